This is an optimization exercise on Yosys and OpenROAD, whose aim is small area, a short achievable clock period and few clock cycles per item, not a production implementation. RTL that was checked went through simulation tests only; none was proved equivalent to the original. The runs stand in the order in which they began. Some may have run side by side, so a run need not build on the results above it, and the first need not be the original design. Not every run is shown, and edits may drop behaviour that the tests do not exercise. The RTL of runs 3, 4, 6, 7, 9 and 10 was laid out without a check of its function.

**design/flow/run.sh**
```bash
#!/bin/bash
# synth_recipe.tcl (not shown) runs the flow's synth.tcl, then flattens the netlist and writes it again
# the make line also repeats each setting of config.mk as NAME=value (left out here)
make -C /OpenROAD-flow-scripts/flow DESIGN_CONFIG=/design/flow/config.mk WORK_HOME=/design/flow/orfs CLKGATE_MAP_FILE= SYNTH_SCRIPT=/design/flow/synth_recipe.tcl finish
```
**design/flow/config.mk**
```make
export PLATFORM = sky130hd
export DESIGN_NAME = mac_accumulator
export DESIGN_NICKNAME = mac_accumulator
export VERILOG_FILES = /design/flow/design.v
export SDC_FILE = /design/flow/constraint.sdc
export NUM_CORES = 4
export LEC_CHECK = 0
export CAP_MARGIN = 20
export CORE_MARGIN = 2
export CORE_UTILIZATION = 40
export SLEW_MARGIN = 20
```
**design/flow/constraint.sdc**
```tcl
create_clock -name core_clock -period 12.0 [get_ports {clk}]
set_input_delay 2.4000 -clock core_clock [delete_from_list [all_inputs] [get_ports {clk}]]
set_output_delay 2.4000 -clock core_clock [all_outputs]
set_load 0.01 [all_outputs]
```
**design/flow/design.v**
```verilog
module array_multiplier #(
  parameter int WIDTH = 25
) (
  input  logic [WIDTH-1:0]   a_i,
  input  logic [WIDTH-1:0]   b_i,
  output logic [2*WIDTH-1:0] p_o
);
  logic [2*WIDTH-1:0] row [WIDTH+1];
  assign row[0] = '0;
  for (genvar i = 0; i < WIDTH; i++) begin : g_row
    logic [2*WIDTH-1:0] pp;
    assign pp         = b_i[i] ? ((2*WIDTH)'(a_i) << i) : '0;
    assign row[i + 1] = row[i] + pp;
  end
  assign p_o = row[WIDTH];
endmodule
module mac_accumulator #(
  parameter int WIDTH     = 25,
  parameter int ACC_WIDTH = 64
) (
  input  logic                 clk,
  input  logic                 rst,
  input  logic                 in_valid,
  output logic                 in_ready,
  input  logic [WIDTH-1:0]     in_a,
  input  logic [WIDTH-1:0]     in_x,
  input  logic                 in_last,
  output logic                 out_valid,
  input  logic                 out_ready,
  output logic [ACC_WIDTH-1:0] out_sum,
  output logic [15:0]          out_count,
  output logic                 out_ovf
);
  typedef enum logic [1:0] {
    IDLE  = 2'd0,
    ACCUM = 2'd1,
    HOLD  = 2'd2
  } state_t;
  state_t               state_q;
  logic                 s1_valid_q;
  logic                 s1_last_q;
  logic [WIDTH-1:0]     s1_a_q;
  logic [WIDTH-1:0]     s1_x_q;
  logic [ACC_WIDTH-1:0] acc_q;
  logic [15:0]          count_q;
  logic                 ovf_q;
  logic [2*WIDTH-1:0]   prod;
  logic [ACC_WIDTH-1:0] prod_ext;
  logic [ACC_WIDTH:0]   sum_d;
  logic [15:0]          count_d;
  logic                 accept;
  array_multiplier #(.WIDTH(WIDTH)) u_mult (
    .a_i (s1_a_q),
    .b_i (s1_x_q),
    .p_o (prod)
  );
  assign prod_ext = ACC_WIDTH'(prod);
  assign sum_d    = {1'b0, acc_q} + {1'b0, prod_ext};
  assign count_d  = (count_q == 16'hFFFF) ? count_q : count_q + 16'd1;
  assign in_ready = (state_q != HOLD) && !(s1_valid_q && s1_last_q);
  assign accept   = in_valid && in_ready;
  always_ff @(posedge clk or posedge rst) begin
    if (rst) begin
      s1_valid_q <= 1'b0;
      s1_last_q  <= 1'b0;
      s1_a_q     <= '0;
      s1_x_q     <= '0;
    end else begin
      s1_valid_q <= accept;
      if (accept) begin
        s1_a_q    <= in_a;
        s1_x_q    <= in_x;
        s1_last_q <= in_last;
      end
    end
  end
  always_ff @(posedge clk or posedge rst) begin
    if (rst) begin
      state_q <= IDLE;
      acc_q   <= '0;
      count_q <= '0;
      ovf_q   <= 1'b0;
    end else begin
      case (state_q)
        IDLE: begin
          if (s1_valid_q) begin
            acc_q   <= prod_ext;
            count_q <= 16'd1;
            ovf_q   <= 1'b0;
            state_q <= s1_last_q ? HOLD : ACCUM;
          end
        end
        ACCUM: begin
          if (s1_valid_q) begin
            acc_q   <= sum_d[ACC_WIDTH-1:0];
            ovf_q   <= ovf_q | sum_d[ACC_WIDTH];
            count_q <= count_d;
            if (s1_last_q) state_q <= HOLD;
          end
        end
        HOLD: begin
          if (out_ready) state_q <= IDLE;
        end
        default: state_q <= IDLE;
      endcase
    end
  end
  assign out_valid = (state_q == HOLD);
  assign out_sum   = out_valid ? acc_q   : '0;
  assign out_count = out_valid ? count_q : '0;
  assign out_ovf   = out_valid & ovf_q;
endmodule
```
==> results of run 1 <==
[cells by family after synthesis]
kind of cell    count (synthesis)  synth area share
mux                            15           0.00517
xor+xnor                       98            0.0295
compound gates                411            0.0878
buf+inv                       713            0.0929
flops                         135             0.116
fa+ha+maj                     756             0.463
simple gates                 1275             0.205
[layout make-up]
type,instances,area share
Tap cell,950,0.0375
Inverter,525,0.0623
Multi-Input combinational cell,2555,0.725
Timing Repair Buffer,171,0.0513
Sequential cell,135,0.107
Clock buffer,18,0.0135
Clock inverter,12,0.00406
[sequential cells by signal, summed over array words and instances (netlist names)]
name	count
count_q	16
s1_last_q	1
s1_valid_q	1
state_q	2
s1_x_q	25
ovf_q	1
s1_a_q	25
acc_q	64
[worst min path at each step]
stage | startpoint | cells after the start | end
4_1_cts | s1_x_q[19]$_DFFE_PP0P_ | 2 | s1_x_q[19]$_DFFE_PP0P_
3_3_place_gp | s1_x_q[22]$_DFFE_PP0P_ | 2 | s1_x_q[22]$_DFFE_PP0P_
5_1_grt | s1_x_q[22]$_DFFE_PP0P_ | 2 | s1_x_q[22]$_DFFE_PP0P_
6_report | s1_a_q[19]$_DFFE_PP0P_ | 2 | s1_a_q[19]$_DFFE_PP0P_
3_5_place_dp | s1_x_q[22]$_DFFE_PP0P_ | 2 | s1_x_q[22]$_DFFE_PP0P_
2_1_floorplan | ovf_q$_DFFE_PP0P_ | 2 | ovf_q$_DFFE_PP0P_
[layer usage]
layer  track usage  wire, µm  vias up
li1              -         -    10500
met1         0.297     34900    11600
met2         0.365     38200      528
met3        0.0177      3190      100
met4        0.0617      1840        0
met5             0         0        -
[critical path, delay by kind of cell (launching register included)]
kind / cells / cell delay [ps]
AO/OA/AOI/OAI: 15 / 3600
XOR/XNOR: 1 / 180
adder cells (fa/ha/maj): 9 / 4310
buffers and inverters: 5 / 260
flip-flops: 1 / 1070
AND/OR/NAND/NOR: 3 / 360
[cells in the final DEF, fill, tap and decap left out, types with 81 or more instances in the layout]
master / Yosys / layout
a21oi_1: 138 / 138
and2_1: 298 / 298
clkdlybuf4s50_1: 0 / 137
dfrtp_1: 135 / 134
fa_1: 532 / 532
ha_1: 224 / 224
inv_1: 524 / 522
nand2_1: 708 / 707
nor2_1: 106 / 105
o21ai_0: 81 / 81
[through the flow]
stage	hold slack (ps)	cell area, µm²
global route	522	31700
detailed placement	465	31200
floorplan	454	29000
finish	475	31700
CTS	482	31700
global placement	460	31200
==> flow_metrics.py, run 1 <==
metrics = {
    "run_status": {
        "outcome": "finished clean",
    },
    "logic_synthesis": {
        "synth.cell_area_um2": 29000,
        "ys_warn_count": 3,
        "async_flop_share": 1.00,
        "synth_top_area_frac": 0.367,
        "yosys_register_bits": 135,
        "ys_top_cells_by_area": "fa_1 37%, dfrtp_1 12%, ha_1 9.6%, nand2_1 9.1%, inv_1 6.8%",
        "synthCells": 3403,
        "synth_commonest_cells": "708 x nand2_1, 532 x fa_1, 524 x inv_1",
        "synth_top_area_cell": "fa_1",
        "syn_area_per_cell_um2": 8.54,
        "ys_seq_area_frac": 0.116,
        "ys_types": 75,
        "yosysMostFrequentCell": "nand2_1",
        "synth_edf_count": 0,
        "synth_top_flop_cell": "dfrtp_1",
    },
    "setup_path": {
        "cpMostUsedCell": "fa_1",
        "r2r-start": "s1_x_q[7]$_DFFE_PP0P_",
        "cp.required_ps": 12360,
        "cpPeakStageDelay_ps": 1070,
        "r2r_cells": 33,
        "cp_max_fo": 26,
        "slowest_stage": "dfrtp_1",
        "cp-start-kind": "flop",
        "critical_path_class": "reg -> reg",
        "cp-endpoint": "ovf_q$_DFFE_PP0P_",
        "r2r_slack_ps": 2070,
        "critical_path.startpoint": "s1_x_q[7]$_DFFE_PP0P_",
        "worst_r2r_endpoint": "ovf_q$_DFFE_PP0P_",
        "cp.arrival_ps": 10290,
        "end_kind": "flop",
    },
    "global_route": {
        "grt_max_degree": 81,
        "grt_pass1_vias": 23500,
        "grt_overflow": 0,
        "antenna_found_initial": 2,
        "grt_pass1_wl_um": 127000,
        "gr-usage-all-layers": 0.216,
    },
    "final_layout": {
        "fin_cells": 4366,
        "seq_area_um2": 3380,
        "fillers": 7223,
        "area_growth_pct": 9.18,
        "layout.nets": 4216,
        "antenna_cells": 0,
        "multi_input_area_um2": 23000,
        "drive_gt1_frac": 0.0266,
        "postLayoutCoreUtil": 0.442,
    },
    "timing": {
        "fmax_mhz": 101,
        "slew_viol_final": 0,
        "tightestPinTransition_ps": 1110,
        "setup_tns_ps": 0,
        "finClkSkew_ps": 15.7,
        "hold_violations": 0,
        "setup_viol": 0,
        "period_needed_ps": 9930,
        "fin_crit_sh": 0.828,
        "fin_ws_ps": 2070,
        "rsz0062_at_grt": "false",
        "max_slew_margin": 0.258,
    },
    "drt": {
        "routed_wl_um": 78100,
        "first_iter_violations": 1404,
        "drc": 0,
        "route.vias.total": 22800,
        "first_pass_iters": 5,
        "antenna_left": 0,
        "wire_per_inst_um": 17.9,
        "viasPerCell": 5.21,
    },
    "die": {
        "die_area_um2": 74800,
        "coreArea_um2": 71700,
        "rows": 98,
        "ios": 138,
        "fp.dieW_um": 273,
        "fp.dieH_um": 273,
        "start_util": 0.405,
    },
    "place": {
        "dp_worst_setup_slack_ps": 2120,
        "gp_congestion": 0.905,
        "dp_hpwl_um": 61500,
        "port_buffers": 137,
        "dpl.cell_count": 4336,
    },
    "cts": {
        "ctsHoldBuffers": 0,
        "root_buffer": "clkbuf_16",
        "clk_latency_ps": 480,
        "postCtsSetupBuffers": 0,
        "cts_tree": "built",
        "clockBufferDepth": 2,
        "post_cts_resize_count": 0,
        "cts_sinks": 135,
        "path_clk_slew_ps": 70,
        "cts-buffers-inserted": 17,
        "cts.htree.levels": 4,
    },
    "flow_run": {
        "drv_cap": 0,
    },
    "min_path": {
        "hold_path_class": "reg -> reg",
    },
}
Testbench counts, summed over its fixed seeds: cycles 19,488, beats 16,288.
Power of run 1 is left out: the tool's default activity adds up to more than one toggle a clock period on the data nets, which glitch-free logic cannot reach.
==> run 2: too many edits to list; what changed since run 1 <==
design/flow/design.v: 112 -> 2137 lines; modules unchanged: 0
  mac_accumulator: edited, 96 -> 2137 lines, shown in part
  removed: array_multiplier
==> module mac_accumulator, changes in run 2, first 59 of 2191 lines <==
@@ -17,43 +17,30 @@
 );
-  typedef enum logic [1:0] {
-    IDLE  = 2'd0,
-    ACCUM = 2'd1,
-    HOLD  = 2'd2
-  } state_t;
-  state_t               state_q;
-  logic                 s1_valid_q;
-  logic                 s1_last_q;
-  logic [WIDTH-1:0]     s1_a_q;
-  logic [WIDTH-1:0]     s1_x_q;
-  logic [ACC_WIDTH-1:0] acc_q;
-  logic [15:0]          count_q;
-  logic                 ovf_q;
-  logic [2*WIDTH-1:0]   prod;
-  logic [ACC_WIDTH-1:0] prod_ext;
-  logic [ACC_WIDTH:0]   sum_d;
-  logic [15:0]          count_d;
-  logic                 accept;
-  array_multiplier #(.WIDTH(WIDTH)) u_mult (
-    .a_i (s1_a_q),
-    .b_i (s1_x_q),
-    .p_o (prod)
-  );
-  assign prod_ext = ACC_WIDTH'(prod);
-  assign sum_d    = {1'b0, acc_q} + {1'b0, prod_ext};
-  assign count_d  = (count_q == 16'hFFFF) ? count_q : count_q + 16'd1;
-  assign in_ready = (state_q != HOLD) && !(s1_valid_q && s1_last_q);
-  assign accept   = in_valid && in_ready;
-  always_ff @(posedge clk or posedge rst) begin
-    if (rst) begin
-      s1_valid_q <= 1'b0;
-      s1_last_q  <= 1'b0;
-      s1_a_q     <= '0;
-      s1_x_q     <= '0;
-    end else begin
-      s1_valid_q <= accept;
-      if (accept) begin
-        s1_a_q    <= in_a;
-        s1_x_q    <= in_x;
-        s1_last_q <= in_last;
-      end
+  logic in_ready_q, skid_v, v0, v1, outv, first;
+  logic adv, accept;
+  assign adv      = ~(outv & ~out_ready);
+  assign accept   = in_valid & in_ready_q;
+  assign in_ready = in_ready_q;
+  logic [24:0] skid_a, skid_x;
+  logic        skid_l;
+  logic [24:0] s0_a;
+  logic [12:0] s0_one, s0_two;
+  logic [11:0] s0_neg;
+  logic        l0;
+  logic [24:0] m_a, m_x;
+  logic        m_l;
+  logic [25:0] xe;
+  logic [12:0] e_one, e_two, e_neg;
+  assign m_a = skid_v ? skid_a : in_a;
==> flow_metrics.py, run 2 <==
metrics = {
    "logic_synthesis": {
        "synth.cell_area_um2": 28600,
        "synthCells": 2710,
        "synth_top_area_cell": "edfxtp_1",
        "synth_commonest_cells": "488 x inv_1, 311 x fa_1, 304 x a22oi_1",
        "ys_warn_count": 1,
        "syn_area_per_cell_um2": 10.5,
        "ys_top_cells_by_area": "edfxtp_1 31%, fa_1 22%, a22oi_1 8.0%, inv_1 6.4%, xor2_1 6.1%",
        "async_flop_share": 0.0198,
        "ys_seq_area_frac": 0.317,
        "synth_top_area_frac": 0.312,
        "yosys_register_bits": 303,
        "synth_top_flop_cell": "edfxtp_1",
        "synth_edf_count": 297,
        "ys_types": 70,
        "yosysMostFrequentCell": "inv_1",
    },
    "final_layout": {
        "drive_gt1_frac": 0.0688,
        "antenna_cells": 0,
        "mostFrequentLayoutCell": "inv_1",
        "largest_register_ffs": 64,
        "area_growth_pct": 11.7,
        "largest-register": "acc",
        "reg.largest.list": "acc x64, s1_ps x50, s1_pc x49",
        "layout.nets": 3189,
        "final_cell_mix": "487 x inv_1, 311 x fa_1, 304 x a22oi_1",
        "finalInstanceArea_um2": 31900,
        "fillers": 6631,
        "seq_area_um2": 9070,
        "multi_input_area_um2": 16800,
    },
    "cts": {
        "root_buffer": "clkbuf_16",
        "cts_tree": "built",
        "ctsHoldBuffers": 0,
        "postCtsSetupBuffers": 0,
        "clockBufferDepth": 3,
        "cts_sinks": 303,
        "post_cts_resize_count": 0,
        "cts-buffers-inserted": 37,
        "clk_latency_ps": 570,
        "cts.htree.levels": 2,
        "path_clk_slew_ps": 60,
    },
    "place": {
        "dp_hpwl_um": 54800,
        "dp_worst_setup_slack_ps": 6240,
        "placedInstanceArea_um2": 30800,
        "gp_congestion": 0.948,
        "port_buffers": 137,
    },
    "drt": {
        "wire_per_inst_um": 21.8,
        "drc": 0,
        "routed_wl_um": 80400,
        "first_iter_violations": 1802,
        "first_pass_iters": 6,
        "antenna_left": 0,
        "route.vias.total": 20300,
        "viasPerCell": 5.48,
    },
    "min_path": {
        "hold_path_class": "reg -> reg",
        "min_path_cells": 0,
    },
    "die": {
        "fp.dieH_um": 271,
        "coreArea_um2": 71100,
        "die_area_um2": 73600,
        "fp.dieW_um": 271,
        "rows": 98,
        "start_util": 0.402,
        "ios": 138,
    },
    "global_route": {
        "grt_max_degree": 73,
        "grt_pass1_vias": 21600,
        "gr-usage-all-layers": 0.218,
        "grt_pass1_wl_um": 126000,
        "antenna_found_initial": 1,
        "grt_overflow": 0,
    },
    "setup_path": {
        "r2r-start": "first$_DFFE_PP1P_",
        "cp.arrival_ps": 6120,
        "cpMostUsedCell": "ha_1",
        "r2r_slack_ps": 6270,
        "critical_path.startpoint": "first$_DFFE_PP1P_",
        "cp.required_ps": 12390,
        "r2r_cells": 19,
        "path_cells": "buf_4 -> nand2b_1 -> fa_1 -> inv_1 -> ha_1 -> nand3_1 -> nor2_1 -> o211ai_1 -> a211oi_1 -> nor4_4 -> a211oi_2 -> o21ai_0 -> nand2_1 -> ha_1 -> ha_1 -> nand3_1 -> or3_1 -> or3_1 -> a21oi_1",
        "slowest_stage": "dfstp_2",
        "cp-endpoint": "acc[62]$_DFFE_PP_",
        "critical_path_class": "reg -> reg",
        "cp_max_fo": 58,
        "cp-start-kind": "flop",
        "worst_r2r_endpoint": "acc[62]$_DFFE_PP_",
        "cpPeakStageDelay_ps": 850,
        "end_kind": "flop",
    },
    "timing": {
        "finClkSkew_ps": 30.4,
        "whs_ps": 420,
        "setup_viol": 0,
        "rsz0062_at_grt": "false",
        "fin_ws_ps": 6270,
        "max_slew_margin": 0.158,
        "setup_tns_ps": 0,
        "tightestPinTransition_ps": 1260,
        "slew_viol_final": 0,
        "period_needed_ps": 5730,
        "hold_violations": 0,
        "fmax_mhz": 175,
        "fin_crit_sh": 0.477,
    },
    "run_status": {
        "outcome": "finished clean",
    },
    "flow_run": {
        "drv_cap": 0,
    },
}
==> run 2: changes by cell type in the layout (fill, tap and decap cells not counted), moves of 39 or more <==
cell      previous run  this run
a21oi_1            138        55
a22oi_1              2       304
and2_1             298         3
dfrtp_1            134         3
edfxtp_1             0       297
fa_1               532       311
ha_1               224       103
nand2_1            707        93
nand2b_1            13        52
nor2_1             105        64
o21ai_0             81        36
xnor2_1             53       181
xor2_1              45       199
==> run 2: kinds of logic (layout without fill, tap and decap cells) <==
family,after synthesis,count (layout),synth area share
adder cells (fa/ha/maj),414,414,0.263
multiplexers,59,59,0.0222
XOR/XNOR,380,380,0.116
AO/OA/AOI/OAI,505,505,0.128
flip-flops,303,303,0.317
buffers and inverters,724,761,0.0954
AND/OR/NAND/NOR,325,325,0.0577
==> run 2: per-layer routing <==
metal,GRT usage,part of all wire
met1,0.296,0.42
met4,0.0834,0.035
met3,0.0488,0.094
met2,0.341,0.45
met5,0,0.00017
==> run 2: final cells by class <==
class,instances,area share
inverter,491,0.0577
clock buffer,42,0.0296
clock inverter,24,0.00517
tap,950,0.0372
timing repair buffer,204,0.0600
sequential,303,0.284
multi-input combinational,1683,0.526
==> run 2: worst min path at each step <==
stage	startpoint	endpoint	slack, ps
2_1_floorplan	l0$_DFFE_PN_	l1$_DFFE_PN_	400
3_3_place_gp	l0$_DFFE_PN_	l1$_DFFE_PN_	410
3_5_place_dp	l0$_DFFE_PN_	l1$_DFFE_PN_	410
4_1_cts	l0$_DFFE_PN_	l1$_DFFE_PN_	420
5_1_grt	l0$_DFFE_PN_	l1$_DFFE_PN_	450
6_report	l0$_DFFE_PN_	l1$_DFFE_PN_	420
==> run 2: worst max-delay path: cells and delay by family, from the launching register on <==
kind / cells / cell delay, ps
AO/OA/AOI/OAI: 5 / 1340
adder cells (fa/ha/maj): 4 / 1020
buffers and inverters: 2 / 660
flip-flops: 1 / 850
AND/OR/NAND/NOR: 8 / 1640
==> run 2: through the flow <==
stage,utilization,instances
2_1_floorplan,-,2710
3_3_place_gp,0.432,3627
3_5_place_dp,0.433,3630
4_1_cts,0.449,3696
5_1_grt,0.449,3697
6_report,0.449,3697
Testbench counts for the RTL of run 2, summed over its fixed seeds: cycles 16,312, beats 16,288.
Power of run 2 is left out for the same reason.
==> run 3: too many edits to list; what changed since run 2 <==
design/flow/design.v: 2137 -> 2445 lines; modules unchanged: 0
  mac_fa: new, 10 lines
  mac_ha: new, 9 lines
  mac_accumulator: edited, 2137 -> 2426 lines, shown in part
==> module mac_fa as of run 3 <==
module mac_fa (
  input  logic a,
  input  logic b,
  input  logic c,
  output logic s,
  output logic co
);
  assign s  = a ^ b ^ c;
  assign co = (a & b) | (a & c) | (b & c);
endmodule
==> module mac_ha as of run 3 <==
module mac_ha (
  input  logic a,
  input  logic b,
  output logic s,
  output logic co
);
  assign s  = a ^ b;
  assign co = a & b;
endmodule
==> module mac_accumulator as of run 3, first 59 of 2426 lines <==
module mac_accumulator #(
  parameter int WIDTH     = 25,
  parameter int ACC_WIDTH = 64
) (
  input  logic                 clk,
  input  logic                 rst,
  input  logic                 in_valid,
  output logic                 in_ready,
  input  logic [WIDTH-1:0]     in_a,
  input  logic [WIDTH-1:0]     in_x,
  input  logic                 in_last,
  output logic                 out_valid,
  input  logic                 out_ready,
  output logic [ACC_WIDTH-1:0] out_sum,
  output logic [15:0]          out_count,
  output logic                 out_ovf
);
  logic in_ready_q, skid_v, v0, v1, outv, first;
  logic adv, accept;
  assign adv      = ~(outv & ~out_ready);
  assign accept   = in_valid & in_ready_q;
  assign in_ready = in_ready_q;
  logic [24:0] skid_a, skid_x;
  logic        skid_l;
  logic [24:0] s0_a;
  logic [12:0] s0_one, s0_two;
  logic [11:0] s0_neg;
  logic        l0;
  logic [24:0] m_a, m_x;
  logic        m_l;
  logic [25:0] xe;
  logic [12:0] e_one, e_two, e_neg;
  assign m_a = skid_v ? skid_a : in_a;
  assign m_x = skid_v ? skid_x : in_x;
  assign m_l = skid_v ? skid_l : in_last;
  assign xe  = {1'b0, m_x};
  always_comb begin
    for (int i = 0; i < 13; i++) begin
      logic b2, b1, b0;
      b2 = xe[2*i+1];
      b1 = xe[2*i];
      b0 = (i == 0) ? 1'b0 : xe[2*i-1];
      e_one[i] = b1 ^ b0;
      e_two[i] = (b2 & ~b1 & ~b0) | (~b2 & b1 & b0);
      e_neg[i] = b2 & ~(b1 & b0);
    end
  end
  always_ff @(posedge clk or posedge rst) begin
    if (rst) begin
      in_ready_q <= 1'b1;
      skid_v     <= 1'b0;
      v0         <= 1'b0;
      v1         <= 1'b0;
      outv       <= 1'b0;
      first      <= 1'b1;
    end else begin
      if (adv) begin
        skid_v     <= 1'b0;
        in_ready_q <= 1'b1;
removed: design/flow/run.sh
==> design/flow/flow/run.sh (new file) <==
#!/bin/bash
# The standard layout (standard.sh), with repair_timing aiming for more setup slack than the
# 12 ns clock needs, so that the achieved period shrinks. Everything else is unchanged.
set -euo pipefail
sed 's/^make -C /make SETUP_SLACK_MARGIN=8.0 -C /' standard.sh > standard_margin.sh
bash standard_margin.sh > flow_make.log 2>&1
==> design/flow/standard.sh (new file) <==
#!/bin/bash
# synth_recipe.tcl (not shown) runs the flow's synth.tcl, then flattens the netlist and writes it again
# the make line also repeats each setting of config.mk as NAME=value (left out here)
make -C /OpenROAD-flow-scripts/flow DESIGN_CONFIG=/design/flow/config.mk WORK_HOME=/design/flow/orfs CLKGATE_MAP_FILE= SYNTH_SCRIPT=/design/flow/synth_recipe.tcl "${@:-finish}"
--- a/design/flow/config.mk
+++ b/design/flow/config.mk
@@ -11 +11,3 @@
 export SLEW_MARGIN = 20
+export SYNTH_HIERARCHICAL = 1
+export SYNTH_MINIMUM_KEEP_SIZE = 0
==> flow_metrics.py, run 3 <==
metrics = {
    "run_status": {
        "outcome": "finished clean",
    },
    "min_path": {
        "min_path_cells": 0,
        "hp-start": "l0$_DFFE_PN_",
        "hold_path_end": "l1$_DFFE_PN_",
        "hold_path_class": "reg -> reg",
    },
    "place": {
        "placedInstanceArea_um2": 28600,
        "dpl.cell_count": 3023,
        "dp_hpwl_um": 48100,
        "gp_congestion": 0.855,
        "port_buffers": 137,
    },
    "setup_path": {
        "path_cells": "buf_8 -> buf_16 -> nor2b_1 -> fa_1 -> ha_4 -> nand4_1 -> inv_2 -> a211oi_4 -> buf_12 -> a2111oi_4 -> o41ai_4 -> buf_6 -> buf_6 -> a2111oi_4 -> xnor2_1 -> nor2_1",
        "cp_max_fo": 5,
        "slowest_stage": "dfstp_4",
        "cp.arrival_ps": 4430,
        "r2r_slack_ps": 7900,
        "cpPeakStageDelay_ps": 700,
        "critical_path_class": "reg -> reg",
        "worst_r2r_endpoint": "acc[61]$_DFFE_PP_",
        "r2r-start": "first$_DFFE_PP1P_",
        "cp.required_ps": 12330,
        "end_kind": "flop",
        "cp-start-kind": "flop",
        "r2r_cells": 16,
    },
    "logic_synthesis": {
        "synth_commonest_cells": "352 x xnor2_1, 322 x fa_1, 297 x edfxtp_1",
        "synth_top_area_cell": "edfxtp_1",
        "synth_top_flop_cell": "edfxtp_1",
        "synth_edf_count": 297,
        "syn_area_per_cell_um2": 12.2,
        "synthCells": 2165,
        "yosys_register_bits": 303,
        "ys_warn_count": 7,
        "ys_types": 66,
        "yosysMostFrequentCell": "xnor2_1",
        "ys_seq_area_frac": 0.343,
        "async_flop_share": 0.0198,
        "ys_top_cells_by_area": "edfxtp_1 34%, fa_1 24%, xnor2_1 12%, a22oi_1 8.4%, ha_1 4.9%",
        "synth.cell_area_um2": 26400,
        "synth_top_area_frac": 0.338,
    },
    "final_layout": {
        "fin_cells": 3184,
        "finalInstanceArea_um2": 32300,
        "largest_register_ffs": 64,
        "final_cell_mix": "352 x xnor2_1, 316 x fa_1, 297 x edfxtp_1",
        "seq_area_um2": 9080,
        "area_growth_pct": 22.2,
        "layout.nets": 2771,
        "fillers": 5710,
        "antenna_cells": 0,
        "drive_gt1_frac": 0.176,
        "largest-register": "acc",
        "mostFrequentLayoutCell": "xnor2_1",
        "reg.largest.list": "acc x64, s1_ps x50, s1_pc x49",
        "multi_input_area_um2": 17300,
    },
    "timing": {
        "fmax_mhz": 244,
        "slew_viol_final": 0,
        "setup_viol": 0,
        "max_slew_margin": 0.344,
        "fin_crit_sh": 0.342,
        "tightestPinTransition_ps": 984,
        "setup_tns_ps": 0,
        "hold_violations": 0,
        "rsz0062_at_grt": "true",
        "period_needed_ps": 4100,
        "finClkSkew_ps": 26.4,
    },
    "die": {
        "die_area_um2": 68100,
        "start_util": 0.403,
        "ios": 138,
        "coreArea_um2": 65600,
        "rows": 94,
        "fp.dieW_um": 261,
        "fp.dieH_um": 261,
    },
    "global_route": {
        "grt_pass1_wl_um": 122000,
        "grt_overflow": 0,
        "grt_max_degree": 71,
        "gr-usage-all-layers": 0.235,
        "antenna_found_initial": 0,
        "grt_pass1_vias": 20400,
    },
    "drt": {
        "first_iter_violations": 1837,
        "routed_wl_um": 80800,
        "wire_per_inst_um": 25.4,
        "route.vias.total": 18600,
        "antenna_left": 0,
        "drc": 0,
        "first_pass_iters": 6,
        "viasPerCell": 5.85,
    },
    "cts": {
        "cts-buffers-inserted": 39,
        "clk_latency_ps": 570,
        "cts_tree": "built",
        "root_buffer": "clkbuf_16",
        "path_clk_slew_ps": 60,
        "cts.htree.levels": 2,
        "clockBufferDepth": 3,
        "ctsHoldBuffers": 0,
        "cts_sinks": 303,
    },
    "flow_run": {
        "drv_cap": 0,
    },
}
-- run 3: cell types whose count changed after synthesis, sizes merged, moves of 12 or more --
cell,previous run,this run
nand2b,53,6
a21oi,58,43
nand2,93,68
nor2b,13,58
a22o,8,20
o21ai,47,26
inv,489,95
nand4,25,12
a21o,27,5
clkbuf,205,174
xor2,199,19
xnor2,181,352
-- run 3: layout make-up --
cell class | count | area share
inverters | 95 | 0.0112
clock buffers | 41 | 0.0305
clock inverters | 30 | 0.00826
flip-flops and latches | 303 | 0.281
repair buffers | 288 | 0.0988
multi-input cells | 1563 | 0.537
well taps | 864 | 0.0335
-- run 3: worst max path at each step --
stage | from | endpoint | slack, ps | cells past startpoint
2_1_floorplan | out_ready | acc[0]$_DFFE_PP_ | 7600 | 4
3_3_place_gp | first$_DFFE_PP1P_ | acc[63]$_DFFE_PP_ | 7020 | 12
3_5_place_dp | first$_DFFE_PP1P_ | acc[63]$_DFFE_PP_ | 6970 | 12
4_1_cts | first$_DFFE_PP1P_ | acc[31]$_DFFE_PP_ | 7840 | 14
5_1_grt | first$_DFFE_PP1P_ | acc[61]$_DFFE_PP_ | 7770 | 15
6_report | first$_DFFE_PP1P_ | acc[61]$_DFFE_PP_ | 7900 | 16
-- run 3: cell families after synthesis --
logic type                 synth area share
AOI/OAI and AO/OA                     0.122
xor gates and xnor gates              0.123
adders and majority gates             0.293
buffers and inverters                0.0430
DFF                                   0.343
muxes                                0.0224
other                              0.000284
and+or+nand+nor                      0.0524
-- run 3: metrics by stage --
| stage | worst slack, ps | utilization | hold slack, ps |
|---|---|---|---|
| finish | 7900 | 0.492 | 427 |
| global route | 7770 | 0.492 | 442 |
| CTS | 7840 | 0.478 | 421 |
| detailed placement | 6970 | 0.436 | 408 |
| global placement | 7020 | 0.436 | 402 |
| floorplan | 7600 | - | 400 |
-- run 3: per-layer routing --
metal,wire length [µm],track usage
met5,0,0
met4,2620,0.0878
met3,7980,0.0631
met2,37800,0.368
met1,32500,0.315
-- run 3: per-module statistics from Yosys, one instance, submodules excluded --
module,copies in the design,flops+latches
mac_ha,33,0
mac_accumulator,1,303
mac_fa,317,0
-- run 3: timing repair --
| action | CTS | global route |
|---|---|---|
| endpoints found under the setup margin | 319 | 99 |
| cloned | 9 | 1 |
| pin swaps | 56 | 61 |
| hold endpoints to repair | 0 | 0 |
| resized for setup | 125 | 156 |
| setup buffers | 60 | 20 |
-- run 3: critical path, delay by kind of cell, from the launching register on --
| family | cells | cell delay [ps] |
|---|---|---|
| compound gates | 4 | 910 |
| xor+xnor | 1 | 150 |
| fa+ha+maj | 2 | 850 |
| buf+inv | 6 | 900 |
| flops | 1 | 700 |
| simple gates | 3 | 300 |
Power of run 3 is left out for the same reason.
==> run 4: changes to the inputs <==
--- a/design/flow/flow/run.sh
+++ b/design/flow/flow/run.sh
@@ -4,3 +4,3 @@
 set -euo pipefail
-sed 's/^make -C /make SETUP_SLACK_MARGIN=8.0 -C /' standard.sh > standard_margin.sh
+sed 's/^make -C /make SETUP_SLACK_MARGIN=8.8 -C /' standard.sh > standard_margin.sh
 bash standard_margin.sh > flow_make.log 2>&1
==> flow_metrics.py, run 4 <==
metrics = {
    "run_status": {
        "outcome": "finished clean",
    },
    "logic_synthesis": {
        "synth_edf_count": 297,
        "synth_top_flop_cell": "edfxtp_1",
        "synth-xor-area-share": 0.123,
        "muxShareOfSynthArea": 0.0224,
        "yosys.area_share.simple": 0.0524,
        "synth_compound_gate_area_share": 0.122,
        "synth_top_area_frac": 0.338,
        "synth.cell_area_um2": 26400,
        "ys_types": 66,
        "yosysMostFrequentCell": "xnor2_1",
        "yosys_register_bits": 303,
        "async_flop_share": 0.0198,
        "synthCells": 2165,
        "ys_seq_area_frac": 0.343,
        "ys_warn_count": 7,
        "syn_area_per_cell_um2": 12.2,
        "yosys.area_share.adder": 0.293,
        "ys_top_cells_by_area": "edfxtp_1 34%, fa_1 24%, xnor2_1 12%, a22oi_1 8.4%, ha_1 4.9%",
        "synth_top_area_cell": "edfxtp_1",
        "synth_comb_area_leader": "adder cells",
        "synth_commonest_cells": "352 x xnor2_1, 322 x fa_1, 297 x edfxtp_1",
    },
    "setup_path": {
        "critical_path_class": "reg -> reg",
        "cp-start-kind": "flop",
        "cp.required_ps": 12350,
        "cpMostUsedCell": "a2111oi_4",
        "cp_max_fo": 8,
        "end_kind": "flop",
        "path_cells": "buf_12 -> nor2b_2 -> fa_1 -> ha_4 -> nand4_1 -> nor3_4 -> nand4_4 -> a2111oi_4 -> o41ai_4 -> buf_6 -> a2111oi_4 -> xnor2_1 -> nor2_1",
        "slowest_stage": "dfstp_4",
        "cp.arrival_ps": 4420,
        "r2r_cells": 13,
        "cpPeakStageDelay_ps": 740,
    },
    "final_layout": {
        "fillers": 5346,
        "largest_register_ffs": 64,
        "final_cell_mix": "309 x xnor2_1, 297 x edfxtp_1, 197 x fa_1",
        "postLayoutCoreUtil": 0.550,
        "drive_gt1_frac": 0.403,
        "largest-register": "acc",
        "antenna_cells": 0,
        "area_growth_pct": 36.7,
        "layout.nets": 2964,
        "mostFrequentLayoutCell": "xnor2_1",
        "reg.largest.list": "acc x64, s1_ps x50, s1_pc x49",
    },
    "drt": {
        "viasPerCell": 5.76,
        "first_iter_violations": 1722,
        "route.vias.total": 19400,
        "antenna_left": 0,
        "first_pass_iters": 5,
        "wire_per_inst_um": 25.8,
        "routed_wl_um": 87000,
        "drc": 0,
    },
    "place": {
        "gp_congestion": 0.854,
        "dp_worst_setup_slack_ps": 6770,
        "port_buffers": 137,
        "dp_hpwl_um": 48200,
    },
    "cts": {
        "path_clk_slew_ps": 60,
        "cts_sinks": 303,
        "cts.htree.levels": 2,
        "clockBufferDepth": 3,
        "ctsHoldBuffers": 0,
        "cts_tree": "built",
        "cts-buffers-inserted": 38,
        "clk_latency_ps": 600,
        "root_buffer": "clkbuf_16",
    },
    "timing": {
        "hold_violations": 0,
        "period_needed_ps": 4060,
        "slew_viol_final": 0,
        "rsz0062_at_grt": "true",
        "fmax_mhz": 246,
        "setup_viol": 0,
        "max_slew_margin": 0.340,
        "finClkSkew_ps": 42.6,
        "fin_crit_sh": 0.339,
        "tightestPinTransition_ps": 990,
        "fin_ws_ps": 7940,
        "setup_tns_ps": 0,
    },
    "die": {
        "die_area_um2": 68100,
        "ios": 138,
        "fp.dieW_um": 261,
        "start_util": 0.403,
        "coreArea_um2": 65600,
        "fp.dieH_um": 261,
        "rows": 94,
    },
    "global_route": {
        "antenna_found_initial": 0,
        "gr-usage-all-layers": 0.255,
        "grt_max_degree": 66,
        "grt_pass1_wl_um": 130000,
        "grt_pass1_vias": 21000,
        "grt_overflow": 0,
    },
    "min_path": {
        "hold_path_class": "reg -> reg",
        "min_path_cells": 0,
    },
    "flow_run": {
        "drv_cap": 0,
    },
}
-- run 4: cell counts after synthesis --
Identical to the previous run, type by type.
-- run 4: area by class of cell --
type,instances,area (µm²),share of cell area
timing repair buffer,483,5410,0.150
tap,864,1080,0.0299
inverter,95,360,0.00998
clock buffer,52,1000,0.0278
multi-input combinational,1562,19000,0.525
sequential,303,9080,0.251
clock inverter,17,221,0.00613
-- run 4: metal layers --
metal	GRT usage	vias to the layer above	wire (µm)
met5	0	-	0
met4	0.121	0	4520
met3	0.0545	273	7750
met2	0.413	999	40500
met1	0.327	9905	34300
li1	-	8263	-
-- run 4: worst paths after layout --
| kind | start | to | slack [ps] |
|---|---|---|---|
| max | first$_DFFE_PP1P_ | acc[61]$_DFFE_PP_ | 7940 |
| min | l0$_DFFE_PN_ | l1$_DFFE_PN_ | 420 |
| max reg2reg | first$_DFFE_PP1P_ | acc[61]$_DFFE_PP_ | 7940 |
| min reg2reg | l0$_DFFE_PN_ | l1$_DFFE_PN_ | 420 |
| max in group asynchronous | rst | in_ready_q$_DFFE_PP1P_ | 9660 |
| min in group asynchronous | rst | outv$_DFFE_PP0N_ | 2060 |
-- run 4: metrics by stage --
| stage | instances | cell area, µm² | hold WS [ps] |
|---|---|---|---|
| after floorplan | 2167 | 29300 | 400 |
| after CTS | 3314 | 34800 | 424 |
| after global placement | 3024 | 30200 | 413 |
| after detailed placement | 3026 | 30200 | 411 |
| after global routing | 3376 | 36100 | 439 |
| final | 3376 | 36100 | 419 |
-- run 4: what timing repair did --
item                       4_1_cts  5_1_grt
gates resized for setup        663      144
cloned                          27        7
pin swaps                      186      139
setup buffers                  192       55
setup endpoints to repair      514      307
-- run 4: worst max-delay path, delay by kind of cell (launching register included) --
kind	cells	cell delay [ps]
xor+xnor	1	150
compound gates	3	860
fa+ha+maj	2	790
buf+inv	2	360
flops	1	740
simple gates	5	920
-- run 4: per-module statistics from Yosys, one instance, submodules excluded --
module / flops+latches / copies in the design
mac_ha: 0 / 33
mac_fa: 0 / 317
mac_accumulator: 303 / 1
-- run 4: cells by family (layout without fill, tap and decap cells) --
family                   count (synthesis)  after routing
other                                    2              4
XOR/XNOR                               371            371
AND/OR/NAND/NOR                        271            271
AO/OA/AOI/OAI                          435            435
adder cells (fa/ha/maj)                426            426
flip-flops                             303            303
multiplexers                            55             55
buffers and inverters                  302            647
Power of run 4 is left out for the same reason.
==> run 5: changes to the inputs <==
--- a/design/flow/design.v
+++ b/design/flow/design.v
@@ -1402,11 +1402,11 @@
   assign pp338 = (s0_two[12] & s0_a[24]);
-  mac_ha u_hs339 (.a(pp17), .b(pp41), .s(hs339), .co(hc340));
+  mac_ha u_hs339 (.a(s0_neg[8]), .b(pp17), .s(hs339), .co(hc340));
   mac_ha u_hs341 (.a(pp18), .b(pp42), .s(hs341), .co(hc342));
-  mac_fa u_fs343 (.a(pp19), .b(pp43), .c(pp67), .s(fs343), .co(fc344));
-  mac_ha u_hs345 (.a(pp91), .b(pp115), .s(hs345), .co(hc346));
+  mac_fa u_fs343 (.a(s0_neg[9]), .b(pp19), .c(pp43), .s(fs343), .co(fc344));
+  mac_ha u_hs345 (.a(pp67), .b(pp91), .s(hs345), .co(hc346));
   mac_fa u_fs347 (.a(pp20), .b(pp44), .c(pp68), .s(fs347), .co(fc348));
   mac_ha u_hs349 (.a(pp92), .b(pp116), .s(hs349), .co(hc350));
-  mac_fa u_fs351 (.a(pp21), .b(pp45), .c(pp69), .s(fs351), .co(fc352));
-  mac_fa u_fs353 (.a(pp93), .b(pp117), .c(pp141), .s(fs353), .co(fc354));
-  mac_ha u_hs355 (.a(pp165), .b(pp189), .s(hs355), .co(hc356));
+  mac_fa u_fs351 (.a(s0_neg[10]), .b(pp21), .c(pp45), .s(fs351), .co(fc352));
+  mac_fa u_fs353 (.a(pp69), .b(pp93), .c(pp117), .s(fs353), .co(fc354));
+  mac_ha u_hs355 (.a(pp141), .b(pp165), .s(hs355), .co(hc356));
   mac_fa u_fs357 (.a(pp22), .b(pp46), .c(pp70), .s(fs357), .co(fc358));
@@ -1414,6 +1414,6 @@
   mac_ha u_hs361 (.a(pp166), .b(pp190), .s(hs361), .co(hc362));
-  mac_fa u_fs363 (.a(pp23), .b(pp47), .c(pp71), .s(fs363), .co(fc364));
-  mac_fa u_fs365 (.a(pp95), .b(pp119), .c(pp143), .s(fs365), .co(fc366));
-  mac_fa u_fs367 (.a(pp167), .b(pp191), .c(pp215), .s(fs367), .co(fc368));
-  mac_ha u_hs369 (.a(pp239), .b(pp263), .s(hs369), .co(hc370));
+  mac_fa u_fs363 (.a(s0_neg[11]), .b(pp23), .c(pp47), .s(fs363), .co(fc364));
+  mac_fa u_fs365 (.a(pp71), .b(pp95), .c(pp119), .s(fs365), .co(fc366));
+  mac_fa u_fs367 (.a(pp143), .b(pp167), .c(pp191), .s(fs367), .co(fc368));
+  mac_ha u_hs369 (.a(pp215), .b(pp239), .s(hs369), .co(hc370));
   mac_fa u_fs371 (.a(pp24), .b(pp48), .c(pp72), .s(fs371), .co(fc372));
@@ -1430,18 +1430,19 @@
   mac_fa u_fs393 (.a(pp242), .b(pp266), .c(pp290), .s(fs393), .co(fc394));
-  mac_fa u_fs395 (.a(pp51), .b(pp75), .c(pp99), .s(fs395), .co(fc396));
-  mac_fa u_fs397 (.a(pp123), .b(pp147), .c(pp171), .s(fs397), .co(fc398));
-  mac_fa u_fs399 (.a(pp195), .b(pp219), .c(pp243), .s(fs399), .co(fc400));
-  mac_fa u_fs401 (.a(pp267), .b(pp291), .c(pp315), .s(fs401), .co(fc402));
-  mac_fa u_fs403 (.a(pp52), .b(pp76), .c(pp100), .s(fs403), .co(fc404));
-  mac_fa u_fs405 (.a(pp124), .b(pp148), .c(pp172), .s(fs405), .co(fc406));
-  mac_fa u_fs407 (.a(pp196), .b(pp220), .c(pp244), .s(fs407), .co(fc408));
-  mac_fa u_fs409 (.a(pp268), .b(pp292), .c(pp316), .s(fs409), .co(fc410));
-  mac_fa u_fs411 (.a(~s0_neg[1]), .b(pp77), .c(pp101), .s(fs411), .co(fc412));
-  mac_fa u_fs413 (.a(pp125), .b(pp149), .c(pp173), .s(fs413), .co(fc414));
-  mac_fa u_fs415 (.a(pp197), .b(pp221), .c(pp245), .s(fs415), .co(fc416));
-  mac_fa u_fs417 (.a(pp269), .b(pp293), .c(pp317), .s(fs417), .co(fc418));
-  mac_fa u_fs419 (.a(pp78), .b(pp102), .c(pp126), .s(fs419), .co(fc420));
-  mac_fa u_fs421 (.a(pp150), .b(pp174), .c(pp198), .s(fs421), .co(fc422));
-  mac_fa u_fs423 (.a(pp222), .b(pp246), .c(pp270), .s(fs423), .co(fc424));
-  mac_ha u_hs425 (.a(pp294), .b(pp318), .s(hs425), .co(hc426));
+  mac_fa u_fs395 (.a(s0_neg[0]), .b(pp51), .c(pp75), .s(fs395), .co(fc396));
+  mac_fa u_fs397 (.a(pp99), .b(pp123), .c(pp147), .s(fs397), .co(fc398));
+  mac_fa u_fs399 (.a(pp171), .b(pp195), .c(pp219), .s(fs399), .co(fc400));
+  mac_fa u_fs401 (.a(pp243), .b(pp267), .c(pp291), .s(fs401), .co(fc402));
+  mac_fa u_fs403 (.a(s0_neg[0]), .b(pp52), .c(pp76), .s(fs403), .co(fc404));
+  mac_fa u_fs405 (.a(pp100), .b(pp124), .c(pp148), .s(fs405), .co(fc406));
+  mac_fa u_fs407 (.a(pp172), .b(pp196), .c(pp220), .s(fs407), .co(fc408));
+  mac_fa u_fs409 (.a(pp244), .b(pp268), .c(pp292), .s(fs409), .co(fc410));
+  mac_fa u_fs411 (.a(~s0_neg[1]), .b(~s0_neg[0]), .c(pp77), .s(fs411), .co(fc412));
+  mac_fa u_fs413 (.a(pp101), .b(pp125), .c(pp149), .s(fs413), .co(fc414));
+  mac_fa u_fs415 (.a(pp173), .b(pp197), .c(pp221), .s(fs415), .co(fc416));
+  mac_fa u_fs417 (.a(pp245), .b(pp269), .c(pp293), .s(fs417), .co(fc418));
+  assign fs419 = ~(pp78 ^ pp102);
+  assign fc420 = pp78 | pp102;
+  mac_fa u_fs421 (.a(pp126), .b(pp150), .c(pp174), .s(fs421), .co(fc422));
+  mac_fa u_fs423 (.a(pp198), .b(pp222), .c(pp246), .s(fs423), .co(fc424));
+  mac_ha u_hs425 (.a(pp270), .b(pp294), .s(hs425), .co(hc426));
   mac_fa u_fs427 (.a(~s0_neg[2]), .b(pp103), .c(pp127), .s(fs427), .co(fc428));
@@ -1449,20 +1450,22 @@
   mac_fa u_fs431 (.a(pp223), .b(pp247), .c(pp271), .s(fs431), .co(fc432));
-  mac_fa u_fs433 (.a(pp104), .b(pp128), .c(pp152), .s(fs433), .co(fc434));
-  mac_fa u_fs435 (.a(pp176), .b(pp200), .c(pp224), .s(fs435), .co(fc436));
-  mac_ha u_hs437 (.a(pp248), .b(pp272), .s(hs437), .co(hc438));
+  assign fs433 = ~(pp104 ^ pp128);
+  assign fc434 = pp104 | pp128;
+  mac_fa u_fs435 (.a(pp152), .b(pp176), .c(pp200), .s(fs435), .co(fc436));
+  mac_ha u_hs437 (.a(pp224), .b(pp248), .s(hs437), .co(hc438));
   mac_fa u_fs439 (.a(~s0_neg[3]), .b(pp129), .c(pp153), .s(fs439), .co(fc440));
   mac_fa u_fs441 (.a(pp177), .b(pp201), .c(pp225), .s(fs441), .co(fc442));
-  mac_fa u_fs443 (.a(pp130), .b(pp154), .c(pp178), .s(fs443), .co(fc444));
-  mac_ha u_hs445 (.a(pp202), .b(pp226), .s(hs445), .co(hc446));
+  assign fs443 = ~(pp130 ^ pp154);
+  assign fc444 = pp130 | pp154;
+  mac_ha u_hs445 (.a(pp178), .b(pp202), .s(hs445), .co(hc446));
   mac_fa u_fs447 (.a(~s0_neg[4]), .b(pp155), .c(pp179), .s(fs447), .co(fc448));
-  mac_ha u_hs449 (.a(pp156), .b(pp180), .s(hs449), .co(hc450));
-  mac_ha u_hs451 (.a(pp11), .b(pp35), .s(hs451), .co(hc452));
+  mac_ha u_hs449 (.a(1'b1), .b(pp156), .s(hs449), .co(hc450));
+  mac_ha u_hs451 (.a(s0_neg[5]), .b(pp11), .s(hs451), .co(hc452));
   mac_ha u_hs453 (.a(pp12), .b(pp36), .s(hs453), .co(hc454));
-  mac_fa u_fs455 (.a(pp13), .b(pp37), .c(pp61), .s(fs455), .co(fc456));
-  mac_ha u_hs457 (.a(pp85), .b(pp109), .s(hs457), .co(hc458));
+  mac_fa u_fs455 (.a(s0_neg[6]), .b(pp13), .c(pp37), .s(fs455), .co(fc456));
+  mac_ha u_hs457 (.a(pp61), .b(pp85), .s(hs457), .co(hc458));
   mac_fa u_fs459 (.a(pp14), .b(pp38), .c(pp62), .s(fs459), .co(fc460));
   mac_ha u_hs461 (.a(pp86), .b(pp110), .s(hs461), .co(hc462));
-  mac_fa u_fs463 (.a(pp15), .b(pp39), .c(pp63), .s(fs463), .co(fc464));
-  mac_fa u_fs465 (.a(pp87), .b(pp111), .c(pp135), .s(fs465), .co(fc466));
-  mac_ha u_hs467 (.a(pp159), .b(pp183), .s(hs467), .co(hc468));
+  mac_fa u_fs463 (.a(s0_neg[7]), .b(pp15), .c(pp39), .s(fs463), .co(fc464));
+  mac_fa u_fs465 (.a(pp63), .b(pp87), .c(pp111), .s(fs465), .co(fc466));
+  mac_ha u_hs467 (.a(pp135), .b(pp159), .s(hs467), .co(hc468));
   mac_fa u_fs469 (.a(pp16), .b(pp40), .c(pp64), .s(fs469), .co(fc470));
@@ -1470,66 +1473,62 @@
   mac_ha u_hs473 (.a(pp160), .b(pp184), .s(hs473), .co(hc474));
-  mac_fa u_fs475 (.a(hs339), .b(pp65), .c(pp89), .s(fs475), .co(fc476));
+  mac_fa u_fs475 (.a(pp41), .b(pp65), .c(pp89), .s(fs475), .co(fc476));
   mac_fa u_fs477 (.a(pp113), .b(pp137), .c(pp161), .s(fs477), .co(fc478));
-  mac_fa u_fs479 (.a(pp185), .b(pp209), .c(s0_neg[8]), .s(fs479), .co(fc480));
-  mac_fa u_fs481 (.a(hs341), .b(pp66), .c(pp90), .s(fs481), .co(fc482));
-  mac_fa u_fs483 (.a(pp114), .b(pp138), .c(pp162), .s(fs483), .co(fc484));
-  mac_fa u_fs485 (.a(pp186), .b(pp210), .c(hc340), .s(fs485), .co(fc486));
-  mac_fa u_fs487 (.a(fs343), .b(hs345), .c(pp139), .s(fs487), .co(fc488));
-  mac_fa u_fs489 (.a(pp163), .b(pp187), .c(pp211), .s(fs489), .co(fc490));
-  mac_fa u_fs491 (.a(pp235), .b(s0_neg[9]), .c(hc342), .s(fs491), .co(fc492));
-  mac_fa u_fs493 (.a(fs347), .b(hs349), .c(pp140), .s(fs493), .co(fc494));
-  mac_fa u_fs495 (.a(pp164), .b(pp188), .c(pp212), .s(fs495), .co(fc496));
-  mac_fa u_fs497 (.a(pp236), .b(fc344), .c(hc346), .s(fs497), .co(fc498));
-  mac_fa u_fs499 (.a(fs351), .b(fs353), .c(hs355), .s(fs499), .co(fc500));
-  mac_fa u_fs501 (.a(pp213), .b(pp237), .c(pp261), .s(fs501), .co(fc502));
-  mac_fa u_fs503 (.a(s0_neg[10]), .b(fc348), .c(hc350), .s(fs503), .co(fc504));
-  mac_fa u_fs505 (.a(fs357), .b(fs359), .c(hs361), .s(fs505), .co(fc506));
-  mac_fa u_fs507 (.a(pp214), .b(pp238), .c(pp262), .s(fs507), .co(fc508));
-  mac_fa u_fs509 (.a(fc352), .b(fc354), .c(hc356), .s(fs509), .co(fc510));
-  mac_fa u_fs511 (.a(fs363), .b(fs365), .c(fs367), .s(fs511), .co(fc512));
-  mac_fa u_fs513 (.a(hs369), .b(pp287), .c(s0_neg[11]), .s(fs513), .co(fc514));
-  mac_fa u_fs515 (.a(fc358), .b(fc360), .c(hc362), .s(fs515), .co(fc516));
-  mac_fa u_fs517 (.a(fs371), .b(fs373), .c(fs375), .s(fs517), .co(fc518));
-  mac_fa u_fs519 (.a(hs377), .b(pp288), .c(fc364), .s(fs519), .co(fc520));
-  mac_fa u_fs521 (.a(fc366), .b(fc368), .c(hc370), .s(fs521), .co(fc522));
-  mac_fa u_fs523 (.a(fs379), .b(fs381), .c(fs383), .s(fs523), .co(fc524));
-  mac_fa u_fs525 (.a(fs385), .b(pp313), .c(fc372), .s(fs525), .co(fc526));
-  mac_fa u_fs527 (.a(fc374), .b(fc376), .c(hc378), .s(fs527), .co(fc528));
-  mac_fa u_fs529 (.a(fs387), .b(fs389), .c(fs391), .s(fs529), .co(fc530));
-  mac_fa u_fs531 (.a(fs393), .b(pp314), .c(fc380), .s(fs531), .co(fc532));
-  mac_fa u_fs533 (.a(fc382), .b(fc384), .c(fc386), .s(fs533), .co(fc534));
-  mac_fa u_fs535 (.a(fs395), .b(fs397), .c(fs399), .s(fs535), .co(fc536));
-  mac_fa u_fs537 (.a(fs401), .b(s0_neg[0]), .c(fc388), .s(fs537), .co(fc538));
-  mac_fa u_fs539 (.a(fc390), .b(fc392), .c(fc394), .s(fs539), .co(fc540));
-  mac_fa u_fs541 (.a(fs403), .b(fs405), .c(fs407), .s(fs541), .co(fc542));
-  mac_fa u_fs543 (.a(fs409), .b(s0_neg[0]), .c(fc396), .s(fs543), .co(fc544));
-  mac_fa u_fs545 (.a(fc398), .b(fc400), .c(fc402), .s(fs545), .co(fc546));
-  mac_fa u_fs547 (.a(fs411), .b(fs413), .c(fs415), .s(fs547), .co(fc548));
-  mac_fa u_fs549 (.a(fs417), .b(~s0_neg[0]), .c(fc404), .s(fs549), .co(fc550));
-  mac_fa u_fs551 (.a(fc406), .b(fc408), .c(fc410), .s(fs551), .co(fc552));
-  mac_fa u_fs553 (.a(fs419), .b(fs421), .c(fs423), .s(fs553), .co(fc554));
-  assign fs555 = ~(hs425 ^ fc412);
-  assign fc556 = hs425 | fc412;
-  mac_fa u_fs557 (.a(fc414), .b(fc416), .c(fc418), .s(fs557), .co(fc558));
-  mac_fa u_fs559 (.a(fs427), .b(fs429), .c(fs431), .s(fs559), .co(fc560));
-  mac_fa u_fs561 (.a(pp295), .b(pp319), .c(fc420), .s(fs561), .co(fc562));
-  mac_fa u_fs563 (.a(fc422), .b(fc424), .c(hc426), .s(fs563), .co(fc564));
-  mac_fa u_fs565 (.a(fs433), .b(fs435), .c(hs437), .s(fs565), .co(fc566));
-  assign fs567 = ~(pp296 ^ pp320);
-  assign fc568 = pp296 | pp320;
-  mac_fa u_fs569 (.a(fc428), .b(fc430), .c(fc432), .s(fs569), .co(fc570));
-  mac_fa u_fs571 (.a(fs439), .b(fs441), .c(pp249), .s(fs571), .co(fc572));
-  mac_fa u_fs573 (.a(pp273), .b(pp297), .c(pp321), .s(fs573), .co(fc574));
-  mac_fa u_fs575 (.a(fc434), .b(fc436), .c(hc438), .s(fs575), .co(fc576));
-  mac_fa u_fs577 (.a(fs443), .b(hs445), .c(pp250), .s(fs577), .co(fc578));
+  mac_fa u_fs479 (.a(pp185), .b(pp209), .c(hs339), .s(fs479), .co(fc480));
+  mac_fa u_fs481 (.a(pp66), .b(pp90), .c(pp114), .s(fs481), .co(fc482));
+  mac_fa u_fs483 (.a(pp138), .b(pp162), .c(pp186), .s(fs483), .co(fc484));
+  mac_fa u_fs485 (.a(pp210), .b(hc340), .c(hs341), .s(fs485), .co(fc486));
+  mac_fa u_fs487 (.a(pp115), .b(pp139), .c(pp163), .s(fs487), .co(fc488));
+  mac_fa u_fs489 (.a(pp187), .b(pp211), .c(pp235), .s(fs489), .co(fc490));
+  mac_fa u_fs491 (.a(hc342), .b(hs345), .c(fs343), .s(fs491), .co(fc492));
+  mac_fa u_fs493 (.a(pp140), .b(pp164), .c(pp188), .s(fs493), .co(fc494));
+  mac_fa u_fs495 (.a(pp212), .b(pp236), .c(hc346), .s(fs495), .co(fc496));
+  mac_fa u_fs497 (.a(hs349), .b(fc344), .c(fs347), .s(fs497), .co(fc498));
+  mac_fa u_fs499 (.a(pp189), .b(pp213), .c(pp237), .s(fs499), .co(fc500));
+  mac_fa u_fs501 (.a(pp261), .b(hc350), .c(hs355), .s(fs501), .co(fc502));
+  mac_fa u_fs503 (.a(fc348), .b(fs351), .c(fs353), .s(fs503), .co(fc504));
+  mac_fa u_fs505 (.a(pp214), .b(pp238), .c(pp262), .s(fs505), .co(fc506));
+  mac_fa u_fs507 (.a(hc356), .b(hs361), .c(fc352), .s(fs507), .co(fc508));
+  mac_fa u_fs509 (.a(fc354), .b(fs357), .c(fs359), .s(fs509), .co(fc510));
+  mac_fa u_fs511 (.a(pp263), .b(pp287), .c(hc362), .s(fs511), .co(fc512));
+  mac_fa u_fs513 (.a(hs369), .b(fc358), .c(fc360), .s(fs513), .co(fc514));
+  mac_fa u_fs515 (.a(fs363), .b(fs365), .c(fs367), .s(fs515), .co(fc516));
+  mac_fa u_fs517 (.a(pp288), .b(hc370), .c(hs377), .s(fs517), .co(fc518));
+  mac_fa u_fs519 (.a(fc364), .b(fc366), .c(fc368), .s(fs519), .co(fc520));
+  mac_fa u_fs521 (.a(fs371), .b(fs373), .c(fs375), .s(fs521), .co(fc522));
+  mac_fa u_fs523 (.a(pp313), .b(hc378), .c(fc372), .s(fs523), .co(fc524));
+  mac_fa u_fs525 (.a(fc374), .b(fc376), .c(fs379), .s(fs525), .co(fc526));
+  mac_fa u_fs527 (.a(fs381), .b(fs383), .c(fs385), .s(fs527), .co(fc528));
+  mac_fa u_fs529 (.a(pp314), .b(fc380), .c(fc382), .s(fs529), .co(fc530));
+  mac_fa u_fs531 (.a(fc384), .b(fc386), .c(fs387), .s(fs531), .co(fc532));
+  mac_fa u_fs533 (.a(fs389), .b(fs391), .c(fs393), .s(fs533), .co(fc534));
+  mac_fa u_fs535 (.a(pp315), .b(fc388), .c(fc390), .s(fs535), .co(fc536));
+  mac_fa u_fs537 (.a(fc392), .b(fc394), .c(fs395), .s(fs537), .co(fc538));
+  mac_fa u_fs539 (.a(fs397), .b(fs399), .c(fs401), .s(fs539), .co(fc540));
+  mac_fa u_fs541 (.a(pp316), .b(fc396), .c(fc398), .s(fs541), .co(fc542));
+  mac_fa u_fs543 (.a(fc400), .b(fc402), .c(fs403), .s(fs543), .co(fc544));
+  mac_fa u_fs545 (.a(fs405), .b(fs407), .c(fs409), .s(fs545), .co(fc546));
+  mac_fa u_fs547 (.a(pp317), .b(fc404), .c(fc406), .s(fs547), .co(fc548));
+  mac_fa u_fs549 (.a(fc408), .b(fc410), .c(fs411), .s(fs549), .co(fc550));
+  mac_fa u_fs551 (.a(fs413), .b(fs415), .c(fs417), .s(fs551), .co(fc552));
+  mac_fa u_fs553 (.a(fs419), .b(pp318), .c(hs425), .s(fs553), .co(fc554));
+  mac_fa u_fs555 (.a(fc412), .b(fc414), .c(fc416), .s(fs555), .co(fc556));
+  mac_fa u_fs557 (.a(fc418), .b(fs421), .c(fs423), .s(fs557), .co(fc558));
+  mac_fa u_fs559 (.a(fc420), .b(pp295), .c(pp319), .s(fs559), .co(fc560));
+  mac_fa u_fs561 (.a(hc426), .b(fc422), .c(fc424), .s(fs561), .co(fc562));
+  mac_fa u_fs563 (.a(fs427), .b(fs429), .c(fs431), .s(fs563), .co(fc564));
+  mac_fa u_fs565 (.a(fs433), .b(pp272), .c(pp296), .s(fs565), .co(fc566));
+  mac_fa u_fs567 (.a(pp320), .b(hs437), .c(fc428), .s(fs567), .co(fc568));
+  mac_fa u_fs569 (.a(fc430), .b(fc432), .c(fs435), .s(fs569), .co(fc570));
+  mac_fa u_fs571 (.a(fc434), .b(pp249), .c(pp273), .s(fs571), .co(fc572));
+  mac_fa u_fs573 (.a(pp297), .b(pp321), .c(hc438), .s(fs573), .co(fc574));
+  mac_fa u_fs575 (.a(fc436), .b(fs439), .c(fs441), .s(fs575), .co(fc576));
+  mac_fa u_fs577 (.a(fs443), .b(pp226), .c(pp250), .s(fs577), .co(fc578));
   mac_fa u_fs579 (.a(pp274), .b(pp298), .c(pp322), .s(fs579), .co(fc580));
-  assign fs581 = ~(fc440 ^ fc442);
-  assign fc582 = fc440 | fc442;
-  mac_fa u_fs583 (.a(fs447), .b(pp203), .c(pp227), .s(fs583), .co(fc584));
+  mac_fa u_fs581 (.a(hs445), .b(fc440), .c(fc442), .s(fs581), .co(fc582));
+  mac_fa u_fs583 (.a(fc444), .b(pp203), .c(pp227), .s(fs583), .co(fc584));
   mac_fa u_fs585 (.a(pp251), .b(pp275), .c(pp299), .s(fs585), .co(fc586));
-  mac_fa u_fs587 (.a(pp323), .b(fc444), .c(hc446), .s(fs587), .co(fc588));
-  mac_fa u_fs589 (.a(hs449), .b(pp204), .c(pp228), .s(fs589), .co(fc590));
+  mac_fa u_fs587 (.a(pp323), .b(hc446), .c(fs447), .s(fs587), .co(fc588));
+  mac_fa u_fs589 (.a(pp180), .b(pp204), .c(pp228), .s(fs589), .co(fc590));
   mac_fa u_fs591 (.a(pp252), .b(pp276), .c(pp300), .s(fs591), .co(fc592));
-  assign fs593 = ~(pp324 ^ fc448);
-  assign fc594 = pp324 | fc448;
+  mac_fa u_fs593 (.a(pp324), .b(hs449), .c(fc448), .s(fs593), .co(fc594));
   mac_fa u_fs595 (.a(~s0_neg[5]), .b(pp181), .c(pp205), .s(fs595), .co(fc596));
@@ -1537,184 +1536,183 @@
   mac_fa u_fs599 (.a(pp301), .b(pp325), .c(hc450), .s(fs599), .co(fc600));
-  mac_fa u_fs601 (.a(pp182), .b(pp206), .c(pp230), .s(fs601), .co(fc602));
-  mac_fa u_fs603 (.a(pp254), .b(pp278), .c(pp302), .s(fs603), .co(fc604));
-  mac_ha u_hs605 (.a(pp326), .b(1'b1), .s(hs605), .co(hc606));
+  assign fs601 = ~(pp182 ^ pp206);
+  assign fc602 = pp182 | pp206;
+  mac_fa u_fs603 (.a(pp230), .b(pp254), .c(pp278), .s(fs603), .co(fc604));
+  mac_ha u_hs605 (.a(pp302), .b(pp326), .s(hs605), .co(hc606));
   mac_fa u_fs607 (.a(~s0_neg[6]), .b(pp207), .c(pp231), .s(fs607), .co(fc608));
   mac_fa u_fs609 (.a(pp255), .b(pp279), .c(pp303), .s(fs609), .co(fc610));
-  mac_fa u_fs611 (.a(pp208), .b(pp232), .c(pp256), .s(fs611), .co(fc612));
-  mac_ha u_hs613 (.a(pp280), .b(pp304), .s(hs613), .co(hc614));
+  assign fs611 = ~(pp208 ^ pp232);
+  assign fc612 = pp208 | pp232;
+  mac_ha u_hs613 (.a(pp256), .b(pp280), .s(hs613), .co(hc614));
   mac_fa u_fs615 (.a(~s0_neg[7]), .b(pp233), .c(pp257), .s(fs615), .co(fc616));
-  mac_ha u_hs617 (.a(pp234), .b(pp258), .s(hs617), .co(hc618));
-  mac_ha u_hs619 (.a(pp7), .b(pp31), .s(hs619), .co(hc620));
+  mac_ha u_hs617 (.a(1'b1), .b(pp234), .s(hs617), .co(hc618));
+  mac_ha u_hs619 (.a(s0_neg[3]), .b(pp7), .s(hs619), .co(hc620));
   mac_ha u_hs621 (.a(pp8), .b(pp32), .s(hs621), .co(hc622));
-  mac_fa u_fs623 (.a(pp9), .b(pp33), .c(pp57), .s(fs623), .co(fc624));
-  mac_ha u_hs625 (.a(pp81), .b(pp105), .s(hs625), .co(hc626));
+  mac_fa u_fs623 (.a(s0_neg[4]), .b(pp9), .c(pp33), .s(fs623), .co(fc624));
+  mac_ha u_hs625 (.a(pp57), .b(pp81), .s(hs625), .co(hc626));
   mac_fa u_fs627 (.a(pp10), .b(pp34), .c(pp58), .s(fs627), .co(fc628));
   mac_ha u_hs629 (.a(pp82), .b(pp106), .s(hs629), .co(hc630));
-  mac_fa u_fs631 (.a(hs451), .b(pp59), .c(pp83), .s(fs631), .co(fc632));
-  mac_fa u_fs633 (.a(pp107), .b(pp131), .c(s0_neg[5]), .s(fs633), .co(fc634));
-  mac_fa u_fs635 (.a(hs453), .b(pp60), .c(pp84), .s(fs635), .co(fc636));
-  mac_fa u_fs637 (.a(pp108), .b(pp132), .c(hc452), .s(fs637), .co(fc638));
-  mac_fa u_fs639 (.a(fs455), .b(hs457), .c(pp133), .s(fs639), .co(fc640));
-  mac_fa u_fs641 (.a(pp157), .b(s0_neg[6]), .c(hc454), .s(fs641), .co(fc642));
-  mac_fa u_fs643 (.a(fs459), .b(hs461), .c(pp134), .s(fs643), .co(fc644));
-  mac_fa u_fs645 (.a(pp158), .b(fc456), .c(hc458), .s(fs645), .co(fc646));
-  mac_fa u_fs647 (.a(fs463), .b(fs465), .c(hs467), .s(fs647), .co(fc648));
-  mac_fa u_fs649 (.a(s0_neg[7]), .b(fc460), .c(hc462), .s(fs649), .co(fc650));
-  mac_fa u_fs651 (.a(fs469), .b(fs471), .c(hs473), .s(fs651), .co(fc652));
-  mac_fa u_fs653 (.a(fc464), .b(fc466), .c(hc468), .s(fs653), .co(fc654));
-  mac_fa u_fs655 (.a(fs475), .b(fs477), .c(fs479), .s(fs655), .co(fc656));
-  mac_fa u_fs657 (.a(fc470), .b(fc472), .c(hc474), .s(fs657), .co(fc658));
-  mac_fa u_fs659 (.a(fs481), .b(fs483), .c(fs485), .s(fs659), .co(fc660));
-  mac_fa u_fs661 (.a(fc476), .b(fc478), .c(fc480), .s(fs661), .co(fc662));
-  mac_fa u_fs663 (.a(fs487), .b(fs489), .c(fs491), .s(fs663), .co(fc664));
-  mac_fa u_fs665 (.a(fc482), .b(fc484), .c(fc486), .s(fs665), .co(fc666));
-  mac_fa u_fs667 (.a(fs493), .b(fs495), .c(fs497), .s(fs667), .co(fc668));
-  mac_fa u_fs669 (.a(fc488), .b(fc490), .c(fc492), .s(fs669), .co(fc670));
-  mac_fa u_fs671 (.a(fs499), .b(fs501), .c(fs503), .s(fs671), .co(fc672));
-  mac_fa u_fs673 (.a(fc494), .b(fc496), .c(fc498), .s(fs673), .co(fc674));
-  mac_fa u_fs675 (.a(fs505), .b(fs507), .c(fs509), .s(fs675), .co(fc676));
-  mac_fa u_fs677 (.a(fc500), .b(fc502), .c(fc504), .s(fs677), .co(fc678));
-  mac_fa u_fs679 (.a(fs511), .b(fs513), .c(fs515), .s(fs679), .co(fc680));
-  mac_fa u_fs681 (.a(fc506), .b(fc508), .c(fc510), .s(fs681), .co(fc682));
-  mac_fa u_fs683 (.a(fs517), .b(fs519), .c(fs521), .s(fs683), .co(fc684));
-  mac_fa u_fs685 (.a(fc512), .b(fc514), .c(fc516), .s(fs685), .co(fc686));
-  mac_fa u_fs687 (.a(fs523), .b(fs525), .c(fs527), .s(fs687), .co(fc688));
-  mac_fa u_fs689 (.a(fc518), .b(fc520), .c(fc522), .s(fs689), .co(fc690));
-  mac_fa u_fs691 (.a(fs529), .b(fs531), .c(fs533), .s(fs691), .co(fc692));
-  mac_fa u_fs693 (.a(fc524), .b(fc526), .c(fc528), .s(fs693), .co(fc694));
-  mac_fa u_fs695 (.a(fs535), .b(fs537), .c(fs539), .s(fs695), .co(fc696));
-  mac_fa u_fs697 (.a(fc530), .b(fc532), .c(fc534), .s(fs697), .co(fc698));
-  mac_fa u_fs699 (.a(fs541), .b(fs543), .c(fs545), .s(fs699), .co(fc700));
-  mac_fa u_fs701 (.a(fc536), .b(fc538), .c(fc540), .s(fs701), .co(fc702));
-  mac_fa u_fs703 (.a(fs547), .b(fs549), .c(fs551), .s(fs703), .co(fc704));
-  mac_fa u_fs705 (.a(fc542), .b(fc544), .c(fc546), .s(fs705), .co(fc706));
-  mac_fa u_fs707 (.a(fs553), .b(fs555), .c(fs557), .s(fs707), .co(fc708));
-  mac_fa u_fs709 (.a(fc548), .b(fc550), .c(fc552), .s(fs709), .co(fc710));
-  mac_fa u_fs711 (.a(fs559), .b(fs561), .c(fs563), .s(fs711), .co(fc712));
-  mac_fa u_fs713 (.a(fc554), .b(fc556), .c(fc558), .s(fs713), .co(fc714));
-  mac_fa u_fs715 (.a(fs565), .b(fs567), .c(fs569), .s(fs715), .co(fc716));
-  mac_fa u_fs717 (.a(fc560), .b(fc562), .c(fc564), .s(fs717), .co(fc718));
-  mac_fa u_fs719 (.a(fs571), .b(fs573), .c(fs575), .s(fs719), .co(fc720));
-  mac_fa u_fs721 (.a(fc566), .b(fc568), .c(fc570), .s(fs721), .co(fc722));
-  mac_fa u_fs723 (.a(fs577), .b(fs579), .c(fs581), .s(fs723), .co(fc724));
-  mac_fa u_fs725 (.a(fc572), .b(fc574), .c(fc576), .s(fs725), .co(fc726));
-  mac_fa u_fs727 (.a(fs583), .b(fs585), .c(fs587), .s(fs727), .co(fc728));
-  mac_fa u_fs729 (.a(fc578), .b(fc580), .c(fc582), .s(fs729), .co(fc730));
-  mac_fa u_fs731 (.a(fs589), .b(fs591), .c(fs593), .s(fs731), .co(fc732));
-  mac_fa u_fs733 (.a(fc584), .b(fc586), .c(fc588), .s(fs733), .co(fc734));
-  mac_fa u_fs735 (.a(fs595), .b(fs597), .c(fs599), .s(fs735), .co(fc736));
-  mac_fa u_fs737 (.a(fc590), .b(fc592), .c(fc594), .s(fs737), .co(fc738));
-  mac_fa u_fs739 (.a(fs601), .b(fs603), .c(hs605), .s(fs739), .co(fc740));
-  mac_fa u_fs741 (.a(fc596), .b(fc598), .c(fc600), .s(fs741), .co(fc742));
-  mac_fa u_fs743 (.a(fs607), .b(fs609), .c(pp327), .s(fs743), .co(fc744));
-  mac_fa u_fs745 (.a(fc602), .b(fc604), .c(hc606), .s(fs745), .co(fc746));
-  mac_fa u_fs747 (.a(fs611), .b(hs613), .c(pp328), .s(fs747), .co(fc748));
-  assign fs749 = ~(fc608 ^ fc610);
-  assign fc750 = fc608 | fc610;
-  mac_fa u_fs751 (.a(fs615), .b(pp281), .c(pp305), .s(fs751), .co(fc752));
-  mac_fa u_fs753 (.a(pp329), .b(fc612), .c(hc614), .s(fs753), .co(fc754));
-  mac_fa u_fs755 (.a(hs617), .b(pp282), .c(pp306), .s(fs755), .co(fc756));
-  assign fs757 = ~(pp330 ^ fc616);
-  assign fc758 = pp330 | fc616;
+  mac_fa u_fs631 (.a(pp35), .b(pp59), .c(pp83), .s(fs631), .co(fc632));
+  mac_fa u_fs633 (.a(pp107), .b(pp131), .c(hs451), .s(fs633), .co(fc634));
+  mac_fa u_fs635 (.a(pp60), .b(pp84), .c(pp108), .s(fs635), .co(fc636));
+  mac_fa u_fs637 (.a(pp132), .b(hc452), .c(hs453), .s(fs637), .co(fc638));
+  mac_fa u_fs639 (.a(pp109), .b(pp133), .c(pp157), .s(fs639), .co(fc640));
+  mac_fa u_fs641 (.a(hc454), .b(hs457), .c(fs455), .s(fs641), .co(fc642));
+  mac_fa u_fs643 (.a(pp134), .b(pp158), .c(hc458), .s(fs643), .co(fc644));
+  mac_fa u_fs645 (.a(hs461), .b(fc456), .c(fs459), .s(fs645), .co(fc646));
+  mac_fa u_fs647 (.a(pp183), .b(hc462), .c(hs467), .s(fs647), .co(fc648));
+  mac_fa u_fs649 (.a(fc460), .b(fs463), .c(fs465), .s(fs649), .co(fc650));
+  mac_fa u_fs651 (.a(hc468), .b(hs473), .c(fc464), .s(fs651), .co(fc652));
+  mac_fa u_fs653 (.a(fc466), .b(fs469), .c(fs471), .s(fs653), .co(fc654));
+  mac_fa u_fs655 (.a(hc474), .b(fc470), .c(fc472), .s(fs655), .co(fc656));
+  mac_fa u_fs657 (.a(fs475), .b(fs477), .c(fs479), .s(fs657), .co(fc658));
+  mac_fa u_fs659 (.a(fc476), .b(fc478), .c(fs481), .s(fs659), .co(fc660));
+  mac_fa u_fs661 (.a(fs483), .b(fc480), .c(fs485), .s(fs661), .co(fc662));
+  mac_fa u_fs663 (.a(fc482), .b(fc484), .c(fs487), .s(fs663), .co(fc664));
+  mac_fa u_fs665 (.a(fs489), .b(fc486), .c(fs491), .s(fs665), .co(fc666));
+  mac_fa u_fs667 (.a(fc488), .b(fc490), .c(fs493), .s(fs667), .co(fc668));
+  mac_fa u_fs669 (.a(fs495), .b(fc492), .c(fs497), .s(fs669), .co(fc670));
+  mac_fa u_fs671 (.a(fc494), .b(fs499), .c(fc496), .s(fs671), .co(fc672));
+  mac_fa u_fs673 (.a(fs501), .b(fc498), .c(fs503), .s(fs673), .co(fc674));
+  mac_fa u_fs675 (.a(fc500), .b(fs505), .c(fc502), .s(fs675), .co(fc676));
+  mac_fa u_fs677 (.a(fs507), .b(fc504), .c(fs509), .s(fs677), .co(fc678));
+  mac_fa u_fs679 (.a(fc506), .b(fs511), .c(fc508), .s(fs679), .co(fc680));
+  mac_fa u_fs681 (.a(fs513), .b(fc510), .c(fs515), .s(fs681), .co(fc682));
+  mac_fa u_fs683 (.a(fc512), .b(fs517), .c(fc514), .s(fs683), .co(fc684));
+  mac_fa u_fs685 (.a(fs519), .b(fc516), .c(fs521), .s(fs685), .co(fc686));
+  mac_fa u_fs687 (.a(fc518), .b(fc520), .c(fs523), .s(fs687), .co(fc688));
+  mac_fa u_fs689 (.a(fc522), .b(fs525), .c(fs527), .s(fs689), .co(fc690));
+  mac_fa u_fs691 (.a(fc524), .b(fs529), .c(fc526), .s(fs691), .co(fc692));
+  mac_fa u_fs693 (.a(fc528), .b(fs531), .c(fs533), .s(fs693), .co(fc694));
+  mac_fa u_fs695 (.a(fc530), .b(fs535), .c(fc532), .s(fs695), .co(fc696));
+  mac_fa u_fs697 (.a(fc534), .b(fs537), .c(fs539), .s(fs697), .co(fc698));
+  mac_fa u_fs699 (.a(fc536), .b(fs541), .c(fc538), .s(fs699), .co(fc700));
+  mac_fa u_fs701 (.a(fc540), .b(fs543), .c(fs545), .s(fs701), .co(fc702));
+  mac_fa u_fs703 (.a(fc542), .b(fs547), .c(fc544), .s(fs703), .co(fc704));
+  mac_fa u_fs705 (.a(fc546), .b(fs549), .c(fs551), .s(fs705), .co(fc706));
+  mac_fa u_fs707 (.a(fs553), .b(fc548), .c(fs555), .s(fs707), .co(fc708));
+  mac_fa u_fs709 (.a(fc550), .b(fc552), .c(fs557), .s(fs709), .co(fc710));
+  mac_fa u_fs711 (.a(fs559), .b(fc554), .c(fc556), .s(fs711), .co(fc712));
+  mac_fa u_fs713 (.a(fs561), .b(fc558), .c(fs563), .s(fs713), .co(fc714));
+  mac_fa u_fs715 (.a(fc560), .b(fs565), .c(fc562), .s(fs715), .co(fc716));
+  mac_fa u_fs717 (.a(fs567), .b(fc564), .c(fs569), .s(fs717), .co(fc718));
+  mac_fa u_fs719 (.a(fc566), .b(fs571), .c(fs573), .s(fs719), .co(fc720));
+  mac_fa u_fs721 (.a(fc568), .b(fc570), .c(fs575), .s(fs721), .co(fc722));
+  mac_fa u_fs723 (.a(fc572), .b(fs577), .c(fs579), .s(fs723), .co(fc724));
+  mac_fa u_fs725 (.a(fc574), .b(fs581), .c(fc576), .s(fs725), .co(fc726));
+  mac_fa u_fs727 (.a(fc578), .b(fc580), .c(fs583), .s(fs727), .co(fc728));
+  mac_fa u_fs729 (.a(fs585), .b(fc582), .c(fs587), .s(fs729), .co(fc730));
+  mac_fa u_fs731 (.a(fc584), .b(fc586), .c(fs589), .s(fs731), .co(fc732));
+  mac_fa u_fs733 (.a(fs591), .b(fs593), .c(fc588), .s(fs733), .co(fc734));
+  mac_fa u_fs735 (.a(fc590), .b(fc592), .c(fs595), .s(fs735), .co(fc736));
+  mac_fa u_fs737 (.a(fs597), .b(fs599), .c(fc594), .s(fs737), .co(fc738));
+  mac_fa u_fs739 (.a(fs601), .b(hs605), .c(fc596), .s(fs739), .co(fc740));
+  mac_fa u_fs741 (.a(fc598), .b(fs603), .c(fc600), .s(fs741), .co(fc742));
+  mac_fa u_fs743 (.a(fc602), .b(pp327), .c(hc606), .s(fs743), .co(fc744));
+  mac_fa u_fs745 (.a(fc604), .b(fs607), .c(fs609), .s(fs745), .co(fc746));
+  mac_fa u_fs747 (.a(fs611), .b(pp304), .c(pp328), .s(fs747), .co(fc748));
+  mac_fa u_fs749 (.a(hs613), .b(fc608), .c(fc610), .s(fs749), .co(fc750));
+  mac_fa u_fs751 (.a(fc612), .b(pp281), .c(pp305), .s(fs751), .co(fc752));
+  mac_fa u_fs753 (.a(pp329), .b(hc614), .c(fs615), .s(fs753), .co(fc754));
+  mac_fa u_fs755 (.a(pp258), .b(pp282), .c(pp306), .s(fs755), .co(fc756));
+  mac_fa u_fs757 (.a(pp330), .b(hs617), .c(fc616), .s(fs757), .co(fc758));
   mac_fa u_fs759 (.a(~s0_neg[8]), .b(pp259), .c(pp283), .s(fs759), .co(fc760));
   mac_fa u_fs761 (.a(pp307), .b(pp331), .c(hc618), .s(fs761), .co(fc762));
-  mac_fa u_fs763 (.a(pp260), .b(pp284), .c(pp308), .s(fs763), .co(fc764));
-  mac_ha u_hs765 (.a(pp332), .b(1'b1), .s(hs765), .co(hc766));
+  assign fs763 = ~(pp260 ^ pp284);
+  assign fc764 = pp260 | pp284;
+  mac_ha u_hs765 (.a(pp308), .b(pp332), .s(hs765), .co(hc766));
   mac_fa u_fs767 (.a(~s0_neg[9]), .b(pp285), .c(pp309), .s(fs767), .co(fc768));
-  mac_ha u_hs769 (.a(pp286), .b(pp310), .s(hs769), .co(hc770));
-  mac_ha u_hs771 (.a(pp5), .b(pp29), .s(hs771), .co(hc772));
+  mac_ha u_hs769 (.a(1'b1), .b(pp286), .s(hs769), .co(hc770));
+  mac_ha u_hs771 (.a(s0_neg[2]), .b(pp5), .s(hs771), .co(hc772));
   mac_ha u_hs773 (.a(pp6), .b(pp30), .s(hs773), .co(hc774));
-  mac_fa u_fs775 (.a(hs619), .b(pp55), .c(pp79), .s(fs775), .co(fc776));
-  mac_fa u_fs777 (.a(hs621), .b(pp56), .c(pp80), .s(fs777), .co(fc778));
-  mac_fa u_fs779 (.a(fs623), .b(hs625), .c(s0_neg[4]), .s(fs779), .co(fc780));
-  mac_fa u_fs781 (.a(fs627), .b(hs629), .c(fc624), .s(fs781), .co(fc782));
-  mac_fa u_fs783 (.a(fs631), .b(fs633), .c(fc628), .s(fs783), .co(fc784));
-  mac_fa u_fs785 (.a(fs635), .b(fs637), .c(fc632), .s(fs785), .co(fc786));
-  mac_fa u_fs787 (.a(fs639), .b(fs641), .c(fc636), .s(fs787), .co(fc788));
-  mac_fa u_fs789 (.a(fs643), .b(fs645), .c(fc640), .s(fs789), .co(fc790));
-  mac_fa u_fs791 (.a(fs647), .b(fs649), .c(fc644), .s(fs791), .co(fc792));
-  mac_fa u_fs793 (.a(fs651), .b(fs653), .c(fc648), .s(fs793), .co(fc794));
-  mac_fa u_fs795 (.a(fs655), .b(fs657), .c(fc652), .s(fs795), .co(fc796));
-  mac_fa u_fs797 (.a(fs659), .b(fs661), .c(fc656), .s(fs797), .co(fc798));
-  mac_fa u_fs799 (.a(fs663), .b(fs665), .c(fc660), .s(fs799), .co(fc800));
-  mac_fa u_fs801 (.a(fs667), .b(fs669), .c(fc664), .s(fs801), .co(fc802));
-  mac_fa u_fs803 (.a(fs671), .b(fs673), .c(fc668), .s(fs803), .co(fc804));
-  mac_fa u_fs805 (.a(fs675), .b(fs677), .c(fc672), .s(fs805), .co(fc806));
-  mac_fa u_fs807 (.a(fs679), .b(fs681), .c(fc676), .s(fs807), .co(fc808));
-  mac_fa u_fs809 (.a(fs683), .b(fs685), .c(fc680), .s(fs809), .co(fc810));
-  mac_fa u_fs811 (.a(fs687), .b(fs689), .c(fc684), .s(fs811), .co(fc812));
-  mac_fa u_fs813 (.a(fs691), .b(fs693), .c(fc688), .s(fs813), .co(fc814));
-  mac_fa u_fs815 (.a(fs695), .b(fs697), .c(fc692), .s(fs815), .co(fc816));
-  mac_fa u_fs817 (.a(fs699), .b(fs701), .c(fc696), .s(fs817), .co(fc818));
-  mac_fa u_fs819 (.a(fs703), .b(fs705), .c(fc700), .s(fs819), .co(fc820));
-  mac_fa u_fs821 (.a(fs707), .b(fs709), .c(fc704), .s(fs821), .co(fc822));
-  mac_fa u_fs823 (.a(fs711), .b(fs713), .c(fc708), .s(fs823), .co(fc824));
-  mac_fa u_fs825 (.a(fs715), .b(fs717), .c(fc712), .s(fs825), .co(fc826));
-  mac_fa u_fs827 (.a(fs719), .b(fs721), .c(fc716), .s(fs827), .co(fc828));
-  mac_fa u_fs829 (.a(fs723), .b(fs725), .c(fc720), .s(fs829), .co(fc830));
-  mac_fa u_fs831 (.a(fs727), .b(fs729), .c(fc724), .s(fs831), .co(fc832));
-  mac_fa u_fs833 (.a(fs731), .b(fs733), .c(fc728), .s(fs833), .co(fc834));
-  mac_fa u_fs835 (.a(fs735), .b(fs737), .c(fc732), .s(fs835), .co(fc836));
-  mac_fa u_fs837 (.a(fs739), .b(fs741), .c(fc736), .s(fs837), .co(fc838));
-  mac_fa u_fs839 (.a(fs743), .b(fs745), .c(fc740), .s(fs839), .co(fc840));
-  mac_fa u_fs841 (.a(fs747), .b(fs749), .c(fc744), .s(fs841), .co(fc842));
-  mac_fa u_fs843 (.a(fs751), .b(fs753), .c(fc748), .s(fs843), .co(fc844));
-  mac_fa u_fs845 (.a(fs755), .b(fs757), .c(fc752), .s(fs845), .co(fc846));
-  mac_fa u_fs847 (.a(fs759), .b(fs761), .c(fc756), .s(fs847), .co(fc848));
+  mac_fa u_fs775 (.a(pp31), .b(pp55), .c(pp79), .s(fs775), .co(fc776));
+  mac_fa u_fs777 (.a(pp56), .b(pp80), .c(hc620), .s(fs777), .co(fc778));
+  mac_fa u_fs779 (.a(pp105), .b(hc622), .c(hs625), .s(fs779), .co(fc780));
+  mac_fa u_fs781 (.a(hc626), .b(hs629), .c(fc624), .s(fs781), .co(fc782));
+  mac_fa u_fs783 (.a(hc630), .b(fc628), .c(fs631), .s(fs783), .co(fc784));
+  mac_fa u_fs785 (.a(fc632), .b(fs635), .c(fc634), .s(fs785), .co(fc786));
+  mac_fa u_fs787 (.a(fc636), .b(fs639), .c(fc638), .s(fs787), .co(fc788));
+  mac_fa u_fs789 (.a(fc640), .b(fs643), .c(fc642), .s(fs789), .co(fc790));
+  mac_fa u_fs791 (.a(fc644), .b(fs647), .c(fc646), .s(fs791), .co(fc792));
+  mac_fa u_fs793 (.a(fc648), .b(fs651), .c(fc650), .s(fs793), .co(fc794));
+  mac_fa u_fs795 (.a(fc652), .b(fs655), .c(fc654), .s(fs795), .co(fc796));
+  mac_fa u_fs797 (.a(fc656), .b(fs659), .c(fc658), .s(fs797), .co(fc798));
+  mac_fa u_fs799 (.a(fc660), .b(fs663), .c(fc662), .s(fs799), .co(fc800));
+  mac_fa u_fs801 (.a(fc664), .b(fs667), .c(fc666), .s(fs801), .co(fc802));
+  mac_fa u_fs803 (.a(fc668), .b(fs671), .c(fc670), .s(fs803), .co(fc804));
+  mac_fa u_fs805 (.a(fc672), .b(fs675), .c(fc674), .s(fs805), .co(fc806));
+  mac_fa u_fs807 (.a(fc676), .b(fs679), .c(fc678), .s(fs807), .co(fc808));
+  mac_fa u_fs809 (.a(fc680), .b(fs683), .c(fc682), .s(fs809), .co(fc810));
+  mac_fa u_fs811 (.a(fc684), .b(fs687), .c(fc686), .s(fs811), .co(fc812));
+  mac_fa u_fs813 (.a(fc688), .b(fs691), .c(fc690), .s(fs813), .co(fc814));
+  mac_fa u_fs815 (.a(fc692), .b(fs695), .c(fc694), .s(fs815), .co(fc816));
+  mac_fa u_fs817 (.a(fc696), .b(fs699), .c(fc698), .s(fs817), .co(fc818));
+  mac_fa u_fs819 (.a(fc700), .b(fs703), .c(fc702), .s(fs819), .co(fc820));
+  mac_fa u_fs821 (.a(fc704), .b(fs707), .c(fc706), .s(fs821), .co(fc822));
+  mac_fa u_fs823 (.a(fc708), .b(fs711), .c(fc710), .s(fs823), .co(fc824));
+  mac_fa u_fs825 (.a(fc712), .b(fs715), .c(fc714), .s(fs825), .co(fc826));
+  mac_fa u_fs827 (.a(fs719), .b(fc716), .c(fc718), .s(fs827), .co(fc828));
+  mac_fa u_fs829 (.a(fs723), .b(fc720), .c(fs725), .s(fs829), .co(fc830));
+  mac_fa u_fs831 (.a(fc724), .b(fs727), .c(fc726), .s(fs831), .co(fc832));
+  mac_fa u_fs833 (.a(fc728), .b(fs731), .c(fs733), .s(fs833), .co(fc834));
+  mac_fa u_fs835 (.a(fc732), .b(fs735), .c(fc734), .s(fs835), .co(fc836));
+  mac_fa u_fs837 (.a(fs739), .b(fc736), .c(fs741), .s(fs837), .co(fc838));
+  mac_fa u_fs839 (.a(fs743), .b(fc740), .c(fs745), .s(fs839), .co(fc840));
+  mac_fa u_fs841 (.a(fs747), .b(fc744), .c(fs749), .s(fs841), .co(fc842));
+  mac_fa u_fs843 (.a(fc748), .b(fs751), .c(fc750), .s(fs843), .co(fc844));
+  mac_fa u_fs845 (.a(fc752), .b(fs755), .c(fs757), .s(fs845), .co(fc846));
+  mac_fa u_fs847 (.a(fc756), .b(fs759), .c(fs761), .s(fs847), .co(fc848));
   mac_fa u_fs849 (.a(fs763), .b(hs765), .c(fc760), .s(fs849), .co(fc850));
-  mac_fa u_fs851 (.a(fs767), .b(pp333), .c(fc764), .s(fs851), .co(fc852));
-  assign fs853 = ~(hs769 ^ pp334);
-  assign fc854 = hs769 | pp334;
+  mac_fa u_fs851 (.a(fc764), .b(pp333), .c(hc766), .s(fs851), .co(fc852));
+  mac_fa u_fs853 (.a(pp310), .b(pp334), .c(hs769), .s(fs853), .co(fc854));
   mac_fa u_fs855 (.a(~s0_neg[10]), .b(pp311), .c(pp335), .s(fs855), .co(fc856));
-  mac_ha u_hs857 (.a(pp312), .b(pp336), .s(hs857), .co(hc858));
-  mac_ha u_hs859 (.a(pp3), .b(pp27), .s(hs859), .co(hc860));
+  mac_ha u_hs857 (.a(1'b1), .b(pp312), .s(hs857), .co(hc858));
+  mac_ha u_hs859 (.a(s0_neg[1]), .b(pp3), .s(hs859), .co(hc860));
   mac_ha u_hs861 (.a(pp4), .b(pp28), .s(hs861), .co(hc862));
-  mac_fa u_fs863 (.a(hs771), .b(pp53), .c(s0_neg[2]), .s(fs863), .co(fc864));
-  mac_fa u_fs865 (.a(hs773), .b(pp54), .c(hc772), .s(fs865), .co(fc866));
-  mac_fa u_fs867 (.a(fs775), .b(s0_neg[3]), .c(hc774), .s(fs867), .co(fc868));
-  mac_fa u_fs869 (.a(fs777), .b(hc620), .c(fc776), .s(fs869), .co(fc870));
-  mac_fa u_fs871 (.a(fs779), .b(hc622), .c(fc778), .s(fs871), .co(fc872));
-  mac_fa u_fs873 (.a(fs781), .b(hc626), .c(fc780), .s(fs873), .co(fc874));
-  mac_fa u_fs875 (.a(fs783), .b(hc630), .c(fc782), .s(fs875), .co(fc876));
-  mac_fa u_fs877 (.a(fs785), .b(fc634), .c(fc784), .s(fs877), .co(fc878));
-  mac_fa u_fs879 (.a(fs787), .b(fc638), .c(fc786), .s(fs879), .co(fc880));
-  mac_fa u_fs881 (.a(fs789), .b(fc642), .c(fc788), .s(fs881), .co(fc882));
-  mac_fa u_fs883 (.a(fs791), .b(fc646), .c(fc790), .s(fs883), .co(fc884));
-  mac_fa u_fs885 (.a(fs793), .b(fc650), .c(fc792), .s(fs885), .co(fc886));
-  mac_fa u_fs887 (.a(fs795), .b(fc654), .c(fc794), .s(fs887), .co(fc888));
-  mac_fa u_fs889 (.a(fs797), .b(fc658), .c(fc796), .s(fs889), .co(fc890));
-  mac_fa u_fs891 (.a(fs799), .b(fc662), .c(fc798), .s(fs891), .co(fc892));
-  mac_fa u_fs893 (.a(fs801), .b(fc666), .c(fc800), .s(fs893), .co(fc894));
-  mac_fa u_fs895 (.a(fs803), .b(fc670), .c(fc802), .s(fs895), .co(fc896));
-  mac_fa u_fs897 (.a(fs805), .b(fc674), .c(fc804), .s(fs897), .co(fc898));
-  mac_fa u_fs899 (.a(fs807), .b(fc678), .c(fc806), .s(fs899), .co(fc900));
-  mac_fa u_fs901 (.a(fs809), .b(fc682), .c(fc808), .s(fs901), .co(fc902));
-  mac_fa u_fs903 (.a(fs811), .b(fc686), .c(fc810), .s(fs903), .co(fc904));
-  mac_fa u_fs905 (.a(fs813), .b(fc690), .c(fc812), .s(fs905), .co(fc906));
-  mac_fa u_fs907 (.a(fs815), .b(fc694), .c(fc814), .s(fs907), .co(fc908));
-  mac_fa u_fs909 (.a(fs817), .b(fc698), .c(fc816), .s(fs909), .co(fc910));
-  mac_fa u_fs911 (.a(fs819), .b(fc702), .c(fc818), .s(fs911), .co(fc912));
-  mac_fa u_fs913 (.a(fs821), .b(fc706), .c(fc820), .s(fs913), .co(fc914));
-  mac_fa u_fs915 (.a(fs823), .b(fc710), .c(fc822), .s(fs915), .co(fc916));
-  mac_fa u_fs917 (.a(fs825), .b(fc714), .c(fc824), .s(fs917), .co(fc918));
-  mac_fa u_fs919 (.a(fs827), .b(fc718), .c(fc826), .s(fs919), .co(fc920));
-  mac_fa u_fs921 (.a(fs829), .b(fc722), .c(fc828), .s(fs921), .co(fc922));
-  mac_fa u_fs923 (.a(fs831), .b(fc726), .c(fc830), .s(fs923), .co(fc924));
-  mac_fa u_fs925 (.a(fs833), .b(fc730), .c(fc832), .s(fs925), .co(fc926));
-  mac_fa u_fs927 (.a(fs835), .b(fc734), .c(fc834), .s(fs927), .co(fc928));
-  mac_fa u_fs929 (.a(fs837), .b(fc738), .c(fc836), .s(fs929), .co(fc930));
-  mac_fa u_fs931 (.a(fs839), .b(fc742), .c(fc838), .s(fs931), .co(fc932));
-  mac_fa u_fs933 (.a(fs841), .b(fc746), .c(fc840), .s(fs933), .co(fc934));
-  mac_fa u_fs935 (.a(fs843), .b(fc750), .c(fc842), .s(fs935), .co(fc936));
-  mac_fa u_fs937 (.a(fs845), .b(fc754), .c(fc844), .s(fs937), .co(fc938));
-  mac_fa u_fs939 (.a(fs847), .b(fc758), .c(fc846), .s(fs939), .co(fc940));
-  mac_fa u_fs941 (.a(fs849), .b(fc762), .c(fc848), .s(fs941), .co(fc942));
-  mac_fa u_fs943 (.a(fs851), .b(hc766), .c(fc850), .s(fs943), .co(fc944));
-  mac_fa u_fs945 (.a(fs853), .b(fc768), .c(fc852), .s(fs945), .co(fc946));
-  mac_fa u_fs947 (.a(fs855), .b(hc770), .c(fc854), .s(fs947), .co(fc948));
-  assign fs949 = ~(hs857 ^ fc856);
-  assign fc950 = hs857 | fc856;
+  mac_fa u_fs863 (.a(pp29), .b(pp53), .c(hs771), .s(fs863), .co(fc864));
+  mac_fa u_fs865 (.a(pp54), .b(hc772), .c(hs773), .s(fs865), .co(fc866));
+  mac_fa u_fs867 (.a(hc774), .b(hs619), .c(fs775), .s(fs867), .co(fc868));
+  mac_fa u_fs869 (.a(hs621), .b(fc776), .c(fs777), .s(fs869), .co(fc870));
+  mac_fa u_fs871 (.a(fs623), .b(fc778), .c(fs779), .s(fs871), .co(fc872));
+  mac_fa u_fs873 (.a(fs627), .b(fc780), .c(fs781), .s(fs873), .co(fc874));
+  mac_fa u_fs875 (.a(fs633), .b(fc782), .c(fs783), .s(fs875), .co(fc876));
+  mac_fa u_fs877 (.a(fs637), .b(fc784), .c(fs785), .s(fs877), .co(fc878));
+  mac_fa u_fs879 (.a(fs641), .b(fc786), .c(fs787), .s(fs879), .co(fc880));
+  mac_fa u_fs881 (.a(fs645), .b(fc788), .c(fs789), .s(fs881), .co(fc882));
+  mac_fa u_fs883 (.a(fs649), .b(fc790), .c(fs791), .s(fs883), .co(fc884));
+  mac_fa u_fs885 (.a(fs653), .b(fc792), .c(fs793), .s(fs885), .co(fc886));
+  mac_fa u_fs887 (.a(fs657), .b(fc794), .c(fs795), .s(fs887), .co(fc888));
+  mac_fa u_fs889 (.a(fs661), .b(fc796), .c(fs797), .s(fs889), .co(fc890));
+  mac_fa u_fs891 (.a(fs665), .b(fc798), .c(fs799), .s(fs891), .co(fc892));
+  mac_fa u_fs893 (.a(fs669), .b(fc800), .c(fs801), .s(fs893), .co(fc894));
+  mac_fa u_fs895 (.a(fs673), .b(fc802), .c(fs803), .s(fs895), .co(fc896));
+  mac_fa u_fs897 (.a(fs677), .b(fc804), .c(fs805), .s(fs897), .co(fc898));
+  mac_fa u_fs899 (.a(fs681), .b(fc806), .c(fs807), .s(fs899), .co(fc900));
+  mac_fa u_fs901 (.a(fs685), .b(fc808), .c(fs809), .s(fs901), .co(fc902));
+  mac_fa u_fs903 (.a(fs689), .b(fc810), .c(fs811), .s(fs903), .co(fc904));
+  mac_fa u_fs905 (.a(fs693), .b(fc812), .c(fs813), .s(fs905), .co(fc906));
+  mac_fa u_fs907 (.a(fs697), .b(fc814), .c(fs815), .s(fs907), .co(fc908));
+  mac_fa u_fs909 (.a(fs701), .b(fc816), .c(fs817), .s(fs909), .co(fc910));
+  mac_fa u_fs911 (.a(fs705), .b(fc818), .c(fs819), .s(fs911), .co(fc912));
+  mac_fa u_fs913 (.a(fs709), .b(fc820), .c(fs821), .s(fs913), .co(fc914));
+  mac_fa u_fs915 (.a(fs713), .b(fc822), .c(fs823), .s(fs915), .co(fc916));
+  mac_fa u_fs917 (.a(fs717), .b(fc824), .c(fs825), .s(fs917), .co(fc918));
+  mac_fa u_fs919 (.a(fs721), .b(fc826), .c(fs827), .s(fs919), .co(fc920));
+  mac_fa u_fs921 (.a(fc722), .b(fc828), .c(fs829), .s(fs921), .co(fc922));
+  mac_fa u_fs923 (.a(fs729), .b(fs831), .c(fc830), .s(fs923), .co(fc924));
+  mac_fa u_fs925 (.a(fc730), .b(fc832), .c(fs833), .s(fs925), .co(fc926));
+  mac_fa u_fs927 (.a(fs737), .b(fs835), .c(fc834), .s(fs927), .co(fc928));
+  mac_fa u_fs929 (.a(fc738), .b(fs837), .c(fc836), .s(fs929), .co(fc930));
+  mac_fa u_fs931 (.a(fc742), .b(fs839), .c(fc838), .s(fs931), .co(fc932));
+  mac_fa u_fs933 (.a(fc746), .b(fs841), .c(fc840), .s(fs933), .co(fc934));
+  mac_fa u_fs935 (.a(fs753), .b(fc842), .c(fs843), .s(fs935), .co(fc936));
+  mac_fa u_fs937 (.a(fc754), .b(fc844), .c(fs845), .s(fs937), .co(fc938));
+  mac_fa u_fs939 (.a(fc758), .b(fs847), .c(fc846), .s(fs939), .co(fc940));
+  mac_fa u_fs941 (.a(fc762), .b(fs849), .c(fc848), .s(fs941), .co(fc942));
+  mac_fa u_fs943 (.a(fs767), .b(fs851), .c(fc850), .s(fs943), .co(fc944));
+  mac_fa u_fs945 (.a(fc768), .b(fc852), .c(fs853), .s(fs945), .co(fc946));
+  mac_fa u_fs947 (.a(hc770), .b(fs855), .c(fc854), .s(fs947), .co(fc948));
+  mac_fa u_fs949 (.a(pp336), .b(hs857), .c(fc856), .s(fs949), .co(fc950));
   mac_fa u_fs951 (.a(~s0_neg[11]), .b(pp337), .c(hc858), .s(fs951), .co(fc952));
-  mac_ha u_hs953 (.a(pp338), .b(1'b1), .s(hs953), .co(hc954));
-  assign t_ps[0] = pp1;
+  mac_ha u_hs953 (.a(1'b1), .b(pp338), .s(hs953), .co(hc954));
+  assign t_ps[0] = s0_neg[0];
   assign t_ps[1] = pp2;
@@ -1768,5 +1766,5 @@
   assign t_ps[49] = hs953;
-  assign t_pc[0] = s0_neg[0];
+  assign t_pc[0] = pp1;
   assign t_pc[1] = 1'b0;
-  assign t_pc[2] = s0_neg[1];
+  assign t_pc[2] = pp27;
   assign t_pc[3] = hc860;
@@ -1843,3 +1841,3 @@
   for (genvar j = 0; j < 50; j++) begin : g_csa
-    mac_fa u_fa (.a(g_lo[j]), .b(s1_ps[j]), .c(s1_pc[j]), .s(cs_s[j]), .co(cs_c[j+1]));
+    mac_fa u_fa (.a(s1_ps[j]), .b(s1_pc[j]), .c(g_lo[j]), .s(cs_s[j]), .co(cs_c[j+1]));
   end
==> design/flow/flow/run.sh (replaced) <==
#!/bin/bash
# The standard layout (standard.sh) with two changes: repair_timing aims for
# 8.2 ns of setup slack on the 12 ns clock (so the achieved period shrinks), and the
# port buffers that buffer_ports inserts use sky130_fd_sc_hd__buf_2.
set -euo pipefail
EXTRA='SETUP_SLACK_MARGIN=8.2 "BUFFER_PORTS_ARGS=-buffer_cell sky130_fd_sc_hd__buf_2"'
sed "s|^make -C |make $EXTRA -C |" standard.sh > standard_tuned.sh
bash standard_tuned.sh > flow_make.log 2>&1
--- a/design/flow/config.mk
+++ b/design/flow/config.mk
@@ -9,3 +9,3 @@
 export CORE_MARGIN = 2
-export CORE_UTILIZATION = 40
+export CORE_UTILIZATION = 55
 export SLEW_MARGIN = 20
==> flow_metrics.py, run 5 <==
metrics = {
    "run_status": {
        "outcome": "finished clean",
    },
    "final_layout": {
        "antenna_cells": 0,
        "seq_area_um2": 9080,
        "largest-register": "acc",
        "finalInstanceArea_um2": 30600,
        "largest_register_ffs": 64,
        "final_cell_mix": "344 x xnor2_1, 311 x fa_1, 297 x edfxtp_1",
        "fillers": 3644,
        "area_growth_pct": 16.5,
        "reg.largest.list": "acc x64, s1_ps x50, s1_pc x49",
        "layout.nets": 2733,
        "drive_gt1_frac": 0.221,
        "multi_input_area_um2": 17100,
        "mostFrequentLayoutCell": "xnor2_1",
        "postLayoutCoreUtil": 0.644,
    },
    "logic_synthesis": {
        "syn_area_per_cell_um2": 12.3,
        "ys_types": 64,
        "synth-xor-area-share": 0.122,
        "synthCells": 2130,
        "ys_warn_count": 7,
        "async_flop_share": 0.0198,
        "synth.cell_area_um2": 26200,
        "synth_comb_area_leader": "adder cells",
        "yosysMostFrequentCell": "xnor2_1",
        "synth_top_area_cell": "edfxtp_1",
        "ys_seq_area_frac": 0.346,
        "muxShareOfSynthArea": 0.0238,
        "synth_top_area_frac": 0.340,
        "synth_commonest_cells": "344 x xnor2_1, 324 x fa_1, 297 x edfxtp_1",
        "yosys_register_bits": 303,
        "synth_edf_count": 297,
        "yosys.area_share.adder": 0.296,
        "ys_top_cells_by_area": "edfxtp_1 34%, fa_1 25%, xnor2_1 11%, a22oi_1 8.3%, ha_1 4.9%",
        "synth_compound_gate_area_share": 0.119,
        "synth_top_flop_cell": "edfxtp_1",
        "yosys.area_share.simple": 0.0525,
    },
    "drt": {
        "first_iter_violations": 1784,
        "viasPerCell": 6.29,
        "antenna_left": 0,
        "route.vias.total": 18200,
        "routed_wl_um": 76800,
        "wire_per_inst_um": 26.6,
        "first_pass_iters": 6,
        "drc": 0,
    },
    "die": {
        "start_util": 0.553,
        "fp.dieW_um": 222,
        "fp.dieH_um": 222,
        "ios": 138,
        "die_area_um2": 49400,
        "rows": 80,
        "coreArea_um2": 47400,
    },
    "global_route": {
        "grt_max_degree": 72,
        "grt_pass1_vias": 19300,
        "grt_pass1_wl_um": 116000,
        "antenna_found_initial": 0,
        "use_met2": 0.471,
        "gr-usage-all-layers": 0.312,
        "grt_use_met3": 0.0782,
        "met1_usage": 0.445,
        "busiest_layer": "met2",
        "grt_overflow": 0,
    },
    "cts": {
        "cts_tree": "built",
        "root_buffer": "clkbuf_16",
        "cts-buffers-inserted": 35,
        "path_clk_slew_ps": 60,
        "clk_latency_ps": 560,
        "clockBufferDepth": 3,
        "cts.htree.levels": 2,
        "cts_sinks": 303,
    },
    "min_path": {
        "hp-start": "l0$_DFFE_PN_",
        "min_path_cells": 0,
        "hold_path_end": "l1$_DFFE_PN_",
        "hold_path_class": "reg -> reg",
    },
    "timing": {
        "period_needed_ps": 4120,
        "rsz0062_at_grt": "true",
        "finClkSkew_ps": 13.0,
        "setup_tns_ps": 0,
        "slew_viol_final": 0,
        "fmax_mhz": 243,
        "hold_violations": 0,
        "fin_crit_sh": 0.344,
        "setup_viol": 0,
        "tightestPinTransition_ps": 939,
        "max_slew_margin": 0.373,
    },
    "setup_path": {
        "cp.arrival_ps": 4430,
        "critical_path_class": "reg -> reg",
        "worst_r2r_endpoint": "acc[46]$_DFFE_PP_",
        "r2r_cells": 16,
        "end_kind": "flop",
        "cp_max_fo": 7,
        "r2r-start": "first$_DFFE_PP1P_",
        "r2r_slack_ps": 7880,
        "cp.required_ps": 12310,
        "cp-start-kind": "flop",
    },
    "place": {
        "gp_congestion": 0.869,
        "dp_hpwl_um": 46500,
        "port_buffers": 137,
        "placedInstanceArea_um2": 27500,
    },
    "flow_run": {
        "drv_cap": 0,
    },
}
-- run 5: worst max path at each step --
stage	from	end	slack [ps]	cells after the start
2_1_floorplan	out_ready	acc[0]$_DFFE_PP_	7590	4
3_3_place_gp	first$_DFFE_PP1P_	acc[59]$_DFFE_PP_	6750	13
3_5_place_dp	first$_DFFE_PP1P_	acc[59]$_DFFE_PP_	6610	13
4_1_cts	first$_DFFE_PP1P_	acc[62]$_DFFE_PP_	7870	16
5_1_grt	first$_DFFE_PP1P_	acc[58]$_DFFE_PP_	7730	16
6_report	first$_DFFE_PP1P_	acc[46]$_DFFE_PP_	7880	16
-- run 5: cell type report --
| type | count | area share |
|---|---|---|
| Inverter | 70 | 0.00872 |
| Clock buffer | 42 | 0.0302 |
| Tap cell | 615 | 0.0252 |
| Sequential cell | 303 | 0.297 |
| Timing Repair Buffer | 286 | 0.0775 |
| Clock inverter | 17 | 0.00315 |
| Multi-Input combinational cell | 1556 | 0.558 |
-- run 5: logic make-up (layout without fill, tap and decap cells) --
logic type / count (synthesis) / count (layout)
adder cells (fa/ha/maj): 426 / 426
AO/OA/AOI/OAI: 421 / 422
XOR/XNOR: 365 / 365
flip-flops: 303 / 303
AND/OR/NAND/NOR: 278 / 279
buffers and inverters: 277 / 415
multiplexers: 58 / 58
other: 2 / 6
-- run 5: repair_timing --
| action | CTS | global route |
|---|---|---|
| setup endpoints to repair | 155 | 75 |
| gates cloned | 8 | 0 |
| pin swaps | 31 | 36 |
| hold buffers | 0 | 0 |
| resized for setup | 113 | 130 |
| setup buffers | 63 | 14 |
-- run 5: metrics by stage --
| step | hold slack [ps] | std cells | setup WS [ps] |
|---|---|---|---|
| 2_1_floorplan | 400 | 2134 | 7590 |
| 3_3_place_gp | 412 | 2743 | 6750 |
| 3_5_place_dp | 411 | 2744 | 6610 |
| 4_1_cts | 427 | 2874 | 7870 |
| 5_1_grt | 427 | 2889 | 7730 |
| 6_report | 423 | 2889 | 7880 |
-- run 5: per-layer routing --
layer | wire length (µm) | vias to the layer above
met3 | 7230 | 184
met4 | 2290 | 0
met5 | 0 | -
met1 | 32900 | 9285
li1 | - | 7727
met2 | 34500 | 967
-- run 5: worst max-delay path: stages (launching register included) --
cell and delay, ps:
dfstp_4 750, buf_12 170, buf_16 150, nor2b_4 50, fa_1 450, ha_1 320
nand4_1 180, inv_2 80, a211oi_4 320, a211oi_2 130, a211o_4 320, buf_4 150
buf_6 130, nor2_4 150, o22ai_4 100, o31a_1 260, xor2_1 140
-- run 5: Yosys stat by module (local to each module, per instance) --
module	times used	cell area [µm²]
mac_accumulator	1	19400
mac_ha	33	12.5
mac_fa	319	20.0
Testbench counts for the RTL of run 5, summed over its fixed seeds: cycles 16,312, beats 16,288.
Power of run 5 is left out for the same reason.
==> run 6: changes to the inputs <==
--- a/design/flow/design.v
+++ b/design/flow/design.v
@@ -36,3 +36,3 @@
 );
-  logic in_ready_q, skid_v, v0, v1, outv, first;
+  logic in_ready_q, skid_v, v0, v1, outv, cont;
   logic adv, accept;
@@ -73,3 +73,3 @@
       outv       <= 1'b0;
-      first      <= 1'b1;
+      cont       <= 1'b0;
     end else begin
@@ -82,3 +82,3 @@
           outv  <= l1;
-          first <= l1;
+          cont  <= ~l1;
         end else begin
@@ -1837,4 +1837,4 @@
   assign hi_p1 = g_hi + 14'd1;
-  assign g_lo = first ? 50'd0 : acc[49:0];
-  assign g_hi = first ? 14'd0 : acc[63:50];
+  assign g_lo = cont ? acc[49:0] : 50'd0;
+  assign g_hi = cont ? acc[63:50] : 14'd0;
   assign cs_c[0] = 1'b0;
@@ -2434,4 +2434,4 @@
       acc[63:50] <= inc ? hi_p1 : g_hi;
-      ovf        <= (ovf & ~first) | (inc & (&g_hi));
-      cnt        <= first ? 16'd1 : ((&cnt) ? cnt : cnt + 16'd1);
+      ovf        <= (ovf & cont) | (inc & (&g_hi));
+      cnt        <= cont ? ((&cnt) ? cnt : cnt + 16'd1) : 16'd1;
     end
==> design/flow/flow/run.sh (replaced) <==
#!/bin/bash
# The standard layout (standard.sh) with two changes: repair_timing aims for
# 8.4 ns of setup slack on the 12 ns clock (so the achieved period shrinks), and the
# port buffers that buffer_ports inserts use sky130_fd_sc_hd__buf_2.
set -euo pipefail
EXTRA='SETUP_SLACK_MARGIN=8.4 "BUFFER_PORTS_ARGS=-buffer_cell sky130_fd_sc_hd__buf_2"'
sed "s|^make -C |make $EXTRA -C |" standard.sh > standard_tuned.sh
bash standard_tuned.sh > flow_make.log 2>&1
--- a/design/flow/config.mk
+++ b/design/flow/config.mk
@@ -9,3 +9,3 @@
 export CORE_MARGIN = 2
-export CORE_UTILIZATION = 55
+export CORE_UTILIZATION = 45
 export SLEW_MARGIN = 20
==> flow_metrics.py, run 6 <==
metrics = {
    "run_status": {
        "outcome": "finished clean",
    },
    "final_layout": {
        "reg.largest.list": "acc x64, s1_ps x50, s1_pc x49",
        "fillers": 4664,
        "layout.nets": 2807,
        "final_cell_mix": "311 x xnor2_1, 297 x edfxtp_1, 217 x fa_1",
        "area_growth_pct": 24.0,
        "largest_register_ffs": 64,
        "largest-register": "acc",
        "drive_gt1_frac": 0.310,
        "antenna_cells": 0,
        "mostFrequentLayoutCell": "xnor2_1",
        "finalInstanceArea_um2": 32700,
    },
    "logic_synthesis": {
        "synthCells": 2159,
        "yosys_register_bits": 303,
        "syn_area_per_cell_um2": 12.2,
        "yosys.area_share.simple": 0.0547,
        "ys_warn_count": 7,
        "ys_top_cells_by_area": "edfxtp_1 34%, fa_1 25%, xnor2_1 11%, a22oi_1 8.2%, ha_1 4.8%",
        "synth_edf_count": 297,
        "synth_top_area_frac": 0.339,
        "synth_top_flop_cell": "edfxtp_1",
        "synth.cell_area_um2": 26300,
        "ys_types": 65,
        "synth_commonest_cells": "339 x xnor2_1, 324 x fa_1, 297 x edfxtp_1",
        "muxShareOfSynthArea": 0.0223,
        "ys_seq_area_frac": 0.344,
        "yosysMostFrequentCell": "xnor2_1",
        "yosys.area_share.adder": 0.295,
        "synth-xor-area-share": 0.121,
        "synth_top_area_cell": "edfxtp_1",
        "synth_compound_gate_area_share": 0.123,
        "synth_comb_area_leader": "adder cells",
        "async_flop_share": 0.0198,
    },
    "setup_path": {
        "cpPeakStageDelay_ps": 490,
        "critical_path_class": "reg -> reg",
        "crit_buf_inv": 3,
        "cp_max_fo": 17,
        "crit_family": "compound AO/OA/AOI/OAI gates",
        "cp-start-kind": "flop",
        "path_cells": "buf_12 -> and2_1 -> fa_1 -> ha_4 -> o211ai_1 -> nor3_4 -> o2111ai_4 -> buf_12 -> a211oi_4 -> buf_6 -> nor3_4 -> o311ai_4 -> o22a_1 -> xor2_1",
        "slowest_stage": "dfrtp_2",
        "cp.arrival_ps": 4320,
        "cp.required_ps": 12410,
        "end_kind": "flop",
    },
    "global_route": {
        "grt_overflow": 0,
        "grt_use_met3": 0.0709,
        "use_met2": 0.388,
        "grt_max_degree": 71,
        "met1_usage": 0.355,
        "antenna_found_initial": 2,
        "busiest_layer": "met2",
        "gr-usage-all-layers": 0.258,
        "grt_pass1_wl_um": 119000,
        "grt_pass1_vias": 19700,
    },
    "place": {
        "dp_worst_setup_slack_ps": 7260,
        "gp_congestion": 0.839,
        "dp_hpwl_um": 45800,
        "placedInstanceArea_um2": 27800,
        "port_buffers": 137,
    },
    "timing": {
        "fin_ws_ps": 8090,
        "finClkSkew_ps": 20.2,
        "setup_tns_ps": 0,
        "setup_viol": 0,
        "slew_viol_final": 0,
        "max_slew_margin": 0.384,
        "fin_crit_sh": 0.326,
        "tightestPinTransition_ps": 917,
        "hold_violations": 0,
        "period_needed_ps": 3910,
        "fmax_mhz": 256,
        "rsz0062_at_grt": "true",
    },
    "die": {
        "fp.dieW_um": 246,
        "start_util": 0.456,
        "die_area_um2": 60500,
        "coreArea_um2": 57800,
        "fp.dieH_um": 246,
        "rows": 88,
        "ios": 138,
    },
    "cts": {
        "clockBufferDepth": 3,
        "clk_latency_ps": 570,
        "ctsHoldBuffers": 0,
        "cts.htree.levels": 2,
        "path_clk_slew_ps": 60,
        "cts-buffers-inserted": 38,
        "cts_sinks": 303,
        "root_buffer": "clkbuf_16",
        "cts_tree": "built",
    },
    "drt": {
        "viasPerCell": 6.02,
        "routed_wl_um": 78700,
        "antenna_left": 0,
        "route.vias.total": 18800,
        "first_pass_iters": 6,
        "first_iter_violations": 1795,
        "wire_per_inst_um": 25.3,
        "drc": 0,
    },
    "min_path": {
        "hold_path_class": "reg -> reg",
    },
    "flow_run": {
        "drv_cap": 0,
    },
}
run 6: cell types whose count changed after synthesis, sizes merged, moves of 6 or more:
cell   previous run  this run
nor2             70        59
inv              70        76
and2              5        58
nand2            66        77
nor2b            65         2
run 6: worst paths after layout:
path / startpoint / endpoint / slack, ps / cells past startpoint
worst max-delay path: cont$_DFFE_PP0P_ / acc[37]$_DFFE_PP_ / 8090 / 14
worst min-delay path: l0$_DFFE_PN_ / l1$_DFFE_PN_ / 440 / 0
worst max register to register: cont$_DFFE_PP0P_ / acc[37]$_DFFE_PP_ / 8090 / 14
worst min register to register: l0$_DFFE_PN_ / l1$_DFFE_PN_ / 440 / 0
max in group asynchronous: rst / in_ready_q$_DFFE_PP1P_ / 9970 / 2
min in group asynchronous: rst / v1$_DFFE_PP0N_ / 1760 / 2
run 6: cell families (layout without fill, tap and decap cells):
| group | Yosys count | after routing |
|---|---|---|
| mux | 55 | 55 |
| compound gates | 441 | 442 |
| fa+ha+maj | 426 | 426 |
| simple gates | 286 | 287 |
| flops | 303 | 303 |
| buf+inv | 283 | 470 |
| xor+xnor | 363 | 363 |
| other cells | 2 | 6 |
run 6: cell type report:
type	count	area, µm²	share of cell area
Clock inverter	21	224	0.00686
Timing Repair Buffer	328	3360	0.103
Clock buffer	45	987	0.0302
Multi-Input combinational cell	1579	17800	0.544
Inverter	76	289	0.00885
Tap cell	765	957	0.0293
Sequential cell	303	9070	0.278
run 6: layer usage:
| metal | up-vias | part of all wire |
|---|---|---|
| li1 | 7990 | - |
| met1 | 9481 | 0.41 |
| met2 | 1035 | 0.45 |
| met3 | 249 | 0.10 |
| met4 | 0 | 0.040 |
| met5 | - | 0 |
run 6: per-module statistics from Yosys (local to each module, per instance):
module	copies in the design	flops+latches	cells	cell area, µm²
mac_accumulator	1	303	1807	19500
mac_fa	319	0	1	20.0
mac_ha	33	0	1	12.5
run 6: repair_timing:
action / 4_1_cts / 5_1_grt
cloned: 20 / 6
resized for setup: 269 / 195
endpoints found under the setup margin: 296 / 209
setup buffers: 75 / 29
pin swaps: 89 / 135
run 6: through the flow:
step | hold slack [ps] | utilization | instances
2_1_floorplan | 400 | - | 2163
3_3_place_gp | 405 | 0.481 | 2921
3_5_place_dp | 429 | 0.481 | 2921
4_1_cts | 444 | 0.544 | 3082
5_1_grt | 460 | 0.565 | 3117
6_report | 435 | 0.565 | 3117
Power of run 6 is left out for the same reason.
==> run 7: changes to the inputs <==
==> design/flow/flow/run.sh (replaced) <==
#!/bin/bash
# The standard layout (standard.sh) with two changes: repair_timing aims for
# 8.2 ns of setup slack on the 12 ns clock (so the achieved period shrinks), and the
# port buffers that buffer_ports inserts use sky130_fd_sc_hd__buf_2.
set -euo pipefail
EXTRA='SETUP_SLACK_MARGIN=8.2 "BUFFER_PORTS_ARGS=-buffer_cell sky130_fd_sc_hd__buf_2"'
sed "s|^make -C |make $EXTRA -C |" standard.sh > standard_tuned.sh
bash standard_tuned.sh > flow_make.log 2>&1
--- a/design/flow/config.mk
+++ b/design/flow/config.mk
@@ -9,3 +9,3 @@
 export CORE_MARGIN = 2
-export CORE_UTILIZATION = 45
+export CORE_UTILIZATION = 40
 export SLEW_MARGIN = 20
==> flow_metrics.py, run 7 <==
metrics = {
    "run_status": {
        "outcome": "finished clean",
    },
    "timing": {
        "setup_viol": 0,
        "rsz0062_at_grt": "true",
        "max_slew_margin": 0.197,
        "fmax_mhz": 245,
        "fin_crit_sh": 0.341,
        "setup_tns_ps": 0,
        "hold_violations": 0,
        "period_needed_ps": 4090,
        "fin_ws_ps": 7910,
        "tightestPinTransition_ps": 1200,
        "finClkSkew_ps": 26.2,
        "slew_viol_final": 0,
        "whs_ps": 439,
    },
    "final_layout": {
        "layout.nets": 2727,
        "reg.largest.list": "acc x64, s1_ps x50, s1_pc x49",
        "largest-register": "acc",
        "antenna_cells": 0,
        "largest_register_ffs": 64,
        "fillers": 5807,
        "final_cell_mix": "339 x xnor2_1, 318 x fa_1, 297 x edfxtp_1",
        "drive_gt1_frac": 0.200,
        "area_growth_pct": 15.9,
        "mostFrequentLayoutCell": "xnor2_1",
    },
    "global_route": {
        "gr-usage-all-layers": 0.222,
        "grt_pass1_vias": 19500,
        "grt_pass1_wl_um": 116000,
        "antenna_found_initial": 2,
        "grt_overflow": 0,
        "grt_max_degree": 67,
    },
    "setup_path": {
        "cp-start-kind": "flop",
        "end_kind": "flop",
        "cp_max_fo": 7,
        "cp.arrival_ps": 4400,
        "critical_path_class": "reg -> reg",
        "critical_path.startpoint": "cont$_DFFE_PP0P_",
        "cp.required_ps": 12320,
        "r2r-start": "cont$_DFFE_PP0P_",
    },
    "drt": {
        "viasPerCell": 5.78,
        "first_iter_violations": 1505,
        "first_pass_iters": 6,
        "routed_wl_um": 75100,
        "wire_per_inst_um": 23.9,
        "drc": 0,
        "route.vias.total": 18100,
        "antenna_left": 0,
    },
    "logic_synthesis": {
        "synth_top_flop_cell": "edfxtp_1",
        "synthCells": 2159,
        "yosysMostFrequentCell": "xnor2_1",
        "synth.cell_area_um2": 26300,
        "synth_edf_count": 297,
        "synth_commonest_cells": "339 x xnor2_1, 324 x fa_1, 297 x edfxtp_1",
        "async_flop_share": 0.0198,
        "ys_types": 65,
        "ys_seq_area_frac": 0.344,
        "ys_top_cells_by_area": "edfxtp_1 34%, fa_1 25%, xnor2_1 11%, a22oi_1 8.2%, ha_1 4.8%",
        "syn_area_per_cell_um2": 12.2,
        "synth_top_area_frac": 0.339,
        "ys_warn_count": 7,
        "yosys_register_bits": 303,
        "synth_top_area_cell": "edfxtp_1",
    },
    "place": {
        "port_buffers": 137,
        "dp_worst_setup_slack_ps": 7220,
        "dp_hpwl_um": 47100,
        "gp_congestion": 0.866,
    },
    "cts": {
        "cts-buffers-inserted": 37,
        "cts.htree.levels": 2,
        "clk_latency_ps": 570,
        "cts_sinks": 303,
        "clockBufferDepth": 3,
        "root_buffer": "clkbuf_16",
        "path_clk_slew_ps": 60,
        "cts_tree": "built",
        "ctsHoldBuffers": 0,
    },
    "die": {
        "rows": 94,
        "fp.dieW_um": 261,
        "die_area_um2": 67900,
        "fp.dieH_um": 261,
        "ios": 138,
        "start_util": 0.402,
        "coreArea_um2": 65500,
    },
    "min_path": {
        "hold_path_class": "reg -> reg",
        "hp-start": "l0$_DFFE_PN_",
    },
    "flow_run": {
        "drv_cap": 0,
    },
}
-- run 7: metal layers --
layer  vias to the layer above  global-route usage  wire length, µm
met5                         -                   0               27
met4                         4              0.0810             2330
met3                       170              0.0518             6440
met2                       907               0.346            34600
met1                      9240               0.302            31700
li1                       7811                   -                -
-- run 7: logic make-up after synthesis --
logic type | Yosys count | share of synthesized area
compound gates | 441 | 0.123
fa+ha+maj | 426 | 0.295
xor+xnor | 363 | 0.121
flops | 303 | 0.344
simple gates | 286 | 0.0547
buf+inv | 283 | 0.0406
mux | 55 | 0.0223
other cells | 2 | 0.000285
-- run 7: per-stage QoR --
stage / area, µm² / instances / utilization
final: 30500 / 3138 / 0.466
after global routing: 30500 / 3138 / 0.466
after CTS: 29900 / 3127 / 0.457
after detailed placement: 27900 / 3019 / 0.425
after global placement: 27800 / 3017 / 0.425
after floorplan: 26400 / 2163 / -
-- run 7: what timing repair did --
action,4_1_cts,5_1_grt
pin swaps,32,25
cloned,4,0
setup buffers,37,11
setup endpoints to repair,134,61
gates resized for setup,71,115
-- run 7: final timing paths --
| kind | end | slack (ps) | cells after the start |
|---|---|---|---|
| max | acc[54]$_DFFE_PP_ | 7910 | 14 |
| min | l1$_DFFE_PN_ | 440 | 0 |
| max reg2reg | acc[54]$_DFFE_PP_ | 7910 | 14 |
| min reg2reg | l1$_DFFE_PN_ | 440 | 0 |
| max in group asynchronous | in_ready_q$_DFFE_PP1P_ | 9990 | 2 |
| min in group asynchronous | outv$_DFFE_PP0N_ | 1750 | 2 |
-- run 7: modules after synthesis, one instance, submodules excluded --
module | cells | flops+latches | cell area (µm²)
mac_accumulator | 1807 | 303 | 19500
mac_fa | 1 | 0 | 20.0
mac_ha | 1 | 0 | 12.5
-- run 7: critical path, cell delays in order (launching register included) --
cell and delay [ps]:
dfrtp_2 440, buf_12 160, buf_12 140, and2_4 140, fa_1 510, ha_4 320
nand4_4 140, nor3_4 280, o2111ai_4 240, a2111oi_4 530, nor3_4 100, a21o_4 260
buf_8 140, o31a_1 250, o21a_1 180
-- run 7: cell type report --
| class | instances | area [µm²] | area share |
|---|---|---|---|
| sequential | 303 | 9070 | 0.297 |
| clock buffer | 42 | 965 | 0.0316 |
| tap | 864 | 1080 | 0.0354 |
| clock inverter | 25 | 234 | 0.00766 |
| multi-input combinational | 1578 | 16900 | 0.555 |
| inverter | 76 | 289 | 0.00946 |
| timing repair buffer | 250 | 1960 | 0.0642 |
Power of run 7 is left out for the same reason.
==> run 8: changes to the inputs <==
--- a/design/flow/design.v
+++ b/design/flow/design.v
@@ -36,3 +36,3 @@
 );
-  logic in_ready_q, skid_v, v0, v1, outv, cont;
+  logic in_ready_q, skid_v, v0, v1, outv, first;
   logic adv, accept;
@@ -73,3 +73,3 @@
       outv       <= 1'b0;
-      cont       <= 1'b0;
+      first      <= 1'b1;
     end else begin
@@ -82,3 +82,3 @@
           outv  <= l1;
-          cont  <= ~l1;
+          first <= l1;
         end else begin
@@ -1837,4 +1837,4 @@
   assign hi_p1 = g_hi + 14'd1;
-  assign g_lo = cont ? acc[49:0] : 50'd0;
-  assign g_hi = cont ? acc[63:50] : 14'd0;
+  assign g_lo = first ? 50'd0 : acc[49:0];
+  assign g_hi = first ? 14'd0 : acc[63:50];
   assign cs_c[0] = 1'b0;
@@ -2434,4 +2434,4 @@
       acc[63:50] <= inc ? hi_p1 : g_hi;
-      ovf        <= (ovf & cont) | (inc & (&g_hi));
-      cnt        <= cont ? ((&cnt) ? cnt : cnt + 16'd1) : 16'd1;
+      ovf        <= (ovf & ~first) | (inc & (&g_hi));
+      cnt        <= first ? 16'd1 : ((&cnt) ? cnt : cnt + 16'd1);
     end
==> design/flow/flow/run.sh (replaced) <==
#!/bin/bash
# The standard layout (standard.sh) with two changes: repair_timing aims for
# 8.0 ns of setup slack on the 12 ns clock (so the achieved period shrinks), and the
# port buffers that buffer_ports inserts use sky130_fd_sc_hd__buf_2.
set -euo pipefail
EXTRA='SETUP_SLACK_MARGIN=8.0 "BUFFER_PORTS_ARGS=-buffer_cell sky130_fd_sc_hd__buf_2"'
sed "s|^make -C |make $EXTRA -C |" standard.sh > standard_tuned.sh
bash standard_tuned.sh > flow_make.log 2>&1
==> flow_metrics.py, run 8 <==
metrics = {
    "final_layout": {
        "reg.largest.list": "acc x64, s1_ps x50, s1_pc x49",
        "antenna_cells": 0,
        "largest-register": "acc",
        "layout.nets": 2702,
        "finalInstanceArea_um2": 30100,
        "area_growth_pct": 14.9,
        "drive_gt1_frac": 0.188,
        "final_cell_mix": "344 x xnor2_1, 322 x fa_1, 297 x edfxtp_1",
        "largest_register_ffs": 64,
        "mostFrequentLayoutCell": "xnor2_1",
    },
    "global_route": {
        "antenna_found_initial": 0,
        "grt_max_degree": 71,
        "grt_pass1_wl_um": 116000,
        "grt_overflow": 0,
        "gr-usage-all-layers": 0.224,
        "grt_pass1_vias": 19700,
    },
    "logic_synthesis": {
        "synth.cell_area_um2": 26200,
        "ys_seq_area_frac": 0.346,
        "syn_area_per_cell_um2": 12.3,
        "synth_commonest_cells": "344 x xnor2_1, 324 x fa_1, 297 x edfxtp_1",
        "ys_types": 64,
        "ys_top_cells_by_area": "edfxtp_1 34%, fa_1 25%, xnor2_1 11%, a22oi_1 8.3%, ha_1 4.9%",
        "synth_top_flop_cell": "edfxtp_1",
        "async_flop_share": 0.0198,
        "synth_edf_count": 297,
        "synth_top_area_cell": "edfxtp_1",
        "yosysMostFrequentCell": "xnor2_1",
        "yosys_register_bits": 303,
        "synth_top_area_frac": 0.340,
        "ys_warn_count": 7,
        "synthCells": 2130,
    },
    "die": {
        "die_area_um2": 67600,
        "start_util": 0.406,
        "fp.dieW_um": 260,
        "fp.dieH_um": 260,
        "ios": 138,
        "rows": 93,
        "coreArea_um2": 64600,
    },
    "timing": {
        "finClkSkew_ps": 26.5,
        "max_slew_margin": 0.351,
        "hold_violations": 0,
        "slew_viol_final": 0,
        "tightestPinTransition_ps": 964,
        "fin_crit_sh": 0.340,
        "period_needed_ps": 4080,
        "fmax_mhz": 245,
        "setup_tns_ps": 0,
        "setup_viol": 0,
        "rsz0062_at_grt": "true",
    },
    "cts": {
        "cts.htree.levels": 2,
        "cts_tree": "built",
        "cts_sinks": 303,
        "clockBufferDepth": 3,
        "cts-buffers-inserted": 38,
        "path_clk_slew_ps": 60,
        "clk_latency_ps": 580,
        "root_buffer": "clkbuf_16",
    },
    "place": {
        "port_buffers": 137,
        "gp_congestion": 0.866,
        "placedInstanceArea_um2": 27800,
        "dp_hpwl_um": 46300,
    },
    "setup_path": {
        "cp.arrival_ps": 4410,
        "cp_max_fo": 9,
        "end_kind": "flop",
        "cp-start-kind": "flop",
        "cp.required_ps": 12330,
        "r2r_slack_ps": 7920,
        "worst_r2r_endpoint": "acc[59]$_DFFE_PP_",
        "r2r-start": "first$_DFFE_PP1P_",
        "critical_path_class": "reg -> reg",
        "r2r_cells": 14,
        "cp-endpoint": "acc[59]$_DFFE_PP_",
        "critical_path.startpoint": "first$_DFFE_PP1P_",
    },
    "drt": {
        "routed_wl_um": 76100,
        "first_pass_iters": 9,
        "viasPerCell": 5.79,
        "first_iter_violations": 1870,
        "drc": 0,
        "route.vias.total": 18000,
        "wire_per_inst_um": 24.5,
        "antenna_left": 0,
    },
    "run_status": {
        "outcome": "finished clean",
    },
    "min_path": {
        "hold_path_class": "reg -> reg",
        "min_path_cells": 0,
    },
    "flow_run": {
        "drv_cap": 0,
    },
}
==> run 8: layout make-up <==
class,instances,area (µm²)
Inverter,70,267
Sequential cell,303,9070
Clock buffer,45,977
Timing Repair Buffer,253,1780
Multi-Input combinational cell,1555,16600
Tap cell,855,1070
Clock inverter,23,320
Fill cell,5770,34500
==> run 8: critical path, stage by stage, from the launching register on <==
cell	delay [ps]
dfstp_2	550
buf_12	170
buf_16	170
nor2b_1	70
fa_1	570
ha_4	240
a21oi_2	220
o21ai_1	140
a221oi_2	340
nor2_2	80
a211o_4	320
o221ai_4	330
a21oi_4	140
nand4_1	170
mux2_4	310
==> run 8: layer usage <==
| metal | routed length [µm] | track usage | vias up |
|---|---|---|---|
| li1 | - | - | 7655 |
| met1 | 31400 | 0.302 | 9077 |
| met2 | 34100 | 0.342 | 1041 |
| met3 | 8340 | 0.0680 | 187 |
| met4 | 2280 | 0.0792 | 0 |
| met5 | 0 | 0 | - |
==> run 8: cells by family (layout without fill, tap and decap cells) <==
logic type      after synthesis  count (layout)  share of synthesized area
fa+ha+maj                   426             426                      0.296
buf+inv                     277             391                     0.0400
xor+xnor                    365             365                      0.122
compound gates              421             422                      0.119
mux                          58              58                     0.0238
simple gates                278             278                     0.0525
other cells                   2               6                   0.000286
flops                       303             303                      0.346
==> run 8: stage by stage <==
step	util	instances	hold slack, ps	setup slack (ps)
after global routing	0.466	3104	427	7750
final	0.466	3104	421	7920
after detailed placement	0.430	2987	406	6700
after floorplan	-	2134	400	7590
after CTS	0.458	3082	420	7970
after global placement	0.430	2987	405	6840
==> run 8: Yosys stat by module (local to each module, per instance) <==
| module | area [µm²] | cells inside |
|---|---|---|
| mac_fa | 20.0 | 1 |
| mac_ha | 12.5 | 1 |
| mac_accumulator | 19400 | 1778 |
==> run 8: how the worst min path moves through the flow <==
| stage | startpoint | slack [ps] | end |
|---|---|---|---|
| after floorplan | l0$_DFFE_PN_ | 400 | l1$_DFFE_PN_ |
| after global placement | l0$_DFFE_PN_ | 400 | l1$_DFFE_PN_ |
| after detailed placement | l0$_DFFE_PN_ | 410 | l1$_DFFE_PN_ |
| after CTS | l0$_DFFE_PN_ | 420 | l1$_DFFE_PN_ |
| after global routing | l0$_DFFE_PN_ | 430 | l1$_DFFE_PN_ |
| final | l0$_DFFE_PN_ | 420 | l1$_DFFE_PN_ |
==> run 8: repair_timing <==
item / CTS / global route
setup buffers: 22 / 19
cloned: 5 / 3
gates resized for setup: 44 / 52
endpoints found under the setup margin: 76 / 36
hold buffers: 0 / 0
pin swaps: 15 / 34
Testbench counts for the RTL of run 8, summed over its fixed seeds: cycles 16,312, beats 16,288.
Power of run 8 is left out for the same reason.
==> run 9: changes to the inputs <==
--- a/design/flow/design.v
+++ b/design/flow/design.v
@@ -19,2 +19,21 @@
 endmodule
+module mac_pgb (
+  input  logic gh,
+  input  logic ph,
+  input  logic gl,
+  input  logic pl,
+  output logic g,
+  output logic p
+);
+  assign g = gh | (ph & gl);
+  assign p = ph & pl;
+endmodule
+module mac_pgg (
+  input  logic gh,
+  input  logic ph,
+  input  logic gl,
+  output logic g
+);
+  assign g = gh | (ph & gl);
+endmodule
 module mac_accumulator #(
@@ -36,3 +55,3 @@
 );
-  logic in_ready_q, skid_v, v0, v1, outv, first;
+  logic in_ready_q, skid_v, v0, v1, outv, cont;
   logic adv, accept;
@@ -73,3 +92,3 @@
       outv       <= 1'b0;
-      first      <= 1'b1;
+      cont       <= 1'b0;
     end else begin
@@ -82,3 +101,3 @@
           outv  <= l1;
-          first <= l1;
+          cont  <= ~l1;
         end else begin
@@ -1837,4 +1856,4 @@
   assign hi_p1 = g_hi + 14'd1;
-  assign g_lo = first ? 50'd0 : acc[49:0];
-  assign g_hi = first ? 14'd0 : acc[63:50];
+  assign g_lo = cont ? acc[49:0] : 50'd0;
+  assign g_hi = cont ? acc[63:50] : 14'd0;
   assign cs_c[0] = 1'b0;
@@ -2074,37 +2093,19 @@
   logic pg1185;
-  logic pp_1186;
+  logic pg1186;
   logic pg1187;
-  logic pp_1188;
+  logic pg1188;
   logic pg1189;
-  logic pp_1190;
+  logic pg1190;
   logic pg1191;
-  logic pp_1192;
+  logic pg1192;
   logic pg1193;
-  logic pp_1194;
+  logic pg1194;
   logic pg1195;
-  logic pp_1196;
+  logic pg1196;
   logic pg1197;
-  logic pp_1198;
+  logic pg1198;
   logic pg1199;
-  logic pp_1200;
+  logic pg1200;
   logic pg1201;
-  logic pp_1202;
-  logic pg1203;
-  logic pp_1204;
-  logic pg1205;
-  logic pp_1206;
-  logic pg1207;
-  logic pp_1208;
-  logic pg1209;
-  logic pp_1210;
-  logic pg1211;
-  logic pp_1212;
-  logic pg1213;
-  logic pp_1214;
-  logic pg1215;
-  logic pp_1216;
-  logic pg1217;
-  logic pp_1218;
-  logic pg1219;
-  logic pp_1220;
+  logic pg1202;
   logic [49:0] pa_g, pa_p;
@@ -2112,268 +2113,135 @@
   assign pa_p = cs_s ^ {cs_c[49:1], 1'b0};
-  assign pg955 = pa_g[1] | (pa_p[1] & pa_g[0]);
-  assign pp_956 = pa_p[1] & pa_p[0];
-  assign pg957 = pa_g[3] | (pa_p[3] & pa_g[2]);
-  assign pp_958 = pa_p[3] & pa_p[2];
-  assign pg959 = pa_g[5] | (pa_p[5] & pa_g[4]);
-  assign pp_960 = pa_p[5] & pa_p[4];
-  assign pg961 = pa_g[7] | (pa_p[7] & pa_g[6]);
-  assign pp_962 = pa_p[7] & pa_p[6];
-  assign pg963 = pa_g[9] | (pa_p[9] & pa_g[8]);
-  assign pp_964 = pa_p[9] & pa_p[8];
-  assign pg965 = pa_g[11] | (pa_p[11] & pa_g[10]);
-  assign pp_966 = pa_p[11] & pa_p[10];
-  assign pg967 = pa_g[13] | (pa_p[13] & pa_g[12]);
-  assign pp_968 = pa_p[13] & pa_p[12];
-  assign pg969 = pa_g[15] | (pa_p[15] & pa_g[14]);
-  assign pp_970 = pa_p[15] & pa_p[14];
-  assign pg971 = pa_g[17] | (pa_p[17] & pa_g[16]);
-  assign pp_972 = pa_p[17] & pa_p[16];
-  assign pg973 = pa_g[19] | (pa_p[19] & pa_g[18]);
-  assign pp_974 = pa_p[19] & pa_p[18];
-  assign pg975 = pa_g[21] | (pa_p[21] & pa_g[20]);
-  assign pp_976 = pa_p[21] & pa_p[20];
-  assign pg977 = pa_g[23] | (pa_p[23] & pa_g[22]);
-  assign pp_978 = pa_p[23] & pa_p[22];
-  assign pg979 = pa_g[25] | (pa_p[25] & pa_g[24]);
-  assign pp_980 = pa_p[25] & pa_p[24];
-  assign pg981 = pa_g[27] | (pa_p[27] & pa_g[26]);
-  assign pp_982 = pa_p[27] & pa_p[26];
-  assign pg983 = pa_g[29] | (pa_p[29] & pa_g[28]);
-  assign pp_984 = pa_p[29] & pa_p[28];
-  assign pg985 = pa_g[31] | (pa_p[31] & pa_g[30]);
-  assign pp_986 = pa_p[31] & pa_p[30];
-  assign pg987 = pa_g[33] | (pa_p[33] & pa_g[32]);
-  assign pp_988 = pa_p[33] & pa_p[32];
-  assign pg989 = pa_g[35] | (pa_p[35] & pa_g[34]);
-  assign pp_990 = pa_p[35] & pa_p[34];
-  assign pg991 = pa_g[37] | (pa_p[37] & pa_g[36]);
-  assign pp_992 = pa_p[37] & pa_p[36];
-  assign pg993 = pa_g[39] | (pa_p[39] & pa_g[38]);
-  assign pp_994 = pa_p[39] & pa_p[38];
-  assign pg995 = pa_g[41] | (pa_p[41] & pa_g[40]);
-  assign pp_996 = pa_p[41] & pa_p[40];
-  assign pg997 = pa_g[43] | (pa_p[43] & pa_g[42]);
-  assign pp_998 = pa_p[43] & pa_p[42];
-  assign pg999 = pa_g[45] | (pa_p[45] & pa_g[44]);
-  assign pp_1000 = pa_p[45] & pa_p[44];
-  assign pg1001 = pa_g[47] | (pa_p[47] & pa_g[46]);
-  assign pp_1002 = pa_p[47] & pa_p[46];
-  assign pg1003 = pa_g[49] | (pa_p[49] & pa_g[48]);
-  assign pp_1004 = pa_p[49] & pa_p[48];
-  assign pg1005 = pa_g[2] | (pa_p[2] & pg955);
-  assign pp_1006 = pa_p[2] & pp_956;
-  assign pg1007 = pg957 | (pp_958 & pg955);
-  assign pp_1008 = pp_958 & pp_956;
-  assign pg1009 = pa_g[6] | (pa_p[6] & pg959);
-  assign pp_1010 = pa_p[6] & pp_960;
-  assign pg1011 = pg961 | (pp_962 & pg959);
-  assign pp_1012 = pp_962 & pp_960;
-  assign pg1013 = pa_g[10] | (pa_p[10] & pg963);
-  assign pp_1014 = pa_p[10] & pp_964;
-  assign pg1015 = pg965 | (pp_966 & pg963);
-  assign pp_1016 = pp_966 & pp_964;
-  assign pg1017 = pa_g[14] | (pa_p[14] & pg967);
-  assign pp_1018 = pa_p[14] & pp_968;
-  assign pg1019 = pg969 | (pp_970 & pg967);
-  assign pp_1020 = pp_970 & pp_968;
-  assign pg1021 = pa_g[18] | (pa_p[18] & pg971);
-  assign pp_1022 = pa_p[18] & pp_972;
-  assign pg1023 = pg973 | (pp_974 & pg971);
-  assign pp_1024 = pp_974 & pp_972;
-  assign pg1025 = pa_g[22] | (pa_p[22] & pg975);
-  assign pp_1026 = pa_p[22] & pp_976;
-  assign pg1027 = pg977 | (pp_978 & pg975);
-  assign pp_1028 = pp_978 & pp_976;
-  assign pg1029 = pa_g[26] | (pa_p[26] & pg979);
-  assign pp_1030 = pa_p[26] & pp_980;
-  assign pg1031 = pg981 | (pp_982 & pg979);
-  assign pp_1032 = pp_982 & pp_980;
-  assign pg1033 = pa_g[30] | (pa_p[30] & pg983);
-  assign pp_1034 = pa_p[30] & pp_984;
-  assign pg1035 = pg985 | (pp_986 & pg983);
-  assign pp_1036 = pp_986 & pp_984;
-  assign pg1037 = pa_g[34] | (pa_p[34] & pg987);
-  assign pp_1038 = pa_p[34] & pp_988;
-  assign pg1039 = pg989 | (pp_990 & pg987);
-  assign pp_1040 = pp_990 & pp_988;
-  assign pg1041 = pa_g[38] | (pa_p[38] & pg991);
-  assign pp_1042 = pa_p[38] & pp_992;
-  assign pg1043 = pg993 | (pp_994 & pg991);
-  assign pp_1044 = pp_994 & pp_992;
-  assign pg1045 = pa_g[42] | (pa_p[42] & pg995);
-  assign pp_1046 = pa_p[42] & pp_996;
-  assign pg1047 = pg997 | (pp_998 & pg995);
-  assign pp_1048 = pp_998 & pp_996;
-  assign pg1049 = pa_g[46] | (pa_p[46] & pg999);
-  assign pp_1050 = pa_p[46] & pp_1000;
-  assign pg1051 = pg1001 | (pp_1002 & pg999);
-  assign pp_1052 = pp_1002 & pp_1000;
-  assign pg1053 = pa_g[4] | (pa_p[4] & pg1007);
-  assign pp_1054 = pa_p[4] & pp_1008;
-  assign pg1055 = pg959 | (pp_960 & pg1007);
-  assign pp_1056 = pp_960 & pp_1008;
-  assign pg1057 = pg1009 | (pp_1010 & pg1007);
-  assign pp_1058 = pp_1010 & pp_1008;
-  assign pg1059 = pg1011 | (pp_1012 & pg1007);
-  assign pp_1060 = pp_1012 & pp_1008;
-  assign pg1061 = pa_g[12] | (pa_p[12] & pg1015);
-  assign pp_1062 = pa_p[12] & pp_1016;
-  assign pg1063 = pg967 | (pp_968 & pg1015);
-  assign pp_1064 = pp_968 & pp_1016;
-  assign pg1065 = pg1017 | (pp_1018 & pg1015);
-  assign pp_1066 = pp_1018 & pp_1016;
-  assign pg1067 = pg1019 | (pp_1020 & pg1015);
-  assign pp_1068 = pp_1020 & pp_1016;
-  assign pg1069 = pa_g[20] | (pa_p[20] & pg1023);
-  assign pp_1070 = pa_p[20] & pp_1024;
-  assign pg1071 = pg975 | (pp_976 & pg1023);
-  assign pp_1072 = pp_976 & pp_1024;
-  assign pg1073 = pg1025 | (pp_1026 & pg1023);
-  assign pp_1074 = pp_1026 & pp_1024;
-  assign pg1075 = pg1027 | (pp_1028 & pg1023);
-  assign pp_1076 = pp_1028 & pp_1024;
-  assign pg1077 = pa_g[28] | (pa_p[28] & pg1031);
-  assign pp_1078 = pa_p[28] & pp_1032;
-  assign pg1079 = pg983 | (pp_984 & pg1031);
-  assign pp_1080 = pp_984 & pp_1032;
-  assign pg1081 = pg1033 | (pp_1034 & pg1031);
-  assign pp_1082 = pp_1034 & pp_1032;
-  assign pg1083 = pg1035 | (pp_1036 & pg1031);
-  assign pp_1084 = pp_1036 & pp_1032;
-  assign pg1085 = pa_g[36] | (pa_p[36] & pg1039);
-  assign pp_1086 = pa_p[36] & pp_1040;
-  assign pg1087 = pg991 | (pp_992 & pg1039);
-  assign pp_1088 = pp_992 & pp_1040;
-  assign pg1089 = pg1041 | (pp_1042 & pg1039);
-  assign pp_1090 = pp_1042 & pp_1040;
-  assign pg1091 = pg1043 | (pp_1044 & pg1039);
-  assign pp_1092 = pp_1044 & pp_1040;
-  assign pg1093 = pa_g[44] | (pa_p[44] & pg1047);
-  assign pp_1094 = pa_p[44] & pp_1048;
-  assign pg1095 = pg999 | (pp_1000 & pg1047);
-  assign pp_1096 = pp_1000 & pp_1048;
-  assign pg1097 = pg1049 | (pp_1050 & pg1047);
-  assign pp_1098 = pp_1050 & pp_1048;
-  assign pg1099 = pg1051 | (pp_1052 & pg1047);
-  assign pp_1100 = pp_1052 & pp_1048;
-  assign pg1101 = pa_g[8] | (pa_p[8] & pg1059);
-  assign pp_1102 = pa_p[8] & pp_1060;
-  assign pg1103 = pg963 | (pp_964 & pg1059);
-  assign pp_1104 = pp_964 & pp_1060;
-  assign pg1105 = pg1013 | (pp_1014 & pg1059);
-  assign pp_1106 = pp_1014 & pp_1060;
-  assign pg1107 = pg1015 | (pp_1016 & pg1059);
-  assign pp_1108 = pp_1016 & pp_1060;
-  assign pg1109 = pg1061 | (pp_1062 & pg1059);
-  assign pp_1110 = pp_1062 & pp_1060;
-  assign pg1111 = pg1063 | (pp_1064 & pg1059);
-  assign pp_1112 = pp_1064 & pp_1060;
-  assign pg1113 = pg1065 | (pp_1066 & pg1059);
-  assign pp_1114 = pp_1066 & pp_1060;
-  assign pg1115 = pg1067 | (pp_1068 & pg1059);
-  assign pp_1116 = pp_1068 & pp_1060;
-  assign pg1117 = pa_g[24] | (pa_p[24] & pg1075);
-  assign pp_1118 = pa_p[24] & pp_1076;
-  assign pg1119 = pg979 | (pp_980 & pg1075);
-  assign pp_1120 = pp_980 & pp_1076;
-  assign pg1121 = pg1029 | (pp_1030 & pg1075);
-  assign pp_1122 = pp_1030 & pp_1076;
-  assign pg1123 = pg1031 | (pp_1032 & pg1075);
-  assign pp_1124 = pp_1032 & pp_1076;
-  assign pg1125 = pg1077 | (pp_1078 & pg1075);
-  assign pp_1126 = pp_1078 & pp_1076;
-  assign pg1127 = pg1079 | (pp_1080 & pg1075);
-  assign pp_1128 = pp_1080 & pp_1076;
-  assign pg1129 = pg1081 | (pp_1082 & pg1075);
-  assign pp_1130 = pp_1082 & pp_1076;
-  assign pg1131 = pg1083 | (pp_1084 & pg1075);
-  assign pp_1132 = pp_1084 & pp_1076;
-  assign pg1133 = pa_g[40] | (pa_p[40] & pg1091);
-  assign pp_1134 = pa_p[40] & pp_1092;
-  assign pg1135 = pg995 | (pp_996 & pg1091);
-  assign pp_1136 = pp_996 & pp_1092;
-  assign pg1137 = pg1045 | (pp_1046 & pg1091);
-  assign pp_1138 = pp_1046 & pp_1092;
-  assign pg1139 = pg1047 | (pp_1048 & pg1091);
-  assign pp_1140 = pp_1048 & pp_1092;
-  assign pg1141 = pg1093 | (pp_1094 & pg1091);
-  assign pp_1142 = pp_1094 & pp_1092;
-  assign pg1143 = pg1095 | (pp_1096 & pg1091);
-  assign pp_1144 = pp_1096 & pp_1092;
-  assign pg1145 = pg1097 | (pp_1098 & pg1091);
-  assign pp_1146 = pp_1098 & pp_1092;
-  assign pg1147 = pg1099 | (pp_1100 & pg1091);
-  assign pp_1148 = pp_1100 & pp_1092;
-  assign pg1149 = pa_g[16] | (pa_p[16] & pg1115);
-  assign pp_1150 = pa_p[16] & pp_1116;
-  assign pg1151 = pg971 | (pp_972 & pg1115);
-  assign pp_1152 = pp_972 & pp_1116;
-  assign pg1153 = pg1021 | (pp_1022 & pg1115);
-  assign pp_1154 = pp_1022 & pp_1116;
-  assign pg1155 = pg1023 | (pp_1024 & pg1115);
-  assign pp_1156 = pp_1024 & pp_1116;
-  assign pg1157 = pg1069 | (pp_1070 & pg1115);
-  assign pp_1158 = pp_1070 & pp_1116;
-  assign pg1159 = pg1071 | (pp_1072 & pg1115);
-  assign pp_1160 = pp_1072 & pp_1116;
-  assign pg1161 = pg1073 | (pp_1074 & pg1115);
-  assign pp_1162 = pp_1074 & pp_1116;
-  assign pg1163 = pg1075 | (pp_1076 & pg1115);
-  assign pp_1164 = pp_1076 & pp_1116;
-  assign pg1165 = pg1117 | (pp_1118 & pg1115);
-  assign pp_1166 = pp_1118 & pp_1116;
-  assign pg1167 = pg1119 | (pp_1120 & pg1115);
-  assign pp_1168 = pp_1120 & pp_1116;
-  assign pg1169 = pg1121 | (pp_1122 & pg1115);
-  assign pp_1170 = pp_1122 & pp_1116;
-  assign pg1171 = pg1123 | (pp_1124 & pg1115);
-  assign pp_1172 = pp_1124 & pp_1116;
-  assign pg1173 = pg1125 | (pp_1126 & pg1115);
-  assign pp_1174 = pp_1126 & pp_1116;
-  assign pg1175 = pg1127 | (pp_1128 & pg1115);
-  assign pp_1176 = pp_1128 & pp_1116;
-  assign pg1177 = pg1129 | (pp_1130 & pg1115);
-  assign pp_1178 = pp_1130 & pp_1116;
-  assign pg1179 = pg1131 | (pp_1132 & pg1115);
-  assign pp_1180 = pp_1132 & pp_1116;
-  assign pg1181 = pa_g[48] | (pa_p[48] & pg1147);
-  assign pp_1182 = pa_p[48] & pp_1148;
-  assign pg1183 = pg1003 | (pp_1004 & pg1147);
-  assign pp_1184 = pp_1004 & pp_1148;
-  assign pg1185 = pa_g[32] | (pa_p[32] & pg1179);
-  assign pp_1186 = pa_p[32] & pp_1180;
-  assign pg1187 = pg987 | (pp_988 & pg1179);
-  assign pp_1188 = pp_988 & pp_1180;
-  assign pg1189 = pg1037 | (pp_1038 & pg1179);
-  assign pp_1190 = pp_1038 & pp_1180;
-  assign pg1191 = pg1039 | (pp_1040 & pg1179);
-  assign pp_1192 = pp_1040 & pp_1180;
-  assign pg1193 = pg1085 | (pp_1086 & pg1179);
-  assign pp_1194 = pp_1086 & pp_1180;
-  assign pg1195 = pg1087 | (pp_1088 & pg1179);
-  assign pp_1196 = pp_1088 & pp_1180;
-  assign pg1197 = pg1089 | (pp_1090 & pg1179);
-  assign pp_1198 = pp_1090 & pp_1180;
-  assign pg1199 = pg1091 | (pp_1092 & pg1179);
-  assign pp_1200 = pp_1092 & pp_1180;
-  assign pg1201 = pg1133 | (pp_1134 & pg1179);
-  assign pp_1202 = pp_1134 & pp_1180;
-  assign pg1203 = pg1135 | (pp_1136 & pg1179);
-  assign pp_1204 = pp_1136 & pp_1180;
-  assign pg1205 = pg1137 | (pp_1138 & pg1179);
-  assign pp_1206 = pp_1138 & pp_1180;
-  assign pg1207 = pg1139 | (pp_1140 & pg1179);
-  assign pp_1208 = pp_1140 & pp_1180;
-  assign pg1209 = pg1141 | (pp_1142 & pg1179);
-  assign pp_1210 = pp_1142 & pp_1180;
-  assign pg1211 = pg1143 | (pp_1144 & pg1179);
-  assign pp_1212 = pp_1144 & pp_1180;
-  assign pg1213 = pg1145 | (pp_1146 & pg1179);
-  assign pp_1214 = pp_1146 & pp_1180;
-  assign pg1215 = pg1147 | (pp_1148 & pg1179);
-  assign pp_1216 = pp_1148 & pp_1180;
-  assign pg1217 = pg1181 | (pp_1182 & pg1179);
-  assign pp_1218 = pp_1182 & pp_1180;
-  assign pg1219 = pg1183 | (pp_1184 & pg1179);
-  assign pp_1220 = pp_1184 & pp_1180;
+  mac_pgb u_pg955 (.gh(pa_g[1]), .ph(pa_p[1]), .gl(pa_g[0]), .pl(pa_p[0]), .g(pg955), .p(pp_956));
+  mac_pgb u_pg957 (.gh(pa_g[3]), .ph(pa_p[3]), .gl(pa_g[2]), .pl(pa_p[2]), .g(pg957), .p(pp_958));
+  mac_pgb u_pg959 (.gh(pa_g[5]), .ph(pa_p[5]), .gl(pa_g[4]), .pl(pa_p[4]), .g(pg959), .p(pp_960));
+  mac_pgb u_pg961 (.gh(pa_g[7]), .ph(pa_p[7]), .gl(pa_g[6]), .pl(pa_p[6]), .g(pg961), .p(pp_962));
+  mac_pgb u_pg963 (.gh(pa_g[9]), .ph(pa_p[9]), .gl(pa_g[8]), .pl(pa_p[8]), .g(pg963), .p(pp_964));
+  mac_pgb u_pg965 (.gh(pa_g[11]), .ph(pa_p[11]), .gl(pa_g[10]), .pl(pa_p[10]), .g(pg965), .p(pp_966));
+  mac_pgb u_pg967 (.gh(pa_g[13]), .ph(pa_p[13]), .gl(pa_g[12]), .pl(pa_p[12]), .g(pg967), .p(pp_968));
+  mac_pgb u_pg969 (.gh(pa_g[15]), .ph(pa_p[15]), .gl(pa_g[14]), .pl(pa_p[14]), .g(pg969), .p(pp_970));
+  mac_pgb u_pg971 (.gh(pa_g[17]), .ph(pa_p[17]), .gl(pa_g[16]), .pl(pa_p[16]), .g(pg971), .p(pp_972));
+  mac_pgb u_pg973 (.gh(pa_g[19]), .ph(pa_p[19]), .gl(pa_g[18]), .pl(pa_p[18]), .g(pg973), .p(pp_974));
+  mac_pgb u_pg975 (.gh(pa_g[21]), .ph(pa_p[21]), .gl(pa_g[20]), .pl(pa_p[20]), .g(pg975), .p(pp_976));
+  mac_pgb u_pg977 (.gh(pa_g[23]), .ph(pa_p[23]), .gl(pa_g[22]), .pl(pa_p[22]), .g(pg977), .p(pp_978));
+  mac_pgb u_pg979 (.gh(pa_g[25]), .ph(pa_p[25]), .gl(pa_g[24]), .pl(pa_p[24]), .g(pg979), .p(pp_980));
+  mac_pgb u_pg981 (.gh(pa_g[27]), .ph(pa_p[27]), .gl(pa_g[26]), .pl(pa_p[26]), .g(pg981), .p(pp_982));
+  mac_pgb u_pg983 (.gh(pa_g[29]), .ph(pa_p[29]), .gl(pa_g[28]), .pl(pa_p[28]), .g(pg983), .p(pp_984));
+  mac_pgb u_pg985 (.gh(pa_g[31]), .ph(pa_p[31]), .gl(pa_g[30]), .pl(pa_p[30]), .g(pg985), .p(pp_986));
+  mac_pgb u_pg987 (.gh(pa_g[33]), .ph(pa_p[33]), .gl(pa_g[32]), .pl(pa_p[32]), .g(pg987), .p(pp_988));
+  mac_pgb u_pg989 (.gh(pa_g[35]), .ph(pa_p[35]), .gl(pa_g[34]), .pl(pa_p[34]), .g(pg989), .p(pp_990));
+  mac_pgb u_pg991 (.gh(pa_g[37]), .ph(pa_p[37]), .gl(pa_g[36]), .pl(pa_p[36]), .g(pg991), .p(pp_992));
+  mac_pgb u_pg993 (.gh(pa_g[39]), .ph(pa_p[39]), .gl(pa_g[38]), .pl(pa_p[38]), .g(pg993), .p(pp_994));
+  mac_pgb u_pg995 (.gh(pa_g[41]), .ph(pa_p[41]), .gl(pa_g[40]), .pl(pa_p[40]), .g(pg995), .p(pp_996));
+  mac_pgb u_pg997 (.gh(pa_g[43]), .ph(pa_p[43]), .gl(pa_g[42]), .pl(pa_p[42]), .g(pg997), .p(pp_998));
+  mac_pgb u_pg999 (.gh(pa_g[45]), .ph(pa_p[45]), .gl(pa_g[44]), .pl(pa_p[44]), .g(pg999), .p(pp_1000));
+  mac_pgb u_pg1001 (.gh(pa_g[47]), .ph(pa_p[47]), .gl(pa_g[46]), .pl(pa_p[46]), .g(pg1001), .p(pp_1002));
+  mac_pgb u_pg1003 (.gh(pa_g[49]), .ph(pa_p[49]), .gl(pa_g[48]), .pl(pa_p[48]), .g(pg1003), .p(pp_1004));
+  mac_pgb u_pg1005 (.gh(pa_g[2]), .ph(pa_p[2]), .gl(pg955), .pl(pp_956), .g(pg1005), .p(pp_1006));
+  mac_pgb u_pg1007 (.gh(pg957), .ph(pp_958), .gl(pg955), .pl(pp_956), .g(pg1007), .p(pp_1008));
+  mac_pgb u_pg1009 (.gh(pa_g[6]), .ph(pa_p[6]), .gl(pg959), .pl(pp_960), .g(pg1009), .p(pp_1010));
+  mac_pgb u_pg1011 (.gh(pg961), .ph(pp_962), .gl(pg959), .pl(pp_960), .g(pg1011), .p(pp_1012));
+  mac_pgb u_pg1013 (.gh(pa_g[10]), .ph(pa_p[10]), .gl(pg963), .pl(pp_964), .g(pg1013), .p(pp_1014));
+  mac_pgb u_pg1015 (.gh(pg965), .ph(pp_966), .gl(pg963), .pl(pp_964), .g(pg1015), .p(pp_1016));
+  mac_pgb u_pg1017 (.gh(pa_g[14]), .ph(pa_p[14]), .gl(pg967), .pl(pp_968), .g(pg1017), .p(pp_1018));
+  mac_pgb u_pg1019 (.gh(pg969), .ph(pp_970), .gl(pg967), .pl(pp_968), .g(pg1019), .p(pp_1020));
+  mac_pgb u_pg1021 (.gh(pa_g[18]), .ph(pa_p[18]), .gl(pg971), .pl(pp_972), .g(pg1021), .p(pp_1022));
+  mac_pgb u_pg1023 (.gh(pg973), .ph(pp_974), .gl(pg971), .pl(pp_972), .g(pg1023), .p(pp_1024));
+  mac_pgb u_pg1025 (.gh(pa_g[22]), .ph(pa_p[22]), .gl(pg975), .pl(pp_976), .g(pg1025), .p(pp_1026));
+  mac_pgb u_pg1027 (.gh(pg977), .ph(pp_978), .gl(pg975), .pl(pp_976), .g(pg1027), .p(pp_1028));
+  mac_pgb u_pg1029 (.gh(pa_g[26]), .ph(pa_p[26]), .gl(pg979), .pl(pp_980), .g(pg1029), .p(pp_1030));
+  mac_pgb u_pg1031 (.gh(pg981), .ph(pp_982), .gl(pg979), .pl(pp_980), .g(pg1031), .p(pp_1032));
+  mac_pgb u_pg1033 (.gh(pa_g[30]), .ph(pa_p[30]), .gl(pg983), .pl(pp_984), .g(pg1033), .p(pp_1034));
+  mac_pgb u_pg1035 (.gh(pg985), .ph(pp_986), .gl(pg983), .pl(pp_984), .g(pg1035), .p(pp_1036));
+  mac_pgb u_pg1037 (.gh(pa_g[34]), .ph(pa_p[34]), .gl(pg987), .pl(pp_988), .g(pg1037), .p(pp_1038));
+  mac_pgb u_pg1039 (.gh(pg989), .ph(pp_990), .gl(pg987), .pl(pp_988), .g(pg1039), .p(pp_1040));
+  mac_pgb u_pg1041 (.gh(pa_g[38]), .ph(pa_p[38]), .gl(pg991), .pl(pp_992), .g(pg1041), .p(pp_1042));
+  mac_pgb u_pg1043 (.gh(pg993), .ph(pp_994), .gl(pg991), .pl(pp_992), .g(pg1043), .p(pp_1044));
+  mac_pgb u_pg1045 (.gh(pa_g[42]), .ph(pa_p[42]), .gl(pg995), .pl(pp_996), .g(pg1045), .p(pp_1046));
+  mac_pgb u_pg1047 (.gh(pg997), .ph(pp_998), .gl(pg995), .pl(pp_996), .g(pg1047), .p(pp_1048));
+  mac_pgb u_pg1049 (.gh(pa_g[46]), .ph(pa_p[46]), .gl(pg999), .pl(pp_1000), .g(pg1049), .p(pp_1050));
+  mac_pgb u_pg1051 (.gh(pg1001), .ph(pp_1002), .gl(pg999), .pl(pp_1000), .g(pg1051), .p(pp_1052));
+  mac_pgb u_pg1053 (.gh(pa_g[4]), .ph(pa_p[4]), .gl(pg1007), .pl(pp_1008), .g(pg1053), .p(pp_1054));
+  mac_pgb u_pg1055 (.gh(pg959), .ph(pp_960), .gl(pg1007), .pl(pp_1008), .g(pg1055), .p(pp_1056));
+  mac_pgb u_pg1057 (.gh(pg1009), .ph(pp_1010), .gl(pg1007), .pl(pp_1008), .g(pg1057), .p(pp_1058));
+  mac_pgb u_pg1059 (.gh(pg1011), .ph(pp_1012), .gl(pg1007), .pl(pp_1008), .g(pg1059), .p(pp_1060));
+  mac_pgb u_pg1061 (.gh(pa_g[12]), .ph(pa_p[12]), .gl(pg1015), .pl(pp_1016), .g(pg1061), .p(pp_1062));
+  mac_pgb u_pg1063 (.gh(pg967), .ph(pp_968), .gl(pg1015), .pl(pp_1016), .g(pg1063), .p(pp_1064));
+  mac_pgb u_pg1065 (.gh(pg1017), .ph(pp_1018), .gl(pg1015), .pl(pp_1016), .g(pg1065), .p(pp_1066));
+  mac_pgb u_pg1067 (.gh(pg1019), .ph(pp_1020), .gl(pg1015), .pl(pp_1016), .g(pg1067), .p(pp_1068));
+  mac_pgb u_pg1069 (.gh(pa_g[20]), .ph(pa_p[20]), .gl(pg1023), .pl(pp_1024), .g(pg1069), .p(pp_1070));
+  mac_pgb u_pg1071 (.gh(pg975), .ph(pp_976), .gl(pg1023), .pl(pp_1024), .g(pg1071), .p(pp_1072));
+  mac_pgb u_pg1073 (.gh(pg1025), .ph(pp_1026), .gl(pg1023), .pl(pp_1024), .g(pg1073), .p(pp_1074));
+  mac_pgb u_pg1075 (.gh(pg1027), .ph(pp_1028), .gl(pg1023), .pl(pp_1024), .g(pg1075), .p(pp_1076));
+  mac_pgb u_pg1077 (.gh(pa_g[28]), .ph(pa_p[28]), .gl(pg1031), .pl(pp_1032), .g(pg1077), .p(pp_1078));
+  mac_pgb u_pg1079 (.gh(pg983), .ph(pp_984), .gl(pg1031), .pl(pp_1032), .g(pg1079), .p(pp_1080));
+  mac_pgb u_pg1081 (.gh(pg1033), .ph(pp_1034), .gl(pg1031), .pl(pp_1032), .g(pg1081), .p(pp_1082));
+  mac_pgb u_pg1083 (.gh(pg1035), .ph(pp_1036), .gl(pg1031), .pl(pp_1032), .g(pg1083), .p(pp_1084));
+  mac_pgb u_pg1085 (.gh(pa_g[36]), .ph(pa_p[36]), .gl(pg1039), .pl(pp_1040), .g(pg1085), .p(pp_1086));
+  mac_pgb u_pg1087 (.gh(pg991), .ph(pp_992), .gl(pg1039), .pl(pp_1040), .g(pg1087), .p(pp_1088));
+  mac_pgb u_pg1089 (.gh(pg1041), .ph(pp_1042), .gl(pg1039), .pl(pp_1040), .g(pg1089), .p(pp_1090));
+  mac_pgb u_pg1091 (.gh(pg1043), .ph(pp_1044), .gl(pg1039), .pl(pp_1040), .g(pg1091), .p(pp_1092));
+  mac_pgb u_pg1093 (.gh(pa_g[44]), .ph(pa_p[44]), .gl(pg1047), .pl(pp_1048), .g(pg1093), .p(pp_1094));
+  mac_pgb u_pg1095 (.gh(pg999), .ph(pp_1000), .gl(pg1047), .pl(pp_1048), .g(pg1095), .p(pp_1096));
+  mac_pgb u_pg1097 (.gh(pg1049), .ph(pp_1050), .gl(pg1047), .pl(pp_1048), .g(pg1097), .p(pp_1098));
+  mac_pgb u_pg1099 (.gh(pg1051), .ph(pp_1052), .gl(pg1047), .pl(pp_1048), .g(pg1099), .p(pp_1100));
+  mac_pgb u_pg1101 (.gh(pa_g[8]), .ph(pa_p[8]), .gl(pg1059), .pl(pp_1060), .g(pg1101), .p(pp_1102));
+  mac_pgb u_pg1103 (.gh(pg963), .ph(pp_964), .gl(pg1059), .pl(pp_1060), .g(pg1103), .p(pp_1104));
+  mac_pgb u_pg1105 (.gh(pg1013), .ph(pp_1014), .gl(pg1059), .pl(pp_1060), .g(pg1105), .p(pp_1106));
+  mac_pgb u_pg1107 (.gh(pg1015), .ph(pp_1016), .gl(pg1059), .pl(pp_1060), .g(pg1107), .p(pp_1108));
+  mac_pgb u_pg1109 (.gh(pg1061), .ph(pp_1062), .gl(pg1059), .pl(pp_1060), .g(pg1109), .p(pp_1110));
+  mac_pgb u_pg1111 (.gh(pg1063), .ph(pp_1064), .gl(pg1059), .pl(pp_1060), .g(pg1111), .p(pp_1112));
+  mac_pgb u_pg1113 (.gh(pg1065), .ph(pp_1066), .gl(pg1059), .pl(pp_1060), .g(pg1113), .p(pp_1114));
+  mac_pgb u_pg1115 (.gh(pg1067), .ph(pp_1068), .gl(pg1059), .pl(pp_1060), .g(pg1115), .p(pp_1116));
+  mac_pgb u_pg1117 (.gh(pa_g[24]), .ph(pa_p[24]), .gl(pg1075), .pl(pp_1076), .g(pg1117), .p(pp_1118));
+  mac_pgb u_pg1119 (.gh(pg979), .ph(pp_980), .gl(pg1075), .pl(pp_1076), .g(pg1119), .p(pp_1120));
+  mac_pgb u_pg1121 (.gh(pg1029), .ph(pp_1030), .gl(pg1075), .pl(pp_1076), .g(pg1121), .p(pp_1122));
+  mac_pgb u_pg1123 (.gh(pg1031), .ph(pp_1032), .gl(pg1075), .pl(pp_1076), .g(pg1123), .p(pp_1124));
+  mac_pgb u_pg1125 (.gh(pg1077), .ph(pp_1078), .gl(pg1075), .pl(pp_1076), .g(pg1125), .p(pp_1126));
+  mac_pgb u_pg1127 (.gh(pg1079), .ph(pp_1080), .gl(pg1075), .pl(pp_1076), .g(pg1127), .p(pp_1128));
+  mac_pgb u_pg1129 (.gh(pg1081), .ph(pp_1082), .gl(pg1075), .pl(pp_1076), .g(pg1129), .p(pp_1130));
+  mac_pgb u_pg1131 (.gh(pg1083), .ph(pp_1084), .gl(pg1075), .pl(pp_1076), .g(pg1131), .p(pp_1132));
+  mac_pgb u_pg1133 (.gh(pa_g[40]), .ph(pa_p[40]), .gl(pg1091), .pl(pp_1092), .g(pg1133), .p(pp_1134));
+  mac_pgb u_pg1135 (.gh(pg995), .ph(pp_996), .gl(pg1091), .pl(pp_1092), .g(pg1135), .p(pp_1136));
+  mac_pgb u_pg1137 (.gh(pg1045), .ph(pp_1046), .gl(pg1091), .pl(pp_1092), .g(pg1137), .p(pp_1138));
+  mac_pgb u_pg1139 (.gh(pg1047), .ph(pp_1048), .gl(pg1091), .pl(pp_1092), .g(pg1139), .p(pp_1140));
+  mac_pgb u_pg1141 (.gh(pg1093), .ph(pp_1094), .gl(pg1091), .pl(pp_1092), .g(pg1141), .p(pp_1142));
+  mac_pgb u_pg1143 (.gh(pg1095), .ph(pp_1096), .gl(pg1091), .pl(pp_1092), .g(pg1143), .p(pp_1144));
+  mac_pgb u_pg1145 (.gh(pg1097), .ph(pp_1098), .gl(pg1091), .pl(pp_1092), .g(pg1145), .p(pp_1146));
+  mac_pgb u_pg1147 (.gh(pg1099), .ph(pp_1100), .gl(pg1091), .pl(pp_1092), .g(pg1147), .p(pp_1148));
+  mac_pgb u_pg1149 (.gh(pa_g[16]), .ph(pa_p[16]), .gl(pg1115), .pl(pp_1116), .g(pg1149), .p(pp_1150));
+  mac_pgb u_pg1151 (.gh(pg971), .ph(pp_972), .gl(pg1115), .pl(pp_1116), .g(pg1151), .p(pp_1152));
+  mac_pgb u_pg1153 (.gh(pg1021), .ph(pp_1022), .gl(pg1115), .pl(pp_1116), .g(pg1153), .p(pp_1154));
+  mac_pgb u_pg1155 (.gh(pg1023), .ph(pp_1024), .gl(pg1115), .pl(pp_1116), .g(pg1155), .p(pp_1156));
+  mac_pgb u_pg1157 (.gh(pg1069), .ph(pp_1070), .gl(pg1115), .pl(pp_1116), .g(pg1157), .p(pp_1158));
+  mac_pgb u_pg1159 (.gh(pg1071), .ph(pp_1072), .gl(pg1115), .pl(pp_1116), .g(pg1159), .p(pp_1160));
+  mac_pgb u_pg1161 (.gh(pg1073), .ph(pp_1074), .gl(pg1115), .pl(pp_1116), .g(pg1161), .p(pp_1162));
+  mac_pgb u_pg1163 (.gh(pg1075), .ph(pp_1076), .gl(pg1115), .pl(pp_1116), .g(pg1163), .p(pp_1164));
+  mac_pgb u_pg1165 (.gh(pg1117), .ph(pp_1118), .gl(pg1115), .pl(pp_1116), .g(pg1165), .p(pp_1166));
+  mac_pgb u_pg1167 (.gh(pg1119), .ph(pp_1120), .gl(pg1115), .pl(pp_1116), .g(pg1167), .p(pp_1168));
+  mac_pgb u_pg1169 (.gh(pg1121), .ph(pp_1122), .gl(pg1115), .pl(pp_1116), .g(pg1169), .p(pp_1170));
+  mac_pgb u_pg1171 (.gh(pg1123), .ph(pp_1124), .gl(pg1115), .pl(pp_1116), .g(pg1171), .p(pp_1172));
+  mac_pgb u_pg1173 (.gh(pg1125), .ph(pp_1126), .gl(pg1115), .pl(pp_1116), .g(pg1173), .p(pp_1174));
+  mac_pgb u_pg1175 (.gh(pg1127), .ph(pp_1128), .gl(pg1115), .pl(pp_1116), .g(pg1175), .p(pp_1176));
+  mac_pgb u_pg1177 (.gh(pg1129), .ph(pp_1130), .gl(pg1115), .pl(pp_1116), .g(pg1177), .p(pp_1178));
+  mac_pgb u_pg1179 (.gh(pg1131), .ph(pp_1132), .gl(pg1115), .pl(pp_1116), .g(pg1179), .p(pp_1180));
+  mac_pgb u_pg1181 (.gh(pa_g[48]), .ph(pa_p[48]), .gl(pg1147), .pl(pp_1148), .g(pg1181), .p(pp_1182));
+  mac_pgb u_pg1183 (.gh(pg1003), .ph(pp_1004), .gl(pg1147), .pl(pp_1148), .g(pg1183), .p(pp_1184));
+  mac_pgg u_pg1185 (.gh(pa_g[32]), .ph(pa_p[32]), .gl(pg1179), .g(pg1185));
+  mac_pgg u_pg1186 (.gh(pg987), .ph(pp_988), .gl(pg1179), .g(pg1186));
+  mac_pgg u_pg1187 (.gh(pg1037), .ph(pp_1038), .gl(pg1179), .g(pg1187));
+  mac_pgg u_pg1188 (.gh(pg1039), .ph(pp_1040), .gl(pg1179), .g(pg1188));
+  mac_pgg u_pg1189 (.gh(pg1085), .ph(pp_1086), .gl(pg1179), .g(pg1189));
+  mac_pgg u_pg1190 (.gh(pg1087), .ph(pp_1088), .gl(pg1179), .g(pg1190));
+  mac_pgg u_pg1191 (.gh(pg1089), .ph(pp_1090), .gl(pg1179), .g(pg1191));
+  mac_pgg u_pg1192 (.gh(pg1091), .ph(pp_1092), .gl(pg1179), .g(pg1192));
+  mac_pgg u_pg1193 (.gh(pg1133), .ph(pp_1134), .gl(pg1179), .g(pg1193));
+  mac_pgg u_pg1194 (.gh(pg1135), .ph(pp_1136), .gl(pg1179), .g(pg1194));
+  mac_pgg u_pg1195 (.gh(pg1137), .ph(pp_1138), .gl(pg1179), .g(pg1195));
+  mac_pgg u_pg1196 (.gh(pg1139), .ph(pp_1140), .gl(pg1179), .g(pg1196));
+  mac_pgg u_pg1197 (.gh(pg1141), .ph(pp_1142), .gl(pg1179), .g(pg1197));
+  mac_pgg u_pg1198 (.gh(pg1143), .ph(pp_1144), .gl(pg1179), .g(pg1198));
+  mac_pgg u_pg1199 (.gh(pg1145), .ph(pp_1146), .gl(pg1179), .g(pg1199));
+  mac_pgg u_pg1200 (.gh(pg1147), .ph(pp_1148), .gl(pg1179), .g(pg1200));
+  mac_pgg u_pg1201 (.gh(pg1181), .ph(pp_1182), .gl(pg1179), .g(pg1201));
+  mac_pgg u_pg1202 (.gh(pg1183), .ph(pp_1184), .gl(pg1179), .g(pg1202));
   assign lo_sum[0] = pa_p[0];
@@ -2412,19 +2280,19 @@
   assign lo_sum[33] = pa_p[33] ^ pg1185;
-  assign lo_sum[34] = pa_p[34] ^ pg1187;
-  assign lo_sum[35] = pa_p[35] ^ pg1189;
-  assign lo_sum[36] = pa_p[36] ^ pg1191;
-  assign lo_sum[37] = pa_p[37] ^ pg1193;
-  assign lo_sum[38] = pa_p[38] ^ pg1195;
-  assign lo_sum[39] = pa_p[39] ^ pg1197;
-  assign lo_sum[40] = pa_p[40] ^ pg1199;
-  assign lo_sum[41] = pa_p[41] ^ pg1201;
-  assign lo_sum[42] = pa_p[42] ^ pg1203;
-  assign lo_sum[43] = pa_p[43] ^ pg1205;
-  assign lo_sum[44] = pa_p[44] ^ pg1207;
-  assign lo_sum[45] = pa_p[45] ^ pg1209;
-  assign lo_sum[46] = pa_p[46] ^ pg1211;
-  assign lo_sum[47] = pa_p[47] ^ pg1213;
-  assign lo_sum[48] = pa_p[48] ^ pg1215;
-  assign lo_sum[49] = pa_p[49] ^ pg1217;
-  assign lo_sum[50] = pg1219;
+  assign lo_sum[34] = pa_p[34] ^ pg1186;
+  assign lo_sum[35] = pa_p[35] ^ pg1187;
+  assign lo_sum[36] = pa_p[36] ^ pg1188;
+  assign lo_sum[37] = pa_p[37] ^ pg1189;
+  assign lo_sum[38] = pa_p[38] ^ pg1190;
+  assign lo_sum[39] = pa_p[39] ^ pg1191;
+  assign lo_sum[40] = pa_p[40] ^ pg1192;
+  assign lo_sum[41] = pa_p[41] ^ pg1193;
+  assign lo_sum[42] = pa_p[42] ^ pg1194;
+  assign lo_sum[43] = pa_p[43] ^ pg1195;
+  assign lo_sum[44] = pa_p[44] ^ pg1196;
+  assign lo_sum[45] = pa_p[45] ^ pg1197;
+  assign lo_sum[46] = pa_p[46] ^ pg1198;
+  assign lo_sum[47] = pa_p[47] ^ pg1199;
+  assign lo_sum[48] = pa_p[48] ^ pg1200;
+  assign lo_sum[49] = pa_p[49] ^ pg1201;
+  assign lo_sum[50] = pg1202;
   assign inc  = (cs_c[50] & lo_sum[50]) | (cs_c[50] & s1_d) | (lo_sum[50] & s1_d);
@@ -2434,4 +2302,4 @@
       acc[63:50] <= inc ? hi_p1 : g_hi;
-      ovf        <= (ovf & ~first) | (inc & (&g_hi));
-      cnt        <= first ? 16'd1 : ((&cnt) ? cnt : cnt + 16'd1);
+      ovf        <= (ovf & cont) | (inc & (&g_hi));
+      cnt        <= cont ? ((&cnt) ? cnt : cnt + 16'd1) : 16'd1;
     end
==> flow_metrics.py, run 9 <==
metrics = {
    "drt": {
        "wire_per_inst_um": 23.2,
        "route.vias.total": 18000,
        "routed_wl_um": 72700,
        "drc": 0,
        "antenna_left": 0,
        "first_iter_violations": 1968,
        "viasPerCell": 5.76,
        "first_pass_iters": 6,
    },
    "final_layout": {
        "postLayoutCoreUtil": 0.457,
        "layout.nets": 2718,
        "area_growth_pct": 12.6,
        "largest-register": "acc",
        "largest_register_ffs": 64,
        "reg.largest.list": "acc x64, s1_ps x50, s1_pc x49",
        "final_cell_mix": "320 x xnor2_1, 318 x fa_1, 297 x edfxtp_1",
        "mostFrequentLayoutCell": "xnor2_1",
        "drive_gt1_frac": 0.151,
    },
    "die": {
        "die_area_um2": 69000,
        "start_util": 0.406,
        "coreArea_um2": 66000,
        "rows": 94,
        "fp.dieW_um": 263,
        "fp.dieH_um": 263,
        "ios": 138,
    },
    "timing": {
        "rsz0062_at_grt": "true",
        "max_slew_margin": 0.217,
        "fin_crit_sh": 0.336,
        "finClkSkew_ps": 23.5,
        "setup_tns_ps": 0,
        "fmax_mhz": 248,
        "tightestPinTransition_ps": 1170,
        "setup_viol": 0,
        "period_needed_ps": 4030,
        "hold_violations": 0,
        "fin_ws_ps": 7970,
        "slew_viol_final": 0,
        "whs_ps": 421,
    },
    "cts": {
        "root_buffer": "clkbuf_16",
        "path_clk_slew_ps": 60,
        "clockBufferDepth": 3,
        "clk_latency_ps": 570,
        "cts-buffers-inserted": 39,
        "cts_sinks": 303,
        "ctsHoldBuffers": 0,
        "cts.htree.levels": 2,
        "cts_tree": "built",
    },
    "place": {
        "dp_hpwl_um": 45600,
        "gp_congestion": 0.851,
        "port_buffers": 137,
        "dp_worst_setup_slack_ps": 7310,
    },
    "logic_synthesis": {
        "syn_area_per_cell_um2": 12.3,
        "synth.cell_area_um2": 26800,
        "ys_warn_count": 7,
        "synthCells": 2170,
    },
    "setup_path": {
        "cp_max_fo": 44,
        "slowest_stage": "fa_1",
        "critical_path_class": "reg -> reg",
        "cp.arrival_ps": 4340,
        "worst_r2r_endpoint": "acc[54]$_DFFE_PP_",
        "critical_path.startpoint": "cont$_DFFE_PP0P_",
        "r2r_slack_ps": 7970,
        "end_kind": "flop",
        "cp.required_ps": 12300,
        "path_cells": "buf_16 -> and2_1 -> fa_1 -> ha_4 -> and2_1 -> a21o_1 -> a21o_4 -> a21o_4 -> a21o_4 -> a21o_1 -> maj3_4 -> and4_1 -> xor2_1 -> and2_1",
        "cp-start-kind": "flop",
        "r2r_cells": 14,
        "r2r-start": "cont$_DFFE_PP0P_",
        "cpPeakStageDelay_ps": 520,
        "cp-endpoint": "acc[54]$_DFFE_PP_",
    },
    "flow_run": {
        "drv_cap": 0,
    },
    "global_route": {
        "grt_max_degree": 74,
        "grt_pass1_wl_um": 113000,
        "grt_overflow": 0,
        "antenna_found_initial": 3,
        "gr-usage-all-layers": 0.207,
        "grt_pass1_vias": 19700,
    },
    "run_status": {
        "outcome": "finished clean",
    },
    "min_path": {
        "hold_path_class": "reg -> reg",
    },
}
==> run 9: cell type report <==
class | instances | area, µm²
antenna | 1 | 2.50
clock buffer | 42 | 1030
clock inverter | 25 | 272
fill | 5925 | 35800
inverter | 52 | 199
multi-input combinational | 1615 | 17000
sequential | 303 | 9070
tap | 864 | 1080
timing repair buffer | 231 | 1510
==> run 9: worst min-delay path by stage <==
stage	startpoint	end	slack, ps	cells past startpoint
finish	l0$_DFFE_PN_	l1$_DFFE_PN_	420	0
global route	l0$_DFFE_PN_	l1$_DFFE_PN_	460	0
CTS	l0$_DFFE_PN_	l1$_DFFE_PN_	420	0
detailed placement	l0$_DFFE_PN_	l1$_DFFE_PN_	420	0
global placement	l0$_DFFE_PN_	l1$_DFFE_PN_	420	0
floorplan	l0$_DFFE_PN_	l1$_DFFE_PN_	400	0
==> run 9: worst max-delay path: cells and delay by family (launching register included) <==
kind                       cells  cell delay, ps
xor gates and xnor gates       1             130
DFF                            1             450
buffers and inverters          1             180
AOI/OAI and AO/OA              5            1130
and+or+nand+nor                4             710
adders and majority gates      3            1110
==> run 9: metal layers <==
metal / share of wire / global-route usage / vias to the layer above
li1: - / - / 7756
met1: 0.42 / 0.279 / 9133
met2: 0.47 / 0.331 / 971
met3: 0.089 / 0.0454 / 182
met4: 0.028 / 0.0721 / 4
met5: 0.0011 / 0 / -
==> run 9: per-stage QoR <==
stage / instances / instance area (µm²)
finish: 3133 / 30100
global route: 3132 / 30100
CTS: 3117 / 29900
floorplan: 2175 / 26900
detailed placement: 3036 / 28300
global placement: 3036 / 28300
==> run 9: timing repair <==
action                     in CTS  in global routing
resized for setup              18                 11
cloned                          1                  0
hold endpoints to repair        0                  0
setup buffers                  13                 15
pin swaps                      10                  1
setup endpoints to repair      48                 27
Power of run 9 is left out for the same reason.
==> run 10: changes to the inputs <==
--- a/design/flow/design.v
+++ b/design/flow/design.v
@@ -38,2 +38,26 @@
 endmodule
+module mac_x3 (
+  input  logic a,
+  input  logic b,
+  input  logic c,
+  output logic y
+);
+  assign y = a ^ b ^ c;
+endmodule
+module mac_mj (
+  input  logic a,
+  input  logic b,
+  input  logic c,
+  output logic y
+);
+  assign y = (a & b) | (a & c) | (b & c);
+endmodule
+module mac_mux2 (
+  input  logic s,
+  input  logic a,
+  input  logic b,
+  output logic y
+);
+  assign y = s ? a : b;
+endmodule
 module mac_accumulator #(
@@ -1645,43 +1669,84 @@
   mac_ha u_hs773 (.a(pp6), .b(pp30), .s(hs773), .co(hc774));
-  mac_fa u_fs775 (.a(pp31), .b(pp55), .c(pp79), .s(fs775), .co(fc776));
-  mac_fa u_fs777 (.a(pp56), .b(pp80), .c(hc620), .s(fs777), .co(fc778));
-  mac_fa u_fs779 (.a(pp105), .b(hc622), .c(hs625), .s(fs779), .co(fc780));
-  mac_fa u_fs781 (.a(hc626), .b(hs629), .c(fc624), .s(fs781), .co(fc782));
-  mac_fa u_fs783 (.a(hc630), .b(fc628), .c(fs631), .s(fs783), .co(fc784));
-  mac_fa u_fs785 (.a(fc632), .b(fs635), .c(fc634), .s(fs785), .co(fc786));
-  mac_fa u_fs787 (.a(fc636), .b(fs639), .c(fc638), .s(fs787), .co(fc788));
-  mac_fa u_fs789 (.a(fc640), .b(fs643), .c(fc642), .s(fs789), .co(fc790));
-  mac_fa u_fs791 (.a(fc644), .b(fs647), .c(fc646), .s(fs791), .co(fc792));
-  mac_fa u_fs793 (.a(fc648), .b(fs651), .c(fc650), .s(fs793), .co(fc794));
-  mac_fa u_fs795 (.a(fc652), .b(fs655), .c(fc654), .s(fs795), .co(fc796));
-  mac_fa u_fs797 (.a(fc656), .b(fs659), .c(fc658), .s(fs797), .co(fc798));
-  mac_fa u_fs799 (.a(fc660), .b(fs663), .c(fc662), .s(fs799), .co(fc800));
-  mac_fa u_fs801 (.a(fc664), .b(fs667), .c(fc666), .s(fs801), .co(fc802));
-  mac_fa u_fs803 (.a(fc668), .b(fs671), .c(fc670), .s(fs803), .co(fc804));
-  mac_fa u_fs805 (.a(fc672), .b(fs675), .c(fc674), .s(fs805), .co(fc806));
-  mac_fa u_fs807 (.a(fc676), .b(fs679), .c(fc678), .s(fs807), .co(fc808));
-  mac_fa u_fs809 (.a(fc680), .b(fs683), .c(fc682), .s(fs809), .co(fc810));
-  mac_fa u_fs811 (.a(fc684), .b(fs687), .c(fc686), .s(fs811), .co(fc812));
-  mac_fa u_fs813 (.a(fc688), .b(fs691), .c(fc690), .s(fs813), .co(fc814));
-  mac_fa u_fs815 (.a(fc692), .b(fs695), .c(fc694), .s(fs815), .co(fc816));
-  mac_fa u_fs817 (.a(fc696), .b(fs699), .c(fc698), .s(fs817), .co(fc818));
-  mac_fa u_fs819 (.a(fc700), .b(fs703), .c(fc702), .s(fs819), .co(fc820));
-  mac_fa u_fs821 (.a(fc704), .b(fs707), .c(fc706), .s(fs821), .co(fc822));
-  mac_fa u_fs823 (.a(fc708), .b(fs711), .c(fc710), .s(fs823), .co(fc824));
-  mac_fa u_fs825 (.a(fc712), .b(fs715), .c(fc714), .s(fs825), .co(fc826));
-  mac_fa u_fs827 (.a(fs719), .b(fc716), .c(fc718), .s(fs827), .co(fc828));
-  mac_fa u_fs829 (.a(fs723), .b(fc720), .c(fs725), .s(fs829), .co(fc830));
-  mac_fa u_fs831 (.a(fc724), .b(fs727), .c(fc726), .s(fs831), .co(fc832));
-  mac_fa u_fs833 (.a(fc728), .b(fs731), .c(fs733), .s(fs833), .co(fc834));
-  mac_fa u_fs835 (.a(fc732), .b(fs735), .c(fc734), .s(fs835), .co(fc836));
-  mac_fa u_fs837 (.a(fs739), .b(fc736), .c(fs741), .s(fs837), .co(fc838));
-  mac_fa u_fs839 (.a(fs743), .b(fc740), .c(fs745), .s(fs839), .co(fc840));
-  mac_fa u_fs841 (.a(fs747), .b(fc744), .c(fs749), .s(fs841), .co(fc842));
-  mac_fa u_fs843 (.a(fc748), .b(fs751), .c(fc750), .s(fs843), .co(fc844));
-  mac_fa u_fs845 (.a(fc752), .b(fs755), .c(fs757), .s(fs845), .co(fc846));
-  mac_fa u_fs847 (.a(fc756), .b(fs759), .c(fs761), .s(fs847), .co(fc848));
-  mac_fa u_fs849 (.a(fs763), .b(hs765), .c(fc760), .s(fs849), .co(fc850));
-  mac_fa u_fs851 (.a(fc764), .b(pp333), .c(hc766), .s(fs851), .co(fc852));
-  mac_fa u_fs853 (.a(pp310), .b(pp334), .c(hs769), .s(fs853), .co(fc854));
-  mac_fa u_fs855 (.a(~s0_neg[10]), .b(pp311), .c(pp335), .s(fs855), .co(fc856));
+  mac_x3 u_fs775 (.a(pp31), .b(pp55), .c(pp79), .y(fs775));
+  mac_mj u_fc776 (.a(pp31), .b(pp55), .c(pp79), .y(fc776));
+  mac_x3 u_fs777 (.a(pp56), .b(pp80), .c(hc620), .y(fs777));
+  mac_mj u_fc778 (.a(pp56), .b(pp80), .c(hc620), .y(fc778));
+  mac_x3 u_fs779 (.a(pp105), .b(hc622), .c(hs625), .y(fs779));
+  mac_mj u_fc780 (.a(pp105), .b(hc622), .c(hs625), .y(fc780));
+  mac_x3 u_fs781 (.a(hc626), .b(hs629), .c(fc624), .y(fs781));
+  mac_mj u_fc782 (.a(hc626), .b(hs629), .c(fc624), .y(fc782));
+  mac_x3 u_fs783 (.a(hc630), .b(fc628), .c(fs631), .y(fs783));
+  mac_mj u_fc784 (.a(hc630), .b(fc628), .c(fs631), .y(fc784));
+  mac_x3 u_fs785 (.a(fc632), .b(fs635), .c(fc634), .y(fs785));
+  mac_mj u_fc786 (.a(fc632), .b(fs635), .c(fc634), .y(fc786));
+  mac_x3 u_fs787 (.a(fc636), .b(fs639), .c(fc638), .y(fs787));
+  mac_mj u_fc788 (.a(fc636), .b(fs639), .c(fc638), .y(fc788));
+  mac_x3 u_fs789 (.a(fc640), .b(fs643), .c(fc642), .y(fs789));
+  mac_mj u_fc790 (.a(fc640), .b(fs643), .c(fc642), .y(fc790));
+  mac_x3 u_fs791 (.a(fc644), .b(fs647), .c(fc646), .y(fs791));
+  mac_mj u_fc792 (.a(fc644), .b(fs647), .c(fc646), .y(fc792));
+  mac_x3 u_fs793 (.a(fc648), .b(fs651), .c(fc650), .y(fs793));
+  mac_mj u_fc794 (.a(fc648), .b(fs651), .c(fc650), .y(fc794));
+  mac_x3 u_fs795 (.a(fc652), .b(fs655), .c(fc654), .y(fs795));
+  mac_mj u_fc796 (.a(fc652), .b(fs655), .c(fc654), .y(fc796));
+  mac_x3 u_fs797 (.a(fc656), .b(fs659), .c(fc658), .y(fs797));
+  mac_mj u_fc798 (.a(fc656), .b(fs659), .c(fc658), .y(fc798));
+  mac_x3 u_fs799 (.a(fc660), .b(fs663), .c(fc662), .y(fs799));
+  mac_mj u_fc800 (.a(fc660), .b(fs663), .c(fc662), .y(fc800));
+  mac_x3 u_fs801 (.a(fc664), .b(fs667), .c(fc666), .y(fs801));
+  mac_mj u_fc802 (.a(fc664), .b(fs667), .c(fc666), .y(fc802));
+  mac_x3 u_fs803 (.a(fc668), .b(fs671), .c(fc670), .y(fs803));
+  mac_mj u_fc804 (.a(fc668), .b(fs671), .c(fc670), .y(fc804));
+  mac_x3 u_fs805 (.a(fc672), .b(fs675), .c(fc674), .y(fs805));
+  mac_mj u_fc806 (.a(fc672), .b(fs675), .c(fc674), .y(fc806));
+  mac_x3 u_fs807 (.a(fc676), .b(fs679), .c(fc678), .y(fs807));
+  mac_mj u_fc808 (.a(fc676), .b(fs679), .c(fc678), .y(fc808));
+  mac_x3 u_fs809 (.a(fc680), .b(fs683), .c(fc682), .y(fs809));
+  mac_mj u_fc810 (.a(fc680), .b(fs683), .c(fc682), .y(fc810));
+  mac_x3 u_fs811 (.a(fc684), .b(fs687), .c(fc686), .y(fs811));
+  mac_mj u_fc812 (.a(fc684), .b(fs687), .c(fc686), .y(fc812));
+  mac_x3 u_fs813 (.a(fc688), .b(fs691), .c(fc690), .y(fs813));
+  mac_mj u_fc814 (.a(fc688), .b(fs691), .c(fc690), .y(fc814));
+  mac_x3 u_fs815 (.a(fc692), .b(fs695), .c(fc694), .y(fs815));
+  mac_mj u_fc816 (.a(fc692), .b(fs695), .c(fc694), .y(fc816));
+  mac_x3 u_fs817 (.a(fc696), .b(fs699), .c(fc698), .y(fs817));
+  mac_mj u_fc818 (.a(fc696), .b(fs699), .c(fc698), .y(fc818));
+  mac_x3 u_fs819 (.a(fc700), .b(fs703), .c(fc702), .y(fs819));
+  mac_mj u_fc820 (.a(fc700), .b(fs703), .c(fc702), .y(fc820));
+  mac_x3 u_fs821 (.a(fc704), .b(fs707), .c(fc706), .y(fs821));
+  mac_mj u_fc822 (.a(fc704), .b(fs707), .c(fc706), .y(fc822));
+  mac_x3 u_fs823 (.a(fc708), .b(fs711), .c(fc710), .y(fs823));
+  mac_mj u_fc824 (.a(fc708), .b(fs711), .c(fc710), .y(fc824));
+  mac_x3 u_fs825 (.a(fc712), .b(fs715), .c(fc714), .y(fs825));
+  mac_mj u_fc826 (.a(fc712), .b(fs715), .c(fc714), .y(fc826));
+  mac_x3 u_fs827 (.a(fs719), .b(fc716), .c(fc718), .y(fs827));
+  mac_mj u_fc828 (.a(fs719), .b(fc716), .c(fc718), .y(fc828));
+  mac_x3 u_fs829 (.a(fs723), .b(fc720), .c(fs725), .y(fs829));
+  mac_mj u_fc830 (.a(fs723), .b(fc720), .c(fs725), .y(fc830));
+  mac_x3 u_fs831 (.a(fc724), .b(fs727), .c(fc726), .y(fs831));
+  mac_mj u_fc832 (.a(fc724), .b(fs727), .c(fc726), .y(fc832));
+  mac_x3 u_fs833 (.a(fc728), .b(fs731), .c(fs733), .y(fs833));
+  mac_mj u_fc834 (.a(fc728), .b(fs731), .c(fs733), .y(fc834));
+  mac_x3 u_fs835 (.a(fc732), .b(fs735), .c(fc734), .y(fs835));
+  mac_mj u_fc836 (.a(fc732), .b(fs735), .c(fc734), .y(fc836));
+  mac_x3 u_fs837 (.a(fs739), .b(fc736), .c(fs741), .y(fs837));
+  mac_mj u_fc838 (.a(fs739), .b(fc736), .c(fs741), .y(fc838));
+  mac_x3 u_fs839 (.a(fs743), .b(fc740), .c(fs745), .y(fs839));
+  mac_mj u_fc840 (.a(fs743), .b(fc740), .c(fs745), .y(fc840));
+  mac_x3 u_fs841 (.a(fs747), .b(fc744), .c(fs749), .y(fs841));
+  mac_mj u_fc842 (.a(fs747), .b(fc744), .c(fs749), .y(fc842));
+  mac_x3 u_fs843 (.a(fc748), .b(fs751), .c(fc750), .y(fs843));
+  mac_mj u_fc844 (.a(fc748), .b(fs751), .c(fc750), .y(fc844));
+  mac_x3 u_fs845 (.a(fc752), .b(fs755), .c(fs757), .y(fs845));
+  mac_mj u_fc846 (.a(fc752), .b(fs755), .c(fs757), .y(fc846));
+  mac_x3 u_fs847 (.a(fc756), .b(fs759), .c(fs761), .y(fs847));
+  mac_mj u_fc848 (.a(fc756), .b(fs759), .c(fs761), .y(fc848));
+  mac_x3 u_fs849 (.a(fs763), .b(hs765), .c(fc760), .y(fs849));
+  mac_mj u_fc850 (.a(fs763), .b(hs765), .c(fc760), .y(fc850));
+  mac_x3 u_fs851 (.a(fc764), .b(pp333), .c(hc766), .y(fs851));
+  mac_mj u_fc852 (.a(fc764), .b(pp333), .c(hc766), .y(fc852));
+  mac_x3 u_fs853 (.a(pp310), .b(pp334), .c(hs769), .y(fs853));
+  mac_mj u_fc854 (.a(pp310), .b(pp334), .c(hs769), .y(fc854));
+  mac_x3 u_fs855 (.a(~s0_neg[10]), .b(pp311), .c(pp335), .y(fs855));
+  mac_mj u_fc856 (.a(~s0_neg[10]), .b(pp311), .c(pp335), .y(fc856));
   mac_ha u_hs857 (.a(1'b1), .b(pp312), .s(hs857), .co(hc858));
@@ -1689,47 +1754,92 @@
   mac_ha u_hs861 (.a(pp4), .b(pp28), .s(hs861), .co(hc862));
-  mac_fa u_fs863 (.a(pp29), .b(pp53), .c(hs771), .s(fs863), .co(fc864));
-  mac_fa u_fs865 (.a(pp54), .b(hc772), .c(hs773), .s(fs865), .co(fc866));
-  mac_fa u_fs867 (.a(hc774), .b(hs619), .c(fs775), .s(fs867), .co(fc868));
-  mac_fa u_fs869 (.a(hs621), .b(fc776), .c(fs777), .s(fs869), .co(fc870));
-  mac_fa u_fs871 (.a(fs623), .b(fc778), .c(fs779), .s(fs871), .co(fc872));
-  mac_fa u_fs873 (.a(fs627), .b(fc780), .c(fs781), .s(fs873), .co(fc874));
-  mac_fa u_fs875 (.a(fs633), .b(fc782), .c(fs783), .s(fs875), .co(fc876));
-  mac_fa u_fs877 (.a(fs637), .b(fc784), .c(fs785), .s(fs877), .co(fc878));
-  mac_fa u_fs879 (.a(fs641), .b(fc786), .c(fs787), .s(fs879), .co(fc880));
-  mac_fa u_fs881 (.a(fs645), .b(fc788), .c(fs789), .s(fs881), .co(fc882));
-  mac_fa u_fs883 (.a(fs649), .b(fc790), .c(fs791), .s(fs883), .co(fc884));
-  mac_fa u_fs885 (.a(fs653), .b(fc792), .c(fs793), .s(fs885), .co(fc886));
-  mac_fa u_fs887 (.a(fs657), .b(fc794), .c(fs795), .s(fs887), .co(fc888));
-  mac_fa u_fs889 (.a(fs661), .b(fc796), .c(fs797), .s(fs889), .co(fc890));
-  mac_fa u_fs891 (.a(fs665), .b(fc798), .c(fs799), .s(fs891), .co(fc892));
-  mac_fa u_fs893 (.a(fs669), .b(fc800), .c(fs801), .s(fs893), .co(fc894));
-  mac_fa u_fs895 (.a(fs673), .b(fc802), .c(fs803), .s(fs895), .co(fc896));
-  mac_fa u_fs897 (.a(fs677), .b(fc804), .c(fs805), .s(fs897), .co(fc898));
-  mac_fa u_fs899 (.a(fs681), .b(fc806), .c(fs807), .s(fs899), .co(fc900));
-  mac_fa u_fs901 (.a(fs685), .b(fc808), .c(fs809), .s(fs901), .co(fc902));
-  mac_fa u_fs903 (.a(fs689), .b(fc810), .c(fs811), .s(fs903), .co(fc904));
-  mac_fa u_fs905 (.a(fs693), .b(fc812), .c(fs813), .s(fs905), .co(fc906));
-  mac_fa u_fs907 (.a(fs697), .b(fc814), .c(fs815), .s(fs907), .co(fc908));
-  mac_fa u_fs909 (.a(fs701), .b(fc816), .c(fs817), .s(fs909), .co(fc910));
-  mac_fa u_fs911 (.a(fs705), .b(fc818), .c(fs819), .s(fs911), .co(fc912));
-  mac_fa u_fs913 (.a(fs709), .b(fc820), .c(fs821), .s(fs913), .co(fc914));
-  mac_fa u_fs915 (.a(fs713), .b(fc822), .c(fs823), .s(fs915), .co(fc916));
-  mac_fa u_fs917 (.a(fs717), .b(fc824), .c(fs825), .s(fs917), .co(fc918));
-  mac_fa u_fs919 (.a(fs721), .b(fc826), .c(fs827), .s(fs919), .co(fc920));
-  mac_fa u_fs921 (.a(fc722), .b(fc828), .c(fs829), .s(fs921), .co(fc922));
-  mac_fa u_fs923 (.a(fs729), .b(fs831), .c(fc830), .s(fs923), .co(fc924));
-  mac_fa u_fs925 (.a(fc730), .b(fc832), .c(fs833), .s(fs925), .co(fc926));
-  mac_fa u_fs927 (.a(fs737), .b(fs835), .c(fc834), .s(fs927), .co(fc928));
-  mac_fa u_fs929 (.a(fc738), .b(fs837), .c(fc836), .s(fs929), .co(fc930));
-  mac_fa u_fs931 (.a(fc742), .b(fs839), .c(fc838), .s(fs931), .co(fc932));
-  mac_fa u_fs933 (.a(fc746), .b(fs841), .c(fc840), .s(fs933), .co(fc934));
-  mac_fa u_fs935 (.a(fs753), .b(fc842), .c(fs843), .s(fs935), .co(fc936));
-  mac_fa u_fs937 (.a(fc754), .b(fc844), .c(fs845), .s(fs937), .co(fc938));
-  mac_fa u_fs939 (.a(fc758), .b(fs847), .c(fc846), .s(fs939), .co(fc940));
-  mac_fa u_fs941 (.a(fc762), .b(fs849), .c(fc848), .s(fs941), .co(fc942));
-  mac_fa u_fs943 (.a(fs767), .b(fs851), .c(fc850), .s(fs943), .co(fc944));
-  mac_fa u_fs945 (.a(fc768), .b(fc852), .c(fs853), .s(fs945), .co(fc946));
-  mac_fa u_fs947 (.a(hc770), .b(fs855), .c(fc854), .s(fs947), .co(fc948));
-  mac_fa u_fs949 (.a(pp336), .b(hs857), .c(fc856), .s(fs949), .co(fc950));
-  mac_fa u_fs951 (.a(~s0_neg[11]), .b(pp337), .c(hc858), .s(fs951), .co(fc952));
+  mac_x3 u_fs863 (.a(pp29), .b(pp53), .c(hs771), .y(fs863));
+  mac_mj u_fc864 (.a(pp29), .b(pp53), .c(hs771), .y(fc864));
+  mac_x3 u_fs865 (.a(pp54), .b(hc772), .c(hs773), .y(fs865));
+  mac_mj u_fc866 (.a(pp54), .b(hc772), .c(hs773), .y(fc866));
+  mac_x3 u_fs867 (.a(hc774), .b(fs775), .c(hs619), .y(fs867));
+  mac_mj u_fc868 (.a(hc774), .b(fs775), .c(hs619), .y(fc868));
+  mac_x3 u_fs869 (.a(hs621), .b(fc776), .c(fs777), .y(fs869));
+  mac_mj u_fc870 (.a(hs621), .b(fc776), .c(fs777), .y(fc870));
+  mac_x3 u_fs871 (.a(fs623), .b(fs779), .c(fc778), .y(fs871));
+  mac_mj u_fc872 (.a(fs623), .b(fs779), .c(fc778), .y(fc872));
+  mac_x3 u_fs873 (.a(fs627), .b(fc780), .c(fs781), .y(fs873));
+  mac_mj u_fc874 (.a(fs627), .b(fc780), .c(fs781), .y(fc874));
+  mac_x3 u_fs875 (.a(fs783), .b(fs633), .c(fc782), .y(fs875));
+  mac_mj u_fc876 (.a(fs783), .b(fs633), .c(fc782), .y(fc876));
+  mac_x3 u_fs877 (.a(fs637), .b(fc784), .c(fs785), .y(fs877));
+  mac_mj u_fc878 (.a(fs637), .b(fc784), .c(fs785), .y(fc878));
+  mac_x3 u_fs879 (.a(fs641), .b(fs787), .c(fc786), .y(fs879));
+  mac_mj u_fc880 (.a(fs641), .b(fs787), .c(fc786), .y(fc880));
+  mac_x3 u_fs881 (.a(fs645), .b(fc788), .c(fs789), .y(fs881));
+  mac_mj u_fc882 (.a(fs645), .b(fc788), .c(fs789), .y(fc882));
+  mac_x3 u_fs883 (.a(fs649), .b(fs791), .c(fc790), .y(fs883));
+  mac_mj u_fc884 (.a(fs649), .b(fs791), .c(fc790), .y(fc884));
+  mac_x3 u_fs885 (.a(fs653), .b(fs793), .c(fc792), .y(fs885));
+  mac_mj u_fc886 (.a(fs653), .b(fs793), .c(fc792), .y(fc886));
+  mac_x3 u_fs887 (.a(fs795), .b(fs657), .c(fc794), .y(fs887));
+  mac_mj u_fc888 (.a(fs795), .b(fs657), .c(fc794), .y(fc888));
+  mac_x3 u_fs889 (.a(fs661), .b(fc796), .c(fs797), .y(fs889));
+  mac_mj u_fc890 (.a(fs661), .b(fc796), .c(fs797), .y(fc890));
+  mac_x3 u_fs891 (.a(fs799), .b(fs665), .c(fc798), .y(fs891));
+  mac_mj u_fc892 (.a(fs799), .b(fs665), .c(fc798), .y(fc892));
+  mac_x3 u_fs893 (.a(fs669), .b(fc800), .c(fs801), .y(fs893));
+  mac_mj u_fc894 (.a(fs669), .b(fc800), .c(fs801), .y(fc894));
+  mac_x3 u_fs895 (.a(fs673), .b(fs803), .c(fc802), .y(fs895));
+  mac_mj u_fc896 (.a(fs673), .b(fs803), .c(fc802), .y(fc896));
+  mac_x3 u_fs897 (.a(fs677), .b(fs805), .c(fc804), .y(fs897));
+  mac_mj u_fc898 (.a(fs677), .b(fs805), .c(fc804), .y(fc898));
+  mac_x3 u_fs899 (.a(fs681), .b(fs807), .c(fc806), .y(fs899));
+  mac_mj u_fc900 (.a(fs681), .b(fs807), .c(fc806), .y(fc900));
+  mac_x3 u_fs901 (.a(fs685), .b(fs809), .c(fc808), .y(fs901));
+  mac_mj u_fc902 (.a(fs685), .b(fs809), .c(fc808), .y(fc902));
+  mac_x3 u_fs903 (.a(fs689), .b(fs811), .c(fc810), .y(fs903));
+  mac_mj u_fc904 (.a(fs689), .b(fs811), .c(fc810), .y(fc904));
+  mac_x3 u_fs905 (.a(fs693), .b(fs813), .c(fc812), .y(fs905));
+  mac_mj u_fc906 (.a(fs693), .b(fs813), .c(fc812), .y(fc906));
+  mac_x3 u_fs907 (.a(fs697), .b(fs815), .c(fc814), .y(fs907));
+  mac_mj u_fc908 (.a(fs697), .b(fs815), .c(fc814), .y(fc908));
+  mac_x3 u_fs909 (.a(fs701), .b(fs817), .c(fc816), .y(fs909));
+  mac_mj u_fc910 (.a(fs701), .b(fs817), .c(fc816), .y(fc910));
+  mac_x3 u_fs911 (.a(fs705), .b(fs819), .c(fc818), .y(fs911));
+  mac_mj u_fc912 (.a(fs705), .b(fs819), .c(fc818), .y(fc912));
+  mac_x3 u_fs913 (.a(fs709), .b(fs821), .c(fc820), .y(fs913));
+  mac_mj u_fc914 (.a(fs709), .b(fs821), .c(fc820), .y(fc914));
+  mac_x3 u_fs915 (.a(fs713), .b(fs823), .c(fc822), .y(fs915));
+  mac_mj u_fc916 (.a(fs713), .b(fs823), .c(fc822), .y(fc916));
+  mac_x3 u_fs917 (.a(fs717), .b(fs825), .c(fc824), .y(fs917));
+  mac_mj u_fc918 (.a(fs717), .b(fs825), .c(fc824), .y(fc918));
+  mac_x3 u_fs919 (.a(fs721), .b(fs827), .c(fc826), .y(fs919));
+  mac_mj u_fc920 (.a(fs721), .b(fs827), .c(fc826), .y(fc920));
+  mac_x3 u_fs921 (.a(fc722), .b(fs829), .c(fc828), .y(fs921));
+  mac_mj u_fc922 (.a(fc722), .b(fs829), .c(fc828), .y(fc922));
+  mac_x3 u_fs923 (.a(fs729), .b(fs831), .c(fc830), .y(fs923));
+  mac_mj u_fc924 (.a(fs729), .b(fs831), .c(fc830), .y(fc924));
+  mac_x3 u_fs925 (.a(fc730), .b(fs833), .c(fc832), .y(fs925));
+  mac_mj u_fc926 (.a(fc730), .b(fs833), .c(fc832), .y(fc926));
+  mac_x3 u_fs927 (.a(fs737), .b(fs835), .c(fc834), .y(fs927));
+  mac_mj u_fc928 (.a(fs737), .b(fs835), .c(fc834), .y(fc928));
+  mac_x3 u_fs929 (.a(fc738), .b(fs837), .c(fc836), .y(fs929));
+  mac_mj u_fc930 (.a(fc738), .b(fs837), .c(fc836), .y(fc930));
+  mac_x3 u_fs931 (.a(fc742), .b(fs839), .c(fc838), .y(fs931));
+  mac_mj u_fc932 (.a(fc742), .b(fs839), .c(fc838), .y(fc932));
+  mac_x3 u_fs933 (.a(fc746), .b(fs841), .c(fc840), .y(fs933));
+  mac_mj u_fc934 (.a(fc746), .b(fs841), .c(fc840), .y(fc934));
+  mac_x3 u_fs935 (.a(fs753), .b(fs843), .c(fc842), .y(fs935));
+  mac_mj u_fc936 (.a(fs753), .b(fs843), .c(fc842), .y(fc936));
+  mac_x3 u_fs937 (.a(fc754), .b(fs845), .c(fc844), .y(fs937));
+  mac_mj u_fc938 (.a(fc754), .b(fs845), .c(fc844), .y(fc938));
+  mac_x3 u_fs939 (.a(fc758), .b(fs847), .c(fc846), .y(fs939));
+  mac_mj u_fc940 (.a(fc758), .b(fs847), .c(fc846), .y(fc940));
+  mac_x3 u_fs941 (.a(fc762), .b(fs849), .c(fc848), .y(fs941));
+  mac_mj u_fc942 (.a(fc762), .b(fs849), .c(fc848), .y(fc942));
+  mac_x3 u_fs943 (.a(fs851), .b(fs767), .c(fc850), .y(fs943));
+  mac_mj u_fc944 (.a(fs851), .b(fs767), .c(fc850), .y(fc944));
+  mac_x3 u_fs945 (.a(fc768), .b(fs853), .c(fc852), .y(fs945));
+  mac_mj u_fc946 (.a(fc768), .b(fs853), .c(fc852), .y(fc946));
+  mac_x3 u_fs947 (.a(hc770), .b(fs855), .c(fc854), .y(fs947));
+  mac_mj u_fc948 (.a(hc770), .b(fs855), .c(fc854), .y(fc948));
+  mac_x3 u_fs949 (.a(pp336), .b(hs857), .c(fc856), .y(fs949));
+  mac_mj u_fc950 (.a(pp336), .b(hs857), .c(fc856), .y(fc950));
+  mac_x3 u_fs951 (.a(~s0_neg[11]), .b(pp337), .c(hc858), .y(fs951));
+  mac_mj u_fc952 (.a(~s0_neg[11]), .b(pp337), .c(hc858), .y(fc952));
   mac_ha u_hs953 (.a(1'b1), .b(pp338), .s(hs953), .co(hc954));
@@ -1853,3 +1963,2 @@
   logic [50:0] lo_sum;
-  logic        inc;
   logic [13:0] hi_p1;
@@ -2297,3 +2406,16 @@
   assign lo_sum[50] = pg1202;
-  assign inc  = (cs_c[50] & lo_sum[50]) | (cs_c[50] & s1_d) | (lo_sum[50] & s1_d);
+  logic        inc_if_c, inc_if_nc, ovf_if_c, ovf_if_nc, hi_ones;
+  logic [13:0] hi_if_c, hi_if_nc, hi_d;
+  logic        ovf_d;
+  assign inc_if_c  = cs_c[50] | s1_d;
+  assign inc_if_nc = cs_c[50] & s1_d;
+  assign hi_ones   = &g_hi;
+  assign hi_if_c   = inc_if_c  ? hi_p1 : g_hi;
+  assign hi_if_nc  = inc_if_nc ? hi_p1 : g_hi;
+  assign ovf_if_c  = (ovf & cont) | (inc_if_c & hi_ones);
+  assign ovf_if_nc = (ovf & cont) | (inc_if_nc & hi_ones);
+  for (genvar k = 0; k < 14; k++) begin : g_hisel
+    mac_mux2 u_mux (.s(lo_sum[50]), .a(hi_if_c[k]), .b(hi_if_nc[k]), .y(hi_d[k]));
+  end
+  mac_mux2 u_ovf_mux (.s(lo_sum[50]), .a(ovf_if_c), .b(ovf_if_nc), .y(ovf_d));
   always_ff @(posedge clk) begin
@@ -2301,4 +2423,4 @@
       acc[49:0]  <= lo_sum[49:0];
-      acc[63:50] <= inc ? hi_p1 : g_hi;
-      ovf        <= (ovf & cont) | (inc & (&g_hi));
+      acc[63:50] <= hi_d;
+      ovf        <= ovf_d;
       cnt        <= cont ? ((&cnt) ? cnt : cnt + 16'd1) : 16'd1;
==> flow_metrics.py, run 10 <==
metrics = {
    "place": {
        "placedInstanceArea_um2": 30100,
        "port_buffers": 137,
        "gp_congestion": 0.840,
        "dp_hpwl_um": 49300,
    },
    "cts": {
        "clockBufferDepth": 3,
        "cts_sinks": 303,
        "cts_tree": "built",
        "root_buffer": "clkbuf_16",
        "cts-buffers-inserted": 38,
        "clk_latency_ps": 570,
        "path_clk_slew_ps": 50,
        "ctsHoldBuffers": 0,
        "cts.htree.levels": 2,
    },
    "die": {
        "coreArea_um2": 70300,
        "rows": 97,
        "fp.dieW_um": 271,
        "start_util": 0.406,
        "fp.dieH_um": 271,
        "ios": 138,
        "die_area_um2": 73400,
    },
    "setup_path": {
        "critical_path_class": "reg -> reg",
        "cp_max_fo": 26,
        "cp-start-kind": "flop",
        "cp.arrival_ps": 4200,
        "cp.required_ps": 12290,
        "end_kind": "flop",
    },
    "timing": {
        "slew_viol_final": 0,
        "hold_violations": 0,
        "tightestPinTransition_ps": 964,
        "finClkSkew_ps": 23.4,
        "period_needed_ps": 3910,
        "setup_viol": 0,
        "rsz0062_at_grt": "false",
        "setup_tns_ps": 0,
        "fin_crit_sh": 0.326,
        "max_slew_margin": 0.357,
        "fmax_mhz": 256,
    },
    "final_layout": {
        "reg.largest.list": "acc x64, s1_ps x50, s1_pc x49",
        "area_growth_pct": 10.3,
        "antenna_cells": 0,
        "final_cell_mix": "325 x xnor2_1, 297 x edfxtp_1, 288 x a22oi_1",
        "mostFrequentLayoutCell": "xnor2_1",
        "largest-register": "acc",
        "layout.nets": 2756,
        "drive_gt1_frac": 0.176,
        "largest_register_ffs": 64,
        "finalInstanceArea_um2": 31400,
        "fillers": 6385,
    },
    "drt": {
        "antenna_left": 0,
        "viasPerCell": 5.78,
        "drc": 0,
        "wire_per_inst_um": 23.3,
        "route.vias.total": 19300,
        "first_pass_iters": 6,
        "first_iter_violations": 1599,
        "routed_wl_um": 77600,
    },
    "flow_run": {
        "drv_cap": 0,
    },
    "global_route": {
        "gr-usage-all-layers": 0.211,
        "antenna_found_initial": 0,
        "grt_pass1_wl_um": 121000,
        "grt_max_degree": 76,
        "grt_pass1_vias": 20800,
        "grt_overflow": 0,
    },
    "logic_synthesis": {
        "synthCells": 2314,
        "ys_warn_count": 7,
        "syn_area_per_cell_um2": 12.3,
        "synth.cell_area_um2": 28500,
    },
    "min_path": {
        "hold_path_class": "reg -> reg",
    },
    "run_status": {
        "outcome": "finished clean",
    },
}
==> run 10: worst paths after layout <==
path / to / cells past startpoint / slack, ps / from
min reg2reg: l1$_DFFE_PN_ / 0 / 420 / l0$_DFFE_PN_
max: s1_ps[31]$_DFFE_PN_ / 9 / 8090 / s0_neg[4]$_DFFE_PN_
max in group asynchronous: in_ready_q$_DFFE_PP1P_ / 2 / 9980 / rst
min in group asynchronous: skid_v$_DFFE_PP0P_ / 2 / 1750 / rst
max reg2reg: s1_ps[31]$_DFFE_PN_ / 9 / 8090 / s0_neg[4]$_DFFE_PN_
min: l1$_DFFE_PN_ / 0 / 420 / l0$_DFFE_PN_
==> run 10: cell type report <==
cell class                 instances  area, µm²  area share
multi-input combinational       1757      18500       0.590
sequential                       303       9070       0.289
timing repair buffer             211       1290      0.0411
tap                              940       1180      0.0374
clock buffer                      47        985      0.0313
inverter                          54        206     0.00657
clock inverter                    21        153     0.00486
timing repair inverter             1       5.00    0.000159
==> run 10: critical path, cell delays in order, from the launching register on <==
cell and delay, ps:
edfxtp_1 320, buf_4 490, inv_1 240, xnor2_1 200, ha_1 290, inv_1 60, fa_1 560, fa_1 460
xor3_1 540, xor3_1 470
==> run 10: what timing repair did <==
item | 4_1_cts | 5_1_grt
gates cloned | 2 | 1
gates resized for setup | 11 | 7
setup endpoints to repair | 92 | 51
setup buffers | 8 | 1
pin swaps | 2 | 1
==> run 10: metrics by stage <==
step / setup slack (ps) / hold WS (ps) / utilization / std cells
6_report: 8090 / 419 / 0.447 / 3334
5_1_grt: 8000 / 442 / 0.447 / 3334
4_1_cts: 8010 / 422 / 0.447 / 3332
3_5_place_dp: 7380 / 408 / 0.428 / 3254
3_3_place_gp: 7440 / 403 / 0.428 / 3254
2_1_floorplan: 7590 / 400 / - / 2319
==> run 10: layer usage <==
| metal | vias to the layer above | GRT usage | share of wire |
|---|---|---|---|
| li1 | 8372 | - | - |
| met1 | 9733 | 0.294 | 0.43 |
| met2 | 983 | 0.325 | 0.45 |
| met3 | 175 | 0.0411 | 0.088 |
| met4 | 0 | 0.0791 | 0.034 |
| met5 | - | 0 | 0 |
Power of run 10 is left out for the same reason.
==> run 11: changes to the inputs <==
--- a/design/flow/design.v
+++ b/design/flow/design.v
@@ -1669,84 +1669,43 @@
   mac_ha u_hs773 (.a(pp6), .b(pp30), .s(hs773), .co(hc774));
-  mac_x3 u_fs775 (.a(pp31), .b(pp55), .c(pp79), .y(fs775));
-  mac_mj u_fc776 (.a(pp31), .b(pp55), .c(pp79), .y(fc776));
-  mac_x3 u_fs777 (.a(pp56), .b(pp80), .c(hc620), .y(fs777));
-  mac_mj u_fc778 (.a(pp56), .b(pp80), .c(hc620), .y(fc778));
-  mac_x3 u_fs779 (.a(pp105), .b(hc622), .c(hs625), .y(fs779));
-  mac_mj u_fc780 (.a(pp105), .b(hc622), .c(hs625), .y(fc780));
-  mac_x3 u_fs781 (.a(hc626), .b(hs629), .c(fc624), .y(fs781));
-  mac_mj u_fc782 (.a(hc626), .b(hs629), .c(fc624), .y(fc782));
-  mac_x3 u_fs783 (.a(hc630), .b(fc628), .c(fs631), .y(fs783));
-  mac_mj u_fc784 (.a(hc630), .b(fc628), .c(fs631), .y(fc784));
-  mac_x3 u_fs785 (.a(fc632), .b(fs635), .c(fc634), .y(fs785));
-  mac_mj u_fc786 (.a(fc632), .b(fs635), .c(fc634), .y(fc786));
-  mac_x3 u_fs787 (.a(fc636), .b(fs639), .c(fc638), .y(fs787));
-  mac_mj u_fc788 (.a(fc636), .b(fs639), .c(fc638), .y(fc788));
-  mac_x3 u_fs789 (.a(fc640), .b(fs643), .c(fc642), .y(fs789));
-  mac_mj u_fc790 (.a(fc640), .b(fs643), .c(fc642), .y(fc790));
-  mac_x3 u_fs791 (.a(fc644), .b(fs647), .c(fc646), .y(fs791));
-  mac_mj u_fc792 (.a(fc644), .b(fs647), .c(fc646), .y(fc792));
-  mac_x3 u_fs793 (.a(fc648), .b(fs651), .c(fc650), .y(fs793));
-  mac_mj u_fc794 (.a(fc648), .b(fs651), .c(fc650), .y(fc794));
-  mac_x3 u_fs795 (.a(fc652), .b(fs655), .c(fc654), .y(fs795));
-  mac_mj u_fc796 (.a(fc652), .b(fs655), .c(fc654), .y(fc796));
-  mac_x3 u_fs797 (.a(fc656), .b(fs659), .c(fc658), .y(fs797));
-  mac_mj u_fc798 (.a(fc656), .b(fs659), .c(fc658), .y(fc798));
-  mac_x3 u_fs799 (.a(fc660), .b(fs663), .c(fc662), .y(fs799));
-  mac_mj u_fc800 (.a(fc660), .b(fs663), .c(fc662), .y(fc800));
-  mac_x3 u_fs801 (.a(fc664), .b(fs667), .c(fc666), .y(fs801));
-  mac_mj u_fc802 (.a(fc664), .b(fs667), .c(fc666), .y(fc802));
-  mac_x3 u_fs803 (.a(fc668), .b(fs671), .c(fc670), .y(fs803));
-  mac_mj u_fc804 (.a(fc668), .b(fs671), .c(fc670), .y(fc804));
-  mac_x3 u_fs805 (.a(fc672), .b(fs675), .c(fc674), .y(fs805));
-  mac_mj u_fc806 (.a(fc672), .b(fs675), .c(fc674), .y(fc806));
-  mac_x3 u_fs807 (.a(fc676), .b(fs679), .c(fc678), .y(fs807));
-  mac_mj u_fc808 (.a(fc676), .b(fs679), .c(fc678), .y(fc808));
-  mac_x3 u_fs809 (.a(fc680), .b(fs683), .c(fc682), .y(fs809));
-  mac_mj u_fc810 (.a(fc680), .b(fs683), .c(fc682), .y(fc810));
-  mac_x3 u_fs811 (.a(fc684), .b(fs687), .c(fc686), .y(fs811));
-  mac_mj u_fc812 (.a(fc684), .b(fs687), .c(fc686), .y(fc812));
-  mac_x3 u_fs813 (.a(fc688), .b(fs691), .c(fc690), .y(fs813));
-  mac_mj u_fc814 (.a(fc688), .b(fs691), .c(fc690), .y(fc814));
-  mac_x3 u_fs815 (.a(fc692), .b(fs695), .c(fc694), .y(fs815));
-  mac_mj u_fc816 (.a(fc692), .b(fs695), .c(fc694), .y(fc816));
-  mac_x3 u_fs817 (.a(fc696), .b(fs699), .c(fc698), .y(fs817));
-  mac_mj u_fc818 (.a(fc696), .b(fs699), .c(fc698), .y(fc818));
-  mac_x3 u_fs819 (.a(fc700), .b(fs703), .c(fc702), .y(fs819));
-  mac_mj u_fc820 (.a(fc700), .b(fs703), .c(fc702), .y(fc820));
-  mac_x3 u_fs821 (.a(fc704), .b(fs707), .c(fc706), .y(fs821));
-  mac_mj u_fc822 (.a(fc704), .b(fs707), .c(fc706), .y(fc822));
-  mac_x3 u_fs823 (.a(fc708), .b(fs711), .c(fc710), .y(fs823));
-  mac_mj u_fc824 (.a(fc708), .b(fs711), .c(fc710), .y(fc824));
-  mac_x3 u_fs825 (.a(fc712), .b(fs715), .c(fc714), .y(fs825));
-  mac_mj u_fc826 (.a(fc712), .b(fs715), .c(fc714), .y(fc826));
-  mac_x3 u_fs827 (.a(fs719), .b(fc716), .c(fc718), .y(fs827));
-  mac_mj u_fc828 (.a(fs719), .b(fc716), .c(fc718), .y(fc828));
-  mac_x3 u_fs829 (.a(fs723), .b(fc720), .c(fs725), .y(fs829));
-  mac_mj u_fc830 (.a(fs723), .b(fc720), .c(fs725), .y(fc830));
-  mac_x3 u_fs831 (.a(fc724), .b(fs727), .c(fc726), .y(fs831));
-  mac_mj u_fc832 (.a(fc724), .b(fs727), .c(fc726), .y(fc832));
-  mac_x3 u_fs833 (.a(fc728), .b(fs731), .c(fs733), .y(fs833));
-  mac_mj u_fc834 (.a(fc728), .b(fs731), .c(fs733), .y(fc834));
-  mac_x3 u_fs835 (.a(fc732), .b(fs735), .c(fc734), .y(fs835));
-  mac_mj u_fc836 (.a(fc732), .b(fs735), .c(fc734), .y(fc836));
-  mac_x3 u_fs837 (.a(fs739), .b(fc736), .c(fs741), .y(fs837));
-  mac_mj u_fc838 (.a(fs739), .b(fc736), .c(fs741), .y(fc838));
-  mac_x3 u_fs839 (.a(fs743), .b(fc740), .c(fs745), .y(fs839));
-  mac_mj u_fc840 (.a(fs743), .b(fc740), .c(fs745), .y(fc840));
-  mac_x3 u_fs841 (.a(fs747), .b(fc744), .c(fs749), .y(fs841));
-  mac_mj u_fc842 (.a(fs747), .b(fc744), .c(fs749), .y(fc842));
-  mac_x3 u_fs843 (.a(fc748), .b(fs751), .c(fc750), .y(fs843));
-  mac_mj u_fc844 (.a(fc748), .b(fs751), .c(fc750), .y(fc844));
-  mac_x3 u_fs845 (.a(fc752), .b(fs755), .c(fs757), .y(fs845));
-  mac_mj u_fc846 (.a(fc752), .b(fs755), .c(fs757), .y(fc846));
-  mac_x3 u_fs847 (.a(fc756), .b(fs759), .c(fs761), .y(fs847));
-  mac_mj u_fc848 (.a(fc756), .b(fs759), .c(fs761), .y(fc848));
-  mac_x3 u_fs849 (.a(fs763), .b(hs765), .c(fc760), .y(fs849));
-  mac_mj u_fc850 (.a(fs763), .b(hs765), .c(fc760), .y(fc850));
-  mac_x3 u_fs851 (.a(fc764), .b(pp333), .c(hc766), .y(fs851));
-  mac_mj u_fc852 (.a(fc764), .b(pp333), .c(hc766), .y(fc852));
-  mac_x3 u_fs853 (.a(pp310), .b(pp334), .c(hs769), .y(fs853));
-  mac_mj u_fc854 (.a(pp310), .b(pp334), .c(hs769), .y(fc854));
-  mac_x3 u_fs855 (.a(~s0_neg[10]), .b(pp311), .c(pp335), .y(fs855));
-  mac_mj u_fc856 (.a(~s0_neg[10]), .b(pp311), .c(pp335), .y(fc856));
+  mac_fa u_fs775 (.a(pp31), .b(pp55), .c(pp79), .s(fs775), .co(fc776));
+  mac_fa u_fs777 (.a(pp56), .b(pp80), .c(hc620), .s(fs777), .co(fc778));
+  mac_fa u_fs779 (.a(pp105), .b(hc622), .c(hs625), .s(fs779), .co(fc780));
+  mac_fa u_fs781 (.a(hc626), .b(hs629), .c(fc624), .s(fs781), .co(fc782));
+  mac_fa u_fs783 (.a(hc630), .b(fc628), .c(fs631), .s(fs783), .co(fc784));
+  mac_fa u_fs785 (.a(fc632), .b(fs635), .c(fc634), .s(fs785), .co(fc786));
+  mac_fa u_fs787 (.a(fc636), .b(fs639), .c(fc638), .s(fs787), .co(fc788));
+  mac_fa u_fs789 (.a(fc640), .b(fs643), .c(fc642), .s(fs789), .co(fc790));
+  mac_fa u_fs791 (.a(fc644), .b(fs647), .c(fc646), .s(fs791), .co(fc792));
+  mac_fa u_fs793 (.a(fc648), .b(fs651), .c(fc650), .s(fs793), .co(fc794));
+  mac_fa u_fs795 (.a(fc652), .b(fs655), .c(fc654), .s(fs795), .co(fc796));
+  mac_fa u_fs797 (.a(fc656), .b(fs659), .c(fc658), .s(fs797), .co(fc798));
+  mac_fa u_fs799 (.a(fc660), .b(fs663), .c(fc662), .s(fs799), .co(fc800));
+  mac_fa u_fs801 (.a(fc664), .b(fs667), .c(fc666), .s(fs801), .co(fc802));
+  mac_fa u_fs803 (.a(fc668), .b(fs671), .c(fc670), .s(fs803), .co(fc804));
+  mac_fa u_fs805 (.a(fc672), .b(fs675), .c(fc674), .s(fs805), .co(fc806));
+  mac_fa u_fs807 (.a(fc676), .b(fs679), .c(fc678), .s(fs807), .co(fc808));
+  mac_fa u_fs809 (.a(fc680), .b(fs683), .c(fc682), .s(fs809), .co(fc810));
+  mac_fa u_fs811 (.a(fc684), .b(fs687), .c(fc686), .s(fs811), .co(fc812));
+  mac_fa u_fs813 (.a(fc688), .b(fs691), .c(fc690), .s(fs813), .co(fc814));
+  mac_fa u_fs815 (.a(fc692), .b(fs695), .c(fc694), .s(fs815), .co(fc816));
+  mac_fa u_fs817 (.a(fc696), .b(fs699), .c(fc698), .s(fs817), .co(fc818));
+  mac_fa u_fs819 (.a(fc700), .b(fs703), .c(fc702), .s(fs819), .co(fc820));
+  mac_fa u_fs821 (.a(fc704), .b(fs707), .c(fc706), .s(fs821), .co(fc822));
+  mac_fa u_fs823 (.a(fc708), .b(fs711), .c(fc710), .s(fs823), .co(fc824));
+  mac_fa u_fs825 (.a(fc712), .b(fs715), .c(fc714), .s(fs825), .co(fc826));
+  mac_fa u_fs827 (.a(fs719), .b(fc716), .c(fc718), .s(fs827), .co(fc828));
+  mac_fa u_fs829 (.a(fs723), .b(fc720), .c(fs725), .s(fs829), .co(fc830));
+  mac_fa u_fs831 (.a(fc724), .b(fs727), .c(fc726), .s(fs831), .co(fc832));
+  mac_fa u_fs833 (.a(fc728), .b(fs731), .c(fs733), .s(fs833), .co(fc834));
+  mac_fa u_fs835 (.a(fc732), .b(fs735), .c(fc734), .s(fs835), .co(fc836));
+  mac_fa u_fs837 (.a(fs739), .b(fc736), .c(fs741), .s(fs837), .co(fc838));
+  mac_fa u_fs839 (.a(fs743), .b(fc740), .c(fs745), .s(fs839), .co(fc840));
+  mac_fa u_fs841 (.a(fs747), .b(fc744), .c(fs749), .s(fs841), .co(fc842));
+  mac_fa u_fs843 (.a(fc748), .b(fs751), .c(fc750), .s(fs843), .co(fc844));
+  mac_fa u_fs845 (.a(fc752), .b(fs755), .c(fs757), .s(fs845), .co(fc846));
+  mac_fa u_fs847 (.a(fc756), .b(fs759), .c(fs761), .s(fs847), .co(fc848));
+  mac_fa u_fs849 (.a(fs763), .b(hs765), .c(fc760), .s(fs849), .co(fc850));
+  mac_fa u_fs851 (.a(fc764), .b(pp333), .c(hc766), .s(fs851), .co(fc852));
+  mac_fa u_fs853 (.a(pp310), .b(pp334), .c(hs769), .s(fs853), .co(fc854));
+  mac_fa u_fs855 (.a(~s0_neg[10]), .b(pp311), .c(pp335), .s(fs855), .co(fc856));
   mac_ha u_hs857 (.a(1'b1), .b(pp312), .s(hs857), .co(hc858));
@@ -1754,92 +1713,47 @@
   mac_ha u_hs861 (.a(pp4), .b(pp28), .s(hs861), .co(hc862));
-  mac_x3 u_fs863 (.a(pp29), .b(pp53), .c(hs771), .y(fs863));
-  mac_mj u_fc864 (.a(pp29), .b(pp53), .c(hs771), .y(fc864));
-  mac_x3 u_fs865 (.a(pp54), .b(hc772), .c(hs773), .y(fs865));
-  mac_mj u_fc866 (.a(pp54), .b(hc772), .c(hs773), .y(fc866));
-  mac_x3 u_fs867 (.a(hc774), .b(fs775), .c(hs619), .y(fs867));
-  mac_mj u_fc868 (.a(hc774), .b(fs775), .c(hs619), .y(fc868));
-  mac_x3 u_fs869 (.a(hs621), .b(fc776), .c(fs777), .y(fs869));
-  mac_mj u_fc870 (.a(hs621), .b(fc776), .c(fs777), .y(fc870));
-  mac_x3 u_fs871 (.a(fs623), .b(fs779), .c(fc778), .y(fs871));
-  mac_mj u_fc872 (.a(fs623), .b(fs779), .c(fc778), .y(fc872));
-  mac_x3 u_fs873 (.a(fs627), .b(fc780), .c(fs781), .y(fs873));
-  mac_mj u_fc874 (.a(fs627), .b(fc780), .c(fs781), .y(fc874));
-  mac_x3 u_fs875 (.a(fs783), .b(fs633), .c(fc782), .y(fs875));
-  mac_mj u_fc876 (.a(fs783), .b(fs633), .c(fc782), .y(fc876));
-  mac_x3 u_fs877 (.a(fs637), .b(fc784), .c(fs785), .y(fs877));
-  mac_mj u_fc878 (.a(fs637), .b(fc784), .c(fs785), .y(fc878));
-  mac_x3 u_fs879 (.a(fs641), .b(fs787), .c(fc786), .y(fs879));
-  mac_mj u_fc880 (.a(fs641), .b(fs787), .c(fc786), .y(fc880));
-  mac_x3 u_fs881 (.a(fs645), .b(fc788), .c(fs789), .y(fs881));
-  mac_mj u_fc882 (.a(fs645), .b(fc788), .c(fs789), .y(fc882));
-  mac_x3 u_fs883 (.a(fs649), .b(fs791), .c(fc790), .y(fs883));
-  mac_mj u_fc884 (.a(fs649), .b(fs791), .c(fc790), .y(fc884));
-  mac_x3 u_fs885 (.a(fs653), .b(fs793), .c(fc792), .y(fs885));
-  mac_mj u_fc886 (.a(fs653), .b(fs793), .c(fc792), .y(fc886));
-  mac_x3 u_fs887 (.a(fs795), .b(fs657), .c(fc794), .y(fs887));
-  mac_mj u_fc888 (.a(fs795), .b(fs657), .c(fc794), .y(fc888));
-  mac_x3 u_fs889 (.a(fs661), .b(fc796), .c(fs797), .y(fs889));
-  mac_mj u_fc890 (.a(fs661), .b(fc796), .c(fs797), .y(fc890));
-  mac_x3 u_fs891 (.a(fs799), .b(fs665), .c(fc798), .y(fs891));
-  mac_mj u_fc892 (.a(fs799), .b(fs665), .c(fc798), .y(fc892));
-  mac_x3 u_fs893 (.a(fs669), .b(fc800), .c(fs801), .y(fs893));
-  mac_mj u_fc894 (.a(fs669), .b(fc800), .c(fs801), .y(fc894));
-  mac_x3 u_fs895 (.a(fs673), .b(fs803), .c(fc802), .y(fs895));
-  mac_mj u_fc896 (.a(fs673), .b(fs803), .c(fc802), .y(fc896));
-  mac_x3 u_fs897 (.a(fs677), .b(fs805), .c(fc804), .y(fs897));
-  mac_mj u_fc898 (.a(fs677), .b(fs805), .c(fc804), .y(fc898));
-  mac_x3 u_fs899 (.a(fs681), .b(fs807), .c(fc806), .y(fs899));
-  mac_mj u_fc900 (.a(fs681), .b(fs807), .c(fc806), .y(fc900));
-  mac_x3 u_fs901 (.a(fs685), .b(fs809), .c(fc808), .y(fs901));
-  mac_mj u_fc902 (.a(fs685), .b(fs809), .c(fc808), .y(fc902));
-  mac_x3 u_fs903 (.a(fs689), .b(fs811), .c(fc810), .y(fs903));
-  mac_mj u_fc904 (.a(fs689), .b(fs811), .c(fc810), .y(fc904));
-  mac_x3 u_fs905 (.a(fs693), .b(fs813), .c(fc812), .y(fs905));
-  mac_mj u_fc906 (.a(fs693), .b(fs813), .c(fc812), .y(fc906));
-  mac_x3 u_fs907 (.a(fs697), .b(fs815), .c(fc814), .y(fs907));
-  mac_mj u_fc908 (.a(fs697), .b(fs815), .c(fc814), .y(fc908));
-  mac_x3 u_fs909 (.a(fs701), .b(fs817), .c(fc816), .y(fs909));
-  mac_mj u_fc910 (.a(fs701), .b(fs817), .c(fc816), .y(fc910));
-  mac_x3 u_fs911 (.a(fs705), .b(fs819), .c(fc818), .y(fs911));
-  mac_mj u_fc912 (.a(fs705), .b(fs819), .c(fc818), .y(fc912));
-  mac_x3 u_fs913 (.a(fs709), .b(fs821), .c(fc820), .y(fs913));
-  mac_mj u_fc914 (.a(fs709), .b(fs821), .c(fc820), .y(fc914));
-  mac_x3 u_fs915 (.a(fs713), .b(fs823), .c(fc822), .y(fs915));
-  mac_mj u_fc916 (.a(fs713), .b(fs823), .c(fc822), .y(fc916));
-  mac_x3 u_fs917 (.a(fs717), .b(fs825), .c(fc824), .y(fs917));
-  mac_mj u_fc918 (.a(fs717), .b(fs825), .c(fc824), .y(fc918));
-  mac_x3 u_fs919 (.a(fs721), .b(fs827), .c(fc826), .y(fs919));
-  mac_mj u_fc920 (.a(fs721), .b(fs827), .c(fc826), .y(fc920));
-  mac_x3 u_fs921 (.a(fc722), .b(fs829), .c(fc828), .y(fs921));
-  mac_mj u_fc922 (.a(fc722), .b(fs829), .c(fc828), .y(fc922));
-  mac_x3 u_fs923 (.a(fs729), .b(fs831), .c(fc830), .y(fs923));
-  mac_mj u_fc924 (.a(fs729), .b(fs831), .c(fc830), .y(fc924));
-  mac_x3 u_fs925 (.a(fc730), .b(fs833), .c(fc832), .y(fs925));
-  mac_mj u_fc926 (.a(fc730), .b(fs833), .c(fc832), .y(fc926));
-  mac_x3 u_fs927 (.a(fs737), .b(fs835), .c(fc834), .y(fs927));
-  mac_mj u_fc928 (.a(fs737), .b(fs835), .c(fc834), .y(fc928));
-  mac_x3 u_fs929 (.a(fc738), .b(fs837), .c(fc836), .y(fs929));
-  mac_mj u_fc930 (.a(fc738), .b(fs837), .c(fc836), .y(fc930));
-  mac_x3 u_fs931 (.a(fc742), .b(fs839), .c(fc838), .y(fs931));
-  mac_mj u_fc932 (.a(fc742), .b(fs839), .c(fc838), .y(fc932));
-  mac_x3 u_fs933 (.a(fc746), .b(fs841), .c(fc840), .y(fs933));
-  mac_mj u_fc934 (.a(fc746), .b(fs841), .c(fc840), .y(fc934));
-  mac_x3 u_fs935 (.a(fs753), .b(fs843), .c(fc842), .y(fs935));
-  mac_mj u_fc936 (.a(fs753), .b(fs843), .c(fc842), .y(fc936));
-  mac_x3 u_fs937 (.a(fc754), .b(fs845), .c(fc844), .y(fs937));
-  mac_mj u_fc938 (.a(fc754), .b(fs845), .c(fc844), .y(fc938));
-  mac_x3 u_fs939 (.a(fc758), .b(fs847), .c(fc846), .y(fs939));
-  mac_mj u_fc940 (.a(fc758), .b(fs847), .c(fc846), .y(fc940));
-  mac_x3 u_fs941 (.a(fc762), .b(fs849), .c(fc848), .y(fs941));
-  mac_mj u_fc942 (.a(fc762), .b(fs849), .c(fc848), .y(fc942));
-  mac_x3 u_fs943 (.a(fs851), .b(fs767), .c(fc850), .y(fs943));
-  mac_mj u_fc944 (.a(fs851), .b(fs767), .c(fc850), .y(fc944));
-  mac_x3 u_fs945 (.a(fc768), .b(fs853), .c(fc852), .y(fs945));
-  mac_mj u_fc946 (.a(fc768), .b(fs853), .c(fc852), .y(fc946));
-  mac_x3 u_fs947 (.a(hc770), .b(fs855), .c(fc854), .y(fs947));
-  mac_mj u_fc948 (.a(hc770), .b(fs855), .c(fc854), .y(fc948));
-  mac_x3 u_fs949 (.a(pp336), .b(hs857), .c(fc856), .y(fs949));
-  mac_mj u_fc950 (.a(pp336), .b(hs857), .c(fc856), .y(fc950));
-  mac_x3 u_fs951 (.a(~s0_neg[11]), .b(pp337), .c(hc858), .y(fs951));
-  mac_mj u_fc952 (.a(~s0_neg[11]), .b(pp337), .c(hc858), .y(fc952));
+  mac_fa u_fs863 (.a(pp29), .b(pp53), .c(hs771), .s(fs863), .co(fc864));
+  mac_fa u_fs865 (.a(pp54), .b(hc772), .c(hs773), .s(fs865), .co(fc866));
+  mac_fa u_fs867 (.a(hc774), .b(hs619), .c(fs775), .s(fs867), .co(fc868));
+  mac_fa u_fs869 (.a(hs621), .b(fc776), .c(fs777), .s(fs869), .co(fc870));
+  mac_fa u_fs871 (.a(fs623), .b(fc778), .c(fs779), .s(fs871), .co(fc872));
+  mac_fa u_fs873 (.a(fs627), .b(fc780), .c(fs781), .s(fs873), .co(fc874));
+  mac_fa u_fs875 (.a(fs633), .b(fc782), .c(fs783), .s(fs875), .co(fc876));
+  mac_fa u_fs877 (.a(fs637), .b(fc784), .c(fs785), .s(fs877), .co(fc878));
+  mac_fa u_fs879 (.a(fs641), .b(fc786), .c(fs787), .s(fs879), .co(fc880));
+  mac_fa u_fs881 (.a(fs645), .b(fc788), .c(fs789), .s(fs881), .co(fc882));
+  mac_fa u_fs883 (.a(fs649), .b(fc790), .c(fs791), .s(fs883), .co(fc884));
+  mac_fa u_fs885 (.a(fs653), .b(fc792), .c(fs793), .s(fs885), .co(fc886));
+  mac_fa u_fs887 (.a(fs657), .b(fc794), .c(fs795), .s(fs887), .co(fc888));
+  mac_fa u_fs889 (.a(fs661), .b(fc796), .c(fs797), .s(fs889), .co(fc890));
+  mac_fa u_fs891 (.a(fs665), .b(fc798), .c(fs799), .s(fs891), .co(fc892));
+  mac_fa u_fs893 (.a(fs669), .b(fc800), .c(fs801), .s(fs893), .co(fc894));
+  mac_fa u_fs895 (.a(fs673), .b(fc802), .c(fs803), .s(fs895), .co(fc896));
+  mac_fa u_fs897 (.a(fs677), .b(fc804), .c(fs805), .s(fs897), .co(fc898));
+  mac_fa u_fs899 (.a(fs681), .b(fc806), .c(fs807), .s(fs899), .co(fc900));
+  mac_fa u_fs901 (.a(fs685), .b(fc808), .c(fs809), .s(fs901), .co(fc902));
+  mac_fa u_fs903 (.a(fs689), .b(fc810), .c(fs811), .s(fs903), .co(fc904));
+  mac_fa u_fs905 (.a(fs693), .b(fc812), .c(fs813), .s(fs905), .co(fc906));
+  mac_fa u_fs907 (.a(fs697), .b(fc814), .c(fs815), .s(fs907), .co(fc908));
+  mac_fa u_fs909 (.a(fs701), .b(fc816), .c(fs817), .s(fs909), .co(fc910));
+  mac_fa u_fs911 (.a(fs705), .b(fc818), .c(fs819), .s(fs911), .co(fc912));
+  mac_fa u_fs913 (.a(fs709), .b(fc820), .c(fs821), .s(fs913), .co(fc914));
+  mac_fa u_fs915 (.a(fs713), .b(fc822), .c(fs823), .s(fs915), .co(fc916));
+  mac_fa u_fs917 (.a(fs717), .b(fc824), .c(fs825), .s(fs917), .co(fc918));
+  mac_fa u_fs919 (.a(fs721), .b(fc826), .c(fs827), .s(fs919), .co(fc920));
+  mac_fa u_fs921 (.a(fc722), .b(fc828), .c(fs829), .s(fs921), .co(fc922));
+  mac_fa u_fs923 (.a(fs729), .b(fs831), .c(fc830), .s(fs923), .co(fc924));
+  mac_fa u_fs925 (.a(fc730), .b(fc832), .c(fs833), .s(fs925), .co(fc926));
+  mac_fa u_fs927 (.a(fs737), .b(fs835), .c(fc834), .s(fs927), .co(fc928));
+  mac_fa u_fs929 (.a(fc738), .b(fs837), .c(fc836), .s(fs929), .co(fc930));
+  mac_fa u_fs931 (.a(fc742), .b(fs839), .c(fc838), .s(fs931), .co(fc932));
+  mac_fa u_fs933 (.a(fc746), .b(fs841), .c(fc840), .s(fs933), .co(fc934));
+  mac_fa u_fs935 (.a(fs753), .b(fc842), .c(fs843), .s(fs935), .co(fc936));
+  mac_fa u_fs937 (.a(fc754), .b(fc844), .c(fs845), .s(fs937), .co(fc938));
+  mac_fa u_fs939 (.a(fc758), .b(fs847), .c(fc846), .s(fs939), .co(fc940));
+  mac_fa u_fs941 (.a(fc762), .b(fs849), .c(fc848), .s(fs941), .co(fc942));
+  mac_fa u_fs943 (.a(fs767), .b(fs851), .c(fc850), .s(fs943), .co(fc944));
+  mac_fa u_fs945 (.a(fc768), .b(fc852), .c(fs853), .s(fs945), .co(fc946));
+  mac_fa u_fs947 (.a(hc770), .b(fs855), .c(fc854), .s(fs947), .co(fc948));
+  mac_fa u_fs949 (.a(pp336), .b(hs857), .c(fc856), .s(fs949), .co(fc950));
+  mac_fa u_fs951 (.a(~s0_neg[11]), .b(pp337), .c(hc858), .s(fs951), .co(fc952));
   mac_ha u_hs953 (.a(1'b1), .b(pp338), .s(hs953), .co(hc954));
==> flow_metrics.py, run 11 <==
metrics = {
    "timing": {
        "period_needed_ps": 3930,
        "setup_viol": 0,
        "fmax_mhz": 254,
        "rsz0062_at_grt": "false",
        "max_slew_margin": 0.151,
        "slew_viol_final": 0,
        "tightestPinTransition_ps": 1270,
        "setup_tns_ps": 0,
        "hold_violations": 0,
        "fin_crit_sh": 0.328,
        "finClkSkew_ps": 27.8,
    },
    "drt": {
        "wire_per_inst_um": 23.2,
        "first_pass_iters": 6,
        "drc": 0,
        "viasPerCell": 5.79,
        "route.vias.total": 18500,
        "routed_wl_um": 74100,
        "antenna_left": 0,
        "first_iter_violations": 1761,
    },
    "die": {
        "die_area_um2": 70100,
        "coreArea_um2": 67300,
        "fp.dieH_um": 265,
        "fp.dieW_um": 265,
        "start_util": 0.404,
        "rows": 95,
        "ios": 138,
    },
    "place": {
        "dp_hpwl_um": 47900,
        "gp_congestion": 0.861,
        "port_buffers": 137,
    },
    "setup_path": {
        "cp.required_ps": 12280,
        "cp-start-kind": "flop",
        "critical_path_class": "reg -> reg",
        "cp.arrival_ps": 4210,
        "end_kind": "flop",
        "cp_max_fo": 26,
    },
    "logic_synthesis": {
        "synth.cell_area_um2": 27200,
        "synthCells": 2228,
        "ys_warn_count": 7,
        "syn_area_per_cell_um2": 12.2,
    },
    "final_layout": {
        "largest_register_ffs": 64,
        "multi_input_area_um2": 17200,
        "mostFrequentLayoutCell": "xnor2_1",
        "postLayoutCoreUtil": 0.449,
        "area_growth_pct": 11.1,
        "fillers": 6188,
        "reg.largest.list": "acc x64, s1_ps x50, s1_pc x49",
        "layout.nets": 2764,
        "drive_gt1_frac": 0.146,
        "seq_area_um2": 9070,
        "final_cell_mix": "325 x xnor2_1, 319 x fa_1, 297 x edfxtp_1",
        "largest-register": "acc",
    },
    "run_status": {
        "outcome": "finished clean",
    },
    "cts": {
        "clk_latency_ps": 560,
        "cts.htree.levels": 2,
        "cts_sinks": 303,
        "root_buffer": "clkbuf_16",
        "cts_tree": "built",
        "path_clk_slew_ps": 60,
        "cts-buffers-inserted": 38,
        "clockBufferDepth": 3,
    },
    "global_route": {
        "gr-usage-all-layers": 0.210,
        "grt_pass1_wl_um": 115000,
        "antenna_found_initial": 0,
        "grt_max_degree": 75,
        "grt_pass1_vias": 20000,
        "grt_overflow": 0,
    },
    "flow_run": {
        "drv_cap": 0,
    },
    "min_path": {
        "hold_path_class": "reg -> reg",
    },
}
==> run 11: final timing paths <==
check | slack, ps | to | cells after the start | from
hold reg to reg | 420 | l1$_DFFE_PN_ | 0 | l0$_DFFE_PN_
setup / recovery | 8070 | s1_ps[24]$_DFFE_PN_ | 8 | s0_a[10]$_DFFE_PN_
hold / removal | 420 | l1$_DFFE_PN_ | 0 | l0$_DFFE_PN_
setup reg to reg | 8070 | s1_ps[24]$_DFFE_PN_ | 8 | s0_a[10]$_DFFE_PN_
max in group asynchronous | 9980 | in_ready_q$_DFFE_PP1P_ | 2 | rst
min in group asynchronous | 1750 | outv$_DFFE_PP0N_ | 2 | rst
==> run 11: worst max-delay path: stages, from the launching register on <==
cell and delay, ps:
edfxtp_1 330, buf_4 410, a22oi_1 190, xnor2_1 200, fa_1 620, fa_1 440
fa_1 480, fa_1 560, fa_1 420
==> run 11: layer usage <==
| metal | vias to the layer above | track usage | part of all wire |
|---|---|---|---|
| li1 | 7961 | - | - |
| met2 | 994 | 0.323 | 0.45 |
| met5 | - | 0 | 0 |
| met3 | 172 | 0.0530 | 0.10 |
| met1 | 9348 | 0.293 | 0.43 |
| met4 | 0 | 0.0650 | 0.026 |
==> run 11: area by class of cell <==
cell class,count,share of cell area
Antenna cell,3,0.000248
Clock buffer,50,0.0350
Clock inverter,17,0.00501
Inverter,54,0.00683
Multi-Input combinational cell,1671,0.570
Sequential cell,303,0.300
Tap cell,873,0.0361
Timing Repair Buffer,220,0.0469
==> run 11: stage by stage <==
| step | hold slack (ps) | setup slack [ps] | cells | cell area, µm² |
|---|---|---|---|---|
| after floorplan | 400 | 7590 | 2233 | 27300 |
| after global placement | 409 | 7530 | 3097 | 28700 |
| after detailed placement | 415 | 7420 | 3099 | 28700 |
| after CTS | 430 | 8000 | 3174 | 30100 |
| after global routing | 456 | 8000 | 3188 | 30200 |
| final | 425 | 8070 | 3191 | 30200 |
==> run 11: what timing repair did <==
item | 4_1_cts | 5_1_grt
resized for setup | 6 | 3
hold buffers | 0 | 0
endpoints found under the setup margin | 68 | 31
setup buffers | 5 | 14
pin swaps | 2 | 2
gates cloned | 3 | 0
Testbench counts for the RTL of run 11, summed over its fixed seeds: cycles 16,312, beats 16,288.
Power of run 11 is left out for the same reason.
==> run 12: changes to the inputs <==
==> design/flow/flow/run.sh (replaced) <==
#!/bin/bash
# The standard layout (standard.sh) with two changes: repair_timing aims for
# 7.7 ns of setup slack on the 12 ns clock (so the achieved period shrinks), and the
# port buffers that buffer_ports inserts use sky130_fd_sc_hd__buf_2.
set -euo pipefail
EXTRA='SETUP_SLACK_MARGIN=7.7 "BUFFER_PORTS_ARGS=-buffer_cell sky130_fd_sc_hd__buf_2"'
sed "s|^make -C |make $EXTRA -C |" standard.sh > standard_tuned.sh
bash standard_tuned.sh > flow_make.log 2>&1
==> flow_metrics.py, run 12 <==
metrics = {
    "run_status": {
        "outcome": "finished clean",
    },
    "setup_path": {
        "critical_path_class": "reg -> reg",
        "cp.arrival_ps": 4380,
        "slowest_stage": "dfrtp_4",
        "end_kind": "flop",
        "r2r_slack_ps": 7930,
        "cpMostUsedCell": "a21o_1",
        "cp-start-kind": "flop",
        "cpPeakStageDelay_ps": 610,
        "cp_max_fo": 29,
        "path_cells": "and2_1 -> fa_1 -> ha_1 -> a21o_1 -> a21o_1 -> a21o_1 -> a21o_1 -> buf_4 -> a21o_4 -> a21o_4 -> mux2_4",
        "cp.required_ps": 12310,
    },
    "global_route": {
        "grt_overflow": 0,
        "grt_max_degree": 73,
        "antenna_found_initial": 1,
        "grt_pass1_wl_um": 114000,
        "grt_pass1_vias": 20000,
        "gr-usage-all-layers": 0.206,
    },
    "final_layout": {
        "drive_gt1_frac": 0.142,
        "largest_register_ffs": 64,
        "postLayoutCoreUtil": 0.447,
        "final_cell_mix": "325 x xnor2_1, 319 x fa_1, 297 x edfxtp_1",
        "largest-register": "acc",
        "seq_area_um2": 9070,
        "multi_input_area_um2": 17200,
        "area_growth_pct": 10.5,
        "fillers": 6164,
        "layout.nets": 2749,
        "reg.largest.list": "acc x64, s1_ps x50, s1_pc x49",
        "mostFrequentLayoutCell": "xnor2_1",
    },
    "die": {
        "rows": 95,
        "ios": 138,
        "die_area_um2": 70100,
        "fp.dieW_um": 265,
        "start_util": 0.404,
        "coreArea_um2": 67300,
        "fp.dieH_um": 265,
    },
    "logic_synthesis": {
        "syn_area_per_cell_um2": 12.2,
        "ys_warn_count": 7,
        "synth.cell_area_um2": 27200,
        "synthCells": 2228,
    },
    "cts": {
        "ctsHoldBuffers": 0,
        "cts.htree.levels": 2,
        "cts-buffers-inserted": 39,
        "cts_tree": "built",
        "path_clk_slew_ps": 60,
        "clockBufferDepth": 3,
        "root_buffer": "clkbuf_16",
        "cts_sinks": 303,
        "clk_latency_ps": 560,
    },
    "timing": {
        "hold_violations": 0,
        "tightestPinTransition_ps": 1140,
        "period_needed_ps": 4070,
        "finClkSkew_ps": 19.9,
        "fin_ws_ps": 7930,
        "setup_viol": 0,
        "fmax_mhz": 246,
        "max_slew_margin": 0.242,
        "fin_crit_sh": 0.339,
        "slew_viol_final": 0,
        "setup_tns_ps": 0,
        "rsz0062_at_grt": "false",
    },
    "drt": {
        "first_pass_iters": 5,
        "routed_wl_um": 71800,
        "dr_wl_met2_um": 33500,
        "first_iter_violations": 1636,
        "drc": 0,
        "wire_per_inst_um": 22.6,
        "antenna_left": 0,
        "dr_wl_met3_um": 5810,
        "highest_layer": "met5",
        "route.vias.total": 18100,
        "viasPerCell": 5.71,
        "wl_met1_um": 30500,
    },
    "place": {
        "port_buffers": 137,
        "dp_hpwl_um": 46900,
        "gp_congestion": 0.838,
        "dp_worst_setup_slack_ps": 7390,
    },
    "min_path": {
        "hold_path_class": "reg -> reg",
    },
    "flow_run": {
        "drv_cap": 0,
    },
}
==> run 12: changes by cell type in the layout (fill, tap and decap cells not counted), sizes merged <==
cell and change:
bufbuf -1, bufinv +2, clkinv +6, a21o -2, clkinvlp -2, buf -13
diode -2, inv -2
==> run 12: critical path: cells and delay by family (launching register included) <==
family | cells | cell delay, ps
AOI/OAI and AO/OA | 6 | 1610
adders and majority gates | 2 | 790
DFF | 1 | 610
muxes | 1 | 330
and+or+nand+nor | 1 | 210
buffers and inverters | 1 | 210
==> run 12: what timing repair did <==
action	in CTS	in global routing
setup buffers	0	2
gates resized for setup	2	2
cloned	0	0
endpoints found under the setup margin	15	31
endpoints found under the hold margin	0	0
==> run 12: per-layer routing <==
| layer | vias up | track usage |
|---|---|---|
| li1 | 7909 | - |
| met1 | 9252 | 0.281 |
| met2 | 828 | 0.331 |
| met3 | 152 | 0.0385 |
| met4 | 2 | 0.0693 |
| met5 | - | 0 |
==> run 12: stage by stage <==
| stage | hold WS [ps] | std cells | cell area [µm²] |
|---|---|---|---|
| after floorplan | 400 | 2233 | 27300 |
| after global placement | 406 | 3101 | 28700 |
| after detailed placement | 424 | 3101 | 28700 |
| after CTS | 434 | 3172 | 30000 |
| after global routing | 439 | 3176 | 30100 |
| final | 431 | 3177 | 30100 |
==> run 12: path summary, 6_finish.rpt <==
path | start | end | depth (start not counted)
min in group asynchronous | rst | v1$_DFFE_PP0N_ | 2
max in group asynchronous | rst | in_ready_q$_DFFE_PP1P_ | 2
hold reg to reg | l0$_DFFE_PN_ | l1$_DFFE_PN_ | 0
setup reg to reg | cont$_DFFE_PP0P_ | acc[59]$_DFFE_PP_ | 11
hold / removal | l0$_DFFE_PN_ | l1$_DFFE_PN_ | 0
setup / recovery | cont$_DFFE_PP0P_ | acc[59]$_DFFE_PP_ | 11
==> run 12: layout make-up <==
type | instances | area share
Antenna cell | 1 | 0.0000832
Clock buffer | 50 | 0.0356
Clock inverter | 21 | 0.00703
Inverter | 54 | 0.00686
Multi-Input combinational cell | 1669 | 0.572
Sequential cell | 303 | 0.302
Tap cell | 873 | 0.0363
Timing Repair Buffer | 206 | 0.0409
Power of run 12 is left out for the same reason.
==> run 13: changes to the inputs <==
==> design/flow/flow/run.sh (replaced) <==
#!/bin/bash
# The standard layout (standard.sh) with two changes: repair_timing aims for
# 8.7 ns of setup slack on the 12 ns clock (so the achieved period shrinks), and the
# port buffers that buffer_ports inserts use sky130_fd_sc_hd__buf_2.
set -euo pipefail
EXTRA='SETUP_SLACK_MARGIN=8.7 "BUFFER_PORTS_ARGS=-buffer_cell sky130_fd_sc_hd__buf_2"'
sed "s|^make -C |make $EXTRA -C |" standard.sh > standard_tuned.sh
bash standard_tuned.sh > flow_make.log 2>&1
==> flow_metrics.py, run 13 <==
metrics = {
    "timing": {
        "fmax_mhz": 264,
        "max_slew_margin": 0.481,
        "rsz0062_at_grt": "true",
        "fin_crit_sh": 0.316,
        "finClkSkew_ps": 35.0,
        "hold_violations": 0,
        "whs_ps": 430,
        "tightestPinTransition_ps": 779,
        "setup_viol": 0,
        "setup_tns_ps": 0,
        "period_needed_ps": 3790,
        "slew_viol_final": 0,
    },
    "global_route": {
        "grt_use_met3": 0.0474,
        "grt_pass1_vias": 20400,
        "gr-usage-all-layers": 0.220,
        "grt_overflow": 0,
        "busiest_layer": "met2",
        "use_met2": 0.351,
        "grt_pass1_wl_um": 119000,
        "antenna_found_initial": 2,
        "met1_usage": 0.293,
        "grt_max_degree": 78,
    },
    "final_layout": {
        "seq_area_um2": 9070,
        "multi_input_area_um2": 18800,
        "largest_register_ffs": 64,
        "largest-register": "acc",
        "fin_cells": 3328,
        "fillers": 5785,
        "antenna_cells": 0,
        "area_growth_pct": 24.1,
        "mostFrequentLayoutCell": "edfxtp_1",
        "layout.nets": 2901,
        "reg.largest.list": "acc x64, s1_ps x50, s1_pc x49",
        "finalInstanceArea_um2": 33800,
        "final_cell_mix": "297 x edfxtp_1, 288 x xnor2_1, 181 x fa_1",
        "drive_gt1_frac": 0.331,
    },
    "drt": {
        "first_iter_violations": 1664,
        "first_pass_iters": 6,
        "routed_wl_um": 79400,
        "wire_per_inst_um": 23.9,
        "antenna_left": 0,
        "route.vias.total": 19200,
        "viasPerCell": 5.76,
        "drc": 0,
    },
    "setup_path": {
        "cp.arrival_ps": 4080,
        "cp_max_fo": 26,
        "end_kind": "flop",
        "cp.required_ps": 12290,
        "r2r_cells": 8,
        "critical_path_class": "reg -> reg",
        "worst_r2r_endpoint": "s1_ps[26]$_DFFE_PN_",
        "cp-start-kind": "flop",
        "r2r-start": "s0_a[14]$_DFFE_PN_",
        "r2r_slack_ps": 8210,
    },
    "cts": {
        "cts.htree.levels": 2,
        "cts_sinks": 303,
        "clockBufferDepth": 3,
        "clk_latency_ps": 570,
        "path_clk_slew_ps": 50,
        "ctsHoldBuffers": 0,
        "cts-buffers-inserted": 39,
        "cts_tree": "built",
        "root_buffer": "clkbuf_16",
    },
    "place": {
        "dpl.cell_count": 3105,
        "gp_congestion": 0.872,
        "port_buffers": 137,
        "dp_hpwl_um": 47000,
        "placedInstanceArea_um2": 29400,
    },
    "min_path": {
        "hold_path_end": "l1$_DFFE_PN_",
        "hold_path_class": "reg -> reg",
        "hp-start": "l0$_DFFE_PN_",
        "min_path_cells": 0,
    },
    "die": {
        "rows": 95,
        "fp.dieH_um": 265,
        "ios": 138,
        "die_area_um2": 70100,
        "coreArea_um2": 67300,
        "fp.dieW_um": 265,
        "start_util": 0.404,
    },
    "flow_run": {
        "drv_cap": 0,
    },
    "logic_synthesis": {
        "syn_area_per_cell_um2": 12.2,
        "synthCells": 2228,
        "ys_warn_count": 7,
        "synth.cell_area_um2": 27200,
    },
    "run_status": {
        "outcome": "finished clean",
    },
}
-- run 13: layout make-up --
type | instances | area share
Clock buffer | 47 | 0.0304
Multi-Input combinational cell | 1673 | 0.556
Tap cell | 873 | 0.0323
Timing Repair Buffer | 354 | 0.0990
Clock inverter | 24 | 0.00711
Inverter | 54 | 0.00611
Sequential cell | 303 | 0.269
-- run 13: worst max path at each step --
stage | startpoint | to | cells past startpoint
final | s0_a[14]$_DFFE_PN_ | s1_ps[26]$_DFFE_PN_ | 8
after global routing | s0_two[7]$_DFFE_PN_ | s1_ps[26]$_DFFE_PN_ | 8
after floorplan | out_ready | acc[0]$_DFFE_PP_ | 4
after CTS | s0_a[18]$_DFFE_PN_ | s1_ps[26]$_DFFE_PN_ | 8
after detailed placement | cont$_DFFE_PP0P_ | acc[60]$_DFFE_PP_ | 11
after global placement | out_ready | acc[1]$_DFFE_PP_ | 5
-- run 13: what timing repair did --
action	CTS	global route
pin swaps	60	97
setup endpoints to repair	458	277
resized for setup	207	129
endpoints found under the hold margin	0	0
gates cloned	16	6
setup buffers	93	37
-- run 13: layer usage --
layer / wire length [µm] / part of all wire
met5: 0 / 0
met4: 2630 / 0.033
met3: 6710 / 0.084
met2: 37200 / 0.47
met1: 32900 / 0.41
-- run 13: worst max-delay path, cell delays in order (launching register included) --
cell	delay (ps)
edfxtp_1	410
buf_12	190
a22oi_2	270
xnor2_2	150
fa_2	510
fa_2	530
fa_2	360
fa_2	590
fa_2	440
-- run 13: through the flow --
step                       util  setup WS (ps)
final                     0.502           8210
after global routing      0.502           8150
after CTS                 0.487           8280
after detailed placement  0.438           7610
after global placement    0.438           7650
after floorplan               -           7590
Power of run 13 is left out for the same reason.
==> run 14: changes to the inputs <==
==> design/flow/flow/run.sh (replaced) <==
#!/bin/bash
# The standard layout (standard.sh) with two changes: repair_timing aims for
# 8.5 ns of setup slack on the 12 ns clock (so the achieved period shrinks), and the
# port buffers that buffer_ports inserts use sky130_fd_sc_hd__buf_2.
set -euo pipefail
EXTRA='SETUP_SLACK_MARGIN=8.5 "BUFFER_PORTS_ARGS=-buffer_cell sky130_fd_sc_hd__buf_2"'
sed "s|^make -C |make $EXTRA -C |" standard.sh > standard_tuned.sh
bash standard_tuned.sh > flow_make.log 2>&1
==> flow_metrics.py, run 14 <==
metrics = {
    "die": {
        "rows": 95,
        "fp.dieH_um": 265,
        "coreArea_um2": 67300,
        "start_util": 0.404,
        "die_area_um2": 70100,
        "ios": 138,
        "fp.dieW_um": 265,
    },
    "drt": {
        "first_iter_violations": 1770,
        "routed_wl_um": 79300,
        "drc": 0,
        "wire_per_inst_um": 23.9,
        "route.vias.total": 19100,
        "first_pass_iters": 6,
        "viasPerCell": 5.76,
        "antenna_left": 0,
    },
    "final_layout": {
        "fillers": 5897,
        "largest-register": "acc",
        "multi_input_area_um2": 18300,
        "layout.nets": 2894,
        "area_growth_pct": 22.0,
        "drive_gt1_frac": 0.286,
        "antenna_cells": 0,
        "largest_register_ffs": 64,
        "reg.largest.list": "acc x64, s1_ps x50, s1_pc x49",
        "mostFrequentLayoutCell": "xnor2_1",
        "seq_area_um2": 9070,
        "final_cell_mix": "305 x xnor2_1, 297 x edfxtp_1, 215 x fa_1",
    },
    "cts": {
        "cts-buffers-inserted": 38,
        "clk_latency_ps": 550,
        "clockBufferDepth": 3,
        "root_buffer": "clkbuf_16",
        "cts.htree.levels": 2,
        "cts_tree": "built",
        "ctsHoldBuffers": 0,
        "cts_sinks": 303,
        "path_clk_slew_ps": 60,
    },
    "setup_path": {
        "end_kind": "flop",
        "r2r_cells": 10,
        "cpMostUsedCell": "fa_2",
        "cp.required_ps": 12290,
        "critical_path.startpoint": "s0_a[16]$_DFFE_PN_",
        "slowest_stage": "fa_2",
        "cpPeakStageDelay_ps": 540,
        "cp.arrival_ps": 4030,
        "crit_family": "adder cells",
        "r2r-start": "s0_a[16]$_DFFE_PN_",
        "critical_path_class": "reg -> reg",
        "crit_cells": 10,
        "path_cells": "buf_6 -> buf_6 -> buf_16 -> a22oi_2 -> xnor2_2 -> fa_2 -> fa_1 -> fa_2 -> fa_2 -> fa_2",
        "cp-start-kind": "flop",
        "cp_max_fo": 4,
        "crit_buf_inv": 3,
    },
    "logic_synthesis": {
        "synth.cell_area_um2": 27200,
        "ys_warn_count": 7,
        "synthCells": 2228,
        "syn_area_per_cell_um2": 12.2,
    },
    "global_route": {
        "antenna_found_initial": 0,
        "grt_pass1_wl_um": 120000,
        "grt_overflow": 0,
        "gr-usage-all-layers": 0.221,
        "grt_max_degree": 68,
        "grt_pass1_vias": 20700,
    },
    "place": {
        "port_buffers": 137,
        "dp_hpwl_um": 47500,
        "gp_congestion": 0.846,
    },
    "timing": {
        "fmax_mhz": 267,
        "slew_viol_final": 0,
        "period_needed_ps": 3740,
        "fin_crit_sh": 0.312,
        "max_slew_margin": 0.429,
        "setup_tns_ps": 0,
        "finClkSkew_ps": 17.0,
        "hold_violations": 0,
        "tightestPinTransition_ps": 857,
        "setup_viol": 0,
        "rsz0062_at_grt": "true",
    },
    "min_path": {
        "hp-start": "l0$_DFFE_PN_",
        "hold_path_class": "reg -> reg",
        "min_path_cells": 0,
    },
    "run_status": {
        "outcome": "finished clean",
    },
    "flow_run": {
        "drv_cap": 0,
    },
}
## run 14: final timing paths
check	slack, ps	endpoint
min	430	l1$_DFFE_PN_
min in group asynchronous	1760	v1$_DFFE_PP0N_
max reg2reg	8260	s1_ps[29]$_DFFE_PN_
max in group asynchronous	9980	in_ready_q$_DFFE_PP1P_
min reg2reg	430	l1$_DFFE_PN_
max	8260	s1_ps[29]$_DFFE_PN_
## run 14: repair_timing
item / CTS / global route
setup buffers: 95 / 36
gates resized for setup: 212 / 114
pin swaps: 69 / 64
endpoints found under the setup margin: 309 / 317
cloned: 11 / 7
## run 14: final cells by class
class,instances,area share
Clock buffer,46,0.0315
Clock inverter,17,0.00626
Inverter,54,0.00622
Multi-Input combinational cell,1673,0.551
Sequential cell,303,0.273
Tap cell,873,0.0329
Timing Repair Buffer,348,0.0989
## run 14: layer usage
metal / GRT usage / vias to the layer above / share of wire
li1: - / 8232 / -
met1: 0.297 / 9713 / 0.41
met2: 0.356 / 960 / 0.47
met3: 0.0458 / 187 / 0.089
met4: 0.0806 / 0 / 0.031
met5: 0 / - / 0
## run 14: through the flow
step / hold WS [ps] / worst slack [ps] / utilization / cell area [µm²] / cells
after floorplan: 400 / 7590 / - / 28000 / 2233
after global placement: 410 / 7700 / 0.432 / 29100 / 3101
after detailed placement: 415 / 7640 / 0.432 / 29100 / 3101
after CTS: 429 / 8290 / 0.479 / 32200 / 3270
after global routing: 442 / 8200 / 0.493 / 33200 / 3314
final: 428 / 8260 / 0.493 / 33200 / 3314
Power of run 14 is left out for the same reason.
==> run 15: changes to the inputs <==
==> design/flow/flow/run.sh (replaced) <==
#!/bin/bash
# The standard layout (standard.sh) with two changes: repair_timing aims for
# 8.3 ns of setup slack on the 12 ns clock (so the achieved period shrinks), and the
# port buffers that buffer_ports inserts use sky130_fd_sc_hd__buf_2.
set -euo pipefail
EXTRA='SETUP_SLACK_MARGIN=8.3 "BUFFER_PORTS_ARGS=-buffer_cell sky130_fd_sc_hd__buf_2"'
sed "s|^make -C |make $EXTRA -C |" standard.sh > standard_tuned.sh
bash standard_tuned.sh > flow_make.log 2>&1
==> flow_metrics.py, run 15 <==
metrics = {
    "run_status": {
        "outcome": "finished clean",
    },
    "timing": {
        "hold_violations": 0,
        "finClkSkew_ps": 39.4,
        "fmax_mhz": 270,
        "setup_viol": 0,
        "tightestPinTransition_ps": 929,
        "rsz0062_at_grt": "true",
        "fin_ws_ps": 8300,
        "slew_viol_final": 0,
        "fin_crit_sh": 0.309,
        "setup_tns_ps": 0,
        "period_needed_ps": 3700,
        "max_slew_margin": 0.381,
    },
    "drt": {
        "first_iter_violations": 1641,
        "antenna_left": 0,
        "routed_wl_um": 76500,
        "route.vias.total": 18600,
        "drc": 0,
        "wire_per_inst_um": 23.8,
        "first_pass_iters": 6,
        "viasPerCell": 5.78,
    },
    "setup_path": {
        "cp.required_ps": 12300,
        "critical_path_class": "reg -> reg",
        "r2r_cells": 8,
        "end_kind": "flop",
        "cp-start-kind": "flop",
        "cp.arrival_ps": 4000,
        "cp_max_fo": 13,
    },
    "die": {
        "fp.dieW_um": 265,
        "start_util": 0.404,
        "rows": 95,
        "die_area_um2": 70100,
        "coreArea_um2": 67300,
        "ios": 138,
        "fp.dieH_um": 265,
    },
    "cts": {
        "root_buffer": "clkbuf_16",
        "cts_tree": "built",
        "cts-buffers-inserted": 40,
        "ctsHoldBuffers": 0,
        "clockBufferDepth": 3,
        "clk_latency_ps": 600,
        "cts.htree.levels": 2,
        "path_clk_slew_ps": 60,
        "cts_sinks": 303,
    },
    "logic_synthesis": {
        "synthCells": 2228,
        "syn_area_per_cell_um2": 12.2,
        "synth.cell_area_um2": 27200,
        "ys_warn_count": 7,
    },
    "min_path": {
        "hold_path_class": "reg -> reg",
        "min_path_cells": 0,
    },
    "final_layout": {
        "area_growth_pct": 16.1,
        "mostFrequentLayoutCell": "xnor2_1",
        "fillers": 6011,
        "largest_register_ffs": 64,
        "final_cell_mix": "323 x xnor2_1, 304 x fa_1, 297 x edfxtp_1",
        "drive_gt1_frac": 0.201,
        "antenna_cells": 0,
        "reg.largest.list": "acc x64, s1_ps x50, s1_pc x49",
        "layout.nets": 2792,
        "largest-register": "acc",
    },
    "global_route": {
        "grt_pass1_wl_um": 117000,
        "antenna_found_initial": 3,
        "gr-usage-all-layers": 0.214,
        "grt_pass1_vias": 20200,
        "grt_max_degree": 74,
        "grt_overflow": 0,
    },
    "flow_run": {
        "drv_cap": 0,
    },
    "place": {
        "dp_worst_setup_slack_ps": 7450,
        "gp_congestion": 0.844,
        "dp_hpwl_um": 47000,
        "port_buffers": 137,
    },
}
run 15: layout make-up:
| cell class | count | area [µm²] | area share |
|---|---|---|---|
| clock buffers | 49 | 1030 | 0.0328 |
| repair buffers | 244 | 2090 | 0.0663 |
| inverters | 54 | 206 | 0.00654 |
| multi-input cells | 1673 | 17800 | 0.565 |
| well taps | 873 | 1090 | 0.0346 |
| flip-flops and latches | 303 | 9070 | 0.287 |
| clock inverters | 22 | 248 | 0.00784 |
run 15: repair_timing:
| action | in CTS | in global routing |
|---|---|---|
| endpoints found under the setup margin | 145 | 109 |
| setup buffers | 17 | 16 |
| pin swaps | 3 | 24 |
| gates resized for setup | 41 | 184 |
| endpoints found under the hold margin | 0 | 0 |
| cloned | 4 | 8 |
run 15: through the flow:
step | instance area, µm² | util | hold WS, ps | std cells
detailed placement | 28800 | 0.428 | 417 | 3102
CTS | 30500 | 0.453 | 430 | 3194
global placement | 28800 | 0.428 | 410 | 3100
finish | 31600 | 0.470 | 429 | 3218
global route | 31600 | 0.470 | 443 | 3218
floorplan | 27400 | - | 400 | 2233
run 15: worst max-delay path, stage by stage, from the launching register on:
cell      delay, ps
edfxtp_1        440
buf_12          190
a22oi_2         200
xnor2_1         180
fa_2            510
fa_1            500
fa_1            390
fa_1            540
fa_1            440
run 15: path summary, 6_finish.rpt:
check	from	slack, ps	endpoint
min in group asynchronous	rst	1700	v1$_DFFE_PP0N_
hold / removal	l0$_DFFE_PN_	430	l1$_DFFE_PN_
max in group asynchronous	rst	10040	in_ready_q$_DFFE_PP1P_
hold reg to reg	l0$_DFFE_PN_	430	l1$_DFFE_PN_
setup / recovery	s0_a[22]$_DFFE_PN_	8300	s1_ps[29]$_DFFE_PN_
setup reg to reg	s0_a[22]$_DFFE_PN_	8300	s1_ps[29]$_DFFE_PN_
run 15: per-layer routing:
metal	vias to the layer above	GRT usage	wire length [µm]	share of wire
li1	8021	-	-	-
met1	9437	0.287	31300	0.41
met5	-	0	21	0.00027
met3	181	0.0479	7160	0.094
met4	4	0.0753	2440	0.032
met2	973	0.341	35500	0.46
Power of run 15 is left out for the same reason.
==> run 16: changes to the inputs <==
--- a/design/flow/config.mk
+++ b/design/flow/config.mk
@@ -9,3 +9,3 @@
 export CORE_MARGIN = 2
-export CORE_UTILIZATION = 40
+export CORE_UTILIZATION = 55
 export SLEW_MARGIN = 20
==> flow_metrics.py, run 16 <==
metrics = {
    "cts": {
        "clockBufferDepth": 3,
        "path_clk_slew_ps": 60,
        "cts.htree.levels": 2,
        "root_buffer": "clkbuf_16",
        "cts_sinks": 303,
        "cts_tree": "built",
        "clk_latency_ps": 560,
        "cts-buffers-inserted": 38,
    },
    "logic_synthesis": {
        "ys_warn_count": 7,
        "synth.cell_area_um2": 27200,
        "syn_area_per_cell_um2": 12.2,
        "synthCells": 2228,
    },
    "drt": {
        "routed_wl_um": 73700,
        "wire_per_inst_um": 24.6,
        "first_iter_violations": 1742,
        "first_pass_iters": 6,
        "viasPerCell": 6.20,
        "route.vias.total": 18600,
        "drc": 0,
        "antenna_left": 0,
    },
    "final_layout": {
        "antenna_cells": 0,
        "largest-register": "acc",
        "mostFrequentLayoutCell": "xnor2_1",
        "multi_input_area_um2": 17700,
        "seq_area_um2": 9070,
        "final_cell_mix": "325 x xnor2_1, 308 x fa_1, 297 x edfxtp_1",
        "drive_gt1_frac": 0.189,
        "layout.nets": 2785,
        "area_growth_pct": 14.6,
        "largest_register_ffs": 64,
        "reg.largest.list": "acc x64, s1_ps x50, s1_pc x49",
        "fillers": 3812,
    },
    "timing": {
        "setup_viol": 0,
        "tightestPinTransition_ps": 771,
        "setup_tns_ps": 0,
        "finClkSkew_ps": 20.7,
        "max_slew_margin": 0.486,
        "rsz0062_at_grt": "true",
        "slew_viol_final": 0,
        "whs_ps": 429,
        "hold_violations": 0,
        "fmax_mhz": 269,
        "period_needed_ps": 3720,
        "fin_crit_sh": 0.310,
    },
    "setup_path": {
        "cpMostUsedCell": "a21o_4",
        "critical_path_class": "reg -> reg",
        "r2r-start": "cont$_DFFE_PP0P_",
        "cp.required_ps": 12310,
        "cp_max_fo": 19,
        "cpPeakStageDelay_ps": 500,
        "path_cells": "buf_12 -> and2_1 -> fa_1 -> ha_1 -> and2_1 -> a21o_1 -> a21o_4 -> a21o_4 -> a21o_4 -> a21o_4 -> mux2_4",
        "critical_path.startpoint": "cont$_DFFE_PP0P_",
        "cp.arrival_ps": 4030,
        "end_kind": "flop",
        "slowest_stage": "dfrtp_2",
        "cp-start-kind": "flop",
    },
    "die": {
        "start_util": 0.557,
        "rows": 81,
        "die_area_um2": 51300,
        "fp.dieH_um": 226,
        "coreArea_um2": 48800,
        "ios": 138,
        "fp.dieW_um": 226,
    },
    "place": {
        "port_buffers": 137,
        "dp_hpwl_um": 45400,
        "gp_congestion": 0.849,
    },
    "global_route": {
        "grt_pass1_wl_um": 114000,
        "grt_max_degree": 73,
        "antenna_found_initial": 0,
        "grt_pass1_vias": 19500,
        "gr-usage-all-layers": 0.294,
        "grt_overflow": 0,
    },
    "min_path": {
        "hp-start": "l0$_DFFE_PN_",
        "hold_path_class": "reg -> reg",
    },
    "run_status": {
        "outcome": "finished clean",
    },
    "flow_run": {
        "drv_cap": 0,
    },
}
run 16: metal layers:
layer | vias up | global-route usage | share of wire
met3 | 156 | 0.0636 | 0.096
met1 | 9458 | 0.422 | 0.43
met5 | - | 0 | 0
met2 | 991 | 0.449 | 0.45
li1 | 8005 | - | -
met4 | 0 | 0.0883 | 0.027
run 16: path summary, 6_finish.rpt:
kind | endpoint | slack (ps) | cells past startpoint
min in group asynchronous | v1$_DFFE_PP0N_ | 1750 | 2
hold / removal | l1$_DFFE_PN_ | 430 | 0
setup / recovery | acc[59]$_DFFE_PP_ | 8280 | 11
hold reg to reg | l1$_DFFE_PN_ | 430 | 0
setup reg to reg | acc[59]$_DFFE_PP_ | 8280 | 11
max in group asynchronous | in_ready_q$_DFFE_PP1P_ | 9990 | 2
run 16: timing repair:
| item | CTS | global route |
|---|---|---|
| endpoints found under the setup margin | 220 | 200 |
| setup buffers | 30 | 7 |
| cloned | 5 | 1 |
| pin swaps | 9 | 16 |
| hold buffers | 0 | 0 |
| gates resized for setup | 38 | 142 |
run 16: cell type report:
| class | instances | share of cell area |
|---|---|---|
| repair buffers | 241 | 0.0651 |
| multi-input cells | 1671 | 0.567 |
| inverters | 54 | 0.00662 |
| well taps | 664 | 0.0267 |
| clock inverters | 24 | 0.0111 |
| clock buffers | 45 | 0.0320 |
| flip-flops and latches | 303 | 0.291 |
run 16: metrics by stage:
stage	utilization	setup WS, ps	area, µm²	instances
CTS	0.623	8280	30500	2992
finish	0.638	8280	31200	3002
global route	0.638	8220	31200	3002
detailed placement	0.583	7360	28500	2888
floorplan	-	7590	27400	2233
global placement	0.583	7390	28500	2888
run 16: critical path, delay by kind of cell (launching register included):
kind | cells | cell delay (ps)
simple gates | 2 | 330
mux | 1 | 310
flops | 1 | 500
compound gates | 5 | 1320
fa+ha+maj | 2 | 780
buf+inv | 1 | 190
Power of run 16 is left out for the same reason.
==> run 17: changes to the inputs <==
==> design/flow/flow/run.sh (replaced) <==
#!/bin/bash
# The standard layout (standard.sh) with two changes: repair_timing aims for
# 8.2 ns of setup slack on the 12 ns clock (so the achieved period shrinks), and the
# port buffers that buffer_ports inserts use sky130_fd_sc_hd__buf_2.
set -euo pipefail
EXTRA='SETUP_SLACK_MARGIN=8.2 "BUFFER_PORTS_ARGS=-buffer_cell sky130_fd_sc_hd__buf_2"'
sed "s|^make -C |make $EXTRA -C |" standard.sh > standard_tuned.sh
bash standard_tuned.sh > flow_make.log 2>&1
--- a/design/flow/config.mk
+++ b/design/flow/config.mk
@@ -9,3 +9,3 @@
 export CORE_MARGIN = 2
-export CORE_UTILIZATION = 55
+export CORE_UTILIZATION = 40
 export SLEW_MARGIN = 20
==> flow_metrics.py, run 17 <==
metrics = {
    "setup_path": {
        "cp_max_fo": 8,
        "cp.arrival_ps": 4080,
        "end_kind": "flop",
        "critical_path_class": "reg -> reg",
        "cp.required_ps": 12310,
        "cp-start-kind": "flop",
    },
    "drt": {
        "antenna_left": 0,
        "drc": 0,
        "first_pass_iters": 6,
        "routed_wl_um": 76700,
        "viasPerCell": 5.79,
        "wire_per_inst_um": 23.9,
        "route.vias.total": 18600,
        "first_iter_violations": 1655,
    },
    "final_layout": {
        "multi_input_area_um2": 17700,
        "fillers": 6033,
        "final_cell_mix": "325 x xnor2_1, 318 x fa_1, 297 x edfxtp_1",
        "drive_gt1_frac": 0.177,
        "antenna_cells": 0,
        "postLayoutCoreUtil": 0.462,
        "reg.largest.list": "acc x64, s1_ps x50, s1_pc x49",
        "seq_area_um2": 9070,
        "area_growth_pct": 14.3,
        "largest-register": "acc",
        "mostFrequentLayoutCell": "xnor2_1",
        "largest_register_ffs": 64,
        "layout.nets": 2786,
    },
    "cts": {
        "cts-buffers-inserted": 38,
        "ctsHoldBuffers": 0,
        "cts.htree.levels": 2,
        "path_clk_slew_ps": 60,
        "root_buffer": "clkbuf_16",
        "clockBufferDepth": 3,
        "cts_sinks": 303,
        "cts_tree": "built",
        "clk_latency_ps": 570,
    },
    "logic_synthesis": {
        "ys_warn_count": 7,
        "synth.cell_area_um2": 27200,
        "synthCells": 2228,
        "syn_area_per_cell_um2": 12.2,
    },
    "timing": {
        "fin_ws_ps": 8230,
        "rsz0062_at_grt": "false",
        "period_needed_ps": 3770,
        "max_slew_margin": 0.202,
        "finClkSkew_ps": 33.8,
        "fmax_mhz": 265,
        "setup_tns_ps": 0,
        "hold_violations": 0,
        "slew_viol_final": 0,
        "fin_crit_sh": 0.314,
        "setup_viol": 0,
        "tightestPinTransition_ps": 1200,
    },
    "die": {
        "ios": 138,
        "fp.dieW_um": 265,
        "start_util": 0.404,
        "coreArea_um2": 67300,
        "fp.dieH_um": 265,
        "die_area_um2": 70100,
        "rows": 95,
    },
    "global_route": {
        "antenna_found_initial": 1,
        "grt_pass1_wl_um": 116000,
        "grt_overflow": 0,
        "grt_max_degree": 70,
        "grt_pass1_vias": 20000,
        "gr-usage-all-layers": 0.213,
    },
    "place": {
        "dp_hpwl_um": 46100,
        "dp_worst_setup_slack_ps": 7450,
        "port_buffers": 137,
        "gp_congestion": 0.842,
    },
    "min_path": {
        "hold_path_class": "reg -> reg",
    },
    "flow_run": {
        "drv_cap": 0,
    },
    "run_status": {
        "outcome": "finished clean",
    },
}
run 17: metrics by stage:
stage / cells / hold slack, ps / cell area (µm²)
floorplan: 2233 / 400 / 27300
global placement: 3097 / 403 / 28700
detailed placement: 3097 / 407 / 28700
finish: 3210 / 419 / 31100
global route: 3210 / 421 / 31100
CTS: 3186 / 421 / 30300
run 17: routing by layer:
layer  global-route usage  vias up  part of all wire
li1                     -     8014                 -
met1                0.288     9387              0.41
met2                0.336      984              0.46
met3               0.0493      196             0.096
met4               0.0727        2             0.034
met5                    0        -           0.00014
run 17: worst paths after layout:
kind | start | end | slack, ps | cells after the start
min in group asynchronous | rst | cont$_DFFE_PP0P_ | 1750 | 2
max in group asynchronous | rst | in_ready_q$_DFFE_PP1P_ | 9990 | 2
worst max-delay path | cont$_DFFE_PP0P_ | acc[55]$_DFFE_PP_ | 8230 | 12
worst min-delay path | l0$_DFFE_PN_ | l1$_DFFE_PN_ | 420 | 0
worst max register to register | cont$_DFFE_PP0P_ | acc[55]$_DFFE_PP_ | 8230 | 12
worst min register to register | l0$_DFFE_PN_ | l1$_DFFE_PN_ | 420 | 0
run 17: critical path: stages, from the launching register on:
cell	delay [ps]
dfrtp_4	580
buf_12	190
clkbuf_16	180
and2_4	150
fa_1	550
ha_4	220
a21o_1	200
a21o_1	180
a21o_4	220
a21o_1	210
a21o_1	220
a21o_4	280
mux2_4	320
run 17: repair_timing:
item,in CTS,in global routing
pin swaps,3,30
gates resized for setup,16,84
gates cloned,4,6
setup buffers,18,17
setup endpoints to repair,140,84
run 17: final cells by class:
cell class / count / share of cell area
clock buffers: 48 / 0.0328
repair buffers: 241 / 0.0591
well taps: 873 / 0.0351
flip-flops and latches: 303 / 0.292
clock inverters: 19 / 0.00676
inverters: 54 / 0.00664
multi-input cells: 1672 / 0.568
Power of run 17 is left out for the same reason.
==> run 18: changes to the inputs <==
==> design/flow/flow/run.sh (replaced) <==
#!/bin/bash
# The standard layout (standard.sh) with two changes: repair_timing aims for
# 8.4 ns of setup slack on the 12 ns clock (so the achieved period shrinks), and the
# port buffers that buffer_ports inserts use sky130_fd_sc_hd__buf_2.
set -euo pipefail
EXTRA='SETUP_SLACK_MARGIN=8.4 "BUFFER_PORTS_ARGS=-buffer_cell sky130_fd_sc_hd__buf_2"'
sed "s|^make -C |make $EXTRA -C |" standard.sh > standard_tuned.sh
bash standard_tuned.sh > flow_make.log 2>&1
==> flow_metrics.py, run 18 <==
metrics = {
    "timing": {
        "setup_viol": 0,
        "max_slew_margin": 0.458,
        "fmax_mhz": 268,
        "tightestPinTransition_ps": 812,
        "hold_violations": 0,
        "setup_tns_ps": 0,
        "period_needed_ps": 3730,
        "finClkSkew_ps": 29.3,
        "slew_viol_final": 0,
        "rsz0062_at_grt": "true",
        "fin_crit_sh": 0.311,
    },
    "die": {
        "rows": 95,
        "fp.dieW_um": 265,
        "die_area_um2": 70100,
        "ios": 138,
        "fp.dieH_um": 265,
        "start_util": 0.404,
        "coreArea_um2": 67300,
    },
    "drt": {
        "first_iter_violations": 1665,
        "viasPerCell": 5.81,
        "route.vias.total": 19200,
        "dr_wl_met2_um": 38600,
        "wire_per_inst_um": 24.7,
        "routed_wl_um": 81400,
        "drc": 0,
        "first_pass_iters": 5,
        "wl_met1_um": 32300,
        "highest_layer": "met4",
        "dr_wl_met3_um": 7840,
        "antenna_left": 0,
    },
    "place": {
        "gp_congestion": 0.862,
        "port_buffers": 137,
        "dp_hpwl_um": 47000,
    },
    "final_layout": {
        "final_cell_mix": "300 x xnor2_1, 297 x edfxtp_1, 241 x fa_1",
        "largest_register_ffs": 64,
        "fillers": 5783,
        "largest-register": "acc",
        "mostFrequentLayoutCell": "xnor2_1",
        "multi_input_area_um2": 18600,
        "layout.nets": 2872,
        "seq_area_um2": 9070,
        "reg.largest.list": "acc x64, s1_ps x50, s1_pc x49",
        "drive_gt1_frac": 0.293,
        "area_growth_pct": 22.8,
    },
    "logic_synthesis": {
        "synth.cell_area_um2": 27200,
        "synthCells": 2228,
        "ys_warn_count": 7,
        "syn_area_per_cell_um2": 12.2,
    },
    "flow_run": {
        "drv_cap": 0,
    },
    "cts": {
        "path_clk_slew_ps": 60,
        "clk_latency_ps": 570,
        "cts.htree.levels": 2,
        "cts_tree": "built",
        "cts-buffers-inserted": 41,
        "clockBufferDepth": 3,
        "root_buffer": "clkbuf_16",
        "cts_sinks": 303,
    },
    "setup_path": {
        "critical_path_class": "reg -> reg",
        "end_kind": "flop",
        "cp_max_fo": 7,
        "cp.arrival_ps": 4010,
        "cp-start-kind": "flop",
        "cp.required_ps": 12280,
    },
    "global_route": {
        "antenna_found_initial": 1,
        "gr-usage-all-layers": 0.227,
        "grt_max_degree": 75,
        "grt_pass1_vias": 20700,
        "grt_pass1_wl_um": 122000,
        "grt_overflow": 0,
    },
    "run_status": {
        "outcome": "finished clean",
    },
    "min_path": {
        "hold_path_class": "reg -> reg",
    },
}
==> run 18: cell types whose count changed in the layout (fill, tap and decap cells not counted), sizes merged, moves of 2 or more <==
cell / previous run / this run
bufinv: 4 / 2
inv: 54 / 56
buf: 236 / 311
clkinv: 9 / 19
bufbuf: 0 / 6
==> run 18: cell type report <==
class                      instances  area share
clock buffer                      46      0.0325
sequential                       303       0.272
tap                              873      0.0327
inverter                          54     0.00618
multi-input combinational       1672       0.557
clock inverter                    28     0.00663
timing repair buffer             324      0.0931
antenna                            1   0.0000749
==> run 18: path summary, 6_finish.rpt <==
path                       cells past startpoint               start  slack [ps]                      to
max                                            9  s0_a[20]$_DFFE_PN_        8270     s1_ps[22]$_DFFE_PN_
min                                            0        l0$_DFFE_PN_         430            l1$_DFFE_PN_
max reg2reg                                    9  s0_a[20]$_DFFE_PN_        8270     s1_ps[22]$_DFFE_PN_
min reg2reg                                    0        l0$_DFFE_PN_         430            l1$_DFFE_PN_
max in group asynchronous                      2                 rst       10020  in_ready_q$_DFFE_PP1P_
min in group asynchronous                      2                 rst        1730          v0$_DFFE_PP0N_
==> run 18: metal layers <==
| layer | vias to the layer above | global-route usage |
|---|---|---|
| met2 | 1015 | 0.365 |
| met5 | - | 0 |
| li1 | 8191 | - |
| met3 | 213 | 0.0542 |
| met4 | 0 | 0.0828 |
| met1 | 9750 | 0.298 |
==> run 18: timing repair <==
action,CTS,global route
pin swaps,65,127
cloned,15,7
hold buffers,0,0
setup buffers,77,32
endpoints found under the setup margin,204,229
gates resized for setup,189,206
==> run 18: worst max-delay path: stages, from the launching register on <==
cell	delay (ps)
edfxtp_1	370
buf_6	170
buf_12	160
a22oi_2	210
xnor2_2	120
fa_2	590
fa_2	480
fa_2	390
fa_1	510
fa_2	430
==> run 18: metrics by stage <==
| stage | util | cell area (µm²) | cells | hold WS (ps) | setup slack [ps] |
|---|---|---|---|---|---|
| 2_1_floorplan | - | 27500 | 2233 | 400 | 7590 |
| 3_3_place_gp | 0.427 | 28700 | 3095 | 412 | 7740 |
| 3_5_place_dp | 0.427 | 28700 | 3095 | 412 | 7680 |
| 4_1_cts | 0.477 | 32100 | 3261 | 427 | 8290 |
| 5_1_grt | 0.497 | 33400 | 3300 | 434 | 8220 |
| 6_report | 0.497 | 33400 | 3301 | 427 | 8270 |
Power of run 18 is left out for the same reason.
==> run 19: changes to the inputs <==
==> design/flow/flow/run.sh (replaced) <==
#!/bin/bash
# The standard layout (standard.sh) with two changes: repair_timing aims for
# 8.3 ns of setup slack on the 12 ns clock (so the achieved period shrinks), and the
# port buffers that buffer_ports inserts use sky130_fd_sc_hd__buf_2.
set -euo pipefail
EXTRA='SETUP_SLACK_MARGIN=8.3 "BUFFER_PORTS_ARGS=-buffer_cell sky130_fd_sc_hd__buf_2"'
sed "s|^make -C |make $EXTRA -C |" standard.sh > standard_tuned.sh
bash standard_tuned.sh > flow_make.log 2>&1
--- a/design/flow/config.mk
+++ b/design/flow/config.mk
@@ -10,2 +10,3 @@
 export CORE_UTILIZATION = 40
+export PLACE_DENSITY = 0.75
 export SLEW_MARGIN = 20
==> flow_metrics.py, run 19 <==
metrics = {
    "run_status": {
        "outcome": "finished clean",
    },
    "timing": {
        "setup_viol": 0,
        "tightestPinTransition_ps": 1000,
        "slew_viol_final": 0,
        "fmax_mhz": 266,
        "finClkSkew_ps": 15.3,
        "setup_tns_ps": 0,
        "rsz0062_at_grt": "true",
        "fin_crit_sh": 0.314,
        "period_needed_ps": 3760,
        "hold_violations": 0,
        "max_slew_margin": 0.329,
    },
    "drt": {
        "routed_wl_um": 75500,
        "first_pass_iters": 6,
        "wl_met1_um": 28300,
        "dr_wl_met3_um": 8400,
        "drc": 0,
        "highest_layer": "met5",
        "dr_wl_met2_um": 35200,
        "route.vias.total": 19300,
        "wire_per_inst_um": 23.5,
        "viasPerCell": 6.01,
        "first_iter_violations": 2253,
        "antenna_left": 0,
    },
    "setup_path": {
        "critical_path_class": "reg -> reg",
        "end_kind": "flop",
        "cp_max_fo": 26,
        "cp.required_ps": 12290,
        "cp-start-kind": "flop",
        "cp.arrival_ps": 4060,
    },
    "final_layout": {
        "mostFrequentLayoutCell": "xnor2_1",
        "reg.largest.list": "acc x64, s1_ps x50, s1_pc x49",
        "finalInstanceArea_um2": 31300,
        "largest_register_ffs": 64,
        "fin_cells": 3213,
        "area_growth_pct": 14.9,
        "largest-register": "acc",
        "layout.nets": 2790,
        "drive_gt1_frac": 0.192,
        "final_cell_mix": "323 x xnor2_1, 303 x fa_1, 297 x edfxtp_1",
    },
    "cts": {
        "clockBufferDepth": 3,
        "cts.htree.levels": 2,
        "root_buffer": "clkbuf_16",
        "ctsHoldBuffers": 0,
        "cts_tree": "built",
        "clk_latency_ps": 550,
        "cts_sinks": 303,
        "path_clk_slew_ps": 70,
        "cts-buffers-inserted": 35,
    },
    "die": {
        "ios": 138,
        "die_area_um2": 70100,
        "fp.dieW_um": 265,
        "fp.dieH_um": 265,
        "coreArea_um2": 67300,
        "rows": 95,
        "start_util": 0.404,
    },
    "global_route": {
        "grt_pass1_wl_um": 117000,
        "grt_max_degree": 85,
        "grt_pass1_vias": 21000,
        "gr-usage-all-layers": 0.212,
        "grt_overflow": 0,
        "antenna_found_initial": 8,
    },
    "logic_synthesis": {
        "synthCells": 2228,
        "ys_warn_count": 7,
        "synth.cell_area_um2": 27200,
        "syn_area_per_cell_um2": 12.2,
    },
    "place": {
        "port_buffers": 137,
        "dpl.cell_count": 3095,
        "gp_congestion": 0.914,
        "dp_hpwl_um": 46600,
        "placedInstanceArea_um2": 28800,
    },
    "flow_run": {
        "drv_cap": 0,
    },
    "min_path": {
        "hold_path_class": "reg -> reg",
    },
}
run 19: area by class of cell:
class                      count  area, µm²
fill                        5851      36000
multi-input combinational   1671      17800
sequential                   303       9070
timing repair buffer         249       2000
tap                          873       1090
clock buffer                  45        966
inverter                      54        206
clock inverter                14        144
antenna                        4       10.0
run 19: metal layers:
layer  up-vias  track usage
li1       8005            -
met3       348       0.0614
met1      9616        0.261
met5         -            0
met4        10       0.0960
met2      1320        0.346
run 19: timing repair:
item                       CTS  global route
setup buffers               38            13
setup endpoints to repair  167           175
pin swaps                   13            34
resized for setup           45           117
cloned                       4             0
run 19: critical path: stages (launching register included):
cell and delay [ps]:
edfxtp_1 360, buf_6 290, a22oi_2 140, xnor2_1 290
fa_1 490, fa_1 500, fa_1 430, fa_1 540
fa_2 450
run 19: worst paths after layout:
check | cells past startpoint | slack [ps] | to | from
max in group asynchronous | 2 | 9990 | in_ready_q$_DFFE_PP1P_ | rst
max | 8 | 8240 | s1_ps[23]$_DFFE_PN_ | s0_a[17]$_DFFE_PN_
max reg2reg | 8 | 8240 | s1_ps[23]$_DFFE_PN_ | s0_a[17]$_DFFE_PN_
min | 0 | 430 | l1$_DFFE_PN_ | l0$_DFFE_PN_
min in group asynchronous | 2 | 1760 | v0$_DFFE_PP0N_ | rst
min reg2reg | 0 | 430 | l1$_DFFE_PN_ | l0$_DFFE_PN_
run 19: metrics by stage:
stage	setup slack (ps)	hold slack, ps	utilization
2_1_floorplan	7590	400	-
3_3_place_gp	7150	402	0.427
3_5_place_dp	7060	407	0.427
4_1_cts	8300	422	0.454
5_1_grt	8230	424	0.465
6_report	8240	425	0.465
Power of run 19 is left out for the same reason.
==> run 20: changes to the inputs <==
--- a/design/flow/config.mk
+++ b/design/flow/config.mk
@@ -10,3 +10,4 @@
 export CORE_UTILIZATION = 40
-export PLACE_DENSITY = 0.75
+export CTS_CLUSTER_DIAMETER = 100
+export CTS_CLUSTER_SIZE = 20
 export SLEW_MARGIN = 20
==> flow_metrics.py, run 20 <==
metrics = {
    "cts": {
        "path_clk_slew_ps": 80,
        "cts-buffers-inserted": 21,
        "cts_tree": "built",
        "clockBufferDepth": 3,
        "cts_sinks": 303,
        "ctsHoldBuffers": 0,
        "cts.htree.levels": 1,
        "root_buffer": "clkbuf_16",
        "clk_latency_ps": 570,
    },
    "flow_run": {
        "drv_cap": 0,
    },
    "drt": {
        "first_pass_iters": 6,
        "antenna_left": 0,
        "first_iter_violations": 1544,
        "viasPerCell": 5.80,
        "drc": 0,
        "route.vias.total": 18400,
        "wire_per_inst_um": 23.7,
        "routed_wl_um": 75400,
    },
    "timing": {
        "tightestPinTransition_ps": 925,
        "fin_ws_ps": 8290,
        "hold_violations": 0,
        "slew_viol_final": 0,
        "setup_viol": 0,
        "period_needed_ps": 3710,
        "fin_crit_sh": 0.309,
        "max_slew_margin": 0.383,
        "setup_tns_ps": 0,
        "fmax_mhz": 270,
        "finClkSkew_ps": 24.6,
        "rsz0062_at_grt": "true",
    },
    "logic_synthesis": {
        "ys_warn_count": 7,
        "synthCells": 2228,
        "synth.cell_area_um2": 27200,
        "syn_area_per_cell_um2": 12.2,
    },
    "final_layout": {
        "drive_gt1_frac": 0.186,
        "antenna_cells": 0,
        "largest-register": "acc",
        "layout.nets": 2767,
        "largest_register_ffs": 64,
        "mostFrequentLayoutCell": "xnor2_1",
        "final_cell_mix": "324 x xnor2_1, 306 x fa_1, 297 x edfxtp_1",
        "area_growth_pct": 13.0,
        "reg.largest.list": "acc x64, s1_ps x50, s1_pc x49",
        "finalInstanceArea_um2": 30800,
    },
    "setup_path": {
        "r2r_slack_ps": 8290,
        "cp.arrival_ps": 4030,
        "r2r_cells": 12,
        "end_kind": "flop",
        "r2r-start": "cont$_DFFE_PP0P_",
        "cp.required_ps": 12320,
        "worst_r2r_endpoint": "acc[54]$_DFFE_PP_",
        "cp-start-kind": "flop",
        "critical_path_class": "reg -> reg",
        "cp_max_fo": 18,
        "critical_path.startpoint": "cont$_DFFE_PP0P_",
    },
    "global_route": {
        "grt_max_degree": 74,
        "antenna_found_initial": 2,
        "grt_pass1_vias": 20100,
        "grt_overflow": 0,
        "gr-usage-all-layers": 0.213,
        "grt_pass1_wl_um": 117000,
    },
    "min_path": {
        "hp-start": "l0$_DFFE_PN_",
        "hold_path_end": "l1$_DFFE_PN_",
        "hold_path_class": "reg -> reg",
        "min_path_cells": 0,
    },
    "die": {
        "rows": 95,
        "start_util": 0.404,
        "coreArea_um2": 67300,
        "ios": 138,
        "die_area_um2": 70100,
        "fp.dieW_um": 265,
        "fp.dieH_um": 265,
    },
    "place": {
        "port_buffers": 137,
        "dp_worst_setup_slack_ps": 7450,
        "placedInstanceArea_um2": 28800,
        "gp_congestion": 0.844,
        "dp_hpwl_um": 47000,
    },
    "run_status": {
        "outcome": "finished clean",
    },
}
run 20: final cells by class:
type,count,area [µm²]
fill,6087,36500
multi-input combinational,1672,17800
sequential,303,9070
timing repair buffer,239,1930
tap,873,1090
clock buffer,26,554
inverter,54,206
clock inverter,9,104
run 20: critical path, stage by stage (launching register included):
cell     delay [ps]
dfrtp_2         510
buf_12          180
buf_16          170
and2_1          160
fa_1            540
ha_4            220
a21o_1          190
a21o_1          230
a21o_1          200
a21o_4          210
a21o_4          220
a21o_4          290
mux2_4          320
run 20: stage by stage:
stage,hold WS (ps),std cells,util
finish,437,3176,0.457
floorplan,400,2233,-
global route,453,3176,0.457
global placement,410,3100,0.428
detailed placement,417,3102,0.428
CTS,439,3161,0.445
run 20: worst max path at each step:
| stage | end |
|---|---|
| final | acc[54]$_DFFE_PP_ |
| after global routing | s1_ps[29]$_DFFE_PN_ |
| after CTS | acc[54]$_DFFE_PP_ |
| after detailed placement | acc[15]$_DFFE_PP_ |
| after global placement | acc[14]$_DFFE_PP_ |
| after floorplan | acc[0]$_DFFE_PP_ |
run 20: repair_timing:
action,in CTS,in global routing
setup buffers,19,12
gates resized for setup,45,141
endpoints found under the setup margin,166,108
pin swaps,13,19
cloned,5,2
run 20: per-layer routing:
layer | global-route usage | part of all wire | up-vias
li1 | - | - | 7941
met4 | 0.0759 | 0.036 | 4
met1 | 0.289 | 0.41 | 9367
met3 | 0.0437 | 0.091 | 212
met2 | 0.339 | 0.46 | 881
met5 | 0 | 0.00031 | -
Power of run 20 is left out for the same reason.
==> run 21: changes to the inputs <==
--- a/design/flow/config.mk
+++ b/design/flow/config.mk
@@ -10,4 +10,4 @@
 export CORE_UTILIZATION = 40
-export CTS_CLUSTER_DIAMETER = 100
-export CTS_CLUSTER_SIZE = 20
+export CTS_CLUSTER_DIAMETER = 120
+export CTS_CLUSTER_SIZE = 25
 export SLEW_MARGIN = 20
==> flow_metrics.py, run 21 <==
metrics = {
    "run_status": {
        "outcome": "finished clean",
    },
    "global_route": {
        "grt_pass1_vias": 20000,
        "gr-usage-all-layers": 0.210,
        "grt_use_met3": 0.0446,
        "busiest_layer": "met2",
        "grt_pass1_wl_um": 115000,
        "antenna_found_initial": 2,
        "use_met2": 0.336,
        "met1_usage": 0.285,
        "grt_overflow": 0,
        "grt_max_degree": 74,
    },
    "place": {
        "placedInstanceArea_um2": 28800,
        "port_buffers": 137,
        "gp_congestion": 0.844,
        "dp_hpwl_um": 47000,
    },
    "setup_path": {
        "cp.arrival_ps": 3980,
        "critical_path_class": "reg -> reg",
        "cpPeakStageDelay_ps": 560,
        "end_kind": "flop",
        "cp_max_fo": 26,
        "path_cells": "buf_12 -> a22oi_2 -> xnor2_1 -> fa_1 -> fa_1 -> fa_1 -> fa_1 -> fa_1",
        "slowest_stage": "fa_1",
        "cp-start-kind": "flop",
        "crit_family": "adder cells",
        "crit_buf_inv": 1,
        "cp.required_ps": 12280,
        "r2r_slack_ps": 8310,
        "cpMostUsedCell": "fa_1",
    },
    "timing": {
        "setup_tns_ps": 0,
        "max_slew_margin": 0.385,
        "tightestPinTransition_ps": 922,
        "hold_violations": 0,
        "fin_crit_sh": 0.308,
        "rsz0062_at_grt": "true",
        "slew_viol_final": 0,
        "whs_ps": 426,
        "period_needed_ps": 3690,
        "fmax_mhz": 271,
        "setup_viol": 0,
        "finClkSkew_ps": 16.1,
    },
    "logic_synthesis": {
        "synthCells": 2228,
        "syn_area_per_cell_um2": 12.2,
        "synth.cell_area_um2": 27200,
        "ys_warn_count": 7,
    },
    "final_layout": {
        "drive_gt1_frac": 0.169,
        "fillers": 6141,
        "finalInstanceArea_um2": 30200,
        "mostFrequentLayoutCell": "xnor2_1",
        "area_growth_pct": 11.1,
        "antenna_cells": 0,
        "largest_register_ffs": 64,
        "layout.nets": 2744,
        "final_cell_mix": "323 x xnor2_1, 307 x fa_1, 297 x edfxtp_1",
        "reg.largest.list": "acc x64, s1_ps x50, s1_pc x49",
        "largest-register": "acc",
    },
    "die": {
        "fp.dieH_um": 265,
        "rows": 95,
        "coreArea_um2": 67300,
        "fp.dieW_um": 265,
        "start_util": 0.404,
        "ios": 138,
        "die_area_um2": 70100,
    },
    "cts": {
        "cts_tree": "built",
        "cts-buffers-inserted": 16,
        "cts_sinks": 303,
        "clk_latency_ps": 550,
        "path_clk_slew_ps": 100,
        "cts.htree.levels": 1,
        "root_buffer": "clkbuf_16",
        "clockBufferDepth": 3,
        "ctsHoldBuffers": 0,
    },
    "drt": {
        "viasPerCell": 5.78,
        "first_iter_violations": 1565,
        "route.vias.total": 18200,
        "routed_wl_um": 73600,
        "first_pass_iters": 6,
        "wire_per_inst_um": 23.4,
        "antenna_left": 0,
        "drc": 0,
    },
    "min_path": {
        "hold_path_class": "reg -> reg",
    },
    "flow_run": {
        "drv_cap": 0,
    },
}
[run 21: cell types whose count changed in the layout (fill, tap and decap cells not counted), moves of 3 or more]
cell,before,now
buf_4,37,19
clkbuf_16,23,17
a22oi_1,240,245
a22oi_2,48,43
ha_1,84,95
inv_6,3,0
buf_8,13,16
ha_4,18,7
[run 21: repair_timing]
item | 4_1_cts | 5_1_grt
setup buffers | 14 | 3
gates cloned | 4 | 0
pin swaps | 4 | 16
endpoints found under the setup margin | 179 | 120
gates resized for setup | 36 | 140
[run 21: worst paths after layout]
kind / startpoint / to / cells past startpoint
setup / recovery: s0_a[22]$_DFFE_PN_ / s1_ps[29]$_DFFE_PN_ / 8
hold / removal: l0$_DFFE_PN_ / l1$_DFFE_PN_ / 0
setup reg to reg: s0_a[22]$_DFFE_PN_ / s1_ps[29]$_DFFE_PN_ / 8
hold reg to reg: l0$_DFFE_PN_ / l1$_DFFE_PN_ / 0
max in group asynchronous: rst / in_ready_q$_DFFE_PP1P_ / 2
min in group asynchronous: rst / outv$_DFFE_PP0N_ / 2
[run 21: stage by stage]
stage          worst slack (ps)  utilization  instances
6_report                   8310        0.449       3148
3_3_place_gp               7500        0.428       3100
2_1_floorplan              7590            -       2233
4_1_cts                    8300        0.440       3145
3_5_place_dp               7450        0.428       3102
5_1_grt                    8210        0.449       3148
[run 21: layout make-up]
class	instances	area [µm²]	area share
Sequential cell	303	9070	0.300
Timing Repair Buffer	221	1740	0.0576
Multi-Input combinational cell	1672	17600	0.584
Tap cell	873	1090	0.0361
Inverter	54	206	0.00683
Clock buffer	20	437	0.0144
Clock inverter	5	33.8	0.00112
[run 21: worst register-to-register path, delay by kind of cell (launching register included)]
family | cells | cell delay (ps)
AOI/OAI and AO/OA | 1 | 230
xor gates and xnor gates | 1 | 110
adders and majority gates | 5 | 2440
buffers and inverters | 1 | 210
DFF | 1 | 450
[run 21: routing by layer]
metal / wire (µm) / vias to the layer above / part of all wire
met5: 21 / - / 0.00029
met4: 1910 / 4 / 0.026
met3: 6570 / 148 / 0.089
met2: 34200 / 886 / 0.46
met1: 30900 / 9264 / 0.42
li1: - / 7879 / -
Power of run 21 is left out for the same reason.
==> run 22: changes to the inputs <==
==> design/flow/flow/run.sh (replaced) <==
#!/bin/bash
# The standard layout (standard.sh) with two changes: repair_timing aims for
# 8.2 ns of setup slack on the 12 ns clock (so the achieved period shrinks), and the
# port buffers that buffer_ports inserts use sky130_fd_sc_hd__buf_2.
set -euo pipefail
EXTRA='SETUP_SLACK_MARGIN=8.2 "BUFFER_PORTS_ARGS=-buffer_cell sky130_fd_sc_hd__buf_2"'
sed "s|^make -C |make $EXTRA -C |" standard.sh > standard_tuned.sh
bash standard_tuned.sh > flow_make.log 2>&1
==> flow_metrics.py, run 22 <==
metrics = {
    "die": {
        "fp.dieH_um": 265,
        "rows": 95,
        "coreArea_um2": 67300,
        "ios": 138,
        "die_area_um2": 70100,
        "start_util": 0.404,
        "fp.dieW_um": 265,
    },
    "setup_path": {
        "cpMostUsedCell": "a21o_1",
        "end_kind": "flop",
        "critical_path_class": "reg -> reg",
        "r2r-start": "cont$_DFFE_PP0P_",
        "path_cells": "buf_12 -> clkbuf_16 -> and2_1 -> fa_1 -> ha_4 -> a21o_1 -> a21o_1 -> a21o_4 -> a21o_1 -> a21o_1 -> a21o_4 -> mux2_4",
        "crit_family": "compound AO/OA/AOI/OAI gates",
        "cpPeakStageDelay_ps": 610,
        "r2r_cells": 12,
        "r2r_slack_ps": 8200,
        "cp.arrival_ps": 4100,
        "cp.required_ps": 12300,
        "cp-start-kind": "flop",
        "slowest_stage": "dfrtp_4",
        "critical_path.startpoint": "cont$_DFFE_PP0P_",
        "crit_cells": 12,
        "cp_max_fo": 8,
        "worst_r2r_endpoint": "acc[55]$_DFFE_PP_",
        "crit_buf_inv": 2,
        "cp-endpoint": "acc[55]$_DFFE_PP_",
    },
    "drt": {
        "first_iter_violations": 1591,
        "drc": 0,
        "wire_per_inst_um": 23.8,
        "first_pass_iters": 9,
        "antenna_left": 0,
        "route.vias.total": 18400,
        "routed_wl_um": 75300,
        "viasPerCell": 5.80,
    },
    "logic_synthesis": {
        "syn_area_per_cell_um2": 12.2,
        "synth.cell_area_um2": 27200,
        "synthCells": 2228,
        "ys_warn_count": 7,
    },
    "cts": {
        "clk_latency_ps": 550,
        "cts-buffers-inserted": 17,
        "ctsHoldBuffers": 0,
        "cts_sinks": 303,
        "path_clk_slew_ps": 110,
        "cts_tree": "built",
        "cts.htree.levels": 1,
        "clockBufferDepth": 3,
        "root_buffer": "clkbuf_16",
    },
    "global_route": {
        "gr-usage-all-layers": 0.210,
        "grt_overflow": 0,
        "grt_pass1_wl_um": 115000,
        "grt_max_degree": 70,
        "antenna_found_initial": 1,
        "grt_pass1_vias": 19800,
    },
    "place": {
        "dp_hpwl_um": 46100,
        "placedInstanceArea_um2": 28700,
        "port_buffers": 137,
        "dpl.cell_count": 3097,
        "gp_congestion": 0.842,
    },
    "final_layout": {
        "antenna_cells": 0,
        "fin_cells": 3165,
        "finalInstanceArea_um2": 30300,
        "layout.nets": 2762,
        "final_cell_mix": "325 x xnor2_1, 319 x fa_1, 297 x edfxtp_1",
        "drive_gt1_frac": 0.162,
        "reg.largest.list": "acc x64, s1_ps x50, s1_pc x49",
        "largest_register_ffs": 64,
        "mostFrequentLayoutCell": "xnor2_1",
        "largest-register": "acc",
        "postLayoutCoreUtil": 0.451,
        "area_growth_pct": 11.5,
    },
    "min_path": {
        "hold_path_class": "reg -> reg",
    },
    "timing": {
        "hold_violations": 0,
        "finClkSkew_ps": 32.6,
        "max_slew_margin": 0.238,
        "setup_viol": 0,
        "tightestPinTransition_ps": 1140,
        "setup_tns_ps": 0,
        "period_needed_ps": 3800,
        "fmax_mhz": 264,
        "slew_viol_final": 0,
        "rsz0062_at_grt": "true",
        "fin_crit_sh": 0.316,
    },
    "run_status": {
        "outcome": "finished clean",
    },
    "flow_run": {
        "drv_cap": 0,
    },
}
-- run 22: per-stage QoR --
step | hold WS [ps] | setup slack (ps)
global route | 433 | 8160
global placement | 403 | 7510
finish | 430 | 8200
detailed placement | 407 | 7450
CTS | 432 | 8220
floorplan | 400 | 7590
-- run 22: how the worst min path moves through the flow --
stage	start	end	slack (ps)	cells past startpoint
after floorplan	l0$_DFFE_PN_	l1$_DFFE_PN_	400	0
after global placement	l0$_DFFE_PN_	l1$_DFFE_PN_	400	0
after detailed placement	l0$_DFFE_PN_	l1$_DFFE_PN_	410	0
after CTS	l0$_DFFE_PN_	l1$_DFFE_PN_	430	0
after global routing	l0$_DFFE_PN_	l1$_DFFE_PN_	430	0
final	l0$_DFFE_PN_	l1$_DFFE_PN_	430	0
-- run 22: final cells by class --
type / instances / area [µm²]
fill: 6104 / 36900
multi-input combinational: 1672 / 17600
sequential: 303 / 9070
timing repair buffer: 238 / 1800
tap: 873 / 1090
clock buffer: 21 / 440
inverter: 54 / 206
clock inverter: 4 / 83.8
-- run 22: layer usage --
metal | up-vias | track usage | routed length [µm]
met5 | - | 0 | 13
met4 | 2 | 0.0661 | 2220
met3 | 173 | 0.0432 | 6810
met2 | 944 | 0.334 | 34900
met1 | 9310 | 0.288 | 31400
li1 | 7934 | - | -
-- run 22: timing repair --
item,CTS,global route
setup buffers,19,14
gates resized for setup,16,87
gates cloned,5,4
setup endpoints to repair,140,49
pin swaps,3,27
Power of run 22 is left out for the same reason.
==> run 23: changes to the inputs <==
==> design/flow/flow/run.sh (replaced) <==
#!/bin/bash
# The standard layout (standard.sh) with two changes: repair_timing aims for
# 8.4 ns of setup slack on the 12 ns clock (so the achieved period shrinks), and the
# port buffers that buffer_ports inserts use sky130_fd_sc_hd__buf_2.
set -euo pipefail
EXTRA='SETUP_SLACK_MARGIN=8.4 "BUFFER_PORTS_ARGS=-buffer_cell sky130_fd_sc_hd__buf_2"'
sed "s|^make -C |make $EXTRA -C |" standard.sh > standard_tuned.sh
bash standard_tuned.sh > flow_make.log 2>&1
==> flow_metrics.py, run 23 <==
metrics = {
    "run_status": {
        "outcome": "finished clean",
    },
    "die": {
        "coreArea_um2": 67300,
        "fp.dieH_um": 265,
        "rows": 95,
        "fp.dieW_um": 265,
        "ios": 138,
        "start_util": 0.404,
        "die_area_um2": 70100,
    },
    "final_layout": {
        "layout.nets": 2837,
        "mostFrequentLayoutCell": "xnor2_1",
        "reg.largest.list": "acc x64, s1_ps x50, s1_pc x49",
        "largest-register": "acc",
        "area_growth_pct": 17.9,
        "drive_gt1_frac": 0.239,
        "antenna_cells": 0,
        "final_cell_mix": "316 x xnor2_1, 297 x edfxtp_1, 274 x fa_1",
        "largest_register_ffs": 64,
    },
    "cts": {
        "clockBufferDepth": 3,
        "ctsHoldBuffers": 0,
        "cts_tree": "built",
        "cts_sinks": 303,
        "root_buffer": "clkbuf_16",
        "clk_latency_ps": 570,
        "cts.htree.levels": 1,
        "cts-buffers-inserted": 17,
        "path_clk_slew_ps": 100,
    },
    "timing": {
        "fin_crit_sh": 0.306,
        "max_slew_margin": 0.463,
        "setup_viol": 0,
        "rsz0062_at_grt": "true",
        "period_needed_ps": 3680,
        "hold_violations": 0,
        "setup_tns_ps": 0,
        "fmax_mhz": 272,
        "slew_viol_final": 0,
        "tightestPinTransition_ps": 806,
        "finClkSkew_ps": 35.2,
    },
    "setup_path": {
        "cpMostUsedCell": "fa_2",
        "path_cells": "buf_6 -> clkbuf_16 -> a22oi_2 -> xnor2_2 -> fa_2 -> fa_1 -> fa_2 -> fa_2 -> fa_1",
        "cp-start-kind": "flop",
        "end_kind": "flop",
        "cpPeakStageDelay_ps": 590,
        "critical_path_class": "reg -> reg",
        "cp_max_fo": 13,
        "cp.arrival_ps": 3990,
        "cp.required_ps": 12310,
        "slowest_stage": "fa_2",
    },
    "drt": {
        "route.vias.total": 18900,
        "wire_per_inst_um": 24.6,
        "first_pass_iters": 6,
        "viasPerCell": 5.83,
        "antenna_left": 0,
        "first_iter_violations": 1650,
        "routed_wl_um": 79600,
        "drc": 0,
    },
    "place": {
        "port_buffers": 137,
        "gp_congestion": 0.862,
        "dp_hpwl_um": 47000,
    },
    "logic_synthesis": {
        "synth.cell_area_um2": 27200,
        "syn_area_per_cell_um2": 12.2,
        "ys_warn_count": 7,
        "synthCells": 2228,
    },
    "global_route": {
        "grt_overflow": 0,
        "antenna_found_initial": 1,
        "grt_pass1_vias": 20300,
        "gr-usage-all-layers": 0.221,
        "grt_pass1_wl_um": 120000,
        "grt_max_degree": 75,
    },
    "min_path": {
        "hold_path_class": "reg -> reg",
    },
    "flow_run": {
        "drv_cap": 0,
    },
}
==> run 23: stage by stage <==
stage          hold WS, ps   util  setup slack [ps]  cell area [µm²]  cells
6_report               433  0.477              8320            32100   3243
5_1_grt                445  0.477              8230            32100   3243
4_1_cts                436  0.462              8320            31100   3205
3_5_place_dp           412  0.427              7680            28700   3095
3_3_place_gp           412  0.427              7740            28700   3095
2_1_floorplan          400      -              7590            27500   2233
==> run 23: cell type report <==
class                   count  area, µm²
multi-input cells        1671      18200
well taps                 873       1090
inverters                  54        206
clock buffers              22        465
flip-flops and latches    303       9070
clock inverters             6       65.1
repair buffers            314       2950
fillers                  5912      35200
==> run 23: final timing paths <==
kind                                                to  cells past startpoint  slack (ps)          startpoint
max in group asynchronous       in_ready_q$_DFFE_PP1P_                      2        9990                 rst
worst min-delay path                      l1$_DFFE_PN_                      0         430        l0$_DFFE_PN_
worst max register to register     s1_ps[30]$_DFFE_PN_                      9        8320  s0_a[19]$_DFFE_PN_
worst max-delay path               s1_ps[30]$_DFFE_PN_                      9        8320  s0_a[19]$_DFFE_PN_
min in group asynchronous               v0$_DFFE_PP0N_                      2        1750                 rst
worst min register to register            l1$_DFFE_PN_                      0         430        l0$_DFFE_PN_
==> run 23: timing repair <==
action                                  CTS  global route
pin swaps                                57            52
endpoints found under the setup margin  208           213
gates cloned                             11             8
setup buffers                            71            28
resized for setup                       169           122
==> run 23: worst max-delay path: cells and delay by family, from the launching register on <==
family,cells,cell delay (ps)
xor gates and xnor gates,1,110
buffers and inverters,2,340
adders and majority gates,5,2310
AOI/OAI and AO/OA,1,210
DFF,1,460
==> run 23: layer usage <==
metal	vias up	share of wire	track usage
met5	-	0	0
met3	205	0.091	0.0476
met4	0	0.035	0.0675
met2	989	0.47	0.361
met1	9622	0.40	0.295
li1	8080	-	-
Power of run 23 is left out for the same reason.
==> run 24: changes to the inputs <==
==> design/flow/flow/run.sh (replaced) <==
#!/bin/bash
# The standard layout (standard.sh) with two changes: repair_timing aims for
# 8.3 ns of setup slack on the 12 ns clock (so the achieved period shrinks), and the
# port buffers that buffer_ports inserts use sky130_fd_sc_hd__buf_2.
set -euo pipefail
EXTRA='SETUP_SLACK_MARGIN=8.3 "BUFFER_PORTS_ARGS=-buffer_cell sky130_fd_sc_hd__buf_2"'
sed "s|^make -C |make $EXTRA -C |" standard.sh > standard_tuned.sh
bash standard_tuned.sh > flow_make.log 2>&1
--- a/design/flow/config.mk
+++ b/design/flow/config.mk
@@ -10,3 +10,3 @@
 export CORE_UTILIZATION = 40
-export CTS_CLUSTER_DIAMETER = 120
+export CTS_CLUSTER_DIAMETER = 160
 export CTS_CLUSTER_SIZE = 25
==> flow_metrics.py, run 24 <==
metrics = {
    "run_status": {
        "outcome": "finished clean",
    },
    "timing": {
        "period_needed_ps": 3690,
        "rsz0062_at_grt": "true",
        "whs_ps": 439,
        "fin_ws_ps": 8310,
        "tightestPinTransition_ps": 924,
        "fin_crit_sh": 0.307,
        "slew_viol_final": 0,
        "fmax_mhz": 271,
        "max_slew_margin": 0.384,
        "hold_violations": 0,
        "setup_tns_ps": 0,
        "finClkSkew_ps": 31.9,
        "setup_viol": 0,
    },
    "cts": {
        "cts-buffers-inserted": 16,
        "cts.htree.levels": 1,
        "clk_latency_ps": 540,
        "path_clk_slew_ps": 100,
        "cts_tree": "built",
        "clockBufferDepth": 3,
        "ctsHoldBuffers": 0,
        "root_buffer": "clkbuf_16",
        "cts_sinks": 303,
    },
    "final_layout": {
        "mostFrequentLayoutCell": "xnor2_1",
        "fin_cells": 3156,
        "final_cell_mix": "320 x xnor2_1, 307 x fa_1, 297 x edfxtp_1",
        "drive_gt1_frac": 0.176,
        "reg.largest.list": "acc x64, s1_ps x50, s1_pc x49",
        "largest_register_ffs": 64,
        "antenna_cells": 0,
        "area_growth_pct": 12.3,
        "layout.nets": 2754,
        "largest-register": "acc",
    },
    "global_route": {
        "use_met2": 0.337,
        "grt_use_met3": 0.0445,
        "met1_usage": 0.286,
        "grt_pass1_wl_um": 116000,
        "grt_pass1_vias": 20000,
        "grt_overflow": 0,
        "grt_max_degree": 74,
        "antenna_found_initial": 2,
        "gr-usage-all-layers": 0.211,
        "busiest_layer": "met2",
    },
    "setup_path": {
        "cp_max_fo": 26,
        "cp.required_ps": 12290,
        "cpPeakStageDelay_ps": 570,
        "cp-start-kind": "flop",
        "crit_buf_inv": 1,
        "end_kind": "flop",
        "slowest_stage": "fa_1",
        "cpMostUsedCell": "fa_1",
        "crit_family": "adder cells",
        "critical_path_class": "reg -> reg",
        "path_cells": "buf_12 -> a22oi_2 -> xnor2_1 -> fa_1 -> fa_1 -> fa_1 -> fa_1 -> fa_1",
        "cp.arrival_ps": 3970,
    },
    "drt": {
        "drc": 0,
        "routed_wl_um": 74700,
        "route.vias.total": 18300,
        "first_iter_violations": 1623,
        "first_pass_iters": 6,
        "wire_per_inst_um": 23.7,
        "antenna_left": 0,
        "viasPerCell": 5.79,
    },
    "die": {
        "die_area_um2": 70100,
        "rows": 95,
        "coreArea_um2": 67300,
        "ios": 138,
        "fp.dieH_um": 265,
        "start_util": 0.404,
        "fp.dieW_um": 265,
    },
    "place": {
        "gp_congestion": 0.844,
        "dp_hpwl_um": 47000,
        "dpl.cell_count": 3102,
        "port_buffers": 137,
        "dp_worst_setup_slack_ps": 7450,
    },
    "min_path": {
        "hold_path_class": "reg -> reg",
    },
    "logic_synthesis": {
        "ys_warn_count": 7,
        "synth.cell_area_um2": 27200,
        "synthCells": 2228,
        "syn_area_per_cell_um2": 12.2,
    },
    "flow_run": {
        "drv_cap": 0,
    },
}
[run 24: final cells by class]
type	instances	area [µm²]
fillers	6099	36700
clock buffers	21	440
flip-flops and latches	303	9070
multi-input cells	1672	17700
inverters	54	206
repair buffers	231	2000
well taps	873	1090
clock inverters	2	50.0
[run 24: per-layer routing]
metal / up-vias / share of wire
met4: 4 / 0.024
met5: - / 0.00028
met1: 9348 / 0.42
li1: 7913 / -
met2: 895 / 0.47
met3: 125 / 0.087
[run 24: final timing paths]
kind / start / endpoint / cells after the start / slack (ps)
worst min register to register: l0$_DFFE_PN_ / l1$_DFFE_PN_ / 0 / 440
worst min-delay path: l0$_DFFE_PN_ / l1$_DFFE_PN_ / 0 / 440
min in group asynchronous: rst / v1$_DFFE_PP0N_ / 2 / 1750
worst max register to register: s0_a[22]$_DFFE_PN_ / s1_ps[29]$_DFFE_PN_ / 8 / 8310
max in group asynchronous: rst / in_ready_q$_DFFE_PP1P_ / 2 / 9990
worst max-delay path: s0_a[22]$_DFFE_PN_ / s1_ps[29]$_DFFE_PN_ / 8 / 8310
[run 24: metrics by stage]
stage	utilization	area (µm²)
global placement	0.428	28800
CTS	0.440	29600
global route	0.454	30500
floorplan	-	27400
detailed placement	0.428	28800
finish	0.454	30500
[run 24: repair_timing]
action                                 in CTS  in global routing
resized for setup                          35                169
endpoints found under the hold margin       0                  0
setup buffers                              15                  7
pin swaps                                   3                 29
setup endpoints to repair                 163                123
gates cloned                                4                  5
Power of run 24 is left out for the same reason.
==> run 25: changes to the inputs <==
--- a/design/flow/config.mk
+++ b/design/flow/config.mk
@@ -10,4 +10,4 @@
 export CORE_UTILIZATION = 40
-export CTS_CLUSTER_DIAMETER = 160
-export CTS_CLUSTER_SIZE = 25
+export CTS_CLUSTER_DIAMETER = 120
+export CTS_CLUSTER_SIZE = 22
 export SLEW_MARGIN = 20
==> flow_metrics.py, run 25 <==
metrics = {
    "cts": {
        "root_buffer": "clkbuf_16",
        "cts-buffers-inserted": 18,
        "cts_tree": "built",
        "clockBufferDepth": 3,
        "ctsHoldBuffers": 0,
        "clk_latency_ps": 570,
        "cts.htree.levels": 1,
        "cts_sinks": 303,
        "path_clk_slew_ps": 100,
    },
    "setup_path": {
        "cp.arrival_ps": 4000,
        "r2r_slack_ps": 8290,
        "slowest_stage": "fa_1",
        "cp-start-kind": "flop",
        "cpPeakStageDelay_ps": 590,
        "cpMostUsedCell": "fa_1",
        "crit_family": "adder cells",
        "cp_max_fo": 26,
        "end_kind": "flop",
        "cp.required_ps": 12290,
        "crit_buf_inv": 1,
        "path_cells": "buf_12 -> a22oi_1 -> xnor2_1 -> fa_1 -> fa_2 -> fa_2 -> fa_1 -> fa_1",
        "critical_path_class": "reg -> reg",
    },
    "die": {
        "ios": 138,
        "coreArea_um2": 67300,
        "die_area_um2": 70100,
        "fp.dieH_um": 265,
        "start_util": 0.404,
        "rows": 95,
        "fp.dieW_um": 265,
    },
    "logic_synthesis": {
        "synth.cell_area_um2": 27200,
        "ys_warn_count": 7,
        "synthCells": 2228,
        "syn_area_per_cell_um2": 12.2,
    },
    "drt": {
        "routed_wl_um": 75100,
        "viasPerCell": 5.81,
        "drc": 0,
        "antenna_left": 0,
        "wire_per_inst_um": 23.7,
        "first_iter_violations": 1717,
        "route.vias.total": 18400,
        "first_pass_iters": 6,
    },
    "global_route": {
        "grt_max_degree": 74,
        "met1_usage": 0.287,
        "grt_pass1_wl_um": 116000,
        "grt_overflow": 0,
        "antenna_found_initial": 2,
        "busiest_layer": "met2",
        "gr-usage-all-layers": 0.211,
        "grt_use_met3": 0.0453,
        "use_met2": 0.338,
        "grt_pass1_vias": 20000,
    },
    "place": {
        "gp_congestion": 0.844,
        "dp_hpwl_um": 47000,
        "port_buffers": 137,
    },
    "final_layout": {
        "layout.nets": 2763,
        "final_cell_mix": "319 x xnor2_1, 298 x fa_1, 297 x edfxtp_1",
        "largest-register": "acc",
        "drive_gt1_frac": 0.187,
        "mostFrequentLayoutCell": "xnor2_1",
        "area_growth_pct": 12.7,
        "postLayoutCoreUtil": 0.456,
        "largest_register_ffs": 64,
        "reg.largest.list": "acc x64, s1_ps x50, s1_pc x49",
        "fillers": 6099,
        "antenna_cells": 0,
    },
    "timing": {
        "rsz0062_at_grt": "true",
        "slew_viol_final": 0,
        "finClkSkew_ps": 34.8,
        "hold_violations": 0,
        "setup_tns_ps": 0,
        "period_needed_ps": 3710,
        "setup_viol": 0,
        "fmax_mhz": 270,
        "fin_crit_sh": 0.309,
        "max_slew_margin": 0.375,
        "tightestPinTransition_ps": 938,
    },
    "flow_run": {
        "drv_cap": 0,
    },
    "run_status": {
        "outcome": "finished clean",
    },
    "min_path": {
        "hold_path_class": "reg -> reg",
    },
}
-- run 25: layer usage --
| metal | up-vias | wire length, µm |
|---|---|---|
| met1 | 9393 | 31200 |
| met3 | 162 | 6920 |
| met5 | - | 27 |
| met2 | 920 | 34900 |
| li1 | 7932 | - |
| met4 | 4 | 2020 |
-- run 25: final timing paths --
path / startpoint / endpoint / cells after the start
hold reg to reg: l0$_DFFE_PN_ / l1$_DFFE_PN_ / 0
min in group asynchronous: rst / outv$_DFFE_PP0N_ / 2
setup / recovery: s0_a[11]$_DFFE_PN_ / s1_ps[23]$_DFFE_PN_ / 8
hold / removal: l0$_DFFE_PN_ / l1$_DFFE_PN_ / 0
max in group asynchronous: rst / in_ready_q$_DFFE_PP1P_ / 2
setup reg to reg: s0_a[11]$_DFFE_PN_ / s1_ps[23]$_DFFE_PN_ / 8
-- run 25: what timing repair did --
item,in CTS,in global routing
setup buffers,15,14
endpoints found under the setup margin,175,119
resized for setup,34,186
pin swaps,3,25
cloned,4,5
-- run 25: metrics by stage --
stage                     setup slack (ps)  instances  hold WS (ps)  instance area, µm²
after floorplan                       7590       2233           400               27400
after global placement                7500       3100           410               28800
after detailed placement              7450       3102           417               28800
after CTS                             8300       3148           440               29700
after global routing                  8240       3167           455               30700
final                                 8290       3167           438               30700
-- run 25: layout make-up --
class                      count  area (µm²)  area share
clock inverter                 3        33.8     0.00110
clock buffer                  24         494      0.0161
inverter                      54         206     0.00673
timing repair buffer         238        2020      0.0659
tap                          873        1090      0.0356
multi-input combinational   1672       17800       0.579
sequential                   303        9070       0.296
Power of run 25 is left out for the same reason.

-- port drivers added, routing unchanged --
How much do the figures lean on ideal ports? The routed layouts below were timed once more, with nothing changed but the port constraints. Step 1: set_driving_cell puts a clkbuf_16 on clk and a buf_2 on each other input, an assumption about the parent block. Step 2 times the ports against the registers' clock, not the clock port: input delays grow and output delays shrink by t, the midpoint of the rising clock arrivals with the driver on. Slacks: no drivers / after step 1 / after step 2; pairs: no drivers / after step 1.
| run | shift t [ns] | slack for setup (ns) | clock arrival spread, ns | worst slew at a driven data input, ns |
|---|---|---|---|---|
| run 1 | 0.521 | 2.066 / 2.066 / 2.066 | 0.015 / 0.016 | 0.08 |
| run 2 | 0.613 | 6.271 / 6.271 / 6.271 | 0.033 / 0.033 | 0.06 |
| run 3 | 0.618 | 7.897 / 7.897 / 7.455 | 0.031 / 0.032 | 0.09 |
| run 4 | 0.639 | 7.936 / 7.936 / 7.936 | 0.042 / 0.042 | 0.05 |
| run 5 | 0.613 | 7.878 / 7.878 / 7.738 | 0.013 / 0.013 | 0.04 |
| run 6 | 0.610 | 8.091 / 8.091 / 8.029 | 0.020 / 0.020 | 0.04 |
| run 7 | 0.609 | 7.912 / 7.912 / 7.769 | 0.026 / 0.026 | 0.03 |
| run 8 | 0.621 | 7.923 / 7.923 / 7.672 | 0.031 / 0.031 | 0.04 |
| run 9 | 0.611 | 7.965 / 7.965 / 7.706 | 0.023 / 0.024 | 0.05 |
| run 10 | 0.613 | 8.092 / 8.092 / 7.742 | 0.024 / 0.023 | 0.04 |
| run 11 | 0.611 | 8.068 / 8.068 / 7.728 | 0.029 / 0.029 | 0.05 |
| run 12 | 0.609 | 7.927 / 7.927 / 7.685 | 0.020 / 0.020 | 0.06 |
| run 13 | 0.615 | 8.213 / 8.213 / 8.172 | 0.035 / 0.035 | 0.04 |
| run 14 | 0.605 | 8.260 / 8.260 / 8.070 | 0.018 / 0.018 | 0.04 |
| run 15 | 0.636 | 8.295 / 8.269 / 7.855 | 0.040 / 0.040 | 0.07 |
| run 16 | 0.615 | 8.279 / 8.274 / 7.898 | 0.021 / 0.021 | 0.05 |
| run 17 | 0.613 | 8.233 / 8.228 / 7.759 | 0.034 / 0.034 | 0.06 |
| run 18 | 0.615 | 8.271 / 8.271 / 7.901 | 0.031 / 0.031 | 0.06 |
| run 19 | 0.607 | 8.235 / 8.235 / 7.899 | 0.015 / 0.015 | 0.07 |
| run 20 | 0.615 | 8.294 / 8.285 / 7.843 | 0.026 / 0.026 | 0.07 |
| run 21 | 0.597 | 8.306 / 8.278 / 7.858 | 0.021 / 0.021 | 0.07 |
| run 22 | 0.589 | 8.205 / 8.205 / 7.780 | 0.035 / 0.035 | 0.06 |
| run 23 | 0.605 | 8.322 / 8.309 / 7.915 | 0.035 / 0.035 | 0.06 |
| run 24 | 0.589 | 8.314 / 8.284 / 7.884 | 0.033 / 0.033 | 0.08 |
| run 25 | 0.607 | 8.294 / 8.283 / 7.857 | 0.035 / 0.035 | 0.07 |
After both steps setup and hold are still met in every run listed. For run 17, which loses most, drivers alone change the setup slack by -0.005 ns; drivers and shift together by -0.474 ns.
